This design comes from an exercise in tuning for small area, a short achievable clock period and few clock cycles per item on the open sky130 flow, not from production work.
At most, simulation tests tie the RTL to the original design; equivalence was not proved.
Runs are listed by start time; runs that overlapped did not see each other's results, and the first one shown may already differ from the original design.
Some runs may be left out. An edit can pass the tests and still lose a function that they never use.
No functional check of the RTL was part of runs 2, 8, 9, 12 to 14, 17 and 19.
Power figures rest on the tool's default switching activity, not on a simulated workload.

### flow/config.mk
export PLATFORM = sky130hd
export DESIGN_NAME = relu_neuron_array
export DESIGN_NICKNAME = relu_neuron_array
export VERILOG_FILES = /design/flow/design.v
export SDC_FILE = /design/flow/constraint.sdc
export NUM_CORES = 4
export LEC_CHECK = 0
export CAP_MARGIN = 20
export CORE_MARGIN = 2
export CORE_UTILIZATION = 40
export SLEW_MARGIN = 20
### flow/constraint.sdc
create_clock -name core_clock -period 10.0 [get_ports {clk}]
set_input_delay 2.0000 -clock core_clock [delete_from_list [all_inputs] [get_ports {clk}]]
set_output_delay 2.0000 -clock core_clock [all_outputs]
set_load 0.01 [all_outputs]
### flow/design.v
package relu_pkg;
    typedef enum logic [0:0] {
        S_ACC = 1'b0,
        S_OUT = 1'b1
    } state_t;
    function automatic integer acc_width(input integer n, input integer k_max);
        acc_width = 2 * n + $clog2(k_max);
    endfunction
    function automatic logic signed [63:0] sat_hi(input integer n);
        sat_hi = (64'sd1 <<< (n - 1)) - 64'sd1;
    endfunction
    function automatic logic signed [63:0] sat_lo(input integer n);
        sat_lo = -(64'sd1 <<< (n - 1));
    endfunction
endpackage
module mac_lane
#(
    parameter int N          = 18,
    parameter int ACC_W      = 38,
    parameter int SHIFT      = 18,
    parameter int LEAK_SHIFT = 3
) (
    input  logic                clk,
    input  logic                rst,
    input  logic                clr,
    input  logic                en,
    input  logic signed [N-1:0] x,
    input  logic signed [N-1:0] w,
    output logic signed [N-1:0] act
);
    localparam logic signed [ACC_W-1:0] HI = ACC_W'(relu_pkg::sat_hi(N));
    logic signed [2*N-1:0]   prod;
    logic signed [ACC_W-1:0] acc_q;
    logic signed [ACC_W-1:0] acc_next;
    logic signed [ACC_W-1:0] y;
    assign prod     = x * w;
    assign acc_next = en ? acc_q + ACC_W'(prod) : acc_q;
    assign y        = acc_next >>> SHIFT;
    always_ff @(posedge clk or negedge rst) begin
        if (!rst) begin
            acc_q <= '0;
        end else if (clr) begin
            acc_q <= '0;
        end else if (en) begin
            acc_q <= acc_next;
        end
    end
    always_comb begin
        act = '0;
        if (y < 0) begin
            act = '0;
        end else if (y > HI) begin
            act = HI[N-1:0];
        end else begin
            act = y[N-1:0];
        end
    end
endmodule
module relu_neuron_array
#(
    parameter int N          = 18,
    parameter int LANES      = 4,
    parameter int K_MAX      = 256,
    parameter int SHIFT      = 18,
    parameter int LEAK_SHIFT = 3
) (
    input  logic                 clk,
    input  logic                 rst,
    input  logic                 in_valid,
    output logic                 in_ready,
    input  logic                 in_last,
    input  logic [N-1:0]         in_x,
    input  logic [LANES*N-1:0]   in_w,
    output logic                 out_valid,
    input  logic                 out_ready,
    output logic [LANES*N-1:0]   out_data,
    output logic                 err_ovf
);
    localparam int ACC_W = relu_pkg::acc_width(N, K_MAX);
    localparam int CW    = (K_MAX > 1) ? $clog2(K_MAX) : 1;
    relu_pkg::state_t               state_q, state_d;
    logic [CW-1:0]        cnt_q;
    logic [LANES*N-1:0]   data_q;
    logic [LANES*N-1:0]   lane_act;
    logic                 fire;
    logic                 at_max;
    logic                 close;
    always_comb begin
        state_d = state_q;
        at_max  = (cnt_q == CW'(K_MAX - 1));
        fire    = (state_q == relu_pkg::S_ACC) && in_valid;
        close   = fire && (in_last || at_max);
        unique case (state_q)
            relu_pkg::S_ACC:   if (close) state_d = relu_pkg::S_OUT;
            relu_pkg::S_OUT:   if (out_ready) state_d = relu_pkg::S_ACC;
            default: state_d = relu_pkg::S_ACC;
        endcase
    end
    always_ff @(posedge clk or negedge rst) begin
        if (!rst) begin
            state_q <= relu_pkg::S_ACC;
            cnt_q   <= '0;
            data_q  <= '0;
            err_ovf <= 1'b0;
        end else begin
            state_q <= state_d;
            if (close) begin
                cnt_q  <= '0;
                data_q <= lane_act;
                if (!in_last) err_ovf <= 1'b1;
            end else if (fire) begin
                cnt_q <= cnt_q + 1'b1;
            end
        end
    end
    assign in_ready  = (state_q == relu_pkg::S_ACC);
    assign out_valid = (state_q == relu_pkg::S_OUT);
    assign out_data  = data_q;
    for (genvar i = 0; i < LANES; i++) begin : g_lane
        mac_lane #(
            .N          (N),
            .ACC_W      (ACC_W),
            .SHIFT      (SHIFT),
            .LEAK_SHIFT (LEAK_SHIFT)
        ) u_lane (
            .clk (clk),
            .rst (rst),
            .clr (close),
            .en  (fire),
            .x   (in_x),
            .w   (in_w[i*N +: N]),
            .act (lane_act[i*N +: N])
        );
    end
endmodule
### flow/run.sh
#!/bin/bash
# synth_recipe.tcl (not shown) runs the flow's synth.tcl, then flattens the netlist and writes it again
# the make line also repeats each setting of config.mk as NAME=value (left out here)
make -C /OpenROAD-flow-scripts/flow DESIGN_CONFIG=/design/flow/config.mk WORK_HOME=/design/flow/orfs CLKGATE_MAP_FILE= SYNTH_SCRIPT=/design/flow/synth_recipe.tcl finish
==> flow_summary_export.csv, run 1 <==
group,metric,value,unit
finish,num-nets-final,9808,
yosys,synth_edf_count,0,
routing,dr.pass1.iters,6,
yosys,synthDistinctLibCells,90,
worst_setup_path,end_kind,"flop",
yosys,synth_top_cell_area_share,0.460,
global_route,grtUsageMet3,0.0258,
yosys,synth_cells,7449,
sta,setup_viol,0,
sta,fin_skew,15.5,ps
worst_setup_path,critPathLaunchType,"input port",
worst_setup_path,worstPathArrival,9840,ps
worst_setup_path,ff2ff_path_depth,22,
finish,fill_cells,16800,
global_route,grt_max_degree,111,
die,die_x,421,µm
status,status,"no timing/DRC/antenna violations",
routing,wirelength,192,mm
routing,drc,0,
sta,finalHoldViolations,0,
routing,drtIter0Drc,2973,
die,core,173000,µm²
routing,vias,50500,
yosys,yosys_warnings,2,
sta,clock.fmax,107,MHz
yosys,synth.top_cells.by_area,"fa_1 (46%), ha_1 (9.3%), dfrtp_1 (9.3%)",
global_route,use_met2,0.386,
sta,setup_ws,632,ps
worst_setup_path,worstSetupPathType,"in2reg",
die,design.die.area,177000,µm²
yosys,ys_seq_area_frac,0.0927,
routing,routedWlPerCell,19.2,µm
die,rows,153,
sta,slew_violations,0,
clock_network,root_buffer,"clkbuf_16",
clock_network,cts_tree,"built",
finish,drive_above_1_share,0.0586,
global_route,grt_use_total,0.224,
worst_hold_path,min_path_type,"reg2reg",
placed_design,dp.final_hpwl,158,mm
global_route,busiest_layer,"met2",
finish,seqCellArea,6460,µm²
global_route,grt_pass1_vias,55900,
placed_design,gp_congestion,0.910,
die,io_pins,170,
routing,ant_nets,0,
clock_network,cts_buffers,38,
placed_design,dp_slack,-0.651,ps
global_route,grt_first_pass_wirelength,315,mm
worst_setup_path,crit_required,10480,ps
worst_hold_path,holdPathStages,2,
sta,final.period_utilization,0.937,
sta,max_slew_margin,0.288,
clock_network,clkTransAtPathRegs,60,ps
global_route,antenna_found_initial,22,
yosys,synth_common_cells,"inv_1 (1,713), fa_1 (1,600), nand2_1 (878)",
clock_network,cts_resized,0,
sta,rsz0062_at_grt,"no",
clock_network,post-cts-setup-buffer-count,0,
job,max-cap-violations,0,
clock_network,clock_latency,610,ps
yosys,avgSynthCellArea,9.35,µm²
finish,area_growth,10.4,%
sta,worstMarginPinSlew,1070,ps
die,fp.dieH,421,µm
clock_network,cts_max_level,2,
yosys,dominantRegCellSynth,"dfrtp_1",
yosys,synth.most_common_cell,"inv_1",
yosys,synth_seq_cells,258,
global_route,gr-usage-met1,0.301,
finish,multi_input_area,55300,µm²
yosys,syn_area,69600,µm²
die,start_util,0.401,
yosys,async_flop_share,1.00,
yosys,synth.largest_area_cell,"fa_1",
clock_network,cts_buffer_depth,3,
clock_network,holdBufCountCts,0,
worst_setup_path,worst-path-max-fanout,16,
placed_design,io_buffers,169,
routing,via_per_inst,5.07,
sta,min_period,9370,ps
clock_network,cts_sinks,258,
global_route,overflow,0,
[placed cells by master, fill, tap and decap left out, types with 69 or more instances in the layout]
cell type,n
a21o_1,82
a21oi_1,189
and2_1,640
buf_4,291
clkdlybuf4s50_1,150
dfrtp_1,258
fa_1,1600
ha_1,517
inv_1,1713
nand2_1,875
nor2_1,177
o21ai_0,208
xnor2_1,104
xor2_1,69
[registers in the layout (all words and copies together), names as in the netlist]
signal	count
cnt_q	8
data_q	72
err_ovf	1
g_lane.u_lane.acc_q	176
state_q	1
[metrics by stage]
stage / cells / TNS (ps) / utilization / area (µm²) / hold slack [ps]
6_report: 9954 / 0 / 0.443 / 76900 / 477
5_1_grt: 9953 / 0 / 0.443 / 76900 / 495
4_1_cts: 9948 / 0 / 0.443 / 76800 / 478
3_5_place_dp: 9881 / -0.651 / 0.436 / 75500 / 466
3_3_place_gp: 9881 / 0 / 0.436 / 75500 / 462
2_1_floorplan: 7449 / 0 / - / 69600 / 443
[logic make-up (layout without fill, tap and decap cells)]
kind of cell / Yosys count / count (layout) / synth area share
compound gates: 845 / 845 / 0.0814
xor+xnor: 173 / 173 / 0.0218
fa+ha+maj: 2117 / 2117 / 0.553
buf+inv: 2099 / 2273 / 0.113
flops: 258 / 258 / 0.0927
mux: 8 / 8 / 0.00115
other cells: 0 / 6 / 0
simple gates: 1949 / 1949 / 0.137
[worst paths after layout]
kind                                                             start                                     end  slack (ps)
worst min-delay path             g_lane[1].u_lane.acc_q[5]$_DFFE_PN0P_   g_lane[1].u_lane.acc_q[5]$_DFFE_PN0P_         480
max in group asynchronous                                          rst  g_lane[2].u_lane.acc_q[42]$_DFFE_PN0P_        7000
worst max-delay path                                          in_w[65]                  data_q[66]$_DFFE_PN0P_         630
min in group asynchronous                                          rst  g_lane[1].u_lane.acc_q[23]$_DFFE_PN0P_        1440
worst max register to register  g_lane[0].u_lane.acc_q[12]$_DFFE_PN0P_                  data_q[12]$_DFFE_PN0P_        3700
worst min register to register   g_lane[1].u_lane.acc_q[5]$_DFFE_PN0P_   g_lane[1].u_lane.acc_q[5]$_DFFE_PN0P_         480
[layer usage]
metal | part of all wire | wire [µm]
met4 | 0.027 | 5110
met2 | 0.50 | 94900
met5 | 0.00058 | 112
met1 | 0.43 | 82100
met3 | 0.049 | 9370
[critical path: stages]
cell,delay (ps)
clkdlybuf4s50_1,970
nand2_1,150
fa_1,510
inv_1,50
fa_1,490
inv_1,50
fa_1,530
inv_1,50
fa_1,450
fa_1,490
inv_1,50
fa_1,480
inv_1,40
ha_1,270
ha_1,450
nand2_1,140
a2111oi_0,260
o21ai_0,220
buf_4,230
a2111oi_0,440
buf_4,180
a211oi_1,60
xnor2_1,170
or3_1,350
and4bb_1,270
a41o_1,220
buf_12,150
o211ai_1,100
[layout make-up]
class | count | area share
antenna | 6 | 0.000195
inverter | 1717 | 0.0839
tap | 2325 | 0.0379
sequential | 258 | 0.0840
clock inverter | 20 | 0.00309
multi-input combinational | 5092 | 0.720
clock buffer | 47 | 0.0139
timing repair buffer | 489 | 0.0575
Testbench counts, summed over its fixed seeds: cycles 16,644, vectors 480.
Power of run 1 is not shown: default switching activity piles up to over one toggle a cycle in this logic, so the estimate is an artifact.
==> run 2, diff against run 1 <==
==> flow/design.v (replaced) <==
package relu_pkg;
    localparam int NDIG = 9;
endpackage
module fa (input logic a, b, c, output logic s, co);
    assign s  = a ^ b ^ c;
    assign co = (a & b) | (a & c) | (b & c);
endmodule
module ha (input logic a, b, output logic s, co);
    assign s  = a ^ b;
    assign co = a & b;
endmodule
module mac_lane (
    input  logic        clk,
    input  logic [8:0]  one,    
    input  logic [8:0]  two,    
    input  logic [8:0]  neg,    
    input  logic [17:0] w,
    input  logic        keep,   
    input  logic        mv,     
    output logic [16:0] res
);
    logic [43:0] acc0_q, acc1_q, acc0_d, acc1_d;
    wire s0, c0;
    fa u_s0 ((acc0_q[0] & keep), (acc1_q[0] & keep), neg[0], s0, c0);
    wire s1, c1;
    fa u_s1 ((acc0_q[1] & keep), (acc1_q[1] & keep), (((one[0] & w[1]) | (two[0] & w[0])) ^ neg[0]), s1, c1);
    wire s2, c2;
    fa u_s2 ((acc0_q[2] & keep), (acc1_q[2] & keep), neg[1], s2, c2);
    wire s3, c3;
    fa u_s3 ((((one[0] & w[2]) | (two[0] & w[1])) ^ neg[0]), ((one[1] & w[0]) ^ neg[1]), s2, s3, c3);
    wire s4, c4;
    fa u_s4 ((acc0_q[3] & keep), (acc1_q[3] & keep), (((one[0] & w[3]) | (two[0] & w[2])) ^ neg[0]), s4, c4);
    wire s5, c5;
    fa u_s5 ((((one[1] & w[1]) | (two[1] & w[0])) ^ neg[1]), c2, s4, s5, c5);
    wire s6, c6;
    fa u_s6 ((acc0_q[4] & keep), (acc1_q[4] & keep), neg[2], s6, c6);
    wire s7, c7;
    fa u_s7 ((((one[0] & w[4]) | (two[0] & w[3])) ^ neg[0]), (((one[1] & w[2]) | (two[1] & w[1])) ^ neg[1]), ((one[2] & w[0]) ^ neg[2]), s7, c7);
    wire s8, c8;
    fa u_s8 (s6, c4, s7, s8, c8);
    wire s9, c9;
    fa u_s9 ((acc0_q[5] & keep), (acc1_q[5] & keep), (((one[0] & w[5]) | (two[0] & w[4])) ^ neg[0]), s9, c9);
    wire s10, c10;
    fa u_s10 ((((one[1] & w[3]) | (two[1] & w[2])) ^ neg[1]), (((one[2] & w[1]) | (two[2] & w[0])) ^ neg[2]), c6, s10, c10);
    wire s11, c11;
    fa u_s11 (c7, s9, s10, s11, c11);
    wire s12, c12;
    fa u_s12 ((acc0_q[6] & keep), (acc1_q[6] & keep), neg[3], s12, c12);
    wire s13, c13;
    fa u_s13 ((((one[0] & w[6]) | (two[0] & w[5])) ^ neg[0]), (((one[1] & w[4]) | (two[1] & w[3])) ^ neg[1]), (((one[2] & w[2]) | (two[2] & w[1])) ^ neg[2]), s13, c13);
    wire s14, c14;
    fa u_s14 (((one[3] & w[0]) ^ neg[3]), s12, c9, s14, c14);
    wire s15, c15;
    fa u_s15 (c10, s13, s14, s15, c15);
    wire s16, c16;
    fa u_s16 ((acc0_q[7] & keep), (acc1_q[7] & keep), (((one[0] & w[7]) | (two[0] & w[6])) ^ neg[0]), s16, c16);
    wire s17, c17;
    fa u_s17 ((((one[1] & w[5]) | (two[1] & w[4])) ^ neg[1]), (((one[2] & w[3]) | (two[2] & w[2])) ^ neg[2]), (((one[3] & w[1]) | (two[3] & w[0])) ^ neg[3]), s17, c17);
    wire s18, c18;
    fa u_s18 (c12, c13, s16, s18, c18);
    wire s19, c19;
    fa u_s19 (s17, c14, s18, s19, c19);
    wire s20, c20;
    fa u_s20 ((acc0_q[8] & keep), (acc1_q[8] & keep), neg[4], s20, c20);
    wire s21, c21;
    fa u_s21 ((((one[0] & w[8]) | (two[0] & w[7])) ^ neg[0]), (((one[1] & w[6]) | (two[1] & w[5])) ^ neg[1]), (((one[2] & w[4]) | (two[2] & w[3])) ^ neg[2]), s21, c21);
    wire s22, c22;
    fa u_s22 ((((one[3] & w[2]) | (two[3] & w[1])) ^ neg[3]), ((one[4] & w[0]) ^ neg[4]), s20, s22, c22);
    wire s23, c23;
    fa u_s23 (c16, c17, s21, s23, c23);
    wire s24, c24;
    fa u_s24 (s22, c18, s23, s24, c24);
    wire s25, c25;
    fa u_s25 ((acc0_q[9] & keep), (acc1_q[9] & keep), (((one[0] & w[9]) | (two[0] & w[8])) ^ neg[0]), s25, c25);
    wire s26, c26;
    fa u_s26 ((((one[1] & w[7]) | (two[1] & w[6])) ^ neg[1]), (((one[2] & w[5]) | (two[2] & w[4])) ^ neg[2]), (((one[3] & w[3]) | (two[3] & w[2])) ^ neg[3]), s26, c26);
    wire s27, c27;
    fa u_s27 ((((one[4] & w[1]) | (two[4] & w[0])) ^ neg[4]), c20, c21, s27, c27);
    wire s28, c28;
    fa u_s28 (s25, s26, c22, s28, c28);
    wire s29, c29;
    fa u_s29 (c23, s27, s28, s29, c29);
    wire s30, c30;
    fa u_s30 ((acc0_q[10] & keep), (acc1_q[10] & keep), neg[5], s30, c30);
    wire s31, c31;
    fa u_s31 ((((one[0] & w[10]) | (two[0] & w[9])) ^ neg[0]), (((one[1] & w[8]) | (two[1] & w[7])) ^ neg[1]), (((one[2] & w[6]) | (two[2] & w[5])) ^ neg[2]), s31, c31);
    wire s32, c32;
    fa u_s32 ((((one[3] & w[4]) | (two[3] & w[3])) ^ neg[3]), (((one[4] & w[2]) | (two[4] & w[1])) ^ neg[4]), ((one[5] & w[0]) ^ neg[5]), s32, c32);
    wire s33, c33;
    fa u_s33 (s30, c25, c26, s33, c33);
    wire s34, c34;
    fa u_s34 (s31, s32, c27, s34, c34);
    wire s35, c35;
    fa u_s35 (s33, c28, s34, s35, c35);
    wire s36, c36;
    fa u_s36 ((acc0_q[11] & keep), (acc1_q[11] & keep), (((one[0] & w[11]) | (two[0] & w[10])) ^ neg[0]), s36, c36);
    wire s37, c37;
    fa u_s37 ((((one[1] & w[9]) | (two[1] & w[8])) ^ neg[1]), (((one[2] & w[7]) | (two[2] & w[6])) ^ neg[2]), (((one[3] & w[5]) | (two[3] & w[4])) ^ neg[3]), s37, c37);
    wire s38, c38;
    fa u_s38 ((((one[4] & w[3]) | (two[4] & w[2])) ^ neg[4]), (((one[5] & w[1]) | (two[5] & w[0])) ^ neg[5]), c30, s38, c38);
    wire s39, c39;
    fa u_s39 (c31, c32, s36, s39, c39);
    wire s40, c40;
    fa u_s40 (s37, s38, c33, s40, c40);
    wire s41, c41;
    fa u_s41 (s39, c34, s40, s41, c41);
    wire s42, c42;
    fa u_s42 ((acc0_q[12] & keep), (acc1_q[12] & keep), neg[6], s42, c42);
    wire s43, c43;
    fa u_s43 ((((one[0] & w[12]) | (two[0] & w[11])) ^ neg[0]), (((one[1] & w[10]) | (two[1] & w[9])) ^ neg[1]), (((one[2] & w[8]) | (two[2] & w[7])) ^ neg[2]), s43, c43);
    wire s44, c44;
    fa u_s44 ((((one[3] & w[6]) | (two[3] & w[5])) ^ neg[3]), (((one[4] & w[4]) | (two[4] & w[3])) ^ neg[4]), (((one[5] & w[2]) | (two[5] & w[1])) ^ neg[5]), s44, c44);
    wire s45, c45;
    fa u_s45 (((one[6] & w[0]) ^ neg[6]), s42, c36, s45, c45);
    wire s46, c46;
    fa u_s46 (c37, c38, s43, s46, c46);
    wire s47, c47;
    fa u_s47 (s44, c39, s45, s47, c47);
    wire s48, c48;
    fa u_s48 (s46, c40, s47, s48, c48);
    wire s49, c49;
    fa u_s49 ((acc0_q[13] & keep), (acc1_q[13] & keep), (((one[0] & w[13]) | (two[0] & w[12])) ^ neg[0]), s49, c49);
    wire s50, c50;
    fa u_s50 ((((one[1] & w[11]) | (two[1] & w[10])) ^ neg[1]), (((one[2] & w[9]) | (two[2] & w[8])) ^ neg[2]), (((one[3] & w[7]) | (two[3] & w[6])) ^ neg[3]), s50, c50);
    wire s51, c51;
    fa u_s51 ((((one[4] & w[5]) | (two[4] & w[4])) ^ neg[4]), (((one[5] & w[3]) | (two[5] & w[2])) ^ neg[5]), (((one[6] & w[1]) | (two[6] & w[0])) ^ neg[6]), s51, c51);
    wire s52, c52;
    fa u_s52 (c42, c43, c44, s52, c52);
    wire s53, c53;
    fa u_s53 (s49, s50, s51, s53, c53);
    wire s54, c54;
    fa u_s54 (c45, c46, s52, s54, c54);
    wire s55, c55;
    fa u_s55 (s53, c47, s54, s55, c55);
    wire s56, c56;
    fa u_s56 ((acc0_q[14] & keep), (acc1_q[14] & keep), neg[7], s56, c56);
    wire s57, c57;
    fa u_s57 ((((one[0] & w[14]) | (two[0] & w[13])) ^ neg[0]), (((one[1] & w[12]) | (two[1] & w[11])) ^ neg[1]), (((one[2] & w[10]) | (two[2] & w[9])) ^ neg[2]), s57, c57);
    wire s58, c58;
    fa u_s58 ((((one[3] & w[8]) | (two[3] & w[7])) ^ neg[3]), (((one[4] & w[6]) | (two[4] & w[5])) ^ neg[4]), (((one[5] & w[4]) | (two[5] & w[3])) ^ neg[5]), s58, c58);
    wire s59, c59;
    fa u_s59 ((((one[6] & w[2]) | (two[6] & w[1])) ^ neg[6]), ((one[7] & w[0]) ^ neg[7]), s56, s59, c59);
    wire s60, c60;
    fa u_s60 (c49, c50, c51, s60, c60);
    wire s61, c61;
    fa u_s61 (s57, s58, s59, s61, c61);
    wire s62, c62;
    fa u_s62 (c52, c53, s60, s62, c62);
    wire s63, c63;
    fa u_s63 (s61, c54, s62, s63, c63);
    wire s64, c64;
    fa u_s64 ((acc0_q[15] & keep), (acc1_q[15] & keep), (((one[0] & w[15]) | (two[0] & w[14])) ^ neg[0]), s64, c64);
    wire s65, c65;
    fa u_s65 ((((one[1] & w[13]) | (two[1] & w[12])) ^ neg[1]), (((one[2] & w[11]) | (two[2] & w[10])) ^ neg[2]), (((one[3] & w[9]) | (two[3] & w[8])) ^ neg[3]), s65, c65);
    wire s66, c66;
    fa u_s66 ((((one[4] & w[7]) | (two[4] & w[6])) ^ neg[4]), (((one[5] & w[5]) | (two[5] & w[4])) ^ neg[5]), (((one[6] & w[3]) | (two[6] & w[2])) ^ neg[6]), s66, c66);
    wire s67, c67;
    fa u_s67 ((((one[7] & w[1]) | (two[7] & w[0])) ^ neg[7]), c56, c57, s67, c67);
    wire s68, c68;
    fa u_s68 (c58, s64, s65, s68, c68);
    wire s69, c69;
    fa u_s69 (s66, c59, c60, s69, c69);
    wire s70, c70;
    fa u_s70 (s67, s68, c61, s70, c70);
    wire s71, c71;
    fa u_s71 (c62, s69, s70, s71, c71);
    wire s72, c72;
    fa u_s72 ((acc0_q[16] & keep), (acc1_q[16] & keep), neg[8], s72, c72);
    wire s73, c73;
    fa u_s73 ((((one[0] & w[16]) | (two[0] & w[15])) ^ neg[0]), (((one[1] & w[14]) | (two[1] & w[13])) ^ neg[1]), (((one[2] & w[12]) | (two[2] & w[11])) ^ neg[2]), s73, c73);
    wire s74, c74;
    fa u_s74 ((((one[3] & w[10]) | (two[3] & w[9])) ^ neg[3]), (((one[4] & w[8]) | (two[4] & w[7])) ^ neg[4]), (((one[5] & w[6]) | (two[5] & w[5])) ^ neg[5]), s74, c74);
    wire s75, c75;
    fa u_s75 ((((one[6] & w[4]) | (two[6] & w[3])) ^ neg[6]), (((one[7] & w[2]) | (two[7] & w[1])) ^ neg[7]), ((one[8] & w[0]) ^ neg[8]), s75, c75);
    wire s76, c76;
    fa u_s76 (s72, c64, c65, s76, c76);
    wire s77, c77;
    fa u_s77 (c66, s73, s74, s77, c77);
    wire s78, c78;
    fa u_s78 (s75, c67, c68, s78, c78);
    wire s79, c79;
    fa u_s79 (s76, s77, c69, s79, c79);
    wire s80, c80;
    fa u_s80 (s78, c70, s79, s80, c80);
    wire s81, c81;
    fa u_s81 ((acc0_q[17] & keep), (acc1_q[17] & keep), (((one[0] & w[17]) | (two[0] & w[16])) ^ neg[0]), s81, c81);
    wire s82, c82;
    fa u_s82 ((((one[1] & w[15]) | (two[1] & w[14])) ^ neg[1]), (((one[2] & w[13]) | (two[2] & w[12])) ^ neg[2]), (((one[3] & w[11]) | (two[3] & w[10])) ^ neg[3]), s82, c82);
    wire s83, c83;
    fa u_s83 ((((one[4] & w[9]) | (two[4] & w[8])) ^ neg[4]), (((one[5] & w[7]) | (two[5] & w[6])) ^ neg[5]), (((one[6] & w[5]) | (two[6] & w[4])) ^ neg[6]), s83, c83);
    wire s84, c84;
    fa u_s84 ((((one[7] & w[3]) | (two[7] & w[2])) ^ neg[7]), (((one[8] & w[1]) | (two[8] & w[0])) ^ neg[8]), c72, s84, c84);
    wire s85, c85;
    fa u_s85 (c73, c74, c75, s85, c85);
    wire s86, c86;
    fa u_s86 (s81, s82, s83, s86, c86);
    wire s87, c87;
    fa u_s87 (s84, c76, c77, s87, c87);
    wire s88, c88;
    fa u_s88 (s85, s86, c78, s88, c88);
    wire s89, c89;
    fa u_s89 (s87, c79, s88, s89, c89);
    wire s90, c90;
    fa u_s90 (1'b1, (acc0_q[18] & keep), (acc1_q[18] & keep), s90, c90);
    wire s91, c91;
    fa u_s91 (~(((one[0] | two[0]) & w[17]) ^ neg[0]), (((one[1] & w[16]) | (two[1] & w[15])) ^ neg[1]), (((one[2] & w[14]) | (two[2] & w[13])) ^ neg[2]), s91, c91);
    wire s92, c92;
    fa u_s92 ((((one[3] & w[12]) | (two[3] & w[11])) ^ neg[3]), (((one[4] & w[10]) | (two[4] & w[9])) ^ neg[4]), (((one[5] & w[8]) | (two[5] & w[7])) ^ neg[5]), s92, c92);
    wire s93, c93;
    fa u_s93 ((((one[6] & w[6]) | (two[6] & w[5])) ^ neg[6]), (((one[7] & w[4]) | (two[7] & w[3])) ^ neg[7]), (((one[8] & w[2]) | (two[8] & w[1])) ^ neg[8]), s93, c93);
    wire s94, c94;
    fa u_s94 (s90, c81, c82, s94, c94);
    wire s95, c95;
    fa u_s95 (c83, c84, s91, s95, c95);
    wire s96, c96;
    fa u_s96 (s92, s93, c85, s96, c96);
    wire s97, c97;
    fa u_s97 (c86, s94, s95, s97, c97);
    wire s98, c98;
    fa u_s98 (c87, s96, s97, s98, c98);
    wire s99, c99;
    ha u_s99 (c88, s98, s99, c99);
    wire s100, c100;
    fa u_s100 (1'b1, (acc0_q[19] & keep), (acc1_q[19] & keep), s100, c100);
    wire s101, c101;
    fa u_s101 (c90, (((one[1] & w[17]) | (two[1] & w[16])) ^ neg[1]), (((one[2] & w[15]) | (two[2] & w[14])) ^ neg[2]), s101, c101);
    wire s102, c102;
    fa u_s102 ((((one[3] & w[13]) | (two[3] & w[12])) ^ neg[3]), (((one[4] & w[11]) | (two[4] & w[10])) ^ neg[4]), (((one[5] & w[9]) | (two[5] & w[8])) ^ neg[5]), s102, c102);
    wire s103, c103;
    fa u_s103 ((((one[6] & w[7]) | (two[6] & w[6])) ^ neg[6]), (((one[7] & w[5]) | (two[7] & w[4])) ^ neg[7]), (((one[8] & w[3]) | (two[8] & w[2])) ^ neg[8]), s103, c103);
    wire s104, c104;
    fa u_s104 (s100, c91, c92, s104, c104);
    wire s105, c105;
    fa u_s105 (c93, s101, s102, s105, c105);
    wire s106, c106;
    fa u_s106 (s103, c94, c95, s106, c106);
    wire s107, c107;
    fa u_s107 (s104, s105, c96, s107, c107);
    wire s108, c108;
    fa u_s108 (c97, s106, s107, s108, c108);
    wire s109, c109;
    ha u_s109 (c98, s108, s109, c109);
    wire s110, c110;
    fa u_s110 ((acc0_q[20] & keep), (acc1_q[20] & keep), c100, s110, c110);
    wire s111, c111;
    fa u_s111 (~(((one[1] | two[1]) & w[17]) ^ neg[1]), (((one[2] & w[16]) | (two[2] & w[15])) ^ neg[2]), (((one[3] & w[14]) | (two[3] & w[13])) ^ neg[3]), s111, c111);
    wire s112, c112;
    fa u_s112 ((((one[4] & w[12]) | (two[4] & w[11])) ^ neg[4]), (((one[5] & w[10]) | (two[5] & w[9])) ^ neg[5]), (((one[6] & w[8]) | (two[6] & w[7])) ^ neg[6]), s112, c112);
    wire s113, c113;
    fa u_s113 ((((one[7] & w[6]) | (two[7] & w[5])) ^ neg[7]), (((one[8] & w[4]) | (two[8] & w[3])) ^ neg[8]), c101, s113, c113);
    wire s114, c114;
    fa u_s114 (c102, c103, s110, s114, c114);
    wire s115, c115;
    fa u_s115 (s111, s112, c104, s115, c115);
    wire s116, c116;
    fa u_s116 (c105, s113, s114, s116, c116);
    wire s117, c117;
    fa u_s117 (c106, s115, s116, s117, c117);
    wire s118, c118;
    fa u_s118 (c107, s117, c108, s118, c118);
    wire s119, c119;
    fa u_s119 (1'b1, (acc0_q[21] & keep), (acc1_q[21] & keep), s119, c119);
    wire s120, c120;
    fa u_s120 ((((one[2] & w[17]) | (two[2] & w[16])) ^ neg[2]), (((one[3] & w[15]) | (two[3] & w[14])) ^ neg[3]), (((one[4] & w[13]) | (two[4] & w[12])) ^ neg[4]), s120, c120);
    wire s121, c121;
    fa u_s121 ((((one[5] & w[11]) | (two[5] & w[10])) ^ neg[5]), (((one[6] & w[9]) | (two[6] & w[8])) ^ neg[6]), (((one[7] & w[7]) | (two[7] & w[6])) ^ neg[7]), s121, c121);
    wire s122, c122;
    fa u_s122 ((((one[8] & w[5]) | (two[8] & w[4])) ^ neg[8]), s119, c110, s122, c122);
    wire s123, c123;
    fa u_s123 (c111, c112, s120, s123, c123);
    wire s124, c124;
    fa u_s124 (s121, c113, s122, s124, c124);
    wire s125, c125;
    fa u_s125 (c114, s123, c115, s125, c125);
    wire s126, c126;
    fa u_s126 (c116, s124, s125, s126, c126);
    wire s127, c127;
    ha u_s127 (c117, s126, s127, c127);
    wire s128, c128;
    fa u_s128 ((acc0_q[22] & keep), (acc1_q[22] & keep), c119, s128, c128);
    wire s129, c129;
    fa u_s129 (~(((one[2] | two[2]) & w[17]) ^ neg[2]), (((one[3] & w[16]) | (two[3] & w[15])) ^ neg[3]), (((one[4] & w[14]) | (two[4] & w[13])) ^ neg[4]), s129, c129);
    wire s130, c130;
    fa u_s130 ((((one[5] & w[12]) | (two[5] & w[11])) ^ neg[5]), (((one[6] & w[10]) | (two[6] & w[9])) ^ neg[6]), (((one[7] & w[8]) | (two[7] & w[7])) ^ neg[7]), s130, c130);
    wire s131, c131;
    fa u_s131 ((((one[8] & w[6]) | (two[8] & w[5])) ^ neg[8]), c120, c121, s131, c131);
    wire s132, c132;
    fa u_s132 (s128, s129, s130, s132, c132);
    wire s133, c133;
    fa u_s133 (c122, c123, s131, s133, c133);
    wire s134, c134;
    fa u_s134 (s132, c124, s133, s134, c134);
    wire s135, c135;
    fa u_s135 (c125, s134, c126, s135, c135);
    wire s136, c136;
    fa u_s136 (1'b1, (acc0_q[23] & keep), (acc1_q[23] & keep), s136, c136);
    wire s137, c137;
    fa u_s137 ((((one[3] & w[17]) | (two[3] & w[16])) ^ neg[3]), (((one[4] & w[15]) | (two[4] & w[14])) ^ neg[4]), (((one[5] & w[13]) | (two[5] & w[12])) ^ neg[5]), s137, c137);
    wire s138, c138;
    fa u_s138 ((((one[6] & w[11]) | (two[6] & w[10])) ^ neg[6]), (((one[7] & w[9]) | (two[7] & w[8])) ^ neg[7]), (((one[8] & w[7]) | (two[8] & w[6])) ^ neg[8]), s138, c138);
    wire s139, c139;
    fa u_s139 (s136, c128, c129, s139, c139);
    wire s140, c140;
    fa u_s140 (c130, s137, s138, s140, c140);
    wire s141, c141;
    fa u_s141 (c131, c132, s139, s141, c141);
    wire s142, c142;
    fa u_s142 (s140, c133, s141, s142, c142);
    wire s143, c143;
    ha u_s143 (c134, s142, s143, c143);
    wire s144, c144;
    fa u_s144 ((acc0_q[24] & keep), (acc1_q[24] & keep), c136, s144, c144);
    wire s145, c145;
    fa u_s145 (~(((one[3] | two[3]) & w[17]) ^ neg[3]), (((one[4] & w[16]) | (two[4] & w[15])) ^ neg[4]), (((one[5] & w[14]) | (two[5] & w[13])) ^ neg[5]), s145, c145);
    wire s146, c146;
    fa u_s146 ((((one[6] & w[12]) | (two[6] & w[11])) ^ neg[6]), (((one[7] & w[10]) | (two[7] & w[9])) ^ neg[7]), (((one[8] & w[8]) | (two[8] & w[7])) ^ neg[8]), s146, c146);
    wire s147, c147;
    fa u_s147 (c137, c138, s144, s147, c147);
    wire s148, c148;
    fa u_s148 (s145, s146, c139, s148, c148);
    wire s149, c149;
    fa u_s149 (c140, s147, c141, s149, c149);
    wire s150, c150;
    fa u_s150 (s148, c142, s149, s150, c150);
    wire s151, c151;
    fa u_s151 (1'b1, (acc0_q[25] & keep), (acc1_q[25] & keep), s151, c151);
    wire s152, c152;
    fa u_s152 ((((one[4] & w[17]) | (two[4] & w[16])) ^ neg[4]), (((one[5] & w[15]) | (two[5] & w[14])) ^ neg[5]), (((one[6] & w[13]) | (two[6] & w[12])) ^ neg[6]), s152, c152);
    wire s153, c153;
    fa u_s153 ((((one[7] & w[11]) | (two[7] & w[10])) ^ neg[7]), (((one[8] & w[9]) | (two[8] & w[8])) ^ neg[8]), s151, s153, c153);
    wire s154, c154;
    fa u_s154 (c144, c145, c146, s154, c154);
    wire s155, c155;
    fa u_s155 (s152, s153, c147, s155, c155);
    wire s156, c156;
    fa u_s156 (s154, c148, s155, s156, c156);
    wire s157, c157;
    ha u_s157 (c149, s156, s157, c157);
    wire s158, c158;
    fa u_s158 ((acc0_q[26] & keep), (acc1_q[26] & keep), c151, s158, c158);
    wire s159, c159;
    fa u_s159 (~(((one[4] | two[4]) & w[17]) ^ neg[4]), (((one[5] & w[16]) | (two[5] & w[15])) ^ neg[5]), (((one[6] & w[14]) | (two[6] & w[13])) ^ neg[6]), s159, c159);
    wire s160, c160;
    fa u_s160 ((((one[7] & w[12]) | (two[7] & w[11])) ^ neg[7]), (((one[8] & w[10]) | (two[8] & w[9])) ^ neg[8]), c152, s160, c160);
    wire s161, c161;
    fa u_s161 (c153, s158, s159, s161, c161);
    wire s162, c162;
    fa u_s162 (c154, s160, s161, s162, c162);
    wire s163, c163;
    fa u_s163 (c155, s162, c156, s163, c163);
    wire s164, c164;
    fa u_s164 (1'b1, (acc0_q[27] & keep), (acc1_q[27] & keep), s164, c164);
    wire s165, c165;
    fa u_s165 ((((one[5] & w[17]) | (two[5] & w[16])) ^ neg[5]), (((one[6] & w[15]) | (two[6] & w[14])) ^ neg[6]), (((one[7] & w[13]) | (two[7] & w[12])) ^ neg[7]), s165, c165);
    wire s166, c166;
    fa u_s166 ((((one[8] & w[11]) | (two[8] & w[10])) ^ neg[8]), s164, c158, s166, c166);
    wire s167, c167;
    fa u_s167 (c159, s165, c160, s167, c167);
    wire s168, c168;
    fa u_s168 (s166, c161, s167, s168, c168);
    wire s169, c169;
    ha u_s169 (c162, s168, s169, c169);
    wire s170, c170;
    fa u_s170 ((acc0_q[28] & keep), (acc1_q[28] & keep), c164, s170, c170);
    wire s171, c171;
    fa u_s171 (~(((one[5] | two[5]) & w[17]) ^ neg[5]), (((one[6] & w[16]) | (two[6] & w[15])) ^ neg[6]), (((one[7] & w[14]) | (two[7] & w[13])) ^ neg[7]), s171, c171);
    wire s172, c172;
    fa u_s172 ((((one[8] & w[12]) | (two[8] & w[11])) ^ neg[8]), c165, s170, s172, c172);
    wire s173, c173;
    fa u_s173 (s171, c166, s172, s173, c173);
    wire s174, c174;
    fa u_s174 (c167, s173, c168, s174, c174);
    wire s175, c175;
    fa u_s175 (1'b1, (acc0_q[29] & keep), (acc1_q[29] & keep), s175, c175);
    wire s176, c176;
    fa u_s176 ((((one[6] & w[17]) | (two[6] & w[16])) ^ neg[6]), (((one[7] & w[15]) | (two[7] & w[14])) ^ neg[7]), (((one[8] & w[13]) | (two[8] & w[12])) ^ neg[8]), s176, c176);
    wire s177, c177;
    fa u_s177 (s175, c170, c171, s177, c177);
    wire s178, c178;
    fa u_s178 (s176, c172, s177, s178, c178);
    wire s179, c179;
    ha u_s179 (c173, s178, s179, c179);
    wire s180, c180;
    fa u_s180 ((acc0_q[30] & keep), (acc1_q[30] & keep), c175, s180, c180);
    wire s181, c181;
    fa u_s181 (~(((one[6] | two[6]) & w[17]) ^ neg[6]), (((one[7] & w[16]) | (two[7] & w[15])) ^ neg[7]), (((one[8] & w[14]) | (two[8] & w[13])) ^ neg[8]), s181, c181);
    wire s182, c182;
    fa u_s182 (c176, s180, s181, s182, c182);
    wire s183, c183;
    fa u_s183 (c177, s182, c178, s183, c183);
    wire s184, c184;
    fa u_s184 (1'b1, (acc0_q[31] & keep), (acc1_q[31] & keep), s184, c184);
    wire s185, c185;
    fa u_s185 ((((one[7] & w[17]) | (two[7] & w[16])) ^ neg[7]), (((one[8] & w[15]) | (two[8] & w[14])) ^ neg[8]), s184, s185, c185);
    wire s186, c186;
    fa u_s186 (c180, c181, s185, s186, c186);
    wire s187, c187;
    ha u_s187 (c182, s186, s187, c187);
    wire s188, c188;
    fa u_s188 ((acc0_q[32] & keep), (acc1_q[32] & keep), c184, s188, c188);
    wire s189, c189;
    fa u_s189 (~(((one[7] | two[7]) & w[17]) ^ neg[7]), (((one[8] & w[16]) | (two[8] & w[15])) ^ neg[8]), c185, s189, c189);
    wire s190, c190;
    fa u_s190 (s188, s189, c186, s190, c190);
    wire s191, c191;
    fa u_s191 (1'b1, (acc0_q[33] & keep), (acc1_q[33] & keep), s191, c191);
    wire s192, c192;
    fa u_s192 ((((one[8] & w[17]) | (two[8] & w[16])) ^ neg[8]), s191, c188, s192, c192);
    wire s193, c193;
    ha u_s193 (s192, c189, s193, c193);
    wire s194, c194;
    fa u_s194 ((acc0_q[34] & keep), (acc1_q[34] & keep), c191, s194, c194);
    wire s195, c195;
    fa u_s195 (~(((one[8] | two[8]) & w[17]) ^ neg[8]), s194, c192, s195, c195);
    wire s196, c196;
    fa u_s196 (1'b1, (acc0_q[35] & keep), (acc1_q[35] & keep), s196, c196);
    wire s197, c197;
    ha u_s197 (s196, c194, s197, c197);
    wire s198, c198;
    fa u_s198 (1'b1, (acc0_q[36] & keep), (acc1_q[36] & keep), s198, c198);
    wire s199, c199;
    ha u_s199 (c196, s198, s199, c199);
    wire s200, c200;
    fa u_s200 (1'b1, (acc0_q[37] & keep), (acc1_q[37] & keep), s200, c200);
    wire s201, c201;
    ha u_s201 (c198, s200, s201, c201);
    wire s202, c202;
    fa u_s202 (1'b1, (acc0_q[38] & keep), (acc1_q[38] & keep), s202, c202);
    wire s203, c203;
    ha u_s203 (c200, s202, s203, c203);
    wire s204, c204;
    fa u_s204 (1'b1, (acc0_q[39] & keep), (acc1_q[39] & keep), s204, c204);
    wire s205, c205;
    ha u_s205 (c202, s204, s205, c205);
    wire s206, c206;
    fa u_s206 (1'b1, (acc0_q[40] & keep), (acc1_q[40] & keep), s206, c206);
    wire s207, c207;
    ha u_s207 (c204, s206, s207, c207);
    wire s208, c208;
    fa u_s208 (1'b1, (acc0_q[41] & keep), (acc1_q[41] & keep), s208, c208);
    wire s209, c209;
    ha u_s209 (c206, s208, s209, c209);
    wire s210, c210;
    fa u_s210 (1'b1, (acc0_q[42] & keep), (acc1_q[42] & keep), s210, c210);
    wire s211, c211;
    ha u_s211 (c208, s210, s211, c211);
    wire s212, c212;
    fa u_s212 (1'b1, (acc0_q[43] & keep), (acc1_q[43] & keep), s212, c212);
    wire s213, c213;
    ha u_s213 (c210, s212, s213, c213);
    assign acc0_d[0] = ((one[0] & w[0]) ^ neg[0]);
    assign acc1_d[0] = s0;
    assign acc0_d[1] = c0;
    assign acc1_d[1] = s1;
    assign acc0_d[2] = c1;
    assign acc1_d[2] = s3;
    assign acc0_d[3] = c3;
    assign acc1_d[3] = s5;
    assign acc0_d[4] = c5;
    assign acc1_d[4] = s8;
    assign acc0_d[5] = c8;
    assign acc1_d[5] = s11;
    assign acc0_d[6] = c11;
    assign acc1_d[6] = s15;
    assign acc0_d[7] = c15;
    assign acc1_d[7] = s19;
    assign acc0_d[8] = c19;
    assign acc1_d[8] = s24;
    assign acc0_d[9] = c24;
    assign acc1_d[9] = s29;
    assign acc0_d[10] = c29;
    assign acc1_d[10] = s35;
    assign acc0_d[11] = c35;
    assign acc1_d[11] = s41;
    assign acc0_d[12] = c41;
    assign acc1_d[12] = s48;
    assign acc0_d[13] = c48;
    assign acc1_d[13] = s55;
    assign acc0_d[14] = c55;
    assign acc1_d[14] = s63;
    assign acc0_d[15] = c63;
    assign acc1_d[15] = s71;
    assign acc0_d[16] = c71;
    assign acc1_d[16] = s80;
    assign acc0_d[17] = c80;
    assign acc1_d[17] = s89;
    assign acc0_d[18] = c89;
    assign acc1_d[18] = s99;
    assign acc0_d[19] = c99;
    assign acc1_d[19] = s109;
    assign acc0_d[20] = c109;
    assign acc1_d[20] = s118;
    assign acc0_d[21] = c118;
    assign acc1_d[21] = s127;
    assign acc0_d[22] = c127;
    assign acc1_d[22] = s135;
    assign acc0_d[23] = c135;
    assign acc1_d[23] = s143;
    assign acc0_d[24] = c143;
    assign acc1_d[24] = s150;
    assign acc0_d[25] = c150;
    assign acc1_d[25] = s157;
    assign acc0_d[26] = c157;
    assign acc1_d[26] = s163;
    assign acc0_d[27] = c163;
    assign acc1_d[27] = s169;
    assign acc0_d[28] = c169;
    assign acc1_d[28] = s174;
    assign acc0_d[29] = c174;
    assign acc1_d[29] = s179;
    assign acc0_d[30] = c179;
    assign acc1_d[30] = s183;
    assign acc0_d[31] = c183;
    assign acc1_d[31] = s187;
    assign acc0_d[32] = c187;
    assign acc1_d[32] = s190;
    assign acc0_d[33] = c190;
    assign acc1_d[33] = s193;
    assign acc0_d[34] = c193;
    assign acc1_d[34] = s195;
    assign acc0_d[35] = c195;
    assign acc1_d[35] = s197;
    assign acc0_d[36] = c197;
    assign acc1_d[36] = s199;
    assign acc0_d[37] = c199;
    assign acc1_d[37] = s201;
    assign acc0_d[38] = c201;
    assign acc1_d[38] = s203;
    assign acc0_d[39] = c203;
    assign acc1_d[39] = s205;
    assign acc0_d[40] = c205;
    assign acc1_d[40] = s207;
    assign acc0_d[41] = c207;
    assign acc1_d[41] = s209;
    assign acc0_d[42] = c209;
    assign acc1_d[42] = s211;
    assign acc0_d[43] = c211;
    assign acc1_d[43] = s213;
    always_ff @(posedge clk) begin
        acc0_q <= acc0_d;
        acc1_q <= acc1_d;
    end
    logic [43:0] sum;
    logic [16:0] act;
    assign sum = acc0_q + acc1_q;
    always_comb begin
        if (sum[43])          act = 17'd0;
        else if (|sum[42:35]) act = 17'h1ffff;
        else                    act = sum[34:18];
    end
    always_ff @(posedge clk) begin
        if (mv) res <= act;
    end
endmodule
module relu_neuron_array
#(
    parameter int N          = 18,
    parameter int LANES      = 4,
    parameter int K_MAX      = 256,
    parameter int SHIFT      = 18,
    parameter int LEAK_SHIFT = 3
) (
    input  logic                 clk,
    input  logic                 rst,
    input  logic                 in_valid,
    output logic                 in_ready,
    input  logic                 in_last,
    input  logic [N-1:0]         in_x,
    input  logic [LANES*N-1:0]   in_w,
    output logic                 out_valid,
    input  logic                 out_ready,
    output logic [LANES*N-1:0]   out_data,
    output logic                 err_ovf
);
    localparam int ND = relu_pkg::NDIG;
    logic [7:0]      cnt_q;       
    logic            b_q;         
    logic            bc_q;        
    logic            start_q;     
    logic            p_q;         
    logic            v_q;         
    logic            err_q;
    logic [ND-1:0]   one_q, two_q, neg_q;
    logic [LANES*N-1:0] w_q;
    logic fire, close, mv, keep;
    logic [N:0] xe;
    assign in_ready = !((bc_q && (v_q || p_q)) || (p_q && v_q));
    assign fire     = in_valid && in_ready;
    assign close    = fire && (in_last || (&cnt_q));
    assign mv       = p_q && (!v_q || out_ready);
    assign keep     = !(start_q && b_q);
    assign xe = {in_x, 1'b0};
    always_ff @(posedge clk or negedge rst) begin
        if (!rst) begin
            cnt_q   <= '0;
            b_q     <= 1'b0;
            bc_q    <= 1'b0;
            start_q <= 1'b1;
            p_q     <= 1'b0;
            v_q     <= 1'b0;
            err_q   <= 1'b0;
        end else begin
            if (close)      cnt_q <= '0;
            else if (fire)  cnt_q <= cnt_q + 8'd1;
            if (close && !in_last) err_q <= 1'b1;
            b_q  <= fire;
            bc_q <= close;
            if (b_q) start_q <= bc_q;
            p_q  <= bc_q || (p_q && !mv);
            v_q  <= mv || (v_q && !out_ready);
        end
    end
    always_ff @(posedge clk) begin
        for (int j = 0; j < ND; j++) begin
            one_q[j] <= fire && (xe[2*j+1] ^ xe[2*j]);
            two_q[j] <= fire && ((xe[2*j+2] && !xe[2*j+1] && !xe[2*j]) ||
                                 (!xe[2*j+2] && xe[2*j+1] && xe[2*j]));
            neg_q[j] <= fire && xe[2*j+2];
        end
        w_q <= in_w;
    end
    for (genvar i = 0; i < LANES; i++) begin : g_lane
        mac_lane u_lane (
            .clk  (clk),
            .one  (one_q),
            .two  (two_q),
            .neg  (neg_q),
            .w    (w_q[i*N +: N]),
            .keep (keep),
            .mv   (mv),
            .res  (out_data[i*N +: N-1])
        );
        assign out_data[i*N+N-1] = 1'b0;
    end
    assign out_valid = v_q;
    assign err_ovf   = err_q;
endmodule
--- a/flow/config.mk
+++ b/flow/config.mk
@@ -7,5 +7,7 @@
 export LEC_CHECK = 0
 export CAP_MARGIN = 20
 export CORE_MARGIN = 2
-export CORE_UTILIZATION = 40
+export CORE_UTILIZATION = 50
 export SLEW_MARGIN = 20
+export SYNTH_HIERARCHICAL = 1
+export SYNTH_MINIMUM_KEEP_SIZE = 0
==> run 2 against run 1 <==
  * Still clean on timing, DRC and antenna
  * Critical endpoint is now g_lane[2].u_lane.acc1_q[20]$_DFF_P_
  * Via count is 23% lower
  * Critical path depth is 19 lower
  * Wire length shrank 21%
  * Hold slack worse by 3.7 ps
  * Die area is 39% lower
  * Synthesized area decreased by 24%
  * Final cell count decreased by 36%
  * Fmax up 96%
  * First-iteration DRC count grew 17%
==> flow_summary_export.csv, run 2 <==
group,metric,value,unit
worst_setup_path,worstPathArrival,5300,ps
sta,worstMarginPinSlew,1250,ps
sta,clock.fmax,209,MHz
yosys,yosys_warnings,8,
die,design.die.area,108000,µm²
worst_hold_path,min_path_type,"reg2reg",
yosys,dominantRegCellSynth,"dfxtp_1",
routing,drtIter0Drc,3488,
yosys,synth.most_common_cell,"fa_1",
routing,ant_nets,0,
placed_design,io_buffers,165,
clock_network,cts_buffer_depth,3,
global_route,grt_max_degree,166,
die,core,105000,µm²
sta,max_slew_margin,0.166,
sta,fin_skew,29.3,ps
die,fp.dieH,328,µm
clock_network,cts_resized,0,
clock_network,post-cts-setup-buffer-count,0,
clock_network,holdBufCountCts,0,
yosys,synth_seq_cells,533,
clock_network,cts_buffers,69,
job,max-cap-violations,0,
routing,dr.pass1.iters,8,
global_route,grt_pass1_vias,41300,
sta,rsz0062_at_grt,"no",
worst_setup_path,cp_common_cell,"fa_1",
global_route,overflow,0,
worst_setup_path,slowest_stage,"dfxtp_4",
placed_design,gp_congestion,0.891,
finish,diodes,0,
yosys,synth.top_cells.by_area,"fa_1 (30%), dfxtp_1 (17%), xnor2_1 (12%)",
worst_setup_path,worst-path-max-fanout,34,
global_route,use_met2,0.450,
sta,min_period,4780,ps
die,io_pins,170,
worst_setup_path,ff2ff_path_depth,9,
routing,vias,38900,
routing,wirelength,152,mm
die,rows,119,
global_route,busiest_layer,"met2",
finish,fill_cells,9327,
sta,final.period_utilization,0.478,
finish,area_growth,9.50,%
worst_setup_path,critPathLaunchType,"flop",
finish,drive_above_1_share,0.0522,
die,die_x,328,µm
worst_setup_path,worstSetupPathType,"reg2reg",
finish,layout_commonest_cell,"fa_1",
clock_network,root_buffer,"clkbuf_16",
yosys,synth_top_cell_area_share,0.298,
yosys,synth_cells,5029,
global_route,gr-usage-met1,0.405,
yosys,ys_seq_area_frac,0.217,
placed_design,dp.final_hpwl,105,mm
yosys,avgSynthCellArea,10.5,µm²
finish,largestRegisters,"g_lane.u_lane.acc0_q (176), g_lane.u_lane.acc1_q (176), w_q (72)",
global_route,grtUsageMet3,0.0500,
finish,num-nets-final,6086,
worst_setup_path,end_kind,"flop",
clock_network,cts_sinks,533,
global_route,antenna_found_initial,1,
routing,routedWlPerCell,23.7,µm
die,start_util,0.502,
sta,setup_tns,0,ps
sta,setup_viol,0,
yosys,synthDistinctLibCells,68,
worst_setup_path,crit_chain,"buf_4, buf_4, xnor2_1, fa_1, fa_1, fa_1, fa_1, fa_1, fa_1",
routing,via_per_inst,6.06,
global_route,grt_use_total,0.287,
yosys,async_flop_share,0.0263,
clock_network,cts_max_level,3,
worst_hold_path,holdPathStages,1,
finish,final_cell_mix,"fa_1 (784), xnor2_1 (696), a22oi_1 (616)",
status,status,"no timing/DRC/antenna violations",
yosys,syn_area,52600,µm²
sta,slew_violations,0,
sta,finalHoldViolations,0,
routing,drc,0,
yosys,synth_edf_count,68,
clock_network,clkTransAtPathRegs,60,ps
global_route,grt_first_pass_wirelength,241,mm
worst_setup_path,slowest_delay,700,ps
worst_setup_path,crit_required,10520,ps
worst_setup_path,crit_cells,9,
clock_network,cts_tree,"built",
yosys,synth.largest_area_cell,"fa_1",
worst_setup_path,critPathTopFamily,"adder cells",
yosys,synth_common_cells,"fa_1 (784), xnor2_1 (696), a22oi_1 (616)",
clock_network,clock_latency,670,ps
worst_setup_path,path_buf_inv,2,
-- run 2: cell types whose count changed in the layout (fill, tap and decap cells not counted), moves of 424 or more --
cell / delta
fa_1: -816
a22oi_1: +610
xnor2_1: +592
inv_1: -1678
dfxtp_1: +424
nand2_1: -670
-- run 2: cell type report --
type / instances / area, µm² / share of cell area
Sequential cell: 533 / 11500 / 0.199
Clock inverter: 38 / 472 / 0.00819
Inverter: 36 / 135 / 0.00234
Multi-Input combinational cell: 4076 / 39600 / 0.687
Timing Repair Buffer: 250 / 2310 / 0.0402
Tap cell: 1391 / 1740 / 0.0302
Clock buffer: 89 / 1920 / 0.0332
-- run 2: routing by layer --
layer	part of all wire	vias up
met5	0.000079	-
met4	0.030	2
met3	0.077	305
met2	0.46	1667
met1	0.44	19700
li1	-	17200
-- run 2: worst register-to-register path, stage by stage (launching register included) --
cell	delay, ps
dfxtp_4	700
buf_4	510
buf_4	620
xnor2_1	240
fa_1	430
fa_1	470
fa_1	400
fa_1	450
fa_1	400
fa_1	430
-- run 2: modules after synthesis (local to each module, per instance) --
module	area, µm²	cells	flops+latches
fa	20.0	1	0
relu_neuron_array	3030	237	113
mac_lane	8250	984	105
ha	12.5	1	0
-- run 2: worst paths after layout --
| path | slack (ps) | startpoint | endpoint |
|---|---|---|---|
| max | 5220 | neg_q[5]$_DFF_P_ | g_lane[2].u_lane.acc1_q[20]$_DFF_P_ |
| min | 470 | err_q$_DFFE_PN0P_ | err_q$_DFFE_PN0P_ |
| max in group asynchronous | 7830 | rst | err_q$_DFFE_PN0P_ |
| max reg2reg | 5220 | neg_q[5]$_DFF_P_ | g_lane[2].u_lane.acc1_q[20]$_DFF_P_ |
| min in group asynchronous | 1740 | rst | cnt_q[6]$_DFFE_PN0P_ |
| min reg2reg | 470 | err_q$_DFFE_PN0P_ | err_q$_DFFE_PN0P_ |
-- run 2: cell families (layout without fill, tap and decap cells) --
logic type | after synthesis | after routing | synth area share
buf+inv | 491 | 413 | 0.0367
simple gates | 925 | 925 | 0.0932
xor+xnor | 776 | 776 | 0.129
compound gates | 1267 | 1267 | 0.167
flops | 533 | 533 | 0.217
other cells | 5 | 76 | 0.000357
mux | 6 | 6 | 0.00119
fa+ha+maj | 1026 | 1026 | 0.356
-- run 2: per-stage QoR --
step / utilization / cells / instance area, µm² / hold WS, ps / setup slack [ps]
finish: 0.550 / 6413 / 57600 / 473 / 5220
floorplan: - / 5100 / 52900 / 461 / 5690
detailed placement: 0.527 / 6286 / 55200 / 460 / 5280
global placement: 0.527 / 6286 / 55200 / 462 / 5260
CTS: 0.550 / 6413 / 57600 / 483 / 5250
global route: 0.550 / 6413 / 57600 / 510 / 5060
Power of run 2 is not shown: the default activity estimate is doubtful for this run.
==> run 3, diff against run 2 <==
==> flow/design.v (replaced) <==
package relu_pkg;
    localparam int NDIG = 9;
endpackage
module fa (input logic a, b, c, output logic s, co);
    assign s  = a ^ b ^ c;
    assign co = (a & b) | (a & c) | (b & c);
endmodule
module ha (input logic a, b, output logic s, co);
    assign s  = a ^ b;
    assign co = a & b;
endmodule
module mac_lane (
    input  logic        clk,
    input  logic        fire,   
    input  logic [17:0] x,
    input  logic [17:0] w,
    input  logic        keep_d,  
    input  logic        mv,     
    output logic [16:0] res
);
    logic [8:0]  one_q, two_q, neg_q;    
    logic [17:0] w_q;
    logic        keep;
    logic [18:0] xe;
    assign xe = {x, 1'b0};
    always_ff @(posedge clk) begin
        for (int j = 0; j < 9; j++) begin
            one_q[j] <= fire && (xe[2*j+1] ^ xe[2*j]);
            two_q[j] <= fire && ((xe[2*j+2] && !xe[2*j+1] && !xe[2*j]) ||
                                 (!xe[2*j+2] && xe[2*j+1] && xe[2*j]));
            neg_q[j] <= fire && xe[2*j+2];
        end
        w_q <= w;
        keep <= keep_d;
    end
    logic [43:0] acc0_q, acc1_q, acc0_d, acc1_d;
    wire s0, c0;
    fa u_s0 ((acc0_q[0] & keep), (acc1_q[0] & keep), neg_q[0], s0, c0);
    wire s1, c1;
    fa u_s1 ((acc0_q[1] & keep), (acc1_q[1] & keep), (((one_q[0] & w_q[1]) | (two_q[0] & w_q[0])) ^ neg_q[0]), s1, c1);
    wire s2, c2;
    fa u_s2 ((acc0_q[2] & keep), (acc1_q[2] & keep), neg_q[1], s2, c2);
    wire s3, c3;
    fa u_s3 ((((one_q[0] & w_q[2]) | (two_q[0] & w_q[1])) ^ neg_q[0]), ((one_q[1] & w_q[0]) ^ neg_q[1]), s2, s3, c3);
    wire s4, c4;
    fa u_s4 ((acc0_q[3] & keep), (acc1_q[3] & keep), (((one_q[0] & w_q[3]) | (two_q[0] & w_q[2])) ^ neg_q[0]), s4, c4);
    wire s5, c5;
    fa u_s5 ((((one_q[1] & w_q[1]) | (two_q[1] & w_q[0])) ^ neg_q[1]), c2, s4, s5, c5);
    wire s6, c6;
    fa u_s6 ((acc0_q[4] & keep), (acc1_q[4] & keep), neg_q[2], s6, c6);
    wire s7, c7;
    fa u_s7 ((((one_q[0] & w_q[4]) | (two_q[0] & w_q[3])) ^ neg_q[0]), (((one_q[1] & w_q[2]) | (two_q[1] & w_q[1])) ^ neg_q[1]), ((one_q[2] & w_q[0]) ^ neg_q[2]), s7, c7);
    wire s8, c8;
    fa u_s8 (s6, c4, s7, s8, c8);
    wire s9, c9;
    fa u_s9 ((acc0_q[5] & keep), (acc1_q[5] & keep), (((one_q[0] & w_q[5]) | (two_q[0] & w_q[4])) ^ neg_q[0]), s9, c9);
    wire s10, c10;
    fa u_s10 ((((one_q[1] & w_q[3]) | (two_q[1] & w_q[2])) ^ neg_q[1]), (((one_q[2] & w_q[1]) | (two_q[2] & w_q[0])) ^ neg_q[2]), c6, s10, c10);
    wire s11, c11;
    fa u_s11 (c7, s9, s10, s11, c11);
    wire s12, c12;
    fa u_s12 ((acc0_q[6] & keep), (acc1_q[6] & keep), neg_q[3], s12, c12);
    wire s13, c13;
    fa u_s13 ((((one_q[0] & w_q[6]) | (two_q[0] & w_q[5])) ^ neg_q[0]), (((one_q[1] & w_q[4]) | (two_q[1] & w_q[3])) ^ neg_q[1]), (((one_q[2] & w_q[2]) | (two_q[2] & w_q[1])) ^ neg_q[2]), s13, c13);
    wire s14, c14;
    fa u_s14 (((one_q[3] & w_q[0]) ^ neg_q[3]), s12, c9, s14, c14);
    wire s15, c15;
    fa u_s15 (s13, c10, s14, s15, c15);
    wire s16, c16;
    fa u_s16 ((acc0_q[7] & keep), (acc1_q[7] & keep), (((one_q[0] & w_q[7]) | (two_q[0] & w_q[6])) ^ neg_q[0]), s16, c16);
    wire s17, c17;
    fa u_s17 ((((one_q[1] & w_q[5]) | (two_q[1] & w_q[4])) ^ neg_q[1]), (((one_q[2] & w_q[3]) | (two_q[2] & w_q[2])) ^ neg_q[2]), (((one_q[3] & w_q[1]) | (two_q[3] & w_q[0])) ^ neg_q[3]), s17, c17);
    wire s18, c18;
    fa u_s18 (c12, c13, s16, s18, c18);
    wire s19, c19;
    fa u_s19 (s17, c14, s18, s19, c19);
    wire s20, c20;
    fa u_s20 ((acc0_q[8] & keep), (acc1_q[8] & keep), neg_q[4], s20, c20);
    wire s21, c21;
    fa u_s21 ((((one_q[0] & w_q[8]) | (two_q[0] & w_q[7])) ^ neg_q[0]), (((one_q[1] & w_q[6]) | (two_q[1] & w_q[5])) ^ neg_q[1]), (((one_q[2] & w_q[4]) | (two_q[2] & w_q[3])) ^ neg_q[2]), s21, c21);
    wire s22, c22;
    fa u_s22 ((((one_q[3] & w_q[2]) | (two_q[3] & w_q[1])) ^ neg_q[3]), ((one_q[4] & w_q[0]) ^ neg_q[4]), s20, s22, c22);
    wire s23, c23;
    fa u_s23 (c16, c17, s21, s23, c23);
    wire s24, c24;
    fa u_s24 (s22, c18, s23, s24, c24);
    wire s25, c25;
    fa u_s25 ((acc0_q[9] & keep), (acc1_q[9] & keep), (((one_q[0] & w_q[9]) | (two_q[0] & w_q[8])) ^ neg_q[0]), s25, c25);
    wire s26, c26;
    fa u_s26 ((((one_q[1] & w_q[7]) | (two_q[1] & w_q[6])) ^ neg_q[1]), (((one_q[2] & w_q[5]) | (two_q[2] & w_q[4])) ^ neg_q[2]), (((one_q[3] & w_q[3]) | (two_q[3] & w_q[2])) ^ neg_q[3]), s26, c26);
    wire s27, c27;
    fa u_s27 ((((one_q[4] & w_q[1]) | (two_q[4] & w_q[0])) ^ neg_q[4]), c20, c21, s27, c27);
    wire s28, c28;
    fa u_s28 (s25, s26, c22, s28, c28);
    wire s29, c29;
    fa u_s29 (s27, c23, s28, s29, c29);
    wire s30, c30;
    fa u_s30 ((acc0_q[10] & keep), (acc1_q[10] & keep), neg_q[5], s30, c30);
    wire s31, c31;
    fa u_s31 ((((one_q[0] & w_q[10]) | (two_q[0] & w_q[9])) ^ neg_q[0]), (((one_q[1] & w_q[8]) | (two_q[1] & w_q[7])) ^ neg_q[1]), (((one_q[2] & w_q[6]) | (two_q[2] & w_q[5])) ^ neg_q[2]), s31, c31);
    wire s32, c32;
    fa u_s32 ((((one_q[3] & w_q[4]) | (two_q[3] & w_q[3])) ^ neg_q[3]), (((one_q[4] & w_q[2]) | (two_q[4] & w_q[1])) ^ neg_q[4]), ((one_q[5] & w_q[0]) ^ neg_q[5]), s32, c32);
    wire s33, c33;
    fa u_s33 (s30, c25, c26, s33, c33);
    wire s34, c34;
    fa u_s34 (s31, s32, c27, s34, c34);
    wire s35, c35;
    fa u_s35 (s33, c28, s34, s35, c35);
    wire s36, c36;
    fa u_s36 ((acc0_q[11] & keep), (acc1_q[11] & keep), (((one_q[0] & w_q[11]) | (two_q[0] & w_q[10])) ^ neg_q[0]), s36, c36);
    wire s37, c37;
    fa u_s37 ((((one_q[1] & w_q[9]) | (two_q[1] & w_q[8])) ^ neg_q[1]), (((one_q[2] & w_q[7]) | (two_q[2] & w_q[6])) ^ neg_q[2]), (((one_q[3] & w_q[5]) | (two_q[3] & w_q[4])) ^ neg_q[3]), s37, c37);
    wire s38, c38;
    fa u_s38 ((((one_q[4] & w_q[3]) | (two_q[4] & w_q[2])) ^ neg_q[4]), (((one_q[5] & w_q[1]) | (two_q[5] & w_q[0])) ^ neg_q[5]), c30, s38, c38);
    wire s39, c39;
    fa u_s39 (c31, c32, s36, s39, c39);
    wire s40, c40;
    fa u_s40 (s37, s38, c33, s40, c40);
    wire s41, c41;
    fa u_s41 (s39, c34, s40, s41, c41);
    wire s42, c42;
    fa u_s42 ((acc0_q[12] & keep), (acc1_q[12] & keep), neg_q[6], s42, c42);
    wire s43, c43;
    fa u_s43 ((((one_q[0] & w_q[12]) | (two_q[0] & w_q[11])) ^ neg_q[0]), (((one_q[1] & w_q[10]) | (two_q[1] & w_q[9])) ^ neg_q[1]), (((one_q[2] & w_q[8]) | (two_q[2] & w_q[7])) ^ neg_q[2]), s43, c43);
    wire s44, c44;
    fa u_s44 ((((one_q[3] & w_q[6]) | (two_q[3] & w_q[5])) ^ neg_q[3]), (((one_q[4] & w_q[4]) | (two_q[4] & w_q[3])) ^ neg_q[4]), (((one_q[5] & w_q[2]) | (two_q[5] & w_q[1])) ^ neg_q[5]), s44, c44);
    wire s45, c45;
    fa u_s45 (((one_q[6] & w_q[0]) ^ neg_q[6]), s42, c36, s45, c45);
    wire s46, c46;
    fa u_s46 (c37, s43, s44, s46, c46);
    wire s47, c47;
    fa u_s47 (c38, s45, c39, s47, c47);
    wire s48, c48;
    fa u_s48 (s46, c40, s47, s48, c48);
    wire s49, c49;
    fa u_s49 ((acc0_q[13] & keep), (acc1_q[13] & keep), (((one_q[0] & w_q[13]) | (two_q[0] & w_q[12])) ^ neg_q[0]), s49, c49);
    wire s50, c50;
    fa u_s50 ((((one_q[1] & w_q[11]) | (two_q[1] & w_q[10])) ^ neg_q[1]), (((one_q[2] & w_q[9]) | (two_q[2] & w_q[8])) ^ neg_q[2]), (((one_q[3] & w_q[7]) | (two_q[3] & w_q[6])) ^ neg_q[3]), s50, c50);
    wire s51, c51;
    fa u_s51 ((((one_q[4] & w_q[5]) | (two_q[4] & w_q[4])) ^ neg_q[4]), (((one_q[5] & w_q[3]) | (two_q[5] & w_q[2])) ^ neg_q[5]), (((one_q[6] & w_q[1]) | (two_q[6] & w_q[0])) ^ neg_q[6]), s51, c51);
    wire s52, c52;
    fa u_s52 (c42, c43, c44, s52, c52);
    wire s53, c53;
    fa u_s53 (s49, s50, s51, s53, c53);
    wire s54, c54;
    fa u_s54 (c45, s52, c46, s54, c54);
    wire s55, c55;
    fa u_s55 (s53, c47, s54, s55, c55);
    wire s56, c56;
    fa u_s56 ((acc0_q[14] & keep), (acc1_q[14] & keep), neg_q[7], s56, c56);
    wire s57, c57;
    fa u_s57 ((((one_q[0] & w_q[14]) | (two_q[0] & w_q[13])) ^ neg_q[0]), (((one_q[1] & w_q[12]) | (two_q[1] & w_q[11])) ^ neg_q[1]), (((one_q[2] & w_q[10]) | (two_q[2] & w_q[9])) ^ neg_q[2]), s57, c57);
    wire s58, c58;
    fa u_s58 ((((one_q[3] & w_q[8]) | (two_q[3] & w_q[7])) ^ neg_q[3]), (((one_q[4] & w_q[6]) | (two_q[4] & w_q[5])) ^ neg_q[4]), (((one_q[5] & w_q[4]) | (two_q[5] & w_q[3])) ^ neg_q[5]), s58, c58);
    wire s59, c59;
    fa u_s59 ((((one_q[6] & w_q[2]) | (two_q[6] & w_q[1])) ^ neg_q[6]), ((one_q[7] & w_q[0]) ^ neg_q[7]), s56, s59, c59);
    wire s60, c60;
    fa u_s60 (c49, c50, c51, s60, c60);
    wire s61, c61;
    fa u_s61 (s57, s58, s59, s61, c61);
    wire s62, c62;
    fa u_s62 (c52, s60, c53, s62, c62);
    wire s63, c63;
    fa u_s63 (s61, c54, s62, s63, c63);
    wire s64, c64;
    fa u_s64 ((acc0_q[15] & keep), (acc1_q[15] & keep), (((one_q[0] & w_q[15]) | (two_q[0] & w_q[14])) ^ neg_q[0]), s64, c64);
    wire s65, c65;
    fa u_s65 ((((one_q[1] & w_q[13]) | (two_q[1] & w_q[12])) ^ neg_q[1]), (((one_q[2] & w_q[11]) | (two_q[2] & w_q[10])) ^ neg_q[2]), (((one_q[3] & w_q[9]) | (two_q[3] & w_q[8])) ^ neg_q[3]), s65, c65);
    wire s66, c66;
    fa u_s66 ((((one_q[4] & w_q[7]) | (two_q[4] & w_q[6])) ^ neg_q[4]), (((one_q[5] & w_q[5]) | (two_q[5] & w_q[4])) ^ neg_q[5]), (((one_q[6] & w_q[3]) | (two_q[6] & w_q[2])) ^ neg_q[6]), s66, c66);
    wire s67, c67;
    fa u_s67 ((((one_q[7] & w_q[1]) | (two_q[7] & w_q[0])) ^ neg_q[7]), c56, c57, s67, c67);
    wire s68, c68;
    fa u_s68 (c58, s64, s65, s68, c68);
    wire s69, c69;
    fa u_s69 (s66, c59, c60, s69, c69);
    wire s70, c70;
    fa u_s70 (s67, s68, c61, s70, c70);
    wire s71, c71;
    fa u_s71 (c62, s69, s70, s71, c71);
    wire s72, c72;
    fa u_s72 ((acc0_q[16] & keep), (acc1_q[16] & keep), neg_q[8], s72, c72);
    wire s73, c73;
    fa u_s73 ((((one_q[0] & w_q[16]) | (two_q[0] & w_q[15])) ^ neg_q[0]), (((one_q[1] & w_q[14]) | (two_q[1] & w_q[13])) ^ neg_q[1]), (((one_q[2] & w_q[12]) | (two_q[2] & w_q[11])) ^ neg_q[2]), s73, c73);
    wire s74, c74;
    fa u_s74 ((((one_q[3] & w_q[10]) | (two_q[3] & w_q[9])) ^ neg_q[3]), (((one_q[4] & w_q[8]) | (two_q[4] & w_q[7])) ^ neg_q[4]), (((one_q[5] & w_q[6]) | (two_q[5] & w_q[5])) ^ neg_q[5]), s74, c74);
    wire s75, c75;
    fa u_s75 ((((one_q[6] & w_q[4]) | (two_q[6] & w_q[3])) ^ neg_q[6]), (((one_q[7] & w_q[2]) | (two_q[7] & w_q[1])) ^ neg_q[7]), ((one_q[8] & w_q[0]) ^ neg_q[8]), s75, c75);
    wire s76, c76;
    fa u_s76 (s72, c64, c65, s76, c76);
    wire s77, c77;
    fa u_s77 (c66, s73, s74, s77, c77);
    wire s78, c78;
    fa u_s78 (s75, c67, s76, s78, c78);
    wire s79, c79;
    fa u_s79 (c68, s77, c69, s79, c79);
    wire s80, c80;
    fa u_s80 (s78, c70, s79, s80, c80);
    wire s81, c81;
    fa u_s81 ((acc0_q[17] & keep), (acc1_q[17] & keep), (((one_q[0] & w_q[17]) | (two_q[0] & w_q[16])) ^ neg_q[0]), s81, c81);
    wire s82, c82;
    fa u_s82 ((((one_q[1] & w_q[15]) | (two_q[1] & w_q[14])) ^ neg_q[1]), (((one_q[2] & w_q[13]) | (two_q[2] & w_q[12])) ^ neg_q[2]), (((one_q[3] & w_q[11]) | (two_q[3] & w_q[10])) ^ neg_q[3]), s82, c82);
    wire s83, c83;
    fa u_s83 ((((one_q[4] & w_q[9]) | (two_q[4] & w_q[8])) ^ neg_q[4]), (((one_q[5] & w_q[7]) | (two_q[5] & w_q[6])) ^ neg_q[5]), (((one_q[6] & w_q[5]) | (two_q[6] & w_q[4])) ^ neg_q[6]), s83, c83);
    wire s84, c84;
    fa u_s84 ((((one_q[7] & w_q[3]) | (two_q[7] & w_q[2])) ^ neg_q[7]), (((one_q[8] & w_q[1]) | (two_q[8] & w_q[0])) ^ neg_q[8]), c72, s84, c84);
    wire s85, c85;
    fa u_s85 (c73, c74, c75, s85, c85);
    wire s86, c86;
    fa u_s86 (s81, s82, s83, s86, c86);
    wire s87, c87;
    fa u_s87 (s84, c76, s85, s87, c87);
    wire s88, c88;
    fa u_s88 (c77, s86, c78, s88, c88);
    wire s89, c89;
    fa u_s89 (s87, c79, s88, s89, c89);
    wire s90, c90;
    fa u_s90 (1'b1, (acc0_q[18] & keep), (acc1_q[18] & keep), s90, c90);
    wire s91, c91;
    fa u_s91 (~(((one_q[0] | two_q[0]) & w_q[17]) ^ neg_q[0]), (((one_q[1] & w_q[16]) | (two_q[1] & w_q[15])) ^ neg_q[1]), (((one_q[2] & w_q[14]) | (two_q[2] & w_q[13])) ^ neg_q[2]), s91, c91);
    wire s92, c92;
    fa u_s92 ((((one_q[3] & w_q[12]) | (two_q[3] & w_q[11])) ^ neg_q[3]), (((one_q[4] & w_q[10]) | (two_q[4] & w_q[9])) ^ neg_q[4]), (((one_q[5] & w_q[8]) | (two_q[5] & w_q[7])) ^ neg_q[5]), s92, c92);
    wire s93, c93;
    fa u_s93 ((((one_q[6] & w_q[6]) | (two_q[6] & w_q[5])) ^ neg_q[6]), (((one_q[7] & w_q[4]) | (two_q[7] & w_q[3])) ^ neg_q[7]), (((one_q[8] & w_q[2]) | (two_q[8] & w_q[1])) ^ neg_q[8]), s93, c93);
    wire s94, c94;
    fa u_s94 (s90, c81, c82, s94, c94);
    wire s95, c95;
    fa u_s95 (c83, s91, s92, s95, c95);
    wire s96, c96;
    fa u_s96 (s93, c84, c85, s96, c96);
    wire s97, c97;
    fa u_s97 (s94, c86, s95, s97, c97);
    wire s98, c98;
    fa u_s98 (c87, s96, s97, s98, c98);
    wire s99, c99;
    ha u_s99 (c88, s98, s99, c99);
    wire s100, c100;
    fa u_s100 (1'b1, (acc0_q[19] & keep), (acc1_q[19] & keep), s100, c100);
    wire s101, c101;
    fa u_s101 ((((one_q[1] & w_q[17]) | (two_q[1] & w_q[16])) ^ neg_q[1]), (((one_q[2] & w_q[15]) | (two_q[2] & w_q[14])) ^ neg_q[2]), (((one_q[3] & w_q[13]) | (two_q[3] & w_q[12])) ^ neg_q[3]), s101, c101);
    wire s102, c102;
    fa u_s102 ((((one_q[4] & w_q[11]) | (two_q[4] & w_q[10])) ^ neg_q[4]), (((one_q[5] & w_q[9]) | (two_q[5] & w_q[8])) ^ neg_q[5]), (((one_q[6] & w_q[7]) | (two_q[6] & w_q[6])) ^ neg_q[6]), s102, c102);
    wire s103, c103;
    fa u_s103 ((((one_q[7] & w_q[5]) | (two_q[7] & w_q[4])) ^ neg_q[7]), (((one_q[8] & w_q[3]) | (two_q[8] & w_q[2])) ^ neg_q[8]), c90, s103, c103);
    wire s104, c104;
    fa u_s104 (s100, c91, c92, s104, c104);
    wire s105, c105;
    fa u_s105 (c93, s101, s102, s105, c105);
    wire s106, c106;
    fa u_s106 (s103, c94, s104, s106, c106);
    wire s107, c107;
    fa u_s107 (c95, s105, c96, s107, c107);
    wire s108, c108;
    fa u_s108 (c97, s106, s107, s108, c108);
    wire s109, c109;
    ha u_s109 (c98, c99, s109, c109);
    wire s110, c110;
    fa u_s110 ((acc0_q[20] & keep), (acc1_q[20] & keep), ~(((one_q[1] | two_q[1]) & w_q[17]) ^ neg_q[1]), s110, c110);
    wire s111, c111;
    fa u_s111 ((((one_q[2] & w_q[16]) | (two_q[2] & w_q[15])) ^ neg_q[2]), (((one_q[3] & w_q[14]) | (two_q[3] & w_q[13])) ^ neg_q[3]), (((one_q[4] & w_q[12]) | (two_q[4] & w_q[11])) ^ neg_q[4]), s111, c111);
    wire s112, c112;
    fa u_s112 ((((one_q[5] & w_q[10]) | (two_q[5] & w_q[9])) ^ neg_q[5]), (((one_q[6] & w_q[8]) | (two_q[6] & w_q[7])) ^ neg_q[6]), (((one_q[7] & w_q[6]) | (two_q[7] & w_q[5])) ^ neg_q[7]), s112, c112);
    wire s113, c113;
    fa u_s113 ((((one_q[8] & w_q[4]) | (two_q[8] & w_q[3])) ^ neg_q[8]), c100, c101, s113, c113);
    wire s114, c114;
    fa u_s114 (c102, c103, s110, s114, c114);
    wire s115, c115;
    fa u_s115 (s111, s112, c104, s115, c115);
    wire s116, c116;
    fa u_s116 (s113, c105, s114, s116, c116);
    wire s117, c117;
    fa u_s117 (c106, s115, s116, s117, c117);
    wire s118, c118;
    fa u_s118 (c107, s117, c108, s118, c118);
    wire s119, c119;
    fa u_s119 (1'b1, (acc0_q[21] & keep), (acc1_q[21] & keep), s119, c119);
    wire s120, c120;
    fa u_s120 ((((one_q[2] & w_q[17]) | (two_q[2] & w_q[16])) ^ neg_q[2]), (((one_q[3] & w_q[15]) | (two_q[3] & w_q[14])) ^ neg_q[3]), (((one_q[4] & w_q[13]) | (two_q[4] & w_q[12])) ^ neg_q[4]), s120, c120);
    wire s121, c121;
    fa u_s121 ((((one_q[5] & w_q[11]) | (two_q[5] & w_q[10])) ^ neg_q[5]), (((one_q[6] & w_q[9]) | (two_q[6] & w_q[8])) ^ neg_q[6]), (((one_q[7] & w_q[7]) | (two_q[7] & w_q[6])) ^ neg_q[7]), s121, c121);
    wire s122, c122;
    fa u_s122 ((((one_q[8] & w_q[5]) | (two_q[8] & w_q[4])) ^ neg_q[8]), s119, c110, s122, c122);
    wire s123, c123;
    fa u_s123 (c111, c112, s120, s123, c123);
    wire s124, c124;
    fa u_s124 (s121, c113, s122, s124, c124);
    wire s125, c125;
    fa u_s125 (c114, s123, c115, s125, c125);
    wire s126, c126;
    fa u_s126 (c116, s124, s125, s126, c126);
    wire s127, c127;
    ha u_s127 (c117, s126, s127, c127);
    wire s128, c128;
    fa u_s128 ((acc0_q[22] & keep), (acc1_q[22] & keep), ~(((one_q[2] | two_q[2]) & w_q[17]) ^ neg_q[2]), s128, c128);
    wire s129, c129;
    fa u_s129 ((((one_q[3] & w_q[16]) | (two_q[3] & w_q[15])) ^ neg_q[3]), (((one_q[4] & w_q[14]) | (two_q[4] & w_q[13])) ^ neg_q[4]), (((one_q[5] & w_q[12]) | (two_q[5] & w_q[11])) ^ neg_q[5]), s129, c129);
    wire s130, c130;
    fa u_s130 ((((one_q[6] & w_q[10]) | (two_q[6] & w_q[9])) ^ neg_q[6]), (((one_q[7] & w_q[8]) | (two_q[7] & w_q[7])) ^ neg_q[7]), (((one_q[8] & w_q[6]) | (two_q[8] & w_q[5])) ^ neg_q[8]), s130, c130);
    wire s131, c131;
    fa u_s131 (c119, c120, c121, s131, c131);
    wire s132, c132;
    fa u_s132 (s128, s129, s130, s132, c132);
    wire s133, c133;
    fa u_s133 (c122, s131, c123, s133, c133);
    wire s134, c134;
    fa u_s134 (s132, c124, s133, s134, c134);
    wire s135, c135;
    fa u_s135 (c125, s134, c126, s135, c135);
    wire s136, c136;
    fa u_s136 (1'b1, (acc0_q[23] & keep), (acc1_q[23] & keep), s136, c136);
    wire s137, c137;
    fa u_s137 ((((one_q[3] & w_q[17]) | (two_q[3] & w_q[16])) ^ neg_q[3]), (((one_q[4] & w_q[15]) | (two_q[4] & w_q[14])) ^ neg_q[4]), (((one_q[5] & w_q[13]) | (two_q[5] & w_q[12])) ^ neg_q[5]), s137, c137);
    wire s138, c138;
    fa u_s138 ((((one_q[6] & w_q[11]) | (two_q[6] & w_q[10])) ^ neg_q[6]), (((one_q[7] & w_q[9]) | (two_q[7] & w_q[8])) ^ neg_q[7]), (((one_q[8] & w_q[7]) | (two_q[8] & w_q[6])) ^ neg_q[8]), s138, c138);
    wire s139, c139;
    fa u_s139 (s136, c128, c129, s139, c139);
    wire s140, c140;
    fa u_s140 (c130, s137, s138, s140, c140);
    wire s141, c141;
    fa u_s141 (c131, s139, c132, s141, c141);
    wire s142, c142;
    fa u_s142 (s140, c133, s141, s142, c142);
    wire s143, c143;
    ha u_s143 (c134, s142, s143, c143);
    wire s144, c144;
    fa u_s144 ((acc0_q[24] & keep), (acc1_q[24] & keep), ~(((one_q[3] | two_q[3]) & w_q[17]) ^ neg_q[3]), s144, c144);
    wire s145, c145;
    fa u_s145 ((((one_q[4] & w_q[16]) | (two_q[4] & w_q[15])) ^ neg_q[4]), (((one_q[5] & w_q[14]) | (two_q[5] & w_q[13])) ^ neg_q[5]), (((one_q[6] & w_q[12]) | (two_q[6] & w_q[11])) ^ neg_q[6]), s145, c145);
    wire s146, c146;
    fa u_s146 ((((one_q[7] & w_q[10]) | (two_q[7] & w_q[9])) ^ neg_q[7]), (((one_q[8] & w_q[8]) | (two_q[8] & w_q[7])) ^ neg_q[8]), c136, s146, c146);
    wire s147, c147;
    fa u_s147 (c137, c138, s144, s147, c147);
    wire s148, c148;
    fa u_s148 (s145, s146, c139, s148, c148);
    wire s149, c149;
    fa u_s149 (c140, s147, c141, s149, c149);
    wire s150, c150;
    fa u_s150 (s148, c142, s149, s150, c150);
    wire s151, c151;
    fa u_s151 (1'b1, (acc0_q[25] & keep), (acc1_q[25] & keep), s151, c151);
    wire s152, c152;
    fa u_s152 ((((one_q[4] & w_q[17]) | (two_q[4] & w_q[16])) ^ neg_q[4]), (((one_q[5] & w_q[15]) | (two_q[5] & w_q[14])) ^ neg_q[5]), (((one_q[6] & w_q[13]) | (two_q[6] & w_q[12])) ^ neg_q[6]), s152, c152);
    wire s153, c153;
    fa u_s153 ((((one_q[7] & w_q[11]) | (two_q[7] & w_q[10])) ^ neg_q[7]), (((one_q[8] & w_q[9]) | (two_q[8] & w_q[8])) ^ neg_q[8]), s151, s153, c153);
    wire s154, c154;
    fa u_s154 (c144, c145, c146, s154, c154);
    wire s155, c155;
    fa u_s155 (s152, s153, s154, s155, c155);
    wire s156, c156;
    fa u_s156 (c147, c148, s155, s156, c156);
    wire s157, c157;
    ha u_s157 (c149, s156, s157, c157);
    wire s158, c158;
    fa u_s158 ((acc0_q[26] & keep), (acc1_q[26] & keep), ~(((one_q[4] | two_q[4]) & w_q[17]) ^ neg_q[4]), s158, c158);
    wire s159, c159;
    fa u_s159 ((((one_q[5] & w_q[16]) | (two_q[5] & w_q[15])) ^ neg_q[5]), (((one_q[6] & w_q[14]) | (two_q[6] & w_q[13])) ^ neg_q[6]), (((one_q[7] & w_q[12]) | (two_q[7] & w_q[11])) ^ neg_q[7]), s159, c159);
    wire s160, c160;
    fa u_s160 ((((one_q[8] & w_q[10]) | (two_q[8] & w_q[9])) ^ neg_q[8]), c151, c152, s160, c160);
    wire s161, c161;
    fa u_s161 (s158, s159, c153, s161, c161);
    wire s162, c162;
    fa u_s162 (c154, s160, s161, s162, c162);
    wire s163, c163;
    fa u_s163 (c155, s162, c156, s163, c163);
    wire s164, c164;
    fa u_s164 (1'b1, (acc0_q[27] & keep), (acc1_q[27] & keep), s164, c164);
    wire s165, c165;
    fa u_s165 ((((one_q[5] & w_q[17]) | (two_q[5] & w_q[16])) ^ neg_q[5]), (((one_q[6] & w_q[15]) | (two_q[6] & w_q[14])) ^ neg_q[6]), (((one_q[7] & w_q[13]) | (two_q[7] & w_q[12])) ^ neg_q[7]), s165, c165);
    wire s166, c166;
    fa u_s166 ((((one_q[8] & w_q[11]) | (two_q[8] & w_q[10])) ^ neg_q[8]), s164, c158, s166, c166);
    wire s167, c167;
    fa u_s167 (c159, s165, c160, s167, c167);
    wire s168, c168;
    fa u_s168 (s166, c161, s167, s168, c168);
    wire s169, c169;
    ha u_s169 (c162, s168, s169, c169);
    wire s170, c170;
    fa u_s170 ((acc0_q[28] & keep), (acc1_q[28] & keep), ~(((one_q[5] | two_q[5]) & w_q[17]) ^ neg_q[5]), s170, c170);
    wire s171, c171;
    fa u_s171 ((((one_q[6] & w_q[16]) | (two_q[6] & w_q[15])) ^ neg_q[6]), (((one_q[7] & w_q[14]) | (two_q[7] & w_q[13])) ^ neg_q[7]), (((one_q[8] & w_q[12]) | (two_q[8] & w_q[11])) ^ neg_q[8]), s171, c171);
    wire s172, c172;
    fa u_s172 (c164, c165, s170, s172, c172);
    wire s173, c173;
    fa u_s173 (s171, c166, s172, s173, c173);
    wire s174, c174;
    fa u_s174 (c167, s173, c168, s174, c174);
    wire s175, c175;
    fa u_s175 (1'b1, (acc0_q[29] & keep), (acc1_q[29] & keep), s175, c175);
    wire s176, c176;
    fa u_s176 ((((one_q[6] & w_q[17]) | (two_q[6] & w_q[16])) ^ neg_q[6]), (((one_q[7] & w_q[15]) | (two_q[7] & w_q[14])) ^ neg_q[7]), (((one_q[8] & w_q[13]) | (two_q[8] & w_q[12])) ^ neg_q[8]), s176, c176);
    wire s177, c177;
    fa u_s177 (s175, c170, c171, s177, c177);
    wire s178, c178;
    fa u_s178 (s176, s177, c172, s178, c178);
    wire s179, c179;
    ha u_s179 (c173, s178, s179, c179);
    wire s180, c180;
    fa u_s180 ((acc0_q[30] & keep), (acc1_q[30] & keep), ~(((one_q[6] | two_q[6]) & w_q[17]) ^ neg_q[6]), s180, c180);
    wire s181, c181;
    fa u_s181 ((((one_q[7] & w_q[16]) | (two_q[7] & w_q[15])) ^ neg_q[7]), (((one_q[8] & w_q[14]) | (two_q[8] & w_q[13])) ^ neg_q[8]), c175, s181, c181);
    wire s182, c182;
    fa u_s182 (c176, s180, s181, s182, c182);
    wire s183, c183;
    fa u_s183 (c177, s182, c178, s183, c183);
    wire s184, c184;
    fa u_s184 (1'b1, (acc0_q[31] & keep), (acc1_q[31] & keep), s184, c184);
    wire s185, c185;
    fa u_s185 ((((one_q[7] & w_q[17]) | (two_q[7] & w_q[16])) ^ neg_q[7]), (((one_q[8] & w_q[15]) | (two_q[8] & w_q[14])) ^ neg_q[8]), s184, s185, c185);
    wire s186, c186;
    fa u_s186 (c180, c181, s185, s186, c186);
    wire s187, c187;
    ha u_s187 (c182, s186, s187, c187);
    wire s188, c188;
    fa u_s188 ((acc0_q[32] & keep), (acc1_q[32] & keep), ~(((one_q[7] | two_q[7]) & w_q[17]) ^ neg_q[7]), s188, c188);
    wire s189, c189;
    fa u_s189 ((((one_q[8] & w_q[16]) | (two_q[8] & w_q[15])) ^ neg_q[8]), c184, s188, s189, c189);
    wire s190, c190;
    fa u_s190 (c185, c186, s189, s190, c190);
    wire s191, c191;
    fa u_s191 (1'b1, (acc0_q[33] & keep), (acc1_q[33] & keep), s191, c191);
    wire s192, c192;
    fa u_s192 ((((one_q[8] & w_q[17]) | (two_q[8] & w_q[16])) ^ neg_q[8]), s191, c188, s192, c192);
    wire s193, c193;
    ha u_s193 (s192, c189, s193, c193);
    wire s194, c194;
    fa u_s194 ((acc0_q[34] & keep), (acc1_q[34] & keep), ~(((one_q[8] | two_q[8]) & w_q[17]) ^ neg_q[8]), s194, c194);
    wire s195, c195;
    fa u_s195 (c191, s194, c192, s195, c195);
    wire s196, c196;
    fa u_s196 (1'b1, (acc0_q[35] & keep), (acc1_q[35] & keep), s196, c196);
    wire s197, c197;
    ha u_s197 (s196, c194, s197, c197);
    wire s198, c198;
    fa u_s198 (1'b1, (acc0_q[36] & keep), (acc1_q[36] & keep), s198, c198);
    wire s199, c199;
    ha u_s199 (c196, s198, s199, c199);
    wire s200, c200;
    fa u_s200 (1'b1, (acc0_q[37] & keep), (acc1_q[37] & keep), s200, c200);
    wire s201, c201;
    ha u_s201 (c198, s200, s201, c201);
    wire s202, c202;
    fa u_s202 (1'b1, (acc0_q[38] & keep), (acc1_q[38] & keep), s202, c202);
    wire s203, c203;
    ha u_s203 (c200, s202, s203, c203);
    wire s204, c204;
    fa u_s204 (1'b1, (acc0_q[39] & keep), (acc1_q[39] & keep), s204, c204);
    wire s205, c205;
    ha u_s205 (c202, s204, s205, c205);
    wire s206, c206;
    fa u_s206 (1'b1, (acc0_q[40] & keep), (acc1_q[40] & keep), s206, c206);
    wire s207, c207;
    ha u_s207 (c204, s206, s207, c207);
    wire s208, c208;
    fa u_s208 (1'b1, (acc0_q[41] & keep), (acc1_q[41] & keep), s208, c208);
    wire s209, c209;
    ha u_s209 (c206, s208, s209, c209);
    wire s210, c210;
    fa u_s210 (1'b1, (acc0_q[42] & keep), (acc1_q[42] & keep), s210, c210);
    wire s211, c211;
    ha u_s211 (c208, s210, s211, c211);
    wire s212, c212;
    fa u_s212 (1'b1, (acc0_q[43] & keep), (acc1_q[43] & keep), s212, c212);
    wire s213, c213;
    ha u_s213 (c210, s212, s213, c213);
    assign acc0_d[0] = ((one_q[0] & w_q[0]) ^ neg_q[0]);
    assign acc1_d[0] = s0;
    assign acc0_d[1] = c0;
    assign acc1_d[1] = s1;
    assign acc0_d[2] = c1;
    assign acc1_d[2] = s3;
    assign acc0_d[3] = c3;
    assign acc1_d[3] = s5;
    assign acc0_d[4] = c5;
    assign acc1_d[4] = s8;
    assign acc0_d[5] = c8;
    assign acc1_d[5] = s11;
    assign acc0_d[6] = c11;
    assign acc1_d[6] = s15;
    assign acc0_d[7] = c15;
    assign acc1_d[7] = s19;
    assign acc0_d[8] = c19;
    assign acc1_d[8] = s24;
    assign acc0_d[9] = c24;
    assign acc1_d[9] = s29;
    assign acc0_d[10] = c29;
    assign acc1_d[10] = s35;
    assign acc0_d[11] = c35;
    assign acc1_d[11] = s41;
    assign acc0_d[12] = c41;
    assign acc1_d[12] = s48;
    assign acc0_d[13] = c48;
    assign acc1_d[13] = s55;
    assign acc0_d[14] = c55;
    assign acc1_d[14] = s63;
    assign acc0_d[15] = c63;
    assign acc1_d[15] = s71;
    assign acc0_d[16] = c71;
    assign acc1_d[16] = s80;
    assign acc0_d[17] = c80;
    assign acc1_d[17] = s89;
    assign acc0_d[18] = c89;
    assign acc1_d[18] = s99;
    assign acc0_d[19] = s108;
    assign acc1_d[19] = s109;
    assign acc0_d[20] = c109;
    assign acc1_d[20] = s118;
    assign acc0_d[21] = c118;
    assign acc1_d[21] = s127;
    assign acc0_d[22] = c127;
    assign acc1_d[22] = s135;
    assign acc0_d[23] = c135;
    assign acc1_d[23] = s143;
    assign acc0_d[24] = c143;
    assign acc1_d[24] = s150;
    assign acc0_d[25] = c150;
    assign acc1_d[25] = s157;
    assign acc0_d[26] = c157;
    assign acc1_d[26] = s163;
    assign acc0_d[27] = c163;
    assign acc1_d[27] = s169;
    assign acc0_d[28] = c169;
    assign acc1_d[28] = s174;
    assign acc0_d[29] = c174;
    assign acc1_d[29] = s179;
    assign acc0_d[30] = c179;
    assign acc1_d[30] = s183;
    assign acc0_d[31] = c183;
    assign acc1_d[31] = s187;
    assign acc0_d[32] = c187;
    assign acc1_d[32] = s190;
    assign acc0_d[33] = c190;
    assign acc1_d[33] = s193;
    assign acc0_d[34] = c193;
    assign acc1_d[34] = s195;
    assign acc0_d[35] = c195;
    assign acc1_d[35] = s197;
    assign acc0_d[36] = c197;
    assign acc1_d[36] = s199;
    assign acc0_d[37] = c199;
    assign acc1_d[37] = s201;
    assign acc0_d[38] = c201;
    assign acc1_d[38] = s203;
    assign acc0_d[39] = c203;
    assign acc1_d[39] = s205;
    assign acc0_d[40] = c205;
    assign acc1_d[40] = s207;
    assign acc0_d[41] = c207;
    assign acc1_d[41] = s209;
    assign acc0_d[42] = c209;
    assign acc1_d[42] = s211;
    assign acc0_d[43] = c211;
    assign acc1_d[43] = s213;
    always_ff @(posedge clk) begin
        acc0_q <= acc0_d;
        acc1_q <= acc1_d;
    end
    wire [43:0] pg, gg;
    ha u_pg0 (acc0_q[0], acc1_q[0], pg[0], gg[0]);
    ha u_pg1 (acc0_q[1], acc1_q[1], pg[1], gg[1]);
    ha u_pg2 (acc0_q[2], acc1_q[2], pg[2], gg[2]);
    ha u_pg3 (acc0_q[3], acc1_q[3], pg[3], gg[3]);
    ha u_pg4 (acc0_q[4], acc1_q[4], pg[4], gg[4]);
    ha u_pg5 (acc0_q[5], acc1_q[5], pg[5], gg[5]);
    ha u_pg6 (acc0_q[6], acc1_q[6], pg[6], gg[6]);
    ha u_pg7 (acc0_q[7], acc1_q[7], pg[7], gg[7]);
    ha u_pg8 (acc0_q[8], acc1_q[8], pg[8], gg[8]);
    ha u_pg9 (acc0_q[9], acc1_q[9], pg[9], gg[9]);
    ha u_pg10 (acc0_q[10], acc1_q[10], pg[10], gg[10]);
    ha u_pg11 (acc0_q[11], acc1_q[11], pg[11], gg[11]);
    ha u_pg12 (acc0_q[12], acc1_q[12], pg[12], gg[12]);
    ha u_pg13 (acc0_q[13], acc1_q[13], pg[13], gg[13]);
    ha u_pg14 (acc0_q[14], acc1_q[14], pg[14], gg[14]);
    ha u_pg15 (acc0_q[15], acc1_q[15], pg[15], gg[15]);
    ha u_pg16 (acc0_q[16], acc1_q[16], pg[16], gg[16]);
    ha u_pg17 (acc0_q[17], acc1_q[17], pg[17], gg[17]);
    ha u_pg18 (acc0_q[18], acc1_q[18], pg[18], gg[18]);
    ha u_pg19 (acc0_q[19], acc1_q[19], pg[19], gg[19]);
    ha u_pg20 (acc0_q[20], acc1_q[20], pg[20], gg[20]);
    ha u_pg21 (acc0_q[21], acc1_q[21], pg[21], gg[21]);
    ha u_pg22 (acc0_q[22], acc1_q[22], pg[22], gg[22]);
    ha u_pg23 (acc0_q[23], acc1_q[23], pg[23], gg[23]);
    ha u_pg24 (acc0_q[24], acc1_q[24], pg[24], gg[24]);
    ha u_pg25 (acc0_q[25], acc1_q[25], pg[25], gg[25]);
    ha u_pg26 (acc0_q[26], acc1_q[26], pg[26], gg[26]);
    ha u_pg27 (acc0_q[27], acc1_q[27], pg[27], gg[27]);
    ha u_pg28 (acc0_q[28], acc1_q[28], pg[28], gg[28]);
    ha u_pg29 (acc0_q[29], acc1_q[29], pg[29], gg[29]);
    ha u_pg30 (acc0_q[30], acc1_q[30], pg[30], gg[30]);
    ha u_pg31 (acc0_q[31], acc1_q[31], pg[31], gg[31]);
    ha u_pg32 (acc0_q[32], acc1_q[32], pg[32], gg[32]);
    ha u_pg33 (acc0_q[33], acc1_q[33], pg[33], gg[33]);
    ha u_pg34 (acc0_q[34], acc1_q[34], pg[34], gg[34]);
    ha u_pg35 (acc0_q[35], acc1_q[35], pg[35], gg[35]);
    ha u_pg36 (acc0_q[36], acc1_q[36], pg[36], gg[36]);
    ha u_pg37 (acc0_q[37], acc1_q[37], pg[37], gg[37]);
    ha u_pg38 (acc0_q[38], acc1_q[38], pg[38], gg[38]);
    ha u_pg39 (acc0_q[39], acc1_q[39], pg[39], gg[39]);
    ha u_pg40 (acc0_q[40], acc1_q[40], pg[40], gg[40]);
    ha u_pg41 (acc0_q[41], acc1_q[41], pg[41], gg[41]);
    ha u_pg42 (acc0_q[42], acc1_q[42], pg[42], gg[42]);
    ha u_pg43 (acc0_q[43], acc1_q[43], pg[43], gg[43]);
    wire gl_16_17 = gg[17] | (pg[17] & gg[16]);
    wire pl_16_17 = pg[17] & pg[16];
    wire gl_15_17 = gl_16_17 | (pl_16_17 & gg[15]);
    wire pl_15_17 = pl_16_17 & pg[15];
    wire gl_13_14 = gg[14] | (pg[14] & gg[13]);
    wire pl_13_14 = pg[14] & pg[13];
    wire gl_13_17 = gl_15_17 | (pl_15_17 & gl_13_14);
    wire pl_13_17 = pl_15_17 & pl_13_14;
    wire gl_11_12 = gg[12] | (pg[12] & gg[11]);
    wire pl_11_12 = pg[12] & pg[11];
    wire gl_9_10 = gg[10] | (pg[10] & gg[9]);
    wire pl_9_10 = pg[10] & pg[9];
    wire gl_9_12 = gl_11_12 | (pl_11_12 & gl_9_10);
    wire pl_9_12 = pl_11_12 & pl_9_10;
    wire gl_9_17 = gl_13_17 | (pl_13_17 & gl_9_12);
    wire pl_9_17 = pl_13_17 & pl_9_12;
    wire gl_7_8 = gg[8] | (pg[8] & gg[7]);
    wire pl_7_8 = pg[8] & pg[7];
    wire gl_6_8 = gl_7_8 | (pl_7_8 & gg[6]);
    wire pl_6_8 = pl_7_8 & pg[6];
    wire gl_4_5 = gg[5] | (pg[5] & gg[4]);
    wire pl_4_5 = pg[5] & pg[4];
    wire gl_4_8 = gl_6_8 | (pl_6_8 & gl_4_5);
    wire pl_4_8 = pl_6_8 & pl_4_5;
    wire gl_2_3 = gg[3] | (pg[3] & gg[2]);
    wire pl_2_3 = pg[3] & pg[2];
    wire gl_0_1 = gg[1] | (pg[1] & gg[0]);
    wire gl_0_3 = gl_2_3 | (pl_2_3 & gl_0_1);
    wire gl_0_8 = gl_4_8 | (pl_4_8 & gl_0_3);
    wire gl_0_17 = gl_9_17 | (pl_9_17 & gl_0_8);
    wire gs0_1 = gg[19] | (pg[19] & gg[18]);
    wire ps0_1 = pg[19] & pg[18];
    wire gs0_3 = gg[21] | (pg[21] & gg[20]);
    wire ps0_3 = pg[21] & pg[20];
    wire gs0_5 = gg[23] | (pg[23] & gg[22]);
    wire ps0_5 = pg[23] & pg[22];
    wire gs0_7 = gg[25] | (pg[25] & gg[24]);
    wire ps0_7 = pg[25] & pg[24];
    wire gs0_9 = gg[27] | (pg[27] & gg[26]);
    wire ps0_9 = pg[27] & pg[26];
    wire gs0_11 = gg[29] | (pg[29] & gg[28]);
    wire ps0_11 = pg[29] & pg[28];
    wire gs0_13 = gg[31] | (pg[31] & gg[30]);
    wire ps0_13 = pg[31] & pg[30];
    wire gs0_15 = gg[33] | (pg[33] & gg[32]);
    wire ps0_15 = pg[33] & pg[32];
    wire gs0_17 = gg[35] | (pg[35] & gg[34]);
    wire ps0_17 = pg[35] & pg[34];
    wire gs0_19 = gg[37] | (pg[37] & gg[36]);
    wire ps0_19 = pg[37] & pg[36];
    wire gs0_21 = gg[39] | (pg[39] & gg[38]);
    wire ps0_21 = pg[39] & pg[38];
    wire gs0_23 = gg[41] | (pg[41] & gg[40]);
    wire ps0_23 = pg[41] & pg[40];
    wire gs1_2 = gg[20] | (pg[20] & gs0_1);
    wire ps1_2 = pg[20] & ps0_1;
    wire gs1_3 = gs0_3 | (ps0_3 & gs0_1);
    wire ps1_3 = ps0_3 & ps0_1;
    wire gs1_6 = gg[24] | (pg[24] & gs0_5);
    wire ps1_6 = pg[24] & ps0_5;
    wire gs1_7 = gs0_7 | (ps0_7 & gs0_5);
    wire ps1_7 = ps0_7 & ps0_5;
    wire gs1_10 = gg[28] | (pg[28] & gs0_9);
    wire ps1_10 = pg[28] & ps0_9;
    wire gs1_11 = gs0_11 | (ps0_11 & gs0_9);
    wire ps1_11 = ps0_11 & ps0_9;
    wire gs1_14 = gg[32] | (pg[32] & gs0_13);
    wire ps1_14 = pg[32] & ps0_13;
    wire gs1_15 = gs0_15 | (ps0_15 & gs0_13);
    wire ps1_15 = ps0_15 & ps0_13;
    wire gs1_18 = gg[36] | (pg[36] & gs0_17);
    wire ps1_18 = pg[36] & ps0_17;
    wire gs1_19 = gs0_19 | (ps0_19 & gs0_17);
    wire ps1_19 = ps0_19 & ps0_17;
    wire gs1_22 = gg[40] | (pg[40] & gs0_21);
    wire ps1_22 = pg[40] & ps0_21;
    wire gs1_23 = gs0_23 | (ps0_23 & gs0_21);
    wire ps1_23 = ps0_23 & ps0_21;
    wire gs2_4 = gg[22] | (pg[22] & gs1_3);
    wire ps2_4 = pg[22] & ps1_3;
    wire gs2_5 = gs0_5 | (ps0_5 & gs1_3);
    wire ps2_5 = ps0_5 & ps1_3;
    wire gs2_6 = gs1_6 | (ps1_6 & gs1_3);
    wire ps2_6 = ps1_6 & ps1_3;
    wire gs2_7 = gs1_7 | (ps1_7 & gs1_3);
    wire ps2_7 = ps1_7 & ps1_3;
    wire gs2_12 = gg[30] | (pg[30] & gs1_11);
    wire ps2_12 = pg[30] & ps1_11;
    wire gs2_13 = gs0_13 | (ps0_13 & gs1_11);
    wire ps2_13 = ps0_13 & ps1_11;
    wire gs2_14 = gs1_14 | (ps1_14 & gs1_11);
    wire ps2_14 = ps1_14 & ps1_11;
    wire gs2_15 = gs1_15 | (ps1_15 & gs1_11);
    wire ps2_15 = ps1_15 & ps1_11;
    wire gs2_20 = gg[38] | (pg[38] & gs1_19);
    wire ps2_20 = pg[38] & ps1_19;
    wire gs2_21 = gs0_21 | (ps0_21 & gs1_19);
    wire ps2_21 = ps0_21 & ps1_19;
    wire gs2_22 = gs1_22 | (ps1_22 & gs1_19);
    wire ps2_22 = ps1_22 & ps1_19;
    wire gs2_23 = gs1_23 | (ps1_23 & gs1_19);
    wire ps2_23 = ps1_23 & ps1_19;
    wire gs3_8 = gg[26] | (pg[26] & gs2_7);
    wire ps3_8 = pg[26] & ps2_7;
    wire gs3_9 = gs0_9 | (ps0_9 & gs2_7);
    wire ps3_9 = ps0_9 & ps2_7;
    wire gs3_10 = gs1_10 | (ps1_10 & gs2_7);
    wire ps3_10 = ps1_10 & ps2_7;
    wire gs3_11 = gs1_11 | (ps1_11 & gs2_7);
    wire ps3_11 = ps1_11 & ps2_7;
    wire gs3_12 = gs2_12 | (ps2_12 & gs2_7);
    wire ps3_12 = ps2_12 & ps2_7;
    wire gs3_13 = gs2_13 | (ps2_13 & gs2_7);
    wire ps3_13 = ps2_13 & ps2_7;
    wire gs3_14 = gs2_14 | (ps2_14 & gs2_7);
    wire ps3_14 = ps2_14 & ps2_7;
    wire gs3_15 = gs2_15 | (ps2_15 & gs2_7);
    wire ps3_15 = ps2_15 & ps2_7;
    wire gs3_24 = gg[42] | (pg[42] & gs2_23);
    wire ps3_24 = pg[42] & ps2_23;
    wire gs4_16 = gg[34] | (pg[34] & gs3_15);
    wire ps4_16 = pg[34] & ps3_15;
    wire gs4_17 = gs0_17 | (ps0_17 & gs3_15);
    wire ps4_17 = ps0_17 & ps3_15;
    wire gs4_18 = gs1_18 | (ps1_18 & gs3_15);
    wire ps4_18 = ps1_18 & ps3_15;
    wire gs4_19 = gs1_19 | (ps1_19 & gs3_15);
    wire ps4_19 = ps1_19 & ps3_15;
    wire gs4_20 = gs2_20 | (ps2_20 & gs3_15);
    wire ps4_20 = ps2_20 & ps3_15;
    wire gs4_21 = gs2_21 | (ps2_21 & gs3_15);
    wire ps4_21 = ps2_21 & ps3_15;
    wire gs4_22 = gs2_22 | (ps2_22 & gs3_15);
    wire ps4_22 = ps2_22 & ps3_15;
    wire gs4_23 = gs2_23 | (ps2_23 & gs3_15);
    wire ps4_23 = ps2_23 & ps3_15;
    wire gs4_24 = gs3_24 | (ps3_24 & gs3_15);
    wire ps4_24 = ps3_24 & ps3_15;
    wire [43:18] cy, sum;
    assign cy[18] = gl_0_17;
    assign cy[19] = gg[18] | (pg[18] & gl_0_17);
    assign cy[20] = gs0_1 | (ps0_1 & gl_0_17);
    assign cy[21] = gs1_2 | (ps1_2 & gl_0_17);
    assign cy[22] = gs1_3 | (ps1_3 & gl_0_17);
    assign cy[23] = gs2_4 | (ps2_4 & gl_0_17);
    assign cy[24] = gs2_5 | (ps2_5 & gl_0_17);
    assign cy[25] = gs2_6 | (ps2_6 & gl_0_17);
    assign cy[26] = gs2_7 | (ps2_7 & gl_0_17);
    assign cy[27] = gs3_8 | (ps3_8 & gl_0_17);
    assign cy[28] = gs3_9 | (ps3_9 & gl_0_17);
    assign cy[29] = gs3_10 | (ps3_10 & gl_0_17);
    assign cy[30] = gs3_11 | (ps3_11 & gl_0_17);
    assign cy[31] = gs3_12 | (ps3_12 & gl_0_17);
    assign cy[32] = gs3_13 | (ps3_13 & gl_0_17);
    assign cy[33] = gs3_14 | (ps3_14 & gl_0_17);
    assign cy[34] = gs3_15 | (ps3_15 & gl_0_17);
    assign cy[35] = gs4_16 | (ps4_16 & gl_0_17);
    assign cy[36] = gs4_17 | (ps4_17 & gl_0_17);
    assign cy[37] = gs4_18 | (ps4_18 & gl_0_17);
    assign cy[38] = gs4_19 | (ps4_19 & gl_0_17);
    assign cy[39] = gs4_20 | (ps4_20 & gl_0_17);
    assign cy[40] = gs4_21 | (ps4_21 & gl_0_17);
    assign cy[41] = gs4_22 | (ps4_22 & gl_0_17);
    assign cy[42] = gs4_23 | (ps4_23 & gl_0_17);
    assign cy[43] = gs4_24 | (ps4_24 & gl_0_17);
    assign sum = pg[43:18] ^ cy;
    logic [16:0] act;
    always_comb begin
        if (sum[43])          act = 17'd0;
        else if (|sum[42:35]) act = 17'h1ffff;
        else                    act = sum[34:18];
    end
    always_ff @(posedge clk) begin
        if (mv) res <= act;
    end
endmodule
module relu_neuron_array
#(
    parameter int N          = 18,
    parameter int LANES      = 4,
    parameter int K_MAX      = 256,
    parameter int SHIFT      = 18,
    parameter int LEAK_SHIFT = 3
) (
    input  logic                 clk,
    input  logic                 rst,
    input  logic                 in_valid,
    output logic                 in_ready,
    input  logic                 in_last,
    input  logic [N-1:0]         in_x,
    input  logic [LANES*N-1:0]   in_w,
    output logic                 out_valid,
    input  logic                 out_ready,
    output logic [LANES*N-1:0]   out_data,
    output logic                 err_ovf
);
    logic [7:0]      cnt_q;       
    logic            b_q;         
    logic            bc_q;        
    logic            start_q;     
    logic            p_q;         
    logic            v_q;         
    logic            err_q;
    logic fire, close, mv, keep_d;
    assign in_ready = !((bc_q && (v_q || p_q)) || (p_q && v_q));
    assign fire     = in_valid && in_ready;
    assign close    = fire && (in_last || (&cnt_q));
    assign mv       = p_q && (!v_q || out_ready);
    assign keep_d   = !(fire && (b_q ? bc_q : start_q));
    always_ff @(posedge clk or negedge rst) begin
        if (!rst) begin
            cnt_q   <= '0;
            b_q     <= 1'b0;
            bc_q    <= 1'b0;
            start_q <= 1'b1;
            p_q     <= 1'b0;
            v_q     <= 1'b0;
            err_q   <= 1'b0;
        end else begin
            if (close)      cnt_q <= '0;
            else if (fire)  cnt_q <= cnt_q + 8'd1;
            if (close && !in_last) err_q <= 1'b1;
            b_q  <= fire;
            bc_q <= close;
            if (b_q) start_q <= bc_q;
            p_q  <= bc_q || (p_q && !mv);
            v_q  <= mv || (v_q && !out_ready);
        end
    end
    for (genvar i = 0; i < LANES; i++) begin : g_lane
        mac_lane u_lane (
            .clk  (clk),
            .fire (fire),
            .x    (in_x),
            .w    (in_w[i*N +: N]),
            .keep_d (keep_d),
            .mv   (mv),
            .res  (out_data[i*N +: N-1])
        );
        assign out_data[i*N+N-1] = 1'b0;
    end
    assign out_valid = v_q;
    assign err_ovf   = err_q;
endmodule
==> run 3 against run 2 <==
  * Still clean on timing, DRC and antenna
  * Global-route usage fell by 3.0 points
  * Final cell count shrank 1.2%
  * Synthesized area rose by 0.60%
  * First-iteration DRC count decreased by 22%
  * Utilization rose by 0.60 points
  * Via count down 7.2%
  * Largest cell class unchanged
==> flow_summary_export.csv, run 3 <==
group,metric,value,unit
finish,largestRegisters,"g_lane.u_lane.acc0_q (176), g_lane.u_lane.acc1_q (176), g_lane.u_lane.w_q (72)",
sta,fin_skew,25.7,ps
clock_network,cts_resized,0,
die,core,105000,µm²
sta,finalHoldViolations,0,
placed_design,dp.cells,6190,
worst_setup_path,worstPathArrival,4860,ps
job,max-cap-violations,0,
sta,worstMarginPinSlew,1060,ps
power_and_ir_drop,p_per_area,360,nW/µm²
sta,setup_tns,0,ps
global_route,grt_use_total,0.257,
finish,fill_cells,9271,
clock_network,root_buffer,"clkbuf_16",
power_and_ir_drop,power_leakage,0.0224,µW
clock_network,clkTransAtPathRegs,60,ps
power_and_ir_drop,finalPower,21000,µW
status,status,"no timing/DRC/antenna violations",
die,io_pins,170,
die,rows,119,
worst_setup_path,slowest_delay,1000,ps
finish,final_cell_mix,"fa_1 (784), xnor2_1 (688), a22oi_1 (612)",
yosys,synth.largest_area_cell,"fa_1",
placed_design,dp_slack,5680,ps
routing,drc,0,
placed_design,gp_congestion,0.863,
worst_setup_path,critPathLaunchType,"flop",
sta,max_slew_margin,0.293,
finish,num-nets-final,6011,
die,start_util,0.504,
yosys,yosys_warnings,8,
global_route,grt_first_pass_wirelength,218,mm
yosys,synth.top_cells.by_area,"fa_1 (30%), dfxtp_1 (20%), xnor2_1 (11%)",
routing,wl_met3,10.3,mm
clock_network,post-cts-setup-buffer-count,0,
clock_network,cts_buffers,78,
yosys,synth_seq_cells,618,
finish,area_growth,10.3,%
routing,dr.pass1.iters,6,
routing,drtIter0Drc,2738,
sta,min_period,4330,ps
finish,layout_commonest_cell,"fa_1",
worst_hold_path,min_path_type,"reg2reg",
sta,rsz0062_at_grt,"no",
routing,routedWlPerCell,21.3,µm
sta,setup_ws,5670,ps
finish,instances_no_fill,6337,
clock_network,clock_latency,670,ps
yosys,synth_common_cells,"fa_1 (784), xnor2_1 (690), a22oi_1 (612)",
yosys,async_flop_share,0.0227,
clock_network,cts_max_level,3,
global_route,grt_max_degree,101,
clock_network,cts_sinks,618,
worst_setup_path,worst-path-max-fanout,57,
routing,highest_layer,"met5",
placed_design,io_buffers,165,
global_route,antenna_found_initial,7,
sta,setup_viol,0,
worst_setup_path,slowest_stage,"dfxtp_2",
placed_design,dp.final_hpwl,95.9,mm
routing,ant_nets,0,
yosys,synth_top_cell_area_share,0.296,
yosys,dominantRegCellSynth,"dfxtp_1",
yosys,synth.most_common_cell,"fa_1",
die,design.die.area,109000,µm²
clock_network,cts_buffer_depth,3,
routing,wl_met2,59.4,mm
global_route,grt_pass1_vias,37900,
routing,wirelength,135,mm
routing,vias,36100,
yosys,synth_edf_count,68,
global_route,overflow,0,
yosys,synthDistinctLibCells,62,
yosys,ys_seq_area_frac,0.248,
sta,final.period_utilization,0.433,
power_and_ir_drop,ir_worst_vdd,0.000167,V
die,die_x,329,µm
yosys,syn_area,52900,µm²
finish,drive_above_1_share,0.0546,
worst_setup_path,cp_common_cell,"fa_1",
worst_setup_path,end_kind,"flop",
sta,slew_violations,0,
worst_setup_path,crit_chain,"buf_4, and2_1, fa_1, fa_1, fa_1, fa_1, fa_1, fa_1",
routing,via_per_inst,5.70,
routing,wl_met1,62.2,mm
die,fp.dieH,329,µm
clock_network,cts_tree,"built",
worst_setup_path,worstSetupPathType,"reg2reg",
clock_network,holdBufCountCts,0,
sta,clock.fmax,231,MHz
yosys,synth_cells,4876,
worst_setup_path,crit_required,10530,ps
yosys,avgSynthCellArea,10.9,µm²
-- run 3: cell families after synthesis --
family,after synthesis,synth area share
buf+inv,478,0.0349
mux,13,0.00248
compound gates,1027,0.135
simple gates,903,0.0920
other cells,5,0.000355
xor+xnor,794,0.131
fa+ha+maj,1038,0.356
flops,618,0.248
-- run 3: path summary, 6_finish.rpt --
path | startpoint | endpoint | slack [ps] | depth (start not counted)
worst max-delay path | g_lane[0].u_lane.keep$_DFF_P_ | g_lane[0].u_lane.acc1_q[22]$_DFF_P_ | 5670 | 8
worst min-delay path | cnt_q[0]$_DFFE_PN0P_ | cnt_q[0]$_DFFE_PN0P_ | 510 | 1
worst max register to register | g_lane[0].u_lane.keep$_DFF_P_ | g_lane[0].u_lane.acc1_q[22]$_DFF_P_ | 5670 | 8
worst min register to register | cnt_q[0]$_DFFE_PN0P_ | cnt_q[0]$_DFFE_PN0P_ | 510 | 1
max in group asynchronous | rst | cnt_q[5]$_DFFE_PN0P_ | 7860 | 1
min in group asynchronous | rst | err_q$_DFFE_PN0P_ | 1720 | 1
-- run 3: per-stage QoR --
stage | area [µm²] | util | hold WS (ps)
2_1_floorplan | 53200 | - | 463
3_3_place_gp | 55800 | 0.531 | 486
3_5_place_dp | 55800 | 0.531 | 495
4_1_cts | 58400 | 0.556 | 509
5_1_grt | 58400 | 0.556 | 534
6_report | 58400 | 0.556 | 510
-- run 3: report_power, final --
part / internal, µW / switching, µW
Clock: 1740 / 1170
Sequential: 3860 / 601
Combinational: 6380 / 7280
-- run 3: metal layers --
layer | vias to the layer above | GRT usage
met5 | - | 0
met4 | 6 | 0.0674
met3 | 202 | 0.0487
met2 | 1187 | 0.388
met1 | 18200 | 0.377
li1 | 16500 | -
-- run 3: cell type report --
cell class / count / area, µm² / area share
clock inverters: 35 / 355 / 0.00608
well taps: 1391 / 1740 / 0.0298
diodes: 4 / 10.0 / 0.000171
repair buffers: 269 / 2430 / 0.0416
multi-input cells: 3851 / 38300 / 0.655
clock buffers: 108 / 2270 / 0.0389
flip-flops and latches: 618 / 13100 / 0.225
inverters: 61 / 229 / 0.00392
-- run 3: per-module statistics from Yosys, one instance, submodules excluded --
module / times used / flip-flops and latches / cells
mac_lane: 4 / 151 / 943
relu_neuron_array: 1 / 14 / 72
fa: 784 / 0 / 1
ha: 248 / 0 / 1
-- run 3: worst max-delay path, delay by kind of cell (launching register included) --
family | cells | cell delay, ps
buffers and inverters | 1 | 410
adder cells (fa/ha/maj) | 6 | 2580
AND/OR/NAND/NOR | 1 | 200
flip-flops | 1 | 1000
Testbench counts for the RTL of run 3, summed over its fixed seeds: cycles 16,199, vectors 480.
==> run 4, diff against run 3 <==
==> flow/design.v (replaced) <==
package relu_pkg;
    localparam int NDIG = 9;
endpackage
module fa (input logic a, b, c, output logic s, co);
    assign s  = a ^ b ^ c;
    assign co = (a & b) | (a & c) | (b & c);
endmodule
module ha (input logic a, b, output logic s, co);
    assign s  = a ^ b;
    assign co = a & b;
endmodule
module mac_lane (
    input  logic        clk,
    input  logic        fire,   
    input  logic [17:0] x,
    input  logic [17:0] w,
    input  logic        keep_d,  
    input  logic        mv,     
    output logic [16:0] res
);
    logic [8:0]  one_q, two_q, neg_q;    
    logic [17:0] w_q;
    logic        keep, clr;    
    logic [18:0] xe;
    assign xe = {x, 1'b0};
    always_ff @(posedge clk) begin
        for (int j = 0; j < 9; j++) begin
            one_q[j] <= fire && (xe[2*j+1] ^ xe[2*j]);
            two_q[j] <= fire && ((xe[2*j+2] && !xe[2*j+1] && !xe[2*j]) ||
                                 (!xe[2*j+2] && xe[2*j+1] && xe[2*j]));
            neg_q[j] <= fire && xe[2*j+2];
        end
        w_q <= w;
        keep <= keep_d;
        clr  <= !keep_d;
    end
    logic [43:0] acc0_q, acc1_q, acc0_d, acc1_d;
    wire s0, c0;
    fa u_s0 (neg_q[0], ((one_q[0] & w_q[0]) ^ neg_q[0]), (acc0_q[0] & keep), s0, c0);
    wire s1, c1;
    fa u_s1 ((((one_q[0] & w_q[1]) | (two_q[0] & w_q[0])) ^ neg_q[0]), (acc0_q[1] & keep), (acc1_q[1] & ~clr), s1, c1);
    wire s2, c2;
    fa u_s2 (neg_q[1], (((one_q[0] & w_q[2]) | (two_q[0] & w_q[1])) ^ neg_q[0]), ((one_q[1] & w_q[0]) ^ neg_q[1]), s2, c2);
    wire s3, c3;
    fa u_s3 ((acc0_q[2] & keep), (acc1_q[2] & ~clr), s2, s3, c3);
    wire s4, c4;
    fa u_s4 ((((one_q[0] & w_q[3]) | (two_q[0] & w_q[2])) ^ neg_q[0]), (((one_q[1] & w_q[1]) | (two_q[1] & w_q[0])) ^ neg_q[1]), (acc0_q[3] & keep), s4, c4);
    wire s5, c5;
    fa u_s5 ((acc1_q[3] & ~clr), c2, s4, s5, c5);
    wire s6, c6;
    fa u_s6 (neg_q[2], (((one_q[0] & w_q[4]) | (two_q[0] & w_q[3])) ^ neg_q[0]), (((one_q[1] & w_q[2]) | (two_q[1] & w_q[1])) ^ neg_q[1]), s6, c6);
    wire s7, c7;
    fa u_s7 (((one_q[2] & w_q[0]) ^ neg_q[2]), (acc0_q[4] & keep), (acc1_q[4] & ~clr), s7, c7);
    wire s8, c8;
    fa u_s8 (s6, c4, s7, s8, c8);
    wire s9, c9;
    fa u_s9 ((((one_q[0] & w_q[5]) | (two_q[0] & w_q[4])) ^ neg_q[0]), (((one_q[1] & w_q[3]) | (two_q[1] & w_q[2])) ^ neg_q[1]), (((one_q[2] & w_q[1]) | (two_q[2] & w_q[0])) ^ neg_q[2]), s9, c9);
    wire s10, c10;
    fa u_s10 ((acc0_q[5] & keep), (acc1_q[5] & ~clr), c6, s10, c10);
    wire s11, c11;
    fa u_s11 (s9, c7, s10, s11, c11);
    wire s12, c12;
    fa u_s12 (neg_q[3], (((one_q[0] & w_q[6]) | (two_q[0] & w_q[5])) ^ neg_q[0]), (((one_q[1] & w_q[4]) | (two_q[1] & w_q[3])) ^ neg_q[1]), s12, c12);
    wire s13, c13;
    fa u_s13 ((((one_q[2] & w_q[2]) | (two_q[2] & w_q[1])) ^ neg_q[2]), ((one_q[3] & w_q[0]) ^ neg_q[3]), (acc0_q[6] & keep), s13, c13);
    wire s14, c14;
    fa u_s14 ((acc1_q[6] & ~clr), c9, s12, s14, c14);
    wire s15, c15;
    fa u_s15 (s13, c10, s14, s15, c15);
    wire s16, c16;
    fa u_s16 ((((one_q[0] & w_q[7]) | (two_q[0] & w_q[6])) ^ neg_q[0]), (((one_q[1] & w_q[5]) | (two_q[1] & w_q[4])) ^ neg_q[1]), (((one_q[2] & w_q[3]) | (two_q[2] & w_q[2])) ^ neg_q[2]), s16, c16);
    wire s17, c17;
    fa u_s17 ((((one_q[3] & w_q[1]) | (two_q[3] & w_q[0])) ^ neg_q[3]), (acc0_q[7] & keep), (acc1_q[7] & ~clr), s17, c17);
    wire s18, c18;
    fa u_s18 (c12, s16, c13, s18, c18);
    wire s19, c19;
    fa u_s19 (s17, c14, s18, s19, c19);
    wire s20, c20;
    fa u_s20 (neg_q[4], (((one_q[0] & w_q[8]) | (two_q[0] & w_q[7])) ^ neg_q[0]), (((one_q[1] & w_q[6]) | (two_q[1] & w_q[5])) ^ neg_q[1]), s20, c20);
    wire s21, c21;
    fa u_s21 ((((one_q[2] & w_q[4]) | (two_q[2] & w_q[3])) ^ neg_q[2]), (((one_q[3] & w_q[2]) | (two_q[3] & w_q[1])) ^ neg_q[3]), ((one_q[4] & w_q[0]) ^ neg_q[4]), s21, c21);
    wire s22, c22;
    fa u_s22 ((acc0_q[8] & keep), (acc1_q[8] & ~clr), c16, s22, c22);
    wire s23, c23;
    fa u_s23 (s20, s21, c17, s23, c23);
    wire s24, c24;
    fa u_s24 (s22, c18, s23, s24, c24);
    wire s25, c25;
    fa u_s25 ((((one_q[0] & w_q[9]) | (two_q[0] & w_q[8])) ^ neg_q[0]), (((one_q[1] & w_q[7]) | (two_q[1] & w_q[6])) ^ neg_q[1]), (((one_q[2] & w_q[5]) | (two_q[2] & w_q[4])) ^ neg_q[2]), s25, c25);
    wire s26, c26;
    fa u_s26 ((((one_q[3] & w_q[3]) | (two_q[3] & w_q[2])) ^ neg_q[3]), (((one_q[4] & w_q[1]) | (two_q[4] & w_q[0])) ^ neg_q[4]), (acc0_q[9] & keep), s26, c26);
    wire s27, c27;
    fa u_s27 ((acc1_q[9] & ~clr), c20, c21, s27, c27);
    wire s28, c28;
    fa u_s28 (s25, s26, c22, s28, c28);
    wire s29, c29;
    fa u_s29 (s27, c23, s28, s29, c29);
    wire s30, c30;
    fa u_s30 (neg_q[5], (((one_q[0] & w_q[10]) | (two_q[0] & w_q[9])) ^ neg_q[0]), (((one_q[1] & w_q[8]) | (two_q[1] & w_q[7])) ^ neg_q[1]), s30, c30);
    wire s31, c31;
    fa u_s31 ((((one_q[2] & w_q[6]) | (two_q[2] & w_q[5])) ^ neg_q[2]), (((one_q[3] & w_q[4]) | (two_q[3] & w_q[3])) ^ neg_q[3]), (((one_q[4] & w_q[2]) | (two_q[4] & w_q[1])) ^ neg_q[4]), s31, c31);
    wire s32, c32;
    fa u_s32 (((one_q[5] & w_q[0]) ^ neg_q[5]), (acc0_q[10] & keep), (acc1_q[10] & ~clr), s32, c32);
    wire s33, c33;
    fa u_s33 (c25, s30, s31, s33, c33);
    wire s34, c34;
    fa u_s34 (c26, s32, c27, s34, c34);
    wire s35, c35;
    fa u_s35 (s33, c28, s34, s35, c35);
    wire s36, c36;
    fa u_s36 ((((one_q[0] & w_q[11]) | (two_q[0] & w_q[10])) ^ neg_q[0]), (((one_q[1] & w_q[9]) | (two_q[1] & w_q[8])) ^ neg_q[1]), (((one_q[2] & w_q[7]) | (two_q[2] & w_q[6])) ^ neg_q[2]), s36, c36);
    wire s37, c37;
    fa u_s37 ((((one_q[3] & w_q[5]) | (two_q[3] & w_q[4])) ^ neg_q[3]), (((one_q[4] & w_q[3]) | (two_q[4] & w_q[2])) ^ neg_q[4]), (((one_q[5] & w_q[1]) | (two_q[5] & w_q[0])) ^ neg_q[5]), s37, c37);
    wire s38, c38;
    fa u_s38 ((acc0_q[11] & keep), (acc1_q[11] & ~clr), c30, s38, c38);
    wire s39, c39;
    fa u_s39 (c31, s36, s37, s39, c39);
    wire s40, c40;
    fa u_s40 (c32, c33, s38, s40, c40);
    wire s41, c41;
    fa u_s41 (s39, c34, s40, s41, c41);
    wire s42, c42;
    fa u_s42 (neg_q[6], (((one_q[0] & w_q[12]) | (two_q[0] & w_q[11])) ^ neg_q[0]), (((one_q[1] & w_q[10]) | (two_q[1] & w_q[9])) ^ neg_q[1]), s42, c42);
    wire s43, c43;
    fa u_s43 ((((one_q[2] & w_q[8]) | (two_q[2] & w_q[7])) ^ neg_q[2]), (((one_q[3] & w_q[6]) | (two_q[3] & w_q[5])) ^ neg_q[3]), (((one_q[4] & w_q[4]) | (two_q[4] & w_q[3])) ^ neg_q[4]), s43, c43);
    wire s44, c44;
    fa u_s44 ((((one_q[5] & w_q[2]) | (two_q[5] & w_q[1])) ^ neg_q[5]), ((one_q[6] & w_q[0]) ^ neg_q[6]), (acc0_q[12] & keep), s44, c44);
    wire s45, c45;
    fa u_s45 ((acc1_q[12] & ~clr), c36, c37, s45, c45);
    wire s46, c46;
    fa u_s46 (s42, s43, s44, s46, c46);
    wire s47, c47;
    fa u_s47 (c38, c39, s45, s47, c47);
    wire s48, c48;
    fa u_s48 (s46, c40, s47, s48, c48);
    wire s49, c49;
    fa u_s49 ((((one_q[0] & w_q[13]) | (two_q[0] & w_q[12])) ^ neg_q[0]), (((one_q[1] & w_q[11]) | (two_q[1] & w_q[10])) ^ neg_q[1]), (((one_q[2] & w_q[9]) | (two_q[2] & w_q[8])) ^ neg_q[2]), s49, c49);
    wire s50, c50;
    fa u_s50 ((((one_q[3] & w_q[7]) | (two_q[3] & w_q[6])) ^ neg_q[3]), (((one_q[4] & w_q[5]) | (two_q[4] & w_q[4])) ^ neg_q[4]), (((one_q[5] & w_q[3]) | (two_q[5] & w_q[2])) ^ neg_q[5]), s50, c50);
    wire s51, c51;
    fa u_s51 ((((one_q[6] & w_q[1]) | (two_q[6] & w_q[0])) ^ neg_q[6]), (acc0_q[13] & keep), (acc1_q[13] & ~clr), s51, c51);
    wire s52, c52;
    fa u_s52 (c42, c43, s49, s52, c52);
    wire s53, c53;
    fa u_s53 (s50, c44, s51, s53, c53);
    wire s54, c54;
    fa u_s54 (c45, s52, c46, s54, c54);
    wire s55, c55;
    fa u_s55 (s53, c47, s54, s55, c55);
    wire s56, c56;
    fa u_s56 (neg_q[7], (((one_q[0] & w_q[14]) | (two_q[0] & w_q[13])) ^ neg_q[0]), (((one_q[1] & w_q[12]) | (two_q[1] & w_q[11])) ^ neg_q[1]), s56, c56);
    wire s57, c57;
    fa u_s57 ((((one_q[2] & w_q[10]) | (two_q[2] & w_q[9])) ^ neg_q[2]), (((one_q[3] & w_q[8]) | (two_q[3] & w_q[7])) ^ neg_q[3]), (((one_q[4] & w_q[6]) | (two_q[4] & w_q[5])) ^ neg_q[4]), s57, c57);
    wire s58, c58;
    fa u_s58 ((((one_q[5] & w_q[4]) | (two_q[5] & w_q[3])) ^ neg_q[5]), (((one_q[6] & w_q[2]) | (two_q[6] & w_q[1])) ^ neg_q[6]), ((one_q[7] & w_q[0]) ^ neg_q[7]), s58, c58);
    wire s59, c59;
    fa u_s59 ((acc0_q[14] & keep), (acc1_q[14] & ~clr), c49, s59, c59);
    wire s60, c60;
    fa u_s60 (c50, s56, s57, s60, c60);
    wire s61, c61;
    fa u_s61 (s58, c51, c52, s61, c61);
    wire s62, c62;
    fa u_s62 (s59, s60, c53, s62, c62);
    wire s63, c63;
    fa u_s63 (s61, c54, s62, s63, c63);
    wire s64, c64;
    fa u_s64 ((((one_q[0] & w_q[15]) | (two_q[0] & w_q[14])) ^ neg_q[0]), (((one_q[1] & w_q[13]) | (two_q[1] & w_q[12])) ^ neg_q[1]), (((one_q[2] & w_q[11]) | (two_q[2] & w_q[10])) ^ neg_q[2]), s64, c64);
    wire s65, c65;
    fa u_s65 ((((one_q[3] & w_q[9]) | (two_q[3] & w_q[8])) ^ neg_q[3]), (((one_q[4] & w_q[7]) | (two_q[4] & w_q[6])) ^ neg_q[4]), (((one_q[5] & w_q[5]) | (two_q[5] & w_q[4])) ^ neg_q[5]), s65, c65);
    wire s66, c66;
    fa u_s66 ((((one_q[6] & w_q[3]) | (two_q[6] & w_q[2])) ^ neg_q[6]), (((one_q[7] & w_q[1]) | (two_q[7] & w_q[0])) ^ neg_q[7]), (acc0_q[15] & keep), s66, c66);
    wire s67, c67;
    fa u_s67 ((acc1_q[15] & ~clr), c56, c57, s67, c67);
    wire s68, c68;
    fa u_s68 (c58, s64, s65, s68, c68);
    wire s69, c69;
    fa u_s69 (s66, c59, c60, s69, c69);
    wire s70, c70;
    fa u_s70 (s67, s68, c61, s70, c70);
    wire s71, c71;
    fa u_s71 (s69, c62, s70, s71, c71);
    wire s72, c72;
    fa u_s72 (neg_q[8], (((one_q[0] & w_q[16]) | (two_q[0] & w_q[15])) ^ neg_q[0]), (((one_q[1] & w_q[14]) | (two_q[1] & w_q[13])) ^ neg_q[1]), s72, c72);
    wire s73, c73;
    fa u_s73 ((((one_q[2] & w_q[12]) | (two_q[2] & w_q[11])) ^ neg_q[2]), (((one_q[3] & w_q[10]) | (two_q[3] & w_q[9])) ^ neg_q[3]), (((one_q[4] & w_q[8]) | (two_q[4] & w_q[7])) ^ neg_q[4]), s73, c73);
    wire s74, c74;
    fa u_s74 ((((one_q[5] & w_q[6]) | (two_q[5] & w_q[5])) ^ neg_q[5]), (((one_q[6] & w_q[4]) | (two_q[6] & w_q[3])) ^ neg_q[6]), (((one_q[7] & w_q[2]) | (two_q[7] & w_q[1])) ^ neg_q[7]), s74, c74);
    wire s75, c75;
    fa u_s75 (((one_q[8] & w_q[0]) ^ neg_q[8]), (acc0_q[16] & keep), (acc1_q[16] & ~clr), s75, c75);
    wire s76, c76;
    fa u_s76 (c64, c65, s72, s76, c76);
    wire s77, c77;
    fa u_s77 (s73, s74, c66, s77, c77);
    wire s78, c78;
    fa u_s78 (s75, c67, c68, s78, c78);
    wire s79, c79;
    fa u_s79 (s76, s77, c69, s79, c79);
    wire s80, c80;
    fa u_s80 (s78, c70, s79, s80, c80);
    wire s81, c81;
    fa u_s81 ((((one_q[0] & w_q[17]) | (two_q[0] & w_q[16])) ^ neg_q[0]), (((one_q[1] & w_q[15]) | (two_q[1] & w_q[14])) ^ neg_q[1]), (((one_q[2] & w_q[13]) | (two_q[2] & w_q[12])) ^ neg_q[2]), s81, c81);
    wire s82, c82;
    fa u_s82 ((((one_q[3] & w_q[11]) | (two_q[3] & w_q[10])) ^ neg_q[3]), (((one_q[4] & w_q[9]) | (two_q[4] & w_q[8])) ^ neg_q[4]), (((one_q[5] & w_q[7]) | (two_q[5] & w_q[6])) ^ neg_q[5]), s82, c82);
    wire s83, c83;
    fa u_s83 ((((one_q[6] & w_q[5]) | (two_q[6] & w_q[4])) ^ neg_q[6]), (((one_q[7] & w_q[3]) | (two_q[7] & w_q[2])) ^ neg_q[7]), (((one_q[8] & w_q[1]) | (two_q[8] & w_q[0])) ^ neg_q[8]), s83, c83);
    wire s84, c84;
    fa u_s84 ((acc0_q[17] & keep), (acc1_q[17] & ~clr), c72, s84, c84);
    wire s85, c85;
    fa u_s85 (c73, c74, s81, s85, c85);
    wire s86, c86;
    fa u_s86 (s82, s83, c75, s86, c86);
    wire s87, c87;
    fa u_s87 (c76, s84, s85, s87, c87);
    wire s88, c88;
    fa u_s88 (c77, s86, c78, s88, c88);
    wire s89, c89;
    fa u_s89 (s87, c79, s88, s89, c89);
    wire s90, c90;
    fa u_s90 (1'b1, ~(((one_q[0] | two_q[0]) & w_q[17]) ^ neg_q[0]), (((one_q[1] & w_q[16]) | (two_q[1] & w_q[15])) ^ neg_q[1]), s90, c90);
    wire s91, c91;
    fa u_s91 ((((one_q[2] & w_q[14]) | (two_q[2] & w_q[13])) ^ neg_q[2]), (((one_q[3] & w_q[12]) | (two_q[3] & w_q[11])) ^ neg_q[3]), (((one_q[4] & w_q[10]) | (two_q[4] & w_q[9])) ^ neg_q[4]), s91, c91);
    wire s92, c92;
    fa u_s92 ((((one_q[5] & w_q[8]) | (two_q[5] & w_q[7])) ^ neg_q[5]), (((one_q[6] & w_q[6]) | (two_q[6] & w_q[5])) ^ neg_q[6]), (((one_q[7] & w_q[4]) | (two_q[7] & w_q[3])) ^ neg_q[7]), s92, c92);
    wire s93, c93;
    fa u_s93 ((((one_q[8] & w_q[2]) | (two_q[8] & w_q[1])) ^ neg_q[8]), (acc0_q[18] & keep), (acc1_q[18] & ~clr), s93, c93);
    wire s94, c94;
    fa u_s94 (c81, c82, c83, s94, c94);
    wire s95, c95;
    fa u_s95 (s90, s91, s92, s95, c95);
    wire s96, c96;
    fa u_s96 (s93, c84, c85, s96, c96);
    wire s97, c97;
    fa u_s97 (s94, s95, c86, s97, c97);
    wire s98, c98;
    fa u_s98 (c87, s96, s97, s98, c98);
    wire s99, c99;
    ha u_s99 (c88, s98, s99, c99);
    wire s100, c100;
    fa u_s100 (1'b1, (((one_q[1] & w_q[17]) | (two_q[1] & w_q[16])) ^ neg_q[1]), (((one_q[2] & w_q[15]) | (two_q[2] & w_q[14])) ^ neg_q[2]), s100, c100);
    wire s101, c101;
    fa u_s101 ((((one_q[3] & w_q[13]) | (two_q[3] & w_q[12])) ^ neg_q[3]), (((one_q[4] & w_q[11]) | (two_q[4] & w_q[10])) ^ neg_q[4]), (((one_q[5] & w_q[9]) | (two_q[5] & w_q[8])) ^ neg_q[5]), s101, c101);
    wire s102, c102;
    fa u_s102 ((((one_q[6] & w_q[7]) | (two_q[6] & w_q[6])) ^ neg_q[6]), (((one_q[7] & w_q[5]) | (two_q[7] & w_q[4])) ^ neg_q[7]), (((one_q[8] & w_q[3]) | (two_q[8] & w_q[2])) ^ neg_q[8]), s102, c102);
    wire s103, c103;
    fa u_s103 ((acc0_q[19] & keep), (acc1_q[19] & ~clr), c90, s103, c103);
    wire s104, c104;
    fa u_s104 (c91, c92, s100, s104, c104);
    wire s105, c105;
    fa u_s105 (s101, s102, c93, s105, c105);
    wire s106, c106;
    fa u_s106 (c94, c95, s103, s106, c106);
    wire s107, c107;
    fa u_s107 (s104, s105, c96, s107, c107);
    wire s108, c108;
    fa u_s108 (s106, c97, s107, s108, c108);
    wire s109, c109;
    ha u_s109 (c98, s108, s109, c109);
    wire s110, c110;
    fa u_s110 (~(((one_q[1] | two_q[1]) & w_q[17]) ^ neg_q[1]), (((one_q[2] & w_q[16]) | (two_q[2] & w_q[15])) ^ neg_q[2]), (((one_q[3] & w_q[14]) | (two_q[3] & w_q[13])) ^ neg_q[3]), s110, c110);
    wire s111, c111;
    fa u_s111 ((((one_q[4] & w_q[12]) | (two_q[4] & w_q[11])) ^ neg_q[4]), (((one_q[5] & w_q[10]) | (two_q[5] & w_q[9])) ^ neg_q[5]), (((one_q[6] & w_q[8]) | (two_q[6] & w_q[7])) ^ neg_q[6]), s111, c111);
    wire s112, c112;
    fa u_s112 ((((one_q[7] & w_q[6]) | (two_q[7] & w_q[5])) ^ neg_q[7]), (((one_q[8] & w_q[4]) | (two_q[8] & w_q[3])) ^ neg_q[8]), (acc0_q[20] & keep), s112, c112);
    wire s113, c113;
    fa u_s113 ((acc1_q[20] & ~clr), c100, c101, s113, c113);
    wire s114, c114;
    fa u_s114 (c102, s110, s111, s114, c114);
    wire s115, c115;
    fa u_s115 (s112, c103, c104, s115, c115);
    wire s116, c116;
    fa u_s116 (s113, s114, c105, s116, c116);
    wire s117, c117;
    fa u_s117 (c106, s115, s116, s117, c117);
    wire s118, c118;
    fa u_s118 (c107, s117, c108, s118, c118);
    wire s119, c119;
    fa u_s119 (1'b1, (((one_q[2] & w_q[17]) | (two_q[2] & w_q[16])) ^ neg_q[2]), (((one_q[3] & w_q[15]) | (two_q[3] & w_q[14])) ^ neg_q[3]), s119, c119);
    wire s120, c120;
    fa u_s120 ((((one_q[4] & w_q[13]) | (two_q[4] & w_q[12])) ^ neg_q[4]), (((one_q[5] & w_q[11]) | (two_q[5] & w_q[10])) ^ neg_q[5]), (((one_q[6] & w_q[9]) | (two_q[6] & w_q[8])) ^ neg_q[6]), s120, c120);
    wire s121, c121;
    fa u_s121 ((((one_q[7] & w_q[7]) | (two_q[7] & w_q[6])) ^ neg_q[7]), (((one_q[8] & w_q[5]) | (two_q[8] & w_q[4])) ^ neg_q[8]), (acc0_q[21] & keep), s121, c121);
    wire s122, c122;
    fa u_s122 ((acc1_q[21] & ~clr), c110, c111, s122, c122);
    wire s123, c123;
    fa u_s123 (s119, s120, c112, s123, c123);
    wire s124, c124;
    fa u_s124 (s121, c113, c114, s124, c124);
    wire s125, c125;
    fa u_s125 (s122, s123, c115, s125, c125);
    wire s126, c126;
    fa u_s126 (s124, c116, s125, s126, c126);
    wire s127, c127;
    ha u_s127 (c117, s126, s127, c127);
    wire s128, c128;
    fa u_s128 (~(((one_q[2] | two_q[2]) & w_q[17]) ^ neg_q[2]), (((one_q[3] & w_q[16]) | (two_q[3] & w_q[15])) ^ neg_q[3]), (((one_q[4] & w_q[14]) | (two_q[4] & w_q[13])) ^ neg_q[4]), s128, c128);
    wire s129, c129;
    fa u_s129 ((((one_q[5] & w_q[12]) | (two_q[5] & w_q[11])) ^ neg_q[5]), (((one_q[6] & w_q[10]) | (two_q[6] & w_q[9])) ^ neg_q[6]), (((one_q[7] & w_q[8]) | (two_q[7] & w_q[7])) ^ neg_q[7]), s129, c129);
    wire s130, c130;
    fa u_s130 ((((one_q[8] & w_q[6]) | (two_q[8] & w_q[5])) ^ neg_q[8]), (acc0_q[22] & keep), (acc1_q[22] & ~clr), s130, c130);
    wire s131, c131;
    fa u_s131 (c119, c120, s128, s131, c131);
    wire s132, c132;
    fa u_s132 (s129, c121, s130, s132, c132);
    wire s133, c133;
    fa u_s133 (c122, s131, c123, s133, c133);
    wire s134, c134;
    fa u_s134 (s132, c124, s133, s134, c134);
    wire s135, c135;
    fa u_s135 (c125, s134, c126, s135, c135);
    wire s136, c136;
    fa u_s136 (1'b1, (((one_q[3] & w_q[17]) | (two_q[3] & w_q[16])) ^ neg_q[3]), (((one_q[4] & w_q[15]) | (two_q[4] & w_q[14])) ^ neg_q[4]), s136, c136);
    wire s137, c137;
    fa u_s137 ((((one_q[5] & w_q[13]) | (two_q[5] & w_q[12])) ^ neg_q[5]), (((one_q[6] & w_q[11]) | (two_q[6] & w_q[10])) ^ neg_q[6]), (((one_q[7] & w_q[9]) | (two_q[7] & w_q[8])) ^ neg_q[7]), s137, c137);
    wire s138, c138;
    fa u_s138 ((((one_q[8] & w_q[7]) | (two_q[8] & w_q[6])) ^ neg_q[8]), (acc0_q[23] & keep), (acc1_q[23] & ~clr), s138, c138);
    wire s139, c139;
    fa u_s139 (c128, c129, s136, s139, c139);
    wire s140, c140;
    fa u_s140 (s137, c130, s138, s140, c140);
    wire s141, c141;
    fa u_s141 (c131, s139, c132, s141, c141);
    wire s142, c142;
    fa u_s142 (s140, c133, s141, s142, c142);
    wire s143, c143;
    ha u_s143 (c134, s142, s143, c143);
    wire s144, c144;
    fa u_s144 (~(((one_q[3] | two_q[3]) & w_q[17]) ^ neg_q[3]), (((one_q[4] & w_q[16]) | (two_q[4] & w_q[15])) ^ neg_q[4]), (((one_q[5] & w_q[14]) | (two_q[5] & w_q[13])) ^ neg_q[5]), s144, c144);
    wire s145, c145;
    fa u_s145 ((((one_q[6] & w_q[12]) | (two_q[6] & w_q[11])) ^ neg_q[6]), (((one_q[7] & w_q[10]) | (two_q[7] & w_q[9])) ^ neg_q[7]), (((one_q[8] & w_q[8]) | (two_q[8] & w_q[7])) ^ neg_q[8]), s145, c145);
    wire s146, c146;
    fa u_s146 ((acc0_q[24] & keep), (acc1_q[24] & ~clr), c136, s146, c146);
    wire s147, c147;
    fa u_s147 (c137, s144, s145, s147, c147);
    wire s148, c148;
    fa u_s148 (c138, c139, s146, s148, c148);
    wire s149, c149;
    fa u_s149 (s147, c140, s148, s149, c149);
    wire s150, c150;
    fa u_s150 (c141, s149, c142, s150, c150);
    wire s151, c151;
    fa u_s151 (1'b1, (((one_q[4] & w_q[17]) | (two_q[4] & w_q[16])) ^ neg_q[4]), (((one_q[5] & w_q[15]) | (two_q[5] & w_q[14])) ^ neg_q[5]), s151, c151);
    wire s152, c152;
    fa u_s152 ((((one_q[6] & w_q[13]) | (two_q[6] & w_q[12])) ^ neg_q[6]), (((one_q[7] & w_q[11]) | (two_q[7] & w_q[10])) ^ neg_q[7]), (((one_q[8] & w_q[9]) | (two_q[8] & w_q[8])) ^ neg_q[8]), s152, c152);
    wire s153, c153;
    fa u_s153 ((acc0_q[25] & keep), (acc1_q[25] & ~clr), c144, s153, c153);
    wire s154, c154;
    fa u_s154 (c145, s151, s152, s154, c154);
    wire s155, c155;
    fa u_s155 (c146, c147, s153, s155, c155);
    wire s156, c156;
    fa u_s156 (s154, c148, s155, s156, c156);
    wire s157, c157;
    ha u_s157 (c149, s156, s157, c157);
    wire s158, c158;
    fa u_s158 (~(((one_q[4] | two_q[4]) & w_q[17]) ^ neg_q[4]), (((one_q[5] & w_q[16]) | (two_q[5] & w_q[15])) ^ neg_q[5]), (((one_q[6] & w_q[14]) | (two_q[6] & w_q[13])) ^ neg_q[6]), s158, c158);
    wire s159, c159;
    fa u_s159 ((((one_q[7] & w_q[12]) | (two_q[7] & w_q[11])) ^ neg_q[7]), (((one_q[8] & w_q[10]) | (two_q[8] & w_q[9])) ^ neg_q[8]), (acc0_q[26] & keep), s159, c159);
    wire s160, c160;
    fa u_s160 ((acc1_q[26] & ~clr), c151, c152, s160, c160);
    wire s161, c161;
    fa u_s161 (s158, s159, c153, s161, c161);
    wire s162, c162;
    fa u_s162 (c154, s160, c155, s162, c162);
    wire s163, c163;
    fa u_s163 (s161, c156, s162, s163, c163);
    wire s164, c164;
    fa u_s164 (1'b1, (((one_q[5] & w_q[17]) | (two_q[5] & w_q[16])) ^ neg_q[5]), (((one_q[6] & w_q[15]) | (two_q[6] & w_q[14])) ^ neg_q[6]), s164, c164);
    wire s165, c165;
    fa u_s165 ((((one_q[7] & w_q[13]) | (two_q[7] & w_q[12])) ^ neg_q[7]), (((one_q[8] & w_q[11]) | (two_q[8] & w_q[10])) ^ neg_q[8]), (acc0_q[27] & keep), s165, c165);
    wire s166, c166;
    fa u_s166 ((acc1_q[27] & ~clr), c158, s164, s166, c166);
    wire s167, c167;
    fa u_s167 (c159, s165, c160, s167, c167);
    wire s168, c168;
    fa u_s168 (s166, c161, s167, s168, c168);
    wire s169, c169;
    ha u_s169 (c162, s168, s169, c169);
    wire s170, c170;
    fa u_s170 (~(((one_q[5] | two_q[5]) & w_q[17]) ^ neg_q[5]), (((one_q[6] & w_q[16]) | (two_q[6] & w_q[15])) ^ neg_q[6]), (((one_q[7] & w_q[14]) | (two_q[7] & w_q[13])) ^ neg_q[7]), s170, c170);
    wire s171, c171;
    fa u_s171 ((((one_q[8] & w_q[12]) | (two_q[8] & w_q[11])) ^ neg_q[8]), (acc0_q[28] & keep), (acc1_q[28] & ~clr), s171, c171);
    wire s172, c172;
    fa u_s172 (c164, s170, c165, s172, c172);
    wire s173, c173;
    fa u_s173 (s171, c166, s172, s173, c173);
    wire s174, c174;
    fa u_s174 (c167, s173, c168, s174, c174);
    wire s175, c175;
    fa u_s175 (1'b1, (((one_q[6] & w_q[17]) | (two_q[6] & w_q[16])) ^ neg_q[6]), (((one_q[7] & w_q[15]) | (two_q[7] & w_q[14])) ^ neg_q[7]), s175, c175);
    wire s176, c176;
    fa u_s176 ((((one_q[8] & w_q[13]) | (two_q[8] & w_q[12])) ^ neg_q[8]), (acc0_q[29] & keep), (acc1_q[29] & ~clr), s176, c176);
    wire s177, c177;
    fa u_s177 (c170, s175, c171, s177, c177);
    wire s178, c178;
    fa u_s178 (s176, c172, s177, s178, c178);
    wire s179, c179;
    ha u_s179 (c173, s178, s179, c179);
    wire s180, c180;
    fa u_s180 (~(((one_q[6] | two_q[6]) & w_q[17]) ^ neg_q[6]), (((one_q[7] & w_q[16]) | (two_q[7] & w_q[15])) ^ neg_q[7]), (((one_q[8] & w_q[14]) | (two_q[8] & w_q[13])) ^ neg_q[8]), s180, c180);
    wire s181, c181;
    fa u_s181 ((acc0_q[30] & keep), (acc1_q[30] & ~clr), c175, s181, c181);
    wire s182, c182;
    fa u_s182 (s180, c176, s181, s182, c182);
    wire s183, c183;
    fa u_s183 (c177, s182, c178, s183, c183);
    wire s184, c184;
    fa u_s184 (1'b1, (((one_q[7] & w_q[17]) | (two_q[7] & w_q[16])) ^ neg_q[7]), (((one_q[8] & w_q[15]) | (two_q[8] & w_q[14])) ^ neg_q[8]), s184, c184);
    wire s185, c185;
    fa u_s185 ((acc0_q[31] & keep), (acc1_q[31] & ~clr), c180, s185, c185);
    wire s186, c186;
    fa u_s186 (s184, c181, s185, s186, c186);
    wire s187, c187;
    ha u_s187 (c182, s186, s187, c187);
    wire s188, c188;
    fa u_s188 (~(((one_q[7] | two_q[7]) & w_q[17]) ^ neg_q[7]), (((one_q[8] & w_q[16]) | (two_q[8] & w_q[15])) ^ neg_q[8]), (acc0_q[32] & keep), s188, c188);
    wire s189, c189;
    fa u_s189 ((acc1_q[32] & ~clr), c184, s188, s189, c189);
    wire s190, c190;
    fa u_s190 (c185, s189, c186, s190, c190);
    wire s191, c191;
    fa u_s191 (1'b1, (((one_q[8] & w_q[17]) | (two_q[8] & w_q[16])) ^ neg_q[8]), (acc0_q[33] & keep), s191, c191);
    wire s192, c192;
    fa u_s192 ((acc1_q[33] & ~clr), c188, s191, s192, c192);
    wire s193, c193;
    ha u_s193 (c189, s192, s193, c193);
    wire s194, c194;
    fa u_s194 (~(((one_q[8] | two_q[8]) & w_q[17]) ^ neg_q[8]), (acc0_q[34] & keep), (acc1_q[34] & ~clr), s194, c194);
    wire s195, c195;
    fa u_s195 (c191, s194, c192, s195, c195);
    wire s196, c196;
    fa u_s196 (1'b1, (acc0_q[35] & keep), (acc1_q[35] & ~clr), s196, c196);
    wire s197, c197;
    ha u_s197 (c194, s196, s197, c197);
    wire s198, c198;
    fa u_s198 (1'b1, (acc0_q[36] & keep), (acc1_q[36] & ~clr), s198, c198);
    wire s199, c199;
    ha u_s199 (c196, s198, s199, c199);
    wire s200, c200;
    fa u_s200 (1'b1, (acc0_q[37] & keep), (acc1_q[37] & ~clr), s200, c200);
    wire s201, c201;
    ha u_s201 (c198, s200, s201, c201);
    wire s202, c202;
    fa u_s202 (1'b1, (acc0_q[38] & keep), (acc1_q[38] & ~clr), s202, c202);
    wire s203, c203;
    ha u_s203 (c200, s202, s203, c203);
    wire s204, c204;
    fa u_s204 (1'b1, (acc0_q[39] & keep), (acc1_q[39] & ~clr), s204, c204);
    wire s205, c205;
    ha u_s205 (c202, s204, s205, c205);
    wire s206, c206;
    fa u_s206 (1'b1, (acc0_q[40] & keep), (acc1_q[40] & ~clr), s206, c206);
    wire s207, c207;
    ha u_s207 (c204, s206, s207, c207);
    wire s208, c208;
    fa u_s208 (1'b1, (acc0_q[41] & keep), (acc1_q[41] & ~clr), s208, c208);
    wire s209, c209;
    ha u_s209 (c206, s208, s209, c209);
    wire s210, c210;
    fa u_s210 (1'b1, (acc0_q[42] & keep), (acc1_q[42] & ~clr), s210, c210);
    wire s211, c211;
    ha u_s211 (c208, s210, s211, c211);
    wire s212, c212;
    fa u_s212 (1'b1, (acc0_q[43] & keep), (acc1_q[43] & ~clr), s212, c212);
    wire s213, c213;
    ha u_s213 (c210, s212, s213, c213);
    assign acc0_d[0] = (acc1_q[0] & ~clr);
    assign acc1_d[0] = s0;
    assign acc0_d[1] = c0;
    assign acc1_d[1] = s1;
    assign acc0_d[2] = c1;
    assign acc1_d[2] = s3;
    assign acc0_d[3] = c3;
    assign acc1_d[3] = s5;
    assign acc0_d[4] = c5;
    assign acc1_d[4] = s8;
    assign acc0_d[5] = c8;
    assign acc1_d[5] = s11;
    assign acc0_d[6] = c11;
    assign acc1_d[6] = s15;
    assign acc0_d[7] = c15;
    assign acc1_d[7] = s19;
    assign acc0_d[8] = c19;
    assign acc1_d[8] = s24;
    assign acc0_d[9] = c24;
    assign acc1_d[9] = s29;
    assign acc0_d[10] = c29;
    assign acc1_d[10] = s35;
    assign acc0_d[11] = c35;
    assign acc1_d[11] = s41;
    assign acc0_d[12] = c41;
    assign acc1_d[12] = s48;
    assign acc0_d[13] = c48;
    assign acc1_d[13] = s55;
    assign acc0_d[14] = c55;
    assign acc1_d[14] = s63;
    assign acc0_d[15] = c63;
    assign acc1_d[15] = s71;
    assign acc0_d[16] = c71;
    assign acc1_d[16] = s80;
    assign acc0_d[17] = c80;
    assign acc1_d[17] = s89;
    assign acc0_d[18] = c89;
    assign acc1_d[18] = s99;
    assign acc0_d[19] = c99;
    assign acc1_d[19] = s109;
    assign acc0_d[20] = c109;
    assign acc1_d[20] = s118;
    assign acc0_d[21] = c118;
    assign acc1_d[21] = s127;
    assign acc0_d[22] = c127;
    assign acc1_d[22] = s135;
    assign acc0_d[23] = c135;
    assign acc1_d[23] = s143;
    assign acc0_d[24] = c143;
    assign acc1_d[24] = s150;
    assign acc0_d[25] = c150;
    assign acc1_d[25] = s157;
    assign acc0_d[26] = c157;
    assign acc1_d[26] = s163;
    assign acc0_d[27] = c163;
    assign acc1_d[27] = s169;
    assign acc0_d[28] = c169;
    assign acc1_d[28] = s174;
    assign acc0_d[29] = c174;
    assign acc1_d[29] = s179;
    assign acc0_d[30] = c179;
    assign acc1_d[30] = s183;
    assign acc0_d[31] = c183;
    assign acc1_d[31] = s187;
    assign acc0_d[32] = c187;
    assign acc1_d[32] = s190;
    assign acc0_d[33] = c190;
    assign acc1_d[33] = s193;
    assign acc0_d[34] = c193;
    assign acc1_d[34] = s195;
    assign acc0_d[35] = c195;
    assign acc1_d[35] = s197;
    assign acc0_d[36] = c197;
    assign acc1_d[36] = s199;
    assign acc0_d[37] = c199;
    assign acc1_d[37] = s201;
    assign acc0_d[38] = c201;
    assign acc1_d[38] = s203;
    assign acc0_d[39] = c203;
    assign acc1_d[39] = s205;
    assign acc0_d[40] = c205;
    assign acc1_d[40] = s207;
    assign acc0_d[41] = c207;
    assign acc1_d[41] = s209;
    assign acc0_d[42] = c209;
    assign acc1_d[42] = s211;
    assign acc0_d[43] = c211;
    assign acc1_d[43] = s213;
    always_ff @(posedge clk) begin
        acc0_q <= acc0_d;
        acc1_q <= acc1_d;
    end
    wire [43:0] pg, gg;
    ha u_pg0 (acc0_q[0], acc1_q[0], pg[0], gg[0]);
    ha u_pg1 (acc0_q[1], acc1_q[1], pg[1], gg[1]);
    ha u_pg2 (acc0_q[2], acc1_q[2], pg[2], gg[2]);
    ha u_pg3 (acc0_q[3], acc1_q[3], pg[3], gg[3]);
    ha u_pg4 (acc0_q[4], acc1_q[4], pg[4], gg[4]);
    ha u_pg5 (acc0_q[5], acc1_q[5], pg[5], gg[5]);
    ha u_pg6 (acc0_q[6], acc1_q[6], pg[6], gg[6]);
    ha u_pg7 (acc0_q[7], acc1_q[7], pg[7], gg[7]);
    ha u_pg8 (acc0_q[8], acc1_q[8], pg[8], gg[8]);
    ha u_pg9 (acc0_q[9], acc1_q[9], pg[9], gg[9]);
    ha u_pg10 (acc0_q[10], acc1_q[10], pg[10], gg[10]);
    ha u_pg11 (acc0_q[11], acc1_q[11], pg[11], gg[11]);
    ha u_pg12 (acc0_q[12], acc1_q[12], pg[12], gg[12]);
    ha u_pg13 (acc0_q[13], acc1_q[13], pg[13], gg[13]);
    ha u_pg14 (acc0_q[14], acc1_q[14], pg[14], gg[14]);
    ha u_pg15 (acc0_q[15], acc1_q[15], pg[15], gg[15]);
    ha u_pg16 (acc0_q[16], acc1_q[16], pg[16], gg[16]);
    ha u_pg17 (acc0_q[17], acc1_q[17], pg[17], gg[17]);
    ha u_pg18 (acc0_q[18], acc1_q[18], pg[18], gg[18]);
    ha u_pg19 (acc0_q[19], acc1_q[19], pg[19], gg[19]);
    ha u_pg20 (acc0_q[20], acc1_q[20], pg[20], gg[20]);
    ha u_pg21 (acc0_q[21], acc1_q[21], pg[21], gg[21]);
    ha u_pg22 (acc0_q[22], acc1_q[22], pg[22], gg[22]);
    ha u_pg23 (acc0_q[23], acc1_q[23], pg[23], gg[23]);
    ha u_pg24 (acc0_q[24], acc1_q[24], pg[24], gg[24]);
    ha u_pg25 (acc0_q[25], acc1_q[25], pg[25], gg[25]);
    ha u_pg26 (acc0_q[26], acc1_q[26], pg[26], gg[26]);
    ha u_pg27 (acc0_q[27], acc1_q[27], pg[27], gg[27]);
    ha u_pg28 (acc0_q[28], acc1_q[28], pg[28], gg[28]);
    ha u_pg29 (acc0_q[29], acc1_q[29], pg[29], gg[29]);
    ha u_pg30 (acc0_q[30], acc1_q[30], pg[30], gg[30]);
    ha u_pg31 (acc0_q[31], acc1_q[31], pg[31], gg[31]);
    ha u_pg32 (acc0_q[32], acc1_q[32], pg[32], gg[32]);
    ha u_pg33 (acc0_q[33], acc1_q[33], pg[33], gg[33]);
    ha u_pg34 (acc0_q[34], acc1_q[34], pg[34], gg[34]);
    ha u_pg35 (acc0_q[35], acc1_q[35], pg[35], gg[35]);
    ha u_pg36 (acc0_q[36], acc1_q[36], pg[36], gg[36]);
    ha u_pg37 (acc0_q[37], acc1_q[37], pg[37], gg[37]);
    ha u_pg38 (acc0_q[38], acc1_q[38], pg[38], gg[38]);
    ha u_pg39 (acc0_q[39], acc1_q[39], pg[39], gg[39]);
    ha u_pg40 (acc0_q[40], acc1_q[40], pg[40], gg[40]);
    ha u_pg41 (acc0_q[41], acc1_q[41], pg[41], gg[41]);
    ha u_pg42 (acc0_q[42], acc1_q[42], pg[42], gg[42]);
    ha u_pg43 (acc0_q[43], acc1_q[43], pg[43], gg[43]);
    wire gl_16_17 = gg[17] | (pg[17] & gg[16]);
    wire pl_16_17 = pg[17] & pg[16];
    wire gl_15_17 = gl_16_17 | (pl_16_17 & gg[15]);
    wire pl_15_17 = pl_16_17 & pg[15];
    wire gl_13_14 = gg[14] | (pg[14] & gg[13]);
    wire pl_13_14 = pg[14] & pg[13];
    wire gl_13_17 = gl_15_17 | (pl_15_17 & gl_13_14);
    wire pl_13_17 = pl_15_17 & pl_13_14;
    wire gl_11_12 = gg[12] | (pg[12] & gg[11]);
    wire pl_11_12 = pg[12] & pg[11];
    wire gl_9_10 = gg[10] | (pg[10] & gg[9]);
    wire pl_9_10 = pg[10] & pg[9];
    wire gl_9_12 = gl_11_12 | (pl_11_12 & gl_9_10);
    wire pl_9_12 = pl_11_12 & pl_9_10;
    wire gl_9_17 = gl_13_17 | (pl_13_17 & gl_9_12);
    wire pl_9_17 = pl_13_17 & pl_9_12;
    wire gl_7_8 = gg[8] | (pg[8] & gg[7]);
    wire pl_7_8 = pg[8] & pg[7];
    wire gl_6_8 = gl_7_8 | (pl_7_8 & gg[6]);
    wire pl_6_8 = pl_7_8 & pg[6];
    wire gl_4_5 = gg[5] | (pg[5] & gg[4]);
    wire pl_4_5 = pg[5] & pg[4];
    wire gl_4_8 = gl_6_8 | (pl_6_8 & gl_4_5);
    wire pl_4_8 = pl_6_8 & pl_4_5;
    wire gl_2_3 = gg[3] | (pg[3] & gg[2]);
    wire pl_2_3 = pg[3] & pg[2];
    wire gl_0_1 = gg[1] | (pg[1] & gg[0]);
    wire gl_0_3 = gl_2_3 | (pl_2_3 & gl_0_1);
    wire gl_0_8 = gl_4_8 | (pl_4_8 & gl_0_3);
    wire gl_0_17 = gl_9_17 | (pl_9_17 & gl_0_8);
    wire gs0_1 = gg[19] | (pg[19] & gg[18]);
    wire ps0_1 = pg[19] & pg[18];
    wire gs0_3 = gg[21] | (pg[21] & gg[20]);
    wire ps0_3 = pg[21] & pg[20];
    wire gs0_5 = gg[23] | (pg[23] & gg[22]);
    wire ps0_5 = pg[23] & pg[22];
    wire gs0_7 = gg[25] | (pg[25] & gg[24]);
    wire ps0_7 = pg[25] & pg[24];
    wire gs0_9 = gg[27] | (pg[27] & gg[26]);
    wire ps0_9 = pg[27] & pg[26];
    wire gs0_11 = gg[29] | (pg[29] & gg[28]);
    wire ps0_11 = pg[29] & pg[28];
    wire gs0_13 = gg[31] | (pg[31] & gg[30]);
    wire ps0_13 = pg[31] & pg[30];
    wire gs0_15 = gg[33] | (pg[33] & gg[32]);
    wire ps0_15 = pg[33] & pg[32];
    wire gs0_17 = gg[35] | (pg[35] & gg[34]);
    wire ps0_17 = pg[35] & pg[34];
    wire gs0_19 = gg[37] | (pg[37] & gg[36]);
    wire ps0_19 = pg[37] & pg[36];
    wire gs0_21 = gg[39] | (pg[39] & gg[38]);
    wire ps0_21 = pg[39] & pg[38];
    wire gs0_23 = gg[41] | (pg[41] & gg[40]);
    wire ps0_23 = pg[41] & pg[40];
    wire gs1_2 = gg[20] | (pg[20] & gs0_1);
    wire ps1_2 = pg[20] & ps0_1;
    wire gs1_3 = gs0_3 | (ps0_3 & gs0_1);
    wire ps1_3 = ps0_3 & ps0_1;
    wire gs1_6 = gg[24] | (pg[24] & gs0_5);
    wire ps1_6 = pg[24] & ps0_5;
    wire gs1_7 = gs0_7 | (ps0_7 & gs0_5);
    wire ps1_7 = ps0_7 & ps0_5;
    wire gs1_10 = gg[28] | (pg[28] & gs0_9);
    wire ps1_10 = pg[28] & ps0_9;
    wire gs1_11 = gs0_11 | (ps0_11 & gs0_9);
    wire ps1_11 = ps0_11 & ps0_9;
    wire gs1_14 = gg[32] | (pg[32] & gs0_13);
    wire ps1_14 = pg[32] & ps0_13;
    wire gs1_15 = gs0_15 | (ps0_15 & gs0_13);
    wire ps1_15 = ps0_15 & ps0_13;
    wire gs1_18 = gg[36] | (pg[36] & gs0_17);
    wire ps1_18 = pg[36] & ps0_17;
    wire gs1_19 = gs0_19 | (ps0_19 & gs0_17);
    wire ps1_19 = ps0_19 & ps0_17;
    wire gs1_22 = gg[40] | (pg[40] & gs0_21);
    wire ps1_22 = pg[40] & ps0_21;
    wire gs1_23 = gs0_23 | (ps0_23 & gs0_21);
    wire ps1_23 = ps0_23 & ps0_21;
    wire gs2_4 = gg[22] | (pg[22] & gs1_3);
    wire ps2_4 = pg[22] & ps1_3;
    wire gs2_5 = gs0_5 | (ps0_5 & gs1_3);
    wire ps2_5 = ps0_5 & ps1_3;
    wire gs2_6 = gs1_6 | (ps1_6 & gs1_3);
    wire ps2_6 = ps1_6 & ps1_3;
    wire gs2_7 = gs1_7 | (ps1_7 & gs1_3);
    wire ps2_7 = ps1_7 & ps1_3;
    wire gs2_12 = gg[30] | (pg[30] & gs1_11);
    wire ps2_12 = pg[30] & ps1_11;
    wire gs2_13 = gs0_13 | (ps0_13 & gs1_11);
    wire ps2_13 = ps0_13 & ps1_11;
    wire gs2_14 = gs1_14 | (ps1_14 & gs1_11);
    wire ps2_14 = ps1_14 & ps1_11;
    wire gs2_15 = gs1_15 | (ps1_15 & gs1_11);
    wire ps2_15 = ps1_15 & ps1_11;
    wire gs2_20 = gg[38] | (pg[38] & gs1_19);
    wire ps2_20 = pg[38] & ps1_19;
    wire gs2_21 = gs0_21 | (ps0_21 & gs1_19);
    wire ps2_21 = ps0_21 & ps1_19;
    wire gs2_22 = gs1_22 | (ps1_22 & gs1_19);
    wire ps2_22 = ps1_22 & ps1_19;
    wire gs2_23 = gs1_23 | (ps1_23 & gs1_19);
    wire ps2_23 = ps1_23 & ps1_19;
    wire gs3_8 = gg[26] | (pg[26] & gs2_7);
    wire ps3_8 = pg[26] & ps2_7;
    wire gs3_9 = gs0_9 | (ps0_9 & gs2_7);
    wire ps3_9 = ps0_9 & ps2_7;
    wire gs3_10 = gs1_10 | (ps1_10 & gs2_7);
    wire ps3_10 = ps1_10 & ps2_7;
    wire gs3_11 = gs1_11 | (ps1_11 & gs2_7);
    wire ps3_11 = ps1_11 & ps2_7;
    wire gs3_12 = gs2_12 | (ps2_12 & gs2_7);
    wire ps3_12 = ps2_12 & ps2_7;
    wire gs3_13 = gs2_13 | (ps2_13 & gs2_7);
    wire ps3_13 = ps2_13 & ps2_7;
    wire gs3_14 = gs2_14 | (ps2_14 & gs2_7);
    wire ps3_14 = ps2_14 & ps2_7;
    wire gs3_15 = gs2_15 | (ps2_15 & gs2_7);
    wire ps3_15 = ps2_15 & ps2_7;
    wire gs3_24 = gg[42] | (pg[42] & gs2_23);
    wire ps3_24 = pg[42] & ps2_23;
    wire gs4_16 = gg[34] | (pg[34] & gs3_15);
    wire ps4_16 = pg[34] & ps3_15;
    wire gs4_17 = gs0_17 | (ps0_17 & gs3_15);
    wire ps4_17 = ps0_17 & ps3_15;
    wire gs4_18 = gs1_18 | (ps1_18 & gs3_15);
    wire ps4_18 = ps1_18 & ps3_15;
    wire gs4_19 = gs1_19 | (ps1_19 & gs3_15);
    wire ps4_19 = ps1_19 & ps3_15;
    wire gs4_20 = gs2_20 | (ps2_20 & gs3_15);
    wire ps4_20 = ps2_20 & ps3_15;
    wire gs4_21 = gs2_21 | (ps2_21 & gs3_15);
    wire ps4_21 = ps2_21 & ps3_15;
    wire gs4_22 = gs2_22 | (ps2_22 & gs3_15);
    wire ps4_22 = ps2_22 & ps3_15;
    wire gs4_23 = gs2_23 | (ps2_23 & gs3_15);
    wire ps4_23 = ps2_23 & ps3_15;
    wire gs4_24 = gs3_24 | (ps3_24 & gs3_15);
    wire ps4_24 = ps3_24 & ps3_15;
    wire [43:18] cy, sum;
    assign cy[18] = gl_0_17;
    assign cy[19] = gg[18] | (pg[18] & gl_0_17);
    assign cy[20] = gs0_1 | (ps0_1 & gl_0_17);
    assign cy[21] = gs1_2 | (ps1_2 & gl_0_17);
    assign cy[22] = gs1_3 | (ps1_3 & gl_0_17);
    assign cy[23] = gs2_4 | (ps2_4 & gl_0_17);
    assign cy[24] = gs2_5 | (ps2_5 & gl_0_17);
    assign cy[25] = gs2_6 | (ps2_6 & gl_0_17);
    assign cy[26] = gs2_7 | (ps2_7 & gl_0_17);
    assign cy[27] = gs3_8 | (ps3_8 & gl_0_17);
    assign cy[28] = gs3_9 | (ps3_9 & gl_0_17);
    assign cy[29] = gs3_10 | (ps3_10 & gl_0_17);
    assign cy[30] = gs3_11 | (ps3_11 & gl_0_17);
    assign cy[31] = gs3_12 | (ps3_12 & gl_0_17);
    assign cy[32] = gs3_13 | (ps3_13 & gl_0_17);
    assign cy[33] = gs3_14 | (ps3_14 & gl_0_17);
    assign cy[34] = gs3_15 | (ps3_15 & gl_0_17);
    assign cy[35] = gs4_16 | (ps4_16 & gl_0_17);
    assign cy[36] = gs4_17 | (ps4_17 & gl_0_17);
    assign cy[37] = gs4_18 | (ps4_18 & gl_0_17);
    assign cy[38] = gs4_19 | (ps4_19 & gl_0_17);
    assign cy[39] = gs4_20 | (ps4_20 & gl_0_17);
    assign cy[40] = gs4_21 | (ps4_21 & gl_0_17);
    assign cy[41] = gs4_22 | (ps4_22 & gl_0_17);
    assign cy[42] = gs4_23 | (ps4_23 & gl_0_17);
    assign cy[43] = gs4_24 | (ps4_24 & gl_0_17);
    assign sum = pg[43:18] ^ cy;
    logic [16:0] act;
    always_comb begin
        if (sum[43])          act = 17'd0;
        else if (|sum[42:35]) act = 17'h1ffff;
        else                    act = sum[34:18];
    end
    always_ff @(posedge clk) begin
        if (mv) res <= act;
    end
endmodule
module relu_neuron_array
#(
    parameter int N          = 18,
    parameter int LANES      = 4,
    parameter int K_MAX      = 256,
    parameter int SHIFT      = 18,
    parameter int LEAK_SHIFT = 3
) (
    input  logic                 clk,
    input  logic                 rst,
    input  logic                 in_valid,
    output logic                 in_ready,
    input  logic                 in_last,
    input  logic [N-1:0]         in_x,
    input  logic [LANES*N-1:0]   in_w,
    output logic                 out_valid,
    input  logic                 out_ready,
    output logic [LANES*N-1:0]   out_data,
    output logic                 err_ovf
);
    logic [7:0]      cnt_q;       
    logic            b_q;         
    logic            bc_q;        
    logic            start_q;     
    logic            p_q;         
    logic            v_q;         
    logic            err_q;
    logic fire, close, mv, keep_d;
    assign in_ready = !((bc_q && (v_q || p_q)) || (p_q && v_q));
    assign fire     = in_valid && in_ready;
    assign close    = fire && (in_last || (&cnt_q));
    assign mv       = p_q && (!v_q || out_ready);
    assign keep_d   = !(fire && (b_q ? bc_q : start_q));
    always_ff @(posedge clk or negedge rst) begin
        if (!rst) begin
            cnt_q   <= '0;
            b_q     <= 1'b0;
            bc_q    <= 1'b0;
            start_q <= 1'b1;
            p_q     <= 1'b0;
            v_q     <= 1'b0;
            err_q   <= 1'b0;
        end else begin
            if (close)      cnt_q <= '0;
            else if (fire)  cnt_q <= cnt_q + 8'd1;
            if (close && !in_last) err_q <= 1'b1;
            b_q  <= fire;
            bc_q <= close;
            if (b_q) start_q <= bc_q;
            p_q  <= bc_q || (p_q && !mv);
            v_q  <= mv || (v_q && !out_ready);
        end
    end
    for (genvar i = 0; i < LANES; i++) begin : g_lane
        mac_lane u_lane (
            .clk  (clk),
            .fire (fire),
            .x    (in_x),
            .w    (in_w[i*N +: N]),
            .keep_d (keep_d),
            .mv   (mv),
            .res  (out_data[i*N +: N-1])
        );
        assign out_data[i*N+N-1] = 1'b0;
    end
    assign out_valid = v_q;
    assign err_ovf   = err_q;
endmodule
==> run 4 against run 3 <==
  * Still clean
  * Sequential cell count increased by 4
  * Fmax increased by 3.4%
  * Utilization shrank 0.20 points
  * Wire length is 8.0% higher
  * Synthesized area up 2.1%
  * Count of clock-buffer cells in the layout rose by 1
  * Final area increased by 1.6%
  * Critical path depth stayed put
  * Die area increased by 2.1%
  * Setup slack better by 140 ps
  * Highest routed layer unchanged
==> flow_summary_export.csv, run 4 <==
group,metric,value,unit
status,status,"no timing/DRC/antenna violations",
worst_hold_path,min_from,"g_lane[2].u_lane.acc1_q[0]$_DFF_P_",
worst_setup_path,crit_chain,"a22oi_1, xnor2_1, fa_1, fa_1, fa_1, fa_1, fa_1, fa_1",
worst_setup_path,worst-path-max-fanout,18,
sta,rsz0062_at_grt,"no",
die,io_pins,170,
worst_setup_path,path_buf_inv,0,
yosys,yosys_warnings,8,
worst_setup_path,crit_cells,8,
yosys,synth-simple-area-share,0.0945,
sta,setup_viol,0,
global_route,overflow,0,
global_route,grt_first_pass_wirelength,232,mm
worst_setup_path,cp_common_cell,"fa_1",
worst_hold_path,min_path_type,"reg2reg",
yosys,synth_xor_area_frac,0.127,
sta,setup_ws,5810,ps
placed_design,dp_slack,5900,ps
die,core,107000,µm²
clock_network,holdBufCountCts,0,
clock_network,cts_tree,"built",
finish,layout_commonest_cell,"fa_1",
worst_setup_path,end_kind,"flop",
yosys,synth_seq_cells,622,
sta,slew_violations,0,
sta,final.period_utilization,0.419,
job,max-cap-violations,0,
clock_network,root_buffer,"clkbuf_16",
finish,fill_cells,9410,
die,die_x,333,µm
global_route,gr-usage-met1,0.378,
global_route,busiest_layer,"met2",
yosys,synth-compound-area-share,0.149,
finish,area_growth,9.83,%
routing,drtIter0Drc,2912,
sta,worstMarginPinSlew,1060,ps
yosys,ys_seq_area_frac,0.244,
yosys,synth.top_cells.by_area,"fa_1 (29%), dfxtp_1 (20%), xnor2_1 (11%)",
yosys,syn_area,54000,µm²
placed_design,io_buffers,165,
clock_network,cts_sinks,622,
global_route,grt_max_degree,111,
yosys,synth_top_cell_area_share,0.290,
placed_design,gp_congestion,0.862,
worst_setup_path,slowest_delay,950,ps
sta,finalHoldViolations,0,
clock_network,cts_max_level,3,
global_route,grtUsageMet3,0.0560,
sta,setup_tns,0,ps
yosys,synth.largest_area_cell,"fa_1",
power_and_ir_drop,power_leakage,0.0227,µW
yosys,synth_cells,4928,
sta,min_period,4190,ps
global_route,grt_use_total,0.266,
yosys,synth.most_common_cell,"fa_1",
power_and_ir_drop,p_per_area,355,nW/µm²
yosys,synthDistinctLibCells,69,
die,fp.dieH,333,µm
worst_setup_path,slowest_stage,"dfxtp_1",
worst_hold_path,holdPathEnd,"g_lane[2].u_lane.acc0_q[0]$_DFF_P_",
die,start_util,0.504,
routing,drc,0,
die,design.die.area,111000,µm²
yosys,dominantRegCellSynth,"dfxtp_1",
finish,final_cell_mix,"fa_1 (784), xnor2_1 (678), a22oi_1 (612)",
yosys,async_flop_share,0.0225,
finish,largestRegisters,"g_lane.u_lane.acc0_q (176), g_lane.u_lane.acc1_q (176), g_lane.u_lane.w_q (72)",
worst_setup_path,worstPathArrival,4710,ps
worst_setup_path,worstSetupPathType,"reg2reg",
yosys,synth.mux.area_fraction,0.00178,
clock_network,clkTransAtPathRegs,60,ps
placed_design,dp.cells,6217,
global_route,grt_pass1_vias,39500,
routing,wirelength,146,mm
clock_network,cts_buffer_depth,3,
routing,ant_nets,0,
sta,max_slew_margin,0.281,
yosys,synth_common_cells,"fa_1 (784), xnor2_1 (678), a22oi_1 (612)",
clock_network,clock_latency,660,ps
placed_design,dp.final_hpwl,102,mm
worst_hold_path,holdPathStages,1,
routing,vias,37100,
die,rows,120,
global_route,use_met2,0.415,
sta,fin_skew,27.3,ps
sta,clock.fmax,239,MHz
finish,drive_above_1_share,0.0595,
routing,routedWlPerCell,22.9,µm
global_route,antenna_found_initial,8,
worst_setup_path,r2r_end,"g_lane[0].u_lane.acc1_q[20]$_DFF_P_",
worst_setup_path,crit_required,10520,ps
worst_setup_path,critPathLaunchType,"flop",
clock_network,cts_resized,0,
finish,num-nets-final,6028,
yosys,synth_comb_area_leader,"adder cells",
routing,via_per_inst,5.84,
worst_setup_path,reg2reg_slack,5810,ps
clock_network,cts_buffers,79,
yosys,avgSynthCellArea,11.0,µm²
yosys,synth_edf_count,68,
clock_network,post-cts-setup-buffer-count,0,
power_and_ir_drop,ir_worst_vdd,0.000289,V
worst_setup_path,critPathTopFamily,"adder cells",
worst_setup_path,reg2reg_from,"g_lane[0].u_lane.w_q[12]$_DFF_P_",
finish,instances_no_fill,6364,
yosys,synthAdderAreaFrac,0.349,
worst_setup_path,ff2ff_path_depth,8,
routing,dr.pass1.iters,9,
==> run 4: kinds of logic (layout without fill, tap and decap cells) <==
group                    after synthesis  count (layout)
AND/OR/NAND/NOR                      903             903
XOR/XNOR                             782             782
flip-flops                           622             622
other                                  5              78
adder cells (fa/ha/maj)             1038            1038
AO/OA/AOI/OAI                       1099            1099
buffers and inverters                470             430
multiplexers                           9               9
==> run 4: through the flow <==
step	hold slack, ps	instance area [µm²]	utilization	total power, µW
2_1_floorplan	442	54300	-	14400
3_3_place_gp	449	56600	0.528	17800
3_5_place_dp	463	56600	0.528	18100
4_1_cts	465	59300	0.554	21400
5_1_grt	479	59400	0.554	23500
6_report	461	59400	0.554	21100
==> run 4: where the power goes <==
part | switching [µW] | leakage, µW | internal, µW
Clock | 1180 | 0.00133 | 1830
Sequential | 645 | 0.00534 | 3870
Combinational | 7350 | 0.0161 | 6210
==> run 4: worst max-delay path by stage <==
stage	slack [ps]	from	endpoint
5_1_grt	5740	g_lane[2].u_lane.w_q[17]$_DFF_P_	g_lane[2].u_lane.acc1_q[22]$_DFF_P_
6_report	5810	g_lane[0].u_lane.w_q[12]$_DFF_P_	g_lane[0].u_lane.acc1_q[20]$_DFF_P_
3_3_place_gp	5980	in_valid	g_lane[0].u_lane.keep$_DFF_P_
4_1_cts	5880	g_lane[0].u_lane.w_q[12]$_DFF_P_	g_lane[0].u_lane.acc1_q[20]$_DFF_P_
3_5_place_dp	5900	g_lane[3].u_lane.one_q[5]$_DFF_P_	g_lane[3].u_lane.acc1_q[20]$_DFF_P_
2_1_floorplan	5830	out_ready	g_lane[0].u_lane.res[0]$_SDFFCE_PP0P_
==> run 4: worst register-to-register path: stages, from the launching register on <==
cell and delay (ps):
dfxtp_1 950, a22oi_1 240, xnor2_1 280, fa_1 480, fa_1 400, fa_1 410, fa_1 460, fa_1 390
fa_1 440
==> run 4: per-layer routing <==
metal  up-vias  part of all wire
met2      1304              0.45
met3       207             0.075
met4         4             0.019
li1      16800                 -
met1     18800              0.45
met5         -           0.00018
==> run 4: layout make-up <==
class	instances	area [µm²]	share of cell area
Multi-Input combinational cell	3907	39300	0.662
Sequential cell	622	13200	0.223
Clock buffer	109	2280	0.0385
Timing Repair Buffer	245	2240	0.0377
Tap cell	1403	1760	0.0296
Clock inverter	35	432	0.00727
Inverter	41	154	0.00259
Antenna cell	2	5.00	0.0000843
==> run 4: Yosys stat by module, one instance, submodules excluded <==
module / cells inside / area [µm²] / flip-flops and latches / copies in the design
fa: 1 / 20.0 / 0 / 784
ha: 1 / 12.5 / 0 / 248
mac_lane: 956 / 8640 / 152 / 4
relu_neuron_array: 72 / 697 / 14 / 1
Testbench counts for the RTL of run 4, summed over its fixed seeds: cycles 16,199, vectors 480.
==> run 5, diff against run 4 <==
--- a/flow/config.mk
+++ b/flow/config.mk
@@ -7,7 +7,7 @@
 export LEC_CHECK = 0
 export CAP_MARGIN = 20
 export CORE_MARGIN = 2
-export CORE_UTILIZATION = 50
+export CORE_UTILIZATION = 65
 export SLEW_MARGIN = 20
 export SYNTH_HIERARCHICAL = 1
 export SYNTH_MINIMUM_KEEP_SIZE = 0
==> run 5 against run 4 <==
  * Count of clock-buffer cells in the layout is 9 lower
  * Clock power is essentially flat
  * Hold slack gained 3.8 ps
  * Still clean
  * Synthesized cell count unchanged
  * Utilization rose by 16 points
  * Setup slack improved by 79 ps
  * Synthesized area is the same
  * Critical path depth unchanged
  * First-iteration DRC count is 11% higher
==> flow_summary_export.csv, run 5 <==
group,metric,value,unit
yosys,async_flop_share,0.0225,
worst_setup_path,reg2reg_from,"g_lane[2].u_lane.two_q[1]$_DFF_P_",
clock_network,clock_latency,630,ps
yosys,synthAdderAreaFrac,0.349,
placed_design,io_buffers,165,
power_and_ir_drop,p_per_area,362,nW/µm²
yosys,yosys_warnings,8,
worst_setup_path,cp_common_cell,"fa_1",
sta,max_slew_margin,0.329,
clock_network,cts_buffer_depth,3,
routing,dr.pass1.iters,6,
worst_setup_path,reg2reg_slack,5890,ps
global_route,overflow,0,
routing,vias,37600,
clock_network,root_buffer,"clkbuf_16",
finish,instances_no_fill,6002,
worst_setup_path,ff2ff_path_depth,8,
worst_hold_path,min_path_type,"reg2reg",
worst_setup_path,worstSetupPathType,"reg2reg",
yosys,synth_cells,4928,
yosys,synth_seq_cells,622,
routing,drc,0,
yosys,ys_seq_area_frac,0.244,
die,design.die.area,85500,µm²
global_route,grt_first_pass_wirelength,224,mm
yosys,synth_edf_count,68,
die,core,82200,µm²
placed_design,dp.final_hpwl,97.8,mm
yosys,synth_common_cells,"fa_1 (784), xnor2_1 (678), a22oi_1 (612)",
die,start_util,0.657,
yosys,synth.most_common_cell,"fa_1",
finish,layout_commonest_cell,"fa_1",
worst_setup_path,end_kind,"flop",
sta,rsz0062_at_grt,"no",
power_and_ir_drop,finalPower,21300,µW
power_and_ir_drop,power_leakage,0.0226,µW
yosys,syn_area,54000,µm²
worst_setup_path,crit_required,10480,ps
clock_network,cts_resized,0,
yosys,synth_xor_area_frac,0.127,
routing,routedWlPerCell,23.2,µm
sta,slew_violations,0,
job,max-cap-violations,0,
yosys,synth_top_cell_area_share,0.290,
sta,finalHoldViolations,0,
worst_setup_path,crit_chain,"a22oi_1, xnor2_1, fa_1, fa_1, fa_1, fa_1, fa_1, fa_1",
yosys,avgSynthCellArea,11.0,µm²
worst_hold_path,min_from,"g_lane[2].u_lane.acc1_q[0]$_DFF_P_",
die,die_x,292,µm
sta,final.period_utilization,0.411,
clock_network,cts_sinks,622,
sta,setup_viol,0,
yosys,synthDistinctLibCells,69,
worst_setup_path,slowest_delay,870,ps
finish,num-nets-final,6004,
finish,utilization,0.715,
finish,largestRegisters,"g_lane.u_lane.acc0_q (176), g_lane.u_lane.acc1_q (176), g_lane.u_lane.w_q (72)",
yosys,dominantRegCellSynth,"dfxtp_1",
worst_setup_path,r2r_end,"g_lane[2].u_lane.acc1_q[20]$_DFF_P_",
sta,worstMarginPinSlew,1000,ps
global_route,grt_max_degree,111,
finish,final_cell_mix,"fa_1 (784), xnor2_1 (678), a22oi_1 (612)",
die,rows,105,
worst_setup_path,slowest_stage,"dfxtp_1",
clock_network,clkTransAtPathRegs,60,ps
clock_network,holdBufCountCts,0,
placed_design,gp_congestion,0.908,
yosys,synth.mux.area_fraction,0.00178,
sta,clock.fmax,243,MHz
clock_network,cts_tree,"built",
yosys,synth-simple-area-share,0.0945,
yosys,synth_comb_area_leader,"adder cells",
sta,setup_tns,0,ps
power_and_ir_drop,ir_worst_vdd,0.000280,V
die,fp.dieH,292,µm
status,status,"no timing/DRC/antenna violations",
sta,fin_skew,28.0,ps
clock_network,cts_max_level,3,
worst_setup_path,worstPathArrival,4590,ps
worst_hold_path,holdPathEnd,"g_lane[2].u_lane.acc0_q[0]$_DFF_P_",
clock_network,post-cts-setup-buffer-count,0,
worst_setup_path,worst-path-max-fanout,18,
die,io_pins,170,
worst_hold_path,holdPathStages,1,
global_route,antenna_found_initial,4,
finish,area_growth,8.77,%
global_route,grt_pass1_vias,39500,
worst_setup_path,cp-startpoint,"g_lane[2].u_lane.two_q[1]$_DFF_P_",
yosys,synth.largest_area_cell,"fa_1",
placed_design,dp.cells,5868,
clock_network,cts_buffers,72,
yosys,synth-compound-area-share,0.149,
routing,drtIter0Drc,3232,
yosys,synth.top_cells.by_area,"fa_1 (29%), dfxtp_1 (20%), xnor2_1 (11%)",
routing,ant_nets,0,
sta,min_period,4110,ps
worst_setup_path,critPathLaunchType,"flop",
routing,wirelength,139,mm
routing,via_per_inst,6.26,
finish,drive_above_1_share,0.0550,
finish,fill_cells,6133,
global_route,grt_use_total,0.334,
run 5: cell counts after synthesis:
Identical to the previous run, type by type.
run 5: logic make-up after synthesis:
group,after synthesis
AO/OA/AOI/OAI,1099
XOR/XNOR,782
adder cells (fa/ha/maj),1038
buffers and inverters,470
flip-flops,622
multiplexers,9
other,5
AND/OR/NAND/NOR,903
run 5: per-module statistics from Yosys (local to each module, per instance):
module / cell area (µm²) / flops+latches
ha: 12.5 / 0
fa: 20.0 / 0
relu_neuron_array: 697 / 14
mac_lane: 8640 / 152
run 5: how the worst max path moves through the flow:
| stage | to | slack (ps) |
|---|---|---|
| 4_1_cts | g_lane[1].u_lane.res[14]$_SDFFCE_PP0P_ | 5900 |
| 6_report | g_lane[2].u_lane.acc1_q[20]$_DFF_P_ | 5890 |
| 3_5_place_dp | g_lane[2].u_lane.res[8]$_SDFFCE_PP0P_ | 5890 |
| 3_3_place_gp | g_lane[2].u_lane.res[8]$_SDFFCE_PP0P_ | 5920 |
| 5_1_grt | g_lane[3].u_lane.res[14]$_SDFFCE_PP0P_ | 5690 |
| 2_1_floorplan | g_lane[0].u_lane.res[0]$_SDFFCE_PP0P_ | 5830 |
run 5: critical path, delay by kind of cell, from the launching register on:
| family | cells | cell delay, ps |
|---|---|---|
| xor+xnor | 1 | 280 |
| fa+ha+maj | 6 | 2550 |
| compound gates | 1 | 250 |
| flops | 1 | 870 |
run 5: metrics by stage:
stage	area, µm²	hold slack [ps]	setup slack, ps
floorplan	54300	442	5830
global placement	56100	444	5920
detailed placement	56100	455	5890
CTS	58800	468	5900
global route	58800	492	5690
finish	58800	465	5890
run 5: final cells by class:
cell class / instances / area, µm² / area share
inverters: 41 / 154 / 0.00262
flip-flops and latches: 622 / 13200 / 0.225
clock buffers: 100 / 2140 / 0.0365
well taps: 1070 / 1340 / 0.0228
diodes: 2 / 5.00 / 0.0000851
repair buffers: 228 / 2120 / 0.0361
clock inverters: 32 / 531 / 0.00902
multi-input cells: 3907 / 39300 / 0.668
run 5: routing by layer:
layer,GRT usage,vias up,part of all wire
li1,-,16800,-
met1,0.480,18900,0.43
met2,0.528,1620,0.46
met3,0.0614,246,0.085
met4,0.0793,8,0.022
met5,0,-,0.00026
run 5: power breakdown:
part	switching (µW)	internal, µW	total (µW)
Sequential	686	3870	4550
Combinational	7450	6300	13700
Clock	1130	1840	2970
==> run 6, diff against run 5 <==
==> flow/flow/run.sh (new file) <==
#!/bin/bash
cp standard.sh standard.sh.log
bash standard.sh finish SETUP_SLACK_MARGIN=6.8 > standard.log 2>&1
==> flow/standard.sh (new file) <==
#!/bin/bash
# synth_recipe.tcl (not shown) runs the flow's synth.tcl, then flattens the netlist and writes it again
# the make line also repeats each setting of config.mk as NAME=value (left out here)
make -C /OpenROAD-flow-scripts/flow DESIGN_CONFIG=/design/flow/config.mk WORK_HOME=/design/flow/orfs CLKGATE_MAP_FILE= SYNTH_SCRIPT=/design/flow/synth_recipe.tcl "${@:-finish}"
removed: flow/run.sh
==> run 6 against run 5 <==
  * Via count rose by 14%
  * Final area rose by 17%
  * Die area did not move
  * Power rose by 16%
  * Synthesized area did not move
  * Clock skew rose by 1.4 ps
  * Largest power group unchanged
==> flow_summary_export.csv, run 6 <==
group,metric,value,unit
worst_setup_path,worst-path-max-fanout,7,
clock_network,holdBufCountCts,0,
yosys,synth.top_cells.by_area,"fa_1 (29%), dfxtp_1 (20%), xnor2_1 (11%)",
yosys,synth_seq_cells,622,
clock_network,root_buffer,"clkbuf_16",
routing,routedWlPerCell,26.3,µm
routing,drtIter0Drc,4709,
die,start_util,0.657,
worst_setup_path,critPathLaunchType,"flop",
die,design.die.area,85500,µm²
yosys,ys_seq_area_frac,0.244,
yosys,synth.most_common_cell,"fa_1",
yosys,yosys_warnings,8,
global_route,antenna_found_initial,16,
power_and_ir_drop,finalPower,24600,µW
routing,wirelength,172,mm
global_route,grt_max_degree,104,
clock_network,cts_sinks,622,
sta,worstMarginPinSlew,1140,ps
finish,final_cell_mix,"xnor2_1 (580), fa_1 (533), a22oi_1 (397)",
placed_design,io_buffers,165,
yosys,synth_common_cells,"fa_1 (784), xnor2_1 (678), a22oi_1 (612)",
die,core,82200,µm²
routing,dr.pass1.iters,6,
die,fp.dieH,292,µm
routing,drc,0,
clock_network,cts_buffers,73,
worst_setup_path,crit_required,10540,ps
placed_design,place_area,56800,µm²
worst_setup_path,critPathTopFamily,"adder cells",
sta,max_slew_margin,0.240,
clock_network,cts_tree,"built",
worst_setup_path,worstSetupPathType,"reg2reg",
worst_setup_path,slowest_stage,"fa_1",
sta,final.period_utilization,0.369,
yosys,dominantRegCellSynth,"dfxtp_1",
finish,design_area,68900,µm²
global_route,grt_first_pass_wirelength,253,mm
finish,fill_cells,4345,
worst_setup_path,slowest_delay,550,ps
die,io_pins,170,
power_and_ir_drop,power_leakage,0.0264,µW
placed_design,dp.final_hpwl,98.6,mm
sta,setup_ws,6310,ps
routing,vias,42900,
worst_setup_path,end_kind,"flop",
sta,slew_violations,0,
yosys,synth_top_cell_area_share,0.290,
sta,fin_skew,29.4,ps
worst_setup_path,crit_chain,"buf_4, a22oi_2, xnor2_1, fa_1, fa_2, fa_1, fa_1, fa_2",
sta,clock.fmax,271,MHz
die,rows,105,
power_and_ir_drop,p_per_area,357,nW/µm²
global_route,grt_use_total,0.383,
global_route,overflow,0,
yosys,synth_edf_count,68,
yosys,synth.largest_area_cell,"fa_1",
sta,hold_ws,465,ps
job,max-cap-violations,0,
status,status,"no timing/DRC/antenna violations",
clock_network,clock_latency,650,ps
finish,num-nets-final,6525,
worst_hold_path,min_path_type,"reg2reg",
placed_design,dp_slack,5900,ps
finish,area_growth,27.5,%
sta,rsz0062_at_grt,"yes",
clock_network,cts_max_level,3,
finish,layout_commonest_cell,"xnor2_1",
die,die_x,292,µm
finish,largestRegisters,"g_lane.u_lane.acc0_q (176), g_lane.u_lane.acc1_q (176), g_lane.u_lane.w_q (72)",
sta,finalHoldViolations,0,
yosys,syn_area,54000,µm²
yosys,avgSynthCellArea,11.0,µm²
yosys,synth_cells,4928,
sta,setup_tns,0,ps
worst_setup_path,worstPathArrival,4230,ps
sta,min_period,3690,ps
worst_setup_path,cp_common_cell,"fa_1",
clock_network,clkTransAtPathRegs,60,ps
routing,via_per_inst,6.57,
yosys,synthDistinctLibCells,69,
sta,setup_viol,0,
routing,ant_nets,0,
worst_setup_path,path_buf_inv,1,
yosys,async_flop_share,0.0225,
placed_design,gp_congestion,0.899,
clock_network,cts_buffer_depth,3,
power_and_ir_drop,ir_worst_vdd,0.000312,V
finish,drive_above_1_share,0.330,
global_route,grt_pass1_vias,44200,
## run 6: changes by cell type in the layout (fill, tap and decap cells not counted), moves of 72 or more
cell,change
buf_4,+329
buf_6,+91
xnor2_2,+98
ha_4,+72
dfxtp_4,+130
fa_1,-251
a22oi_1,-215
fa_2,+251
dfxtp_1,-167
a22oi_2,+215
clkdlybuf4s50_1,-75
ha_1,-78
xnor2_1,-98
## run 6: final timing paths
path / start / to / slack (ps) / cells after the start
max: g_lane[3].u_lane.two_q[4]$_DFF_P_ / g_lane[3].u_lane.acc1_q[22]$_DFF_P_ / 6310 / 8
min: g_lane[2].u_lane.acc1_q[0]$_DFF_P_ / g_lane[2].u_lane.acc0_q[0]$_DFF_P_ / 460 / 1
max reg2reg: g_lane[3].u_lane.two_q[4]$_DFF_P_ / g_lane[3].u_lane.acc1_q[22]$_DFF_P_ / 6310 / 8
min reg2reg: g_lane[2].u_lane.acc1_q[0]$_DFF_P_ / g_lane[2].u_lane.acc0_q[0]$_DFF_P_ / 460 / 1
max in group asynchronous: rst / err_q$_DFFE_PN0P_ / 7890 / 1
min in group asynchronous: rst / cnt_q[7]$_DFFE_PN0P_ / 1720 / 1
## run 6: kinds of logic (layout without fill, tap and decap cells)
family	Yosys count	after routing	synth area share
AO/OA/AOI/OAI	1099	1099	0.149
XOR/XNOR	782	782	0.127
adder cells (fa/ha/maj)	1038	1038	0.349
buffers and inverters	470	923	0.0340
flip-flops	622	622	0.244
multiplexers	9	9	0.00178
other	5	84	0.000347
AND/OR/NAND/NOR	903	903	0.0945
## run 6: worst reg2reg max path: cells and delay by family, from the launching register on
kind | cells | cell delay, ps
AO/OA/AOI/OAI | 1 | 80
adder cells (fa/ha/maj) | 5 | 2440
buffers and inverters | 1 | 160
flip-flops | 1 | 440
XOR/XNOR | 1 | 450
## run 6: cell type report
cell class	count	area, µm²	share of cell area
sequential	622	13700	0.199
clock buffer	98	2090	0.0303
tap	1070	1340	0.0194
clock inverter	36	499	0.00725
antenna	8	20.0	0.000291
timing repair buffer	748	7240	0.105
inverter	41	154	0.00223
multi-input combinational	3907	43800	0.636
## run 6: what timing repair did
| action | 4_1_cts | 5_1_grt |
|---|---|---|
| setup buffers | 357 | 139 |
| gates resized for setup | 1065 | 449 |
| endpoints found under the setup margin | 377 | 265 |
| pin swaps | 277 | 266 |
| endpoints found under the hold margin | 0 | 0 |
| gates cloned | 7 | 5 |
## run 6: power breakdown
part	switching [µW]	leakage, µW	internal, µW	total [µW]
Combinational	9010	0.0197	8060	17100
Clock	1170	0.00128	1740	2910
Sequential	723	0.00540	3880	4610
## run 6: Yosys stat by module (local to each module, per instance)
module | cell area, µm² | times used
fa | 20.0 | 784
ha | 12.5 | 248
mac_lane | 8640 | 4
relu_neuron_array | 697 | 1
## run 6: per-stage QoR
stage	instances	util
4_1_cts	6378	0.794
5_1_grt	6523	0.837
3_5_place_dp	5880	0.690
6_report	6530	0.838
2_1_floorplan	4999	-
3_3_place_gp	5880	0.690
## run 6: per-layer routing
layer	GRT usage	up-vias	routed length (µm)	share of wire
met3	0.0986	800	19800	0.12
met5	0	-	81	0.00047
met2	0.612	2916	79500	0.46
li1	-	17900	-	-
met1	0.492	21300	62200	0.36
met4	0.173	12	10100	0.059
==> run 7, diff against run 6 <==
==> flow/flow/run.sh (replaced) <==
#!/bin/bash
cp standard.sh standard.sh.log
bash standard.sh finish SETUP_SLACK_MARGIN=6.2 > standard.log 2>&1
==> run 7 against run 6 <==
  * Critical path type unchanged
  * Fmax down 1.1%
  * Clock power down 1%
  * Power down 14%
  * Clock skew down 6.4 ps
==> flow_summary_export.csv, run 7 <==
group,metric,value,unit
status,status,"no timing/DRC/antenna violations",
clock_network,clkTransAtPathRegs,60,ps
yosys,synth_comb_area_leader,"adder cells",
clock_network,cts_buffer_depth,3,
yosys,synthDistinctLibCells,69,
finish,drive_above_1_share,0.0819,
finish,final_cell_mix,"fa_1 (784), xnor2_1 (678), a22oi_1 (612)",
global_route,grt_max_degree,111,
yosys,synth_cells,4928,
power_and_ir_drop,p_per_area,358,nW/µm²
sta,max_slew_margin,0.319,
sta,fin_skew,23.1,ps
clock_network,cts_sinks,622,
clock_network,clock_latency,630,ps
worst_setup_path,worst-path-max-fanout,18,
worst_hold_path,min_path_type,"reg2reg",
yosys,synth_top_cell_area_share,0.290,
routing,via_per_inst,6.31,
sta,rsz0062_at_grt,"no",
worst_setup_path,crit_required,10510,ps
yosys,synth_seq_cells,622,
placed_design,dp_slack,5880,ps
worst_setup_path,worstPathArrival,4240,ps
finish,largestRegisters,"g_lane.u_lane.acc0_q (176), g_lane.u_lane.acc1_q (176), g_lane.u_lane.w_q (72)",
clock_network,holdBufCountCts,0,
routing,drtIter0Drc,3330,
routing,ant_nets,0,
yosys,ys_seq_area_frac,0.244,
sta,slew_violations,0,
yosys,synth_common_cells,"fa_1 (784), xnor2_1 (678), a22oi_1 (612)",
die,design.die.area,85500,µm²
yosys,synth.most_common_cell,"fa_1",
clock_network,cts_buffers,74,
global_route,grt_use_total,0.336,
placed_design,io_buffers,165,
worst_setup_path,critPathLaunchType,"flop",
sta,final.period_utilization,0.373,
routing,routedWlPerCell,23.5,µm
yosys,synth.largest_area_cell,"fa_1",
clock_network,root_buffer,"clkbuf_16",
die,start_util,0.657,
die,die_x,292,µm
placed_design,gp_congestion,0.904,
clock_network,cts_max_level,3,
die,io_pins,170,
worst_setup_path,end_kind,"flop",
job,max-cap-violations,0,
routing,wirelength,141,mm
sta,setup_ws,6270,ps
die,core,82200,µm²
yosys,async_flop_share,0.0225,
routing,vias,38000,
worst_setup_path,reg2reg_from,"g_lane[1].u_lane.w_q[11]$_DFF_P_",
sta,worstMarginPinSlew,1020,ps
worst_setup_path,worstSetupPathType,"reg2reg",
yosys,avgSynthCellArea,11.0,µm²
yosys,synth-simple-area-share,0.0945,
worst_setup_path,cp-startpoint,"g_lane[1].u_lane.w_q[11]$_DFF_P_",
sta,finalHoldViolations,0,
sta,setup_viol,0,
routing,dr.pass1.iters,6,
global_route,grt_first_pass_wirelength,226,mm
power_and_ir_drop,power_leakage,0.0227,µW
routing,drc,0,
yosys,synth.mux.area_fraction,0.00178,
clock_network,cts_tree,"built",
die,fp.dieH,292,µm
die,rows,105,
global_route,antenna_found_initial,10,
yosys,synth_xor_area_frac,0.127,
yosys,yosys_warnings,8,
worst_hold_path,min_from,"g_lane[0].u_lane.acc1_q[0]$_DFF_P_",
yosys,syn_area,54000,µm²
yosys,dominantRegCellSynth,"dfxtp_1",
sta,clock.fmax,268,MHz
power_and_ir_drop,ir_worst_vdd,0.000258,V
finish,utilization,0.719,
yosys,synthAdderAreaFrac,0.349,
placed_design,dp.final_hpwl,99.3,mm
global_route,grt_pass1_vias,39800,
yosys,synth_edf_count,68,
yosys,synth.top_cells.by_area,"fa_1 (29%), dfxtp_1 (20%), xnor2_1 (11%)",
finish,area_growth,9.39,%
sta,min_period,3730,ps
finish,num-nets-final,6020,
finish,layout_commonest_cell,"fa_1",
yosys,synth-compound-area-share,0.149,
sta,setup_tns,0,ps
global_route,overflow,0,
run 7: cell counts after synthesis:
Identical to the previous run, type by type.
run 7: kinds of logic (layout without fill, tap and decap cells):
group | Yosys count | after routing
AND/OR/NAND/NOR | 903 | 903
buffers and inverters | 470 | 416
adder cells (fa/ha/maj) | 1038 | 1038
flip-flops | 622 | 622
multiplexers | 9 | 9
XOR/XNOR | 782 | 782
AO/OA/AOI/OAI | 1099 | 1099
other | 5 | 81
run 7: worst max-delay path, cell delays in order, from the launching register on:
cell and delay [ps]:
dfxtp_2 600, a22oi_1 170, xnor2_1 180, fa_1 480
fa_1 440, fa_1 400, fa_1 470, fa_1 410
fa_1 440
run 7: timing repair:
action / CTS / global route
gates resized for setup: 119 / 63
hold endpoints to repair: 0 / 0
pin swaps: 1 / 4
setup endpoints to repair: 69 / 94
cloned: 0 / 0
setup buffers: 1 / 4
run 7: cell type report:
type,count,area [µm²]
multi-input combinational,3907,39300
fill,5996,23100
sequential,622,13500
timing repair buffer,242,2270
clock buffer,100,2130
tap,1070,1340
clock inverter,33,419
inverter,41,154
antenna,5,12.5
run 7: per-stage QoR:
step / cells / instance area (µm²) / hold slack, ps / total power [µW]
6_report: 6020 / 59100 / 474 / 21200
5_1_grt: 6017 / 59100 / 490 / 23400
4_1_cts: 6011 / 58900 / 476 / 21300
3_5_place_dp: 5877 / 56200 / 457 / 18200
3_3_place_gp: 5877 / 56200 / 450 / 17700
2_1_floorplan: 4999 / 54400 / 442 / 14400
run 7: metal layers:
metal / vias to the layer above / part of all wire / global-route usage
li1: 16800 / - / -
met1: 19100 / 0.42 / 0.473
met2: 1770 / 0.47 / 0.532
met3: 305 / 0.087 / 0.0610
met4: 14 / 0.028 / 0.103
met5: - / 0.00054 / 0
run 7: where the power goes:
group,leakage [µW],switching (µW),total (µW),internal [µW]
sequential,0.00538,682,4550,3870
combinational,0.0161,7460,13700,6290
clock,0.00125,1140,2870,1730
run 7: modules after synthesis, one instance, submodules excluded:
module / cells inside / flops+latches
mac_lane: 956 / 152
relu_neuron_array: 72 / 14
ha: 1 / 0
fa: 1 / 0
run 7: path summary, 6_finish.rpt:
| check | end | slack (ps) | cells past startpoint |
|---|---|---|---|
| setup / recovery | g_lane[1].u_lane.acc1_q[20]$_DFF_P_ | 6270 | 8 |
| hold / removal | g_lane[0].u_lane.acc0_q[0]$_DFF_P_ | 470 | 1 |
| setup reg to reg | g_lane[1].u_lane.acc1_q[20]$_DFF_P_ | 6270 | 8 |
| hold reg to reg | g_lane[0].u_lane.acc0_q[0]$_DFF_P_ | 470 | 1 |
| max in group asynchronous | cnt_q[6]$_DFFE_PN0P_ | 7840 | 1 |
| min in group asynchronous | cnt_q[5]$_DFFE_PN0P_ | 1760 | 1 |
--- run 8: outline of the changes from run 7 ---
flow/design.v: 846 -> 882 lines; modules unchanged: 3
  mac_lane: edited, 767 -> 803 lines, shown in part
==> module mac_lane, changes in run 8, first 26 of 860 lines <==
@@ -25,521 +25,557 @@
     end
     logic [43:0] acc0_q, acc1_q, acc0_d, acc1_d;
     wire s0, c0;
-    fa u_s0 (neg_q[0], ((one_q[0] & w_q[0]) ^ neg_q[0]), (acc0_q[0] & keep), s0, c0);
+    ha u_s0 (neg_q[6], (acc0_q[12] & keep), s0, c0);
     wire s1, c1;
-    fa u_s1 ((((one_q[0] & w_q[1]) | (two_q[0] & w_q[0])) ^ neg_q[0]), (acc0_q[1] & keep), (acc1_q[1] & ~clr), s1, c1);
+    ha u_s1 ((acc0_q[13] & keep), (acc1_q[13] & ~clr), s1, c1);
     wire s2, c2;
-    fa u_s2 (neg_q[1], (((one_q[0] & w_q[2]) | (two_q[0] & w_q[1])) ^ neg_q[0]), ((one_q[1] & w_q[0]) ^ neg_q[1]), s2, c2);
+    fa u_s2 (neg_q[7], (acc0_q[14] & keep), (acc1_q[14] & ~clr), s2, c2);
     wire s3, c3;
-    fa u_s3 ((acc0_q[2] & keep), (acc1_q[2] & ~clr), s2, s3, c3);
+    ha u_s3 ((((one_q[0] & w_q[14]) | (two_q[0] & w_q[13])) ^ neg_q[0]), (((one_q[1] & w_q[12]) | (two_q[1] & w_q[11])) ^ neg_q[1]), s3, c3);
     wire s4, c4;
-    fa u_s4 ((((one_q[0] & w_q[3]) | (two_q[0] & w_q[2])) ^ neg_q[0]), (((one_q[1] & w_q[1]) | (two_q[1] & w_q[0])) ^ neg_q[1]), (acc0_q[3] & keep), s4, c4);
+    fa u_s4 ((acc0_q[15] & keep), (acc1_q[15] & ~clr), (((one_q[0] & w_q[15]) | (two_q[0] & w_q[14])) ^ neg_q[0]), s4, c4);
     wire s5, c5;
-    fa u_s5 ((acc1_q[3] & ~clr), c2, s4, s5, c5);
+    ha u_s5 ((((one_q[1] & w_q[13]) | (two_q[1] & w_q[12])) ^ neg_q[1]), (((one_q[2] & w_q[11]) | (two_q[2] & w_q[10])) ^ neg_q[2]), s5, c5);
     wire s6, c6;
-    fa u_s6 (neg_q[2], (((one_q[0] & w_q[4]) | (two_q[0] & w_q[3])) ^ neg_q[0]), (((one_q[1] & w_q[2]) | (two_q[1] & w_q[1])) ^ neg_q[1]), s6, c6);
+    fa u_s6 (neg_q[8], (acc0_q[16] & keep), (acc1_q[16] & ~clr), s6, c6);
     wire s7, c7;
-    fa u_s7 (((one_q[2] & w_q[0]) ^ neg_q[2]), (acc0_q[4] & keep), (acc1_q[4] & ~clr), s7, c7);
==> flow/flow/run.sh (replaced) <==
#!/bin/bash
cp standard.sh standard.sh.log
bash standard.sh finish SETUP_SLACK_MARGIN=6.3 > standard.log 2>&1
==> run 8 against run 7 <==
  * Clock skew grew 2.2 ps
  * Synthesized area is 1.7% higher
  * Critical path depth down 6
  * Fmax increased by 2.8%
  * Critical endpoint is now out_valid
  * Setup slack improved by 100 ps
  * Final area up 1.3%
==> flow_summary_export.csv, run 8 <==
group,metric,value,unit
yosys,ys_seq_area_frac,0.240,
global_route,overflow,0,
sta,rsz0062_at_grt,"no",
finish,fill_cells,6204,
die,io_pins,170,
sta,final.period_utilization,0.363,
sta,worstMarginPinSlew,1090,ps
global_route,antenna_found_initial,8,
sta,slew_violations,0,
sta,clock.fmax,276,MHz
die,fp.dieH,295,µm
yosys,synth_seq_cells,622,
placed_design,gp_congestion,0.904,
global_route,grt_first_pass_wirelength,225,mm
yosys,async_flop_share,0.0225,
sta,setup_viol,0,
global_route,grt_use_total,0.331,
routing,vias,38400,
clock_network,cts_buffer_depth,3,
yosys,synth_cells,5000,
yosys,yosys_warnings,8,
worst_setup_path,reg2reg_from,"g_lane[1].u_lane.keep$_DFF_P_",
yosys,synth.top_cells.by_area,"fa_1 (29%), dfxtp_1 (20%), xnor2_1 (11%)",
clock_network,clkTransAtPathRegs,60,ps
worst_setup_path,crit_required,8000,ps
yosys,synthDistinctLibCells,69,
global_route,grt_pass1_vias,40400,
die,core,83700,µm²
routing,wirelength,139,mm
worst_setup_path,worst-path-max-fanout,2,
clock_network,clock_latency,650,ps
yosys,synth.largest_area_cell,"fa_1",
yosys,avgSynthCellArea,11.0,µm²
yosys,dominantRegCellSynth,"dfxtp_1",
clock_network,holdBufCountCts,0,
worst_setup_path,r2r_end,"g_lane[1].u_lane.acc0_q[21]$_DFF_P_",
die,design.die.area,86900,µm²
routing,ant_nets,0,
yosys,syn_area,54900,µm²
routing,dr.pass1.iters,9,
routing,routedWlPerCell,22.7,µm
sta,max_slew_margin,0.273,
clock_network,cts_sinks,622,
yosys,synth.most_common_cell,"fa_1",
status,status,"no timing/DRC/antenna violations",
worst_setup_path,worstSetupPathType,"reg2out",
job,max-cap-violations,0,
clock_network,cts_tree,"built",
clock_network,cts_max_level,3,
yosys,synth_edf_count,68,
worst_setup_path,end_kind,"primary output",
placed_design,dp_slack,5860,ps
worst_setup_path,critPathLaunchType,"flop",
finish,area_growth,8.99,%
die,rows,106,
routing,via_per_inst,6.25,
worst_setup_path,ff2ff_path_depth,7,
placed_design,io_buffers,165,
finish,drive_above_1_share,0.0706,
yosys,synth_top_cell_area_share,0.286,
sta,min_period,3630,ps
sta,setup_ws,6370,ps
die,start_util,0.657,
clock_network,cts_buffers,74,
routing,drc,0,
sta,fin_skew,25.3,ps
sta,setup_tns,0,ps
placed_design,dp.final_hpwl,95.4,mm
worst_setup_path,worstPathArrival,1630,ps
worst_setup_path,cp-startpoint,"v_q$_DFF_PN0_",
yosys,synth_common_cells,"fa_1 (784), xnor2_1 (678), a22oi_1 (612)",
clock_network,root_buffer,"clkbuf_16",
finish,largestRegisters,"g_lane.u_lane.acc0_q (176), g_lane.u_lane.acc1_q (176), g_lane.u_lane.w_q (72)",
worst_setup_path,reg2reg_slack,6370,ps
die,die_x,295,µm
finish,num-nets-final,6162,
finish,final_cell_mix,"fa_1 (784), xnor2_1 (678), a22oi_1 (612)",
finish,layout_commonest_cell,"fa_1",
global_route,grt_max_degree,111,
routing,drtIter0Drc,2955,
worst_setup_path,crit_path_end,"out_valid",
sta,finalHoldViolations,0,
worst_hold_path,min_path_type,"reg2reg",
run 8: critical path, cell delays in order, from the launching register on:
cell and delay (ps):
dfrtp_1 350, buf_4 120, clkdlybuf4s50_1 530
run 8: final cells by class:
cell class	count	area [µm²]	share of cell area
multi-input cells	3979	40200	0.672
flip-flops and latches	622	13300	0.222
repair buffers	240	2260	0.0378
clock buffers	102	2140	0.0358
well taps	1134	1420	0.0237
clock inverters	32	362	0.00604
inverters	41	154	0.00257
diodes	2	5.00	0.0000836
run 8: logic make-up after synthesis:
| kind of cell | Yosys count | share of synthesized area |
|---|---|---|
| adders and majority gates | 1110 | 0.360 |
| AOI/OAI and AO/OA | 1099 | 0.147 |
| and+or+nand+nor | 903 | 0.0930 |
| xor gates and xnor gates | 782 | 0.125 |
| DFF | 622 | 0.240 |
| buffers and inverters | 470 | 0.0334 |
| muxes | 9 | 0.00175 |
| other | 5 | 0.000342 |
run 8: how the worst min path moves through the flow:
stage,start,endpoint,depth (start not counted)
floorplan,g_lane[0].u_lane.neg_q[0]$_DFF_P_,g_lane[0].u_lane.acc0_q[0]$_DFF_P_,1
global placement,err_q$_DFFE_PN0P_,err_q$_DFFE_PN0P_,1
detailed placement,err_q$_DFFE_PN0P_,err_q$_DFFE_PN0P_,1
CTS,err_q$_DFFE_PN0P_,err_q$_DFFE_PN0P_,1
global route,err_q$_DFFE_PN0P_,err_q$_DFFE_PN0P_,1
finish,err_q$_DFFE_PN0P_,err_q$_DFFE_PN0P_,1
run 8: repair_timing:
item / 4_1_cts / 5_1_grt
setup buffers: 3 / 2
resized for setup: 47 / 39
setup endpoints to repair: 113 / 86
pin swaps: 3 / 2
cloned: 0 / 0
run 8: metal layers:
metal,track usage,wire length [µm]
met5,0,78
met4,0.104,3870
met3,0.0762,12700
met2,0.520,64300
met1,0.456,58400
run 8: modules after synthesis, one instance, submodules excluded:
module             area [µm²]  cells  copies in the design
relu_neuron_array         697     72                     1
mac_lane                 8640    956                     4
ha                       12.5      1                   320
fa                       20.0      1                   784
run 8: stage by stage:
| stage | instance area (µm²) | util | instances | hold slack, ps |
|---|---|---|---|---|
| 6_report | 59900 | 0.716 | 6152 | 475 |
| 5_1_grt | 59900 | 0.716 | 6150 | 491 |
| 4_1_cts | 59800 | 0.714 | 6148 | 478 |
| 3_5_place_dp | 57100 | 0.683 | 6011 | 460 |
| 3_3_place_gp | 57100 | 0.683 | 6011 | 469 |
| 2_1_floorplan | 55200 | - | 5071 | 453 |
Power of run 8 is not shown: the default activity estimate is doubtful for this run.
==> run 9, diff against run 8 <==
==> flow/flow/run.sh (replaced) <==
#!/bin/bash
cp standard.sh standard.sh.log
bash standard.sh finish SETUP_SLACK_MARGIN=6.7 > standard.log 2>&1
==> run 9 against run 8 <==
  * First-iteration DRC count increased by 22%
  * Highest routed layer unchanged
  * Still clean on timing, DRC and antenna
  * Critical endpoint is now in_ready
  * Via count is 5.7% higher
  * Critical path depth up 1
  * Hold slack better by 4.5 ps
  * Critical path type unchanged
  * Wire length rose by 9.4%
==> flow_summary_export.csv, run 9 <==
group,metric,value,unit
status,status,"no timing/DRC/antenna violations",
yosys,synth_top_cell_area_share,0.286,
yosys,synth.largest_area_cell,"fa_1",
yosys,async_flop_share,0.0225,
clock_network,holdBufCountCts,0,
clock_network,cts_max_level,3,
routing,ant_nets,0,
finish,drive_above_1_share,0.184,
die,fp.dieH,295,µm
yosys,synth_edf_count,68,
clock_network,cts_tree,"built",
placed_design,dp.cells,6004,
clock_network,cts_buffers,74,
sta,max_slew_margin,0.233,
worst_setup_path,worstPathArrival,1540,ps
global_route,grt_max_degree,102,
yosys,ys_seq_area_frac,0.240,
global_route,grt_use_total,0.344,
routing,routedWlPerCell,23.7,µm
worst_setup_path,critPathLaunchType,"flop",
placed_design,dp.final_hpwl,96.6,mm
sta,slew_violations,0,
placed_design,io_buffers,165,
finish,area_growth,18.2,%
die,core,83700,µm²
yosys,syn_area,54900,µm²
sta,setup_ws,6460,ps
placed_design,dp_slack,5880,ps
sta,worstMarginPinSlew,1150,ps
finish,instances_no_fill,6430,
global_route,overflow,0,
sta,rsz0062_at_grt,"yes",
clock_network,cts_sinks,622,
yosys,avgSynthCellArea,11.0,µm²
sta,final.period_utilization,0.354,
routing,vias,40600,
sta,hold_ws,479,ps
routing,dr.pass1.iters,6,
worst_setup_path,reg2reg_slack,6660,ps
clock_network,cts_buffer_depth,3,
yosys,synth_seq_cells,622,
sta,fin_skew,29.0,ps
clock_network,root_buffer,"clkbuf_16",
yosys,yosys_warnings,8,
worst_hold_path,min_path_type,"reg2reg",
die,start_util,0.657,
finish,largestRegisters,"g_lane.u_lane.acc0_q (176), g_lane.u_lane.acc1_q (176), g_lane.u_lane.w_q (72)",
job,max-cap-violations,0,
sta,clock.fmax,282,MHz
yosys,dominantRegCellSynth,"dfxtp_1",
yosys,synth.most_common_cell,"fa_1",
worst_setup_path,crit_required,8000,ps
yosys,synthDistinctLibCells,69,
die,rows,106,
clock_network,clkTransAtPathRegs,60,ps
yosys,synth_common_cells,"fa_1 (784), xnor2_1 (678), a22oi_1 (612)",
global_route,grt_pass1_vias,41500,
sta,setup_viol,0,
worst_setup_path,end_kind,"primary output",
finish,final_cell_mix,"fa_1 (736), xnor2_1 (649), a22oi_1 (548)",
global_route,antenna_found_initial,6,
die,io_pins,170,
sta,min_period,3540,ps
routing,drc,0,
worst_setup_path,worstSetupPathType,"reg2out",
routing,drtIter0Drc,3593,
sta,setup_tns,0,ps
sta,finalHoldViolations,0,
clock_network,clock_latency,640,ps
finish,layout_commonest_cell,"fa_1",
global_route,grt_first_pass_wirelength,233,mm
routing,wirelength,152,mm
yosys,synth.top_cells.by_area,"fa_1 (29%), dfxtp_1 (20%), xnor2_1 (11%)",
worst_setup_path,worst-path-max-fanout,2,
yosys,synth_cells,5000,
routing,via_per_inst,6.32,
placed_design,gp_congestion,0.892,
die,die_x,295,µm
die,design.die.area,86900,µm²
finish,num-nets-final,6441,
[run 9: cell counts after synthesis]
Identical to the previous run, type by type.
[run 9: final timing paths]
| check | start | endpoint | cells past startpoint |
|---|---|---|---|
| max | bc_q$_DFF_PN0_ | in_ready | 3 |
| min reg2reg | err_q$_DFFE_PN0P_ | err_q$_DFFE_PN0P_ | 1 |
| min in group asynchronous | rst | cnt_q[7]$_DFFE_PN0P_ | 1 |
| min | err_q$_DFFE_PN0P_ | err_q$_DFFE_PN0P_ | 1 |
| max reg2reg | g_lane[2].u_lane.two_q[2]$_DFF_P_ | g_lane[2].u_lane.acc0_q[20]$_DFF_P_ | 8 |
| max in group asynchronous | rst | cnt_q[1]$_DFFE_PN0P_ | 1 |
[run 9: area by class of cell]
class / count / area, µm²
Fill cell: 5497 / 18800
Clock buffer: 97 / 2080
Multi-Input combinational cell: 3979 / 41800
Inverter: 41 / 154
Clock inverter: 37 / 462
Tap cell: 1134 / 1420
Sequential cell: 622 / 13600
Antenna cell: 1 / 2.50
Timing Repair Buffer: 519 / 5360
[run 9: kinds of logic (layout without fill, tap and decap cells)]
| group | after synthesis | count (layout) | share of synthesized area |
|---|---|---|---|
| mux | 9 | 9 | 0.00175 |
| xor+xnor | 782 | 782 | 0.125 |
| other cells | 5 | 77 | 0.000342 |
| buf+inv | 470 | 694 | 0.0334 |
| simple gates | 903 | 903 | 0.0930 |
| fa+ha+maj | 1110 | 1110 | 0.360 |
| compound gates | 1099 | 1099 | 0.147 |
| flops | 622 | 622 | 0.240 |
[run 9: stage by stage]
step | instance area [µm²] | util
4_1_cts | 61700 | 0.738
3_3_place_gp | 57100 | 0.682
5_1_grt | 64900 | 0.776
6_report | 64900 | 0.776
2_1_floorplan | 55500 | -
3_5_place_dp | 57100 | 0.682
[run 9: per-module statistics from Yosys (local to each module, per instance)]
module             cells inside  area [µm²]
relu_neuron_array            72         697
ha                            1        12.5
mac_lane                    956        8640
fa                            1        20.0
[run 9: timing repair]
item | in CTS | in global routing
setup buffers | 98 | 170
resized for setup | 480 | 352
endpoints found under the setup margin | 329 | 202
cloned | 9 | 14
pin swaps | 31 | 135
[run 9: critical path, stage by stage, from the launching register on]
cell and delay [ps]:
dfrtp_1 400, maj3_2 360, inv_2 60, buf_6 90
[run 9: routing by layer]
layer	part of all wire	GRT usage
met5	0.00046	0
met4	0.033	0.113
met3	0.10	0.0825
met2	0.46	0.541
met1	0.40	0.472
Power of run 9 is not shown: the default activity estimate is doubtful for this run.
==> run 10, diff against run 9 <==
--- a/flow/design.v
+++ b/flow/design.v
@@ -60,13 +60,15 @@
     wire s11, c11;
     ha u_s11 ((((one_q[4] & w_q[9]) | (two_q[4] & w_q[8])) ^ neg_q[4]), (((one_q[5] & w_q[7]) | (two_q[5] & w_q[6])) ^ neg_q[5]), s11, c11);
     wire s12, c12;
-    fa u_s12 (1'b1, (acc0_q[18] & keep), (acc1_q[18] & ~clr), s12, c12);
+    assign s12 = ~((acc0_q[18] & keep) ^ (acc1_q[18] & ~clr));
+    assign c12 = (acc0_q[18] & keep) | (acc1_q[18] & ~clr);
     wire s13, c13;
     fa u_s13 (~(((one_q[0] | two_q[0]) & w_q[17]) ^ neg_q[0]), (((one_q[1] & w_q[16]) | (two_q[1] & w_q[15])) ^ neg_q[1]), (((one_q[2] & w_q[14]) | (two_q[2] & w_q[13])) ^ neg_q[2]), s13, c13);
     wire s14, c14;
     fa u_s14 ((((one_q[3] & w_q[12]) | (two_q[3] & w_q[11])) ^ neg_q[3]), (((one_q[4] & w_q[10]) | (two_q[4] & w_q[9])) ^ neg_q[4]), (((one_q[5] & w_q[8]) | (two_q[5] & w_q[7])) ^ neg_q[5]), s14, c14);
     wire s15, c15;
-    fa u_s15 (1'b1, (acc0_q[19] & keep), (acc1_q[19] & ~clr), s15, c15);
+    assign s15 = ~((acc0_q[19] & keep) ^ (acc1_q[19] & ~clr));
+    assign c15 = (acc0_q[19] & keep) | (acc1_q[19] & ~clr);
     wire s16, c16;
     fa u_s16 ((((one_q[1] & w_q[17]) | (two_q[1] & w_q[16])) ^ neg_q[1]), (((one_q[2] & w_q[15]) | (two_q[2] & w_q[14])) ^ neg_q[2]), (((one_q[3] & w_q[13]) | (two_q[3] & w_q[12])) ^ neg_q[3]), s16, c16);
     wire s17, c17;
@@ -76,13 +78,15 @@
     wire s19, c19;
     fa u_s19 ((((one_q[2] & w_q[16]) | (two_q[2] & w_q[15])) ^ neg_q[2]), (((one_q[3] & w_q[14]) | (two_q[3] & w_q[13])) ^ neg_q[3]), (((one_q[4] & w_q[12]) | (two_q[4] & w_q[11])) ^ neg_q[4]), s19, c19);
     wire s20, c20;
-    fa u_s20 (1'b1, (acc0_q[21] & keep), (acc1_q[21] & ~clr), s20, c20);
+    assign s20 = ~((acc0_q[21] & keep) ^ (acc1_q[21] & ~clr));
+    assign c20 = (acc0_q[21] & keep) | (acc1_q[21] & ~clr);
     wire s21, c21;
     ha u_s21 ((((one_q[2] & w_q[17]) | (two_q[2] & w_q[16])) ^ neg_q[2]), (((one_q[3] & w_q[15]) | (two_q[3] & w_q[14])) ^ neg_q[3]), s21, c21);
     wire s22, c22;
     fa u_s22 ((acc0_q[22] & keep), (acc1_q[22] & ~clr), ~(((one_q[2] | two_q[2]) & w_q[17]) ^ neg_q[2]), s22, c22);
     wire s23, c23;
-    ha u_s23 (1'b1, (acc0_q[23] & keep), s23, c23);
+    assign s23 = ~(acc0_q[23] & keep);
+    assign c23 = (acc0_q[23] & keep);
     wire s24, c24;
     ha u_s24 (neg_q[3], (acc0_q[6] & keep), s24, c24);
     wire s25, c25;
@@ -186,7 +190,8 @@
     wire s74, c74;
     fa u_s74 ((((one_q[7] & w_q[10]) | (two_q[7] & w_q[9])) ^ neg_q[7]), (((one_q[8] & w_q[8]) | (two_q[8] & w_q[7])) ^ neg_q[8]), c23, s74, c74);
     wire s75, c75;
-    fa u_s75 (1'b1, (acc0_q[25] & keep), (acc1_q[25] & ~clr), s75, c75);
+    assign s75 = ~((acc0_q[25] & keep) ^ (acc1_q[25] & ~clr));
+    assign c75 = (acc0_q[25] & keep) | (acc1_q[25] & ~clr);
     wire s76, c76;
     fa u_s76 ((((one_q[4] & w_q[17]) | (two_q[4] & w_q[16])) ^ neg_q[4]), (((one_q[5] & w_q[15]) | (two_q[5] & w_q[14])) ^ neg_q[5]), (((one_q[6] & w_q[13]) | (two_q[6] & w_q[12])) ^ neg_q[6]), s76, c76);
     wire s77, c77;
@@ -196,13 +201,15 @@
     wire s79, c79;
     fa u_s79 ((((one_q[5] & w_q[16]) | (two_q[5] & w_q[15])) ^ neg_q[5]), (((one_q[6] & w_q[14]) | (two_q[6] & w_q[13])) ^ neg_q[6]), (((one_q[7] & w_q[12]) | (two_q[7] & w_q[11])) ^ neg_q[7]), s79, c79);
     wire s80, c80;
-    fa u_s80 (1'b1, (acc0_q[27] & keep), (acc1_q[27] & ~clr), s80, c80);
+    assign s80 = ~((acc0_q[27] & keep) ^ (acc1_q[27] & ~clr));
+    assign c80 = (acc0_q[27] & keep) | (acc1_q[27] & ~clr);
     wire s81, c81;
     ha u_s81 ((((one_q[5] & w_q[17]) | (two_q[5] & w_q[16])) ^ neg_q[5]), (((one_q[6] & w_q[15]) | (two_q[6] & w_q[14])) ^ neg_q[6]), s81, c81);
     wire s82, c82;
     fa u_s82 ((acc0_q[28] & keep), (acc1_q[28] & ~clr), ~(((one_q[5] | two_q[5]) & w_q[17]) ^ neg_q[5]), s82, c82);
     wire s83, c83;
-    ha u_s83 (1'b1, (acc0_q[29] & keep), s83, c83);
+    assign s83 = ~(acc0_q[29] & keep);
+    assign c83 = (acc0_q[29] & keep);
     wire s84, c84;
     ha u_s84 (neg_q[1], (acc0_q[2] & keep), s84, c84);
     wire s85, c85;
@@ -316,13 +323,15 @@
     wire s139, c139;
     fa u_s139 ((((one_q[7] & w_q[16]) | (two_q[7] & w_q[15])) ^ neg_q[7]), (((one_q[8] & w_q[14]) | (two_q[8] & w_q[13])) ^ neg_q[8]), c83, s139, c139);
     wire s140, c140;
-    fa u_s140 (1'b1, (acc0_q[31] & keep), (acc1_q[31] & ~clr), s140, c140);
+    assign s140 = ~((acc0_q[31] & keep) ^ (acc1_q[31] & ~clr));
+    assign c140 = (acc0_q[31] & keep) | (acc1_q[31] & ~clr);
     wire s141, c141;
     ha u_s141 ((((one_q[7] & w_q[17]) | (two_q[7] & w_q[16])) ^ neg_q[7]), (((one_q[8] & w_q[15]) | (two_q[8] & w_q[14])) ^ neg_q[8]), s141, c141);
     wire s142, c142;
     fa u_s142 ((acc0_q[32] & keep), (acc1_q[32] & ~clr), ~(((one_q[7] | two_q[7]) & w_q[17]) ^ neg_q[7]), s142, c142);
     wire s143, c143;
-    ha u_s143 (1'b1, (acc0_q[33] & keep), s143, c143);
+    assign s143 = ~(acc0_q[33] & keep);
+    assign c143 = (acc0_q[33] & keep);
     wire s144, c144;
     ha u_s144 (neg_q[0], (acc0_q[0] & keep), s144, c144);
     wire s145, c145;
@@ -394,23 +403,32 @@
     wire s178, c178;
     fa u_s178 ((acc0_q[34] & keep), (acc1_q[34] & ~clr), ~(((one_q[8] | two_q[8]) & w_q[17]) ^ neg_q[8]), s178, c178);
     wire s179, c179;
-    ha u_s179 (1'b1, (acc0_q[35] & keep), s179, c179);
+    assign s179 = ~(acc0_q[35] & keep);
+    assign c179 = (acc0_q[35] & keep);
     wire s180, c180;
-    ha u_s180 (1'b1, (acc0_q[36] & keep), s180, c180);
+    assign s180 = ~(acc0_q[36] & keep);
+    assign c180 = (acc0_q[36] & keep);
     wire s181, c181;
-    ha u_s181 (1'b1, (acc0_q[37] & keep), s181, c181);
+    assign s181 = ~(acc0_q[37] & keep);
+    assign c181 = (acc0_q[37] & keep);
     wire s182, c182;
-    ha u_s182 (1'b1, (acc0_q[38] & keep), s182, c182);
+    assign s182 = ~(acc0_q[38] & keep);
+    assign c182 = (acc0_q[38] & keep);
     wire s183, c183;
-    ha u_s183 (1'b1, (acc0_q[39] & keep), s183, c183);
+    assign s183 = ~(acc0_q[39] & keep);
+    assign c183 = (acc0_q[39] & keep);
     wire s184, c184;
-    ha u_s184 (1'b1, (acc0_q[40] & keep), s184, c184);
+    assign s184 = ~(acc0_q[40] & keep);
+    assign c184 = (acc0_q[40] & keep);
     wire s185, c185;
-    ha u_s185 (1'b1, (acc0_q[41] & keep), s185, c185);
+    assign s185 = ~(acc0_q[41] & keep);
+    assign c185 = (acc0_q[41] & keep);
     wire s186, c186;
-    ha u_s186 (1'b1, (acc0_q[42] & keep), s186, c186);
+    assign s186 = ~(acc0_q[42] & keep);
+    assign c186 = (acc0_q[42] & keep);
     wire s187, c187;
-    ha u_s187 (1'b1, (acc0_q[43] & keep), s187, c187);
+    assign s187 = ~(acc0_q[43] & keep);
+    assign c187 = (acc0_q[43] & keep);
     wire s188, c188;
     ha u_s188 ((acc1_q[0] & ~clr), ((one_q[0] & w_q[0]) ^ neg_q[0]), s188, c188);
     wire s189, c189;
==> flow/flow/run.sh (replaced) <==
#!/bin/bash
cp standard.sh standard.sh.log
bash standard.sh finish SETUP_SLACK_MARGIN=6.3 "BUFFER_PORTS_ARGS=-buffer_cell sky130_fd_sc_hd__buf_1" > standard.log 2>&1
--- a/flow/config.mk
+++ b/flow/config.mk
@@ -8,6 +8,7 @@
 export CAP_MARGIN = 20
 export CORE_MARGIN = 2
 export CORE_UTILIZATION = 65
+export CTS_BUF_LIST = sky130_fd_sc_hd__clkbuf_8
 export SLEW_MARGIN = 20
 export SYNTH_HIERARCHICAL = 1
 export SYNTH_MINIMUM_KEEP_SIZE = 0
==> run 10 against run 9 <==
  * Final area down 11%
  * Still clean
  * Via count down 4.7%
  * Synthesized area down 0.99%
  * Critical endpoint is now g_lane[0].u_lane.acc0_q[19]$_DFF_P_
  * Critical path type is now reg2reg
  * Register-to-register slack got worse by 320 ps
  * Hold slack better by 1.9 ps
==> flow_summary_export.csv, run 10 <==
group,metric,value,unit
clock_network,clock_latency,770,ps
sta,max_slew_margin,0.234,
global_route,grt_pass1_vias,40200,
die,fp.dieH,293,µm
sta,worstMarginPinSlew,1150,ps
worst_setup_path,worstPathArrival,4280,ps
yosys,synth.top_cells.by_area,"fa_1 (28%), dfxtp_1 (20%), xnor2_1 (11%)",
yosys,syn_area,54400,µm²
worst_setup_path,worst-path-max-fanout,10,
worst_setup_path,cp_common_cell,"fa_1",
yosys,synth_edf_count,68,
worst_setup_path,crit_required,10620,ps
yosys,synth-compound-area-share,0.143,
global_route,grt_use_total,0.333,
placed_design,dp.final_hpwl,95.6,mm
clock_network,cts_buffers,110,
die,start_util,0.653,
yosys,synthDistinctLibCells,70,
clock_network,cts_tree,"built",
finish,multi_input_area,38900,µm²
finish,drive_above_1_share,0.0838,
clock_network,holdBufCountCts,0,
worst_setup_path,slowest_stage,"dfxtp_1",
worst_setup_path,worstSetupPathType,"reg2reg",
sta,clock.fmax,273,MHz
die,core,83300,µm²
finish,seqCellArea,13300,µm²
finish,fill_cells,6490,
worst_setup_path,crit_chain,"buf_4, a22oi_1, xnor2_1, ha_1, fa_1, fa_1, fa_1, fa_1",
finish,layout_commonest_cell,"fa_1",
sta,final.period_utilization,0.366,
yosys,ys_seq_area_frac,0.243,
yosys,synth_seq_cells,622,
sta,min_period,3660,ps
yosys,synthAdderAreaFrac,0.349,
yosys,synth_comb_area_leader,"adder cells",
job,max-cap-violations,0,
die,rows,106,
yosys,synth-simple-area-share,0.0938,
sta,setup_viol,0,
routing,via_per_inst,6.28,
finish,final_cell_mix,"fa_1 (760), xnor2_1 (683), a22oi_1 (612)",
yosys,yosys_warnings,8,
global_route,overflow,0,
die,io_pins,170,
finish,num-nets-final,6147,
placed_design,io_buffers,165,
yosys,synth.largest_area_cell,"fa_1",
die,design.die.area,86000,µm²
routing,dr.pass1.iters,6,
sta,rsz0062_at_grt,"yes",
worst_setup_path,end_kind,"flop",
clock_network,cts_buffer_depth,3,
die,die_x,293,µm
routing,routedWlPerCell,22.9,µm
routing,wirelength,141,mm
yosys,synth.mux.area_fraction,0.00287,
clock_network,root_buffer,"clkbuf_8",
worst_hold_path,min_path_type,"reg2reg",
finish,area_growth,6.53,%
global_route,grt_max_degree,83,
global_route,antenna_found_initial,5,
yosys,synth_xor_area_frac,0.126,
routing,drc,0,
worst_setup_path,slowest_delay,730,ps
yosys,avgSynthCellArea,10.7,µm²
yosys,async_flop_share,0.0225,
placed_design,place_area,55200,µm²
yosys,synth_common_cells,"fa_1 (760), xnor2_1 (683), a22oi_1 (612)",
finish,largestRegisters,"g_lane.u_lane.acc0_q (176), g_lane.u_lane.acc1_q (176), g_lane.u_lane.w_q (72)",
sta,hold_ws,481,ps
yosys,dominantRegCellSynth,"dfxtp_1",
sta,slew_violations,0,
routing,ant_nets,0,
status,status,"no timing/DRC/antenna violations",
sta,setup_tns,0,ps
finish,design_area,58000,µm²
placed_design,gp_congestion,0.876,
clock_network,cts_sinks,622,
sta,fin_skew,46.2,ps
sta,finalHoldViolations,0,
worst_setup_path,critPathLaunchType,"flop",
yosys,synth_cells,5066,
yosys,synth.most_common_cell,"fa_1",
routing,vias,38700,
routing,drtIter0Drc,3189,
global_route,grt_first_pass_wirelength,224,mm
yosys,synth_top_cell_area_share,0.280,
clock_network,cts_max_level,3,
clock_network,clkTransAtPathRegs,60,ps
run 10: cell type report:
type,count,share of cell area
Sequential cell,622,0.229
Clock inverter,71,0.0119
Multi-Input combinational cell,3861,0.672
Inverter,141,0.00913
Timing Repair Buffer,255,0.0231
Antenna cell,1,0.0000432
Tap cell,1080,0.0233
Clock buffer,132,0.0313
run 10: worst paths after layout:
| check | end | cells after the start | startpoint | slack [ps] |
|---|---|---|---|---|
| setup / recovery | g_lane[0].u_lane.acc0_q[19]$_DFF_P_ | 8 | g_lane[0].u_lane.w_q[10]$_DFF_P_ | 6340 |
| hold / removal | err_q$_DFFE_PN0P_ | 2 | err_q$_DFFE_PN0P_ | 480 |
| setup reg to reg | g_lane[0].u_lane.acc0_q[19]$_DFF_P_ | 8 | g_lane[0].u_lane.w_q[10]$_DFF_P_ | 6340 |
| hold reg to reg | err_q$_DFFE_PN0P_ | 2 | err_q$_DFFE_PN0P_ | 480 |
| max in group asynchronous | p_q$_DFF_PN0_ | 1 | rst | 8220 |
| min in group asynchronous | cnt_q[6]$_DFFE_PN0P_ | 1 | rst | 1290 |
run 10: logic make-up after synthesis:
logic type	after synthesis
mux	13
compound gates	1064
buf+inv	586
flops	622
simple gates	935
fa+ha+maj	1062
other cells	1
xor+xnor	783
run 10: metal layers:
metal	wire length, µm	GRT usage	vias up	share of wire
met5	34	0	-	0.00024
met2	62900	0.509	1936	0.45
met4	4660	0.111	6	0.033
li1	-	-	17200	-
met3	13700	0.0756	372	0.097
met1	59500	0.471	19200	0.42
run 10: Yosys stat by module (local to each module, per instance):
module,cell area (µm²),cells inside
ha,12.5,1
fa,20.0,1
mac_lane,8770,991
relu_neuron_array,714,70
run 10: repair_timing:
| action | CTS | global route |
|---|---|---|
| pin swaps | 5 | 1 |
| setup buffers | 8 | 1 |
| gates resized for setup | 48 | 39 |
| endpoints found under the setup margin | 103 | 78 |
run 10: critical path, delay by kind of cell, from the launching register on:
kind	cells	cell delay, ps
adder cells (fa/ha/maj)	5	2220
flip-flops	1	730
buffers and inverters	1	300
XOR/XNOR	1	160
AO/OA/AOI/OAI	1	120
run 10: stage by stage:
stage / utilization / worst slack, ps / instances
global placement: 0.663 / 5940 / 5950
detailed placement: 0.663 / 5830 / 5950
finish: 0.696 / 6340 / 6163
floorplan: - / 6480 / 5069
CTS: 0.695 / 6290 / 6161
global route: 0.696 / 6280 / 6163
Testbench counts for the RTL of run 10, summed over its fixed seeds: cycles 16,199, vectors 480.
Power of run 10 is not shown: the default activity estimate is doubtful for this run.
==> run 11, diff against run 10 <==
==> flow/flow/run.sh (replaced) <==
#!/bin/bash
cp standard.sh standard.sh.log
bash standard.sh finish SETUP_SLACK_MARGIN=6.3 "BUFFER_PORTS_ARGS=-buffer_cell sky130_fd_sc_hd__buf_2" > standard.log 2>&1
--- a/flow/config.mk
+++ b/flow/config.mk
@@ -8,7 +8,7 @@
 export CAP_MARGIN = 20
 export CORE_MARGIN = 2
 export CORE_UTILIZATION = 65
-export CTS_BUF_LIST = sky130_fd_sc_hd__clkbuf_8
+export CTS_BUF_LIST = sky130_fd_sc_hd__clkbuf_4 sky130_fd_sc_hd__clkbuf_8
 export SLEW_MARGIN = 20
 export SYNTH_HIERARCHICAL = 1
 export SYNTH_MINIMUM_KEEP_SIZE = 0
==> run 11 against run 10 <==
  * Utilization is 0.27 points higher
  * Register-to-register slack improved by 30 ps
  * Final cell count shrank 0.16%
  * Critical path depth decreased by 5
  * Non-clock buffer count is 12 lower
  * Sequential cell count unchanged
  * Highest routed layer unchanged
  * Still clean on timing, DRC and antenna
  * First-iteration DRC count shrank 4.1%
  * Critical path type is now reg2out
  * Synthesized cell count is the same
==> flow_summary_export.csv, run 11 <==
group,metric,value,unit
routing,routedWlPerCell,22.7,µm
die,core,83300,µm²
global_route,overflow,0,
routing,wirelength,140,mm
placed_design,io_buffers,165,
sta,final.period_utilization,0.365,
sta,max_slew_margin,0.264,
status,status,"no timing/DRC/antenna violations",
clock_network,cts_max_level,3,
yosys,avgSynthCellArea,10.7,µm²
placed_design,dp.final_hpwl,95.7,mm
worst_setup_path,worstPathArrival,1650,ps
clock_network,cts_tree,"built",
yosys,synth.most_common_cell,"fa_1",
yosys,yosys_warnings,8,
routing,ant_nets,0,
clock_network,clock_latency,770,ps
global_route,grt_pass1_vias,40300,
worst_hold_path,holdPathStages,2,
placed_design,dp_slack,5860,ps
clock_network,clkTransAtPathRegs,60,ps
yosys,syn_area,54400,µm²
finish,drive_above_1_share,0.120,
worst_hold_path,min_from,"err_q$_DFFE_PN0P_",
global_route,grt_use_total,0.332,
yosys,synth_top_cell_area_share,0.280,
sta,fin_skew,34.7,ps
finish,final_cell_mix,"fa_1 (760), xnor2_1 (683), a22oi_1 (612)",
clock_network,cts_sinks,622,
die,start_util,0.653,
finish,instances_no_fill,6153,
global_route,antenna_found_initial,5,
finish,num-nets-final,6136,
sta,setup_ws,6350,ps
sta,min_period,3650,ps
global_route,grt_max_degree,88,
yosys,synth_common_cells,"fa_1 (760), xnor2_1 (683), a22oi_1 (612)",
placed_design,gp_congestion,0.884,
die,io_pins,170,
clock_network,cts_buffer_depth,3,
sta,slew_violations,0,
routing,drtIter0Drc,3058,
worst_setup_path,crit_required,8000,ps
worst_setup_path,end_kind,"primary output",
yosys,dominantRegCellSynth,"dfxtp_1",
clock_network,holdBufCountCts,0,
worst_setup_path,worst-path-max-fanout,2,
yosys,ys_seq_area_frac,0.243,
clock_network,root_buffer,"clkbuf_8",
die,design.die.area,86000,µm²
sta,setup_tns,0,ps
finish,area_growth,6.95,%
worst_setup_path,worstSetupPathType,"reg2out",
worst_setup_path,ff2ff_path_depth,6,
sta,worstMarginPinSlew,1090,ps
worst_setup_path,r2r_end,"g_lane[3].u_lane.acc0_q[17]$_DFF_P_",
worst_hold_path,holdPathEnd,"err_q$_DFFE_PN0P_",
die,fp.dieH,293,µm
yosys,synth_edf_count,68,
global_route,grt_first_pass_wirelength,225,mm
sta,clock.fmax,274,MHz
die,rows,106,
yosys,synth.largest_area_cell,"fa_1",
finish,largestRegisters,"g_lane.u_lane.acc0_q (176), g_lane.u_lane.acc1_q (176), g_lane.u_lane.w_q (72)",
yosys,async_flop_share,0.0225,
finish,layout_commonest_cell,"fa_1",
routing,via_per_inst,6.27,
worst_setup_path,reg2reg_slack,6370,ps
die,die_x,293,µm
sta,finalHoldViolations,0,
clock_network,cts_buffers,111,
placed_design,dp.cells,5935,
worst_hold_path,min_path_type,"reg2reg",
yosys,synth_seq_cells,622,
sta,setup_viol,0,
worst_setup_path,reg2reg_from,"g_lane[3].u_lane.w_q[5]$_DFF_P_",
sta,rsz0062_at_grt,"yes",
yosys,synthDistinctLibCells,70,
job,max-cap-violations,0,
worst_setup_path,critPathLaunchType,"flop",
routing,drc,0,
yosys,synth.top_cells.by_area,"fa_1 (28%), dfxtp_1 (20%), xnor2_1 (11%)",
routing,dr.pass1.iters,8,
yosys,synth_cells,5066,
finish,utilization,0.699,
routing,vias,38600,
-- run 11: cell counts after synthesis --
Identical to the previous run, type by type.
-- run 11: Yosys stat by module, one instance, submodules excluded --
module / cells inside / flip-flops and latches / cell area (µm²) / copies in the design
mac_lane: 991 / 152 / 8770 / 4
relu_neuron_array: 70 / 14 / 714 / 1
ha: 1 / 0 / 12.5 / 272
fa: 1 / 0 / 20.0 / 760
-- run 11: cell families (layout without fill, tap and decap cells) --
group / Yosys count / count (layout) / synth area share
AOI/OAI and AO/OA: 1064 / 1064 / 0.143
muxes: 13 / 13 / 0.00287
xor gates and xnor gates: 783 / 783 / 0.126
and+or+nand+nor: 935 / 935 / 0.0938
other: 1 / 8 / 0.0000689
adders and majority gates: 1062 / 1062 / 0.349
DFF: 622 / 622 / 0.243
buffers and inverters: 586 / 586 / 0.0427
-- run 11: through the flow --
| stage | hold WS (ps) | cell area [µm²] |
|---|---|---|
| after floorplan | 453 | 54400 |
| after global placement | 440 | 55300 |
| after detailed placement | 450 | 55300 |
| after CTS | 470 | 58100 |
| after global routing | 488 | 58200 |
| final | 469 | 58200 |
-- run 11: metal layers --
layer	wire length, µm	vias to the layer above	GRT usage
met5	22	-	0
met4	3380	4	0.100
met3	13500	267	0.0769
met2	63400	1854	0.514
met1	59700	19300	0.469
li1	-	17200	-
-- run 11: final cells by class --
cell class / instances / area [µm²]
inverter: 141 / 529
clock inverter: 42 / 490
sequential: 622 / 13300
timing repair buffer: 243 / 1480
clock buffer: 160 / 2080
tap: 1080 / 1350
fill: 6409 / 25100
multi-input combinational: 3861 / 38900
antenna: 4 / 10.0
-- run 11: critical path, stage by stage (launching register included) --
cell and delay, ps:
dfrtp_1 390, maj3_2 340, inv_1 60, buf_2 120
-- run 11: how the worst max path moves through the flow --
stage	from	end	slack (ps)	cells after the start
after floorplan	g_lane[0].u_lane.neg_q[5]$_DFF_P_	g_lane[0].u_lane.acc0_q[20]$_DFF_P_	6480	7
after global routing	bc_q$_DFF_PN0_	in_ready	6280	3
final	p_q$_DFF_PN0_	in_ready	6350	3
after detailed placement	g_lane[1].u_lane.acc0_q[3]$_DFF_P_	g_lane[1].u_lane.res[6]$_SDFFCE_PP0P_	5860	9
after CTS	g_lane[1].u_lane.acc0_q[3]$_DFF_P_	g_lane[1].u_lane.res[6]$_SDFFCE_PP0P_	6270	9
after global placement	g_lane[1].u_lane.acc0_q[3]$_DFF_P_	g_lane[1].u_lane.res[5]$_SDFFCE_PP0P_	5960	9
-- run 11: timing repair --
item | CTS | global route
gates resized for setup | 43 | 55
pin swaps | 5 | 2
setup buffers | 9 | 3
setup endpoints to repair | 102 | 127
Power of run 11 is not shown: the default activity estimate is doubtful for this run.
==> run 12, diff against run 11 <==
--- a/flow/design.v
+++ b/flow/design.v
@@ -14,13 +14,14 @@
     input  logic        fire,   
     input  logic [17:0] x,
     input  logic [17:0] w,
-    input  logic        keep_d,  
+    input  logic        keep_d0,  
+    input  logic        keep_d1,  
     input  logic        mv,     
     output logic [16:0] res
 );
     logic [8:0]  one_q, two_q, neg_q;    
     logic [17:0] w_q;
-    logic        keep, clr;    
+    logic        keep0, clr0, keep1, clr1;   
     logic [18:0] xe;
     assign xe = {x, 1'b0};
     always_ff @(posedge clk) begin
@@ -31,88 +32,91 @@
             neg_q[j] <= fire && xe[2*j+2];
         end
         w_q <= w;
-        keep <= keep_d;
-        clr  <= !keep_d;
+        keep0 <= keep_d0;
+        clr0  <= !keep_d0;
+        keep1 <= keep_d1;
+        clr1  <= !keep_d1;
     end
-    logic [43:0] acc0_q, acc1_q, acc0_d, acc1_d;
+    logic [43:0] acc0_q, acc0_d;
+    logic [35:0] acc1_q, acc1_d;
     wire s0, c0;
-    ha u_s0 (neg_q[6], (acc0_q[12] & keep), s0, c0);
+    ha u_s0 (neg_q[6], (acc0_q[12] & keep0), s0, c0);
     wire s1, c1;
-    ha u_s1 ((acc0_q[13] & keep), (acc1_q[13] & ~clr), s1, c1);
+    ha u_s1 ((acc0_q[13] & keep0), (acc1_q[13] & ~clr0), s1, c1);
     wire s2, c2;
-    fa u_s2 (neg_q[7], (acc0_q[14] & keep), (acc1_q[14] & ~clr), s2, c2);
+    fa u_s2 (neg_q[7], (acc0_q[14] & keep0), (acc1_q[14] & ~clr0), s2, c2);
     wire s3, c3;
     ha u_s3 ((((one_q[0] & w_q[14]) | (two_q[0] & w_q[13])) ^ neg_q[0]), (((one_q[1] & w_q[12]) | (two_q[1] & w_q[11])) ^ neg_q[1]), s3, c3);
     wire s4, c4;
-    fa u_s4 ((acc0_q[15] & keep), (acc1_q[15] & ~clr), (((one_q[0] & w_q[15]) | (two_q[0] & w_q[14])) ^ neg_q[0]), s4, c4);
+    fa u_s4 ((acc0_q[15] & keep0), (acc1_q[15] & ~clr0), (((one_q[0] & w_q[15]) | (two_q[0] & w_q[14])) ^ neg_q[0]), s4, c4);
     wire s5, c5;
     ha u_s5 ((((one_q[1] & w_q[13]) | (two_q[1] & w_q[12])) ^ neg_q[1]), (((one_q[2] & w_q[11]) | (two_q[2] & w_q[10])) ^ neg_q[2]), s5, c5);
     wire s6, c6;
-    fa u_s6 (neg_q[8], (acc0_q[16] & keep), (acc1_q[16] & ~clr), s6, c6);
+    fa u_s6 (neg_q[8], (acc0_q[16] & keep0), (acc1_q[16] & ~clr0), s6, c6);
     wire s7, c7;
     fa u_s7 ((((one_q[0] & w_q[16]) | (two_q[0] & w_q[15])) ^ neg_q[0]), (((one_q[1] & w_q[14]) | (two_q[1] & w_q[13])) ^ neg_q[1]), (((one_q[2] & w_q[12]) | (two_q[2] & w_q[11])) ^ neg_q[2]), s7, c7);
     wire s8, c8;
     ha u_s8 ((((one_q[3] & w_q[10]) | (two_q[3] & w_q[9])) ^ neg_q[3]), (((one_q[4] & w_q[8]) | (two_q[4] & w_q[7])) ^ neg_q[4]), s8, c8);
     wire s9, c9;
-    fa u_s9 ((acc0_q[17] & keep), (acc1_q[17] & ~clr), (((one_q[0] & w_q[17]) | (two_q[0] & w_q[16])) ^ neg_q[0]), s9, c9);
+    fa u_s9 ((acc0_q[17] & keep0), (acc1_q[17] & ~clr0), (((one_q[0] & w_q[17]) | (two_q[0] & w_q[16])) ^ neg_q[0]), s9, c9);
     wire s10, c10;
     fa u_s10 ((((one_q[1] & w_q[15]) | (two_q[1] & w_q[14])) ^ neg_q[1]), (((one_q[2] & w_q[13]) | (two_q[2] & w_q[12])) ^ neg_q[2]), (((one_q[3] & w_q[11]) | (two_q[3] & w_q[10])) ^ neg_q[3]), s10, c10);
     wire s11, c11;
     ha u_s11 ((((one_q[4] & w_q[9]) | (two_q[4] & w_q[8])) ^ neg_q[4]), (((one_q[5] & w_q[7]) | (two_q[5] & w_q[6])) ^ neg_q[5]), s11, c11);
     wire s12, c12;
-    assign s12 = ~((acc0_q[18] & keep) ^ (acc1_q[18] & ~clr));
-    assign c12 = (acc0_q[18] & keep) | (acc1_q[18] & ~clr);
+    assign s12 = ~((acc0_q[18] & keep0) ^ (acc1_q[18] & ~clr0));
+    assign c12 = (acc0_q[18] & keep0) | (acc1_q[18] & ~clr0);
     wire s13, c13;
     fa u_s13 (~(((one_q[0] | two_q[0]) & w_q[17]) ^ neg_q[0]), (((one_q[1] & w_q[16]) | (two_q[1] & w_q[15])) ^ neg_q[1]), (((one_q[2] & w_q[14]) | (two_q[2] & w_q[13])) ^ neg_q[2]), s13, c13);
     wire s14, c14;
     fa u_s14 ((((one_q[3] & w_q[12]) | (two_q[3] & w_q[11])) ^ neg_q[3]), (((one_q[4] & w_q[10]) | (two_q[4] & w_q[9])) ^ neg_q[4]), (((one_q[5] & w_q[8]) | (two_q[5] & w_q[7])) ^ neg_q[5]), s14, c14);
     wire s15, c15;
-    assign s15 = ~((acc0_q[19] & keep) ^ (acc1_q[19] & ~clr));
-    assign c15 = (acc0_q[19] & keep) | (acc1_q[19] & ~clr);
+    assign s15 = ~((acc0_q[19] & keep0) ^ (acc1_q[19] & ~clr0));
+    assign c15 = (acc0_q[19] & keep0) | (acc1_q[19] & ~clr0);
     wire s16, c16;
     fa u_s16 ((((one_q[1] & w_q[17]) | (two_q[1] & w_q[16])) ^ neg_q[1]), (((one_q[2] & w_q[15]) | (two_q[2] & w_q[14])) ^ neg_q[2]), (((one_q[3] & w_q[13]) | (two_q[3] & w_q[12])) ^ neg_q[3]), s16, c16);
     wire s17, c17;
     ha u_s17 ((((one_q[4] & w_q[11]) | (two_q[4] & w_q[10])) ^ neg_q[4]), (((one_q[5] & w_q[9]) | (two_q[5] & w_q[8])) ^ neg_q[5]), s17, c17);
     wire s18, c18;
-    fa u_s18 ((acc0_q[20] & keep), (acc1_q[20] & ~clr), ~(((one_q[1] | two_q[1]) & w_q[17]) ^ neg_q[1]), s18, c18);
+    fa u_s18 ((acc0_q[20] & keep0), (acc1_q[20] & ~clr0), ~(((one_q[1] | two_q[1]) & w_q[17]) ^ neg_q[1]), s18, c18);
     wire s19, c19;
     fa u_s19 ((((one_q[2] & w_q[16]) | (two_q[2] & w_q[15])) ^ neg_q[2]), (((one_q[3] & w_q[14]) | (two_q[3] & w_q[13])) ^ neg_q[3]), (((one_q[4] & w_q[12]) | (two_q[4] & w_q[11])) ^ neg_q[4]), s19, c19);
     wire s20, c20;
-    assign s20 = ~((acc0_q[21] & keep) ^ (acc1_q[21] & ~clr));
-    assign c20 = (acc0_q[21] & keep) | (acc1_q[21] & ~clr);
+    assign s20 = ~((acc0_q[21] & keep0) ^ (acc1_q[21] & ~clr0));
+    assign c20 = (acc0_q[21] & keep0) | (acc1_q[21] & ~clr0);
     wire s21, c21;
     ha u_s21 ((((one_q[2] & w_q[17]) | (two_q[2] & w_q[16])) ^ neg_q[2]), (((one_q[3] & w_q[15]) | (two_q[3] & w_q[14])) ^ neg_q[3]), s21, c21);
     wire s22, c22;
-    fa u_s22 ((acc0_q[22] & keep), (acc1_q[22] & ~clr), ~(((one_q[2] | two_q[2]) & w_q[17]) ^ neg_q[2]), s22, c22);
+    fa u_s22 ((acc0_q[22] & keep1), (acc1_q[22] & ~clr1), ~(((one_q[2] | two_q[2]) & w_q[17]) ^ neg_q[2]), s22, c22);
     wire s23, c23;
-    assign s23 = ~(acc0_q[23] & keep);
-    assign c23 = (acc0_q[23] & keep);
+    assign s23 = ~(acc0_q[23] & keep1);
+    assign c23 = (acc0_q[23] & keep1);
     wire s24, c24;
-    ha u_s24 (neg_q[3], (acc0_q[6] & keep), s24, c24);
+    ha u_s24 (neg_q[3], (acc0_q[6] & keep0), s24, c24);
     wire s25, c25;
-    ha u_s25 ((acc0_q[7] & keep), (acc1_q[7] & ~clr), s25, c25);
+    ha u_s25 ((acc0_q[7] & keep0), (acc1_q[7] & ~clr0), s25, c25);
     wire s26, c26;
-    fa u_s26 (neg_q[4], (acc0_q[8] & keep), (acc1_q[8] & ~clr), s26, c26);
+    fa u_s26 (neg_q[4], (acc0_q[8] & keep0), (acc1_q[8] & ~clr0), s26, c26);
     wire s27, c27;
     ha u_s27 ((((one_q[0] & w_q[8]) | (two_q[0] & w_q[7])) ^ neg_q[0]), (((one_q[1] & w_q[6]) | (two_q[1] & w_q[5])) ^ neg_q[1]), s27, c27);
     wire s28, c28;
-    fa u_s28 ((acc0_q[9] & keep), (acc1_q[9] & ~clr), (((one_q[0] & w_q[9]) | (two_q[0] & w_q[8])) ^ neg_q[0]), s28, c28);
+    fa u_s28 ((acc0_q[9] & keep0), (acc1_q[9] & ~clr0), (((one_q[0] & w_q[9]) | (two_q[0] & w_q[8])) ^ neg_q[0]), s28, c28);
     wire s29, c29;
     ha u_s29 ((((one_q[1] & w_q[7]) | (two_q[1] & w_q[6])) ^ neg_q[1]), (((one_q[2] & w_q[5]) | (two_q[2] & w_q[4])) ^ neg_q[2]), s29, c29);
     wire s30, c30;
-    fa u_s30 (neg_q[5], (acc0_q[10] & keep), (acc1_q[10] & ~clr), s30, c30);
+    fa u_s30 (neg_q[5], (acc0_q[10] & keep0), (acc1_q[10] & ~clr0), s30, c30);
     wire s31, c31;
     fa u_s31 ((((one_q[0] & w_q[10]) | (two_q[0] & w_q[9])) ^ neg_q[0]), (((one_q[1] & w_q[8]) | (two_q[1] & w_q[7])) ^ neg_q[1]), (((one_q[2] & w_q[6]) | (two_q[2] & w_q[5])) ^ neg_q[2]), s31, c31);
     wire s32, c32;
     ha u_s32 ((((one_q[3] & w_q[4]) | (two_q[3] & w_q[3])) ^ neg_q[3]), (((one_q[4] & w_q[2]) | (two_q[4] & w_q[1])) ^ neg_q[4]), s32, c32);
     wire s33, c33;
-    fa u_s33 ((acc0_q[11] & keep), (acc1_q[11] & ~clr), (((one_q[0] & w_q[11]) | (two_q[0] & w_q[10])) ^ neg_q[0]), s33, c33);
+    fa u_s33 ((acc0_q[11] & keep0), (acc1_q[11] & ~clr0), (((one_q[0] & w_q[11]) | (two_q[0] & w_q[10])) ^ neg_q[0]), s33, c33);
     wire s34, c34;
     fa u_s34 ((((one_q[1] & w_q[9]) | (two_q[1] & w_q[8])) ^ neg_q[1]), (((one_q[2] & w_q[7]) | (two_q[2] & w_q[6])) ^ neg_q[2]), (((one_q[3] & w_q[5]) | (two_q[3] & w_q[4])) ^ neg_q[3]), s34, c34);
     wire s35, c35;
     ha u_s35 ((((one_q[4] & w_q[3]) | (two_q[4] & w_q[2])) ^ neg_q[4]), (((one_q[5] & w_q[1]) | (two_q[5] & w_q[0])) ^ neg_q[5]), s35, c35);
     wire s36, c36;
-    fa u_s36 ((acc1_q[12] & ~clr), (((one_q[0] & w_q[12]) | (two_q[0] & w_q[11])) ^ neg_q[0]), (((one_q[1] & w_q[10]) | (two_q[1] & w_q[9])) ^ neg_q[1]), s36, c36);
+    fa u_s36 ((acc1_q[12] & ~clr0), (((one_q[0] & w_q[12]) | (two_q[0] & w_q[11])) ^ neg_q[0]), (((one_q[1] & w_q[10]) | (two_q[1] & w_q[9])) ^ neg_q[1]), s36, c36);
     wire s37, c37;
     fa u_s37 ((((one_q[2] & w_q[8]) | (two_q[2] & w_q[7])) ^ neg_q[2]), (((one_q[3] & w_q[6]) | (two_q[3] & w_q[5])) ^ neg_q[3]), (((one_q[4] & w_q[4]) | (two_q[4] & w_q[3])) ^ neg_q[4]), s37, c37);
     wire s38, c38;
@@ -178,52 +182,52 @@
     wire s68, c68;
     fa u_s68 (c20, c21, s22, s68, c68);
     wire s69, c69;
-    fa u_s69 ((acc1_q[23] & ~clr), (((one_q[3] & w_q[17]) | (two_q[3] & w_q[16])) ^ neg_q[3]), (((one_q[4] & w_q[15]) | (two_q[4] & w_q[14])) ^ neg_q[4]), s69, c69);
+    fa u_s69 ((acc1_q[23] & ~clr1), (((one_q[3] & w_q[17]) | (two_q[3] & w_q[16])) ^ neg_q[3]), (((one_q[4] & w_q[15]) | (two_q[4] & w_q[14])) ^ neg_q[4]), s69, c69);
     wire s70, c70;
     fa u_s70 ((((one_q[5] & w_q[13]) | (two_q[5] & w_q[12])) ^ neg_q[5]), (((one_q[6] & w_q[11]) | (two_q[6] & w_q[10])) ^ neg_q[6]), (((one_q[7] & w_q[9]) | (two_q[7] & w_q[8])) ^ neg_q[7]), s70, c70);
     wire s71, c71;
     fa u_s71 ((((one_q[8] & w_q[7]) | (two_q[8] & w_q[6])) ^ neg_q[8]), s23, c22, s71, c71);
     wire s72, c72;
-    fa u_s72 ((acc0_q[24] & keep), (acc1_q[24] & ~clr), ~(((one_q[3] | two_q[3]) & w_q[17]) ^ neg_q[3]), s72, c72);
+    fa u_s72 ((acc0_q[24] & keep1), (acc1_q[24] & ~clr1), ~(((one_q[3] | two_q[3]) & w_q[17]) ^ neg_q[3]), s72, c72);
     wire s73, c73;
     fa u_s73 ((((one_q[4] & w_q[16]) | (two_q[4] & w_q[15])) ^ neg_q[4]), (((one_q[5] & w_q[14]) | (two_q[5] & w_q[13])) ^ neg_q[5]), (((one_q[6] & w_q[12]) | (two_q[6] & w_q[11])) ^ neg_q[6]), s73, c73);
     wire s74, c74;
     fa u_s74 ((((one_q[7] & w_q[10]) | (two_q[7] & w_q[9])) ^ neg_q[7]), (((one_q[8] & w_q[8]) | (two_q[8] & w_q[7])) ^ neg_q[8]), c23, s74, c74);
     wire s75, c75;
-    assign s75 = ~((acc0_q[25] & keep) ^ (acc1_q[25] & ~clr));
-    assign c75 = (acc0_q[25] & keep) | (acc1_q[25] & ~clr);
+    assign s75 = ~((acc0_q[25] & keep1) ^ (acc1_q[25] & ~clr1));
+    assign c75 = (acc0_q[25] & keep1) | (acc1_q[25] & ~clr1);
     wire s76, c76;
     fa u_s76 ((((one_q[4] & w_q[17]) | (two_q[4] & w_q[16])) ^ neg_q[4]), (((one_q[5] & w_q[15]) | (two_q[5] & w_q[14])) ^ neg_q[5]), (((one_q[6] & w_q[13]) | (two_q[6] & w_q[12])) ^ neg_q[6]), s76, c76);
     wire s77, c77;
     ha u_s77 ((((one_q[7] & w_q[11]) | (two_q[7] & w_q[10])) ^ neg_q[7]), (((one_q[8] & w_q[9]) | (two_q[8] & w_q[8])) ^ neg_q[8]), s77, c77);
     wire s78, c78;
-    fa u_s78 ((acc0_q[26] & keep), (acc1_q[26] & ~clr), ~(((one_q[4] | two_q[4]) & w_q[17]) ^ neg_q[4]), s78, c78);
+    fa u_s78 ((acc0_q[26] & keep1), (acc1_q[26] & ~clr1), ~(((one_q[4] | two_q[4]) & w_q[17]) ^ neg_q[4]), s78, c78);
     wire s79, c79;
     fa u_s79 ((((one_q[5] & w_q[16]) | (two_q[5] & w_q[15])) ^ neg_q[5]), (((one_q[6] & w_q[14]) | (two_q[6] & w_q[13])) ^ neg_q[6]), (((one_q[7] & w_q[12]) | (two_q[7] & w_q[11])) ^ neg_q[7]), s79, c79);
     wire s80, c80;
-    assign s80 = ~((acc0_q[27] & keep) ^ (acc1_q[27] & ~clr));
-    assign c80 = (acc0_q[27] & keep) | (acc1_q[27] & ~clr);
+    assign s80 = ~((acc0_q[27] & keep1) ^ (acc1_q[27] & ~clr1));
+    assign c80 = (acc0_q[27] & keep1) | (acc1_q[27] & ~clr1);
     wire s81, c81;
     ha u_s81 ((((one_q[5] & w_q[17]) | (two_q[5] & w_q[16])) ^ neg_q[5]), (((one_q[6] & w_q[15]) | (two_q[6] & w_q[14])) ^ neg_q[6]), s81, c81);
     wire s82, c82;
-    fa u_s82 ((acc0_q[28] & keep), (acc1_q[28] & ~clr), ~(((one_q[5] | two_q[5]) & w_q[17]) ^ neg_q[5]), s82, c82);
+    fa u_s82 ((acc0_q[28] & keep1), (acc1_q[28] & ~clr1), ~(((one_q[5] | two_q[5]) & w_q[17]) ^ neg_q[5]), s82, c82);
     wire s83, c83;
-    assign s83 = ~(acc0_q[29] & keep);
-    assign c83 = (acc0_q[29] & keep);
+    assign s83 = ~(acc0_q[29] & keep1);
+    assign c83 = (acc0_q[29] & keep1);
     wire s84, c84;
-    ha u_s84 (neg_q[1], (acc0_q[2] & keep), s84, c84);
+    ha u_s84 (neg_q[1], (acc0_q[2] & keep0), s84, c84);
     wire s85, c85;
-    ha u_s85 ((acc0_q[3] & keep), (acc1_q[3] & ~clr), s85, c85);
+    ha u_s85 ((acc0_q[3] & keep0), (acc1_q[3] & ~clr0), s85, c85);
     wire s86, c86;
-    fa u_s86 (neg_q[2], (acc0_q[4] & keep), (acc1_q[4] & ~clr), s86, c86);
+    fa u_s86 (neg_q[2], (acc0_q[4] & keep0), (acc1_q[4] & ~clr0), s86, c86);
     wire s87, c87;
     ha u_s87 ((((one_q[0] & w_q[4]) | (two_q[0] & w_q[3])) ^ neg_q[0]), (((one_q[1] & w_q[2]) | (two_q[1] & w_q[1])) ^ neg_q[1]), s87, c87);
     wire s88, c88;
-    fa u_s88 ((acc0_q[5] & keep), (acc1_q[5] & ~clr), (((one_q[0] & w_q[5]) | (two_q[0] & w_q[4])) ^ neg_q[0]), s88, c88);
+    fa u_s88 ((acc0_q[5] & keep0), (acc1_q[5] & ~clr0), (((one_q[0] & w_q[5]) | (two_q[0] & w_q[4])) ^ neg_q[0]), s88, c88);
     wire s89, c89;
     ha u_s89 ((((one_q[1] & w_q[3]) | (two_q[1] & w_q[2])) ^ neg_q[1]), (((one_q[2] & w_q[1]) | (two_q[2] & w_q[0])) ^ neg_q[2]), s89, c89);
     wire s90, c90;
-    fa u_s90 ((acc1_q[6] & ~clr), (((one_q[0] & w_q[6]) | (two_q[0] & w_q[5])) ^ neg_q[0]), (((one_q[1] & w_q[4]) | (two_q[1] & w_q[3])) ^ neg_q[1]), s90, c90);
+    fa u_s90 ((acc1_q[6] & ~clr0), (((one_q[0] & w_q[6]) | (two_q[0] & w_q[5])) ^ neg_q[0]), (((one_q[1] & w_q[4]) | (two_q[1] & w_q[3])) ^ neg_q[1]), s90, c90);
     wire s91, c91;
     fa u_s91 ((((one_q[2] & w_q[2]) | (two_q[2] & w_q[1])) ^ neg_q[2]), ((one_q[3] & w_q[0]) ^ neg_q[3]), s24, s91, c91);
     wire s92, c92;
@@ -315,29 +319,29 @@
     wire s135, c135;
     fa u_s135 (c80, c81, s82, s135, c135);
     wire s136, c136;
-    fa u_s136 ((acc1_q[29] & ~clr), (((one_q[6] & w_q[17]) | (two_q[6] & w_q[16])) ^ neg_q[6]), (((one_q[7] & w_q[15]) | (two_q[7] & w_q[14])) ^ neg_q[7]), s136, c136);
+    fa u_s136 ((acc1_q[29] & ~clr1), (((one_q[6] & w_q[17]) | (two_q[6] & w_q[16])) ^ neg_q[6]), (((one_q[7] & w_q[15]) | (two_q[7] & w_q[14])) ^ neg_q[7]), s136, c136);
     wire s137, c137;
     fa u_s137 ((((one_q[8] & w_q[13]) | (two_q[8] & w_q[12])) ^ neg_q[8]), s83, c82, s137, c137);
     wire s138, c138;
-    fa u_s138 ((acc0_q[30] & keep), (acc1_q[30] & ~clr), ~(((one_q[6] | two_q[6]) & w_q[17]) ^ neg_q[6]), s138, c138);
+    fa u_s138 ((acc0_q[30] & keep1), (acc1_q[30] & ~clr1), ~(((one_q[6] | two_q[6]) & w_q[17]) ^ neg_q[6]), s138, c138);
     wire s139, c139;
     fa u_s139 ((((one_q[7] & w_q[16]) | (two_q[7] & w_q[15])) ^ neg_q[7]), (((one_q[8] & w_q[14]) | (two_q[8] & w_q[13])) ^ neg_q[8]), c83, s139, c139);
     wire s140, c140;
-    assign s140 = ~((acc0_q[31] & keep) ^ (acc1_q[31] & ~clr));
-    assign c140 = (acc0_q[31] & keep) | (acc1_q[31] & ~clr);
+    assign s140 = ~((acc0_q[31] & keep1) ^ (acc1_q[31] & ~clr1));
+    assign c140 = (acc0_q[31] & keep1) | (acc1_q[31] & ~clr1);
     wire s141, c141;
     ha u_s141 ((((one_q[7] & w_q[17]) | (two_q[7] & w_q[16])) ^ neg_q[7]), (((one_q[8] & w_q[15]) | (two_q[8] & w_q[14])) ^ neg_q[8]), s141, c141);
     wire s142, c142;
-    fa u_s142 ((acc0_q[32] & keep), (acc1_q[32] & ~clr), ~(((one_q[7] | two_q[7]) & w_q[17]) ^ neg_q[7]), s142, c142);
+    fa u_s142 ((acc0_q[32] & keep1), (acc1_q[32] & ~clr1), ~(((one_q[7] | two_q[7]) & w_q[17]) ^ neg_q[7]), s142, c142);
     wire s143, c143;
-    assign s143 = ~(acc0_q[33] & keep);
-    assign c143 = (acc0_q[33] & keep);
+    assign s143 = ~(acc0_q[33] & keep1);
+    assign c143 = (acc0_q[33] & keep1);
     wire s144, c144;
-    ha u_s144 (neg_q[0], (acc0_q[0] & keep), s144, c144);
+    ha u_s144 (neg_q[0], (acc0_q[0] & keep0), s144, c144);
     wire s145, c145;
-    ha u_s145 ((acc0_q[1] & keep), (acc1_q[1] & ~clr), s145, c145);
+    ha u_s145 ((acc0_q[1] & keep0), (acc1_q[1] & ~clr0), s145, c145);
     wire s146, c146;
-    fa u_s146 ((acc1_q[2] & ~clr), (((one_q[0] & w_q[2]) | (two_q[0] & w_q[1])) ^ neg_q[0]), ((one_q[1] & w_q[0]) ^ neg_q[1]), s146, c146);
+    fa u_s146 ((acc1_q[2] & ~clr0), (((one_q[0] & w_q[2]) | (two_q[0] & w_q[1])) ^ neg_q[0]), ((one_q[1] & w_q[0]) ^ neg_q[1]), s146, c146);
     wire s147, c147;
     fa u_s147 ((((one_q[0] & w_q[3]) | (two_q[0] & w_q[2])) ^ neg_q[0]), (((one_q[1] & w_q[1]) | (two_q[1] & w_q[0])) ^ neg_q[1]), c84, s147, c147);
     wire s148, c148;
@@ -399,212 +403,198 @@
     wire s176, c176;
     fa u_s176 ((((one_q[8] & w_q[16]) | (two_q[8] & w_q[15])) ^ neg_q[8]), c140, c141, s176, c176);
     wire s177, c177;
-    fa u_s177 ((acc1_q[33] & ~clr), (((one_q[8] & w_q[17]) | (two_q[8] & w_q[16])) ^ neg_q[8]), s143, s177, c177);
+    fa u_s177 ((acc1_q[33] & ~clr1), (((one_q[8] & w_q[17]) | (two_q[8] & w_q[16])) ^ neg_q[8]), s143, s177, c177);
     wire s178, c178;
-    fa u_s178 ((acc0_q[34] & keep), (acc1_q[34] & ~clr), ~(((one_q[8] | two_q[8]) & w_q[17]) ^ neg_q[8]), s178, c178);
+    fa u_s178 ((acc0_q[34] & keep1), (acc1_q[34] & ~clr1), ~(((one_q[8] | two_q[8]) & w_q[17]) ^ neg_q[8]), s178, c178);
     wire s179, c179;
-    assign s179 = ~(acc0_q[35] & keep);
-    assign c179 = (acc0_q[35] & keep);
+    assign s179 = ~(acc0_q[35] & keep1);
+    assign c179 = (acc0_q[35] & keep1);
     wire s180, c180;
-    assign s180 = ~(acc0_q[36] & keep);
-    assign c180 = (acc0_q[36] & keep);
+    ha u_s180 ((acc1_q[0] & ~clr0), ((one_q[0] & w_q[0]) ^ neg_q[0]), s180, c180);
     wire s181, c181;
-    assign s181 = ~(acc0_q[37] & keep);
-    assign c181 = (acc0_q[37] & keep);
+    fa u_s181 ((((one_q[0] & w_q[1]) | (two_q[0] & w_q[0])) ^ neg_q[0]), c144, s145, s181, c181);
     wire s182, c182;
-    assign s182 = ~(acc0_q[38] & keep);
-    assign c182 = (acc0_q[38] & keep);
+    fa u_s182 (c145, s84, s146, s182, c182);
     wire s183, c183;
-    assign s183 = ~(acc0_q[39] & keep);
-    assign c183 = (acc0_q[39] & keep);
+    fa u_s183 (s85, c146, s147, s183, c183);
     wire s184, c184;
-    assign s184 = ~(acc0_q[40] & keep);
-    assign c184 = (acc0_q[40] & keep);
+    fa u_s184 (s87, c147, s148, s184, c184);
     wire s185, c185;
-    assign s185 = ~(acc0_q[41] & keep);
-    assign c185 = (acc0_q[41] & keep);
+    fa u_s185 (s88, c148, s149, s185, c185);
     wire s186, c186;
-    assign s186 = ~(acc0_q[42] & keep);
-    assign c186 = (acc0_q[42] & keep);
+    fa u_s186 (s91, c149, s150, s186, c186);
     wire s187, c187;
-    assign s187 = ~(acc0_q[43] & keep);
-    assign c187 = (acc0_q[43] & keep);
+    fa u_s187 (s93, c150, s151, s187, c187);
     wire s188, c188;
-    ha u_s188 ((acc1_q[0] & ~clr), ((one_q[0] & w_q[0]) ^ neg_q[0]), s188, c188);
+    fa u_s188 (s95, c151, s152, s188, c188);
     wire s189, c189;
-    fa u_s189 ((((one_q[0] & w_q[1]) | (two_q[0] & w_q[0])) ^ neg_q[0]), c144, s145, s189, c189);
+    fa u_s189 (s97, c152, s153, s189, c189);
     wire s190, c190;
-    fa u_s190 (c145, s84, s146, s190, c190);
+    fa u_s190 (s99, c153, s154, s190, c190);
     wire s191, c191;
-    fa u_s191 (s85, c146, s147, s191, c191);
+    fa u_s191 (s101, c154, s155, s191, c191);
     wire s192, c192;
-    fa u_s192 (s87, c147, s148, s192, c192);
+    fa u_s192 (s103, c155, s156, s192, c192);
     wire s193, c193;
-    fa u_s193 (s88, c148, s149, s193, c193);
+    fa u_s193 (s105, c156, s157, s193, c193);
     wire s194, c194;
-    fa u_s194 (s91, c149, s150, s194, c194);
+    fa u_s194 (s107, c157, s158, s194, c194);
     wire s195, c195;
-    fa u_s195 (s93, c150, s151, s195, c195);
+    fa u_s195 (s109, c158, s159, s195, c195);
     wire s196, c196;
-    fa u_s196 (s95, c151, s152, s196, c196);
+    fa u_s196 (s111, c159, s160, s196, c196);
     wire s197, c197;
-    fa u_s197 (s97, c152, s153, s197, c197);
+    fa u_s197 (s113, c160, s161, s197, c197);
     wire s198, c198;
-    fa u_s198 (s99, c153, s154, s198, c198);
+    fa u_s198 (s115, c161, s162, s198, c198);
     wire s199, c199;
-    fa u_s199 (s101, c154, s155, s199, c199);
+    fa u_s199 (s117, c162, s163, s199, c199);
     wire s200, c200;
-    fa u_s200 (s103, c155, s156, s200, c200);
+    fa u_s200 (s119, c163, s164, s200, c200);
     wire s201, c201;
-    fa u_s201 (s105, c156, s157, s201, c201);
+    fa u_s201 (c119, c164, s165, s201, c201);
     wire s202, c202;
-    fa u_s202 (s107, c157, s158, s202, c202);
+    fa u_s202 (s123, s166, c165, s202, c202);
     wire s203, c203;
-    fa u_s203 (s109, c158, s159, s203, c203);
+    fa u_s203 (c123, c166, s167, s203, c203);
     wire s204, c204;
-    fa u_s204 (s111, c159, s160, s204, c204);
+    fa u_s204 (c125, s168, c167, s204, c204);
     wire s205, c205;
-    fa u_s205 (s113, c160, s161, s205, c205);
+    fa u_s205 (c127, s169, c168, s205, c205);
     wire s206, c206;
-    fa u_s206 (s115, c161, s162, s206, c206);
+    fa u_s206 (c129, s170, c169, s206, c206);
     wire s207, c207;
-    fa u_s207 (s117, c162, s163, s207, c207);
+    fa u_s207 (c131, s171, c170, s207, c207);
     wire s208, c208;
-    fa u_s208 (s119, c163, s164, s208, c208);
+    fa u_s208 (s135, s172, c171, s208, c208);
     wire s209, c209;
-    fa u_s209 (c119, c164, s165, s209, c209);
+    fa u_s209 (c135, c172, s173, s209, c209);
     wire s210, c210;
-    fa u_s210 (s123, s166, c165, s210, c210);
+    fa u_s210 (c137, s174, c173, s210, c210);
     wire s211, c211;
-    fa u_s211 (c123, c166, s167, s211, c211);
+    fa u_s211 (c139, s175, c174, s211, c211);
     wire s212, c212;
-    fa u_s212 (c125, s168, c167, s212, c212);
+    fa u_s212 (s142, s176, c175, s212, c212);
     wire s213, c213;
-    fa u_s213 (c127, s169, c168, s213, c213);
+    fa u_s213 (c142, s177, c176, s213, c213);
     wire s214, c214;
-    fa u_s214 (c129, s170, c169, s214, c214);
+    fa u_s214 (c143, s178, c177, s214, c214);
     wire s215, c215;
-    fa u_s215 (c131, s171, c170, s215, c215);
+    fa u_s215 ((acc1_q[35] & ~clr1), s179, c178, s215, c215);
     wire s216, c216;
-    fa u_s216 (s135, s172, c171, s216, c216);
+    assign s216 = ~((acc0_q[36] & keep1) ^ c179);
+    assign c216 = (acc0_q[36] & keep1) | c179;
     wire s217, c217;
-    fa u_s217 (c135, c172, s173, s217, c217);
+    assign s217 = ~(acc0_q[37] & keep1);
+    assign c217 = (acc0_q[37] & keep1);
     wire s218, c218;
-    fa u_s218 (c137, s174, c173, s218, c218);
+    assign s218 = ~(acc0_q[38] & keep1);
+    assign c218 = (acc0_q[38] & keep1);
     wire s219, c219;
-    fa u_s219 (c139, s175, c174, s219, c219);
+    assign s219 = ~(acc0_q[39] & keep1);
+    assign c219 = (acc0_q[39] & keep1);
     wire s220, c220;
-    fa u_s220 (s142, s176, c175, s220, c220);
+    assign s220 = ~(acc0_q[40] & keep1);
+    assign c220 = (acc0_q[40] & keep1);
     wire s221, c221;
-    fa u_s221 (c142, s177, c176, s221, c221);
+    assign s221 = ~(acc0_q[41] & keep1);
+    assign c221 = (acc0_q[41] & keep1);
     wire s222, c222;
-    fa u_s222 (c143, s178, c177, s222, c222);
+    assign s222 = ~(acc0_q[42] & keep1);
+    assign c222 = (acc0_q[42] & keep1);
     wire s223, c223;
-    fa u_s223 ((acc1_q[35] & ~clr), s179, c178, s223, c223);
-    wire s224, c224;
-    fa u_s224 ((acc1_q[36] & ~clr), c179, s180, s224, c224);
-    wire s225, c225;
-    fa u_s225 ((acc1_q[37] & ~clr), c180, s181, s225, c225);
-    wire s226, c226;
-    fa u_s226 ((acc1_q[38] & ~clr), c181, s182, s226, c226);
-    wire s227, c227;
-    fa u_s227 ((acc1_q[39] & ~clr), c182, s183, s227, c227);
-    wire s228, c228;
-    fa u_s228 ((acc1_q[40] & ~clr), c183, s184, s228, c228);
-    wire s229, c229;
-    fa u_s229 ((acc1_q[41] & ~clr), c184, s185, s229, c229);
-    wire s230, c230;
-    fa u_s230 ((acc1_q[42] & ~clr), c185, s186, s230, c230);
-    wire s231, c231;
-    fa u_s231 ((acc1_q[43] & ~clr), c186, s187, s231, c231);
+    assign s223 = ~(acc0_q[43] & keep1);
+    assign c223 = (acc0_q[43] & keep1);
     assign acc0_d[0] = s144;
-    assign acc1_d[0] = s188;
-    assign acc0_d[1] = s189;
-    assign acc1_d[1] = c188;
-    assign acc0_d[2] = s190;
-    assign acc1_d[2] = c189;
-    assign acc0_d[3] = s191;
-    assign acc1_d[3] = c190;
-    assign acc0_d[4] = s192;
-    assign acc1_d[4] = c191;
-    assign acc0_d[5] = s193;
-    assign acc1_d[5] = c192;
-    assign acc0_d[6] = s194;
-    assign acc1_d[6] = c193;
-    assign acc0_d[7] = s195;
-    assign acc1_d[7] = c194;
-    assign acc0_d[8] = s196;
-    assign acc1_d[8] = c195;
-    assign acc0_d[9] = s197;
-    assign acc1_d[9] = c196;
-    assign acc0_d[10] = s198;
-    assign acc1_d[10] = c197;
-    assign acc0_d[11] = s199;
-    assign acc1_d[11] = c198;
-    assign acc0_d[12] = s200;
-    assign acc1_d[12] = c199;
-    assign acc0_d[13] = s201;
-    assign acc1_d[13] = c200;
-    assign acc0_d[14] = s202;
-    assign acc1_d[14] = c201;
-    assign acc0_d[15] = s203;
-    assign acc1_d[15] = c202;
-    assign acc0_d[16] = s204;
-    assign acc1_d[16] = c203;
-    assign acc0_d[17] = s205;
-    assign acc1_d[17] = c204;
-    assign acc0_d[18] = s206;
-    assign acc1_d[18] = c205;
-    assign acc0_d[19] = s207;
-    assign acc1_d[19] = c206;
-    assign acc0_d[20] = s208;
-    assign acc1_d[20] = c207;
-    assign acc0_d[21] = s209;
-    assign acc1_d[21] = c208;
-    assign acc0_d[22] = s210;
-    assign acc1_d[22] = c209;
-    assign acc0_d[23] = s211;
-    assign acc1_d[23] = c210;
-    assign acc0_d[24] = s212;
-    assign acc1_d[24] = c211;
-    assign acc0_d[25] = s213;
-    assign acc1_d[25] = c212;
-    assign acc0_d[26] = s214;
-    assign acc1_d[26] = c213;
-    assign acc0_d[27] = s215;
-    assign acc1_d[27] = c214;
-    assign acc0_d[28] = s216;
-    assign acc1_d[28] = c215;
-    assign acc0_d[29] = s217;
-    assign acc1_d[29] = c216;
-    assign acc0_d[30] = s218;
-    assign acc1_d[30] = c217;
-    assign acc0_d[31] = s219;
-    assign acc1_d[31] = c218;
-    assign acc0_d[32] = s220;
-    assign acc1_d[32] = c219;
-    assign acc0_d[33] = s221;
-    assign acc1_d[33] = c220;
-    assign acc0_d[34] = s222;
-    assign acc1_d[34] = c221;
-    assign acc0_d[35] = s223;
-    assign acc1_d[35] = c222;
-    assign acc0_d[36] = s224;
-    assign acc1_d[36] = c223;
-    assign acc0_d[37] = s225;
-    assign acc1_d[37] = c224;
-    assign acc0_d[38] = s226;
-    assign acc1_d[38] = c225;
-    assign acc0_d[39] = s227;
-    assign acc1_d[39] = c226;
-    assign acc0_d[40] = s228;
-    assign acc1_d[40] = c227;
-    assign acc0_d[41] = s229;
-    assign acc1_d[41] = c228;
-    assign acc0_d[42] = s230;
-    assign acc1_d[42] = c229;
-    assign acc0_d[43] = s231;
-    assign acc1_d[43] = c230;
+    assign acc1_d[0] = s180;
+    assign acc0_d[1] = s181;
+    assign acc1_d[1] = c180;
+    assign acc0_d[2] = s182;
+    assign acc1_d[2] = c181;
+    assign acc0_d[3] = s183;
+    assign acc1_d[3] = c182;
+    assign acc0_d[4] = s184;
+    assign acc1_d[4] = c183;
+    assign acc0_d[5] = s185;
+    assign acc1_d[5] = c184;
+    assign acc0_d[6] = s186;
+    assign acc1_d[6] = c185;
+    assign acc0_d[7] = s187;
+    assign acc1_d[7] = c186;
+    assign acc0_d[8] = s188;
+    assign acc1_d[8] = c187;
+    assign acc0_d[9] = s189;
+    assign acc1_d[9] = c188;
+    assign acc0_d[10] = s190;
+    assign acc1_d[10] = c189;
+    assign acc0_d[11] = s191;
+    assign acc1_d[11] = c190;
+    assign acc0_d[12] = s192;
+    assign acc1_d[12] = c191;
+    assign acc0_d[13] = s193;
+    assign acc1_d[13] = c192;
+    assign acc0_d[14] = s194;
+    assign acc1_d[14] = c193;
+    assign acc0_d[15] = s195;
+    assign acc1_d[15] = c194;
+    assign acc0_d[16] = s196;
+    assign acc1_d[16] = c195;
+    assign acc0_d[17] = s197;
+    assign acc1_d[17] = c196;
+    assign acc0_d[18] = s198;
+    assign acc1_d[18] = c197;
+    assign acc0_d[19] = s199;
+    assign acc1_d[19] = c198;
+    assign acc0_d[20] = s200;
+    assign acc1_d[20] = c199;
+    assign acc0_d[21] = s201;
+    assign acc1_d[21] = c200;
+    assign acc0_d[22] = s202;
+    assign acc1_d[22] = c201;
+    assign acc0_d[23] = s203;
+    assign acc1_d[23] = c202;
+    assign acc0_d[24] = s204;
+    assign acc1_d[24] = c203;
+    assign acc0_d[25] = s205;
+    assign acc1_d[25] = c204;
+    assign acc0_d[26] = s206;
+    assign acc1_d[26] = c205;
+    assign acc0_d[27] = s207;
+    assign acc1_d[27] = c206;
+    assign acc0_d[28] = s208;
+    assign acc1_d[28] = c207;
+    assign acc0_d[29] = s209;
+    assign acc1_d[29] = c208;
+    assign acc0_d[30] = s210;
+    assign acc1_d[30] = c209;
+    assign acc0_d[31] = s211;
+    assign acc1_d[31] = c210;
+    assign acc0_d[32] = s212;
+    assign acc1_d[32] = c211;
+    assign acc0_d[33] = s213;
+    assign acc1_d[33] = c212;
+    assign acc0_d[34] = s214;
+    assign acc1_d[34] = c213;
+    assign acc0_d[35] = s215;
+    assign acc1_d[35] = c214;
+    wire [43:36] hi_a, hi_b;
+    assign hi_a[36] = s216;
+    assign hi_b[36] = c215;
+    assign hi_a[37] = s217;
+    assign hi_b[37] = c216;
+    assign hi_a[38] = s218;
+    assign hi_b[38] = c217;
+    assign hi_a[39] = s219;
+    assign hi_b[39] = c218;
+    assign hi_a[40] = s220;
+    assign hi_b[40] = c219;
+    assign hi_a[41] = s221;
+    assign hi_b[41] = c220;
+    assign hi_a[42] = s222;
+    assign hi_b[42] = c221;
+    assign hi_a[43] = s223;
+    assign hi_b[43] = c222;
+    assign acc0_d[43:36] = hi_a + hi_b;
     always_ff @(posedge clk) begin
         acc0_q <= acc0_d;
         acc1_q <= acc1_d;
@@ -646,14 +636,22 @@
     ha u_pg33 (acc0_q[33], acc1_q[33], pg[33], gg[33]);
     ha u_pg34 (acc0_q[34], acc1_q[34], pg[34], gg[34]);
     ha u_pg35 (acc0_q[35], acc1_q[35], pg[35], gg[35]);
-    ha u_pg36 (acc0_q[36], acc1_q[36], pg[36], gg[36]);
-    ha u_pg37 (acc0_q[37], acc1_q[37], pg[37], gg[37]);
-    ha u_pg38 (acc0_q[38], acc1_q[38], pg[38], gg[38]);
-    ha u_pg39 (acc0_q[39], acc1_q[39], pg[39], gg[39]);
-    ha u_pg40 (acc0_q[40], acc1_q[40], pg[40], gg[40]);
-    ha u_pg41 (acc0_q[41], acc1_q[41], pg[41], gg[41]);
-    ha u_pg42 (acc0_q[42], acc1_q[42], pg[42], gg[42]);
-    ha u_pg43 (acc0_q[43], acc1_q[43], pg[43], gg[43]);
+    assign pg[36] = acc0_q[36];
+    assign gg[36] = 1'b0;
+    assign pg[37] = acc0_q[37];
+    assign gg[37] = 1'b0;
+    assign pg[38] = acc0_q[38];
+    assign gg[38] = 1'b0;
+    assign pg[39] = acc0_q[39];
+    assign gg[39] = 1'b0;
+    assign pg[40] = acc0_q[40];
+    assign gg[40] = 1'b0;
+    assign pg[41] = acc0_q[41];
+    assign gg[41] = 1'b0;
+    assign pg[42] = acc0_q[42];
+    assign gg[42] = 1'b0;
+    assign pg[43] = acc0_q[43];
+    assign gg[43] = 1'b0;
     wire gl_16_17 = gg[17] | (pg[17] & gg[16]);
     wire pl_16_17 = pg[17] & pg[16];
     wire gl_15_17 = gl_16_17 | (pl_16_17 & gg[15]);
@@ -858,10 +856,13 @@
     logic            v_q;         
     logic            err_q;
     logic fire, close, mv, keep_d;
-    assign in_ready = !((bc_q && (v_q || p_q)) || (p_q && v_q));
-    assign fire     = in_valid && in_ready;
+    logic rdy_q, p_d, v_d;
+    assign in_ready = rdy_q;
+    assign fire     = in_valid && rdy_q;
     assign close    = fire && (in_last || (&cnt_q));
     assign mv       = p_q && (!v_q || out_ready);
+    assign p_d      = bc_q || (p_q && !mv);
+    assign v_d      = mv || (v_q && !out_ready);
     assign keep_d   = !(fire && (b_q ? bc_q : start_q));
     always_ff @(posedge clk or negedge rst) begin
         if (!rst) begin
@@ -869,6 +870,7 @@
             b_q     <= 1'b0;
             bc_q    <= 1'b0;
             start_q <= 1'b1;
+            rdy_q   <= 1'b1;
             p_q     <= 1'b0;
             v_q     <= 1'b0;
             err_q   <= 1'b0;
@@ -879,8 +881,9 @@
             b_q  <= fire;
             bc_q <= close;
             if (b_q) start_q <= bc_q;
-            p_q  <= bc_q || (p_q && !mv);
-            v_q  <= mv || (v_q && !out_ready);
+            p_q  <= p_d;
+            v_q  <= v_d;
+            rdy_q <= !((close && (v_d || p_d)) || (p_d && v_d));
         end
     end
     for (genvar i = 0; i < LANES; i++) begin : g_lane
@@ -889,7 +892,8 @@
             .fire (fire),
             .x    (in_x),
             .w    (in_w[i*N +: N]),
-            .keep_d (keep_d),
+            .keep_d0 (keep_d),
+            .keep_d1 (keep_d),
             .mv   (mv),
             .res  (out_data[i*N +: N-1])
         );
==> flow/flow/run.sh (replaced) <==
#!/bin/bash
cp standard.sh standard.sh.log
bash standard.sh finish SETUP_SLACK_MARGIN=6.45 "BUFFER_PORTS_ARGS=-buffer_cell sky130_fd_sc_hd__buf_2" > standard.log 2>&1
==> run 12 against run 11 <==
  * Still clean
  * Non-clock buffer count fell by 4
  * Global-route usage increased by 0.080 points
  * Clock skew increased by 0.58 ps
  * Final area is 2.4% lower
  * Via count decreased by 4.2%
  * Utilization is 0.63 points higher
  * Critical path depth increased by 4
  * First-iteration DRC count increased by 0.33%
  * Hold slack improved by 9.5 ps
  * Setup slack better by 160 ps
  * Sequential share of layout area decreased by 0.086 points
  * Synthesized cell count decreased by 2.8%
==> flow_summary_export.csv, run 12 <==
group,metric,value,unit
status,status,"no timing/DRC/antenna violations",
sta,slew_violations,0,
yosys,synth.largest_area_cell,"fa_1",
die,die_x,289,µm
die,fp.dieH,289,µm
yosys,dominantRegCellSynth,"dfxtp_1",
yosys,synth.most_common_cell,"fa_1",
finish,fill_cells,6137,
yosys,synth_edf_count,68,
placed_design,dp.cells,5801,
clock_network,holdBufCountCts,0,
global_route,grt_max_degree,106,
worst_setup_path,worst-path-max-fanout,18,
sta,min_period,3500,ps
die,io_pins,170,
routing,vias,37000,
finish,seqCellArea,12900,µm²
clock_network,cts_tree,"built",
yosys,synthDistinctLibCells,70,
finish,num-nets-final,5985,
routing,via_per_inst,6.15,
worst_setup_path,critPathLaunchType,"flop",
sta,max_slew_margin,0.337,
clock_network,cts_max_level,3,
yosys,synth_top_cell_area_share,0.277,
finish,largest_register_ffs,176,
power_and_ir_drop,power_leakage,0.0230,µW
routing,wirelength,136,mm
yosys,avgSynthCellArea,10.7,µm²
sta,setup_ws,6500,ps
placed_design,dp.final_hpwl,95.3,mm
sta,final.period_utilization,0.350,
yosys,synth_common_cells,"fa_1 (732), xnor2_1 (712), a22oi_1 (612)",
clock_network,cts_buffer_depth,3,
die,rows,104,
sta,worstMarginPinSlew,993,ps
die,core,80500,µm²
worst_hold_path,min_path_type,"reg2reg",
finish,top_register,"g_lane.u_lane.acc0_q",
clock_network,clkTransAtPathRegs,60,ps
sta,setup_tns,0,ps
clock_network,cts_buffers,107,
global_route,antenna_found_initial,10,
routing,routedWlPerCell,22.6,µm
routing,dr.pass1.iters,8,
die,start_util,0.657,
yosys,async_flop_share,0.0250,
worst_setup_path,worstSetupPathType,"reg2reg",
worst_setup_path,worstPathArrival,4110,ps
sta,clock.fmax,286,MHz
sta,setup_viol,0,
yosys,synth.top_cells.by_area,"fa_1 (28%), dfxtp_1 (20%), xnor2_1 (12%)",
global_route,grt_first_pass_wirelength,217,mm
yosys,synth_cells,4926,
placed_design,dp_slack,6220,ps
finish,final_cell_mix,"fa_1 (732), xnor2_1 (712), a22oi_1 (612)",
finish,multi_input_area,38000,µm²
die,design.die.area,83700,µm²
global_route,grt_pass1_vias,39000,
worst_setup_path,reg2reg_slack,6500,ps
placed_design,gp_congestion,0.877,
finish,drive_above_1_share,0.131,
yosys,synth_seq_cells,599,
finish,instances_no_fill,6012,
finish,area_growth,7.30,%
yosys,ys_seq_area_frac,0.241,
sta,fin_skew,35.3,ps
worst_setup_path,end_kind,"flop",
clock_network,cts_sinks,599,
clock_network,root_buffer,"clkbuf_8",
finish,layout_commonest_cell,"fa_1",
placed_design,io_buffers,165,
sta,finalHoldViolations,0,
clock_network,clock_latency,760,ps
global_route,overflow,0,
yosys,yosys_warnings,8,
power_and_ir_drop,ir_worst_vdd,0.000278,V
worst_setup_path,crit_required,10620,ps
job,max-cap-violations,0,
finish,utilization,0.705,
global_route,grt_use_total,0.333,
routing,ant_nets,0,
routing,drc,0,
sta,rsz0062_at_grt,"yes",
power_and_ir_drop,p_per_area,362,nW/µm²
yosys,syn_area,52900,µm²
finish,largestRegisters,"g_lane.u_lane.acc0_q (176), g_lane.u_lane.acc1_q (144), g_lane.u_lane.w_q (72)",
routing,drtIter0Drc,3068,
run 12: cell types whose count changed after synthesis, moves of 28 or more:
cell,previous run,this run
o21a_1,12,76
xnor2_1,683,712
nor2b_1,173,137
fa_1,760,732
o21ai_0,130,98
a41oi_1,77,0
run 12: kinds of logic (layout without fill, tap and decap cells):
kind of cell / Yosys count / count (layout) / synth area share
muxes: 2 / 2 / 0.000426
and+or+nand+nor: 847 / 847 / 0.0863
other: 1 / 7 / 0.0000709
adders and majority gates: 1034 / 1034 / 0.348
buffers and inverters: 575 / 595 / 0.0419
AOI/OAI and AO/OA: 1063 / 1063 / 0.148
xor gates and xnor gates: 805 / 805 / 0.134
DFF: 599 / 599 / 0.241
run 12: final timing paths:
kind | cells past startpoint | startpoint | to
worst max-delay path | 7 | g_lane[3].u_lane.w_q[9]$_DFF_P_ | g_lane[3].u_lane.acc0_q[19]$_DFF_P_
min in group asynchronous | 1 | rst | v_q$_DFF_PN0_
worst min-delay path | 1 | err_q$_DFFE_PN0P_ | err_q$_DFFE_PN0P_
max in group asynchronous | 1 | rst | start_q$_DFF_PN1_
worst min register to register | 1 | err_q$_DFFE_PN0P_ | err_q$_DFFE_PN0P_
worst max register to register | 7 | g_lane[3].u_lane.w_q[9]$_DFF_P_ | g_lane[3].u_lane.acc0_q[19]$_DFF_P_
run 12: worst max-delay path, cell delays in order (launching register included):
cell     delay, ps
dfxtp_2        610
a22oi_1        180
xnor2_1        240
fa_1           490
fa_1           500
fa_1           410
fa_1           520
fa_1           400
run 12: layout make-up:
type	count	share of cell area
Antenna cell	3	0.000132
Clock buffer	159	0.0361
Clock inverter	42	0.00798
Inverter	155	0.0102
Multi-Input combinational cell	3755	0.669
Sequential cell	599	0.228
Tap cell	1060	0.0234
Timing Repair Buffer	239	0.0248
run 12: where the power goes:
part,internal [µW],total (µW),switching (µW),leakage [µW]
Sequential,3650,4400,754,0.00518
Clock,1530,2660,1130,0.00133
Combinational,6320,13500,7190,0.0164
Total,11500,20600,9070,0.0230
run 12: layer usage:
layer | global-route usage | part of all wire
met1 | 0.449 | 0.41
met5 | 0 | 0.00078
met3 | 0.0780 | 0.090
met4 | 0.105 | 0.030
met2 | 0.535 | 0.47
run 12: per-stage QoR:
stage / power (µW) / hold WS [ps] / instance area (µm²)
finish: 20600 / 479 / 56800
global placement: 17400 / 455 / 53900
CTS: 20800 / 481 / 56600
global route: 23000 / 518 / 56800
detailed placement: 18000 / 460 / 53900
floorplan: 14400 / 450 / 52900
run 12: modules after synthesis (local to each module, per instance):
module | cell area (µm²) | flip-flops and latches
fa | 20.0 | 0
relu_neuron_array | 741 | 15
mac_lane | 8650 | 146
ha | 12.5 | 0
run 12: what timing repair did:
action / in CTS / in global routing
endpoints found under the setup margin: 86 / 114
pin swaps: 0 / 2
setup buffers: 1 / 6
gates resized for setup: 99 / 48
==> run 13, diff against run 12 <==
==> flow/flow/run.sh (replaced) <==
#!/bin/bash
cp standard.sh standard.sh.log
bash standard.sh finish SETUP_SLACK_MARGIN=6.6 "BUFFER_PORTS_ARGS=-buffer_cell sky130_fd_sc_hd__buf_2" > standard.log 2>&1
==> run 13 against run 12 <==
  * Non-clock buffer count grew 41
  * Synthesized cell count is the same
  * Count of clock-buffer cells in the layout shrank 4
  * Setup slack gained 58 ps
  * Sequential power is essentially flat
  * Still clean on timing, DRC and antenna
  * Largest power group unchanged
  * First-iteration DRC count shrank 1.3%
  * Fmax grew 1.7%
==> flow_summary_export.csv, run 13 <==
group,metric,value,unit
status,status,"no timing/DRC/antenna violations",
routing,drc,0,
global_route,overflow,0,
routing,dr.pass1.iters,7,
global_route,grtUsageMet3,0.0769,
routing,via_per_inst,6.12,
routing,drtIter0Drc,3028,
yosys,synth_seq_cells,599,
yosys,synth_cells,4926,
yosys,synth.top_cells.by_area,"fa_1 (28%), dfxtp_1 (20%), xnor2_1 (12%)",
sta,setup_viol,0,
finish,multi_input_area,38100,µm²
finish,seqCellArea,13200,µm²
placed_design,io_buffers,165,
routing,vias,37000,
die,start_util,0.657,
finish,final_cell_mix,"fa_1 (732), xnor2_1 (712), a22oi_1 (612)",
die,core,80500,µm²
global_route,use_met2,0.529,
yosys,synth.most_common_cell,"fa_1",
finish,largest_register_ffs,176,
finish,num-nets-final,6027,
yosys,synthDistinctLibCells,70,
finish,drive_above_1_share,0.140,
global_route,grt_first_pass_wirelength,216,mm
finish,top_register,"g_lane.u_lane.acc0_q",
power_and_ir_drop,finalPower,20800,µW
finish,largestRegisters,"g_lane.u_lane.acc0_q (176), g_lane.u_lane.acc1_q (144), g_lane.u_lane.w_q (72)",
job,max-cap-violations,0,
clock_network,clkTransAtPathRegs,60,ps
worst_setup_path,critPathLaunchType,"flop",
clock_network,cts_sinks,599,
finish,area_growth,8.91,%
sta,finalHoldViolations,0,
yosys,ys_seq_area_frac,0.241,
global_route,grt_pass1_vias,39000,
power_and_ir_drop,ir_worst_vdd,0.000257,V
placed_design,dp_slack,6250,ps
sta,max_slew_margin,0.375,
placed_design,gp_congestion,0.878,
clock_network,cts_buffers,108,
finish,layout_commonest_cell,"fa_1",
yosys,dominantRegCellSynth,"dfxtp_1",
global_route,grt_use_total,0.332,
sta,min_period,3440,ps
die,die_x,289,µm
die,rows,104,
yosys,syn_area,52900,µm²
sta,fin_skew,39.7,ps
die,io_pins,170,
finish,fill_cells,6041,
worst_setup_path,end_kind,"primary output",
sta,setup_tns,0,ps
worst_setup_path,crit_chain,"buf_2",
sta,final.period_utilization,0.344,
clock_network,cts_tree,"built",
worst_setup_path,worstSetupPathType,"reg2out",
clock_network,clock_latency,770,ps
sta,rsz0062_at_grt,"yes",
routing,routedWlPerCell,22.5,µm
yosys,avgSynthCellArea,10.7,µm²
clock_network,cts_buffer_depth,3,
routing,wirelength,136,mm
yosys,yosys_warnings,8,
routing,ant_nets,0,
finish,utilization,0.715,
yosys,synth_top_cell_area_share,0.277,
die,fp.dieH,289,µm
placed_design,dp.final_hpwl,95.7,mm
global_route,busiest_layer,"met2",
power_and_ir_drop,power_leakage,0.0233,µW
sta,clock.fmax,291,MHz
yosys,synth_common_cells,"fa_1 (732), xnor2_1 (712), a22oi_1 (612)",
sta,worstMarginPinSlew,936,ps
clock_network,cts_max_level,3,
worst_setup_path,worstPathArrival,1440,ps
finish,instances_no_fill,6058,
yosys,async_flop_share,0.0250,
sta,setup_ws,6560,ps
die,design.die.area,83700,µm²
yosys,synth_edf_count,68,
clock_network,root_buffer,"clkbuf_8",
worst_setup_path,crit_required,8000,ps
worst_setup_path,worst-path-max-fanout,1,
global_route,gr-usage-met1,0.453,
worst_setup_path,critPathTopFamily,"flip-flops",
worst_setup_path,slowest_delay,500,ps
sta,slew_violations,0,
power_and_ir_drop,p_per_area,360,nW/µm²
worst_hold_path,min_path_type,"reg2reg",
worst_setup_path,path_buf_inv,1,
global_route,grt_max_degree,102,
yosys,synth.largest_area_cell,"fa_1",
global_route,antenna_found_initial,15,
placed_design,dp.cells,5792,
worst_setup_path,slowest_stage,"edfxtp_1",
-- run 13: cell count changes in the layout (fill, tap and decap cells not counted), sizes merged, moves of 2 or more --
cell,change
buf,+39
bufinv,+6
diode,+4
clkbuf,-2
clkinv,-2
inv,+2
-- run 13: logic make-up after synthesis --
kind of cell | Yosys count | share of synthesized area
AO/OA/AOI/OAI | 1063 | 0.148
XOR/XNOR | 805 | 0.134
adder cells (fa/ha/maj) | 1034 | 0.348
buffers and inverters | 575 | 0.0419
flip-flops | 599 | 0.241
multiplexers | 2 | 0.000426
other | 1 | 0.0000709
AND/OR/NAND/NOR | 847 | 0.0863
-- run 13: what timing repair did --
item / CTS / global route
cloned: 0 / 1
pin swaps: 3 / 17
gates resized for setup: 182 / 97
setup buffers: 3 / 53
endpoints found under the setup margin: 176 / 123
hold buffers: 0 / 0
-- run 13: layout make-up --
class	count	area share
Antenna cell	7	0.000304
Sequential cell	599	0.228
Tap cell	1060	0.0230
Clock inverter	47	0.0104
Timing Repair Buffer	280	0.0322
Clock buffer	155	0.0346
Multi-Input combinational cell	3755	0.661
Inverter	155	0.0101
-- run 13: layer usage --
metal	up-vias	routed length, µm
li1	16700	-
met1	18400	57200
met2	1625	63300
met3	288	12200
met4	18	3570
met5	-	112
-- run 13: per-module statistics from Yosys (local to each module, per instance) --
module	cells	flops+latches	cell area, µm²	times used
mac_lane	973	146	8650	4
fa	1	0	20.0	728
ha	1	0	12.5	240
relu_neuron_array	66	15	741	1
-- run 13: path summary, 6_finish.rpt --
path	startpoint	depth (start not counted)	slack, ps	end
hold reg to reg	err_q$_DFFE_PN0P_	1	490	err_q$_DFFE_PN0P_
hold / removal	err_q$_DFFE_PN0P_	1	490	err_q$_DFFE_PN0P_
max in group asynchronous	rst	1	8540	rdy_q$_DFF_PN1_
setup reg to reg	g_lane[2].u_lane.one_q[5]$_DFF_P_	7	6620	g_lane[2].u_lane.acc0_q[19]$_DFF_P_
min in group asynchronous	rst	1	1160	p_q$_DFF_PN0_
setup / recovery	g_lane[0].u_lane.res[0]$_SDFFCE_PP0P_	1	6560	out_data[0]
-- run 13: metrics by stage --
step / cell area, µm² / hold WS (ps)
2_1_floorplan: 53100 / 450
3_3_place_gp: 53900 / 474
6_report: 57600 / 487
3_5_place_dp: 53900 / 474
5_1_grt: 57600 / 515
4_1_cts: 56900 / 494
-- run 13: where the power goes --
group / internal, µW / total, µW / switching, µW
clock network: 1650 / 2760 / 1110
logic: 6370 / 13600 / 7230
registers: 3640 / 4390 / 747
total: 11700 / 20800 / 9090
==> run 14, diff against run 13 <==
==> flow/flow/run.sh (replaced) <==
#!/bin/bash
cp standard.sh standard.sh.log
bash standard.sh finish SETUP_SLACK_MARGIN=6.6 MATCH_CELL_FOOTPRINT=0 "BUFFER_PORTS_ARGS=-buffer_cell sky130_fd_sc_hd__buf_2" > standard.log 2>&1
==> run 14 against run 13 <==
  * Register-to-register slack improved by 30 ps
  * Largest cell class unchanged
  * Final cell count decreased by 0.17%
  * Critical path depth unchanged
  * Combinational power about the same
  * Via count increased by 0.81%
  * Global-route usage increased by 0.26 points
  * Clock skew increased by 5.5 ps
  * Sequential power about the same
  * Sequential cell count unchanged
  * Synthesized cell count unchanged
  * Highest routed layer unchanged
  * Final area decreased by 0.46%
==> flow_summary_export.csv, run 14 <==
group,metric,value,unit
yosys,syn_area,52900,µm²
clock_network,clkTransAtPathRegs,60,ps
sta,max_slew_margin,0.432,
worst_setup_path,worstSetupPathType,"reg2out",
global_route,grt_first_pass_wirelength,218,mm
yosys,synthDistinctLibCells,70,
finish,fill_cells,6035,
die,io_pins,170,
finish,seqCellArea,13200,µm²
power_and_ir_drop,pwr-share-comb,0.658,
power_and_ir_drop,p_sw_frac,0.443,
sta,rsz0062_at_grt,"yes",
placed_design,dp.final_hpwl,94.5,mm
yosys,synth-compound-area-share,0.148,
sta,min_period,3420,ps
job,max-cap-violations,0,
clock_network,cts_max_level,3,
sta,finalHoldViolations,0,
yosys,synth_edf_count,68,
die,design.die.area,83700,µm²
power_and_ir_drop,p_per_area,357,nW/µm²
die,die_x,289,µm
yosys,synth_seq_cells,599,
power_and_ir_drop,power_leakage,0.0232,µW
die,rows,104,
placed_design,io_buffers,165,
routing,dr.pass1.iters,8,
sta,setup_viol,0,
finish,top_register,"g_lane.u_lane.acc0_q",
worst_setup_path,slowest_stage,"edfxtp_1",
yosys,synth_cells,4926,
routing,ant_nets,0,
worst_hold_path,holdPathStages,1,
yosys,synth_xor_area_frac,0.134,
yosys,yosys_warnings,8,
global_route,antenna_found_initial,9,
yosys,async_flop_share,0.0250,
sta,final.period_utilization,0.342,
yosys,synth_comb_area_leader,"adder cells",
yosys,synth_top_cell_area_share,0.277,
power_and_ir_drop,ir_worst_vdd,0.000354,V
power_and_ir_drop,pwr-share-seq,0.214,
clock_network,cts_buffers,107,
placed_design,place_area,53900,µm²
worst_setup_path,ff2ff_path_depth,7,
status,status,"no timing/DRC/antenna violations",
worst_setup_path,crit_chain,"buf_2",
routing,via_per_inst,6.18,
yosys,synth.largest_area_cell,"fa_1",
die,start_util,0.657,
worst_hold_path,holdPathEnd,"err_q$_DFFE_PN0P_",
routing,drc,0,
yosys,avgSynthCellArea,10.7,µm²
sta,setup_tns,0,ps
finish,final_cell_mix,"fa_1 (732), xnor2_1 (712), a22oi_1 (612)",
placed_design,gp_congestion,0.899,
finish,largest_register_ffs,176,
worst_setup_path,path_buf_inv,1,
power_and_ir_drop,p_int,11400,µW
worst_setup_path,slowest_delay,480,ps
clock_network,cts_buffer_depth,3,
clock_network,cts_sinks,599,
clock_network,cts_tree,"built",
yosys,synth_common_cells,"fa_1 (732), xnor2_1 (712), a22oi_1 (612)",
yosys,synthAdderAreaFrac,0.348,
routing,wirelength,137,mm
worst_setup_path,critPathTopFamily,"flip-flops",
clock_network,clock_latency,800,ps
worst_hold_path,min_path_type,"reg2reg",
global_route,grt_max_degree,100,
routing,vias,37300,
routing,drtIter0Drc,3222,
sta,fin_skew,45.3,ps
yosys,synth.mux.area_fraction,0.000426,
die,core,80500,µm²
finish,multi_input_area,38100,µm²
finish,num-nets-final,6020,
yosys,ys_seq_area_frac,0.241,
worst_hold_path,min_from,"err_q$_DFFE_PN0P_",
worst_setup_path,r2r_end,"g_lane[2].u_lane.acc0_q[19]$_DFF_P_",
global_route,grt_use_total,0.335,
worst_setup_path,crit_required,8000,ps
die,fp.dieH,289,µm
yosys,synth.most_common_cell,"fa_1",
global_route,overflow,0,
power_and_ir_drop,p_sw,9080,µW
worst_setup_path,reg2reg_from,"g_lane[2].u_lane.two_q[0]$_DFF_P_",
worst_setup_path,end_kind,"primary output",
finish,area_growth,8.40,%
sta,slew_violations,0,
yosys,synth-simple-area-share,0.0863,
worst_setup_path,worstPathArrival,1420,ps
sta,clock.fmax,292,MHz
finish,design_area,57400,µm²
power_and_ir_drop,clkPwrFrac,0.127,
yosys,synth.top_cells.by_area,"fa_1 (28%), dfxtp_1 (20%), xnor2_1 (12%)",
finish,largestRegisters,"g_lane.u_lane.acc0_q (176), g_lane.u_lane.acc1_q (144), g_lane.u_lane.w_q (72)",
worst_setup_path,worst-path-max-fanout,1,
clock_network,root_buffer,"clkbuf_8",
finish,layout_commonest_cell,"fa_1",
routing,routedWlPerCell,22.7,µm
worst_setup_path,reg2reg_slack,6650,ps
global_route,grt_pass1_vias,39100,
yosys,dominantRegCellSynth,"dfxtp_1",
sta,worstMarginPinSlew,851,ps
worst_setup_path,critPathLaunchType,"flop",
finish,drive_above_1_share,0.140,
[run 14: power by group through the flow]
stage	combinational [µW]	sequential, µW	clock [µW]
floorplan	10400	4020	0
global placement	12900	4420	0
detailed placement	13400	4430	0
CTS	13600	4400	2670
global route	15600	4490	2770
finish	13500	4400	2610
[run 14: per-layer routing]
metal	GRT usage	vias up	routed length, µm
met4	0.115	10	4510
met2	0.539	1733	64400
met3	0.0728	347	12300
met1	0.450	18600	56000
li1	-	16600	-
met5	0	-	69
[run 14: logic make-up after synthesis]
group | after synthesis
AO/OA/AOI/OAI | 1063
XOR/XNOR | 805
adder cells (fa/ha/maj) | 1034
buffers and inverters | 575
flip-flops | 599
multiplexers | 2
other | 1
AND/OR/NAND/NOR | 847
[run 14: repair_timing]
action,in CTS,in global routing
setup buffers,7,41
pin swaps,5,8
resized for setup,185,93
hold buffers,0,0
setup endpoints to repair,183,142
[run 14: worst max path at each step]
stage	depth (start not counted)	startpoint	end	slack [ps]
after floorplan	9	g_lane[0].u_lane.w_q[12]$_DFF_P_	g_lane[0].u_lane.acc0_q[19]$_DFF_P_	6600
after global placement	5	in_valid	g_lane[2].u_lane.keep1$_DFF_P_	5920
after detailed placement	5	in_valid	g_lane[2].u_lane.keep1$_DFF_P_	5900
after CTS	1	rdy_q$_DFF_PN1_	in_ready	6530
after global routing	1	rdy_q$_DFF_PN1_	in_ready	6530
final	1	g_lane[0].u_lane.res[1]$_SDFFCE_PP0P_	out_data[1]	6580
[run 14: metrics by stage]
stage	hold slack, ps	util	std cells	setup slack [ps]	total power [µW]
2_1_floorplan	450	-	4929	6600	14500
3_3_place_gp	457	0.669	5795	5920	17300
3_5_place_dp	478	0.669	5795	5900	17800
4_1_cts	499	0.704	6003	6530	20700
5_1_grt	511	0.712	6046	6530	22900
6_report	493	0.712	6048	6580	20500
[run 14: final cells by class]
class	instances	share of cell area
multi-input cells	3755	0.664
flip-flops and latches	599	0.230
inverters	155	0.0101
diodes	4	0.000175
clock inverters	51	0.00901
well taps	1060	0.0231
clock buffers	150	0.0333
repair buffers	274	0.0307
[run 14: per-module statistics from Yosys, one instance, submodules excluded]
module             cell area [µm²]  cells
fa                            20.0      1
ha                            12.5      1
mac_lane                      8650    973
relu_neuron_array              741     66
==> run 15, diff against run 14 <==
--- a/flow/design.v
+++ b/flow/design.v
@@ -38,7 +38,7 @@
         clr1  <= !keep_d1;
     end
     logic [43:0] acc0_q, acc0_d;
-    logic [35:0] acc1_q, acc1_d;
+    logic [33:0] acc1_q, acc1_d;
     wire s0, c0;
     ha u_s0 (neg_q[6], (acc0_q[12] & keep0), s0, c0);
     wire s1, c1;
@@ -405,219 +405,235 @@
     wire s177, c177;
     fa u_s177 ((acc1_q[33] & ~clr1), (((one_q[8] & w_q[17]) | (two_q[8] & w_q[16])) ^ neg_q[8]), s143, s177, c177);
     wire s178, c178;
-    fa u_s178 ((acc0_q[34] & keep1), (acc1_q[34] & ~clr1), ~(((one_q[8] | two_q[8]) & w_q[17]) ^ neg_q[8]), s178, c178);
+    ha u_s178 ((acc0_q[34] & keep1), ~(((one_q[8] | two_q[8]) & w_q[17]) ^ neg_q[8]), s178, c178);
     wire s179, c179;
-    assign s179 = ~(acc0_q[35] & keep1);
-    assign c179 = (acc0_q[35] & keep1);
+    ha u_s179 ((acc1_q[0] & ~clr0), ((one_q[0] & w_q[0]) ^ neg_q[0]), s179, c179);
     wire s180, c180;
-    ha u_s180 ((acc1_q[0] & ~clr0), ((one_q[0] & w_q[0]) ^ neg_q[0]), s180, c180);
+    fa u_s180 ((((one_q[0] & w_q[1]) | (two_q[0] & w_q[0])) ^ neg_q[0]), c144, s145, s180, c180);
     wire s181, c181;
-    fa u_s181 ((((one_q[0] & w_q[1]) | (two_q[0] & w_q[0])) ^ neg_q[0]), c144, s145, s181, c181);
+    fa u_s181 (c145, s84, s146, s181, c181);
     wire s182, c182;
-    fa u_s182 (c145, s84, s146, s182, c182);
+    fa u_s182 (s85, c146, s147, s182, c182);
     wire s183, c183;
-    fa u_s183 (s85, c146, s147, s183, c183);
+    fa u_s183 (s87, c147, s148, s183, c183);
     wire s184, c184;
-    fa u_s184 (s87, c147, s148, s184, c184);
+    fa u_s184 (s88, c148, s149, s184, c184);
     wire s185, c185;
-    fa u_s185 (s88, c148, s149, s185, c185);
+    fa u_s185 (s91, c149, s150, s185, c185);
     wire s186, c186;
-    fa u_s186 (s91, c149, s150, s186, c186);
+    fa u_s186 (s93, c150, s151, s186, c186);
     wire s187, c187;
-    fa u_s187 (s93, c150, s151, s187, c187);
+    fa u_s187 (s95, c151, s152, s187, c187);
     wire s188, c188;
-    fa u_s188 (s95, c151, s152, s188, c188);
+    fa u_s188 (s97, c152, s153, s188, c188);
     wire s189, c189;
-    fa u_s189 (s97, c152, s153, s189, c189);
+    fa u_s189 (s99, c153, s154, s189, c189);
     wire s190, c190;
-    fa u_s190 (s99, c153, s154, s190, c190);
+    fa u_s190 (s101, c154, s155, s190, c190);
     wire s191, c191;
-    fa u_s191 (s101, c154, s155, s191, c191);
+    fa u_s191 (s103, c155, s156, s191, c191);
     wire s192, c192;
-    fa u_s192 (s103, c155, s156, s192, c192);
+    fa u_s192 (s105, c156, s157, s192, c192);
     wire s193, c193;
-    fa u_s193 (s105, c156, s157, s193, c193);
+    fa u_s193 (s107, c157, s158, s193, c193);
     wire s194, c194;
-    fa u_s194 (s107, c157, s158, s194, c194);
+    fa u_s194 (s109, c158, s159, s194, c194);
     wire s195, c195;
-    fa u_s195 (s109, c158, s159, s195, c195);
+    fa u_s195 (s111, c159, s160, s195, c195);
     wire s196, c196;
-    fa u_s196 (s111, c159, s160, s196, c196);
+    fa u_s196 (s113, c160, s161, s196, c196);
     wire s197, c197;
-    fa u_s197 (s113, c160, s161, s197, c197);
+    fa u_s197 (s115, c161, s162, s197, c197);
     wire s198, c198;
-    fa u_s198 (s115, c161, s162, s198, c198);
+    fa u_s198 (s117, c162, s163, s198, c198);
     wire s199, c199;
-    fa u_s199 (s117, c162, s163, s199, c199);
+    fa u_s199 (s119, c163, s164, s199, c199);
     wire s200, c200;
-    fa u_s200 (s119, c163, s164, s200, c200);
+    fa u_s200 (c119, c164, s165, s200, c200);
     wire s201, c201;
-    fa u_s201 (c119, c164, s165, s201, c201);
+    fa u_s201 (s123, s166, c165, s201, c201);
     wire s202, c202;
-    fa u_s202 (s123, s166, c165, s202, c202);
+    fa u_s202 (c123, c166, s167, s202, c202);
     wire s203, c203;
-    fa u_s203 (c123, c166, s167, s203, c203);
+    fa u_s203 (c125, s168, c167, s203, c203);
     wire s204, c204;
-    fa u_s204 (c125, s168, c167, s204, c204);
+    fa u_s204 (c127, s169, c168, s204, c204);
     wire s205, c205;
-    fa u_s205 (c127, s169, c168, s205, c205);
+    fa u_s205 (c129, s170, c169, s205, c205);
     wire s206, c206;
-    fa u_s206 (c129, s170, c169, s206, c206);
+    fa u_s206 (c131, s171, c170, s206, c206);
     wire s207, c207;
-    fa u_s207 (c131, s171, c170, s207, c207);
+    fa u_s207 (s135, s172, c171, s207, c207);
     wire s208, c208;
-    fa u_s208 (s135, s172, c171, s208, c208);
+    fa u_s208 (c135, c172, s173, s208, c208);
     wire s209, c209;
-    fa u_s209 (c135, c172, s173, s209, c209);
+    fa u_s209 (c137, s174, c173, s209, c209);
     wire s210, c210;
-    fa u_s210 (c137, s174, c173, s210, c210);
+    fa u_s210 (c139, s175, c174, s210, c210);
     wire s211, c211;
-    fa u_s211 (c139, s175, c174, s211, c211);
+    fa u_s211 (s142, s176, c175, s211, c211);
     wire s212, c212;
-    fa u_s212 (s142, s176, c175, s212, c212);
+    fa u_s212 (c142, s177, c176, s212, c212);
     wire s213, c213;
-    fa u_s213 (c142, s177, c176, s213, c213);
+    fa u_s213 (c143, s178, c177, s213, c213);
     wire s214, c214;
-    fa u_s214 (c143, s178, c177, s214, c214);
+    assign s214 = ~((acc0_q[35] & keep1) ^ c178);
+    assign c214 = (acc0_q[35] & keep1) | c178;
     wire s215, c215;
-    fa u_s215 ((acc1_q[35] & ~clr1), s179, c178, s215, c215);
+    assign s215 = ~(acc0_q[36] & keep1);
+    assign c215 = (acc0_q[36] & keep1);
     wire s216, c216;
-    assign s216 = ~((acc0_q[36] & keep1) ^ c179);
-    assign c216 = (acc0_q[36] & keep1) | c179;
+    assign s216 = ~(acc0_q[37] & keep1);
+    assign c216 = (acc0_q[37] & keep1);
     wire s217, c217;
-    assign s217 = ~(acc0_q[37] & keep1);
-    assign c217 = (acc0_q[37] & keep1);
+    assign s217 = ~(acc0_q[38] & keep1);
+    assign c217 = (acc0_q[38] & keep1);
     wire s218, c218;
-    assign s218 = ~(acc0_q[38] & keep1);
-    assign c218 = (acc0_q[38] & keep1);
+    assign s218 = ~(acc0_q[39] & keep1);
+    assign c218 = (acc0_q[39] & keep1);
     wire s219, c219;
-    assign s219 = ~(acc0_q[39] & keep1);
-    assign c219 = (acc0_q[39] & keep1);
+    assign s219 = ~(acc0_q[40] & keep1);
+    assign c219 = (acc0_q[40] & keep1);
     wire s220, c220;
-    assign s220 = ~(acc0_q[40] & keep1);
-    assign c220 = (acc0_q[40] & keep1);
+    assign s220 = ~(acc0_q[41] & keep1);
+    assign c220 = (acc0_q[41] & keep1);
     wire s221, c221;
-    assign s221 = ~(acc0_q[41] & keep1);
-    assign c221 = (acc0_q[41] & keep1);
+    assign s221 = ~(acc0_q[42] & keep1);
+    assign c221 = (acc0_q[42] & keep1);
     wire s222, c222;
-    assign s222 = ~(acc0_q[42] & keep1);
-    assign c222 = (acc0_q[42] & keep1);
-    wire s223, c223;
-    assign s223 = ~(acc0_q[43] & keep1);
-    assign c223 = (acc0_q[43] & keep1);
+    assign s222 = ~(acc0_q[43] & keep1);
+    assign c222 = (acc0_q[43] & keep1);
     assign acc0_d[0] = s144;
-    assign acc1_d[0] = s180;
-    assign acc0_d[1] = s181;
-    assign acc1_d[1] = c180;
-    assign acc0_d[2] = s182;
-    assign acc1_d[2] = c181;
-    assign acc0_d[3] = s183;
-    assign acc1_d[3] = c182;
-    assign acc0_d[4] = s184;
-    assign acc1_d[4] = c183;
-    assign acc0_d[5] = s185;
-    assign acc1_d[5] = c184;
-    assign acc0_d[6] = s186;
-    assign acc1_d[6] = c185;
-    assign acc0_d[7] = s187;
-    assign acc1_d[7] = c186;
-    assign acc0_d[8] = s188;
-    assign acc1_d[8] = c187;
-    assign acc0_d[9] = s189;
-    assign acc1_d[9] = c188;
-    assign acc0_d[10] = s190;
-    assign acc1_d[10] = c189;
-    assign acc0_d[11] = s191;
-    assign acc1_d[11] = c190;
-    assign acc0_d[12] = s192;
-    assign acc1_d[12] = c191;
-    assign acc0_d[13] = s193;
-    assign acc1_d[13] = c192;
-    assign acc0_d[14] = s194;
-    assign acc1_d[14] = c193;
-    assign acc0_d[15] = s195;
-    assign acc1_d[15] = c194;
-    assign acc0_d[16] = s196;
-    assign acc1_d[16] = c195;
-    assign acc0_d[17] = s197;
-    assign acc1_d[17] = c196;
-    assign acc0_d[18] = s198;
-    assign acc1_d[18] = c197;
-    assign acc0_d[19] = s199;
-    assign acc1_d[19] = c198;
-    assign acc0_d[20] = s200;
-    assign acc1_d[20] = c199;
-    assign acc0_d[21] = s201;
-    assign acc1_d[21] = c200;
-    assign acc0_d[22] = s202;
-    assign acc1_d[22] = c201;
-    assign acc0_d[23] = s203;
-    assign acc1_d[23] = c202;
-    assign acc0_d[24] = s204;
-    assign acc1_d[24] = c203;
-    assign acc0_d[25] = s205;
-    assign acc1_d[25] = c204;
-    assign acc0_d[26] = s206;
-    assign acc1_d[26] = c205;
-    assign acc0_d[27] = s207;
-    assign acc1_d[27] = c206;
-    assign acc0_d[28] = s208;
-    assign acc1_d[28] = c207;
-    assign acc0_d[29] = s209;
-    assign acc1_d[29] = c208;
-    assign acc0_d[30] = s210;
-    assign acc1_d[30] = c209;
-    assign acc0_d[31] = s211;
-    assign acc1_d[31] = c210;
-    assign acc0_d[32] = s212;
-    assign acc1_d[32] = c211;
-    assign acc0_d[33] = s213;
-    assign acc1_d[33] = c212;
-    assign acc0_d[34] = s214;
-    assign acc1_d[34] = c213;
-    assign acc0_d[35] = s215;
-    assign acc1_d[35] = c214;
-    wire [43:36] hi_a, hi_b;
-    assign hi_a[36] = s216;
-    assign hi_b[36] = c215;
-    assign hi_a[37] = s217;
-    assign hi_b[37] = c216;
-    assign hi_a[38] = s218;
-    assign hi_b[38] = c217;
-    assign hi_a[39] = s219;
-    assign hi_b[39] = c218;
-    assign hi_a[40] = s220;
-    assign hi_b[40] = c219;
-    assign hi_a[41] = s221;
-    assign hi_b[41] = c220;
-    assign hi_a[42] = s222;
-    assign hi_b[42] = c221;
-    assign hi_a[43] = s223;
-    assign hi_b[43] = c222;
-    assign acc0_d[43:36] = hi_a + hi_b;
+    assign acc1_d[0] = s179;
+    assign acc0_d[1] = s180;
+    assign acc1_d[1] = c179;
+    assign acc0_d[2] = s181;
+    assign acc1_d[2] = c180;
+    assign acc0_d[3] = s182;
+    assign acc1_d[3] = c181;
+    assign acc0_d[4] = s183;
+    assign acc1_d[4] = c182;
+    assign acc0_d[5] = s184;
+    assign acc1_d[5] = c183;
+    assign acc0_d[6] = s185;
+    assign acc1_d[6] = c184;
+    assign acc0_d[7] = s186;
+    assign acc1_d[7] = c185;
+    assign acc0_d[8] = s187;
+    assign acc1_d[8] = c186;
+    assign acc0_d[9] = s188;
+    assign acc1_d[9] = c187;
+    assign acc0_d[10] = s189;
+    assign acc1_d[10] = c188;
+    assign acc0_d[11] = s190;
+    assign acc1_d[11] = c189;
+    assign acc0_d[12] = s191;
+    assign acc1_d[12] = c190;
+    assign acc0_d[13] = s192;
+    assign acc1_d[13] = c191;
+    assign acc0_d[14] = s193;
+    assign acc1_d[14] = c192;
+    assign acc0_d[15] = s194;
+    assign acc1_d[15] = c193;
+    assign acc0_d[16] = s195;
+    assign acc1_d[16] = c194;
+    assign acc0_d[17] = s196;
+    assign acc1_d[17] = c195;
+    assign acc0_d[18] = s197;
+    assign acc1_d[18] = c196;
+    assign acc0_d[19] = s198;
+    assign acc1_d[19] = c197;
+    assign acc0_d[20] = s199;
+    assign acc1_d[20] = c198;
+    assign acc0_d[21] = s200;
+    assign acc1_d[21] = c199;
+    assign acc0_d[22] = s201;
+    assign acc1_d[22] = c200;
+    assign acc0_d[23] = s202;
+    assign acc1_d[23] = c201;
+    assign acc0_d[24] = s203;
+    assign acc1_d[24] = c202;
+    assign acc0_d[25] = s204;
+    assign acc1_d[25] = c203;
+    assign acc0_d[26] = s205;
+    assign acc1_d[26] = c204;
+    assign acc0_d[27] = s206;
+    assign acc1_d[27] = c205;
+    assign acc0_d[28] = s207;
+    assign acc1_d[28] = c206;
+    assign acc0_d[29] = s208;
+    assign acc1_d[29] = c207;
+    assign acc0_d[30] = s209;
+    assign acc1_d[30] = c208;
+    assign acc0_d[31] = s210;
+    assign acc1_d[31] = c209;
+    assign acc0_d[32] = s211;
+    assign acc1_d[32] = c210;
+    assign acc0_d[33] = s212;
+    assign acc1_d[33] = c211;
+    wire [43:34] hi_a, hi_b;
+    assign hi_a[34] = s213;
+    assign hi_b[34] = c212;
+    assign hi_a[35] = s214;
+    assign hi_b[35] = c213;
+    assign hi_a[36] = s215;
+    assign hi_b[36] = c214;
+    assign hi_a[37] = s216;
+    assign hi_b[37] = c215;
+    assign hi_a[38] = s217;
+    assign hi_b[38] = c216;
+    assign hi_a[39] = s218;
+    assign hi_b[39] = c217;
+    assign hi_a[40] = s219;
+    assign hi_b[40] = c218;
+    assign hi_a[41] = s220;
+    assign hi_b[41] = c219;
+    assign hi_a[42] = s221;
+    assign hi_b[42] = c220;
+    assign hi_a[43] = s222;
+    assign hi_b[43] = c221;
+    assign acc0_d[43:34] = hi_a + hi_b;
     always_ff @(posedge clk) begin
         acc0_q <= acc0_d;
         acc1_q <= acc1_d;
     end
     wire [43:0] pg, gg;
-    ha u_pg0 (acc0_q[0], acc1_q[0], pg[0], gg[0]);
-    ha u_pg1 (acc0_q[1], acc1_q[1], pg[1], gg[1]);
-    ha u_pg2 (acc0_q[2], acc1_q[2], pg[2], gg[2]);
-    ha u_pg3 (acc0_q[3], acc1_q[3], pg[3], gg[3]);
-    ha u_pg4 (acc0_q[4], acc1_q[4], pg[4], gg[4]);
-    ha u_pg5 (acc0_q[5], acc1_q[5], pg[5], gg[5]);
-    ha u_pg6 (acc0_q[6], acc1_q[6], pg[6], gg[6]);
-    ha u_pg7 (acc0_q[7], acc1_q[7], pg[7], gg[7]);
-    ha u_pg8 (acc0_q[8], acc1_q[8], pg[8], gg[8]);
-    ha u_pg9 (acc0_q[9], acc1_q[9], pg[9], gg[9]);
-    ha u_pg10 (acc0_q[10], acc1_q[10], pg[10], gg[10]);
-    ha u_pg11 (acc0_q[11], acc1_q[11], pg[11], gg[11]);
-    ha u_pg12 (acc0_q[12], acc1_q[12], pg[12], gg[12]);
-    ha u_pg13 (acc0_q[13], acc1_q[13], pg[13], gg[13]);
-    ha u_pg14 (acc0_q[14], acc1_q[14], pg[14], gg[14]);
-    ha u_pg15 (acc0_q[15], acc1_q[15], pg[15], gg[15]);
-    ha u_pg16 (acc0_q[16], acc1_q[16], pg[16], gg[16]);
-    ha u_pg17 (acc0_q[17], acc1_q[17], pg[17], gg[17]);
+    assign pg[0] = acc0_q[0] | acc1_q[0];
+    assign gg[0] = acc0_q[0] & acc1_q[0];
+    assign pg[1] = acc0_q[1] | acc1_q[1];
+    assign gg[1] = acc0_q[1] & acc1_q[1];
+    assign pg[2] = acc0_q[2] | acc1_q[2];
+    assign gg[2] = acc0_q[2] & acc1_q[2];
+    assign pg[3] = acc0_q[3] | acc1_q[3];
+    assign gg[3] = acc0_q[3] & acc1_q[3];
+    assign pg[4] = acc0_q[4] | acc1_q[4];
+    assign gg[4] = acc0_q[4] & acc1_q[4];
+    assign pg[5] = acc0_q[5] | acc1_q[5];
+    assign gg[5] = acc0_q[5] & acc1_q[5];
+    assign pg[6] = acc0_q[6] | acc1_q[6];
+    assign gg[6] = acc0_q[6] & acc1_q[6];
+    assign pg[7] = acc0_q[7] | acc1_q[7];
+    assign gg[7] = acc0_q[7] & acc1_q[7];
+    assign pg[8] = acc0_q[8] | acc1_q[8];
+    assign gg[8] = acc0_q[8] & acc1_q[8];
+    assign pg[9] = acc0_q[9] | acc1_q[9];
+    assign gg[9] = acc0_q[9] & acc1_q[9];
+    assign pg[10] = acc0_q[10] | acc1_q[10];
+    assign gg[10] = acc0_q[10] & acc1_q[10];
+    assign pg[11] = acc0_q[11] | acc1_q[11];
+    assign gg[11] = acc0_q[11] & acc1_q[11];
+    assign pg[12] = acc0_q[12] | acc1_q[12];
+    assign gg[12] = acc0_q[12] & acc1_q[12];
+    assign pg[13] = acc0_q[13] | acc1_q[13];
+    assign gg[13] = acc0_q[13] & acc1_q[13];
+    assign pg[14] = acc0_q[14] | acc1_q[14];
+    assign gg[14] = acc0_q[14] & acc1_q[14];
+    assign pg[15] = acc0_q[15] | acc1_q[15];
+    assign gg[15] = acc0_q[15] & acc1_q[15];
+    assign pg[16] = acc0_q[16] | acc1_q[16];
+    assign gg[16] = acc0_q[16] & acc1_q[16];
+    assign pg[17] = acc0_q[17] | acc1_q[17];
+    assign gg[17] = acc0_q[17] & acc1_q[17];
     ha u_pg18 (acc0_q[18], acc1_q[18], pg[18], gg[18]);
     ha u_pg19 (acc0_q[19], acc1_q[19], pg[19], gg[19]);
     ha u_pg20 (acc0_q[20], acc1_q[20], pg[20], gg[20]);
@@ -634,8 +650,10 @@
     ha u_pg31 (acc0_q[31], acc1_q[31], pg[31], gg[31]);
     ha u_pg32 (acc0_q[32], acc1_q[32], pg[32], gg[32]);
     ha u_pg33 (acc0_q[33], acc1_q[33], pg[33], gg[33]);
-    ha u_pg34 (acc0_q[34], acc1_q[34], pg[34], gg[34]);
-    ha u_pg35 (acc0_q[35], acc1_q[35], pg[35], gg[35]);
+    assign pg[34] = acc0_q[34];
+    assign gg[34] = 1'b0;
+    assign pg[35] = acc0_q[35];
+    assign gg[35] = 1'b0;
     assign pg[36] = acc0_q[36];
     assign gg[36] = 1'b0;
     assign pg[37] = acc0_q[37];
==> flow/flow/run.sh (replaced) <==
#!/bin/bash
cp standard.sh standard.sh.log
bash standard.sh finish SETUP_SLACK_MARGIN=6.6 "BUFFER_PORTS_ARGS=-buffer_cell sky130_fd_sc_hd__buf_2" > standard.log 2>&1
==> run 15 against run 14 <==
  * Largest cell class unchanged
  * Global-route usage is 0.61 points higher
  * Highest routed layer unchanged
  * Hold slack worse by 16 ps
  * Critical endpoint is now g_lane[1].u_lane.acc0_q[17]$_DFF_P_
  * Count of clock-buffer cells in the layout is 12 higher
  * Final cell count is 1.5% lower
  * First-iteration DRC count is 3.5% lower
  * Still clean on timing, DRC and antenna
  * Largest power group unchanged
==> flow_summary_export.csv, run 15 <==
group,metric,value,unit
finish,largest_register_ffs,176,
routing,drtIter0Drc,3109,
yosys,synthDistinctLibCells,67,
yosys,async_flop_share,0.0254,
yosys,synth.most_common_cell,"fa_1",
global_route,overflow,0,
worst_setup_path,cp_common_cell,"fa_1",
worst_setup_path,worst-path-max-fanout,13,
sta,fin_skew,54.3,ps
sta,setup_viol,0,
routing,vias,36800,
clock_network,cts_buffers,104,
finish,instances_no_fill,5960,
worst_setup_path,crit_chain,"buf_12, buf_12, a22oi_2, xnor2_2, fa_2, fa_1, fa_2, fa_1, fa_1",
global_route,grt_use_total,0.341,
worst_setup_path,crit_required,10600,ps
yosys,yosys_warnings,8,
worst_hold_path,holdPathEnd,"err_q$_DFFE_PN0P_",
placed_design,dp.final_hpwl,92.7,mm
sta,final.period_utilization,0.340,
clock_network,clkTransAtPathRegs,60,ps
worst_hold_path,holdPathStages,1,
worst_setup_path,end_kind,"flop",
placed_design,place_area,52100,µm²
finish,final_cell_mix,"xnor2_1 (699), fa_1 (692), a22oi_1 (606)",
clock_network,clock_latency,750,ps
die,design.die.area,80800,µm²
worst_setup_path,slowest_stage,"fa_2",
sta,min_period,3400,ps
clock_network,root_buffer,"clkbuf_8",
worst_hold_path,min_path_type,"reg2reg",
status,status,"no timing/DRC/antenna violations",
yosys,synth_seq_cells,591,
global_route,antenna_found_initial,19,
yosys,synth_cells,4790,
die,die_x,284,µm
worst_setup_path,worstSetupPathType,"reg2reg",
routing,dr.pass1.iters,6,
die,rows,102,
die,io_pins,170,
sta,slew_violations,0,
finish,num-nets-final,5876,
die,fp.dieH,284,µm
yosys,synth.top_cells.by_area,"fa_1 (28%), dfxtp_1 (20%), xnor2_1 (12%)",
sta,setup_tns,0,ps
routing,drc,0,
power_and_ir_drop,ir_worst_vdd,0.000295,V
yosys,synth_edf_count,68,
power_and_ir_drop,power_leakage,0.0225,µW
clock_network,cts_max_level,3,
placed_design,dp_slack,5940,ps
sta,worstMarginPinSlew,861,ps
finish,fill_cells,5613,
finish,layout_commonest_cell,"xnor2_1",
global_route,grt_max_degree,107,
sta,rsz0062_at_grt,"yes",
sta,clock.fmax,294,MHz
clock_network,cts_sinks,591,
routing,wirelength,137,mm
yosys,synth.largest_area_cell,"fa_1",
placed_design,gp_congestion,0.914,
power_and_ir_drop,p_per_area,363,nW/µm²
yosys,synth_common_cells,"fa_1 (724), xnor2_1 (704), a22oi_1 (628)",
yosys,ys_seq_area_frac,0.247,
worst_setup_path,reg2reg_from,"g_lane[1].u_lane.w_q[16]$_DFF_P_",
worst_setup_path,slowest_delay,590,ps
die,core,77600,µm²
clock_network,cts_buffer_depth,3,
finish,largestRegisters,"g_lane.u_lane.acc0_q (176), g_lane.u_lane.acc1_q (136), g_lane.u_lane.w_q (72)",
routing,ant_nets,0,
routing,via_per_inst,6.18,
die,start_util,0.658,
yosys,syn_area,51000,µm²
yosys,avgSynthCellArea,10.7,µm²
finish,design_area,56600,µm²
sta,max_slew_margin,0.426,
placed_design,dp.cells,5661,
worst_hold_path,min_from,"err_q$_DFFE_PN0P_",
worst_setup_path,worstPathArrival,4000,ps
sta,finalHoldViolations,0,
global_route,grt_pass1_vias,38200,
routing,routedWlPerCell,22.9,µm
power_and_ir_drop,finalPower,20600,µW
placed_design,io_buffers,165,
finish,drive_above_1_share,0.166,
global_route,grt_first_pass_wirelength,217,mm
worst_setup_path,reg2reg_slack,6600,ps
finish,area_growth,11.0,%
finish,top_register,"g_lane.u_lane.acc0_q",
yosys,dominantRegCellSynth,"dfxtp_1",
sta,setup_ws,6600,ps
yosys,synth_top_cell_area_share,0.284,
worst_setup_path,r2r_end,"g_lane[1].u_lane.acc0_q[17]$_DFF_P_",
job,max-cap-violations,0,
worst_setup_path,critPathLaunchType,"flop",
worst_setup_path,ff2ff_path_depth,9,
clock_network,cts_tree,"built",
## run 15: cell count changes after synthesis, sizes merged, moves of 20 or more
cell,previous run,this run
ha,301,233
o21a,76,8
a21oi,87,147
nand2,251,211
a21o,45,21
nor2b,137,113
inv,155,175
o21ai,106,126
o21bai,17,37
## run 15: power by group
| part | internal [µW] | total [µW] | switching, µW | leakage, µW |
|---|---|---|---|---|
| Combinational | 6340 | 13500 | 7120 | 0.0161 |
| Sequential | 3600 | 4400 | 805 | 0.00514 |
| Clock | 1620 | 2720 | 1110 | 0.00132 |
| Total | 11500 | 20600 | 9030 | 0.0225 |
## run 15: worst max-delay path: cells and delay by family (launching register included)
kind,cells,cell delay (ps)
adder cells (fa/ha/maj),5,2340
XOR/XNOR,1,110
AO/OA/AOI/OAI,1,200
buffers and inverters,2,290
flip-flops,1,320
## run 15: worst max-delay path by stage
stage / startpoint / endpoint / slack [ps] / cells after the start
2_1_floorplan: g_lane[0].u_lane.neg_q[1]$_DFF_P_ / g_lane[0].u_lane.acc0_q[13]$_DFF_P_ / 6610 / 7
3_3_place_gp: g_lane[1].u_lane.neg_q[8]$_DFF_P_ / g_lane[1].u_lane.acc0_q[42]$_DFF_P_ / 6030 / 14
3_5_place_dp: g_lane[1].u_lane.neg_q[8]$_DFF_P_ / g_lane[1].u_lane.acc0_q[42]$_DFF_P_ / 5940 / 14
4_1_cts: g_lane[1].u_lane.two_q[8]$_DFF_P_ / g_lane[1].u_lane.acc0_q[42]$_DFF_P_ / 6490 / 15
5_1_grt: g_lane[1].u_lane.two_q[8]$_DFF_P_ / g_lane[1].u_lane.acc0_q[42]$_DFF_P_ / 6500 / 15
6_report: g_lane[1].u_lane.w_q[16]$_DFF_P_ / g_lane[1].u_lane.acc0_q[17]$_DFF_P_ / 6600 / 9
## run 15: final cells by class
cell class              count  area [µm²]  area share
multi-input cells        3619       36700       0.647
clock inverters            31         531     0.00937
flip-flops and latches    591       13000       0.229
repair buffers            333        2480      0.0437
clock buffers             162        2000      0.0354
inverters                 175         657      0.0116
well taps                1040        1300      0.0230
diodes                      9        22.5    0.000398
## run 15: per-layer routing
metal,vias up,track usage,routed length (µm)
li1,16300,-,-
met1,18400,0.478,57300
met2,1767,0.531,62600
met3,306,0.0791,12900
met4,24,0.0982,3760
met5,-,0.000595,144
## run 15: modules after synthesis (local to each module, per instance)
module / cells / copies in the design / flip-flops and latches
ha: 1 / 164 / 0
relu_neuron_array: 66 / 1 / 15
fa: 1 / 720 / 0
mac_lane: 960 / 4 / 144
## run 15: what timing repair did
action	CTS	global route
setup buffers	10	87
resized for setup	221	186
hold buffers	0	0
pin swaps	6	73
endpoints found under the setup margin	159	154
## run 15: cell families after synthesis
logic type / count (synthesis) / synth area share
AO/OA/AOI/OAI: 1059 / 0.145
XOR/XNOR: 817 / 0.141
adder cells (fa/ha/maj): 958 / 0.341
buffers and inverters: 583 / 0.0440
flip-flops: 591 / 0.247
multiplexers: 6 / 0.00152
other: 1 / 0.0000735
AND/OR/NAND/NOR: 775 / 0.0804
## run 15: per-stage QoR
| step | util | hold slack, ps |
|---|---|---|
| 6_report | 0.730 | 477 |
| 5_1_grt | 0.730 | 511 |
| 4_1_cts | 0.712 | 483 |
| 3_5_place_dp | 0.672 | 457 |
| 3_3_place_gp | 0.672 | 458 |
| 2_1_floorplan | - | 450 |
Testbench counts for the RTL of run 15, summed over its fixed seeds: cycles 16,199, vectors 480.
==> run 16, diff against run 15 <==
==> flow/flow/run.sh (replaced) <==
#!/bin/bash
cp standard.sh standard.sh.log
bash standard.sh finish SETUP_SLACK_MARGIN=6.75 MATCH_CELL_FOOTPRINT=0 "BUFFER_PORTS_ARGS=-buffer_cell sky130_fd_sc_hd__buf_2" > standard.log 2>&1
==> run 16 against run 15 <==
  * Critical path type is now reg2out
  * First-iteration DRC count rose by 14%
  * Still clean
  * Critical endpoint is now out_data[44]
  * Largest power group unchanged
  * Largest cell class unchanged
  * Setup slack got worse by 45 ps
  * Highest routed layer unchanged
  * Die area did not move
==> flow_summary_export.csv, run 16 <==
group,metric,value,unit
power_and_ir_drop,power_leakage,0.0236,µW
worst_hold_path,min_path_type,"reg2reg",
finish,top_register,"g_lane.u_lane.acc0_q",
clock_network,clkTransAtPathRegs,60,ps
routing,drtIter0Drc,3540,
placed_design,dp_slack,6050,ps
finish,area_growth,15.6,%
routing,via_per_inst,6.22,
yosys,synth-compound-area-share,0.145,
worst_setup_path,crit_required,8000,ps
clock_network,cts_max_level,3,
clock_network,cts_buffers,103,
placed_design,place_area,52300,µm²
job,max-cap-violations,0,
yosys,synthDistinctLibCells,67,
clock_network,holdBufCountCts,0,
sta,max_slew_margin,0.402,
sta,worstMarginPinSlew,897,ps
sta,final.period_utilization,0.344,
sta,slew_violations,0,
finish,largestRegisters,"g_lane.u_lane.acc0_q (176), g_lane.u_lane.acc1_q (136), g_lane.u_lane.w_q (72)",
sta,finalHoldViolations,0,
sta,setup_tns,0,ps
sta,setup_ws,6560,ps
placed_design,gp_congestion,0.895,
placed_design,io_buffers,165,
worst_setup_path,slowest_stage,"edfxtp_1",
worst_setup_path,path_buf_inv,1,
global_route,gr-usage-met1,0.492,
worst_setup_path,worstPathArrival,1440,ps
clock_network,root_buffer,"clkbuf_8",
die,die_x,284,µm
die,core,77600,µm²
placed_design,dp.final_hpwl,94.1,mm
routing,drc,0,
global_route,grt_pass1_vias,40400,
global_route,grt_first_pass_wirelength,228,mm
worst_setup_path,worstSetupPathType,"reg2out",
routing,ant_nets,0,
worst_setup_path,critPathLaunchType,"flop",
clock_network,cts_sinks,591,
worst_setup_path,slowest_delay,530,ps
yosys,synth.most_common_cell,"fa_1",
routing,routedWlPerCell,23.7,µm
yosys,synth-simple-area-share,0.0804,
yosys,yosys_warnings,8,
sta,setup_viol,0,
routing,wirelength,145,mm
status,status,"no timing/DRC/antenna violations",
yosys,synth_seq_cells,591,
yosys,synth_xor_area_frac,0.141,
finish,final_cell_mix,"xnor2_1 (674), fa_1 (617), a22oi_1 (542)",
clock_network,clock_latency,740,ps
global_route,antenna_found_initial,17,
sta,rsz0062_at_grt,"yes",
yosys,synth.mux.area_fraction,0.00152,
yosys,synthAdderAreaFrac,0.341,
global_route,use_met2,0.565,
yosys,synth_cells,4790,
worst_setup_path,worst-path-max-fanout,1,
yosys,synth_common_cells,"fa_1 (724), xnor2_1 (704), a22oi_1 (628)",
global_route,busiest_layer,"met2",
yosys,synth_top_cell_area_share,0.284,
die,io_pins,170,
die,start_util,0.658,
global_route,overflow,0,
sta,clock.fmax,291,MHz
yosys,syn_area,51000,µm²
finish,fill_cells,5395,
clock_network,cts_tree,"built",
finish,num-nets-final,6048,
yosys,async_flop_share,0.0254,
global_route,grt_use_total,0.360,
routing,vias,38100,
sta,min_period,3440,ps
die,design.die.area,80800,µm²
global_route,grtUsageMet3,0.0832,
die,rows,102,
finish,largest_register_ffs,176,
worst_setup_path,critPathTopFamily,"flip-flops",
yosys,dominantRegCellSynth,"dfxtp_1",
finish,layout_commonest_cell,"xnor2_1",
yosys,avgSynthCellArea,10.7,µm²
power_and_ir_drop,ir_worst_vdd,0.000307,V
worst_setup_path,crit_chain,"buf_2",
power_and_ir_drop,p_per_area,356,nW/µm²
sta,fin_skew,40.5,ps
clock_network,cts_buffer_depth,3,
finish,design_area,59000,µm²
routing,dr.pass1.iters,6,
yosys,ys_seq_area_frac,0.247,
yosys,synth.largest_area_cell,"fa_1",
worst_setup_path,end_kind,"primary output",
die,fp.dieH,284,µm
yosys,synth.top_cells.by_area,"fa_1 (28%), dfxtp_1 (20%), xnor2_1 (12%)",
finish,drive_above_1_share,0.226,
yosys,synth_edf_count,68,
yosys,synth_comb_area_leader,"adder cells",
global_route,grt_max_degree,107,
run 16: cell counts after synthesis:
Identical to the previous run, type by type.
run 16: repair_timing:
action / in CTS / in global routing
resized for setup: 433 / 216
setup endpoints to repair: 291 / 239
hold endpoints to repair: 0 / 0
gates cloned: 2 / 1
setup buffers: 173 / 82
pin swaps: 82 / 147
run 16: kinds of logic (layout without fill, tap and decap cells):
family,count (synthesis),count (layout)
simple gates,775,775
flops,591,591
other cells,1,10
fa+ha+maj,958,958
buf+inv,583,873
xor+xnor,817,817
mux,6,6
compound gates,1059,1059
run 16: area by class of cell:
cell class                      instances  area [µm²]  area share
Timing Repair Buffer                  506        4360      0.0739
Tap cell                             1040        1300      0.0220
Antenna cell                            6        15.0    0.000254
Sequential cell                       591       13000       0.220
Inverter                              175         657      0.0111
Clock inverter                         29         302     0.00511
Clock buffer                          163        2020      0.0343
Multi-Input combinational cell       3619       37400       0.633
run 16: per-module statistics from Yosys, one instance, submodules excluded:
module / flops+latches / cells / cell area, µm² / times used
mac_lane: 144 / 960 / 8460 / 4
relu_neuron_array: 15 / 66 / 741 / 1
fa: 0 / 1 / 20.0 / 720
ha: 0 / 1 / 12.5 / 164
run 16: per-layer routing:
metal  share of wire  vias to the layer above
li1                -                    16700
met1            0.41                    19100
met2            0.46                     1972
met3           0.098                      409
met4           0.035                       20
met5         0.00094                        -
run 16: final timing paths:
kind,start,end,slack [ps],depth (start not counted)
max in group asynchronous,rst,start_q$_DFF_PN1_,8490,1
min,err_q$_DFFE_PN0P_,err_q$_DFFE_PN0P_,500,1
min reg2reg,err_q$_DFFE_PN0P_,err_q$_DFFE_PN0P_,500,1
max,g_lane[2].u_lane.res[8]$_SDFFCE_PP0P_,out_data[44],6560,1
max reg2reg,g_lane[1].u_lane.w_q[16]$_DFF_P_,g_lane[1].u_lane.acc0_q[21]$_DFF_P_,6640,9
min in group asynchronous,rst,bc_q$_DFF_PN0_,1190,1
run 16: power by group:
group / switching, µW / internal [µW] / leakage [µW]
logic: 7400 / 6730 / 0.0172
clock network: 1090 / 1420 / 0.00124
registers: 755 / 3600 / 0.00514
run 16: metrics by stage:
step / total power (µW) / util / hold WS, ps / cells
floorplan: 14000 / - / 450 / 4793
global placement: 17000 / 0.674 / 461 / 5673
detailed placement: 17600 / 0.675 / 470 / 5673
CTS: 20700 / 0.741 / 497 / 6040
global route: 23300 / 0.761 / 524 / 6125
finish: 21000 / 0.761 / 496 / 6129
==> run 17, diff against run 16 <==
==> flow/design.v (replaced) <==
package relu_pkg;
    localparam int NDIG = 9;
endpackage
module fa (input logic a, b, c, output logic s, co);
    assign s  = a ^ b ^ c;
    assign co = (a & b) | (a & c) | (b & c);
endmodule
module ha (input logic a, b, output logic s, co);
    assign s  = a ^ b;
    assign co = a & b;
endmodule
module mac_lane (
    input  logic        clk,
    input  logic        fire,   
    input  logic [17:0] x,
    input  logic [17:0] w,
    input  logic        keep_d0,  
    input  logic        keep_d1,  
    input  logic        mv,     
    output logic [16:0] res
);
    logic [8:0]  one_q, two_q, neg_q;    
    logic [17:0] w_q;
    logic        keep0, clr0, keep1, clr1;   
    logic [18:0] xe;
    assign xe = {x, 1'b0};
    always_ff @(posedge clk) begin
        for (int j = 0; j < 9; j++) begin
            one_q[j] <= fire && (xe[2*j+1] ^ xe[2*j]);
            two_q[j] <= fire && ((xe[2*j+2] && !xe[2*j+1] && !xe[2*j]) ||
                                 (!xe[2*j+2] && xe[2*j+1] && xe[2*j]));
            neg_q[j] <= fire && xe[2*j+2];
        end
        w_q <= w;
        keep0 <= keep_d0;
        clr0  <= !keep_d0;
        keep1 <= keep_d1;
        clr1  <= !keep_d1;
    end
    logic [43:0] acc0_q, acc0_d;
    logic [33:7] acc1_q, acc1_d;
    logic lc_q, lc_d;
    wire s0, c0;
    ha u_s0 (neg_q[6], (acc0_q[12] & keep0), s0, c0);
    wire s1, c1;
    ha u_s1 ((acc0_q[13] & keep0), (acc1_q[13] & ~clr0), s1, c1);
    wire s2, c2;
    fa u_s2 (neg_q[7], (acc0_q[14] & keep0), (acc1_q[14] & ~clr0), s2, c2);
    wire s3, c3;
    ha u_s3 ((((one_q[0] & w_q[14]) | (two_q[0] & w_q[13])) ^ neg_q[0]), (((one_q[1] & w_q[12]) | (two_q[1] & w_q[11])) ^ neg_q[1]), s3, c3);
    wire s4, c4;
    fa u_s4 ((acc0_q[15] & keep0), (acc1_q[15] & ~clr0), (((one_q[0] & w_q[15]) | (two_q[0] & w_q[14])) ^ neg_q[0]), s4, c4);
    wire s5, c5;
    ha u_s5 ((((one_q[1] & w_q[13]) | (two_q[1] & w_q[12])) ^ neg_q[1]), (((one_q[2] & w_q[11]) | (two_q[2] & w_q[10])) ^ neg_q[2]), s5, c5);
    wire s6, c6;
    fa u_s6 (neg_q[8], (acc0_q[16] & keep0), (acc1_q[16] & ~clr0), s6, c6);
    wire s7, c7;
    fa u_s7 ((((one_q[0] & w_q[16]) | (two_q[0] & w_q[15])) ^ neg_q[0]), (((one_q[1] & w_q[14]) | (two_q[1] & w_q[13])) ^ neg_q[1]), (((one_q[2] & w_q[12]) | (two_q[2] & w_q[11])) ^ neg_q[2]), s7, c7);
    wire s8, c8;
    ha u_s8 ((((one_q[3] & w_q[10]) | (two_q[3] & w_q[9])) ^ neg_q[3]), (((one_q[4] & w_q[8]) | (two_q[4] & w_q[7])) ^ neg_q[4]), s8, c8);
    wire s9, c9;
    fa u_s9 ((acc0_q[17] & keep0), (acc1_q[17] & ~clr0), (((one_q[0] & w_q[17]) | (two_q[0] & w_q[16])) ^ neg_q[0]), s9, c9);
    wire s10, c10;
    fa u_s10 ((((one_q[1] & w_q[15]) | (two_q[1] & w_q[14])) ^ neg_q[1]), (((one_q[2] & w_q[13]) | (two_q[2] & w_q[12])) ^ neg_q[2]), (((one_q[3] & w_q[11]) | (two_q[3] & w_q[10])) ^ neg_q[3]), s10, c10);
    wire s11, c11;
    ha u_s11 ((((one_q[4] & w_q[9]) | (two_q[4] & w_q[8])) ^ neg_q[4]), (((one_q[5] & w_q[7]) | (two_q[5] & w_q[6])) ^ neg_q[5]), s11, c11);
    wire s12, c12;
    assign s12 = ~((acc0_q[18] & keep0) ^ (acc1_q[18] & ~clr0));
    assign c12 = (acc0_q[18] & keep0) | (acc1_q[18] & ~clr0);
    wire s13, c13;
    fa u_s13 (~(((one_q[0] | two_q[0]) & w_q[17]) ^ neg_q[0]), (((one_q[1] & w_q[16]) | (two_q[1] & w_q[15])) ^ neg_q[1]), (((one_q[2] & w_q[14]) | (two_q[2] & w_q[13])) ^ neg_q[2]), s13, c13);
    wire s14, c14;
    fa u_s14 ((((one_q[3] & w_q[12]) | (two_q[3] & w_q[11])) ^ neg_q[3]), (((one_q[4] & w_q[10]) | (two_q[4] & w_q[9])) ^ neg_q[4]), (((one_q[5] & w_q[8]) | (two_q[5] & w_q[7])) ^ neg_q[5]), s14, c14);
    wire s15, c15;
    assign s15 = ~((acc0_q[19] & keep0) ^ (acc1_q[19] & ~clr0));
    assign c15 = (acc0_q[19] & keep0) | (acc1_q[19] & ~clr0);
    wire s16, c16;
    fa u_s16 ((((one_q[1] & w_q[17]) | (two_q[1] & w_q[16])) ^ neg_q[1]), (((one_q[2] & w_q[15]) | (two_q[2] & w_q[14])) ^ neg_q[2]), (((one_q[3] & w_q[13]) | (two_q[3] & w_q[12])) ^ neg_q[3]), s16, c16);
    wire s17, c17;
    ha u_s17 ((((one_q[4] & w_q[11]) | (two_q[4] & w_q[10])) ^ neg_q[4]), (((one_q[5] & w_q[9]) | (two_q[5] & w_q[8])) ^ neg_q[5]), s17, c17);
    wire s18, c18;
    fa u_s18 ((acc0_q[20] & keep0), (acc1_q[20] & ~clr0), ~(((one_q[1] | two_q[1]) & w_q[17]) ^ neg_q[1]), s18, c18);
    wire s19, c19;
    fa u_s19 ((((one_q[2] & w_q[16]) | (two_q[2] & w_q[15])) ^ neg_q[2]), (((one_q[3] & w_q[14]) | (two_q[3] & w_q[13])) ^ neg_q[3]), (((one_q[4] & w_q[12]) | (two_q[4] & w_q[11])) ^ neg_q[4]), s19, c19);
    wire s20, c20;
    assign s20 = ~((acc0_q[21] & keep0) ^ (acc1_q[21] & ~clr0));
    assign c20 = (acc0_q[21] & keep0) | (acc1_q[21] & ~clr0);
    wire s21, c21;
    ha u_s21 ((((one_q[2] & w_q[17]) | (two_q[2] & w_q[16])) ^ neg_q[2]), (((one_q[3] & w_q[15]) | (two_q[3] & w_q[14])) ^ neg_q[3]), s21, c21);
    wire s22, c22;
    fa u_s22 ((acc0_q[22] & keep1), (acc1_q[22] & ~clr1), ~(((one_q[2] | two_q[2]) & w_q[17]) ^ neg_q[2]), s22, c22);
    wire s23, c23;
    assign s23 = ~(acc0_q[23] & keep1);
    assign c23 = (acc0_q[23] & keep1);
    wire s24, c24;
    ha u_s24 ((acc0_q[7] & keep0), (acc1_q[7] & ~clr0), s24, c24);
    wire s25, c25;
    fa u_s25 (neg_q[4], (acc0_q[8] & keep0), (acc1_q[8] & ~clr0), s25, c25);
    wire s26, c26;
    ha u_s26 ((((one_q[0] & w_q[8]) | (two_q[0] & w_q[7])) ^ neg_q[0]), (((one_q[1] & w_q[6]) | (two_q[1] & w_q[5])) ^ neg_q[1]), s26, c26);
    wire s27, c27;
    fa u_s27 ((acc0_q[9] & keep0), (acc1_q[9] & ~clr0), (((one_q[0] & w_q[9]) | (two_q[0] & w_q[8])) ^ neg_q[0]), s27, c27);
    wire s28, c28;
    ha u_s28 ((((one_q[1] & w_q[7]) | (two_q[1] & w_q[6])) ^ neg_q[1]), (((one_q[2] & w_q[5]) | (two_q[2] & w_q[4])) ^ neg_q[2]), s28, c28);
    wire s29, c29;
    fa u_s29 (neg_q[5], (acc0_q[10] & keep0), (acc1_q[10] & ~clr0), s29, c29);
    wire s30, c30;
    fa u_s30 ((((one_q[0] & w_q[10]) | (two_q[0] & w_q[9])) ^ neg_q[0]), (((one_q[1] & w_q[8]) | (two_q[1] & w_q[7])) ^ neg_q[1]), (((one_q[2] & w_q[6]) | (two_q[2] & w_q[5])) ^ neg_q[2]), s30, c30);
    wire s31, c31;
    ha u_s31 ((((one_q[3] & w_q[4]) | (two_q[3] & w_q[3])) ^ neg_q[3]), (((one_q[4] & w_q[2]) | (two_q[4] & w_q[1])) ^ neg_q[4]), s31, c31);
    wire s32, c32;
    fa u_s32 ((acc0_q[11] & keep0), (acc1_q[11] & ~clr0), (((one_q[0] & w_q[11]) | (two_q[0] & w_q[10])) ^ neg_q[0]), s32, c32);
    wire s33, c33;
    fa u_s33 ((((one_q[1] & w_q[9]) | (two_q[1] & w_q[8])) ^ neg_q[1]), (((one_q[2] & w_q[7]) | (two_q[2] & w_q[6])) ^ neg_q[2]), (((one_q[3] & w_q[5]) | (two_q[3] & w_q[4])) ^ neg_q[3]), s33, c33);
    wire s34, c34;
    ha u_s34 ((((one_q[4] & w_q[3]) | (two_q[4] & w_q[2])) ^ neg_q[4]), (((one_q[5] & w_q[1]) | (two_q[5] & w_q[0])) ^ neg_q[5]), s34, c34);
    wire s35, c35;
    fa u_s35 ((acc1_q[12] & ~clr0), (((one_q[0] & w_q[12]) | (two_q[0] & w_q[11])) ^ neg_q[0]), (((one_q[1] & w_q[10]) | (two_q[1] & w_q[9])) ^ neg_q[1]), s35, c35);
    wire s36, c36;
    fa u_s36 ((((one_q[2] & w_q[8]) | (two_q[2] & w_q[7])) ^ neg_q[2]), (((one_q[3] & w_q[6]) | (two_q[3] & w_q[5])) ^ neg_q[3]), (((one_q[4] & w_q[4]) | (two_q[4] & w_q[3])) ^ neg_q[4]), s36, c36);
    wire s37, c37;
    fa u_s37 ((((one_q[5] & w_q[2]) | (two_q[5] & w_q[1])) ^ neg_q[5]), ((one_q[6] & w_q[0]) ^ neg_q[6]), s0, s37, c37);
    wire s38, c38;
    fa u_s38 ((((one_q[0] & w_q[13]) | (two_q[0] & w_q[12])) ^ neg_q[0]), (((one_q[1] & w_q[11]) | (two_q[1] & w_q[10])) ^ neg_q[1]), (((one_q[2] & w_q[9]) | (two_q[2] & w_q[8])) ^ neg_q[2]), s38, c38);
    wire s39, c39;
    fa u_s39 ((((one_q[3] & w_q[7]) | (two_q[3] & w_q[6])) ^ neg_q[3]), (((one_q[4] & w_q[5]) | (two_q[4] & w_q[4])) ^ neg_q[4]), (((one_q[5] & w_q[3]) | (two_q[5] & w_q[2])) ^ neg_q[5]), s39, c39);
    wire s40, c40;
    fa u_s40 ((((one_q[6] & w_q[1]) | (two_q[6] & w_q[0])) ^ neg_q[6]), c0, s1, s40, c40);
    wire s41, c41;
    fa u_s41 ((((one_q[2] & w_q[10]) | (two_q[2] & w_q[9])) ^ neg_q[2]), (((one_q[3] & w_q[8]) | (two_q[3] & w_q[7])) ^ neg_q[3]), (((one_q[4] & w_q[6]) | (two_q[4] & w_q[5])) ^ neg_q[4]), s41, c41);
    wire s42, c42;
    fa u_s42 ((((one_q[5] & w_q[4]) | (two_q[5] & w_q[3])) ^ neg_q[5]), (((one_q[6] & w_q[2]) | (two_q[6] & w_q[1])) ^ neg_q[6]), ((one_q[7] & w_q[0]) ^ neg_q[7]), s42, c42);
    wire s43, c43;
    fa u_s43 (c1, s2, s3, s43, c43);
    wire s44, c44;
    fa u_s44 ((((one_q[3] & w_q[9]) | (two_q[3] & w_q[8])) ^ neg_q[3]), (((one_q[4] & w_q[7]) | (two_q[4] & w_q[6])) ^ neg_q[4]), (((one_q[5] & w_q[5]) | (two_q[5] & w_q[4])) ^ neg_q[5]), s44, c44);
    wire s45, c45;
    fa u_s45 ((((one_q[6] & w_q[3]) | (two_q[6] & w_q[2])) ^ neg_q[6]), (((one_q[7] & w_q[1]) | (two_q[7] & w_q[0])) ^ neg_q[7]), c2, s45, c45);
    wire s46, c46;
    fa u_s46 (c3, s5, s4, s46, c46);
    wire s47, c47;
    fa u_s47 ((((one_q[5] & w_q[6]) | (two_q[5] & w_q[5])) ^ neg_q[5]), (((one_q[6] & w_q[4]) | (two_q[6] & w_q[3])) ^ neg_q[6]), (((one_q[7] & w_q[2]) | (two_q[7] & w_q[1])) ^ neg_q[7]), s47, c47);
    wire s48, c48;
    fa u_s48 (((one_q[8] & w_q[0]) ^ neg_q[8]), c5, s6, s48, c48);
    wire s49, c49;
    fa u_s49 (s8, c4, s7, s49, c49);
    wire s50, c50;
    fa u_s50 ((((one_q[6] & w_q[5]) | (two_q[6] & w_q[4])) ^ neg_q[6]), (((one_q[7] & w_q[3]) | (two_q[7] & w_q[2])) ^ neg_q[7]), (((one_q[8] & w_q[1]) | (two_q[8] & w_q[0])) ^ neg_q[8]), s50, c50);
    wire s51, c51;
    fa u_s51 (c6, c8, s11, s51, c51);
    wire s52, c52;
    fa u_s52 (c7, s9, s10, s52, c52);
    wire s53, c53;
    fa u_s53 ((((one_q[6] & w_q[6]) | (two_q[6] & w_q[5])) ^ neg_q[6]), (((one_q[7] & w_q[4]) | (two_q[7] & w_q[3])) ^ neg_q[7]), (((one_q[8] & w_q[2]) | (two_q[8] & w_q[1])) ^ neg_q[8]), s53, c53);
    wire s54, c54;
    fa u_s54 (c11, s12, c9, s54, c54);
    wire s55, c55;
    fa u_s55 (c10, s13, s14, s55, c55);
    wire s56, c56;
    fa u_s56 ((((one_q[6] & w_q[7]) | (two_q[6] & w_q[6])) ^ neg_q[6]), (((one_q[7] & w_q[5]) | (two_q[7] & w_q[4])) ^ neg_q[7]), (((one_q[8] & w_q[3]) | (two_q[8] & w_q[2])) ^ neg_q[8]), s56, c56);
    wire s57, c57;
    fa u_s57 (c12, s15, s17, s57, c57);
    wire s58, c58;
    fa u_s58 (c13, c14, s16, s58, c58);
    wire s59, c59;
    fa u_s59 ((((one_q[5] & w_q[10]) | (two_q[5] & w_q[9])) ^ neg_q[5]), (((one_q[6] & w_q[8]) | (two_q[6] & w_q[7])) ^ neg_q[6]), (((one_q[7] & w_q[6]) | (two_q[7] & w_q[5])) ^ neg_q[7]), s59, c59);
    wire s60, c60;
    fa u_s60 ((((one_q[8] & w_q[4]) | (two_q[8] & w_q[3])) ^ neg_q[8]), c15, c17, s60, c60);
    wire s61, c61;
    fa u_s61 (c16, s18, s19, s61, c61);
    wire s62, c62;
    fa u_s62 ((((one_q[4] & w_q[13]) | (two_q[4] & w_q[12])) ^ neg_q[4]), (((one_q[5] & w_q[11]) | (two_q[5] & w_q[10])) ^ neg_q[5]), (((one_q[6] & w_q[9]) | (two_q[6] & w_q[8])) ^ neg_q[6]), s62, c62);
    wire s63, c63;
    fa u_s63 ((((one_q[7] & w_q[7]) | (two_q[7] & w_q[6])) ^ neg_q[7]), (((one_q[8] & w_q[5]) | (two_q[8] & w_q[4])) ^ neg_q[8]), s20, s63, c63);
    wire s64, c64;
    fa u_s64 (s21, c18, c19, s64, c64);
    wire s65, c65;
    fa u_s65 ((((one_q[3] & w_q[16]) | (two_q[3] & w_q[15])) ^ neg_q[3]), (((one_q[4] & w_q[14]) | (two_q[4] & w_q[13])) ^ neg_q[4]), (((one_q[5] & w_q[12]) | (two_q[5] & w_q[11])) ^ neg_q[5]), s65, c65);
    wire s66, c66;
    fa u_s66 ((((one_q[6] & w_q[10]) | (two_q[6] & w_q[9])) ^ neg_q[6]), (((one_q[7] & w_q[8]) | (two_q[7] & w_q[7])) ^ neg_q[7]), (((one_q[8] & w_q[6]) | (two_q[8] & w_q[5])) ^ neg_q[8]), s66, c66);
    wire s67, c67;
    fa u_s67 (c20, c21, s22, s67, c67);
    wire s68, c68;
    fa u_s68 ((acc1_q[23] & ~clr1), (((one_q[3] & w_q[17]) | (two_q[3] & w_q[16])) ^ neg_q[3]), (((one_q[4] & w_q[15]) | (two_q[4] & w_q[14])) ^ neg_q[4]), s68, c68);
    wire s69, c69;
    fa u_s69 ((((one_q[5] & w_q[13]) | (two_q[5] & w_q[12])) ^ neg_q[5]), (((one_q[6] & w_q[11]) | (two_q[6] & w_q[10])) ^ neg_q[6]), (((one_q[7] & w_q[9]) | (two_q[7] & w_q[8])) ^ neg_q[7]), s69, c69);
    wire s70, c70;
    fa u_s70 ((((one_q[8] & w_q[7]) | (two_q[8] & w_q[6])) ^ neg_q[8]), s23, c22, s70, c70);
    wire s71, c71;
    fa u_s71 ((acc0_q[24] & keep1), (acc1_q[24] & ~clr1), ~(((one_q[3] | two_q[3]) & w_q[17]) ^ neg_q[3]), s71, c71);
    wire s72, c72;
    fa u_s72 ((((one_q[4] & w_q[16]) | (two_q[4] & w_q[15])) ^ neg_q[4]), (((one_q[5] & w_q[14]) | (two_q[5] & w_q[13])) ^ neg_q[5]), (((one_q[6] & w_q[12]) | (two_q[6] & w_q[11])) ^ neg_q[6]), s72, c72);
    wire s73, c73;
    fa u_s73 ((((one_q[7] & w_q[10]) | (two_q[7] & w_q[9])) ^ neg_q[7]), (((one_q[8] & w_q[8]) | (two_q[8] & w_q[7])) ^ neg_q[8]), c23, s73, c73);
    wire s74, c74;
    assign s74 = ~((acc0_q[25] & keep1) ^ (acc1_q[25] & ~clr1));
    assign c74 = (acc0_q[25] & keep1) | (acc1_q[25] & ~clr1);
    wire s75, c75;
    fa u_s75 ((((one_q[4] & w_q[17]) | (two_q[4] & w_q[16])) ^ neg_q[4]), (((one_q[5] & w_q[15]) | (two_q[5] & w_q[14])) ^ neg_q[5]), (((one_q[6] & w_q[13]) | (two_q[6] & w_q[12])) ^ neg_q[6]), s75, c75);
    wire s76, c76;
    ha u_s76 ((((one_q[7] & w_q[11]) | (two_q[7] & w_q[10])) ^ neg_q[7]), (((one_q[8] & w_q[9]) | (two_q[8] & w_q[8])) ^ neg_q[8]), s76, c76);
    wire s77, c77;
    fa u_s77 ((acc0_q[26] & keep1), (acc1_q[26] & ~clr1), ~(((one_q[4] | two_q[4]) & w_q[17]) ^ neg_q[4]), s77, c77);
    wire s78, c78;
    fa u_s78 ((((one_q[5] & w_q[16]) | (two_q[5] & w_q[15])) ^ neg_q[5]), (((one_q[6] & w_q[14]) | (two_q[6] & w_q[13])) ^ neg_q[6]), (((one_q[7] & w_q[12]) | (two_q[7] & w_q[11])) ^ neg_q[7]), s78, c78);
    wire s79, c79;
    assign s79 = ~((acc0_q[27] & keep1) ^ (acc1_q[27] & ~clr1));
    assign c79 = (acc0_q[27] & keep1) | (acc1_q[27] & ~clr1);
    wire s80, c80;
    ha u_s80 ((((one_q[5] & w_q[17]) | (two_q[5] & w_q[16])) ^ neg_q[5]), (((one_q[6] & w_q[15]) | (two_q[6] & w_q[14])) ^ neg_q[6]), s80, c80);
    wire s81, c81;
    fa u_s81 ((acc0_q[28] & keep1), (acc1_q[28] & ~clr1), ~(((one_q[5] | two_q[5]) & w_q[17]) ^ neg_q[5]), s81, c81);
    wire s82, c82;
    assign s82 = ~(acc0_q[29] & keep1);
    assign c82 = (acc0_q[29] & keep1);
    wire s83, c83;
    ha u_s83 (neg_q[2], (acc0_q[4] & keep0), s83, c83);
    wire s84, c84;
    ha u_s84 ((acc0_q[5] & keep0), (((one_q[0] & w_q[5]) | (two_q[0] & w_q[4])) ^ neg_q[0]), s84, c84);
    wire s85, c85;
    fa u_s85 (neg_q[3], (acc0_q[6] & keep0), (((one_q[0] & w_q[6]) | (two_q[0] & w_q[5])) ^ neg_q[0]), s85, c85);
    wire s86, c86;
    ha u_s86 ((((one_q[1] & w_q[4]) | (two_q[1] & w_q[3])) ^ neg_q[1]), (((one_q[2] & w_q[2]) | (two_q[2] & w_q[1])) ^ neg_q[2]), s86, c86);
    wire s87, c87;
    fa u_s87 ((lc_q & ~clr0), (((one_q[0] & w_q[7]) | (two_q[0] & w_q[6])) ^ neg_q[0]), (((one_q[1] & w_q[5]) | (two_q[1] & w_q[4])) ^ neg_q[1]), s87, c87);
    wire s88, c88;
    fa u_s88 ((((one_q[2] & w_q[3]) | (two_q[2] & w_q[2])) ^ neg_q[2]), (((one_q[3] & w_q[1]) | (two_q[3] & w_q[0])) ^ neg_q[3]), s24, s88, c88);
    wire s89, c89;
    fa u_s89 ((((one_q[2] & w_q[4]) | (two_q[2] & w_q[3])) ^ neg_q[2]), (((one_q[3] & w_q[2]) | (two_q[3] & w_q[1])) ^ neg_q[3]), ((one_q[4] & w_q[0]) ^ neg_q[4]), s89, c89);
    wire s90, c90;
    fa u_s90 (c24, s25, s26, s90, c90);
    wire s91, c91;
    fa u_s91 ((((one_q[3] & w_q[3]) | (two_q[3] & w_q[2])) ^ neg_q[3]), (((one_q[4] & w_q[1]) | (two_q[4] & w_q[0])) ^ neg_q[4]), c25, s91, c91);
    wire s92, c92;
    fa u_s92 (c26, s28, s27, s92, c92);
    wire s93, c93;
    fa u_s93 (((one_q[5] & w_q[0]) ^ neg_q[5]), c28, s29, s93, c93);
    wire s94, c94;
    fa u_s94 (s31, c27, s30, s94, c94);
    wire s95, c95;
    fa u_s95 (c29, c31, s34, s95, c95);
    wire s96, c96;
    fa u_s96 (c30, s32, s33, s96, c96);
    wire s97, c97;
    fa u_s97 (c34, c32, c33, s97, c97);
    wire s98, c98;
    fa u_s98 (s35, s36, s37, s98, c98);
    wire s99, c99;
    fa u_s99 (c35, c36, s38, s99, c99);
    wire s100, c100;
    fa u_s100 (s39, c37, s40, s100, c100);
    wire s101, c101;
    fa u_s101 (c38, c39, s41, s101, c101);
    wire s102, c102;
    fa u_s102 (s42, c40, s43, s102, c102);
    wire s103, c103;
    fa u_s103 (c41, c42, s44, s103, c103);
    wire s104, c104;
    fa u_s104 (s45, c43, s46, s104, c104);
    wire s105, c105;
    fa u_s105 (c44, s47, c45, s105, c105);
    wire s106, c106;
    fa u_s106 (s48, c46, s49, s106, c106);
    wire s107, c107;
    fa u_s107 (c47, s50, c48, s107, c107);
    wire s108, c108;
    fa u_s108 (s51, c49, s52, s108, c108);
    wire s109, c109;
    fa u_s109 (c50, s53, c51, s109, c109);
    wire s110, c110;
    fa u_s110 (s54, c52, s55, s110, c110);
    wire s111, c111;
    fa u_s111 (c53, s56, s57, s111, c111);
    wire s112, c112;
    fa u_s112 (c54, c55, s58, s112, c112);
    wire s113, c113;
    fa u_s113 (c56, s59, s60, s113, c113);
    wire s114, c114;
    fa u_s114 (c57, c58, s61, s114, c114);
    wire s115, c115;
    fa u_s115 (c59, s62, c60, s115, c115);
    wire s116, c116;
    fa u_s116 (s63, s64, c61, s116, c116);
    wire s117, c117;
    fa u_s117 (c62, s65, s66, s117, c117);
    wire s118, c118;
    fa u_s118 (c63, c64, s67, s118, c118);
    wire s119, c119;
    fa u_s119 (c65, c66, s68, s119, c119);
    wire s120, c120;
    fa u_s120 (s69, s70, c67, s120, c120);
    wire s121, c121;
    fa u_s121 (c68, c69, s71, s121, c121);
    wire s122, c122;
    fa u_s122 (s72, s73, c70, s122, c122);
    wire s123, c123;
    fa u_s123 (s74, s76, c71, s123, c123);
    wire s124, c124;
    fa u_s124 (c72, s75, c73, s124, c124);
    wire s125, c125;
    fa u_s125 ((((one_q[8] & w_q[10]) | (two_q[8] & w_q[9])) ^ neg_q[8]), c74, c76, s125, c125);
    wire s126, c126;
    fa u_s126 (c75, s77, s78, s126, c126);
    wire s127, c127;
    fa u_s127 ((((one_q[7] & w_q[13]) | (two_q[7] & w_q[12])) ^ neg_q[7]), (((one_q[8] & w_q[11]) | (two_q[8] & w_q[10])) ^ neg_q[8]), s79, s127, c127);
    wire s128, c128;
    fa u_s128 (s80, c77, c78, s128, c128);
    wire s129, c129;
    fa u_s129 ((((one_q[6] & w_q[16]) | (two_q[6] & w_q[15])) ^ neg_q[6]), (((one_q[7] & w_q[14]) | (two_q[7] & w_q[13])) ^ neg_q[7]), (((one_q[8] & w_q[12]) | (two_q[8] & w_q[11])) ^ neg_q[8]), s129, c129);
    wire s130, c130;
    fa u_s130 (c79, c80, s81, s130, c130);
    wire s131, c131;
    fa u_s131 ((acc1_q[29] & ~clr1), (((one_q[6] & w_q[17]) | (two_q[6] & w_q[16])) ^ neg_q[6]), (((one_q[7] & w_q[15]) | (two_q[7] & w_q[14])) ^ neg_q[7]), s131, c131);
    wire s132, c132;
    fa u_s132 ((((one_q[8] & w_q[13]) | (two_q[8] & w_q[12])) ^ neg_q[8]), s82, c81, s132, c132);
    wire s133, c133;
    fa u_s133 ((acc0_q[30] & keep1), (acc1_q[30] & ~clr1), ~(((one_q[6] | two_q[6]) & w_q[17]) ^ neg_q[6]), s133, c133);
    wire s134, c134;
    fa u_s134 ((((one_q[7] & w_q[16]) | (two_q[7] & w_q[15])) ^ neg_q[7]), (((one_q[8] & w_q[14]) | (two_q[8] & w_q[13])) ^ neg_q[8]), c82, s134, c134);
    wire s135, c135;
    assign s135 = ~((acc0_q[31] & keep1) ^ (acc1_q[31] & ~clr1));
    assign c135 = (acc0_q[31] & keep1) | (acc1_q[31] & ~clr1);
    wire s136, c136;
    ha u_s136 ((((one_q[7] & w_q[17]) | (two_q[7] & w_q[16])) ^ neg_q[7]), (((one_q[8] & w_q[15]) | (two_q[8] & w_q[14])) ^ neg_q[8]), s136, c136);
    wire s137, c137;
    fa u_s137 ((acc0_q[32] & keep1), (acc1_q[32] & ~clr1), ~(((one_q[7] | two_q[7]) & w_q[17]) ^ neg_q[7]), s137, c137);
    wire s138, c138;
    assign s138 = ~(acc0_q[33] & keep1);
    assign c138 = (acc0_q[33] & keep1);
    wire s139, c139;
    ha u_s139 (neg_q[1], (acc0_q[2] & keep0), s139, c139);
    wire s140, c140;
    ha u_s140 ((acc0_q[3] & keep0), (((one_q[0] & w_q[3]) | (two_q[0] & w_q[2])) ^ neg_q[0]), s140, c140);
    wire s141, c141;
    fa u_s141 ((((one_q[0] & w_q[4]) | (two_q[0] & w_q[3])) ^ neg_q[0]), (((one_q[1] & w_q[2]) | (two_q[1] & w_q[1])) ^ neg_q[1]), ((one_q[2] & w_q[0]) ^ neg_q[2]), s141, c141);
    wire s142, c142;
    fa u_s142 ((((one_q[1] & w_q[3]) | (two_q[1] & w_q[2])) ^ neg_q[1]), (((one_q[2] & w_q[1]) | (two_q[2] & w_q[0])) ^ neg_q[2]), c83, s142, c142);
    wire s143, c143;
    fa u_s143 (((one_q[3] & w_q[0]) ^ neg_q[3]), c84, s86, s143, c143);
    wire s144, c144;
    fa u_s144 (c86, c85, s87, s144, c144);
    wire s145, c145;
    fa u_s145 (c87, s89, c88, s145, c145);
    wire s146, c146;
    fa u_s146 (c89, s91, c90, s146, c146);
    wire s147, c147;
    fa u_s147 (c91, s93, c92, s147, c147);
    wire s148, c148;
    fa u_s148 (c93, s95, c94, s148, c148);
    wire s149, c149;
    fa u_s149 (c95, s97, c96, s149, c149);
    wire s150, c150;
    fa u_s150 (c97, s99, c98, s150, c150);
    wire s151, c151;
    fa u_s151 (c99, s101, c100, s151, c151);
    wire s152, c152;
    fa u_s152 (c101, s103, c102, s152, c152);
    wire s153, c153;
    fa u_s153 (c103, s105, c104, s153, c153);
    wire s154, c154;
    fa u_s154 (c105, s107, c106, s154, c154);
    wire s155, c155;
    fa u_s155 (c107, s109, c108, s155, c155);
    wire s156, c156;
    fa u_s156 (c109, s111, c110, s156, c156);
    wire s157, c157;
    fa u_s157 (s113, c111, c112, s157, c157);
    wire s158, c158;
    fa u_s158 (s115, c113, s116, s158, c158);
    wire s159, c159;
    fa u_s159 (s117, c115, c116, s159, c159);
    wire s160, c160;
    fa u_s160 (c117, s119, s120, s160, c160);
    wire s161, c161;
    fa u_s161 (c119, s121, s122, s161, c161);
    wire s162, c162;
    fa u_s162 (s123, c121, s124, s162, c162);
    wire s163, c163;
    fa u_s163 (s125, c123, s126, s163, c163);
    wire s164, c164;
    fa u_s164 (c125, s127, s128, s164, c164);
    wire s165, c165;
    fa u_s165 (s129, c127, c128, s165, c165);
    wire s166, c166;
    fa u_s166 (c129, s131, s132, s166, c166);
    wire s167, c167;
    fa u_s167 (c131, s133, s134, s167, c167);
    wire s168, c168;
    fa u_s168 (s135, s136, c133, s168, c168);
    wire s169, c169;
    fa u_s169 ((((one_q[8] & w_q[16]) | (two_q[8] & w_q[15])) ^ neg_q[8]), c135, c136, s169, c169);
    wire s170, c170;
    fa u_s170 ((acc1_q[33] & ~clr1), (((one_q[8] & w_q[17]) | (two_q[8] & w_q[16])) ^ neg_q[8]), s138, s170, c170);
    wire s171, c171;
    ha u_s171 ((acc0_q[34] & keep1), ~(((one_q[8] | two_q[8]) & w_q[17]) ^ neg_q[8]), s171, c171);
    wire s172, c172;
    ha u_s172 (neg_q[0], (acc0_q[0] & keep0), s172, c172);
    wire s173, c173;
    ha u_s173 ((acc0_q[1] & keep0), (((one_q[0] & w_q[1]) | (two_q[0] & w_q[0])) ^ neg_q[0]), s173, c173);
    wire s174, c174;
    fa u_s174 ((((one_q[0] & w_q[2]) | (two_q[0] & w_q[1])) ^ neg_q[0]), ((one_q[1] & w_q[0]) ^ neg_q[1]), s139, s174, c174);
    wire s175, c175;
    fa u_s175 ((((one_q[1] & w_q[1]) | (two_q[1] & w_q[0])) ^ neg_q[1]), c139, s140, s175, c175);
    wire s176, c176;
    fa u_s176 (s83, c140, s141, s176, c176);
    wire s177, c177;
    fa u_s177 (s84, c141, s142, s177, c177);
    wire s178, c178;
    fa u_s178 (s85, c142, s143, s178, c178);
    wire s179, c179;
    fa u_s179 (s88, c143, s144, s179, c179);
    wire s180, c180;
    fa u_s180 (s90, c144, s145, s180, c180);
    wire s181, c181;
    fa u_s181 (s92, c145, s146, s181, c181);
    wire s182, c182;
    fa u_s182 (s94, c146, s147, s182, c182);
    wire s183, c183;
    fa u_s183 (s96, c147, s148, s183, c183);
    wire s184, c184;
    fa u_s184 (s98, c148, s149, s184, c184);
    wire s185, c185;
    fa u_s185 (s100, c149, s150, s185, c185);
    wire s186, c186;
    fa u_s186 (s102, c150, s151, s186, c186);
    wire s187, c187;
    fa u_s187 (s104, c151, s152, s187, c187);
    wire s188, c188;
    fa u_s188 (s106, c152, s153, s188, c188);
    wire s189, c189;
    fa u_s189 (s108, c153, s154, s189, c189);
    wire s190, c190;
    fa u_s190 (s110, c154, s155, s190, c190);
    wire s191, c191;
    fa u_s191 (s112, c155, s156, s191, c191);
    wire s192, c192;
    fa u_s192 (s114, c156, s157, s192, c192);
    wire s193, c193;
    fa u_s193 (c114, c157, s158, s193, c193);
    wire s194, c194;
    fa u_s194 (s118, s159, c158, s194, c194);
    wire s195, c195;
    fa u_s195 (c118, c159, s160, s195, c195);
    wire s196, c196;
    fa u_s196 (c120, s161, c160, s196, c196);
    wire s197, c197;
    fa u_s197 (c122, s162, c161, s197, c197);
    wire s198, c198;
    fa u_s198 (c124, s163, c162, s198, c198);
    wire s199, c199;
    fa u_s199 (c126, s164, c163, s199, c199);
    wire s200, c200;
    fa u_s200 (s130, s165, c164, s200, c200);
    wire s201, c201;
    fa u_s201 (c130, c165, s166, s201, c201);
    wire s202, c202;
    fa u_s202 (c132, s167, c166, s202, c202);
    wire s203, c203;
    fa u_s203 (c134, s168, c167, s203, c203);
    wire s204, c204;
    fa u_s204 (s137, s169, c168, s204, c204);
    wire s205, c205;
    fa u_s205 (c137, s170, c169, s205, c205);
    wire s206, c206;
    fa u_s206 (c138, s171, c170, s206, c206);
    wire s207, c207;
    assign s207 = ~((acc0_q[35] & keep1) ^ c171);
    assign c207 = (acc0_q[35] & keep1) | c171;
    wire s208, c208;
    assign s208 = ~(acc0_q[36] & keep1);
    assign c208 = (acc0_q[36] & keep1);
    wire s209, c209;
    assign s209 = ~(acc0_q[37] & keep1);
    assign c209 = (acc0_q[37] & keep1);
    wire s210, c210;
    assign s210 = ~(acc0_q[38] & keep1);
    assign c210 = (acc0_q[38] & keep1);
    wire s211, c211;
    assign s211 = ~(acc0_q[39] & keep1);
    assign c211 = (acc0_q[39] & keep1);
    wire s212, c212;
    assign s212 = ~(acc0_q[40] & keep1);
    assign c212 = (acc0_q[40] & keep1);
    wire s213, c213;
    assign s213 = ~(acc0_q[41] & keep1);
    assign c213 = (acc0_q[41] & keep1);
    wire s214, c214;
    assign s214 = ~(acc0_q[42] & keep1);
    assign c214 = (acc0_q[42] & keep1);
    wire s215, c215;
    assign s215 = ~(acc0_q[43] & keep1);
    assign c215 = (acc0_q[43] & keep1);
    assign acc0_d[7] = s179;
    assign acc1_d[7] = c178;
    assign acc0_d[8] = s180;
    assign acc1_d[8] = c179;
    assign acc0_d[9] = s181;
    assign acc1_d[9] = c180;
    assign acc0_d[10] = s182;
    assign acc1_d[10] = c181;
    assign acc0_d[11] = s183;
    assign acc1_d[11] = c182;
    assign acc0_d[12] = s184;
    assign acc1_d[12] = c183;
    assign acc0_d[13] = s185;
    assign acc1_d[13] = c184;
    assign acc0_d[14] = s186;
    assign acc1_d[14] = c185;
    assign acc0_d[15] = s187;
    assign acc1_d[15] = c186;
    assign acc0_d[16] = s188;
    assign acc1_d[16] = c187;
    assign acc0_d[17] = s189;
    assign acc1_d[17] = c188;
    assign acc0_d[18] = s190;
    assign acc1_d[18] = c189;
    assign acc0_d[19] = s191;
    assign acc1_d[19] = c190;
    assign acc0_d[20] = s192;
    assign acc1_d[20] = c191;
    assign acc0_d[21] = s193;
    assign acc1_d[21] = c192;
    assign acc0_d[22] = s194;
    assign acc1_d[22] = c193;
    assign acc0_d[23] = s195;
    assign acc1_d[23] = c194;
    assign acc0_d[24] = s196;
    assign acc1_d[24] = c195;
    assign acc0_d[25] = s197;
    assign acc1_d[25] = c196;
    assign acc0_d[26] = s198;
    assign acc1_d[26] = c197;
    assign acc0_d[27] = s199;
    assign acc1_d[27] = c198;
    assign acc0_d[28] = s200;
    assign acc1_d[28] = c199;
    assign acc0_d[29] = s201;
    assign acc1_d[29] = c200;
    assign acc0_d[30] = s202;
    assign acc1_d[30] = c201;
    assign acc0_d[31] = s203;
    assign acc1_d[31] = c202;
    assign acc0_d[32] = s204;
    assign acc1_d[32] = c203;
    assign acc0_d[33] = s205;
    assign acc1_d[33] = c204;
    wire [6:0] lo_a, lo_b;
    assign lo_a[0] = ((one_q[0] & w_q[0]) ^ neg_q[0]);
    assign lo_b[0] = s172;
    assign lo_a[1] = s173;
    assign lo_b[1] = c172;
    assign lo_a[2] = s174;
    assign lo_b[2] = c173;
    assign lo_a[3] = s175;
    assign lo_b[3] = c174;
    assign lo_a[4] = s176;
    assign lo_b[4] = c175;
    assign lo_a[5] = s177;
    assign lo_b[5] = c176;
    assign lo_a[6] = s178;
    assign lo_b[6] = c177;
    assign {lc_d, acc0_d[6:0]} = {1'b0, lo_a} + {1'b0, lo_b};
    wire [43:34] hi_a, hi_b;
    assign hi_a[34] = s206;
    assign hi_b[34] = c205;
    assign hi_a[35] = s207;
    assign hi_b[35] = c206;
    assign hi_a[36] = s208;
    assign hi_b[36] = c207;
    assign hi_a[37] = s209;
    assign hi_b[37] = c208;
    assign hi_a[38] = s210;
    assign hi_b[38] = c209;
    assign hi_a[39] = s211;
    assign hi_b[39] = c210;
    assign hi_a[40] = s212;
    assign hi_b[40] = c211;
    assign hi_a[41] = s213;
    assign hi_b[41] = c212;
    assign hi_a[42] = s214;
    assign hi_b[42] = c213;
    assign hi_a[43] = s215;
    assign hi_b[43] = c214;
    assign acc0_d[43:34] = hi_a + hi_b;
    always_ff @(posedge clk) begin
        acc0_q <= acc0_d;
        acc1_q <= acc1_d;
        lc_q   <= lc_d;
    end
    wire [43:7] pg, gg;
    assign pg[7] = acc0_q[7] | acc1_q[7];
    assign gg[7] = acc0_q[7] & acc1_q[7];
    assign pg[8] = acc0_q[8] | acc1_q[8];
    assign gg[8] = acc0_q[8] & acc1_q[8];
    assign pg[9] = acc0_q[9] | acc1_q[9];
    assign gg[9] = acc0_q[9] & acc1_q[9];
    assign pg[10] = acc0_q[10] | acc1_q[10];
    assign gg[10] = acc0_q[10] & acc1_q[10];
    assign pg[11] = acc0_q[11] | acc1_q[11];
    assign gg[11] = acc0_q[11] & acc1_q[11];
    assign pg[12] = acc0_q[12] | acc1_q[12];
    assign gg[12] = acc0_q[12] & acc1_q[12];
    assign pg[13] = acc0_q[13] | acc1_q[13];
    assign gg[13] = acc0_q[13] & acc1_q[13];
    assign pg[14] = acc0_q[14] | acc1_q[14];
    assign gg[14] = acc0_q[14] & acc1_q[14];
    assign pg[15] = acc0_q[15] | acc1_q[15];
    assign gg[15] = acc0_q[15] & acc1_q[15];
    assign pg[16] = acc0_q[16] | acc1_q[16];
    assign gg[16] = acc0_q[16] & acc1_q[16];
    assign pg[17] = acc0_q[17] | acc1_q[17];
    assign gg[17] = acc0_q[17] & acc1_q[17];
    ha u_pg18 (acc0_q[18], acc1_q[18], pg[18], gg[18]);
    ha u_pg19 (acc0_q[19], acc1_q[19], pg[19], gg[19]);
    ha u_pg20 (acc0_q[20], acc1_q[20], pg[20], gg[20]);
    ha u_pg21 (acc0_q[21], acc1_q[21], pg[21], gg[21]);
    ha u_pg22 (acc0_q[22], acc1_q[22], pg[22], gg[22]);
    ha u_pg23 (acc0_q[23], acc1_q[23], pg[23], gg[23]);
    ha u_pg24 (acc0_q[24], acc1_q[24], pg[24], gg[24]);
    ha u_pg25 (acc0_q[25], acc1_q[25], pg[25], gg[25]);
    ha u_pg26 (acc0_q[26], acc1_q[26], pg[26], gg[26]);
    ha u_pg27 (acc0_q[27], acc1_q[27], pg[27], gg[27]);
    ha u_pg28 (acc0_q[28], acc1_q[28], pg[28], gg[28]);
    ha u_pg29 (acc0_q[29], acc1_q[29], pg[29], gg[29]);
    ha u_pg30 (acc0_q[30], acc1_q[30], pg[30], gg[30]);
    ha u_pg31 (acc0_q[31], acc1_q[31], pg[31], gg[31]);
    ha u_pg32 (acc0_q[32], acc1_q[32], pg[32], gg[32]);
    ha u_pg33 (acc0_q[33], acc1_q[33], pg[33], gg[33]);
    assign pg[34] = acc0_q[34];
    assign gg[34] = 1'b0;
    assign pg[35] = acc0_q[35];
    assign gg[35] = 1'b0;
    assign pg[36] = acc0_q[36];
    assign gg[36] = 1'b0;
    assign pg[37] = acc0_q[37];
    assign gg[37] = 1'b0;
    assign pg[38] = acc0_q[38];
    assign gg[38] = 1'b0;
    assign pg[39] = acc0_q[39];
    assign gg[39] = 1'b0;
    assign pg[40] = acc0_q[40];
    assign gg[40] = 1'b0;
    assign pg[41] = acc0_q[41];
    assign gg[41] = 1'b0;
    assign pg[42] = acc0_q[42];
    assign gg[42] = 1'b0;
    assign pg[43] = acc0_q[43];
    assign gg[43] = 1'b0;
    wire gl_16_17 = gg[17] | (pg[17] & gg[16]);
    wire pl_16_17 = pg[17] & pg[16];
    wire gl_15_17 = gl_16_17 | (pl_16_17 & gg[15]);
    wire pl_15_17 = pl_16_17 & pg[15];
    wire gl_13_14 = gg[14] | (pg[14] & gg[13]);
    wire pl_13_14 = pg[14] & pg[13];
    wire gl_12_14 = gl_13_14 | (pl_13_14 & gg[12]);
    wire pl_12_14 = pl_13_14 & pg[12];
    wire gl_12_17 = gl_15_17 | (pl_15_17 & gl_12_14);
    wire pl_12_17 = pl_15_17 & pl_12_14;
    wire gl_10_11 = gg[11] | (pg[11] & gg[10]);
    wire pl_10_11 = pg[11] & pg[10];
    wire gl_9_11 = gl_10_11 | (pl_10_11 & gg[9]);
    wire pl_9_11 = pl_10_11 & pg[9];
    wire gl_7_8 = gg[8] | (pg[8] & gg[7]);
    wire pl_7_8 = pg[8] & pg[7];
    wire gl_7_11 = gl_9_11 | (pl_9_11 & gl_7_8);
    wire pl_7_11 = pl_9_11 & pl_7_8;
    wire gl_7_17 = gl_12_17 | (pl_12_17 & gl_7_11);
    wire pl_7_17 = pl_12_17 & pl_7_11;
    wire cin18 = gl_7_17 | (pl_7_17 & lc_q);
    wire gs0_1 = gg[19] | (pg[19] & gg[18]);
    wire ps0_1 = pg[19] & pg[18];
    wire gs0_3 = gg[21] | (pg[21] & gg[20]);
    wire ps0_3 = pg[21] & pg[20];
    wire gs0_5 = gg[23] | (pg[23] & gg[22]);
    wire ps0_5 = pg[23] & pg[22];
    wire gs0_7 = gg[25] | (pg[25] & gg[24]);
    wire ps0_7 = pg[25] & pg[24];
    wire gs0_9 = gg[27] | (pg[27] & gg[26]);
    wire ps0_9 = pg[27] & pg[26];
    wire gs0_11 = gg[29] | (pg[29] & gg[28]);
    wire ps0_11 = pg[29] & pg[28];
    wire gs0_13 = gg[31] | (pg[31] & gg[30]);
    wire ps0_13 = pg[31] & pg[30];
    wire gs0_15 = gg[33] | (pg[33] & gg[32]);
    wire ps0_15 = pg[33] & pg[32];
    wire gs0_17 = gg[35] | (pg[35] & gg[34]);
    wire ps0_17 = pg[35] & pg[34];
    wire gs0_19 = gg[37] | (pg[37] & gg[36]);
    wire ps0_19 = pg[37] & pg[36];
    wire gs0_21 = gg[39] | (pg[39] & gg[38]);
    wire ps0_21 = pg[39] & pg[38];
    wire gs0_23 = gg[41] | (pg[41] & gg[40]);
    wire ps0_23 = pg[41] & pg[40];
    wire gs1_2 = gg[20] | (pg[20] & gs0_1);
    wire ps1_2 = pg[20] & ps0_1;
    wire gs1_3 = gs0_3 | (ps0_3 & gs0_1);
    wire ps1_3 = ps0_3 & ps0_1;
    wire gs1_6 = gg[24] | (pg[24] & gs0_5);
    wire ps1_6 = pg[24] & ps0_5;
    wire gs1_7 = gs0_7 | (ps0_7 & gs0_5);
    wire ps1_7 = ps0_7 & ps0_5;
    wire gs1_10 = gg[28] | (pg[28] & gs0_9);
    wire ps1_10 = pg[28] & ps0_9;
    wire gs1_11 = gs0_11 | (ps0_11 & gs0_9);
    wire ps1_11 = ps0_11 & ps0_9;
    wire gs1_14 = gg[32] | (pg[32] & gs0_13);
    wire ps1_14 = pg[32] & ps0_13;
    wire gs1_15 = gs0_15 | (ps0_15 & gs0_13);
    wire ps1_15 = ps0_15 & ps0_13;
    wire gs1_18 = gg[36] | (pg[36] & gs0_17);
    wire ps1_18 = pg[36] & ps0_17;
    wire gs1_19 = gs0_19 | (ps0_19 & gs0_17);
    wire ps1_19 = ps0_19 & ps0_17;
    wire gs1_22 = gg[40] | (pg[40] & gs0_21);
    wire ps1_22 = pg[40] & ps0_21;
    wire gs1_23 = gs0_23 | (ps0_23 & gs0_21);
    wire ps1_23 = ps0_23 & ps0_21;
    wire gs2_4 = gg[22] | (pg[22] & gs1_3);
    wire ps2_4 = pg[22] & ps1_3;
    wire gs2_5 = gs0_5 | (ps0_5 & gs1_3);
    wire ps2_5 = ps0_5 & ps1_3;
    wire gs2_6 = gs1_6 | (ps1_6 & gs1_3);
    wire ps2_6 = ps1_6 & ps1_3;
    wire gs2_7 = gs1_7 | (ps1_7 & gs1_3);
    wire ps2_7 = ps1_7 & ps1_3;
    wire gs2_12 = gg[30] | (pg[30] & gs1_11);
    wire ps2_12 = pg[30] & ps1_11;
    wire gs2_13 = gs0_13 | (ps0_13 & gs1_11);
    wire ps2_13 = ps0_13 & ps1_11;
    wire gs2_14 = gs1_14 | (ps1_14 & gs1_11);
    wire ps2_14 = ps1_14 & ps1_11;
    wire gs2_15 = gs1_15 | (ps1_15 & gs1_11);
    wire ps2_15 = ps1_15 & ps1_11;
    wire gs2_20 = gg[38] | (pg[38] & gs1_19);
    wire ps2_20 = pg[38] & ps1_19;
    wire gs2_21 = gs0_21 | (ps0_21 & gs1_19);
    wire ps2_21 = ps0_21 & ps1_19;
    wire gs2_22 = gs1_22 | (ps1_22 & gs1_19);
    wire ps2_22 = ps1_22 & ps1_19;
    wire gs2_23 = gs1_23 | (ps1_23 & gs1_19);
    wire ps2_23 = ps1_23 & ps1_19;
    wire gs3_8 = gg[26] | (pg[26] & gs2_7);
    wire ps3_8 = pg[26] & ps2_7;
    wire gs3_9 = gs0_9 | (ps0_9 & gs2_7);
    wire ps3_9 = ps0_9 & ps2_7;
    wire gs3_10 = gs1_10 | (ps1_10 & gs2_7);
    wire ps3_10 = ps1_10 & ps2_7;
    wire gs3_11 = gs1_11 | (ps1_11 & gs2_7);
    wire ps3_11 = ps1_11 & ps2_7;
    wire gs3_12 = gs2_12 | (ps2_12 & gs2_7);
    wire ps3_12 = ps2_12 & ps2_7;
    wire gs3_13 = gs2_13 | (ps2_13 & gs2_7);
    wire ps3_13 = ps2_13 & ps2_7;
    wire gs3_14 = gs2_14 | (ps2_14 & gs2_7);
    wire ps3_14 = ps2_14 & ps2_7;
    wire gs3_15 = gs2_15 | (ps2_15 & gs2_7);
    wire ps3_15 = ps2_15 & ps2_7;
    wire gs3_24 = gg[42] | (pg[42] & gs2_23);
    wire ps3_24 = pg[42] & ps2_23;
    wire gs4_16 = gg[34] | (pg[34] & gs3_15);
    wire ps4_16 = pg[34] & ps3_15;
    wire gs4_17 = gs0_17 | (ps0_17 & gs3_15);
    wire ps4_17 = ps0_17 & ps3_15;
    wire gs4_18 = gs1_18 | (ps1_18 & gs3_15);
    wire ps4_18 = ps1_18 & ps3_15;
    wire gs4_19 = gs1_19 | (ps1_19 & gs3_15);
    wire ps4_19 = ps1_19 & ps3_15;
    wire gs4_20 = gs2_20 | (ps2_20 & gs3_15);
    wire ps4_20 = ps2_20 & ps3_15;
    wire gs4_21 = gs2_21 | (ps2_21 & gs3_15);
    wire ps4_21 = ps2_21 & ps3_15;
    wire gs4_22 = gs2_22 | (ps2_22 & gs3_15);
    wire ps4_22 = ps2_22 & ps3_15;
    wire gs4_23 = gs2_23 | (ps2_23 & gs3_15);
    wire ps4_23 = ps2_23 & ps3_15;
    wire gs4_24 = gs3_24 | (ps3_24 & gs3_15);
    wire ps4_24 = ps3_24 & ps3_15;
    wire [43:18] cy, sum;
    assign cy[18] = cin18;
    assign cy[19] = gg[18] | (pg[18] & cin18);
    assign cy[20] = gs0_1 | (ps0_1 & cin18);
    assign cy[21] = gs1_2 | (ps1_2 & cin18);
    assign cy[22] = gs1_3 | (ps1_3 & cin18);
    assign cy[23] = gs2_4 | (ps2_4 & cin18);
    assign cy[24] = gs2_5 | (ps2_5 & cin18);
    assign cy[25] = gs2_6 | (ps2_6 & cin18);
    assign cy[26] = gs2_7 | (ps2_7 & cin18);
    assign cy[27] = gs3_8 | (ps3_8 & cin18);
    assign cy[28] = gs3_9 | (ps3_9 & cin18);
    assign cy[29] = gs3_10 | (ps3_10 & cin18);
    assign cy[30] = gs3_11 | (ps3_11 & cin18);
    assign cy[31] = gs3_12 | (ps3_12 & cin18);
    assign cy[32] = gs3_13 | (ps3_13 & cin18);
    assign cy[33] = gs3_14 | (ps3_14 & cin18);
    assign cy[34] = gs3_15 | (ps3_15 & cin18);
    assign cy[35] = gs4_16 | (ps4_16 & cin18);
    assign cy[36] = gs4_17 | (ps4_17 & cin18);
    assign cy[37] = gs4_18 | (ps4_18 & cin18);
    assign cy[38] = gs4_19 | (ps4_19 & cin18);
    assign cy[39] = gs4_20 | (ps4_20 & cin18);
    assign cy[40] = gs4_21 | (ps4_21 & cin18);
    assign cy[41] = gs4_22 | (ps4_22 & cin18);
    assign cy[42] = gs4_23 | (ps4_23 & cin18);
    assign cy[43] = gs4_24 | (ps4_24 & cin18);
    assign sum = pg[43:18] ^ cy;
    logic [16:0] act;
    always_comb begin
        if (sum[43])          act = 17'd0;
        else if (|sum[42:35]) act = 17'h1ffff;
        else                    act = sum[34:18];
    end
    always_ff @(posedge clk) begin
        if (mv) res <= act;
    end
endmodule
module relu_neuron_array
#(
    parameter int N          = 18,
    parameter int LANES      = 4,
    parameter int K_MAX      = 256,
    parameter int SHIFT      = 18,
    parameter int LEAK_SHIFT = 3
) (
    input  logic                 clk,
    input  logic                 rst,
    input  logic                 in_valid,
    output logic                 in_ready,
    input  logic                 in_last,
    input  logic [N-1:0]         in_x,
    input  logic [LANES*N-1:0]   in_w,
    output logic                 out_valid,
    input  logic                 out_ready,
    output logic [LANES*N-1:0]   out_data,
    output logic                 err_ovf
);
    logic [7:0]      cnt_q;       
    logic            b_q;         
    logic            bc_q;        
    logic            start_q;     
    logic            p_q;         
    logic            v_q;         
    logic            err_q;
    logic fire, close, mv, keep_d;
    logic rdy_q, p_d, v_d;
    assign in_ready = rdy_q;
    assign fire     = in_valid && rdy_q;
    assign close    = fire && (in_last || (&cnt_q));
    assign mv       = p_q && (!v_q || out_ready);
    assign p_d      = bc_q || (p_q && !mv);
    assign v_d      = mv || (v_q && !out_ready);
    assign keep_d   = !(fire && (b_q ? bc_q : start_q));
    always_ff @(posedge clk or negedge rst) begin
        if (!rst) begin
            cnt_q   <= '0;
            b_q     <= 1'b0;
            bc_q    <= 1'b0;
            start_q <= 1'b1;
            rdy_q   <= 1'b1;
            p_q     <= 1'b0;
            v_q     <= 1'b0;
            err_q   <= 1'b0;
        end else begin
            if (close)      cnt_q <= '0;
            else if (fire)  cnt_q <= cnt_q + 8'd1;
            if (close && !in_last) err_q <= 1'b1;
            b_q  <= fire;
            bc_q <= close;
            if (b_q) start_q <= bc_q;
            p_q  <= p_d;
            v_q  <= v_d;
            rdy_q <= !((close && (v_d || p_d)) || (p_d && v_d));
        end
    end
    for (genvar i = 0; i < LANES; i++) begin : g_lane
        mac_lane u_lane (
            .clk  (clk),
            .fire (fire),
            .x    (in_x),
            .w    (in_w[i*N +: N]),
            .keep_d0 (keep_d),
            .keep_d1 (keep_d),
            .mv   (mv),
            .res  (out_data[i*N +: N-1])
        );
        assign out_data[i*N+N-1] = 1'b0;
    end
    assign out_valid = v_q;
    assign err_ovf   = err_q;
endmodule
==> flow/flow/run.sh (replaced) <==
#!/bin/bash
cp standard.sh standard.sh.log
bash standard.sh finish SETUP_SLACK_MARGIN=6.6 "BUFFER_PORTS_ARGS=-buffer_cell sky130_fd_sc_hd__buf_2" > standard.log 2>&1
==> run 17 against run 16 <==
  * Sequential share of layout area is 0.33 points higher
  * Utilization fell by 3.2 points
  * Setup slack gained 44 ps
  * Final area is 4.5% lower
  * Non-clock buffer count shrank 158
  * Sequential power is 3% lower
  * Highest routed layer unchanged
  * Critical endpoint is now in_ready
  * Clock power decreased by 4%
  * Count of clock-buffer cells in the layout fell by 12
  * Via count decreased by 5.2%
  * Wire length down 11%
  * Synthesized area down 0.51%
==> flow_summary_export.csv, run 17 <==
group,metric,value,unit
clock_network,clkTransAtPathRegs,60,ps
finish,num-nets-final,5869,
yosys,synthDistinctLibCells,63,
global_route,grt_max_degree,107,
finish,utilization,0.729,
yosys,synth.most_common_cell,"fa_1",
placed_design,io_buffers,165,
worst_setup_path,slowest_stage,"dfstp_2",
sta,finalHoldViolations,0,
placed_design,dp_slack,6050,ps
finish,largestRegisters,"g_lane.u_lane.acc0_q (176), g_lane.u_lane.acc1_q (108), g_lane.u_lane.w_q (72)",
finish,top_register,"g_lane.u_lane.acc0_q",
sta,max_slew_margin,0.407,
routing,via_per_inst,6.08,
job,max-cap-violations,0,
global_route,overflow,0,
routing,wirelength,129,mm
die,rows,102,
worst_setup_path,end_kind,"primary output",
worst_setup_path,path_buf_inv,1,
routing,routedWlPerCell,21.8,µm
yosys,synth_top_cell_area_share,0.278,
sta,min_period,3400,ps
placed_design,dp.cells,5613,
global_route,antenna_found_initial,7,
yosys,yosys_warnings,8,
sta,rsz0062_at_grt,"yes",
yosys,synth_common_cells,"fa_1 (704), xnor2_1 (702), a22oi_1 (616)",
sta,slew_violations,0,
yosys,synth.largest_area_cell,"fa_1",
power_and_ir_drop,p_per_area,354,nW/µm²
clock_network,holdBufCountCts,0,
yosys,dominantRegCellSynth,"dfxtp_1",
routing,ant_nets,0,
sta,clock.fmax,294,MHz
placed_design,gp_congestion,0.910,
finish,fill_cells,5699,
sta,setup_tns,0,ps
worst_hold_path,min_path_type,"reg2reg",
clock_network,root_buffer,"clkbuf_8",
sta,worstMarginPinSlew,890,ps
finish,layout_commonest_cell,"xnor2_1",
worst_setup_path,slowest_delay,540,ps
die,start_util,0.657,
clock_network,cts_buffer_depth,3,
yosys,synth_cells,4764,
yosys,syn_area,50800,µm²
clock_network,cts_max_level,3,
worst_setup_path,crit_chain,"buf_6",
worst_setup_path,worstSetupPathType,"reg2out",
yosys,ys_seq_area_frac,0.238,
finish,area_growth,11.0,%
finish,drive_above_1_share,0.171,
sta,setup_ws,6600,ps
die,core,77300,µm²
worst_setup_path,worst-path-max-fanout,2,
global_route,grt_first_pass_wirelength,206,mm
sta,fin_skew,56.3,ps
yosys,async_flop_share,0.0265,
routing,dr.pass1.iters,9,
yosys,avgSynthCellArea,10.7,µm²
routing,vias,36200,
finish,instances_no_fill,5943,
sta,setup_viol,0,
worst_setup_path,critPathLaunchType,"flop",
clock_network,cts_buffers,100,
clock_network,cts_tree,"built",
die,design.die.area,80400,µm²
clock_network,cts_sinks,567,
finish,largest_register_ffs,176,
status,status,"no timing/DRC/antenna violations",
yosys,synth_seq_cells,567,
global_route,grt_use_total,0.322,
die,die_x,284,µm
routing,drc,0,
sta,final.period_utilization,0.340,
finish,final_cell_mix,"xnor2_1 (694), fa_1 (670), a22oi_1 (586)",
routing,drtIter0Drc,3130,
global_route,grt_pass1_vias,37300,
worst_setup_path,critPathTopFamily,"flip-flops",
power_and_ir_drop,power_leakage,0.0227,µW
worst_setup_path,crit_required,8000,ps
worst_setup_path,worstPathArrival,1400,ps
yosys,synth.top_cells.by_area,"fa_1 (28%), dfxtp_1 (19%), xnor2_1 (12%)",
clock_network,clock_latency,770,ps
power_and_ir_drop,ir_worst_vdd,0.000357,V
die,io_pins,170,
placed_design,dp.final_hpwl,90.3,mm
die,fp.dieH,284,µm
yosys,synth_edf_count,68,
## run 17: what timing repair did
item	4_1_cts	5_1_grt
setup buffers	63	71
setup endpoints to repair	135	110
resized for setup	236	182
pin swaps	6	60
cloned	0	3
## run 17: per-module statistics from Yosys (local to each module, per instance)
module             cells  area (µm²)  flops+latches
mac_lane             960        8530            138
fa                     1        20.0              0
relu_neuron_array     68         741             15
ha                     1        12.5              0
## run 17: cell type report
type | instances | area [µm²] | area share
Antenna cell | 6 | 15.0 | 0.000266
Clock buffer | 151 | 1880 | 0.0333
Clock inverter | 35 | 389 | 0.00690
Inverter | 171 | 642 | 0.0114
Multi-Input combinational cell | 3625 | 37000 | 0.656
Sequential cell | 567 | 12600 | 0.223
Tap cell | 1040 | 1300 | 0.0231
Timing Repair Buffer | 348 | 2550 | 0.0452
## run 17: final timing paths
| check | from | to | slack [ps] | cells past startpoint |
|---|---|---|---|---|
| max | rdy_q$_DFF_PN1_ | in_ready | 6600 | 1 |
| min | err_q$_DFFE_PN0P_ | err_q$_DFFE_PN0P_ | 470 | 1 |
| max reg2reg | g_lane[1].u_lane.w_q[17]$_DFF_P_ | g_lane[1].u_lane.acc0_q[21]$_DFF_P_ | 6620 | 8 |
| min reg2reg | err_q$_DFFE_PN0P_ | err_q$_DFFE_PN0P_ | 470 | 1 |
| max in group asynchronous | rst | start_q$_DFF_PN1_ | 8570 | 1 |
| min in group asynchronous | rst | cnt_q[0]$_DFFE_PN0P_ | 1130 | 1 |
## run 17: layer usage
metal | vias up | wire length (µm) | GRT usage
met2 | 1478 | 61500 | 0.519
li1 | 16300 | - | -
met4 | 4 | 3680 | 0.0935
met3 | 293 | 10300 | 0.0606
met1 | 18100 | 53700 | 0.445
met5 | - | 23 | 0
## run 17: cell families (layout without fill, tap and decap cells)
kind of cell    Yosys count  in the layout  synth area share
simple gates            767            767            0.0786
buf+inv                 575            705            0.0430
flops                   567            567             0.238
mux                       6              6           0.00160
xor+xnor                831            831             0.144
compound gates         1055           1055             0.153
fa+ha+maj               962            962             0.341
other cells               1             10         0.0000738
## run 17: stage by stage
stage                     hold slack (ps)  power [µW]  area, µm²
final                                 472       20000      56400
after global routing                  485       22400      56400
after CTS                             483       20000      55100
after detailed placement              465       17400      51800
after global placement                440       16800      51800
after floorplan                       424       14100      51100
## run 17: report_power, final
group / switching, µW / total [µW] / leakage (µW) / internal [µW]
registers: 746 / 4210 / 0.00495 / 3460
clock network: 1050 / 2420 / 0.00121 / 1370
logic: 6970 / 13300 / 0.0165 / 6380
==> run 18, diff against run 17 <==
--- a/flow/design.v
+++ b/flow/design.v
@@ -9,19 +9,14 @@
     assign s  = a ^ b;
     assign co = a & b;
 endmodule
-module mac_lane (
+module booth_enc (
     input  logic        clk,
     input  logic        fire,   
     input  logic [17:0] x,
-    input  logic [17:0] w,
-    input  logic        keep_d0,  
-    input  logic        keep_d1,  
-    input  logic        mv,     
-    output logic [16:0] res
+    output logic [8:0]  one_q,  
+    output logic [8:0]  two_q,  
+    output logic [8:0]  neg_q   
 );
-    logic [8:0]  one_q, two_q, neg_q;    
-    logic [17:0] w_q;
-    logic        keep0, clr0, keep1, clr1;   
     logic [18:0] xe;
     assign xe = {x, 1'b0};
     always_ff @(posedge clk) begin
@@ -31,6 +26,22 @@
                                  (!xe[2*j+2] && xe[2*j+1] && xe[2*j]));
             neg_q[j] <= fire && xe[2*j+2];
         end
+    end
+endmodule
+module mac_lane (
+    input  logic        clk,
+    input  logic [8:0]  one_q,  
+    input  logic [8:0]  two_q,
+    input  logic [8:0]  neg_q,
+    input  logic [17:0] w,
+    input  logic        keep_d0,  
+    input  logic        keep_d1,  
+    input  logic        mv,     
+    output logic [16:0] res
+);
+    logic [17:0] w_q;
+    logic        keep0, clr0, keep1, clr1;   
+    always_ff @(posedge clk) begin
         w_q <= w;
         keep0 <= keep_d0;
         clr0  <= !keep_d0;
@@ -871,11 +882,23 @@
             rdy_q <= !((close && (v_d || p_d)) || (p_d && v_d));
         end
     end
+    logic [8:0] one_q [2], two_q [2], neg_q [2];
+    for (genvar e = 0; e < 2; e++) begin : g_enc
+        booth_enc u_enc (
+            .clk   (clk),
+            .fire  (fire),
+            .x     (in_x),
+            .one_q (one_q[e]),
+            .two_q (two_q[e]),
+            .neg_q (neg_q[e])
+        );
+    end
     for (genvar i = 0; i < LANES; i++) begin : g_lane
         mac_lane u_lane (
             .clk  (clk),
-            .fire (fire),
-            .x    (in_x),
+            .one_q (one_q[i/2]),
+            .two_q (two_q[i/2]),
+            .neg_q (neg_q[i/2]),
             .w    (in_w[i*N +: N]),
             .keep_d0 (keep_d),
             .keep_d1 (keep_d),
==> run 18 against run 17 <==
  * Still clean
  * Combinational power is 4% higher
  * Hold slack gained 12 ps
  * Via count fell by 0.27%
  * Critical path type is now reg2reg
  * Largest power group unchanged
==> flow_summary_export.csv, run 18 <==
group,metric,value,unit
power_and_ir_drop,power_leakage,0.0220,µW
routing,dr.pass1.iters,6,
sta,final.period_utilization,0.341,
sta,clock.fmax,293,MHz
clock_network,clock_latency,730,ps
finish,fill_cells,5248,
worst_setup_path,slowest_stage,"fa_1",
yosys,avgSynthCellArea,10.9,µm²
yosys,async_flop_share,0.0292,
worst_hold_path,min_path_type,"reg2reg",
clock_network,cts_tree,"built",
power_and_ir_drop,ir_worst_vdd,0.000267,V
routing,wl_met2,62.4,mm
finish,drive_above_1_share,0.179,
yosys,synth_seq_cells,513,
finish,top_register,"g_lane.u_lane.acc0_q",
yosys,synth_cells,4496,
placed_design,dp.cells,5294,
die,die_x,278,µm
global_route,grt_pass1_vias,37200,
yosys,ys_seq_area_frac,0.226,
die,core,74300,µm²
yosys,synth_common_cells,"xnor2_1 (740), fa_1 (704), a22oi_1 (620)",
power_and_ir_drop,pwr-share-comb,0.692,
worst_setup_path,worstSetupPathType,"reg2reg",
routing,ant_nets,0,
worst_hold_path,holdPathEnd,"err_q$_DFFE_PN0P_",
job,max-cap-violations,0,
die,start_util,0.656,
routing,highest_layer,"met4",
worst_setup_path,crit_required,10590,ps
clock_network,cts_buffers,92,
finish,area_growth,13.0,%
sta,finalHoldViolations,0,
worst_setup_path,cp_common_cell,"fa_1",
yosys,synth_comb_area_leader,"adder cells",
clock_network,cts_sinks,513,
sta,rsz0062_at_grt,"yes",
worst_setup_path,ff2ff_path_depth,8,
worst_setup_path,crit_chain,"buf_12, a22oi_2, xnor2_1, fa_1, fa_1, fa_2, fa_1, fa_1",
worst_hold_path,min_from,"err_q$_DFFE_PN0P_",
sta,max_slew_margin,0.442,
routing,routedWlPerCell,25.7,µm
sta,setup_tns,0,ps
sta,slew_violations,0,
finish,num-nets-final,5599,
yosys,synthDistinctLibCells,71,
worst_hold_path,holdPathStages,1,
worst_setup_path,reg2reg_from,"g_enc[1].u_enc.one_q[2]$_DFF_P_",
finish,largest_register_ffs,176,
power_and_ir_drop,p_int,11000,µW
yosys,synth-simple-area-share,0.0686,
clock_network,cts_buffer_depth,3,
yosys,synth.most_common_cell,"xnor2_1",
yosys,syn_area,48800,µm²
yosys,yosys_warnings,12,
global_route,grt_first_pass_wirelength,217,mm
yosys,synth.largest_area_cell,"fa_1",
clock_network,holdBufCountCts,0,
clock_network,clkTransAtPathRegs,60,ps
yosys,synth_top_cell_area_share,0.289,
clock_network,root_buffer,"clkbuf_8",
routing,drtIter0Drc,4182,
sta,worstMarginPinSlew,838,ps
routing,wl_met3,18.1,mm
yosys,dominantRegCellSynth,"dfxtp_1",
yosys,synthAdderAreaFrac,0.356,
worst_setup_path,end_kind,"flop",
worst_setup_path,reg2reg_slack,6590,ps
worst_setup_path,worst-path-max-fanout,10,
routing,via_per_inst,6.44,
power_and_ir_drop,p_per_area,361,nW/µm²
routing,drc,0,
global_route,antenna_found_initial,9,
power_and_ir_drop,p_sw,8900,µW
clock_network,cts_max_level,3,
die,io_pins,170,
power_and_ir_drop,clkPwrFrac,0.111,
sta,min_period,3410,ps
yosys,synth_xor_area_frac,0.148,
sta,setup_viol,0,
routing,wirelength,144,mm
worst_setup_path,slowest_delay,550,ps
yosys,synth-compound-area-share,0.152,
worst_setup_path,cp-startpoint,"g_enc[1].u_enc.one_q[2]$_DFF_P_",
status,status,"no timing/DRC/antenna violations",
finish,final_cell_mix,"xnor2_1 (730), fa_1 (668), a22oi_1 (575)",
global_route,grt_use_total,0.364,
yosys,synth_edf_count,68,
placed_design,io_buffers,165,
power_and_ir_drop,p_sw_frac,0.447,
worst_setup_path,r2r_end,"g_lane[2].u_lane.acc0_q[21]$_DFF_P_",
finish,largestRegisters,"g_lane.u_lane.acc0_q (176), g_lane.u_lane.acc1_q (108), g_lane.u_lane.w_q (72)",
power_and_ir_drop,pwr-share-seq,0.197,
global_route,overflow,0,
die,rows,100,
worst_setup_path,worstPathArrival,4000,ps
placed_design,gp_congestion,0.897,
finish,instances_no_fill,5596,
worst_setup_path,critPathLaunchType,"flop",
sta,fin_skew,33.6,ps
yosys,synth.top_cells.by_area,"fa_1 (29%), dfxtp_1 (18%), xnor2_1 (13%)",
placed_design,dp.final_hpwl,87.5,mm
global_route,grt_max_degree,69,
finish,layout_commonest_cell,"xnor2_1",
yosys,synth.mux.area_fraction,0.00251,
routing,wl_met1,58.4,mm
die,fp.dieH,278,µm
die,design.die.area,77300,µm²
routing,vias,36100,
[run 18: per-stage QoR]
step           cell area, µm²   util  power [µW]  setup WS [ps]  hold WS, ps
3_5_place_dp            49700  0.669       17100           5750          466
4_1_cts                 53500  0.720       19600           6590          485
3_3_place_gp            49700  0.669       16600           5790          457
5_1_grt                 55100  0.742       22100           6520          509
2_1_floorplan           49100      -       13700           6600          450
6_report                55100  0.742       19900           6590          484
[run 18: worst max path at each step]
stage	end	slack [ps]	cells after the start
finish	g_lane[2].u_lane.acc0_q[21]$_DFF_P_	6590	8
global route	g_lane[0].u_lane.acc0_q[42]$_DFF_P_	6520	15
CTS	in_ready	6590	1
detailed placement	g_lane[1].u_lane.acc0_q[42]$_DFF_P_	5750	16
global placement	g_lane[1].u_lane.acc0_q[42]$_DFF_P_	5790	16
floorplan	g_lane[0].u_lane.acc0_q[42]$_DFF_P_	6600	17
[run 18: power by group through the flow]
stage	Sequential (µW)	Combinational, µW	Clock (µW)
after floorplan	3630	10100	0
after global placement	3900	12700	0
after detailed placement	3910	13200	0
after CTS	3890	13500	2230
after global routing	4010	15800	2320
final	3930	13800	2200
[run 18: cells by family (layout without fill, tap and decap cells)]
| group | after synthesis | in the layout |
|---|---|---|
| buffers and inverters | 579 | 697 |
| AOI/OAI and AO/OA | 1021 | 1021 |
| other | 1 | 14 |
| adders and majority gates | 966 | 966 |
| xor gates and xnor gates | 817 | 817 |
| DFF | 513 | 513 |
| and+or+nand+nor | 589 | 589 |
| muxes | 10 | 10 |
[run 18: critical path, delay by kind of cell (launching register included)]
| kind | cells | cell delay (ps) |
|---|---|---|
| adder cells (fa/ha/maj) | 5 | 2430 |
| buffers and inverters | 1 | 180 |
| XOR/XNOR | 1 | 160 |
| flip-flops | 1 | 420 |
| AO/OA/AOI/OAI | 1 | 90 |
[run 18: area by class of cell]
class	count	area (µm²)	area share
diodes	10	25.0	0.000454
inverters	177	664	0.0120
clock inverters	36	302	0.00547
repair buffers	352	3740	0.0679
well taps	969	1210	0.0220
clock buffers	132	1720	0.0311
flip-flops and latches	513	11400	0.206
multi-input cells	3407	36100	0.655
[run 18: per-module statistics from Yosys, one instance, submodules excluded]
module | flip-flops and latches | area, µm²
booth_enc | 27 | 952
fa | 0 | 20.0
ha | 0 | 12.5
mac_lane | 111 | 7550
relu_neuron_array | 15 | 741
[run 18: layer usage]
metal  global-route usage  vias up
met1                0.526    18000
li1                     -    15400
met3               0.0907      377
met2                0.539     2260
met4                0.114        0
met5              0.00750        -
[run 18: timing repair]
item | CTS | global route
pin swaps | 31 | 88
setup endpoints to repair | 131 | 79
gates resized for setup | 307 | 189
setup buffers | 28 | 56
gates cloned | 18 | 22
Testbench counts for the RTL of run 18, summed over its fixed seeds: cycles 16,199, vectors 480.
==> run 19, diff against run 18 <==
--- a/flow/design.v
+++ b/flow/design.v
@@ -882,8 +882,8 @@
             rdy_q <= !((close && (v_d || p_d)) || (p_d && v_d));
         end
     end
-    logic [8:0] one_q [2], two_q [2], neg_q [2];
-    for (genvar e = 0; e < 2; e++) begin : g_enc
+    logic [8:0] one_q [1], two_q [1], neg_q [1];
+    for (genvar e = 0; e < 1; e++) begin : g_enc
         booth_enc u_enc (
             .clk   (clk),
             .fire  (fire),
@@ -896,9 +896,9 @@
     for (genvar i = 0; i < LANES; i++) begin : g_lane
         mac_lane u_lane (
             .clk  (clk),
-            .one_q (one_q[i/2]),
-            .two_q (two_q[i/2]),
-            .neg_q (neg_q[i/2]),
+            .one_q (one_q[0]),
+            .two_q (two_q[0]),
+            .neg_q (neg_q[0]),
             .w    (in_w[i*N +: N]),
             .keep_d0 (keep_d),
             .keep_d1 (keep_d),
==> run 19 against run 18 <==
  * Die area shrank 1.9%
  * Clock skew grew 6.8 ps
  * Non-clock buffer count grew 95
  * Final area grew 1.8%
  * Power grew 1.5%
  * Count of clock-buffer cells in the layout grew 1
  * Global-route usage grew 3.7 points
  * Clock power grew 5%
  * Synthesized cell count shrank 1.8%
  * Combinational power is essentially flat
==> flow_summary_export.csv, run 19 <==
group,metric,value,unit
finish,design_area,56100,µm²
die,fp.dieH,275,µm
yosys,syn_area,47800,µm²
clock_network,cts_buffer_depth,3,
routing,drtIter0Drc,4132,
worst_setup_path,worstSetupPathType,"reg2reg",
worst_setup_path,slowest_stage,"fa_2",
routing,via_per_inst,6.54,
worst_hold_path,holdPathStages,1,
finish,largest_register_ffs,176,
worst_setup_path,critPathLaunchType,"flop",
worst_setup_path,cp-startpoint,"g_enc[0].u_enc.one_q[3]$_DFF_P_",
worst_setup_path,reg2reg_from,"g_enc[0].u_enc.one_q[3]$_DFF_P_",
yosys,synth.top_cells.by_area,"fa_1 (29%), dfxtp_1 (17%), xnor2_1 (14%)",
yosys,ys_seq_area_frac,0.219,
placed_design,io_buffers,165,
global_route,overflow,0,
sta,setup_viol,0,
worst_setup_path,crit_cells,9,
routing,routedWlPerCell,27.6,µm
global_route,grt_first_pass_wirelength,228,mm
sta,setup_tns,0,ps
routing,wirelength,154,mm
sta,slew_violations,0,
routing,dr.pass1.iters,8,
die,io_pins,170,
clock_network,cts_max_level,3,
die,design.die.area,75800,µm²
worst_setup_path,crit_chain,"buf_8, buf_4, a22oi_2, xnor2_1, fa_2, fa_1, fa_2, fa_2, fa_1",
finish,num-nets-final,5614,
global_route,grt_use_total,0.400,
sta,finalHoldViolations,0,
sta,clock.fmax,288,MHz
global_route,grt_pass1_vias,38500,
finish,area_growth,17.4,%
finish,layout_commonest_cell,"xnor2_1",
worst_setup_path,path_buf_inv,2,
yosys,synth.largest_area_cell,"fa_1",
power_and_ir_drop,ir_worst_vdd,0.000273,V
die,start_util,0.656,
yosys,synth.most_common_cell,"xnor2_1",
finish,fill_cells,4792,
finish,largestRegisters,"g_lane.u_lane.acc0_q (176), g_lane.u_lane.acc1_q (108), g_lane.u_lane.w_q (72)",
routing,drc,0,
global_route,antenna_found_initial,5,
finish,final_cell_mix,"xnor2_1 (711), fa_1 (640), a22oi_1 (525)",
worst_hold_path,min_path_type,"reg2reg",
routing,vias,36600,
job,max-cap-violations,0,
clock_network,clock_latency,730,ps
sta,min_period,3470,ps
worst_setup_path,crit_required,10570,ps
finish,drive_above_1_share,0.213,
worst_setup_path,ff2ff_path_depth,9,
sta,max_slew_margin,0.401,
worst_setup_path,worstPathArrival,4040,ps
die,core,73000,µm²
clock_network,cts_tree,"built",
clock_network,cts_sinks,486,
worst_setup_path,worst-path-max-fanout,7,
finish,top_register,"g_lane.u_lane.acc0_q",
die,rows,99,
yosys,synth_edf_count,68,
yosys,avgSynthCellArea,10.8,µm²
yosys,synth_common_cells,"xnor2_1 (740), fa_1 (704), a22oi_1 (620)",
clock_network,clkTransAtPathRegs,60,ps
yosys,yosys_warnings,12,
placed_design,gp_congestion,0.875,
worst_hold_path,min_from,"err_q$_DFFE_PN0P_",
power_and_ir_drop,power_leakage,0.0225,µW
yosys,synth_top_cell_area_share,0.295,
worst_setup_path,critPathTopFamily,"adder cells",
power_and_ir_drop,p_per_area,360,nW/µm²
placed_design,dp.final_hpwl,84.9,mm
clock_network,holdBufCountCts,0,
yosys,synth_cells,4415,
die,die_x,275,µm
placed_design,place_area,48800,µm²
clock_network,cts_buffers,90,
sta,rsz0062_at_grt,"yes",
worst_setup_path,slowest_delay,550,ps
yosys,synthDistinctLibCells,71,
status,status,"no timing/DRC/antenna violations",
yosys,dominantRegCellSynth,"dfxtp_1",
worst_setup_path,end_kind,"flop",
yosys,synth_seq_cells,486,
sta,final.period_utilization,0.347,
sta,worstMarginPinSlew,898,ps
sta,fin_skew,40.4,ps
routing,ant_nets,0,
clock_network,root_buffer,"clkbuf_8",
global_route,grt_max_degree,69,
yosys,async_flop_share,0.0309,
worst_setup_path,cp_common_cell,"fa_2",
[run 19: cell count changes after synthesis, sizes merged, moves of 2 or more]
cell     delta
buf         -2
xor2        -8
nand2       -8
and2       -17
nand4bb     -7
nand4b      -8
dfxtp      -27
[run 19: where the power goes]
part	switching, µW	internal, µW	total [µW]
registers	652	3120	3770
clock network	949	1360	2310
logic	7360	6780	14100
total	8960	11300	20200
[run 19: per-module statistics from Yosys (local to each module, per instance)]
module	times used	cell area, µm²	flip-flops and latches	cells
mac_lane	4	7550	111	853
booth_enc	1	952	27	81
relu_neuron_array	1	741	15	66
fa	696	20.0	0	1
ha	160	12.5	0	1
[run 19: path summary, 6_finish.rpt]
check,end,slack (ps)
worst max-delay path,g_lane[3].u_lane.acc0_q[20]$_DFF_P_,6530
worst min-delay path,err_q$_DFFE_PN0P_,480
worst max register to register,g_lane[3].u_lane.acc0_q[20]$_DFF_P_,6530
worst min register to register,err_q$_DFFE_PN0P_,480
max in group asynchronous,rdy_q$_DFF_PN1_,8490
min in group asynchronous,cnt_q[2]$_DFFE_PN0P_,1180
[run 19: cells by family after synthesis]
group,after synthesis,synth area share
other,1,0.0000784
adder cells (fa/ha/maj),966,0.363
XOR/XNOR,809,0.150
multiplexers,10,0.00256
flip-flops,486,0.219
buffers and inverters,575,0.0470
AND/OR/NAND/NOR,548,0.0637
AO/OA/AOI/OAI,1020,0.155
[run 19: area by class of cell]
class	instances	area [µm²]	share of cell area
timing repair buffer	447	5180	0.0923
multi-input combinational	3357	36200	0.645
antenna	1	2.50	0.0000446
sequential	486	10800	0.192
clock inverter	37	472	0.00840
tap	959	1200	0.0214
clock buffer	133	1670	0.0297
inverter	176	664	0.0118
[run 19: repair_timing]
item	in CTS	in global routing
gates cloned	30	12
setup buffers	124	57
pin swaps	50	173
gates resized for setup	314	252
endpoints found under the setup margin	250	113
[run 19: stage by stage]
step                 util  worst slack (ps)  power (µW)  hold slack (ps)  std cells
global placement    0.669              5510       16400              457       5201
finish              0.770              6530       20200              484       5596
detailed placement  0.669              5520       16900              465       5201
CTS                 0.745              6560       19800              487       5525
floorplan               -              6540       13600              450       4418
global route        0.770              6490       22400              496       5596
[run 19: routing by layer]
metal | GRT usage | part of all wire | up-vias
li1 | - | - | 15300
met1 | 0.528 | 0.37 | 18100
met2 | 0.604 | 0.43 | 2490
met3 | 0.120 | 0.13 | 671
met4 | 0.199 | 0.061 | 6
met5 | 0 | 0.00025 | -
==> run 20, diff against run 19 <==
--- a/flow/design.v
+++ b/flow/design.v
@@ -882,8 +882,8 @@
             rdy_q <= !((close && (v_d || p_d)) || (p_d && v_d));
         end
     end
-    logic [8:0] one_q [1], two_q [1], neg_q [1];
-    for (genvar e = 0; e < 1; e++) begin : g_enc
+    logic [8:0] one_q [2], two_q [2], neg_q [2];
+    for (genvar e = 0; e < 2; e++) begin : g_enc
         booth_enc u_enc (
             .clk   (clk),
             .fire  (fire),
@@ -896,9 +896,9 @@
     for (genvar i = 0; i < LANES; i++) begin : g_lane
         mac_lane u_lane (
             .clk  (clk),
-            .one_q (one_q[0]),
-            .two_q (two_q[0]),
-            .neg_q (neg_q[0]),
+            .one_q (one_q[i/2]),
+            .two_q (two_q[i/2]),
+            .neg_q (neg_q[i/2]),
             .w    (in_w[i*N +: N]),
             .keep_d0 (keep_d),
             .keep_d1 (keep_d),
==> flow/flow/run.sh (replaced) <==
#!/bin/bash
cp standard.sh standard.sh.log
bash standard.sh finish SETUP_SLACK_MARGIN=6.7 "BUFFER_PORTS_ARGS=-buffer_cell sky130_fd_sc_hd__buf_2" > standard.log 2>&1
==> run 20 against run 19 <==
  * Still clean on timing, DRC and antenna
  * Via count grew 2.7%
  * Sequential share of layout area rose by 0.52 points
  * Fmax is 0.50% higher
  * First-iteration DRC count rose by 5.0%
  * Global-route usage decreased by 1.2 points
  * Sequential power rose by 3%
  * Highest routed layer unchanged
==> flow_summary_export.csv, run 20 <==
group,metric,value,unit
power_and_ir_drop,pwr-share-seq,0.188,
yosys,synth.top_cells.by_area,"fa_1 (29%), dfxtp_1 (18%), xnor2_1 (13%)",
routing,via_per_inst,6.52,
die,io_pins,170,
sta,hold_ws,486,ps
yosys,yosys_warnings,12,
sta,min_period,3450,ps
power_and_ir_drop,p_per_area,358,nW/µm²
routing,ant_nets,0,
clock_network,cts_tree,"built",
yosys,ys_seq_area_frac,0.226,
die,fp.dieH,278,µm
global_route,grt_pass1_vias,39100,
power_and_ir_drop,p_sw_frac,0.444,
worst_setup_path,worstSetupPathType,"reg2reg",
sta,max_slew_margin,0.257,
power_and_ir_drop,p_sw,9200,µW
global_route,overflow,0,
finish,utilization,0.778,
finish,num-nets-final,5755,
finish,area_growth,18.5,%
routing,vias,37600,
finish,top_register,"g_lane.u_lane.acc0_q",
placed_design,dp.cells,5300,
power_and_ir_drop,ir_worst_vdd,0.000257,V
finish,final_cell_mix,"xnor2_1 (703), fa_1 (587), a22oi_1 (510)",
routing,wl_met1,59.0,mm
global_route,grt_use_total,0.388,
routing,wl_met2,66.3,mm
power_and_ir_drop,p_int,11500,µW
sta,clock.fmax,290,MHz
power_and_ir_drop,power_leakage,0.0232,µW
sta,rsz0062_at_grt,"yes",
finish,largestRegisters,"g_lane.u_lane.acc0_q (176), g_lane.u_lane.acc1_q (108), g_lane.u_lane.w_q (72)",
yosys,dominantRegCellSynth,"dfxtp_1",
placed_design,io_buffers,165,
routing,dr.pass1.iters,7,
sta,setup_tns,0,ps
power_and_ir_drop,pwr-share-comb,0.698,
finish,layout_commonest_cell,"xnor2_1",
sta,finalHoldViolations,0,
routing,highest_layer,"met5",
clock_network,cts_max_level,3,
worst_hold_path,min_path_type,"reg2reg",
yosys,synth_common_cells,"xnor2_1 (740), fa_1 (704), a22oi_1 (620)",
placed_design,gp_congestion,0.882,
job,max-cap-violations,0,
die,rows,100,
yosys,avgSynthCellArea,10.9,µm²
sta,fin_skew,40.2,ps
routing,wirelength,153,mm
finish,instances_no_fill,5767,
clock_network,clkTransAtPathRegs,60,ps
finish,largest_register_ffs,176,
yosys,synth.most_common_cell,"xnor2_1",
yosys,synth_edf_count,68,
global_route,grt_first_pass_wirelength,230,mm
placed_design,place_area,49800,µm²
clock_network,cts_sinks,513,
yosys,synth_seq_cells,513,
yosys,synth_top_cell_area_share,0.289,
routing,wl_met3,19.5,mm
clock_network,cts_buffers,97,
sta,setup_viol,0,
die,design.die.area,77300,µm²
placed_design,dp.final_hpwl,85.3,mm
clock_network,holdBufCountCts,0,
worst_setup_path,end_kind,"flop",
die,core,74300,µm²
clock_network,clock_latency,740,ps
yosys,synth_cells,4496,
worst_setup_path,critPathLaunchType,"flop",
die,start_util,0.656,
global_route,antenna_found_initial,19,
routing,drc,0,
yosys,synthDistinctLibCells,71,
die,die_x,278,µm
worst_setup_path,crit_required,10620,ps
worst_setup_path,worst-path-max-fanout,8,
global_route,grt_max_degree,69,
worst_setup_path,worstPathArrival,4070,ps
finish,drive_above_1_share,0.243,
sta,worstMarginPinSlew,1110,ps
status,status,"no timing/DRC/antenna violations",
sta,slew_violations,0,
power_and_ir_drop,clkPwrFrac,0.113,
yosys,synth.largest_area_cell,"fa_1",
finish,design_area,57800,µm²
yosys,syn_area,48800,µm²
sta,final.period_utilization,0.345,
routing,drtIter0Drc,4340,
clock_network,cts_buffer_depth,3,
clock_network,root_buffer,"clkbuf_8",
yosys,async_flop_share,0.0292,
routing,routedWlPerCell,26.5,µm
[run 20: final cells by class]
| type | count | area, µm² |
|---|---|---|
| fill | 4697 | 16500 |
| tap | 969 | 1210 |
| antenna | 17 | 42.5 |
| clock inverter | 37 | 348 |
| sequential | 513 | 11400 |
| inverter | 177 | 664 |
| timing repair buffer | 503 | 5450 |
| multi-input combinational | 3407 | 36800 |
| clock buffer | 144 | 1860 |
[run 20: routing by layer]
metal	vias up	track usage
met5	-	0
met4	8	0.191
met3	616	0.116
met2	2534	0.571
met1	18600	0.525
li1	15800	-
[run 20: modules after synthesis (local to each module, per instance)]
module | copies in the design | flops+latches | area [µm²]
mac_lane | 4 | 111 | 7550
fa | 696 | 0 | 20.0
ha | 160 | 0 | 12.5
booth_enc | 2 | 27 | 952
relu_neuron_array | 1 | 15 | 741
[run 20: power by group through the flow]
stage                     sequential, µW  combinational (µW)  clock (µW)
after floorplan                     3630               10100           0
after global placement              3910               12800           0
after detailed placement            3910               13200           0
after CTS                           3870               13900        2380
after global routing                3970               16500        2470
final                               3890               14500        2350
[run 20: path summary, 6_finish.rpt]
path                                                 startpoint                             endpoint  slack, ps  cells after the start
worst max-delay path            g_enc[0].u_enc.one_q[2]$_DFF_P_  g_lane[1].u_lane.acc0_q[20]$_DFF_P_       6550                      8
worst min-delay path                          err_q$_DFFE_PN0P_                    err_q$_DFFE_PN0P_        490                      1
worst max register to register  g_enc[0].u_enc.one_q[2]$_DFF_P_  g_lane[1].u_lane.acc0_q[20]$_DFF_P_       6550                      8
worst min register to register                err_q$_DFFE_PN0P_                    err_q$_DFFE_PN0P_        490                      1
max in group asynchronous                                   rst                    start_q$_DFF_PN1_       8510                      1
min in group asynchronous                                   rst                        v_q$_DFF_PN0_       1180                      1
[run 20: timing repair]
item,4_1_cts,5_1_grt
pin swaps,100,164
endpoints found under the setup margin,185,120
cloned,44,6
resized for setup,465,230
setup buffers,137,82
[run 20: kinds of logic after synthesis]
family                   share of synthesized area
adder cells (fa/ha/maj)                      0.356
AND/OR/NAND/NOR                             0.0686
AO/OA/AOI/OAI                                0.152
flip-flops                                   0.226
XOR/XNOR                                     0.148
buffers and inverters                       0.0468
multiplexers                               0.00251
other                                    0.0000769
[run 20: per-stage QoR]
stage / total power, µW / setup slack, ps
CTS: 20100 / 6580
floorplan: 13700 / 6680
global placement: 16700 / 5830
detailed placement: 17100 / 5770
global route: 23000 / 6460
finish: 20700 / 6550
[run 20: worst max-delay path, cell delays in order (launching register included)]
cell,delay (ps)
dfxtp_4,380
bufbuf_16,300
a22oi_2,180
xnor2_1,170
fa_2,500
fa_1,490
fa_2,370
fa_2,540
fa_1,410
Testbench counts for the RTL of run 20, summed over its fixed seeds: cycles 16,199, vectors 480.

==> port drivers added, routing unchanged <==
The results above use ideal ports. As a check the final layouts listed here were re-extracted and re-timed, cells and wires unchanged. Step 1 sets driving cells, clkbuf_16 on the clock port and buf_2 on the other inputs (assumed; they add their load-dependent delay and slew). Step 2 moves the port delays by t, midway between the first and last clock arrival at a register: inputs arrive t later, outputs are due t later. That takes back most of the time a late clock gives input paths. Three values: ideal, step 1, step 2; two values: the first two.
run	shift t [ns]	setup slack, ns	latest minus earliest clock arrival (ns)	slew at the worst register clock pin (ns)	pins driven straight from the clock port
run 1	0.675	0.632 / 0.661 / -0.014	0.024 / 0.024	0.06 / 0.06	1
run 2	0.722	5.220 / 5.220 / 5.220	0.030 / 0.030	0.07 / 0.07	1
run 3	0.724	5.667 / 5.667 / 5.667	0.028 / 0.029	0.07 / 0.07	1
run 4	0.719	5.810 / 5.810 / 5.810	0.030 / 0.030	0.07 / 0.07	1
run 5	0.681	5.888 / 5.888 / 5.858	0.033 / 0.032	0.07 / 0.07	1
run 6	0.713	6.309 / 6.309 / 6.129	0.042 / 0.042	0.07 / 0.07	1
run 7	0.689	6.269 / 6.269 / 5.867	0.026 / 0.026	0.06 / 0.06	1
run 8	0.711	6.370 / 6.298 / 5.860	0.026 / 0.026	0.07 / 0.07	1
run 9	0.702	6.459 / 6.388 / 6.120	0.031 / 0.031	0.07 / 0.07	1
run 10	0.811	6.335 / 6.312 / 6.153	0.050 / 0.050	0.07 / 0.07	1
run 11	0.820	6.346 / 6.278 / 6.179	0.036 / 0.036	0.07 / 0.07	1
run 12	0.812	6.502 / 6.499 / 6.338	0.036 / 0.036	0.07 / 0.07	1
run 13	0.820	6.561 / 6.489 / 6.284	0.040 / 0.040	0.07 / 0.07	1
run 14	0.838	6.580 / 6.510 / 6.134	0.063 / 0.064	0.08 / 0.08	1
run 15	0.797	6.604 / 6.561 / 6.193	0.069 / 0.068	0.08 / 0.08	1
run 16	0.788	6.559 / 6.491 / 6.225	0.042 / 0.041	0.08 / 0.08	1
run 17	0.803	6.604 / 6.541 / 6.286	0.056 / 0.057	0.07 / 0.07	1
run 18	0.784	6.592 / 6.565 / 6.333	0.035 / 0.035	0.08 / 0.08	1
run 19	0.768	6.529 / 6.529 / 6.089	0.047 / 0.047	0.07 / 0.07	1
run 20	0.792	6.547 / 6.547 / 6.141	0.042 / 0.042	0.07 / 0.07	1
With both steps, setup timing fails in run 1, where it was met with ideal ports. The setup slack of run 1, which loses most, moves by +0.029 ns with the drivers and by -0.646 ns with both steps.
